What follows belongs to an exercise in optimizing a design on an open flow for small area and a short achievable clock period; a production flow would make more cautious choices. Where RTL was checked, it was by simulation tests only, not by an equivalence proof against the original. Runs are listed by start time; runs that overlapped did not see each other's results, and the first one shown may already differ from the original design. Some runs may be left out. An edit can pass the tests and still lose a function that they never use. For runs 12, 19, 21, 23 and 24, only the layout was checked, not whether the RTL still works. No activity file was given, so power comes from the tool's default toggle rates.

File: design.v
`default_nettype none
package fpu_pkg;
    typedef enum logic [2:0] {
        ADD  = 3'b000,
        SUB  = 3'b001,
        MUL  = 3'b010,
        NONE = 3'b111
    } fp_op_e;
    typedef struct packed {
        logic        sign;
        logic [7:0]  exp;
        logic [22:0] frac;
    } fp_word_t;
    localparam logic [7:0] EXP_BIAS = 8'd127;
    localparam logic [7:0] EXP_INF  = 8'hff;
    localparam int         MANT_W   = 24;    
    typedef struct packed {
        fp_op_e              op;
        logic                a_sign;
        logic                b_eff_sign;    
        logic [MANT_W-1:0]   a_mant;
        logic [MANT_W-1:0]   b_mant;
        logic [8:0]          exp_diff;      
        logic [7:0]          big_exp;
        logic                special;
        fp_word_t            special_val;
    } exp_stage_t;
    typedef struct packed {
        fp_op_e              op;
        logic                a_sign;
        logic                b_eff_sign;
        logic [7:0]          big_exp;
        logic [MANT_W-1:0]   a_align;
        logic [MANT_W-1:0]   b_align;
        logic [2*MANT_W-1:0] pp_hi;         
        logic [2*MANT_W-1:0] pp_lo;         
        logic                special;
        fp_word_t            special_val;
    } align_stage_t;
    typedef struct packed {
        fp_op_e              op;
        logic                sign;
        logic [7:0]          exp;
        logic [2*MANT_W-1:0] mant;          
        logic                is_zero;
        logic                special;
        fp_word_t            special_val;
    } mant_stage_t;
endpackage
`default_nettype wire
`default_nettype none
module fp_exp_stage (
    input  wire                     FPUCLK,
    input  wire                     RST,
    input  wire fpu_pkg::fp_word_t  a,
    input  wire fpu_pkg::fp_word_t  b,
    input  wire fpu_pkg::fp_op_e    ctrl,
    output fpu_pkg::exp_stage_t     s1
);
    logic a_inf, b_inf, a_zero, b_zero;
    fpu_pkg::exp_stage_t nxt;
    assign a_inf  = (a.exp == fpu_pkg::EXP_INF);
    assign b_inf  = (b.exp == fpu_pkg::EXP_INF);
    assign a_zero = (a.exp == 8'd0) && (a.frac == 23'd0);
    assign b_zero = (b.exp == 8'd0) && (b.frac == 23'd0);
    always_comb
    begin
        nxt.op          = ctrl;
        nxt.a_sign      = a.sign;
        nxt.b_eff_sign  = b.sign ^ (ctrl == fpu_pkg::SUB);
        nxt.a_mant      = {1'b1, a.frac};
        nxt.b_mant      = {1'b1, b.frac};
        nxt.exp_diff    = {1'b0, a.exp} - {1'b0, b.exp};
        nxt.big_exp     = (a.exp >= b.exp) ? a.exp : b.exp;    
        nxt.special     = 1'b0;
        nxt.special_val = '0;
        case (ctrl)
            fpu_pkg::ADD, fpu_pkg::SUB:
            begin
                nxt.special = a_inf | b_inf | a_zero | b_zero;
                if (a_inf)
                    nxt.special_val = {a.sign, fpu_pkg::EXP_INF, 23'd0};
                else if (b_inf)
                    nxt.special_val = {nxt.b_eff_sign, fpu_pkg::EXP_INF, 23'd0};
                else if (a_zero)
                    nxt.special_val = {nxt.b_eff_sign, b.exp, b.frac};
                else if (b_zero)
                    nxt.special_val = a;
            end
            fpu_pkg::MUL:
            begin
                nxt.big_exp = a.exp + b.exp - fpu_pkg::EXP_BIAS;
                nxt.special = a_inf | b_inf | a_zero | b_zero;
                if (a_inf || b_inf)
                    nxt.special_val = {a.sign ^ b.sign, fpu_pkg::EXP_INF, 23'd0};
                else
                    nxt.special_val = '0;    
            end
            default: ;                       
        endcase
    end
    always_ff @(posedge FPUCLK or negedge RST)
    begin
        if (!RST)
            s1 <= '0;
        else
            s1 <= nxt;
    end
endmodule
`default_nettype wire
`default_nettype none
module fp_align_stage (
    input  wire                       FPUCLK,
    input  wire                       RST,
    input  wire fpu_pkg::exp_stage_t  s1,
    output fpu_pkg::align_stage_t     s2
);
    logic [8:0] shamt;
    logic       b_bigger;
    fpu_pkg::align_stage_t nxt;
    assign b_bigger = s1.exp_diff[8];
    assign shamt    = b_bigger ? (9'd0 - s1.exp_diff) : s1.exp_diff;
    always_comb
    begin
        nxt.op          = s1.op;
        nxt.a_sign      = s1.a_sign;
        nxt.b_eff_sign  = s1.b_eff_sign;
        nxt.big_exp     = s1.big_exp;
        nxt.a_align     = s1.a_mant;
        nxt.b_align     = s1.b_mant;
        nxt.pp_hi       = '0;
        nxt.pp_lo       = '0;
        nxt.special     = s1.special;
        nxt.special_val = s1.special_val;
        if (s1.op == fpu_pkg::ADD || s1.op == fpu_pkg::SUB)
        begin
            if (b_bigger)
                nxt.a_align = (shamt >= 9'd24) ? '0 : (s1.a_mant >> shamt);
            else
                nxt.b_align = (shamt >= 9'd24) ? '0 : (s1.b_mant >> shamt);
        end
        else if (s1.op == fpu_pkg::MUL)
        begin
            nxt.pp_hi = 48'(s1.a_mant * s1.b_mant[23:12]);
            nxt.pp_lo = 48'(s1.a_mant * s1.b_mant[11:0]);
        end
    end
    always_ff @(posedge FPUCLK or negedge RST)
    begin
        if (!RST)
            s2 <= '0;
        else
            s2 <= nxt;
    end
endmodule
`default_nettype wire
`default_nettype none
module fp_mant_stage (
    input  wire                         FPUCLK,
    input  wire                         RST,
    input  wire fpu_pkg::align_stage_t  s2,
    output fpu_pkg::mant_stage_t        s3
);
    logic        eff_add;
    logic        a_ge_b;
    logic [24:0] sum;
    logic [23:0] mag;
    logic [47:0] product;
    fpu_pkg::mant_stage_t nxt;
    assign eff_add = (s2.a_sign == s2.b_eff_sign);
    assign a_ge_b  = (s2.a_align >= s2.b_align);
    assign sum     = {1'b0, s2.a_align} + {1'b0, s2.b_align};
    assign mag     = a_ge_b ? (s2.a_align - s2.b_align) : (s2.b_align - s2.a_align);
    assign product = {s2.pp_hi[35:0], 12'd0} + s2.pp_lo;
    always_comb
    begin
        nxt.op          = s2.op;
        nxt.sign        = s2.a_sign;
        nxt.exp         = s2.big_exp;
        nxt.mant        = '0;
        nxt.is_zero     = 1'b0;
        nxt.special     = s2.special;
        nxt.special_val = s2.special_val;
        case (s2.op)
            fpu_pkg::ADD, fpu_pkg::SUB:
            begin
                if (eff_add)
                begin
                    nxt.mant = {sum, 23'd0};        
                end
                else
                begin
                    nxt.mant    = {1'b0, mag, 23'd0};
                    nxt.sign    = a_ge_b ? s2.a_sign : s2.b_eff_sign;
                    nxt.is_zero = (mag == 24'd0);
                end
            end
            fpu_pkg::MUL:
            begin
                nxt.mant = product;
                nxt.sign = s2.a_sign ^ s2.b_eff_sign;
            end
            default: ;
        endcase
    end
    always_ff @(posedge FPUCLK or negedge RST)
    begin
        if (!RST)
            s3 <= '0;
        else
            s3 <= nxt;
    end
endmodule
`default_nettype wire
`default_nettype none
module fp_norm_stage (
    input  wire                        FPUCLK,
    input  wire                        RST,
    input  wire fpu_pkg::mant_stage_t  s3,
    output fpu_pkg::fp_word_t          out
);
    logic              is_arith;
    logic              zero_sum;
    logic [4:0]        lz;
    logic [47:0]       norm_mant;
    fpu_pkg::fp_word_t nxt_out;
    function automatic logic [4:0] lead_zeros(input logic [23:0] v);
        logic [4:0] n;
        logic       found;
        int         i;
        n     = 5'd0;
        found = 1'b0;
        for (i = 23; i >= 0; i = i - 1)
        begin
            if (!found)
            begin
                if (v[i])
                    found = 1'b1;
                else
                    n = n + 5'd1;
            end
        end
        lead_zeros = n;
    endfunction
    assign is_arith  = (s3.op == fpu_pkg::ADD) || (s3.op == fpu_pkg::SUB) ||
                       (s3.op == fpu_pkg::MUL);
    assign zero_sum  = s3.is_zero || (s3.mant[47:23] == 25'd0);
    assign lz        = lead_zeros(s3.mant[46:23]);
    assign norm_mant = s3.mant << lz;
    always_comb
    begin
        nxt_out = '0;
        if (s3.special)
        begin
            nxt_out = s3.special_val;
        end
        else if (s3.op == fpu_pkg::MUL)
        begin
            if (s3.mant[47])
                nxt_out = {s3.sign, s3.exp + 8'd1, s3.mant[46:24]};
            else
                nxt_out = {s3.sign, s3.exp, s3.mant[45:23]};
        end
        else if (zero_sum)
        begin
            nxt_out = '0;                                    
        end
        else if (s3.mant[47])
        begin
            nxt_out = {s3.sign, s3.exp + 8'd1, s3.mant[46:24]};     
        end
        else
        begin
            nxt_out = {s3.sign, s3.exp - {3'd0, lz}, norm_mant[45:23]};
        end
    end
    always_ff @(posedge FPUCLK or negedge RST)
    begin
        if (!RST)
            out <= '0;
        else if (is_arith)
            out <= nxt_out;           
    end
endmodule
`default_nettype wire
`default_nettype none
module fp_alu (
    input  wire                     FPUCLK,
    input  wire                     RST,
    input  wire fpu_pkg::fp_word_t  a,
    input  wire fpu_pkg::fp_word_t  b,
    input  wire fpu_pkg::fp_op_e    ctrl,
    output fpu_pkg::fp_word_t       out
);
    fpu_pkg::exp_stage_t   s1;
    fpu_pkg::align_stage_t s2;
    fpu_pkg::mant_stage_t  s3;
    fp_exp_stage u_exp (
        .FPUCLK (FPUCLK),
        .RST    (RST),
        .a      (a),
        .b      (b),
        .ctrl   (ctrl),
        .s1     (s1)
    );
    fp_align_stage u_align (
        .FPUCLK (FPUCLK),
        .RST    (RST),
        .s1     (s1),
        .s2     (s2)
    );
    fp_mant_stage u_mant (
        .FPUCLK (FPUCLK),
        .RST    (RST),
        .s2     (s2),
        .s3     (s3)
    );
    fp_norm_stage u_norm (
        .FPUCLK (FPUCLK),
        .RST    (RST),
        .s3     (s3),
        .out    (out)
    );
endmodule
`default_nettype wire
File: run.sh
#!/bin/bash
# synth_recipe.tcl (not shown) runs the flow's synth.tcl, then flattens the netlist and writes it again
# the make line also repeats each setting of config.mk as NAME=value (left out here)
make -C /OpenROAD-flow-scripts/flow DESIGN_CONFIG=/design/flow/config.mk WORK_HOME=/design/flow/orfs CLKGATE_MAP_FILE= SYNTH_SCRIPT=/design/flow/synth_recipe.tcl finish
File: config.mk
export PLATFORM = sky130hd
export DESIGN_NAME = fp_alu
export DESIGN_NICKNAME = fp_alu
export VERILOG_FILES = /design/flow/design.v
export SDC_FILE = /design/flow/constraint.sdc
export NUM_CORES = 4
export LEC_CHECK = 0
export CAP_MARGIN = 20
export CORE_MARGIN = 2
export CORE_UTILIZATION = 40
export SLEW_MARGIN = 20
File: constraint.sdc
create_clock -name core_clock -period 14.5 [get_ports {FPUCLK}]
set_input_delay 2.9000 -clock core_clock [delete_from_list [all_inputs] [get_ports {FPUCLK}]]
set_output_delay 2.9000 -clock core_clock [all_outputs]
set_load 0.01 [all_outputs]
==> key figures, run 1 <==
Outcome
  • Status: complete, no violations

CTS
  • TritonCTS Buffers: 45
  • Later-pin clock latency in the skew report: 0.59 ns
  • Root buffer cell: clkbuf_16
  • Depth of the CTS H-tree: 2
  • Clock sinks: 394
  • CTS Buffer Depth: 3
  • Clock transition at path regs: 0.06 ns
  • Hold buffer count at CTS: 0
  • CTS tree: built

Power and ir drop
  • Combinational group share of total power: 75.8%
  • Clock power share: 10.9%
  • Total power: 0.0105 W
  • Leak: 22.3 nW
  • Sequential share of power: 13.3%
  • Sw frac: 50.3%
  • Peak VDD IR: 0.424 mV
  • Internal power: 0.00519 W
  • P_sw: 0.00526 W
  • PwrDens: 220 nW/um^2

Logic synthesis
  • Mapped Avg Cell Area: 8.74 um^2
  • Number of synthesized flops with an enable pin: 0
  • Synth warnings: 4
  • Ys flop type: dfrtp_1
  • Post-Syn Area: 43600 um^2
  • #FFs+latches synth: 394
  • Gate Count Post-Synth: 4986
  • Sequential element share of the synthesized area: 22.6%
  • Synth cell types: 104
  • Ys async rst share: 100%

Worst setup path
  • CP max-delay cell: or4_4
  • Critical Path Most Common Cell: ha_1
  • Crit. End Element: flip-flop
  • CP startpoint kind: flip-flop
  • CP required: 15.02 ns
  • Worst setup path class: flip-flop to flip-flop
  • CP arrival: 13.95 ns
  • Maximum fanout along the worst path: 8
  • Critical Path Max Stage Delay: 0.52 ns

Placed design
  • Setup slack at placement: 0.316 ns
  • Post-DP HPWL: 102 mm
  • Port bufs: 100
  • Dpl cells: 6273
  • Routability Congestion: 0.967

Floorplanning
  • Ports: 101
  • Die area: 112000 um^2
  • Area of the core: 108000 um^2
  • Die Span X: 334 um
  • Rows: 121
  • Starting Density: 40.2%
  • Chip height: 334 um

Final layout
  • Layout cell share with drive strength beyond 1: 6.13%
  • Fillers: 10724
  • Nets@finish: 5719
  • Area Overhead vs Synth: 9.06%
  • Commonest non-fill, non-tap cell in the layout: nand2_1
  • Most frequent cells in the layout: 697 x nand2_1, 575 x inv_1, 447 x fa_1
  • Layout Cells excl Fill: 6363

STA
  • Setup TNS: 0 ns
  • Worst Tran Pin Value: 1.05 ns
  • Crit share post-route: 92.6%
  • Slew HR: 30.3%
  • Final Skew: 0.0354 ns
  • Final hold violations: 0
  • Setup Viol. Count Final: 0
  • Min cycle time layout: 13.43 ns
  • Final setup margin: 1.07 ns
  • Slew Viols, Final: 0
  • Achievable Freq: 74.4 MHz

Worst hold path
  • Min-delay worst type: flip-flop to flip-flop

GRT
  • Vias in the first global route: 35695
  • Largest net degree at the start of global routing: 150
  • Antenna violations before repair: 6
  • Gr usage total: 24.7%
  • GR Overflow Total: 0
  • Global-route wire length before repair: 214 mm

Route
  • Iteration-0 DRC Markers: 2702
  • TritonRoute pass-1 iters: 6
  • Vias: 35452
  • DR DRC count: 0
  • WL final: 138 mm
  • Vias per cell: 5.57
  • WL/cell: 21.6 um
  • Antenna-violating nets left: 0

Flow run
  • Max_cap viols: 0
sequential cells by signal (all words and copies together) (netlist names):
register and flops:
u_align.s2 166, u_exp.s1 102, u_mant.s3 94, u_norm.out 32
per-stage QoR:
stage          area, um^2  hold WS [ns]  util, %
2_1_floorplan       43600         0.331        -
3_3_place_gp        45900         0.332     42.3
3_5_place_dp        45900         0.335     42.3
4_1_cts             47400         0.339     43.7
5_1_grt             47500         0.349     43.8
6_report            47500         0.342     43.8
worst max-delay path, delay by kind of cell (launching register included):
family	cells	cell delay [ns]
compound gates	26	4.26
simple gates	26	3.87
fa+ha+maj	12	3.56
mux	5	0.72
buf+inv	4	0.47
flops	1	0.37
xor+xnor	1	0.16
layer usage:
layer  vias to the layer above  global-route usage (%)  wire [um]
met2                      1143                    41.4      65600
li1                      16298                       -          -
met4                         2                    8.75       5030
met3                       269                    2.67       7820
met5                         -                       0          8
met1                     17740                    33.1      59100
power by group through the flow:
stage / logic, W / registers (W) / clock network, W
finish: 0.00792 / 0.00139 / 0.00114
detailed placement: 0.00779 / 0.00141 / 0
global placement: 0.00770 / 0.00141 / 0
global route: 0.00884 / 0.00140 / 0.00120
floorplan: 0.00611 / 0.00133 / 0
CTS: 0.00783 / 0.00139 / 0.00116
layout make-up:
type	instances	area, um^2	share of cell area, %
antenna	3	7.51	0.0158
clock buffer	60	1230	2.59
clock inverter	22	244	0.513
inverter	581	2180	4.59
multi-input combinational	3691	30400	64.1
sequential	394	9870	20.8
tap	1414	1770	3.72
timing repair buffer	198	1770	3.73
worst paths after layout:
check,cells past startpoint,end,slack [ns],startpoint
setup / recovery,74,u_norm.out[29],1.07,u_mant.s3[79]
hold / removal,0,u_align.s2[0],0.34,u_exp.s1[0]
setup reg to reg,74,u_norm.out[29],1.07,u_mant.s3[79]
hold reg to reg,0,u_align.s2[0],0.34,u_exp.s1[0]
max in group asynchronous,4,u_align.s2[35],10.02,RST
min in group asynchronous,1,u_mant.s3[28],2.16,RST
cells by family (layout without fill, tap and decap cells):
group                      count (synthesis)  after routing  synth area share [%]
buffers and inverters                    901            861                  7.98
xor gates and xnor gates                 195            195                  4.19
AOI/OAI and AO/OA                        925            925                  13.5
DFF                                      394            394                  22.6
and+or+nand+nor                         1610           1610                  17.3
muxes                                    219            219                  5.43
other                                      1              4               0.00861
adders and majority gates                741            741                  29.0
synthesized netlist by cell type, drive strengths merged (68+ instances only):
master | instances | share of area, %
nand2 | 700 | 6.0
inv | 578 | 5.0
fa | 447 | 21
dfrtp | 394 | 23
nor2 | 309 | 2.7
a21oi | 293 | 3.4
ha | 292 | 8.4
clkbuf | 270 | 2.3
o21ai | 207 | 2.4
mux2i | 189 | 4.3
and2 | 175 | 2.5
xnor2 | 122 | 2.5
nor3 | 76 | 0.93
xor2 | 68 | 1.4
what timing repair did:
item	CTS	global route
resized for setup	0	21
setup buffers	0	4
endpoints found under the setup margin	0	29
==> inputs of run 2 (changes only) <==
==> design.v (replaced) <==
`default_nettype none
package fpu_pkg;
    typedef enum logic [2:0] {
        ADD  = 3'b000,
        SUB  = 3'b001,
        MUL  = 3'b010,
        NONE = 3'b111
    } fp_op_e;
    typedef struct packed {
        logic        sign;
        logic [7:0]  exp;
        logic [22:0] frac;
    } fp_word_t;
    localparam logic [7:0] EXP_INF = 8'hff;
    typedef struct packed {
        logic        mul;
        fp_word_t    a;
        fp_word_t    b;
    } in_stage_t;
    typedef struct packed {
        logic        inf;           
        logic        kill;          
        logic        sign;
        logic [7:0]  exp;           
        logic        inv;           
        logic        cin;           
        logic [4:0]  sh;            
        logic        sat;           
        logic [31:0] row0;
        logic [31:0] row1;
    } rows_stage_t;
    typedef struct packed {
        logic        inf;
        logic        kill;
        logic        sign;
        logic [7:0]  exp;
        logic [24:0] mant;
    } sum_stage_t;
endpackage
`default_nettype wire
`default_nettype none
module fp_exp_stage (
    input  wire                     FPUCLK,
    input  wire                     RST,
    input  wire fpu_pkg::fp_word_t  a,
    input  wire fpu_pkg::fp_word_t  b,
    input  wire fpu_pkg::fp_op_e    ctrl,
    output logic                    v1,
    output fpu_pkg::in_stage_t      s1
);
    fpu_pkg::in_stage_t nxt;
    always_comb
    begin
        nxt.mul    = (ctrl == fpu_pkg::MUL);
        nxt.a      = a;
        nxt.b      = b;
        nxt.b.sign = b.sign ^ (ctrl == fpu_pkg::SUB);
    end
    always_ff @(posedge FPUCLK or negedge RST)
    begin
        if (!RST)
            v1 <= 1'b0;
        else
            v1 <= (ctrl == fpu_pkg::ADD) || (ctrl == fpu_pkg::SUB) ||
                  (ctrl == fpu_pkg::MUL);
    end
    always_ff @(posedge FPUCLK)
        s1 <= nxt;
endmodule
`default_nettype wire
`default_nettype none
module fp_align_stage (
    input  wire                       FPUCLK,
    input  wire                       RST,
    input  wire                       v1,
    input  wire fpu_pkg::in_stage_t   s1,
    output logic                      v2,
    output fpu_pkg::rows_stage_t      s2
);
    fpu_pkg::fp_word_t a, b, x, y;
    logic        a_inf, b_inf, a_zero, b_zero;
    logic        swap, y_zero, sub;
    logic [7:0]  d;
    logic [31:0] m0, m1;
    logic        lowc;
    fpu_pkg::rows_stage_t nxt;
    assign a = s1.a;
    assign b = s1.b;      
    assign a_inf  = (a.exp == fpu_pkg::EXP_INF);
    assign b_inf  = (b.exp == fpu_pkg::EXP_INF);
    assign a_zero = (a.exp == 8'd0) && (a.frac == 23'd0);
    assign b_zero = (b.exp == 8'd0) && (b.frac == 23'd0);
    fp_mul_tree u_tree (
        .x    ({1'b1, a.frac}),
        .y    ({1'b1, b.frac}),
        .r0   (m0),
        .r1   (m1),
        .lowc (lowc)
    );
    assign swap   = ({a.exp, a.frac} <= {b.exp, b.frac});
    assign x      = swap ? b : a;
    assign y      = swap ? a : b;
    assign y_zero = swap ? a_zero : b_zero;
    assign d      = swap ? (b.exp - a.exp) : (a.exp - b.exp);
    assign sub    = a.sign ^ b.sign;
    always_comb
    begin
        nxt.inf = a_inf | b_inf;
        if (s1.mul)
        begin
            nxt.kill = a_zero | b_zero;
            nxt.sign = a.sign ^ b.sign;
            nxt.exp  = a.exp + b.exp + 8'd130;       
            nxt.inv  = 1'b0;
            nxt.cin  = lowc;
            nxt.sh   = 5'd0;
            nxt.sat  = 1'b0;
            nxt.row0 = m0;
            nxt.row1 = m1;
        end
        else
        begin
            nxt.kill = 1'b0;
            nxt.sign = a_inf ? a.sign : (b_inf ? b.sign : x.sign);
            nxt.exp  = x.exp + 8'd1;
            nxt.inv  = sub;
            nxt.cin  = sub;
            nxt.sh   = d[4:0];
            nxt.sat  = (d >= 8'd24);
            nxt.row0 = {2'b01, x.frac, 7'd0};
            nxt.row1 = {1'b0, ~y_zero, y.frac, 7'd0};
        end
    end
    always_ff @(posedge FPUCLK or negedge RST)
    begin
        if (!RST)
            v2 <= 1'b0;
        else
            v2 <= v1;
    end
    always_ff @(posedge FPUCLK)
        s2 <= nxt;
endmodule
`default_nettype wire
`default_nettype none
module fp_mul_tree (
    input  wire [23:0] x,
    input  wire [23:0] y,
    output wire [31:0] r0,    
    output wire [31:0] r1,
    output wire        lowc          
);
    wire [12:0] neg, one, two;
    wire pp1;
    wire pp2;
    wire pp3;
    wire pp4;
    wire pp5;
    wire pp6;
    wire pp7;
    wire pp8;
    wire pp9;
    wire pp10;
    wire pp11;
    wire pp12;
    wire pp13;
    wire pp14;
    wire pp15;
    wire pp16;
    wire pp17;
    wire pp18;
    wire pp19;
    wire pp20;
    wire pp21;
    wire pp22;
    wire pp23;
    wire pp24;
    wire pp25;
    wire ns26;
    wire pp27;
    wire pp28;
    wire pp29;
    wire pp30;
    wire pp31;
    wire pp32;
    wire pp33;
    wire pp34;
    wire pp35;
    wire pp36;
    wire pp37;
    wire pp38;
    wire pp39;
    wire pp40;
    wire pp41;
    wire pp42;
    wire pp43;
    wire pp44;
    wire pp45;
    wire pp46;
    wire pp47;
    wire pp48;
    wire pp49;
    wire pp50;
    wire pp51;
    wire ns52;
    wire pp53;
    wire pp54;
    wire pp55;
    wire pp56;
    wire pp57;
    wire pp58;
    wire pp59;
    wire pp60;
    wire pp61;
    wire pp62;
    wire pp63;
    wire pp64;
    wire pp65;
    wire pp66;
    wire pp67;
    wire pp68;
    wire pp69;
    wire pp70;
    wire pp71;
    wire pp72;
    wire pp73;
    wire pp74;
    wire pp75;
    wire pp76;
    wire pp77;
    wire ns78;
    wire pp79;
    wire pp80;
    wire pp81;
    wire pp82;
    wire pp83;
    wire pp84;
    wire pp85;
    wire pp86;
    wire pp87;
    wire pp88;
    wire pp89;
    wire pp90;
    wire pp91;
    wire pp92;
    wire pp93;
    wire pp94;
    wire pp95;
    wire pp96;
    wire pp97;
    wire pp98;
    wire pp99;
    wire pp100;
    wire pp101;
    wire pp102;
    wire pp103;
    wire ns104;
    wire pp105;
    wire pp106;
    wire pp107;
    wire pp108;
    wire pp109;
    wire pp110;
    wire pp111;
    wire pp112;
    wire pp113;
    wire pp114;
    wire pp115;
    wire pp116;
    wire pp117;
    wire pp118;
    wire pp119;
    wire pp120;
    wire pp121;
    wire pp122;
    wire pp123;
    wire pp124;
    wire pp125;
    wire pp126;
    wire pp127;
    wire pp128;
    wire pp129;
    wire ns130;
    wire pp131;
    wire pp132;
    wire pp133;
    wire pp134;
    wire pp135;
    wire pp136;
    wire pp137;
    wire pp138;
    wire pp139;
    wire pp140;
    wire pp141;
    wire pp142;
    wire pp143;
    wire pp144;
    wire pp145;
    wire pp146;
    wire pp147;
    wire pp148;
    wire pp149;
    wire pp150;
    wire pp151;
    wire pp152;
    wire pp153;
    wire pp154;
    wire pp155;
    wire ns156;
    wire pp157;
    wire pp158;
    wire pp159;
    wire pp160;
    wire pp161;
    wire pp162;
    wire pp163;
    wire pp164;
    wire pp165;
    wire pp166;
    wire pp167;
    wire pp168;
    wire pp169;
    wire pp170;
    wire pp171;
    wire pp172;
    wire pp173;
    wire pp174;
    wire pp175;
    wire pp176;
    wire pp177;
    wire pp178;
    wire pp179;
    wire pp180;
    wire pp181;
    wire ns182;
    wire pp183;
    wire pp184;
    wire pp185;
    wire pp186;
    wire pp187;
    wire pp188;
    wire pp189;
    wire pp190;
    wire pp191;
    wire pp192;
    wire pp193;
    wire pp194;
    wire pp195;
    wire pp196;
    wire pp197;
    wire pp198;
    wire pp199;
    wire pp200;
    wire pp201;
    wire pp202;
    wire pp203;
    wire pp204;
    wire pp205;
    wire pp206;
    wire pp207;
    wire ns208;
    wire pp209;
    wire pp210;
    wire pp211;
    wire pp212;
    wire pp213;
    wire pp214;
    wire pp215;
    wire pp216;
    wire pp217;
    wire pp218;
    wire pp219;
    wire pp220;
    wire pp221;
    wire pp222;
    wire pp223;
    wire pp224;
    wire pp225;
    wire pp226;
    wire pp227;
    wire pp228;
    wire pp229;
    wire pp230;
    wire pp231;
    wire pp232;
    wire pp233;
    wire ns234;
    wire pp235;
    wire pp236;
    wire pp237;
    wire pp238;
    wire pp239;
    wire pp240;
    wire pp241;
    wire pp242;
    wire pp243;
    wire pp244;
    wire pp245;
    wire pp246;
    wire pp247;
    wire pp248;
    wire pp249;
    wire pp250;
    wire pp251;
    wire pp252;
    wire pp253;
    wire pp254;
    wire pp255;
    wire pp256;
    wire pp257;
    wire pp258;
    wire pp259;
    wire ns260;
    wire pp261;
    wire pp262;
    wire pp263;
    wire pp264;
    wire pp265;
    wire pp266;
    wire pp267;
    wire pp268;
    wire pp269;
    wire pp270;
    wire pp271;
    wire pp272;
    wire pp273;
    wire pp274;
    wire pp275;
    wire pp276;
    wire pp277;
    wire pp278;
    wire pp279;
    wire pp280;
    wire pp281;
    wire pp282;
    wire pp283;
    wire pp284;
    wire pp285;
    wire ns286;
    wire pp287;
    wire pp288;
    wire pp289;
    wire pp290;
    wire pp291;
    wire pp292;
    wire pp293;
    wire pp294;
    wire pp295;
    wire pp296;
    wire pp297;
    wire pp298;
    wire pp299;
    wire pp300;
    wire pp301;
    wire pp302;
    wire pp303;
    wire pp304;
    wire pp305;
    wire pp306;
    wire pp307;
    wire pp308;
    wire pp309;
    wire pp310;
    wire pp311;
    wire ns312;
    wire pp313;
    wire pp314;
    wire pp315;
    wire pp316;
    wire pp317;
    wire pp318;
    wire pp319;
    wire pp320;
    wire pp321;
    wire pp322;
    wire pp323;
    wire pp324;
    wire pp325;
    wire pp326;
    wire pp327;
    wire pp328;
    wire pp329;
    wire pp330;
    wire pp331;
    wire pp332;
    wire pp333;
    wire pp334;
    wire pp335;
    wire pp336;
    wire s337;
    wire c338;
    wire s339;
    wire c340;
    wire s341;
    wire c342;
    wire s343;
    wire c344;
    wire s345;
    wire c346;
    wire s347;
    wire c348;
    wire s349;
    wire c350;
    wire s351;
    wire c352;
    wire s353;
    wire c354;
    wire s355;
    wire c356;
    wire s357;
    wire c358;
    wire s359;
    wire c360;
    wire s361;
    wire c362;
    wire s363;
    wire c364;
    wire s365;
    wire c366;
    wire s367;
    wire c368;
    wire s369;
    wire c370;
    wire s371;
    wire c372;
    wire s373;
    wire c374;
    wire s375;
    wire c376;
    wire s377;
    wire c378;
    wire s379;
    wire c380;
    wire s381;
    wire c382;
    wire s383;
    wire c384;
    wire s385;
    wire c386;
    wire s387;
    wire c388;
    wire s389;
    wire c390;
    wire s391;
    wire c392;
    wire s393;
    wire c394;
    wire s395;
    wire c396;
    wire s397;
    wire c398;
    wire s399;
    wire c400;
    wire s401;
    wire c402;
    wire s403;
    wire c404;
    wire s405;
    wire c406;
    wire s407;
    wire c408;
    wire s409;
    wire c410;
    wire s411;
    wire c412;
    wire s413;
    wire c414;
    wire s415;
    wire c416;
    wire s417;
    wire c418;
    wire s419;
    wire c420;
    wire s421;
    wire c422;
    wire s423;
    wire c424;
    wire s425;
    wire c426;
    wire s427;
    wire c428;
    wire s429;
    wire c430;
    wire s431;
    wire c432;
    wire s433;
    wire c434;
    wire s435;
    wire c436;
    wire s437;
    wire c438;
    wire s439;
    wire c440;
    wire s441;
    wire c442;
    wire s443;
    wire c444;
    wire s445;
    wire c446;
    wire s447;
    wire c448;
    wire s449;
    wire c450;
    wire s451;
    wire c452;
    wire s453;
    wire c454;
    wire s455;
    wire c456;
    wire s457;
    wire c458;
    wire s459;
    wire c460;
    wire s461;
    wire c462;
    wire s463;
    wire c464;
    wire s465;
    wire c466;
    wire s467;
    wire c468;
    wire s469;
    wire c470;
    wire s471;
    wire c472;
    wire s473;
    wire c474;
    wire s475;
    wire c476;
    wire s477;
    wire c478;
    wire s479;
    wire c480;
    wire s481;
    wire c482;
    wire s483;
    wire c484;
    wire s485;
    wire c486;
    wire s487;
    wire c488;
    wire s489;
    wire c490;
    wire s491;
    wire c492;
    wire s493;
    wire c494;
    wire s495;
    wire c496;
    wire s497;
    wire c498;
    wire s499;
    wire c500;
    wire s501;
    wire c502;
    wire s503;
    wire c504;
    wire s505;
    wire c506;
    wire s507;
    wire c508;
    wire s509;
    wire c510;
    wire s511;
    wire c512;
    wire s513;
    wire c514;
    wire s515;
    wire c516;
    wire s517;
    wire c518;
    wire s519;
    wire c520;
    wire s521;
    wire c522;
    wire s523;
    wire c524;
    wire s525;
    wire c526;
    wire s527;
    wire c528;
    wire s529;
    wire c530;
    wire s531;
    wire c532;
    wire s533;
    wire c534;
    wire s535;
    wire c536;
    wire s537;
    wire c538;
    wire s539;
    wire c540;
    wire s541;
    wire c542;
    wire s543;
    wire c544;
    wire s545;
    wire c546;
    wire s547;
    wire c548;
    wire s549;
    wire c550;
    wire s551;
    wire c552;
    wire s553;
    wire c554;
    wire s555;
    wire c556;
    wire s557;
    wire c558;
    wire s559;
    wire c560;
    wire s561;
    wire c562;
    wire s563;
    wire c564;
    wire s565;
    wire c566;
    wire s567;
    wire c568;
    wire s569;
    wire c570;
    wire s571;
    wire c572;
    wire s573;
    wire c574;
    wire s575;
    wire c576;
    wire s577;
    wire c578;
    wire s579;
    wire c580;
    wire s581;
    wire c582;
    wire s583;
    wire c584;
    wire s585;
    wire c586;
    wire s587;
    wire c588;
    wire s589;
    wire c590;
    wire s591;
    wire c592;
    wire s593;
    wire c594;
    wire s595;
    wire c596;
    wire s597;
    wire c598;
    wire s599;
    wire c600;
    wire s601;
    wire c602;
    wire s603;
    wire c604;
    wire s605;
    wire c606;
    wire s607;
    wire c608;
    wire s609;
    wire c610;
    wire s611;
    wire c612;
    wire s613;
    wire c614;
    wire s615;
    wire c616;
    wire s617;
    wire c618;
    wire s619;
    wire c620;
    wire s621;
    wire c622;
    wire s623;
    wire c624;
    wire s625;
    wire c626;
    wire s627;
    wire c628;
    wire s629;
    wire c630;
    wire s631;
    wire c632;
    wire s633;
    wire c634;
    wire s635;
    wire c636;
    wire s637;
    wire c638;
    wire s639;
    wire c640;
    wire s641;
    wire c642;
    wire s643;
    wire c644;
    wire s645;
    wire c646;
    wire s647;
    wire c648;
    wire s649;
    wire c650;
    wire s651;
    wire c652;
    wire s653;
    wire c654;
    wire s655;
    wire c656;
    wire s657;
    wire c658;
    wire s659;
    wire c660;
    wire s661;
    wire c662;
    wire s663;
    wire c664;
    wire s665;
    wire c666;
    wire s667;
    wire c668;
    wire s669;
    wire c670;
    wire s671;
    wire c672;
    wire s673;
    wire c674;
    wire s675;
    wire c676;
    wire s677;
    wire c678;
    wire s679;
    wire c680;
    wire s681;
    wire c682;
    wire s683;
    wire c684;
    wire s685;
    wire c686;
    wire s687;
    wire c688;
    wire s689;
    wire c690;
    wire s691;
    wire c692;
    wire s693;
    wire c694;
    wire s695;
    wire c696;
    wire s697;
    wire c698;
    wire s699;
    wire c700;
    wire s701;
    wire c702;
    wire s703;
    wire c704;
    wire s705;
    wire c706;
    wire s707;
    wire c708;
    wire s709;
    wire c710;
    wire s711;
    wire c712;
    wire s713;
    wire c714;
    wire s715;
    wire c716;
    wire s717;
    wire c718;
    wire s719;
    wire c720;
    wire s721;
    wire c722;
    wire s723;
    wire c724;
    wire s725;
    wire c726;
    wire s727;
    wire c728;
    wire s729;
    wire c730;
    wire s731;
    wire c732;
    wire s733;
    wire c734;
    wire s735;
    wire c736;
    wire s737;
    wire c738;
    wire s739;
    wire c740;
    wire s741;
    wire c742;
    wire s743;
    wire c744;
    wire s745;
    wire c746;
    wire s747;
    wire c748;
    wire s749;
    wire c750;
    wire s751;
    wire c752;
    wire s753;
    wire c754;
    wire s755;
    wire c756;
    wire s757;
    wire c758;
    wire s759;
    wire c760;
    wire s761;
    wire c762;
    wire s763;
    wire c764;
    wire s765;
    wire c766;
    wire s767;
    wire c768;
    wire s769;
    wire c770;
    wire s771;
    wire c772;
    wire s773;
    wire c774;
    wire s775;
    wire c776;
    wire s777;
    wire c778;
    wire s779;
    wire c780;
    wire s781;
    wire c782;
    wire s783;
    wire c784;
    wire s785;
    wire c786;
    wire s787;
    wire c788;
    wire s789;
    wire c790;
    wire s791;
    wire c792;
    wire s793;
    wire c794;
    wire s795;
    wire c796;
    wire s797;
    wire c798;
    wire s799;
    wire c800;
    wire s801;
    wire c802;
    wire s803;
    wire c804;
    wire s805;
    wire c806;
    wire s807;
    wire c808;
    wire s809;
    wire c810;
    wire s811;
    wire c812;
    wire s813;
    wire c814;
    wire s815;
    wire c816;
    wire s817;
    wire c818;
    wire s819;
    wire c820;
    wire s821;
    wire c822;
    wire s823;
    wire c824;
    wire s825;
    wire c826;
    wire s827;
    wire c828;
    wire s829;
    wire c830;
    wire s831;
    wire c832;
    wire s833;
    wire c834;
    wire s835;
    wire c836;
    wire s837;
    wire c838;
    wire s839;
    wire c840;
    wire s841;
    wire c842;
    wire s843;
    wire c844;
    wire s845;
    wire c846;
    wire s847;
    wire c848;
    wire s849;
    wire c850;
    wire s851;
    wire c852;
    wire s853;
    wire c854;
    wire s855;
    wire c856;
    wire s857;
    wire c858;
    wire s859;
    wire c860;
    wire s861;
    wire c862;
    wire s863;
    wire c864;
    wire s865;
    wire c866;
    wire s867;
    wire c868;
    wire s869;
    wire c870;
    wire s871;
    wire c872;
    wire s873;
    wire c874;
    wire s875;
    wire c876;
    wire s877;
    wire c878;
    wire s879;
    wire c880;
    wire s881;
    wire c882;
    wire s883;
    wire c884;
    wire s885;
    wire c886;
    wire s887;
    wire c888;
    wire s889;
    wire c890;
    wire s891;
    wire c892;
    wire s893;
    wire c894;
    wire s895;
    wire c896;
    wire s897;
    wire c898;
    wire s899;
    wire c900;
    wire s901;
    wire c902;
    wire s903;
    wire c904;
    wire s905;
    wire c906;
    wire s907;
    wire c908;
    wire s909;
    wire c910;
    wire s911;
    wire c912;
    wire s913;
    wire c914;
    wire s915;
    wire c916;
    wire s917;
    wire c918;
    wire s919;
    wire c920;
    wire s921;
    wire c922;
    wire s923;
    wire c924;
    wire s925;
    wire c926;
    wire s927;
    wire c928;
    wire s929;
    wire c930;
    wire s931;
    wire c932;
    assign neg[0] = y[1];
    assign one[0] = y[0] ^ 1'b0;
    assign two[0] = (y[1] & ~y[0] & ~1'b0) | (~y[1] & y[0] & 1'b0);
    assign neg[1] = y[3];
    assign one[1] = y[2] ^ y[1];
    assign two[1] = (y[3] & ~y[2] & ~y[1]) | (~y[3] & y[2] & y[1]);
    assign neg[2] = y[5];
    assign one[2] = y[4] ^ y[3];
    assign two[2] = (y[5] & ~y[4] & ~y[3]) | (~y[5] & y[4] & y[3]);
    assign neg[3] = y[7];
    assign one[3] = y[6] ^ y[5];
    assign two[3] = (y[7] & ~y[6] & ~y[5]) | (~y[7] & y[6] & y[5]);
    assign neg[4] = y[9];
    assign one[4] = y[8] ^ y[7];
    assign two[4] = (y[9] & ~y[8] & ~y[7]) | (~y[9] & y[8] & y[7]);
    assign neg[5] = y[11];
    assign one[5] = y[10] ^ y[9];
    assign two[5] = (y[11] & ~y[10] & ~y[9]) | (~y[11] & y[10] & y[9]);
    assign neg[6] = y[13];
    assign one[6] = y[12] ^ y[11];
    assign two[6] = (y[13] & ~y[12] & ~y[11]) | (~y[13] & y[12] & y[11]);
    assign neg[7] = y[15];
    assign one[7] = y[14] ^ y[13];
    assign two[7] = (y[15] & ~y[14] & ~y[13]) | (~y[15] & y[14] & y[13]);
    assign neg[8] = y[17];
    assign one[8] = y[16] ^ y[15];
    assign two[8] = (y[17] & ~y[16] & ~y[15]) | (~y[17] & y[16] & y[15]);
    assign neg[9] = y[19];
    assign one[9] = y[18] ^ y[17];
    assign two[9] = (y[19] & ~y[18] & ~y[17]) | (~y[19] & y[18] & y[17]);
    assign neg[10] = y[21];
    assign one[10] = y[20] ^ y[19];
    assign two[10] = (y[21] & ~y[20] & ~y[19]) | (~y[21] & y[20] & y[19]);
    assign neg[11] = y[23];
    assign one[11] = y[22] ^ y[21];
    assign two[11] = (y[23] & ~y[22] & ~y[21]) | (~y[23] & y[22] & y[21]);
    assign neg[12] = 1'b0;
    assign one[12] = 1'b0 ^ y[23];
    assign two[12] = (1'b0 & ~1'b0 & ~y[23]) | (~1'b0 & 1'b0 & y[23]);
    assign pp1 = ((one[0] & x[0]) | (two[0] & 1'b0)) ^ neg[0];
    assign pp2 = ((one[0] & x[1]) | (two[0] & x[0])) ^ neg[0];
    assign pp3 = ((one[0] & x[2]) | (two[0] & x[1])) ^ neg[0];
    assign pp4 = ((one[0] & x[3]) | (two[0] & x[2])) ^ neg[0];
    assign pp5 = ((one[0] & x[4]) | (two[0] & x[3])) ^ neg[0];
    assign pp6 = ((one[0] & x[5]) | (two[0] & x[4])) ^ neg[0];
    assign pp7 = ((one[0] & x[6]) | (two[0] & x[5])) ^ neg[0];
    assign pp8 = ((one[0] & x[7]) | (two[0] & x[6])) ^ neg[0];
    assign pp9 = ((one[0] & x[8]) | (two[0] & x[7])) ^ neg[0];
    assign pp10 = ((one[0] & x[9]) | (two[0] & x[8])) ^ neg[0];
    assign pp11 = ((one[0] & x[10]) | (two[0] & x[9])) ^ neg[0];
    assign pp12 = ((one[0] & x[11]) | (two[0] & x[10])) ^ neg[0];
    assign pp13 = ((one[0] & x[12]) | (two[0] & x[11])) ^ neg[0];
    assign pp14 = ((one[0] & x[13]) | (two[0] & x[12])) ^ neg[0];
    assign pp15 = ((one[0] & x[14]) | (two[0] & x[13])) ^ neg[0];
    assign pp16 = ((one[0] & x[15]) | (two[0] & x[14])) ^ neg[0];
    assign pp17 = ((one[0] & x[16]) | (two[0] & x[15])) ^ neg[0];
    assign pp18 = ((one[0] & x[17]) | (two[0] & x[16])) ^ neg[0];
    assign pp19 = ((one[0] & x[18]) | (two[0] & x[17])) ^ neg[0];
    assign pp20 = ((one[0] & x[19]) | (two[0] & x[18])) ^ neg[0];
    assign pp21 = ((one[0] & x[20]) | (two[0] & x[19])) ^ neg[0];
    assign pp22 = ((one[0] & x[21]) | (two[0] & x[20])) ^ neg[0];
    assign pp23 = ((one[0] & x[22]) | (two[0] & x[21])) ^ neg[0];
    assign pp24 = ((one[0] & x[23]) | (two[0] & x[22])) ^ neg[0];
    assign pp25 = ((one[0] & 1'b0) | (two[0] & x[23])) ^ neg[0];
    assign ns26 = ~neg[0];
    assign pp27 = ((one[1] & x[0]) | (two[1] & 1'b0)) ^ neg[1];
    assign pp28 = ((one[1] & x[1]) | (two[1] & x[0])) ^ neg[1];
    assign pp29 = ((one[1] & x[2]) | (two[1] & x[1])) ^ neg[1];
    assign pp30 = ((one[1] & x[3]) | (two[1] & x[2])) ^ neg[1];
    assign pp31 = ((one[1] & x[4]) | (two[1] & x[3])) ^ neg[1];
    assign pp32 = ((one[1] & x[5]) | (two[1] & x[4])) ^ neg[1];
    assign pp33 = ((one[1] & x[6]) | (two[1] & x[5])) ^ neg[1];
    assign pp34 = ((one[1] & x[7]) | (two[1] & x[6])) ^ neg[1];
    assign pp35 = ((one[1] & x[8]) | (two[1] & x[7])) ^ neg[1];
    assign pp36 = ((one[1] & x[9]) | (two[1] & x[8])) ^ neg[1];
    assign pp37 = ((one[1] & x[10]) | (two[1] & x[9])) ^ neg[1];
    assign pp38 = ((one[1] & x[11]) | (two[1] & x[10])) ^ neg[1];
    assign pp39 = ((one[1] & x[12]) | (two[1] & x[11])) ^ neg[1];
    assign pp40 = ((one[1] & x[13]) | (two[1] & x[12])) ^ neg[1];
    assign pp41 = ((one[1] & x[14]) | (two[1] & x[13])) ^ neg[1];
    assign pp42 = ((one[1] & x[15]) | (two[1] & x[14])) ^ neg[1];
    assign pp43 = ((one[1] & x[16]) | (two[1] & x[15])) ^ neg[1];
    assign pp44 = ((one[1] & x[17]) | (two[1] & x[16])) ^ neg[1];
    assign pp45 = ((one[1] & x[18]) | (two[1] & x[17])) ^ neg[1];
    assign pp46 = ((one[1] & x[19]) | (two[1] & x[18])) ^ neg[1];
    assign pp47 = ((one[1] & x[20]) | (two[1] & x[19])) ^ neg[1];
    assign pp48 = ((one[1] & x[21]) | (two[1] & x[20])) ^ neg[1];
    assign pp49 = ((one[1] & x[22]) | (two[1] & x[21])) ^ neg[1];
    assign pp50 = ((one[1] & x[23]) | (two[1] & x[22])) ^ neg[1];
    assign pp51 = ((one[1] & 1'b0) | (two[1] & x[23])) ^ neg[1];
    assign ns52 = ~neg[1];
    assign pp53 = ((one[2] & x[0]) | (two[2] & 1'b0)) ^ neg[2];
    assign pp54 = ((one[2] & x[1]) | (two[2] & x[0])) ^ neg[2];
    assign pp55 = ((one[2] & x[2]) | (two[2] & x[1])) ^ neg[2];
    assign pp56 = ((one[2] & x[3]) | (two[2] & x[2])) ^ neg[2];
    assign pp57 = ((one[2] & x[4]) | (two[2] & x[3])) ^ neg[2];
    assign pp58 = ((one[2] & x[5]) | (two[2] & x[4])) ^ neg[2];
    assign pp59 = ((one[2] & x[6]) | (two[2] & x[5])) ^ neg[2];
    assign pp60 = ((one[2] & x[7]) | (two[2] & x[6])) ^ neg[2];
    assign pp61 = ((one[2] & x[8]) | (two[2] & x[7])) ^ neg[2];
    assign pp62 = ((one[2] & x[9]) | (two[2] & x[8])) ^ neg[2];
    assign pp63 = ((one[2] & x[10]) | (two[2] & x[9])) ^ neg[2];
    assign pp64 = ((one[2] & x[11]) | (two[2] & x[10])) ^ neg[2];
    assign pp65 = ((one[2] & x[12]) | (two[2] & x[11])) ^ neg[2];
    assign pp66 = ((one[2] & x[13]) | (two[2] & x[12])) ^ neg[2];
    assign pp67 = ((one[2] & x[14]) | (two[2] & x[13])) ^ neg[2];
    assign pp68 = ((one[2] & x[15]) | (two[2] & x[14])) ^ neg[2];
    assign pp69 = ((one[2] & x[16]) | (two[2] & x[15])) ^ neg[2];
    assign pp70 = ((one[2] & x[17]) | (two[2] & x[16])) ^ neg[2];
    assign pp71 = ((one[2] & x[18]) | (two[2] & x[17])) ^ neg[2];
    assign pp72 = ((one[2] & x[19]) | (two[2] & x[18])) ^ neg[2];
    assign pp73 = ((one[2] & x[20]) | (two[2] & x[19])) ^ neg[2];
    assign pp74 = ((one[2] & x[21]) | (two[2] & x[20])) ^ neg[2];
    assign pp75 = ((one[2] & x[22]) | (two[2] & x[21])) ^ neg[2];
    assign pp76 = ((one[2] & x[23]) | (two[2] & x[22])) ^ neg[2];
    assign pp77 = ((one[2] & 1'b0) | (two[2] & x[23])) ^ neg[2];
    assign ns78 = ~neg[2];
    assign pp79 = ((one[3] & x[0]) | (two[3] & 1'b0)) ^ neg[3];
    assign pp80 = ((one[3] & x[1]) | (two[3] & x[0])) ^ neg[3];
    assign pp81 = ((one[3] & x[2]) | (two[3] & x[1])) ^ neg[3];
    assign pp82 = ((one[3] & x[3]) | (two[3] & x[2])) ^ neg[3];
    assign pp83 = ((one[3] & x[4]) | (two[3] & x[3])) ^ neg[3];
    assign pp84 = ((one[3] & x[5]) | (two[3] & x[4])) ^ neg[3];
    assign pp85 = ((one[3] & x[6]) | (two[3] & x[5])) ^ neg[3];
    assign pp86 = ((one[3] & x[7]) | (two[3] & x[6])) ^ neg[3];
    assign pp87 = ((one[3] & x[8]) | (two[3] & x[7])) ^ neg[3];
    assign pp88 = ((one[3] & x[9]) | (two[3] & x[8])) ^ neg[3];
    assign pp89 = ((one[3] & x[10]) | (two[3] & x[9])) ^ neg[3];
    assign pp90 = ((one[3] & x[11]) | (two[3] & x[10])) ^ neg[3];
    assign pp91 = ((one[3] & x[12]) | (two[3] & x[11])) ^ neg[3];
    assign pp92 = ((one[3] & x[13]) | (two[3] & x[12])) ^ neg[3];
    assign pp93 = ((one[3] & x[14]) | (two[3] & x[13])) ^ neg[3];
    assign pp94 = ((one[3] & x[15]) | (two[3] & x[14])) ^ neg[3];
    assign pp95 = ((one[3] & x[16]) | (two[3] & x[15])) ^ neg[3];
    assign pp96 = ((one[3] & x[17]) | (two[3] & x[16])) ^ neg[3];
    assign pp97 = ((one[3] & x[18]) | (two[3] & x[17])) ^ neg[3];
    assign pp98 = ((one[3] & x[19]) | (two[3] & x[18])) ^ neg[3];
    assign pp99 = ((one[3] & x[20]) | (two[3] & x[19])) ^ neg[3];
    assign pp100 = ((one[3] & x[21]) | (two[3] & x[20])) ^ neg[3];
    assign pp101 = ((one[3] & x[22]) | (two[3] & x[21])) ^ neg[3];
    assign pp102 = ((one[3] & x[23]) | (two[3] & x[22])) ^ neg[3];
    assign pp103 = ((one[3] & 1'b0) | (two[3] & x[23])) ^ neg[3];
    assign ns104 = ~neg[3];
    assign pp105 = ((one[4] & x[0]) | (two[4] & 1'b0)) ^ neg[4];
    assign pp106 = ((one[4] & x[1]) | (two[4] & x[0])) ^ neg[4];
    assign pp107 = ((one[4] & x[2]) | (two[4] & x[1])) ^ neg[4];
    assign pp108 = ((one[4] & x[3]) | (two[4] & x[2])) ^ neg[4];
    assign pp109 = ((one[4] & x[4]) | (two[4] & x[3])) ^ neg[4];
    assign pp110 = ((one[4] & x[5]) | (two[4] & x[4])) ^ neg[4];
    assign pp111 = ((one[4] & x[6]) | (two[4] & x[5])) ^ neg[4];
    assign pp112 = ((one[4] & x[7]) | (two[4] & x[6])) ^ neg[4];
    assign pp113 = ((one[4] & x[8]) | (two[4] & x[7])) ^ neg[4];
    assign pp114 = ((one[4] & x[9]) | (two[4] & x[8])) ^ neg[4];
    assign pp115 = ((one[4] & x[10]) | (two[4] & x[9])) ^ neg[4];
    assign pp116 = ((one[4] & x[11]) | (two[4] & x[10])) ^ neg[4];
    assign pp117 = ((one[4] & x[12]) | (two[4] & x[11])) ^ neg[4];
    assign pp118 = ((one[4] & x[13]) | (two[4] & x[12])) ^ neg[4];
    assign pp119 = ((one[4] & x[14]) | (two[4] & x[13])) ^ neg[4];
    assign pp120 = ((one[4] & x[15]) | (two[4] & x[14])) ^ neg[4];
    assign pp121 = ((one[4] & x[16]) | (two[4] & x[15])) ^ neg[4];
    assign pp122 = ((one[4] & x[17]) | (two[4] & x[16])) ^ neg[4];
    assign pp123 = ((one[4] & x[18]) | (two[4] & x[17])) ^ neg[4];
    assign pp124 = ((one[4] & x[19]) | (two[4] & x[18])) ^ neg[4];
    assign pp125 = ((one[4] & x[20]) | (two[4] & x[19])) ^ neg[4];
    assign pp126 = ((one[4] & x[21]) | (two[4] & x[20])) ^ neg[4];
    assign pp127 = ((one[4] & x[22]) | (two[4] & x[21])) ^ neg[4];
    assign pp128 = ((one[4] & x[23]) | (two[4] & x[22])) ^ neg[4];
    assign pp129 = ((one[4] & 1'b0) | (two[4] & x[23])) ^ neg[4];
    assign ns130 = ~neg[4];
    assign pp131 = ((one[5] & x[0]) | (two[5] & 1'b0)) ^ neg[5];
    assign pp132 = ((one[5] & x[1]) | (two[5] & x[0])) ^ neg[5];
    assign pp133 = ((one[5] & x[2]) | (two[5] & x[1])) ^ neg[5];
    assign pp134 = ((one[5] & x[3]) | (two[5] & x[2])) ^ neg[5];
    assign pp135 = ((one[5] & x[4]) | (two[5] & x[3])) ^ neg[5];
    assign pp136 = ((one[5] & x[5]) | (two[5] & x[4])) ^ neg[5];
    assign pp137 = ((one[5] & x[6]) | (two[5] & x[5])) ^ neg[5];
    assign pp138 = ((one[5] & x[7]) | (two[5] & x[6])) ^ neg[5];
    assign pp139 = ((one[5] & x[8]) | (two[5] & x[7])) ^ neg[5];
    assign pp140 = ((one[5] & x[9]) | (two[5] & x[8])) ^ neg[5];
    assign pp141 = ((one[5] & x[10]) | (two[5] & x[9])) ^ neg[5];
    assign pp142 = ((one[5] & x[11]) | (two[5] & x[10])) ^ neg[5];
    assign pp143 = ((one[5] & x[12]) | (two[5] & x[11])) ^ neg[5];
    assign pp144 = ((one[5] & x[13]) | (two[5] & x[12])) ^ neg[5];
    assign pp145 = ((one[5] & x[14]) | (two[5] & x[13])) ^ neg[5];
    assign pp146 = ((one[5] & x[15]) | (two[5] & x[14])) ^ neg[5];
    assign pp147 = ((one[5] & x[16]) | (two[5] & x[15])) ^ neg[5];
    assign pp148 = ((one[5] & x[17]) | (two[5] & x[16])) ^ neg[5];
    assign pp149 = ((one[5] & x[18]) | (two[5] & x[17])) ^ neg[5];
    assign pp150 = ((one[5] & x[19]) | (two[5] & x[18])) ^ neg[5];
    assign pp151 = ((one[5] & x[20]) | (two[5] & x[19])) ^ neg[5];
    assign pp152 = ((one[5] & x[21]) | (two[5] & x[20])) ^ neg[5];
    assign pp153 = ((one[5] & x[22]) | (two[5] & x[21])) ^ neg[5];
    assign pp154 = ((one[5] & x[23]) | (two[5] & x[22])) ^ neg[5];
    assign pp155 = ((one[5] & 1'b0) | (two[5] & x[23])) ^ neg[5];
    assign ns156 = ~neg[5];
    assign pp157 = ((one[6] & x[0]) | (two[6] & 1'b0)) ^ neg[6];
    assign pp158 = ((one[6] & x[1]) | (two[6] & x[0])) ^ neg[6];
    assign pp159 = ((one[6] & x[2]) | (two[6] & x[1])) ^ neg[6];
    assign pp160 = ((one[6] & x[3]) | (two[6] & x[2])) ^ neg[6];
    assign pp161 = ((one[6] & x[4]) | (two[6] & x[3])) ^ neg[6];
    assign pp162 = ((one[6] & x[5]) | (two[6] & x[4])) ^ neg[6];
    assign pp163 = ((one[6] & x[6]) | (two[6] & x[5])) ^ neg[6];
    assign pp164 = ((one[6] & x[7]) | (two[6] & x[6])) ^ neg[6];
    assign pp165 = ((one[6] & x[8]) | (two[6] & x[7])) ^ neg[6];
    assign pp166 = ((one[6] & x[9]) | (two[6] & x[8])) ^ neg[6];
    assign pp167 = ((one[6] & x[10]) | (two[6] & x[9])) ^ neg[6];
    assign pp168 = ((one[6] & x[11]) | (two[6] & x[10])) ^ neg[6];
    assign pp169 = ((one[6] & x[12]) | (two[6] & x[11])) ^ neg[6];
    assign pp170 = ((one[6] & x[13]) | (two[6] & x[12])) ^ neg[6];
    assign pp171 = ((one[6] & x[14]) | (two[6] & x[13])) ^ neg[6];
    assign pp172 = ((one[6] & x[15]) | (two[6] & x[14])) ^ neg[6];
    assign pp173 = ((one[6] & x[16]) | (two[6] & x[15])) ^ neg[6];
    assign pp174 = ((one[6] & x[17]) | (two[6] & x[16])) ^ neg[6];
    assign pp175 = ((one[6] & x[18]) | (two[6] & x[17])) ^ neg[6];
    assign pp176 = ((one[6] & x[19]) | (two[6] & x[18])) ^ neg[6];
    assign pp177 = ((one[6] & x[20]) | (two[6] & x[19])) ^ neg[6];
    assign pp178 = ((one[6] & x[21]) | (two[6] & x[20])) ^ neg[6];
    assign pp179 = ((one[6] & x[22]) | (two[6] & x[21])) ^ neg[6];
    assign pp180 = ((one[6] & x[23]) | (two[6] & x[22])) ^ neg[6];
    assign pp181 = ((one[6] & 1'b0) | (two[6] & x[23])) ^ neg[6];
    assign ns182 = ~neg[6];
    assign pp183 = ((one[7] & x[0]) | (two[7] & 1'b0)) ^ neg[7];
    assign pp184 = ((one[7] & x[1]) | (two[7] & x[0])) ^ neg[7];
    assign pp185 = ((one[7] & x[2]) | (two[7] & x[1])) ^ neg[7];
    assign pp186 = ((one[7] & x[3]) | (two[7] & x[2])) ^ neg[7];
    assign pp187 = ((one[7] & x[4]) | (two[7] & x[3])) ^ neg[7];
    assign pp188 = ((one[7] & x[5]) | (two[7] & x[4])) ^ neg[7];
    assign pp189 = ((one[7] & x[6]) | (two[7] & x[5])) ^ neg[7];
    assign pp190 = ((one[7] & x[7]) | (two[7] & x[6])) ^ neg[7];
    assign pp191 = ((one[7] & x[8]) | (two[7] & x[7])) ^ neg[7];
    assign pp192 = ((one[7] & x[9]) | (two[7] & x[8])) ^ neg[7];
    assign pp193 = ((one[7] & x[10]) | (two[7] & x[9])) ^ neg[7];
    assign pp194 = ((one[7] & x[11]) | (two[7] & x[10])) ^ neg[7];
    assign pp195 = ((one[7] & x[12]) | (two[7] & x[11])) ^ neg[7];
    assign pp196 = ((one[7] & x[13]) | (two[7] & x[12])) ^ neg[7];
    assign pp197 = ((one[7] & x[14]) | (two[7] & x[13])) ^ neg[7];
    assign pp198 = ((one[7] & x[15]) | (two[7] & x[14])) ^ neg[7];
    assign pp199 = ((one[7] & x[16]) | (two[7] & x[15])) ^ neg[7];
    assign pp200 = ((one[7] & x[17]) | (two[7] & x[16])) ^ neg[7];
    assign pp201 = ((one[7] & x[18]) | (two[7] & x[17])) ^ neg[7];
    assign pp202 = ((one[7] & x[19]) | (two[7] & x[18])) ^ neg[7];
    assign pp203 = ((one[7] & x[20]) | (two[7] & x[19])) ^ neg[7];
    assign pp204 = ((one[7] & x[21]) | (two[7] & x[20])) ^ neg[7];
    assign pp205 = ((one[7] & x[22]) | (two[7] & x[21])) ^ neg[7];
    assign pp206 = ((one[7] & x[23]) | (two[7] & x[22])) ^ neg[7];
    assign pp207 = ((one[7] & 1'b0) | (two[7] & x[23])) ^ neg[7];
    assign ns208 = ~neg[7];
    assign pp209 = ((one[8] & x[0]) | (two[8] & 1'b0)) ^ neg[8];
    assign pp210 = ((one[8] & x[1]) | (two[8] & x[0])) ^ neg[8];
    assign pp211 = ((one[8] & x[2]) | (two[8] & x[1])) ^ neg[8];
    assign pp212 = ((one[8] & x[3]) | (two[8] & x[2])) ^ neg[8];
    assign pp213 = ((one[8] & x[4]) | (two[8] & x[3])) ^ neg[8];
    assign pp214 = ((one[8] & x[5]) | (two[8] & x[4])) ^ neg[8];
    assign pp215 = ((one[8] & x[6]) | (two[8] & x[5])) ^ neg[8];
    assign pp216 = ((one[8] & x[7]) | (two[8] & x[6])) ^ neg[8];
    assign pp217 = ((one[8] & x[8]) | (two[8] & x[7])) ^ neg[8];
    assign pp218 = ((one[8] & x[9]) | (two[8] & x[8])) ^ neg[8];
    assign pp219 = ((one[8] & x[10]) | (two[8] & x[9])) ^ neg[8];
    assign pp220 = ((one[8] & x[11]) | (two[8] & x[10])) ^ neg[8];
    assign pp221 = ((one[8] & x[12]) | (two[8] & x[11])) ^ neg[8];
    assign pp222 = ((one[8] & x[13]) | (two[8] & x[12])) ^ neg[8];
    assign pp223 = ((one[8] & x[14]) | (two[8] & x[13])) ^ neg[8];
    assign pp224 = ((one[8] & x[15]) | (two[8] & x[14])) ^ neg[8];
    assign pp225 = ((one[8] & x[16]) | (two[8] & x[15])) ^ neg[8];
    assign pp226 = ((one[8] & x[17]) | (two[8] & x[16])) ^ neg[8];
    assign pp227 = ((one[8] & x[18]) | (two[8] & x[17])) ^ neg[8];
    assign pp228 = ((one[8] & x[19]) | (two[8] & x[18])) ^ neg[8];
    assign pp229 = ((one[8] & x[20]) | (two[8] & x[19])) ^ neg[8];
    assign pp230 = ((one[8] & x[21]) | (two[8] & x[20])) ^ neg[8];
    assign pp231 = ((one[8] & x[22]) | (two[8] & x[21])) ^ neg[8];
    assign pp232 = ((one[8] & x[23]) | (two[8] & x[22])) ^ neg[8];
    assign pp233 = ((one[8] & 1'b0) | (two[8] & x[23])) ^ neg[8];
    assign ns234 = ~neg[8];
    assign pp235 = ((one[9] & x[0]) | (two[9] & 1'b0)) ^ neg[9];
    assign pp236 = ((one[9] & x[1]) | (two[9] & x[0])) ^ neg[9];
    assign pp237 = ((one[9] & x[2]) | (two[9] & x[1])) ^ neg[9];
    assign pp238 = ((one[9] & x[3]) | (two[9] & x[2])) ^ neg[9];
    assign pp239 = ((one[9] & x[4]) | (two[9] & x[3])) ^ neg[9];
    assign pp240 = ((one[9] & x[5]) | (two[9] & x[4])) ^ neg[9];
    assign pp241 = ((one[9] & x[6]) | (two[9] & x[5])) ^ neg[9];
    assign pp242 = ((one[9] & x[7]) | (two[9] & x[6])) ^ neg[9];
    assign pp243 = ((one[9] & x[8]) | (two[9] & x[7])) ^ neg[9];
    assign pp244 = ((one[9] & x[9]) | (two[9] & x[8])) ^ neg[9];
    assign pp245 = ((one[9] & x[10]) | (two[9] & x[9])) ^ neg[9];
    assign pp246 = ((one[9] & x[11]) | (two[9] & x[10])) ^ neg[9];
    assign pp247 = ((one[9] & x[12]) | (two[9] & x[11])) ^ neg[9];
    assign pp248 = ((one[9] & x[13]) | (two[9] & x[12])) ^ neg[9];
    assign pp249 = ((one[9] & x[14]) | (two[9] & x[13])) ^ neg[9];
    assign pp250 = ((one[9] & x[15]) | (two[9] & x[14])) ^ neg[9];
    assign pp251 = ((one[9] & x[16]) | (two[9] & x[15])) ^ neg[9];
    assign pp252 = ((one[9] & x[17]) | (two[9] & x[16])) ^ neg[9];
    assign pp253 = ((one[9] & x[18]) | (two[9] & x[17])) ^ neg[9];
    assign pp254 = ((one[9] & x[19]) | (two[9] & x[18])) ^ neg[9];
    assign pp255 = ((one[9] & x[20]) | (two[9] & x[19])) ^ neg[9];
    assign pp256 = ((one[9] & x[21]) | (two[9] & x[20])) ^ neg[9];
    assign pp257 = ((one[9] & x[22]) | (two[9] & x[21])) ^ neg[9];
    assign pp258 = ((one[9] & x[23]) | (two[9] & x[22])) ^ neg[9];
    assign pp259 = ((one[9] & 1'b0) | (two[9] & x[23])) ^ neg[9];
    assign ns260 = ~neg[9];
    assign pp261 = ((one[10] & x[0]) | (two[10] & 1'b0)) ^ neg[10];
    assign pp262 = ((one[10] & x[1]) | (two[10] & x[0])) ^ neg[10];
    assign pp263 = ((one[10] & x[2]) | (two[10] & x[1])) ^ neg[10];
    assign pp264 = ((one[10] & x[3]) | (two[10] & x[2])) ^ neg[10];
    assign pp265 = ((one[10] & x[4]) | (two[10] & x[3])) ^ neg[10];
    assign pp266 = ((one[10] & x[5]) | (two[10] & x[4])) ^ neg[10];
    assign pp267 = ((one[10] & x[6]) | (two[10] & x[5])) ^ neg[10];
    assign pp268 = ((one[10] & x[7]) | (two[10] & x[6])) ^ neg[10];
    assign pp269 = ((one[10] & x[8]) | (two[10] & x[7])) ^ neg[10];
    assign pp270 = ((one[10] & x[9]) | (two[10] & x[8])) ^ neg[10];
    assign pp271 = ((one[10] & x[10]) | (two[10] & x[9])) ^ neg[10];
    assign pp272 = ((one[10] & x[11]) | (two[10] & x[10])) ^ neg[10];
    assign pp273 = ((one[10] & x[12]) | (two[10] & x[11])) ^ neg[10];
    assign pp274 = ((one[10] & x[13]) | (two[10] & x[12])) ^ neg[10];
    assign pp275 = ((one[10] & x[14]) | (two[10] & x[13])) ^ neg[10];
    assign pp276 = ((one[10] & x[15]) | (two[10] & x[14])) ^ neg[10];
    assign pp277 = ((one[10] & x[16]) | (two[10] & x[15])) ^ neg[10];
    assign pp278 = ((one[10] & x[17]) | (two[10] & x[16])) ^ neg[10];
    assign pp279 = ((one[10] & x[18]) | (two[10] & x[17])) ^ neg[10];
    assign pp280 = ((one[10] & x[19]) | (two[10] & x[18])) ^ neg[10];
    assign pp281 = ((one[10] & x[20]) | (two[10] & x[19])) ^ neg[10];
    assign pp282 = ((one[10] & x[21]) | (two[10] & x[20])) ^ neg[10];
    assign pp283 = ((one[10] & x[22]) | (two[10] & x[21])) ^ neg[10];
    assign pp284 = ((one[10] & x[23]) | (two[10] & x[22])) ^ neg[10];
    assign pp285 = ((one[10] & 1'b0) | (two[10] & x[23])) ^ neg[10];
    assign ns286 = ~neg[10];
    assign pp287 = ((one[11] & x[0]) | (two[11] & 1'b0)) ^ neg[11];
    assign pp288 = ((one[11] & x[1]) | (two[11] & x[0])) ^ neg[11];
    assign pp289 = ((one[11] & x[2]) | (two[11] & x[1])) ^ neg[11];
    assign pp290 = ((one[11] & x[3]) | (two[11] & x[2])) ^ neg[11];
    assign pp291 = ((one[11] & x[4]) | (two[11] & x[3])) ^ neg[11];
    assign pp292 = ((one[11] & x[5]) | (two[11] & x[4])) ^ neg[11];
    assign pp293 = ((one[11] & x[6]) | (two[11] & x[5])) ^ neg[11];
    assign pp294 = ((one[11] & x[7]) | (two[11] & x[6])) ^ neg[11];
    assign pp295 = ((one[11] & x[8]) | (two[11] & x[7])) ^ neg[11];
    assign pp296 = ((one[11] & x[9]) | (two[11] & x[8])) ^ neg[11];
    assign pp297 = ((one[11] & x[10]) | (two[11] & x[9])) ^ neg[11];
    assign pp298 = ((one[11] & x[11]) | (two[11] & x[10])) ^ neg[11];
    assign pp299 = ((one[11] & x[12]) | (two[11] & x[11])) ^ neg[11];
    assign pp300 = ((one[11] & x[13]) | (two[11] & x[12])) ^ neg[11];
    assign pp301 = ((one[11] & x[14]) | (two[11] & x[13])) ^ neg[11];
    assign pp302 = ((one[11] & x[15]) | (two[11] & x[14])) ^ neg[11];
    assign pp303 = ((one[11] & x[16]) | (two[11] & x[15])) ^ neg[11];
    assign pp304 = ((one[11] & x[17]) | (two[11] & x[16])) ^ neg[11];
    assign pp305 = ((one[11] & x[18]) | (two[11] & x[17])) ^ neg[11];
    assign pp306 = ((one[11] & x[19]) | (two[11] & x[18])) ^ neg[11];
    assign pp307 = ((one[11] & x[20]) | (two[11] & x[19])) ^ neg[11];
    assign pp308 = ((one[11] & x[21]) | (two[11] & x[20])) ^ neg[11];
    assign pp309 = ((one[11] & x[22]) | (two[11] & x[21])) ^ neg[11];
    assign pp310 = ((one[11] & x[23]) | (two[11] & x[22])) ^ neg[11];
    assign pp311 = ((one[11] & 1'b0) | (two[11] & x[23])) ^ neg[11];
    assign ns312 = ~neg[11];
    assign pp313 = one[12] & x[0];
    assign pp314 = one[12] & x[1];
    assign pp315 = one[12] & x[2];
    assign pp316 = one[12] & x[3];
    assign pp317 = one[12] & x[4];
    assign pp318 = one[12] & x[5];
    assign pp319 = one[12] & x[6];
    assign pp320 = one[12] & x[7];
    assign pp321 = one[12] & x[8];
    assign pp322 = one[12] & x[9];
    assign pp323 = one[12] & x[10];
    assign pp324 = one[12] & x[11];
    assign pp325 = one[12] & x[12];
    assign pp326 = one[12] & x[13];
    assign pp327 = one[12] & x[14];
    assign pp328 = one[12] & x[15];
    assign pp329 = one[12] & x[16];
    assign pp330 = one[12] & x[17];
    assign pp331 = one[12] & x[18];
    assign pp332 = one[12] & x[19];
    assign pp333 = one[12] & x[20];
    assign pp334 = one[12] & x[21];
    assign pp335 = one[12] & x[22];
    assign pp336 = one[12] & x[23];
    assign s337 = neg[1] ^ pp3;
    assign c338 = neg[1] & pp3;
    assign s339 = pp4 ^ pp28;
    assign c340 = pp4 & pp28;
    assign s341 = neg[2] ^ pp5 ^ pp29;
    assign c342 = (neg[2] & pp5) | (pp29 & (neg[2] ^ pp5));
    assign s343 = pp53 ^ c340;
    assign c344 = pp53 & c340;
    assign s345 = pp6 ^ pp30 ^ pp54;
    assign c346 = (pp6 & pp30) | (pp54 & (pp6 ^ pp30));
    assign s347 = c342 ^ s345;
    assign c348 = c342 & s345;
    assign s349 = neg[3] ^ pp7 ^ pp31;
    assign c350 = (neg[3] & pp7) | (pp31 & (neg[3] ^ pp7));
    assign s351 = pp55 ^ pp79 ^ c346;
    assign c352 = (pp55 & pp79) | (c346 & (pp55 ^ pp79));
    assign s353 = s349 ^ c348;
    assign c354 = s349 & c348;
    assign s355 = pp8 ^ pp32 ^ pp56;
    assign c356 = (pp8 & pp32) | (pp56 & (pp8 ^ pp32));
    assign s357 = pp80 ^ c350 ^ s355;
    assign c358 = (pp80 & c350) | (s355 & (pp80 ^ c350));
    assign s359 = c352 ^ s357;
    assign c360 = c352 & s357;
    assign s361 = neg[4] ^ pp9 ^ pp33;
    assign c362 = (neg[4] & pp9) | (pp33 & (neg[4] ^ pp9));
    assign s363 = pp57 ^ pp81 ^ pp105;
    assign c364 = (pp57 & pp81) | (pp105 & (pp57 ^ pp81));
    assign s365 = c356 ^ s361 ^ s363;
    assign c366 = (c356 & s361) | (s363 & (c356 ^ s361));
    assign s367 = c358 ^ s365;
    assign c368 = c358 & s365;
    assign s369 = pp10 ^ pp34 ^ pp58;
    assign c370 = (pp10 & pp34) | (pp58 & (pp10 ^ pp34));
    assign s371 = pp82 ^ pp106 ^ c362;
    assign c372 = (pp82 & pp106) | (c362 & (pp82 ^ pp106));
    assign s373 = c364 ^ s369 ^ c366;
    assign c374 = (c364 & s369) | (c366 & (c364 ^ s369));
    assign s375 = s371 ^ c368;
    assign c376 = s371 & c368;
    assign s377 = neg[5] ^ pp11 ^ pp35;
    assign c378 = (neg[5] & pp11) | (pp35 & (neg[5] ^ pp11));
    assign s379 = pp59 ^ pp83 ^ pp107;
    assign c380 = (pp59 & pp83) | (pp107 & (pp59 ^ pp83));
    assign s381 = pp131 ^ c370 ^ s377;
    assign c382 = (pp131 & c370) | (s377 & (pp131 ^ c370));
    assign s383 = s379 ^ c372 ^ s381;
    assign c384 = (s379 & c372) | (s381 & (s379 ^ c372));
    assign s385 = c374 ^ s383;
    assign c386 = c374 & s383;
    assign s387 = pp12 ^ pp36 ^ pp60;
    assign c388 = (pp12 & pp36) | (pp60 & (pp12 ^ pp36));
    assign s389 = pp84 ^ pp108 ^ pp132;
    assign c390 = (pp84 & pp108) | (pp132 & (pp84 ^ pp108));
    assign s391 = c378 ^ c380 ^ s387;
    assign c392 = (c378 & c380) | (s387 & (c378 ^ c380));
    assign s393 = s389 ^ c382 ^ s391;
    assign c394 = (s389 & c382) | (s391 & (s389 ^ c382));
    assign s395 = c384 ^ s393;
    assign c396 = c384 & s393;
    assign s397 = neg[6] ^ pp13 ^ pp37;
    assign c398 = (neg[6] & pp13) | (pp37 & (neg[6] ^ pp13));
    assign s399 = pp61 ^ pp85 ^ pp109;
    assign c400 = (pp61 & pp85) | (pp109 & (pp61 ^ pp85));
    assign s401 = pp133 ^ pp157 ^ c388;
    assign c402 = (pp133 & pp157) | (c388 & (pp133 ^ pp157));
    assign s403 = c390 ^ s397 ^ s399;
    assign c404 = (c390 & s397) | (s399 & (c390 ^ s397));
    assign s405 = c392 ^ s401 ^ s403;
    assign c406 = (c392 & s401) | (s403 & (c392 ^ s401));
    assign s407 = c394 ^ s405;
    assign c408 = c394 & s405;
    assign s409 = pp14 ^ pp38 ^ pp62;
    assign c410 = (pp14 & pp38) | (pp62 & (pp14 ^ pp38));
    assign s411 = pp86 ^ pp110 ^ pp134;
    assign c412 = (pp86 & pp110) | (pp134 & (pp86 ^ pp110));
    assign s413 = pp158 ^ c398 ^ c400;
    assign c414 = (pp158 & c398) | (c400 & (pp158 ^ c398));
    assign s415 = s409 ^ s411 ^ c402;
    assign c416 = (s409 & s411) | (c402 & (s409 ^ s411));
    assign s417 = c404 ^ s413 ^ s415;
    assign c418 = (c404 & s413) | (s415 & (c404 ^ s413));
    assign s419 = c406 ^ c408;
    assign c420 = c406 & c408;
    assign s421 = neg[7] ^ pp15 ^ pp39;
    assign c422 = (neg[7] & pp15) | (pp39 & (neg[7] ^ pp15));
    assign s423 = pp63 ^ pp87 ^ pp111;
    assign c424 = (pp63 & pp87) | (pp111 & (pp63 ^ pp87));
    assign s425 = pp135 ^ pp159 ^ pp183;
    assign c426 = (pp135 & pp159) | (pp183 & (pp135 ^ pp159));
    assign s427 = c410 ^ c412 ^ s421;
    assign c428 = (c410 & c412) | (s421 & (c410 ^ c412));
    assign s429 = s423 ^ s425 ^ c414;
    assign c430 = (s423 & s425) | (c414 & (s423 ^ s425));
    assign s431 = s427 ^ c416 ^ s429;
    assign c432 = (s427 & c416) | (s429 & (s427 ^ c416));
    assign s433 = c418 ^ s431;
    assign c434 = c418 & s431;
    assign s435 = pp16 ^ pp40 ^ pp64;
    assign c436 = (pp16 & pp40) | (pp64 & (pp16 ^ pp40));
    assign s437 = pp88 ^ pp112 ^ pp136;
    assign c438 = (pp88 & pp112) | (pp136 & (pp88 ^ pp112));
    assign s439 = pp160 ^ pp184 ^ c422;
    assign c440 = (pp160 & pp184) | (c422 & (pp160 ^ pp184));
    assign s441 = c424 ^ c426 ^ s435;
    assign c442 = (c424 & c426) | (s435 & (c424 ^ c426));
    assign s443 = s437 ^ c428 ^ s439;
    assign c444 = (s437 & c428) | (s439 & (s437 ^ c428));
    assign s445 = s441 ^ c430 ^ s443;
    assign c446 = (s441 & c430) | (s443 & (s441 ^ c430));
    assign s447 = c432 ^ s445;
    assign c448 = c432 & s445;
    assign s449 = neg[8] ^ pp17 ^ pp41;
    assign c450 = (neg[8] & pp17) | (pp41 & (neg[8] ^ pp17));
    assign s451 = pp65 ^ pp89 ^ pp113;
    assign c452 = (pp65 & pp89) | (pp113 & (pp65 ^ pp89));
    assign s453 = pp137 ^ pp161 ^ pp185;
    assign c454 = (pp137 & pp161) | (pp185 & (pp137 ^ pp161));
    assign s455 = pp209 ^ c436 ^ c438;
    assign c456 = (pp209 & c436) | (c438 & (pp209 ^ c436));
    assign s457 = s449 ^ s451 ^ s453;
    assign c458 = (s449 & s451) | (s453 & (s449 ^ s451));
    assign s459 = c440 ^ c442 ^ s455;
    assign c460 = (c440 & c442) | (s455 & (c440 ^ c442));
    assign s461 = s457 ^ c444 ^ s459;
    assign c462 = (s457 & c444) | (s459 & (s457 ^ c444));
    assign s463 = c446 ^ s461;
    assign c464 = c446 & s461;
    assign s465 = pp18 ^ pp42 ^ pp66;
    assign c466 = (pp18 & pp42) | (pp66 & (pp18 ^ pp42));
    assign s467 = pp90 ^ pp114 ^ pp138;
    assign c468 = (pp90 & pp114) | (pp138 & (pp90 ^ pp114));
    assign s469 = pp162 ^ pp186 ^ pp210;
    assign c470 = (pp162 & pp186) | (pp210 & (pp162 ^ pp186));
    assign s471 = c450 ^ c452 ^ c454;
    assign c472 = (c450 & c452) | (c454 & (c450 ^ c452));
    assign s473 = s465 ^ s467 ^ s469;
    assign c474 = (s465 & s467) | (s469 & (s465 ^ s467));
    assign s475 = c456 ^ c458 ^ s471;
    assign c476 = (c456 & c458) | (s471 & (c456 ^ c458));
    assign s477 = s473 ^ c460 ^ s475;
    assign c478 = (s473 & c460) | (s475 & (s473 ^ c460));
    assign s479 = c462 ^ s477;
    assign c480 = c462 & s477;
    assign s481 = neg[9] ^ pp19 ^ pp43;
    assign c482 = (neg[9] & pp19) | (pp43 & (neg[9] ^ pp19));
    assign s483 = pp67 ^ pp91 ^ pp115;
    assign c484 = (pp67 & pp91) | (pp115 & (pp67 ^ pp91));
    assign s485 = pp139 ^ pp163 ^ pp187;
    assign c486 = (pp139 & pp163) | (pp187 & (pp139 ^ pp163));
    assign s487 = pp211 ^ pp235 ^ c466;
    assign c488 = (pp211 & pp235) | (c466 & (pp211 ^ pp235));
    assign s489 = c468 ^ c470 ^ s481;
    assign c490 = (c468 & c470) | (s481 & (c468 ^ c470));
    assign s491 = s483 ^ s485 ^ c472;
    assign c492 = (s483 & s485) | (c472 & (s483 ^ s485));
    assign s493 = c474 ^ s487 ^ s489;
    assign c494 = (c474 & s487) | (s489 & (c474 ^ s487));
    assign s495 = c476 ^ s491 ^ s493;
    assign c496 = (c476 & s491) | (s493 & (c476 ^ s491));
    assign s497 = c478 ^ s495;
    assign c498 = c478 & s495;
    assign s499 = pp20 ^ pp44 ^ pp68;
    assign c500 = (pp20 & pp44) | (pp68 & (pp20 ^ pp44));
    assign s501 = pp92 ^ pp116 ^ pp140;
    assign c502 = (pp92 & pp116) | (pp140 & (pp92 ^ pp116));
    assign s503 = pp164 ^ pp188 ^ pp212;
    assign c504 = (pp164 & pp188) | (pp212 & (pp164 ^ pp188));
    assign s505 = pp236 ^ c482 ^ c484;
    assign c506 = (pp236 & c482) | (c484 & (pp236 ^ c482));
    assign s507 = c486 ^ s499 ^ s501;
    assign c508 = (c486 & s499) | (s501 & (c486 ^ s499));
    assign s509 = s503 ^ c488 ^ c490;
    assign c510 = (s503 & c488) | (c490 & (s503 ^ c488));
    assign s511 = s505 ^ s507 ^ c492;
    assign c512 = (s505 & s507) | (c492 & (s505 ^ s507));
    assign s513 = s509 ^ c494 ^ s511;
    assign c514 = (s509 & c494) | (s511 & (s509 ^ c494));
    assign s515 = c496 ^ c498;
    assign c516 = c496 & c498;
    assign s517 = neg[10] ^ pp21 ^ pp45;
    assign c518 = (neg[10] & pp21) | (pp45 & (neg[10] ^ pp21));
    assign s519 = pp69 ^ pp93 ^ pp117;
    assign c520 = (pp69 & pp93) | (pp117 & (pp69 ^ pp93));
    assign s521 = pp141 ^ pp165 ^ pp189;
    assign c522 = (pp141 & pp165) | (pp189 & (pp141 ^ pp165));
    assign s523 = pp213 ^ pp237 ^ pp261;
    assign c524 = (pp213 & pp237) | (pp261 & (pp213 ^ pp237));
    assign s525 = c500 ^ c502 ^ c504;
    assign c526 = (c500 & c502) | (c504 & (c500 ^ c502));
    assign s527 = s517 ^ s519 ^ s521;
    assign c528 = (s517 & s519) | (s521 & (s517 ^ s519));
    assign s529 = s523 ^ c506 ^ c508;
    assign c530 = (s523 & c506) | (c508 & (s523 ^ c506));
    assign s531 = s525 ^ s527 ^ c510;
    assign c532 = (s525 & s527) | (c510 & (s525 ^ s527));
    assign s533 = s529 ^ c512 ^ s531;
    assign c534 = (s529 & c512) | (s531 & (s529 ^ c512));
    assign s535 = c514 ^ s533;
    assign c536 = c514 & s533;
    assign s537 = pp22 ^ pp46 ^ pp70;
    assign c538 = (pp22 & pp46) | (pp70 & (pp22 ^ pp46));
    assign s539 = pp94 ^ pp118 ^ pp142;
    assign c540 = (pp94 & pp118) | (pp142 & (pp94 ^ pp118));
    assign s541 = pp166 ^ pp190 ^ pp214;
    assign c542 = (pp166 & pp190) | (pp214 & (pp166 ^ pp190));
    assign s543 = pp238 ^ pp262 ^ c518;
    assign c544 = (pp238 & pp262) | (c518 & (pp238 ^ pp262));
    assign s545 = c520 ^ c522 ^ c524;
    assign c546 = (c520 & c522) | (c524 & (c520 ^ c522));
    assign s547 = s537 ^ s539 ^ s541;
    assign c548 = (s537 & s539) | (s541 & (s537 ^ s539));
    assign s549 = c526 ^ c528 ^ s543;
    assign c550 = (c526 & c528) | (s543 & (c526 ^ c528));
    assign s551 = s545 ^ s547 ^ c530;
    assign c552 = (s545 & s547) | (c530 & (s545 ^ s547));
    assign s553 = s549 ^ c532 ^ s551;
    assign c554 = (s549 & c532) | (s551 & (s549 ^ c532));
    assign s555 = c534 ^ s553;
    assign c556 = c534 & s553;
    assign s557 = neg[11] ^ pp23 ^ pp47;
    assign c558 = (neg[11] & pp23) | (pp47 & (neg[11] ^ pp23));
    assign s559 = pp71 ^ pp95 ^ pp119;
    assign c560 = (pp71 & pp95) | (pp119 & (pp71 ^ pp95));
    assign s561 = pp143 ^ pp167 ^ pp191;
    assign c562 = (pp143 & pp167) | (pp191 & (pp143 ^ pp167));
    assign s563 = pp215 ^ pp239 ^ pp263;
    assign c564 = (pp215 & pp239) | (pp263 & (pp215 ^ pp239));
    assign s565 = pp287 ^ c538 ^ c540;
    assign c566 = (pp287 & c538) | (c540 & (pp287 ^ c538));
    assign s567 = c542 ^ s557 ^ s559;
    assign c568 = (c542 & s557) | (s559 & (c542 ^ s557));
    assign s569 = s561 ^ s563 ^ c544;
    assign c570 = (s561 & s563) | (c544 & (s561 ^ s563));
    assign s571 = c546 ^ c548 ^ s565;
    assign c572 = (c546 & c548) | (s565 & (c546 ^ c548));
    assign s573 = s567 ^ c550 ^ s569;
    assign c574 = (s567 & c550) | (s569 & (s567 ^ c550));
    assign s575 = s571 ^ c552 ^ s573;
    assign c576 = (s571 & c552) | (s573 & (s571 ^ c552));
    assign s577 = c554 ^ s575;
    assign c578 = c554 & s575;
    assign s579 = pp24 ^ pp48 ^ pp72;
    assign c580 = (pp24 & pp48) | (pp72 & (pp24 ^ pp48));
    assign s581 = pp96 ^ pp120 ^ pp144;
    assign c582 = (pp96 & pp120) | (pp144 & (pp96 ^ pp120));
    assign s583 = pp168 ^ pp192 ^ pp216;
    assign c584 = (pp168 & pp192) | (pp216 & (pp168 ^ pp192));
    assign s585 = pp240 ^ pp264 ^ pp288;
    assign c586 = (pp240 & pp264) | (pp288 & (pp240 ^ pp264));
    assign s587 = c558 ^ c560 ^ c562;
    assign c588 = (c558 & c560) | (c562 & (c558 ^ c560));
    assign s589 = c564 ^ s579 ^ s581;
    assign c590 = (c564 & s579) | (s581 & (c564 ^ s579));
    assign s591 = s583 ^ s585 ^ c566;
    assign c592 = (s583 & s585) | (c566 & (s583 ^ s585));
    assign s593 = c568 ^ s587 ^ s589;
    assign c594 = (c568 & s587) | (s589 & (c568 ^ s587));
    assign s595 = c570 ^ c572 ^ s591;
    assign c596 = (c570 & c572) | (s591 & (c570 ^ c572));
    assign s597 = s593 ^ c574 ^ s595;
    assign c598 = (s593 & c574) | (s595 & (s593 ^ c574));
    assign s599 = c576 ^ s597;
    assign c600 = c576 & s597;
    assign s601 = pp25 ^ pp49 ^ pp73;
    assign c602 = (pp25 & pp49) | (pp73 & (pp25 ^ pp49));
    assign s603 = pp97 ^ pp121 ^ pp145;
    assign c604 = (pp97 & pp121) | (pp145 & (pp97 ^ pp121));
    assign s605 = pp169 ^ pp193 ^ pp217;
    assign c606 = (pp169 & pp193) | (pp217 & (pp169 ^ pp193));
    assign s607 = pp241 ^ pp265 ^ pp289;
    assign c608 = (pp241 & pp265) | (pp289 & (pp241 ^ pp265));
    assign s609 = pp313 ^ c580 ^ c582;
    assign c610 = (pp313 & c580) | (c582 & (pp313 ^ c580));
    assign s611 = c584 ^ c586 ^ s601;
    assign c612 = (c584 & c586) | (s601 & (c584 ^ c586));
    assign s613 = s603 ^ s605 ^ s607;
    assign c614 = (s603 & s605) | (s607 & (s603 ^ s605));
    assign s615 = c588 ^ c590 ^ s609;
    assign c616 = (c588 & c590) | (s609 & (c588 ^ c590));
    assign s617 = s611 ^ s613 ^ c592;
    assign c618 = (s611 & s613) | (c592 & (s611 ^ s613));
    assign s619 = s615 ^ c594 ^ c596;
    assign c620 = (s615 & c594) | (c596 & (s615 ^ c594));
    assign s621 = s617 ^ c598 ^ s619;
    assign c622 = (s617 & c598) | (s619 & (s617 ^ c598));
    assign s623 = 1'b1 ^ ns26 ^ pp50;
    assign c624 = (1'b1 & ns26) | (pp50 & (1'b1 ^ ns26));
    assign s625 = pp74 ^ pp98 ^ pp122;
    assign c626 = (pp74 & pp98) | (pp122 & (pp74 ^ pp98));
    assign s627 = pp146 ^ pp170 ^ pp194;
    assign c628 = (pp146 & pp170) | (pp194 & (pp146 ^ pp170));
    assign s629 = pp218 ^ pp242 ^ pp266;
    assign c630 = (pp218 & pp242) | (pp266 & (pp218 ^ pp242));
    assign s631 = pp290 ^ pp314 ^ c602;
    assign c632 = (pp290 & pp314) | (c602 & (pp290 ^ pp314));
    assign s633 = c604 ^ c606 ^ c608;
    assign c634 = (c604 & c606) | (c608 & (c604 ^ c606));
    assign s635 = s623 ^ s625 ^ s627;
    assign c636 = (s623 & s625) | (s627 & (s623 ^ s625));
    assign s637 = s629 ^ c610 ^ c612;
    assign c638 = (s629 & c610) | (c612 & (s629 ^ c610));
    assign s639 = c614 ^ s631 ^ s633;
    assign c640 = (c614 & s631) | (s633 & (c614 ^ s631));
    assign s641 = s635 ^ c616 ^ s637;
    assign c642 = (s635 & c616) | (s637 & (s635 ^ c616));
    assign s643 = s639 ^ c618 ^ s641;
    assign c644 = (s639 & c618) | (s641 & (s639 ^ c618));
    assign s645 = c620 ^ s643;
    assign c646 = c620 & s643;
    assign s647 = 1'b1 ^ pp51 ^ pp75;
    assign c648 = (1'b1 & pp51) | (pp75 & (1'b1 ^ pp51));
    assign s649 = pp99 ^ pp123 ^ pp147;
    assign c650 = (pp99 & pp123) | (pp147 & (pp99 ^ pp123));
    assign s651 = pp171 ^ pp195 ^ pp219;
    assign c652 = (pp171 & pp195) | (pp219 & (pp171 ^ pp195));
    assign s653 = pp243 ^ pp267 ^ pp291;
    assign c654 = (pp243 & pp267) | (pp291 & (pp243 ^ pp267));
    assign s655 = pp315 ^ c624 ^ c626;
    assign c656 = (pp315 & c624) | (c626 & (pp315 ^ c624));
    assign s657 = c628 ^ c630 ^ s647;
    assign c658 = (c628 & c630) | (s647 & (c628 ^ c630));
    assign s659 = s649 ^ s651 ^ s653;
    assign c660 = (s649 & s651) | (s653 & (s649 ^ s651));
    assign s661 = c632 ^ c634 ^ c636;
    assign c662 = (c632 & c634) | (c636 & (c632 ^ c634));
    assign s663 = s655 ^ s657 ^ s659;
    assign c664 = (s655 & s657) | (s659 & (s655 ^ s657));
    assign s665 = c638 ^ c640 ^ s661;
    assign c666 = (c638 & c640) | (s661 & (c638 ^ c640));
    assign s667 = s663 ^ c642 ^ s665;
    assign c668 = (s663 & c642) | (s665 & (s663 ^ c642));
    assign s669 = c644 ^ s667;
    assign c670 = c644 & s667;
    assign s671 = ns52 ^ pp76 ^ pp100;
    assign c672 = (ns52 & pp76) | (pp100 & (ns52 ^ pp76));
    assign s673 = pp124 ^ pp148 ^ pp172;
    assign c674 = (pp124 & pp148) | (pp172 & (pp124 ^ pp148));
    assign s675 = pp196 ^ pp220 ^ pp244;
    assign c676 = (pp196 & pp220) | (pp244 & (pp196 ^ pp220));
    assign s677 = pp268 ^ pp292 ^ pp316;
    assign c678 = (pp268 & pp292) | (pp316 & (pp268 ^ pp292));
    assign s679 = c648 ^ c650 ^ c652;
    assign c680 = (c648 & c650) | (c652 & (c648 ^ c650));
    assign s681 = c654 ^ s671 ^ s673;
    assign c682 = (c654 & s671) | (s673 & (c654 ^ s671));
    assign s683 = s675 ^ s677 ^ c656;
    assign c684 = (s675 & s677) | (c656 & (s675 ^ s677));
    assign s685 = c658 ^ c660 ^ s679;
    assign c686 = (c658 & c660) | (s679 & (c658 ^ c660));
    assign s687 = s681 ^ c662 ^ s683;
    assign c688 = (s681 & c662) | (s683 & (s681 ^ c662));
    assign s689 = s685 ^ c664 ^ c666;
    assign c690 = (s685 & c664) | (c666 & (s685 ^ c664));
    assign s691 = s687 ^ c668 ^ s689;
    assign c692 = (s687 & c668) | (s689 & (s687 ^ c668));
    assign s693 = 1'b1 ^ pp77 ^ pp101;
    assign c694 = (1'b1 & pp77) | (pp101 & (1'b1 ^ pp77));
    assign s695 = pp125 ^ pp149 ^ pp173;
    assign c696 = (pp125 & pp149) | (pp173 & (pp125 ^ pp149));
    assign s697 = pp197 ^ pp221 ^ pp245;
    assign c698 = (pp197 & pp221) | (pp245 & (pp197 ^ pp221));
    assign s699 = pp269 ^ pp293 ^ pp317;
    assign c700 = (pp269 & pp293) | (pp317 & (pp269 ^ pp293));
    assign s701 = c672 ^ c674 ^ c676;
    assign c702 = (c672 & c674) | (c676 & (c672 ^ c674));
    assign s703 = c678 ^ s693 ^ s695;
    assign c704 = (c678 & s693) | (s695 & (c678 ^ s693));
    assign s705 = s697 ^ s699 ^ c680;
    assign c706 = (s697 & s699) | (c680 & (s697 ^ s699));
    assign s707 = c682 ^ s701 ^ s703;
    assign c708 = (c682 & s701) | (s703 & (c682 ^ s701));
    assign s709 = c684 ^ c686 ^ s705;
    assign c710 = (c684 & c686) | (s705 & (c684 ^ c686));
    assign s711 = s707 ^ c688 ^ s709;
    assign c712 = (s707 & c688) | (s709 & (s707 ^ c688));
    assign s713 = c690 ^ s711;
    assign c714 = c690 & s711;
    assign s715 = ns78 ^ pp102 ^ pp126;
    assign c716 = (ns78 & pp102) | (pp126 & (ns78 ^ pp102));
    assign s717 = pp150 ^ pp174 ^ pp198;
    assign c718 = (pp150 & pp174) | (pp198 & (pp150 ^ pp174));
    assign s719 = pp222 ^ pp246 ^ pp270;
    assign c720 = (pp222 & pp246) | (pp270 & (pp222 ^ pp246));
    assign s721 = pp294 ^ pp318 ^ c694;
    assign c722 = (pp294 & pp318) | (c694 & (pp294 ^ pp318));
    assign s723 = c696 ^ c698 ^ c700;
    assign c724 = (c696 & c698) | (c700 & (c696 ^ c698));
    assign s725 = s715 ^ s717 ^ s719;
    assign c726 = (s715 & s717) | (s719 & (s715 ^ s717));
    assign s727 = c702 ^ c704 ^ s721;
    assign c728 = (c702 & c704) | (s721 & (c702 ^ c704));
    assign s729 = s723 ^ s725 ^ c706;
    assign c730 = (s723 & s725) | (c706 & (s723 ^ s725));
    assign s731 = s727 ^ c708 ^ c710;
    assign c732 = (s727 & c708) | (c710 & (s727 ^ c708));
    assign s733 = s729 ^ c712 ^ s731;
    assign c734 = (s729 & c712) | (s731 & (s729 ^ c712));
    assign s735 = 1'b1 ^ pp103 ^ pp127;
    assign c736 = (1'b1 & pp103) | (pp127 & (1'b1 ^ pp103));
    assign s737 = pp151 ^ pp175 ^ pp199;
    assign c738 = (pp151 & pp175) | (pp199 & (pp151 ^ pp175));
    assign s739 = pp223 ^ pp247 ^ pp271;
    assign c740 = (pp223 & pp247) | (pp271 & (pp223 ^ pp247));
    assign s741 = pp295 ^ pp319 ^ c716;
    assign c742 = (pp295 & pp319) | (c716 & (pp295 ^ pp319));
    assign s743 = c718 ^ c720 ^ s735;
    assign c744 = (c718 & c720) | (s735 & (c718 ^ c720));
    assign s745 = s737 ^ s739 ^ c722;
    assign c746 = (s737 & s739) | (c722 & (s737 ^ s739));
    assign s747 = c724 ^ c726 ^ s741;
    assign c748 = (c724 & c726) | (s741 & (c724 ^ c726));
    assign s749 = s743 ^ c728 ^ s745;
    assign c750 = (s743 & c728) | (s745 & (s743 ^ c728));
    assign s751 = s747 ^ c730 ^ s749;
    assign c752 = (s747 & c730) | (s749 & (s747 ^ c730));
    assign s753 = c732 ^ s751;
    assign c754 = c732 & s751;
    assign s755 = ns104 ^ pp128 ^ pp152;
    assign c756 = (ns104 & pp128) | (pp152 & (ns104 ^ pp128));
    assign s757 = pp176 ^ pp200 ^ pp224;
    assign c758 = (pp176 & pp200) | (pp224 & (pp176 ^ pp200));
    assign s759 = pp248 ^ pp272 ^ pp296;
    assign c760 = (pp248 & pp272) | (pp296 & (pp248 ^ pp272));
    assign s761 = pp320 ^ c736 ^ c738;
    assign c762 = (pp320 & c736) | (c738 & (pp320 ^ c736));
    assign s763 = c740 ^ s755 ^ s757;
    assign c764 = (c740 & s755) | (s757 & (c740 ^ s755));
    assign s765 = s759 ^ c742 ^ c744;
    assign c766 = (s759 & c742) | (c744 & (s759 ^ c742));
    assign s767 = s761 ^ s763 ^ c746;
    assign c768 = (s761 & s763) | (c746 & (s761 ^ s763));
    assign s769 = c748 ^ s765 ^ c750;
    assign c770 = (c748 & s765) | (c750 & (c748 ^ s765));
    assign s771 = s767 ^ c752 ^ s769;
    assign c772 = (s767 & c752) | (s769 & (s767 ^ c752));
    assign s773 = 1'b1 ^ pp129 ^ pp153;
    assign c774 = (1'b1 & pp129) | (pp153 & (1'b1 ^ pp129));
    assign s775 = pp177 ^ pp201 ^ pp225;
    assign c776 = (pp177 & pp201) | (pp225 & (pp177 ^ pp201));
    assign s777 = pp249 ^ pp273 ^ pp297;
    assign c778 = (pp249 & pp273) | (pp297 & (pp249 ^ pp273));
    assign s779 = pp321 ^ c756 ^ c758;
    assign c780 = (pp321 & c756) | (c758 & (pp321 ^ c756));
    assign s781 = c760 ^ s773 ^ s775;
    assign c782 = (c760 & s773) | (s775 & (c760 ^ s773));
    assign s783 = s777 ^ c762 ^ c764;
    assign c784 = (s777 & c762) | (c764 & (s777 ^ c762));
    assign s785 = s779 ^ s781 ^ c766;
    assign c786 = (s779 & s781) | (c766 & (s779 ^ s781));
    assign s787 = s783 ^ c768 ^ s785;
    assign c788 = (s783 & c768) | (s785 & (s783 ^ c768));
    assign s789 = c770 ^ s787;
    assign c790 = c770 & s787;
    assign s791 = ns130 ^ pp154 ^ pp178;
    assign c792 = (ns130 & pp154) | (pp178 & (ns130 ^ pp154));
    assign s793 = pp202 ^ pp226 ^ pp250;
    assign c794 = (pp202 & pp226) | (pp250 & (pp202 ^ pp226));
    assign s795 = pp274 ^ pp298 ^ pp322;
    assign c796 = (pp274 & pp298) | (pp322 & (pp274 ^ pp298));
    assign s797 = c774 ^ c776 ^ c778;
    assign c798 = (c774 & c776) | (c778 & (c774 ^ c776));
    assign s799 = s791 ^ s793 ^ s795;
    assign c800 = (s791 & s793) | (s795 & (s791 ^ s793));
    assign s801 = c780 ^ c782 ^ s797;
    assign c802 = (c780 & c782) | (s797 & (c780 ^ c782));
    assign s803 = s799 ^ c784 ^ s801;
    assign c804 = (s799 & c784) | (s801 & (s799 ^ c784));
    assign s805 = c786 ^ s803 ^ c788;
    assign c806 = (c786 & s803) | (c788 & (c786 ^ s803));
    assign s807 = 1'b1 ^ pp155 ^ pp179;
    assign c808 = (1'b1 & pp155) | (pp179 & (1'b1 ^ pp155));
    assign s809 = pp203 ^ pp227 ^ pp251;
    assign c810 = (pp203 & pp227) | (pp251 & (pp203 ^ pp227));
    assign s811 = pp275 ^ pp299 ^ pp323;
    assign c812 = (pp275 & pp299) | (pp323 & (pp275 ^ pp299));
    assign s813 = c792 ^ c794 ^ c796;
    assign c814 = (c792 & c794) | (c796 & (c792 ^ c794));
    assign s815 = s807 ^ s809 ^ s811;
    assign c816 = (s807 & s809) | (s811 & (s807 ^ s809));
    assign s817 = c798 ^ c800 ^ s813;
    assign c818 = (c798 & c800) | (s813 & (c798 ^ c800));
    assign s819 = s815 ^ c802 ^ s817;
    assign c820 = (s815 & c802) | (s817 & (s815 ^ c802));
    assign s821 = c804 ^ s819;
    assign c822 = c804 & s819;
    assign s823 = ns156 ^ pp180 ^ pp204;
    assign c824 = (ns156 & pp180) | (pp204 & (ns156 ^ pp180));
    assign s825 = pp228 ^ pp252 ^ pp276;
    assign c826 = (pp228 & pp252) | (pp276 & (pp228 ^ pp252));
    assign s827 = pp300 ^ pp324 ^ c808;
    assign c828 = (pp300 & pp324) | (c808 & (pp300 ^ pp324));
    assign s829 = c810 ^ c812 ^ s823;
    assign c830 = (c810 & c812) | (s823 & (c810 ^ c812));
    assign s831 = s825 ^ c814 ^ c816;
    assign c832 = (s825 & c814) | (c816 & (s825 ^ c814));
    assign s833 = s827 ^ s829 ^ c818;
    assign c834 = (s827 & s829) | (c818 & (s827 ^ s829));
    assign s835 = s831 ^ c820 ^ s833;
    assign c836 = (s831 & c820) | (s833 & (s831 ^ c820));
    assign s837 = 1'b1 ^ pp181 ^ pp205;
    assign c838 = (1'b1 & pp181) | (pp205 & (1'b1 ^ pp181));
    assign s839 = pp229 ^ pp253 ^ pp277;
    assign c840 = (pp229 & pp253) | (pp277 & (pp229 ^ pp253));
    assign s841 = pp301 ^ pp325 ^ c824;
    assign c842 = (pp301 & pp325) | (c824 & (pp301 ^ pp325));
    assign s843 = c826 ^ s837 ^ s839;
    assign c844 = (c826 & s837) | (s839 & (c826 ^ s837));
    assign s845 = c828 ^ c830 ^ s841;
    assign c846 = (c828 & c830) | (s841 & (c828 ^ c830));
    assign s847 = s843 ^ c832 ^ s845;
    assign c848 = (s843 & c832) | (s845 & (s843 ^ c832));
    assign s849 = c834 ^ s847;
    assign c850 = c834 & s847;
    assign s851 = ns182 ^ pp206 ^ pp230;
    assign c852 = (ns182 & pp206) | (pp230 & (ns182 ^ pp206));
    assign s853 = pp254 ^ pp278 ^ pp302;
    assign c854 = (pp254 & pp278) | (pp302 & (pp254 ^ pp278));
    assign s855 = pp326 ^ c838 ^ c840;
    assign c856 = (pp326 & c838) | (c840 & (pp326 ^ c838));
    assign s857 = s851 ^ s853 ^ c842;
    assign c858 = (s851 & s853) | (c842 & (s851 ^ s853));
    assign s859 = c844 ^ s855 ^ c846;
    assign c860 = (c844 & s855) | (c846 & (c844 ^ s855));
    assign s861 = s857 ^ c848 ^ s859;
    assign c862 = (s857 & c848) | (s859 & (s857 ^ c848));
    assign s863 = 1'b1 ^ pp207 ^ pp231;
    assign c864 = (1'b1 & pp207) | (pp231 & (1'b1 ^ pp207));
    assign s865 = pp255 ^ pp279 ^ pp303;
    assign c866 = (pp255 & pp279) | (pp303 & (pp255 ^ pp279));
    assign s867 = pp327 ^ c852 ^ c854;
    assign c868 = (pp327 & c852) | (c854 & (pp327 ^ c852));
    assign s869 = s863 ^ s865 ^ c856;
    assign c870 = (s863 & s865) | (c856 & (s863 ^ s865));
    assign s871 = s867 ^ c858 ^ s869;
    assign c872 = (s867 & c858) | (s869 & (s867 ^ c858));
    assign s873 = c860 ^ s871;
    assign c874 = c860 & s871;
    assign s875 = ns208 ^ pp232 ^ pp256;
    assign c876 = (ns208 & pp232) | (pp256 & (ns208 ^ pp232));
    assign s877 = pp280 ^ pp304 ^ pp328;
    assign c878 = (pp280 & pp304) | (pp328 & (pp280 ^ pp304));
    assign s879 = c864 ^ c866 ^ s875;
    assign c880 = (c864 & c866) | (s875 & (c864 ^ c866));
    assign s881 = s877 ^ c868 ^ s879;
    assign c882 = (s877 & c868) | (s879 & (s877 ^ c868));
    assign s883 = c870 ^ s881 ^ c872;
    assign c884 = (c870 & s881) | (c872 & (c870 ^ s881));
    assign s885 = 1'b1 ^ pp233 ^ pp257;
    assign c886 = (1'b1 & pp233) | (pp257 & (1'b1 ^ pp233));
    assign s887 = pp281 ^ pp305 ^ pp329;
    assign c888 = (pp281 & pp305) | (pp329 & (pp281 ^ pp305));
    assign s889 = c876 ^ c878 ^ s885;
    assign c890 = (c876 & c878) | (s885 & (c876 ^ c878));
    assign s891 = s887 ^ c880 ^ s889;
    assign c892 = (s887 & c880) | (s889 & (s887 ^ c880));
    assign s893 = c882 ^ s891;
    assign c894 = c882 & s891;
    assign s895 = ns234 ^ pp258 ^ pp282;
    assign c896 = (ns234 & pp258) | (pp282 & (ns234 ^ pp258));
    assign s897 = pp306 ^ pp330 ^ c886;
    assign c898 = (pp306 & pp330) | (c886 & (pp306 ^ pp330));
    assign s899 = c888 ^ s895 ^ c890;
    assign c900 = (c888 & s895) | (c890 & (c888 ^ s895));
    assign s901 = s897 ^ s899 ^ c892;
    assign c902 = (s897 & s899) | (c892 & (s897 ^ s899));
    assign s903 = 1'b1 ^ pp259 ^ pp283;
    assign c904 = (1'b1 & pp259) | (pp283 & (1'b1 ^ pp259));
    assign s905 = pp307 ^ pp331 ^ c896;
    assign c906 = (pp307 & pp331) | (c896 & (pp307 ^ pp331));
    assign s907 = s903 ^ c898 ^ s905;
    assign c908 = (s903 & c898) | (s905 & (s903 ^ c898));
    assign s909 = c900 ^ s907;
    assign c910 = c900 & s907;
    assign s911 = ns260 ^ pp284 ^ pp308;
    assign c912 = (ns260 & pp284) | (pp308 & (ns260 ^ pp284));
    assign s913 = pp332 ^ c904 ^ s911;
    assign c914 = (pp332 & c904) | (s911 & (pp332 ^ c904));
    assign s915 = c906 ^ s913 ^ c908;
    assign c916 = (c906 & s913) | (c908 & (c906 ^ s913));
    assign s917 = 1'b1 ^ pp285 ^ pp309;
    assign c918 = (1'b1 & pp285) | (pp309 & (1'b1 ^ pp285));
    assign s919 = pp333 ^ c912 ^ s917;
    assign c920 = (pp333 & c912) | (s917 & (pp333 ^ c912));
    assign s921 = c914 ^ s919;
    assign c922 = c914 & s919;
    assign s923 = ns286 ^ pp310 ^ pp334;
    assign c924 = (ns286 & pp310) | (pp334 & (ns286 ^ pp310));
    assign s925 = c918 ^ s923 ^ c920;
    assign c926 = (c918 & s923) | (c920 & (c918 ^ s923));
    assign s927 = 1'b1 ^ pp311 ^ pp335;
    assign c928 = (1'b1 & pp311) | (pp335 & (1'b1 ^ pp311));
    assign s929 = c924 ^ s927;
    assign c930 = c924 & s927;
    assign s931 = ns312 ^ pp336 ^ c928;
    assign c932 = (ns312 & pp336) | (c928 & (ns312 ^ pp336));
    wire [15:0] l0 = { c434 , c420 , s417 , c396 , c386 , c376 , s373 , c360 , c354 , s351 , c344 , s341 , c338 , pp27 , pp2 , pp1 };
    wire [15:0] l1 = { s447 , s433 , s419 , s407 , s395 , s385 , s375 , s367 , s359 , s353 , s347 , s343 , s339 , s337 , 1'b0 , neg[0] };
    wire [16:0] lsum = {1'b0, l0} + {1'b0, l1};
    assign lowc = lsum[16];
    assign r0[0] = c448;
    assign r1[0] = s463;
    assign r0[1] = c464;
    assign r1[1] = s479;
    assign r0[2] = c480;
    assign r1[2] = s497;
    assign r0[3] = s513;
    assign r1[3] = s515;
    assign r0[4] = c516;
    assign r1[4] = s535;
    assign r0[5] = c536;
    assign r1[5] = s555;
    assign r0[6] = c556;
    assign r1[6] = s577;
    assign r0[7] = c578;
    assign r1[7] = s599;
    assign r0[8] = c600;
    assign r1[8] = s621;
    assign r0[9] = c622;
    assign r1[9] = s645;
    assign r0[10] = c646;
    assign r1[10] = s669;
    assign r0[11] = c670;
    assign r1[11] = s691;
    assign r0[12] = c692;
    assign r1[12] = s713;
    assign r0[13] = c714;
    assign r1[13] = s733;
    assign r0[14] = c734;
    assign r1[14] = s753;
    assign r0[15] = c754;
    assign r1[15] = s771;
    assign r0[16] = c772;
    assign r1[16] = s789;
    assign r0[17] = c790;
    assign r1[17] = s805;
    assign r0[18] = c806;
    assign r1[18] = s821;
    assign r0[19] = c822;
    assign r1[19] = s835;
    assign r0[20] = c836;
    assign r1[20] = s849;
    assign r0[21] = c850;
    assign r1[21] = s861;
    assign r0[22] = c862;
    assign r1[22] = s873;
    assign r0[23] = c874;
    assign r1[23] = s883;
    assign r0[24] = c884;
    assign r1[24] = s893;
    assign r0[25] = c894;
    assign r1[25] = s901;
    assign r0[26] = c902;
    assign r1[26] = s909;
    assign r0[27] = c910;
    assign r1[27] = s915;
    assign r0[28] = c916;
    assign r1[28] = s921;
    assign r0[29] = c922;
    assign r1[29] = s925;
    assign r0[30] = c926;
    assign r1[30] = s929;
    assign r0[31] = c930;
    assign r1[31] = s931;
endmodule
`default_nettype wire
`default_nettype none
module fp_add_stage (
    input  wire                        FPUCLK,
    input  wire                        RST,
    input  wire                        v2,
    input  wire fpu_pkg::rows_stage_t  s2,
    output logic                       v3,
    output fpu_pkg::sum_stage_t        s3
);
    logic [23:0] yal;
    logic [31:0] row1;
    logic [32:0] sum;
    fpu_pkg::sum_stage_t nxt;
    assign yal  = s2.sat ? 24'd0 : (s2.row1[30:7] >> s2.sh);
    assign row1 = {s2.row1[31], yal, s2.row1[6:0]} ^ {32{s2.inv}};
    assign sum  = {1'b0, s2.row0} + {1'b0, row1} + {32'd0, s2.cin};
    always_comb
    begin
        nxt.inf  = s2.inf;
        nxt.kill = s2.kill;
        nxt.sign = s2.sign;
        nxt.exp  = s2.exp;
        nxt.mant = sum[31:7];
    end
    always_ff @(posedge FPUCLK or negedge RST)
    begin
        if (!RST)
            v3 <= 1'b0;
        else
            v3 <= v2;
    end
    always_ff @(posedge FPUCLK)
        s3 <= nxt;
endmodule
module fp_norm_stage (
    input  wire                        FPUCLK,
    input  wire                        RST,
    input  wire                        v3,
    input  wire fpu_pkg::sum_stage_t   s3,
    output fpu_pkg::fp_word_t          out
);
    logic [4:0]        lz;
    logic [24:0]       norm;
    fpu_pkg::fp_word_t nxt_out;
    function automatic logic [4:0] lead_zeros(input logic [24:0] v);
        logic [4:0] n;
        logic       found;
        int         i;
        n     = 5'd0;
        found = 1'b0;
        for (i = 24; i >= 0; i = i - 1)
        begin
            if (!found)
            begin
                if (v[i])
                    found = 1'b1;
                else
                    n = n + 5'd1;
            end
        end
        lead_zeros = n;
    endfunction
    assign lz   = lead_zeros(s3.mant);
    assign norm = s3.mant << lz;
    always_comb
    begin
        if (s3.inf)
            nxt_out = {s3.sign, fpu_pkg::EXP_INF, 23'd0};
        else if (s3.kill || (s3.mant == 25'd0))
            nxt_out = '0;
        else
            nxt_out = {s3.sign, s3.exp - {3'd0, lz}, norm[23:1]};
    end
    always_ff @(posedge FPUCLK or negedge RST)
    begin
        if (!RST)
            out <= '0;
        else if (v3)
            out <= nxt_out;           
    end
endmodule
`default_nettype wire
`default_nettype none
module fp_alu (
    input  wire                     FPUCLK,
    input  wire                     RST,
    input  wire fpu_pkg::fp_word_t  a,
    input  wire fpu_pkg::fp_word_t  b,
    input  wire fpu_pkg::fp_op_e    ctrl,
    output fpu_pkg::fp_word_t       out
);
    logic                 v1, v2, v3;
    fpu_pkg::in_stage_t   s1;
    fpu_pkg::rows_stage_t s2;
    fpu_pkg::sum_stage_t  s3;
    fp_exp_stage u_exp (
        .FPUCLK (FPUCLK),
        .RST    (RST),
        .a      (a),
        .b      (b),
        .ctrl   (ctrl),
        .v1     (v1),
        .s1     (s1)
    );
    fp_align_stage u_align (
        .FPUCLK (FPUCLK),
        .RST    (RST),
        .v1     (v1),
        .s1     (s1),
        .v2     (v2),
        .s2     (s2)
    );
    fp_add_stage u_add (
        .FPUCLK (FPUCLK),
        .RST    (RST),
        .v2     (v2),
        .s2     (s2),
        .v3     (v3),
        .s3     (s3)
    );
    fp_norm_stage u_norm (
        .FPUCLK (FPUCLK),
        .RST    (RST),
        .v3     (v3),
        .s3     (s3),
        .out    (out)
    );
endmodule
`default_nettype wire
==> run 2 against run 1 <==
Still clean on timing, DRC and antenna; critical path depth shrank 8; first-iteration DRC count increased by 17%; maximum frequency grew 2.0%; global-route usage rose by 3.2 points; via count down 17%; clock-buffer cell count decreased by 25; register-to-register slack improved by 0.27 ns; clock skew rose by 0.028 ns; critical endpoint is now u_norm.out[30]; largest power group unchanged; highest routed layer is now met4.
==> key figures, run 2 <==
Worst hold path
  • Worst hold path depth: 0 (unchanged)
  • Min-delay worst type: flip-flop to flip-flop

Placed design
  • Routability Congestion: 0.972 (+0.50%)
  • Placed Area: 32000 um^2 (-30%)
  • Dpl cells: 4705 (-25%)
  • Port bufs: 100 (unchanged)
  • Post-DP HPWL: 77.4 mm (-24%)

CTS
  • Hold buffer count at CTS: 0 (unchanged)
  • Depth of the CTS H-tree: 1 (-1)
  • Clock sinks: 219 (-44%)
  • Clock transition at path regs: 0.06 ns (about the same)
  • CTS tree: built
  • CTS Buffer Depth: 3 (unchanged)
  • Resize count post-CTS: 0 (unchanged)
  • TritonCTS Buffers: 29 (-36%)
  • Later-pin clock latency in the skew report: 0.66 ns (+0.07 ns)
  • Root buffer cell: clkbuf_16
  • Post-CTS setup buffer count: 0 (unchanged)

Final layout
  • Layout Cell Area excl Fill: 33000 um^2 (-31%)
  • Max reg flops: 83 (-50%)
  • Largest Register: u_align.s2
  • Layout cell share with drive strength beyond 1: 7.35% (+1.2 points)
  • Fillers: 7653 (-29%)
  • Layout Cells excl Fill: 4759 (-25%)
  • Largest regs: u_align.s2 x83, u_exp.s1 x65, u_add.s3 x36
  • Final Util: 43.5% (-0.31 points)
  • Area Overhead vs Synth: 8.03%
  • Nets@finish: 4254 (-26%)
  • Ant diodes: 0 (-3)
  • Commonest non-fill, non-tap cell in the layout: a21oi_1
  • Most frequent cells in the layout: 458 x a21oi_1, 418 x nor2_1, 272 x inv_1

Power and ir drop
  • Sw frac: 49.1% (-1.3 points)
  • Sequential share of power: 18.7% (+5.4 points)
  • Peak VDD IR: 0.120 mV (-72%)
  • Clock power share: 14.4% (+3.5 points)
  • Combinational group share of total power: 66.9% (-8.9 points)
  • Leak: 13.5 nW (-40%)
  • P_sw: 0.00264 W (-50%)
  • Internal power: 0.00274 W (-47%)
  • PwrDens: 163 nW/um^2 (-26%)

Worst setup path
  • Reg2reg path depth: 66 (-11%)
  • CP startpoint kind: flip-flop
  • Crit. End Element: flip-flop
  • Maximum fanout along the worst path: 26 (+18)
  • Worst setup path class: flip-flop to flip-flop
  • Critical Path Max Stage Delay: 0.56 ns (+0.04 ns)
  • Critical Path Most Common Cell: ha_1
  • CP arrival: 13.69 ns (-0.26 ns)
  • CP required: 15.02 ns (about the same)
  • CP max-delay cell: or3_2

Outcome
  • Status: complete, no violations

STA
  • Setup TNS: 0 ns (unchanged)
  • Setup Viol. Count Final: 0 (unchanged)
  • Slew HR: 22.7% (-7.6 points)
  • Achievable Freq: 76.0 MHz (+2.0%)
  • Min cycle time layout: 13.17 ns (-0.268 ns)
  • Worst Tran Pin Value: 1.16 ns (+0.114 ns)
  • Unrepaired setup endpoints after global routing: no
  • Crit share post-route: 90.8% (-1.8 points)
  • Final hold violations: 0 (unchanged)
  • Final Skew: 0.0630 ns (+0.0276 ns)
  • Slew Viols, Final: 0 (unchanged)

Route
  • WL final: 111 mm (-19%)
  • WL/cell: 23.4 um (+8.2%)
  • DR DRC count: 0 (unchanged)
  • Iteration-0 DRC Markers: 3171 (+17%)
  • Vias: 29371 (-17%)
  • Antenna-violating nets left: 0 (unchanged)
  • TritonRoute pass-1 iters: 6 (unchanged)
  • Vias per cell: 6.17 (+11%)

Floorplanning
  • Rows: 101 (-17%)
  • Area of the core: 75800 um^2 (-30%)
  • Chip height: 280 um (-16%)
  • Starting Density: 40.3% (+0.093 points)
  • Die area: 78600 um^2 (-30%)
  • Die Span X: 280 um (-16%)
  • Ports: 101 (unchanged)

GRT
  • Vias in the first global route: 27618 (-23%)
  • GR Layer Usage met1: 36.5% (+3.4 points)
  • GRT met3 Usage: 6.35% (+3.7 points)
  • GR Overflow Total: 0 (unchanged)
  • Global-route wire length before repair: 171 mm (-20%)
  • Global route hottest layer: met2
  • Met2 Use GR: 43.8% (+2.4 points)
  • Gr usage total: 27.9% (+3.2 points)
  • Antenna violations before repair: 0 (-6)
  • Largest net degree at the start of global routing: 87 (-42%)

Logic synthesis
  • Yosys top cell area share: 16.6% (-6.0 points)
  • Number of synthesized flops with an enable pin: 0 (unchanged)
  • Sequential element share of the synthesized area: 14.9% (-7.7 points)
  • Largest family of logic cells by synthesized area: compound AO/OA/AOI/OAI gates
  • Ys flop type: dfxtp_1
  • Synth warnings: 4 (unchanged)
  • Synth top area cells: fa_1 17%, dfxtp_1 12%, a21oi_1 7.5%
  • Post-synthesis simple-gate area fraction: 15.3% (-2.0 points)
  • Post-Syn Area: 30500 um^2 (-30%)
  • Xor and xnor area share after synthesis: 4.26% (+0.066 points)
  • Adder-cell area share of the yosys netlist: 24.6% (-4.3 points)
  • Compound-cell area share of the yosys netlist: 27.2% (+14 points)
  • Mux cell area share after synthesis: 5.08% (-0.35 points)
  • Ys async rst share: 16.0% (-84 points)
  • #FFs+latches synth: 219 (-44%)
  • Commonest cells post-synth: 458 x a21oi_1, 423 x nor2_1, 307 x clkbuf_1, 272 x inv_1, 265 x nand2_1
  • Cell taking the most area after synthesis: fa_1
  • Gate Count Post-Synth: 3939 (-21%)
  • Cell with the most instances after synthesis: a21oi_1
  • Mapped Avg Cell Area: 7.75 um^2 (-11%)
  • Synth cell types: 108 (+3.8%)

Flow run
  • Max_cap viols: 0 (unchanged)
## run 2: cells by family (layout without fill, tap and decap cells)
group	Yosys count	in the layout
xor gates and xnor gates	135	135
DFF	219	219
AOI/OAI and AO/OA	1298	1298
adders and majority gates	454	454
muxes	139	139
buffers and inverters	692	534
and+or+nand+nor	1002	1002
## run 2: layer usage
layer / share of wire [%] / vias up
li1: - / 13557
met1: 41 / 13997
met2: 44 / 1515
met3: 9.8 / 302
met4: 5.3 / 0
met5: 0 / -
## run 2: final timing paths
path,slack [ns],from,endpoint
worst min register to register,0.33,u_align.s2[81],u_add.s3[34]
worst max register to register,1.33,u_add.s3[24],u_norm.out[30]
worst min-delay path,0.33,u_align.s2[81],u_add.s3[34]
min in group asynchronous,2.38,RST,u_align.v2
worst max-delay path,1.33,u_add.s3[24],u_norm.out[30]
max in group asynchronous,11.60,RST,u_norm.out[21]
## run 2: power by group through the flow
stage	clock [W]	combinational [W]	sequential (W)
after floorplan	0	0.00254	0.000884
after global placement	0	0.00349	0.00101
after detailed placement	0	0.00353	0.00101
after CTS	0.000797	0.00355	0.00100
after global routing	0.000817	0.00404	0.00103
final	0.000773	0.00360	0.00101
## run 2: layout make-up
cell class                 instances  area (um^2)  share of cell area (%)
clock buffer                      35          798                    2.42
clock inverter                    19          211                   0.641
inverter                         285         1070                    3.24
multi-input combinational       3028        23400                    70.9
sequential                       219         4600                    13.9
tap                              978         1220                    3.71
timing repair buffer             195         1710                    5.18
## run 2: through the flow
stage / hold slack [ns] / setup slack (ns) / total power [W]
2_1_floorplan: 0.310 / 3.08 / 0.00343
3_3_place_gp: 0.310 / 1.58 / 0.00450
3_5_place_dp: 0.312 / 1.44 / 0.00454
4_1_cts: 0.326 / 1.36 / 0.00535
5_1_grt: 0.333 / 0.245 / 0.00588
6_report: 0.326 / 1.33 / 0.00538
## run 2: worst max-delay path, delay by kind of cell (launching register included)
kind | cells | cell delay, ns
flip-flops | 1 | 0.44
multiplexers | 4 | 0.90
adder cells (fa/ha/maj) | 12 | 3.66
XOR/XNOR | 1 | 0.17
AND/OR/NAND/NOR | 19 | 2.78
AO/OA/AOI/OAI | 25 | 4.23
buffers and inverters | 5 | 0.90
==> inputs of run 3 (changes only) <==
--- a/design.v
+++ b/design.v
@@ -2168,26 +2168,30 @@
     logic [4:0]        lz;
     logic [24:0]       norm;
     fpu_pkg::fp_word_t nxt_out;
-    function automatic logic [4:0] lead_zeros(input logic [24:0] v);
-        logic [4:0] n;
-        logic       found;
-        int         i;
-        n     = 5'd0;
-        found = 1'b0;
-        for (i = 24; i >= 0; i = i - 1)
-        begin
-            if (!found)
-            begin
-                if (v[i])
-                    found = 1'b1;
-                else
-                    n = n + 5'd1;
-            end
-        end
-        lead_zeros = n;
-    endfunction
-    assign lz   = lead_zeros(s3.mant);
-    assign norm = s3.mant << lz;
+    logic [31:0] v;
+    logic [15:0] z1;             
+    logic [7:0]  z2;             
+    logic [3:0]  z3;             
+    logic [1:0]  z4;             
+    logic [31:0] t16, t8, t4, t2;
+    assign v = {s3.mant, 7'd0};
+    always_comb
+    begin
+        for (int i = 0; i < 16; i++) z1[i] = ~(v[2*i] | v[2*i+1]);
+        for (int i = 0; i < 8; i++)  z2[i] = z1[2*i] & z1[2*i+1];
+        for (int i = 0; i < 4; i++)  z3[i] = z2[2*i] & z2[2*i+1];
+        for (int i = 0; i < 2; i++)  z4[i] = z3[2*i] & z3[2*i+1];
+    end
+    assign lz[4] = z4[1];
+    assign t16   = lz[4] ? {v[15:0], 16'd0} : v;
+    assign lz[3] = lz[4] ? z3[1] : z3[3];
+    assign t8    = lz[3] ? {t16[23:0], 8'd0} : t16;
+    assign lz[2] = ~|t8[31:28];
+    assign t4    = lz[2] ? {t8[27:0], 4'd0} : t8;
+    assign lz[1] = ~|t4[31:30];
+    assign t2    = lz[1] ? {t4[29:0], 2'd0} : t4;
+    assign lz[0] = ~t2[31];
+    assign norm  = lz[0] ? t2[30:6] : t2[31:7];
     always_comb
     begin
         if (s3.inf)
==> run 3 against run 2 <==
Still clean on timing, DRC and antenna; first-iteration DRC count rose by 8.4%; sequential cell count did not move; clock power rose by 3.1%; critical path depth fell by 52; critical endpoint is now u_align.s2[64].
==> key figures, run 3 <==
CTS
  • Hold buffer count at CTS: 0 (unchanged)
  • Clock sinks: 219 (unchanged)
  • CTS tree: built
  • Later-pin clock latency in the skew report: 0.59 ns (-0.07 ns)
  • Post-CTS setup buffer count: 0 (unchanged)
  • TritonCTS Buffers: 28 (-3.4%)
  • Resize count post-CTS: 0 (unchanged)
  • CTS Buffer Depth: 3 (unchanged)
  • Root buffer cell: clkbuf_16
  • Depth of the CTS H-tree: 1 (unchanged)
  • Clock transition at path regs: 0.07 ns (about the same)

Logic synthesis
  • Gate Count Post-Synth: 3652 (-7.3%)
  • #FFs+latches synth: 219 (unchanged)
  • Mux cell area share after synthesis: 3.81% (-1.3 points)
  • Synth top area cells: fa_1 18%, dfxtp_1 13%, a21oi_1 6.8%
  • Commonest cells post-synth: 384 x a21oi_1, 342 x inv_1, 332 x nor2_1, 297 x clkbuf_1, 257 x o21ai_0
  • Synth warnings: 4 (unchanged)
  • Cell with the most instances after synthesis: a21oi_1
  • Mapped Avg Cell Area: 7.72 um^2 (-0.43%)
  • Compound-cell area share of the yosys netlist: 29.1% (+1.9 points)
  • Yosys top cell area share: 18.0% (+1.4 points)
  • Largest family of logic cells by synthesized area: compound AO/OA/AOI/OAI gates
  • Post-synthesis simple-gate area fraction: 12.0% (-3.3 points)
  • Post-Syn Area: 28200 um^2 (-7.7%)
  • Synth cell types: 85 (-21%)
  • Ys flop type: dfxtp_1
  • Cell taking the most area after synthesis: fa_1
  • Adder-cell area share of the yosys netlist: 25.7% (+1.1 points)
  • Number of synthesized flops with an enable pin: 0 (unchanged)
  • Ys async rst share: 16.0% (unchanged)
  • Sequential element share of the synthesized area: 16.2% (+1.2 points)
  • Xor and xnor area share after synthesis: 3.14% (-1.1 points)

STA
  • Achievable Freq: 166 MHz (+120%)
  • Setup Viol. Count Final: 0 (unchanged)
  • Setup TNS: 0 ns (unchanged)
  • Worst Tran Pin Value: 1.11 ns (-0.0463 ns)
  • Worst Hold Slack: 0.325 ns (-0.000647 ns)
  • Final hold violations: 0 (unchanged)
  • Slew Viols, Final: 0 (unchanged)
  • Unrepaired setup endpoints after global routing: no
  • Final Skew: 0.0163 ns (-0.0467 ns)
  • Crit share post-route: 41.5% (-49 points)
  • Min cycle time layout: 6.01 ns (-7.15 ns)
  • Slew HR: 25.8% (+3.1 points)
  • Final setup margin: 8.49 ns (+7.15 ns)

Final layout
  • Most frequent cells in the layout: 384 x a21oi_1, 341 x inv_1, 326 x nor2_1
  • Fillers: 7075 (-7.6%)
  • Max reg flops: 83 (unchanged)
  • Multi-input logic area: 20800 um^2 (-11%)
  • Area Overhead vs Synth: 8.74%
  • Commonest non-fill, non-tap cell in the layout: a21oi_1
  • Layout cell share with drive strength beyond 1: 6.73% (-0.62 points)
  • Largest regs: u_align.s2 x83, u_exp.s1 x65, u_add.s3 x36
  • Largest Register: u_align.s2
  • Register area: 4600 um^2 (unchanged)
  • Nets@finish: 3960 (-6.9%)
  • Ant diodes: 0 (unchanged)

GRT
  • Largest net degree at the start of global routing: 86 (-1.1%)
  • Antenna violations before repair: 0 (unchanged)
  • Gr usage total: 27.7% (-0.20 points)
  • GR Overflow Total: 0 (unchanged)
  • Vias in the first global route: 25370 (-8.1%)
  • Global-route wire length before repair: 158 mm (-7.6%)

Route
  • WL/cell: 23.3 um (-0.42%)
  • TritonRoute pass-1 iters: 7 (+1)
  • Vias per cell: 6.10 (-1.2%)
  • DR DRC count: 0 (unchanged)
  • Iteration-0 DRC Markers: 3437 (+8.4%)
  • Vias: 27109 (-7.7%)
  • WL final: 104 mm (-6.9%)
  • Antenna-violating nets left: 0 (unchanged)

Outcome
  • Status: complete, no violations

Worst setup path
  • Crit. End Element: flip-flop
  • Maximum fanout along the worst path: 80 (+210%)
  • CP startpoint kind: flip-flop
  • Worst setup path class: flip-flop to flip-flop
  • CP required: 15.02 ns (about the same)
  • CP arrival: 6.53 ns (-7.16 ns)

Floorplanning
  • Die area: 72600 um^2 (-7.6%)
  • Starting Density: 40.3% (+0.050 points)
  • Die Span X: 270 um (-3.9%)
  • Ports: 101 (unchanged)
  • Area of the core: 69900 um^2 (-7.8%)
  • Rows: 97 (-4.0%)
  • Chip height: 270 um (-3.9%)

Power and ir drop
  • PwrDens: 156 nW/um^2 (-4.0%)
  • Total power: 0.00480 W (-11%)
  • Leak: 12.7 nW (-5.9%)
  • Peak VDD IR: 0.112 mV (-6.2%)

Worst hold path
  • Min-delay worst type: flip-flop to flip-flop

Placed design
  • Port bufs: 100 (unchanged)
  • Post-DP HPWL: 70.6 mm (-8.9%)
  • Setup slack at placement: 8.71 ns (+7.27 ns)
  • Routability Congestion: 0.938 (-3.5%)

Flow run
  • Max_cap viols: 0 (unchanged)
[run 3: cell types whose count changed after synthesis, moves of 14 or more]
cell	before	now
mux2i_1	104	68
o311a_1	11	28
o21ai_0	200	257
a221oi_1	161	115
o31ai_1	39	22
ha_1	173	152
a22oi_1	49	109
a21oi_1	458	384
inv_1	272	342
nor3_1	37	22
nor2_1	423	332
nand2b_1	29	15
[run 3: stage by stage]
| stage | utilization, % | instances | cell area, um^2 |
|---|---|---|---|
| after detailed placement | 42.4 | 4395 | 29600 |
| after floorplan | - | 3652 | 28200 |
| after global routing | 43.9 | 4447 | 30700 |
| after global placement | 42.3 | 4395 | 29600 |
| final | 43.9 | 4447 | 30700 |
| after CTS | 43.9 | 4447 | 30700 |
[run 3: final timing paths]
| check | end | start | cells after the start | slack (ns) |
|---|---|---|---|---|
| worst max-delay path | u_align.s2[64] | u_exp.s1[13] | 14 | 8.49 |
| worst min-delay path | u_add.s3[31] | u_align.s2[78] | 0 | 0.32 |
| worst max register to register | u_align.s2[64] | u_exp.s1[13] | 14 | 8.49 |
| worst min register to register | u_add.s3[31] | u_align.s2[78] | 0 | 0.32 |
| max in group asynchronous | u_norm.out[2] | RST | 2 | 11.45 |
| min in group asynchronous | u_norm.out[30] | RST | 2 | 2.73 |
[run 3: logic make-up (layout without fill, tap and decap cells)]
family | count (synthesis) | after routing
compound gates | 1281 | 1281
simple gates | 778 | 778
buf+inv | 744 | 599
fa+ha+maj | 432 | 432
flops | 219 | 219
xor+xnor | 101 | 101
mux | 97 | 97
[run 3: metal layers]
metal / wire, um / vias to the layer above / GRT usage, %
met3: 10400 / 283 / 6.23
met1: 41800 / 12919 / 36.6
met4: 5180 / 0 / 12.4
met2: 46200 / 1454 / 43.3
li1: - / 12453 / -
met5: 0 / - / 0
[run 3: report_power, final]
part           switching (W)  internal [W]  total, W
Combinational        0.00177       0.00131   0.00307
Clock               0.000316      0.000481  0.000797
Sequential          0.000160      0.000770  0.000930
Total                0.00224       0.00256   0.00480
[run 3: layout make-up]
cell class | count | share of cell area (%)
clock buffers | 33 | 2.55
clock inverters | 19 | 0.881
inverters | 356 | 4.36
multi-input cells | 2689 | 67.9
flip-flops and latches | 219 | 15.0
well taps | 940 | 3.84
repair buffers | 191 | 5.49
[run 3: worst max-delay path, cell delays in order, from the launching register on]
cell and delay (ns):
dfxtp_2 0.32, buf_4 0.62, clkinv_1 0.70, ha_1 0.52
nand2_1 0.06, nor4_1 0.84, nand3_1 0.30, a21boi_0 0.25
a31oi_4 0.70, mux2_2 0.41, a31oi_1 0.43, o31a_1 0.21
a31oi_1 0.07, or3_1 0.35, a31oi_1 0.13
--- run 4: outline of the changes from run 3 ---
design.v: 2259 -> 2252 lines; modules unchanged: 1
  fp_exp_stage: edited, 28 -> 56 lines
  fp_align_stage: edited, 72 -> 85 lines
  fp_mul_tree: edited, 1980 -> 1936 lines, shown in part
  fp_add_stage: edited, 33 -> 49 lines
  fp_norm_stage: edited, 51 -> 27 lines
  code outside the modules changed too, not shown
==> module fp_exp_stage as of run 4 <==
module fp_exp_stage (
    input  wire                     FPUCLK,
    input  wire                     RST,
    input  wire fpu_pkg::fp_word_t  a,
    input  wire fpu_pkg::fp_word_t  b,
    input  wire fpu_pkg::fp_op_e    ctrl,
    output logic                    v1,
    output fpu_pkg::in_stage_t      s1
);
    logic [23:0] y;
    logic        swap;
    fpu_pkg::in_stage_t nxt;
    assign y = {1'b1, b.frac};
    function automatic logic greater32(input logic [31:0] p, input logic [31:0] q);
        logic [31:0] g, e;
        g = p & ~q;
        e = ~(p ^ q);
        for (int w = 1; w < 32; w = w * 2)
            for (int i = 0; i < 32; i = i + 2 * w)
            begin
                g[i] = g[i + w] | (e[i + w] & g[i]);
                e[i] = e[i + w] & e[i];
            end
        greater32 = g[0];
    endfunction
    assign swap = ~greater32({1'b0, a.exp, a.frac}, {1'b0, b.exp, b.frac});
    always_comb
    begin
        nxt.mul    = (ctrl == fpu_pkg::MUL);
        nxt.a      = a;
        nxt.b_sign = b.sign ^ (ctrl == fpu_pkg::SUB);
        nxt.b_exp  = b.exp;
        for (int i = 0; i < 12; i++)
        begin
            logic y2, y1, y0;
            y2 = y[2*i+1];
            y1 = y[2*i];
            y0 = (i == 0) ? 1'b0 : y[2*i-1];
            if (i < 11)
                nxt.neg[i] = y2;
            nxt.one[i] = y1 ^ y0;
            nxt.two[i] = (y2 & ~y1 & ~y0) | (~y2 & y1 & y0);
        end
        nxt.swap = swap;
    end
    always_ff @(posedge FPUCLK or negedge RST)
    begin
        if (!RST)
            v1 <= 1'b0;
        else
            v1 <= (ctrl == fpu_pkg::ADD) || (ctrl == fpu_pkg::SUB) ||
                  (ctrl == fpu_pkg::MUL);
    end
    always_ff @(posedge FPUCLK)
        s1 <= nxt;
endmodule
==> module fp_align_stage as of run 4 <==
module fp_align_stage (
    input  wire                       FPUCLK,
    input  wire                       RST,
    input  wire                       v1,
    input  wire fpu_pkg::in_stage_t   s1,
    output logic                      v2,
    output fpu_pkg::rows_stage_t      s2
);
    fpu_pkg::fp_word_t a;
    logic [22:0] b_frac, x_frac, y_frac;
    logic [7:0]  x_exp;
    logic [23:0] y_al;
    logic [8:0]  dab, dba;
    logic [7:0]  d;
    logic        a_inf, b_inf, a_zero, b_zero;
    logic        y_zero, sub;
    logic [31:0] m0, m1;
    logic        lowc;
    fpu_pkg::rows_stage_t nxt;
    assign a = s1.a;
    always_comb
    begin
        for (int i = 0; i < 12; i++)
        begin
            b_frac[2*i] = s1.one[i] ^ ((i == 0) ? 1'b0 : s1.neg[i-1]);
            if (i < 11)
                b_frac[2*i+1] = s1.neg[i];
        end
    end
    assign a_inf  = (a.exp == fpu_pkg::EXP_INF);
    assign b_inf  = (s1.b_exp == fpu_pkg::EXP_INF);
    assign a_zero = (a.exp == 8'd0) && (a.frac == 23'd0);
    assign b_zero = (s1.b_exp == 8'd0) && (s1.neg == 11'd0) && (s1.one == 12'd0);
    fp_mul_tree u_tree (
        .x    ({1'b1, a.frac}),
        .one  (s1.one),
        .two  (s1.two),
        .neg  ({1'b1, s1.neg}),
        .r0   (m0),
        .r1   (m1),
        .lowc (lowc)
    );
    assign x_frac = s1.swap ? b_frac   : a.frac;
    assign y_frac = s1.swap ? a.frac   : b_frac;
    assign x_exp  = s1.swap ? s1.b_exp : a.exp;
    assign y_zero = s1.swap ? a_zero   : b_zero;
    assign sub    = a.sign ^ s1.b_sign;
    assign dab  = {1'b0, a.exp} - {1'b0, s1.b_exp};
    assign dba  = {1'b0, s1.b_exp} - {1'b0, a.exp};
    assign d    = dab[8] ? dba[7:0] : dab[7:0];
    assign y_al = (d >= 8'd24) ? 24'd0 : ({~y_zero, y_frac} >> d[4:0]);
    always_comb
    begin
        nxt.inf = a_inf | b_inf;
        if (s1.mul)
        begin
            nxt.kill = a_zero | b_zero;
            nxt.sign = a.sign ^ s1.b_sign;
            nxt.exp  = a.exp + s1.b_exp + 8'd130;    
            nxt.inv  = 1'b0;
            nxt.cin  = lowc;
            nxt.row0 = m0;
            nxt.row1 = m1;
        end
        else
        begin
            nxt.kill = 1'b0;
            nxt.sign = a_inf ? a.sign : (b_inf ? s1.b_sign : (s1.swap ? s1.b_sign : a.sign));
            nxt.exp  = x_exp + 8'd1;
            nxt.inv  = sub;
            nxt.cin  = sub;
            nxt.row0 = {2'b01, x_frac, 7'd0};
            nxt.row1 = {1'b0, y_al, 7'd0};
        end
    end
    always_ff @(posedge FPUCLK or negedge RST)
    begin
        if (!RST)
            v2 <= 1'b0;
        else
            v2 <= v1;
    end
    always_ff @(posedge FPUCLK)
        s2 <= nxt;
endmodule
==> module fp_mul_tree, changes in run 4, first 102 of 2689 lines <==
@@ -1,11 +1,12 @@
 module fp_mul_tree (
     input  wire [23:0] x,
-    input  wire [23:0] y,
+    input  wire [11:0] one,    
+    input  wire [11:0] two,    
+    input  wire [11:0] neg,    
     output wire [31:0] r0,    
     output wire [31:0] r1,
     output wire        lowc          
 );
-    wire [12:0] neg, one, two;
     wire pp1;
     wire pp2;
     wire pp3;
@@ -317,7 +318,7 @@
     wire pp309;
     wire pp310;
     wire pp311;
-    wire ns312;
+    wire pp312;
     wire pp313;
     wire pp314;
     wire pp315;
@@ -341,642 +342,600 @@
     wire pp333;
     wire pp334;
     wire pp335;
-    wire pp336;
-    wire s337;
-    wire c338;
-    wire s339;
-    wire c340;
-    wire s341;
-    wire c342;
-    wire s343;
-    wire c344;
-    wire s345;
-    wire c346;
-    wire s347;
-    wire c348;
-    wire s349;
-    wire c350;
-    wire s351;
-    wire c352;
-    wire s353;
-    wire c354;
-    wire s355;
-    wire c356;
-    wire s357;
-    wire c358;
-    wire s359;
-    wire c360;
-    wire s361;
-    wire c362;
-    wire s363;
-    wire c364;
-    wire s365;
-    wire c366;
-    wire s367;
-    wire c368;
-    wire s369;
-    wire c370;
-    wire s371;
-    wire c372;
-    wire s373;
-    wire c374;
-    wire s375;
-    wire c376;
-    wire s377;
-    wire c378;
-    wire s379;
-    wire c380;
-    wire s381;
-    wire c382;
-    wire s383;
-    wire c384;
-    wire s385;
-    wire c386;
-    wire s387;
-    wire c388;
-    wire s389;
-    wire c390;
-    wire s391;
-    wire c392;
-    wire s393;
-    wire c394;
-    wire s395;
-    wire c396;
-    wire s397;
-    wire c398;
-    wire s399;
-    wire c400;
-    wire s401;
-    wire c402;
-    wire s403;
-    wire c404;
-    wire s405;
-    wire c406;
-    wire s407;
-    wire c408;
-    wire s409;
==> module fp_add_stage as of run 4 <==
module fp_add_stage (
    input  wire                        FPUCLK,
    input  wire                        RST,
    input  wire                        v2,
    input  wire fpu_pkg::rows_stage_t  s2,
    output logic                       v3,
    output fpu_pkg::sum_stage_t        s3
);
    logic [32:0] sum;
    logic [24:0] m;
    fpu_pkg::sum_stage_t nxt;
    function automatic logic [5:0] lzc32(input logic [31:0] v);
        logic [1:0] c1 [16];
        logic [2:0] c2 [8];
        logic [3:0] c3 [4];
        logic [4:0] c4 [2];
        for (int i = 0; i < 16; i++)
            c1[i] = {~(v[2*i+1] | v[2*i]), ~v[2*i+1] & v[2*i]};
        for (int i = 0; i < 8; i++)
            c2[i] = (c1[2*i+1][1]) ? {c1[2*i][1], 1'b1, c1[2*i][0]} : {2'b00, c1[2*i+1][0]};
        for (int i = 0; i < 4; i++)
            c3[i] = (c2[2*i+1][2]) ? {c2[2*i][2], 1'b1, c2[2*i][1:0]} : {2'b00, c2[2*i+1][1:0]};
        for (int i = 0; i < 2; i++)
            c4[i] = (c3[2*i+1][3]) ? {c3[2*i][3], 1'b1, c3[2*i][2:0]} : {2'b00, c3[2*i+1][2:0]};
        lzc32 = (c4[1][4]) ? {c4[0][4], 1'b1, c4[0][3:0]} : {2'b00, c4[1][3:0]};
    endfunction
    logic [5:0] lzv;
    assign sum = {1'b0, s2.row0} + {1'b0, s2.row1 ^ {32{s2.inv}}} + {32'd0, s2.cin};
    assign m   = sum[31:7];
    assign lzv = lzc32({m, 7'd0});
    always_comb
    begin
        nxt.inf  = s2.inf;
        nxt.zero = s2.kill | lzv[5];
        nxt.sign = s2.sign;
        nxt.exp  = s2.exp;
        nxt.lz   = lzv[4:0];
        nxt.mant = m;
    end
    always_ff @(posedge FPUCLK or negedge RST)
    begin
        if (!RST)
            v3 <= 1'b0;
        else
            v3 <= v2;
    end
    always_ff @(posedge FPUCLK)
        s3 <= nxt;
endmodule
==> module fp_norm_stage as of run 4 <==
module fp_norm_stage (
    input  wire                        FPUCLK,
    input  wire                        RST,
    input  wire                        v3,
    input  wire fpu_pkg::sum_stage_t   s3,
    output fpu_pkg::fp_word_t          out
);
    logic [24:0]       norm;
    fpu_pkg::fp_word_t nxt_out;
    assign norm = s3.mant << s3.lz;
    always_comb
    begin
        if (s3.inf)
            nxt_out = {s3.sign, fpu_pkg::EXP_INF, 23'd0};
        else if (s3.zero)
            nxt_out = '0;
        else
            nxt_out = {s3.sign, s3.exp - {3'd0, s3.lz}, norm[23:1]};
    end
    always_ff @(posedge FPUCLK or negedge RST)
    begin
        if (!RST)
            out <= '0;
        else if (v3)
            out <= nxt_out;           
    end
endmodule
==> run 4 against run 3 <==
Synthesized cell count shrank 21%; critical path type is now input port to flip-flop; synthesized area shrank 8.3%; highest routed layer is now met5; clock-buffer cell count grew 4; still clean; critical endpoint is now u_exp.s1[0]; cell area shrank 7.4%.
==> key figures, run 4 <==
Floorplanning
  • Die Span X: 258 um (-4.2%)
  • Die area: 66700 um^2 (-8.2%)
  • Rows: 93 (-4.1%)
  • Area of the core: 64200 um^2 (-8.1%)
  • Chip height: 258 um (-4.2%)
  • Starting Density: 40.3% (-0.075 points)
  • Ports: 101 (unchanged)

Logic synthesis
  • Number of synthesized flops with an enable pin: 0 (unchanged)
  • Cell with the most instances after synthesis: inv_1
  • Yosys top cell area share: 20.1% (+2.1 points)
  • Ys async rst share: 15.2% (-0.76 points)
  • Commonest cells post-synth: 324 x inv_1, 261 x a22oi_1, 261 x xnor2_1, 260 x fa_1, 195 x dfxtp_1
  • Synth warnings: 8 (+4)
  • #FFs+latches synth: 230 (+5.0%)
  • Synth cell types: 90 (+5.9%)
  • Synth top area cells: fa_1 20%, dfxtp_1 15%, xnor2_1 8.8%
  • Post-Syn Area: 25900 um^2 (-8.3%)
  • Gate Count Post-Synth: 2880 (-21%)
  • Ys flop type: dfxtp_1
  • Sequential element share of the synthesized area: 18.5% (+2.3 points)
  • Cell taking the most area after synthesis: fa_1
  • Mapped Avg Cell Area: 8.98 um^2 (+16%)

STA
  • Setup Viol. Count Final: 0 (unchanged)
  • Achievable Freq: 208 MHz (+25%)
  • Unrepaired setup endpoints after global routing: no
  • Min cycle time layout: 4.81 ns (-1.21 ns)
  • Slew HR: 25.5% (-0.35 points)
  • Final hold violations: 0 (unchanged)
  • Final Skew: 0.0216 ns (+0.00531 ns)
  • Final setup margin: 9.69 ns (+1.21 ns)
  • Slew Viols, Final: 0 (unchanged)
  • Crit share post-route: 33.1% (-8.3 points)
  • Worst Hold Slack: 0.325 ns (+0.000363 ns)
  • Worst Tran Pin Value: 1.11 ns (-0.00650 ns)
  • Setup TNS: 0 ns (unchanged)

Power and ir drop
  • PwrDens: 192 nW/um^2 (+23%)
  • Peak VDD IR: 0.131 mV (+16%)
  • Leak: 12.1 nW (-4.6%)

Final layout
  • Most frequent cells in the layout: 324 x inv_1, 261 x a22oi_1, 261 x xnor2_1
  • Largest Register: u_exp.s1
  • Max reg flops: 78 (-6.0%)
  • Commonest non-fill, non-tap cell in the layout: inv_1
  • Largest regs: u_exp.s1 x78, u_align.s2 x77, u_add.s3 x40
  • Ant diodes: 0 (unchanged)
  • Nets@finish: 3313 (-16%)
  • Fillers: 6298 (-11%)
  • Area Overhead vs Synth: 9.81%
  • Layout cell share with drive strength beyond 1: 6.55% (-0.18 points)
  • Layout Cells excl Fill: 3711 (-17%)

Worst setup path
  • Critical Path Most Common Cell: a21oi_1
  • Crit. End Element: flip-flop
  • Critical Path Max Stage Delay: 0.61 ns (-0.23 ns)
  • Worst setup path class: input port to flip-flop
  • Crit path buf inv count: 2 (unchanged)
  • CP required: 15.00 ns (-0.02 ns)
  • Maximum fanout along the worst path: 7 (-91%)
  • CP arrival: 5.31 ns (-1.22 ns)
  • Crit path cell chain: clkdlybuf4s50_1 -> inv_1 -> ha_1 -> a21o_1 -> a21oi_1 -> nor2b_1 -> o21ai_0 -> nand2b_1 -> a21oi_1 -> o221ai_1 -> a221oi_1 -> o21a_1
  • Family with the most delay on the worst path: compound AO/OA/AOI/OAI gates
  • CP startpoint kind: input port
  • CP max-delay cell: clkdlybuf4s50_1

GRT
  • Global-route wire length before repair: 130 mm (-18%)
  • Largest net degree at the start of global routing: 78 (-9.3%)
  • Vias in the first global route: 22565 (-11%)
  • Antenna violations before repair: 2 (+2)
  • Gr usage total: 24.6% (-3.1 points)
  • GR Overflow Total: 0 (unchanged)

Route
  • Iteration-0 DRC Markers: 2111 (-39%)
  • Vias: 21648 (-20%)
  • DR DRC count: 0 (unchanged)
  • TritonRoute pass-1 iters: 6 (-1)
  • Antenna-violating nets left: 0 (unchanged)
  • Vias per cell: 5.83 (-4.3%)
  • WL/cell: 22.3 um (-4.1%)
  • WL final: 82.9 mm (-20%)

CTS
  • CTS tree: built
  • Depth of the CTS H-tree: 1 (unchanged)
  • Resize count post-CTS: 0 (unchanged)
  • Root buffer cell: clkbuf_16
  • Later-pin clock latency in the skew report: 0.57 ns (-0.02 ns)
  • CTS Buffer Depth: 3 (unchanged)
  • Clock transition at path regs: 0.06 ns (about the same)
  • TritonCTS Buffers: 26 (-7.1%)
  • Hold buffer count at CTS: 0 (unchanged)
  • Clock sinks: 230 (+5.0%)
  • Post-CTS setup buffer count: 0 (unchanged)

Placed design
  • Routability Congestion: 0.917 (-2.2%)
  • Dpl cells: 3664 (-17%)
  • Port bufs: 100 (unchanged)
  • Post-DP HPWL: 57.0 mm (-19%)
  • Setup slack at placement: 9.08 ns (+0.376 ns)

Worst hold path
  • Min-delay worst type: flip-flop to flip-flop

Flow run
  • Max_cap viols: 0 (unchanged)

Outcome
  • Status: complete, no violations
[run 4: cell count changes in the layout (fill, tap and decap cells not counted), sizes merged, moves of 59 or more]
cell / change
xnor2: +200
xor2: +77
a21oi: -238
a22oi: +153
nor2: -223
a211oi: -59
a221oi: -111
o21ai: -183
o22ai: -100
nand2: -104
[run 4: layout make-up]
class / count / area [um^2] / share of cell area, %
clock inverter: 10 / 124 / 0.436
tap: 855 / 1070 / 3.77
inverter: 332 / 1250 / 4.39
timing repair buffer: 168 / 1510 / 5.32
sequential: 230 / 4790 / 16.9
multi-input combinational: 2079 / 18900 / 66.6
clock buffer: 37 / 742 / 2.61
[run 4: metal layers]
layer	global-route usage, %	wire length (um)	vias to the layer above
met3	4.76	7450	293
met1	31.1	33200	10539
li1	-	-	9697
met5	0	13	-
met4	11.0	3930	2
met2	41.0	38300	1117
[run 4: stage by stage]
stage / cell area, um^2 / power (W) / utilization [%]
after floorplan: 25900 / 0.00349 / -
after global placement: 27500 / 0.00465 / 42.9
after detailed placement: 27500 / 0.00474 / 42.9
after CTS: 28400 / 0.00542 / 44.2
after global routing: 28400 / 0.00595 / 44.2
final: 28400 / 0.00545 / 44.2
[run 4: cell families (layout without fill, tap and decap cells)]
| kind of cell | after synthesis | in the layout | share of synthesized area [%] |
|---|---|---|---|
| multiplexers | 98 | 98 | 4.79 |
| XOR/XNOR | 378 | 378 | 12.8 |
| AND/OR/NAND/NOR | 471 | 471 | 8.85 |
| adder cells (fa/ha/maj) | 407 | 407 | 27.2 |
| AO/OA/AOI/OAI | 725 | 725 | 19.4 |
| buffers and inverters | 571 | 547 | 8.39 |
| flip-flops | 230 | 230 | 18.5 |
[run 4: path summary, 6_finish.rpt]
check / from / endpoint / slack (ns) / cells after the start
max in group asynchronous: RST / u_norm.out[0] / 11.45 / 2
min: u_align.s2[76] / u_add.s3[40] / 0.33 / 0
min reg2reg: u_align.s2[76] / u_add.s3[40] / 0.33 / 0
max: b[17] / u_exp.s1[0] / 9.69 / 12
max reg2reg: u_exp.s1[31] / u_align.s2[64] / 9.79 / 15
min in group asynchronous: RST / u_add.v3 / 2.75 / 2
[run 4: report_power, final]
part / switching [W] / internal, W
clock network: 0.000272 / 0.000392
registers: 0.000110 / 0.000797
logic: 0.00225 / 0.00163
==> inputs of run 5 (changes only) <==
--- a/config.mk
+++ b/config.mk
@@ -8,4 +8,5 @@
 export CAP_MARGIN = 20
 export CORE_MARGIN = 2
 export CORE_UTILIZATION = 40
+export CTS_BUF_LIST = sky130_fd_sc_hd__clkbuf_4 sky130_fd_sc_hd__clkbuf_8
 export SLEW_MARGIN = 20
==> run 5 against run 4 <==
Still clean; global-route usage is 0.36 points higher; synthesized cell count stayed put; sequential cell count stayed put; utilization hardly changed; critical endpoint unchanged; highest routed layer unchanged.
==> key figures, run 5 <==
Route
  • DR DRC count: 0 (unchanged)
  • WL/cell: 22.4 um (+0.37%)
  • Iteration-0 DRC Markers: 2235 (+5.9%)
  • WL final: 83.7 mm (+1.0%)
  • Vias: 21787 (+0.64%)
  • Vias per cell: 5.83 (about the same)
  • TritonRoute pass-1 iters: 7 (+1)
  • Antenna-violating nets left: 0 (unchanged)

CTS
  • Clock transition at path regs: 0.06 ns (about the same)
  • Post-CTS setup buffer count: 0 (unchanged)
  • CTS tree: built
  • Depth of the CTS H-tree: 2 (+1)
  • TritonCTS Buffers: 40 (+54%)
  • Clock sinks: 230 (unchanged)
  • Hold buffer count at CTS: 0 (unchanged)
  • Later-pin clock latency in the skew report: 0.65 ns (+0.08 ns)
  • CTS Buffer Depth: 3 (unchanged)
  • Root buffer cell: clkbuf_8
  • Resize count post-CTS: 0 (unchanged)

Final layout
  • Area Overhead vs Synth: 9.89% (about the same)
  • Nets@finish: 3327 (+0.42%)
  • Multi-input logic area: 18900 um^2 (unchanged)
  • Layout Cell Area excl Fill: 28400 um^2 (about the same)
  • Final Util: 44.2% (about the same)
  • Commonest non-fill, non-tap cell in the layout: inv_1
  • Register area: 4790 um^2 (unchanged)
  • Largest Register: u_exp.s1
  • Layout cell share with drive strength beyond 1: 7.53% (+0.99 points)
  • Most frequent cells in the layout: 324 x inv_1, 261 x a22oi_1, 261 x xnor2_1
  • Fillers: 6315 (+0.27%)
  • Max reg flops: 78 (unchanged)
  • Largest regs: u_exp.s1 x78, u_align.s2 x77, u_add.s3 x40

STA
  • Slew HR: 24.5% (-0.97 points)
  • Setup Viol. Count Final: 0 (unchanged)
  • Setup TNS: 0 ns (unchanged)
  • Final Skew: 0.0545 ns (+0.0329 ns)
  • Unrepaired setup endpoints after global routing: no
  • Slew Viols, Final: 0 (unchanged)
  • Achievable Freq: 212 MHz (+1.7%)
  • Worst Tran Pin Value: 1.12 ns (+0.0144 ns)
  • Final setup margin: 9.77 ns (+0.0803 ns)
  • Crit share post-route: 32.6% (-0.55 points)
  • Final hold violations: 0 (unchanged)
  • Min cycle time layout: 4.73 ns (-0.0803 ns)
  • Worst Hold Slack: 0.327 ns (+0.00132 ns)

Logic synthesis
  • Post-Syn Area: 25900 um^2 (unchanged)
  • Gate Count Post-Synth: 2880 (unchanged)
  • Ys async rst share: 15.2% (unchanged)
  • Commonest cells post-synth: 324 x inv_1, 261 x a22oi_1, 261 x xnor2_1, 260 x fa_1, 195 x dfxtp_1
  • Sequential element share of the synthesized area: 18.5% (unchanged)
  • Cell with the most instances after synthesis: inv_1
  • Synth cell types: 90 (unchanged)
  • Synth top area cells: fa_1 20%, dfxtp_1 15%, xnor2_1 8.8%
  • Yosys top cell area share: 20.1% (unchanged)
  • Ys flop type: dfxtp_1
  • Synth warnings: 8 (unchanged)
  • Mapped Avg Cell Area: 8.98 um^2 (unchanged)
  • Cell taking the most area after synthesis: fa_1
  • Number of synthesized flops with an enable pin: 0 (unchanged)
  • #FFs+latches synth: 230 (unchanged)

Floorplanning
  • Rows: 93 (unchanged)
  • Chip height: 258 um (unchanged)
  • Ports: 101 (unchanged)
  • Area of the core: 64200 um^2 (unchanged)
  • Die area: 66700 um^2 (unchanged)
  • Starting Density: 40.3% (unchanged)
  • Die Span X: 258 um (unchanged)

Worst setup path
  • Crit. End Element: flip-flop
  • Crit path cell chain: clkdlybuf4s50_1 -> inv_1 -> ha_1 -> a21o_1 -> a21oi_1 -> nor2b_1 -> o21ai_0 -> nand2b_1 -> a21oi_1 -> o221ai_1 -> a221oi_1 -> o21a_1
  • CP required: 15.07 ns (+0.07 ns)
  • CP startpoint kind: input port
  • CP arrival: 5.30 ns (about the same)
  • Family with the most delay on the worst path: compound AO/OA/AOI/OAI gates
  • CP max-delay cell: clkdlybuf4s50_1
  • Maximum fanout along the worst path: 7 (unchanged)
  • Crit path buf inv count: 2 (unchanged)
  • Critical Path Max Stage Delay: 0.61 ns (about the same)
  • Worst setup path class: input port to flip-flop
  • Critical Path Most Common Cell: a21oi_1

GRT
  • Antenna violations before repair: 3 (+1)
  • Global-route wire length before repair: 131 mm (+0.78%)
  • Gr usage total: 25.0% (+0.36 points)
  • GR Overflow Total: 0 (unchanged)
  • Vias in the first global route: 22702 (+0.61%)
  • Largest net degree at the start of global routing: 78 (unchanged)

Power and ir drop
  • PwrDens: 192 nW/um^2 (about the same)
  • Leak: 12.1 nW (+0.34%)
  • Peak VDD IR: 0.132 mV (+1.2%)

Worst hold path
  • Min-delay worst type: flip-flop to flip-flop

Placed design
  • Post-DP HPWL: 57.0 mm (unchanged)
  • Setup slack at placement: 9.08 ns (unchanged)
  • Port bufs: 100 (unchanged)
  • Routability Congestion: 0.917 (unchanged)
  • Placed Area: 27500 um^2 (unchanged)

Outcome
  • Status: complete, no violations

Flow run
  • Max_cap viols: 0 (unchanged)
==> run 5: cell types whose count changed in the layout (fill, tap and decap cells not counted), moves of 2 or more <==
cell / before / now
clkbuf_1: 6 / 0
clkbuf_16: 26 / 0
clkbuf_4: 0 / 15
clkbuf_8: 5 / 49
clkinv_2: 3 / 1
==> run 5: path summary, 6_finish.rpt <==
| check | startpoint | end | slack [ns] | depth (start not counted) |
|---|---|---|---|---|
| worst max-delay path | b[17] | u_exp.s1[0] | 9.77 | 12 |
| worst min-delay path | u_align.s2[66] | u_add.s3[30] | 0.33 | 0 |
| worst max register to register | u_exp.s1[31] | u_align.s2[47] | 9.79 | 11 |
| worst min register to register | u_align.s2[66] | u_add.s3[30] | 0.33 | 0 |
| max in group asynchronous | RST | u_norm.out[20] | 11.51 | 2 |
| min in group asynchronous | RST | u_norm.out[18] | 2.67 | 2 |
==> run 5: layer usage <==
metal	share of wire, %	GRT usage, %
met2	46	41.2
met5	0.019	0
met3	9.3	5.68
met1	39	30.9
met4	5.2	12.2
==> run 5: kinds of logic after synthesis <==
group | share of synthesized area, %
xor gates and xnor gates | 12.8
buffers and inverters | 8.39
muxes | 4.79
DFF | 18.5
adders and majority gates | 27.2
and+or+nand+nor | 8.85
AOI/OAI and AO/OA | 19.4
==> run 5: stage by stage <==
step                cells  power [W]
global placement     3664    0.00465
global route         3736    0.00597
finish               3736    0.00545
floorplan            2880    0.00349
detailed placement   3664    0.00474
CTS                  3735    0.00543
==> run 5: cell type report <==
class | instances | area share [%]
sequential | 230 | 16.9
clock buffer | 64 | 2.77
inverter | 332 | 4.38
timing repair buffer | 168 | 5.32
tap | 855 | 3.76
multi-input combinational | 2079 | 66.5
antenna | 1 | 0.00881
clock inverter | 7 | 0.348
==> run 5: power by group <==
group / internal, W / total [W] / switching, W
Clock: 0.000366 / 0.000659 / 0.000293
Combinational: 0.00163 / 0.00389 / 0.00225
Sequential: 0.000798 / 0.000908 / 0.000110
Total: 0.00280 / 0.00545 / 0.00266
==> inputs of run 6 (changes only) <==
--- a/design.v
+++ b/design.v
@@ -12,6 +12,9 @@
         logic [22:0] frac;
     } fp_word_t;
     localparam logic [7:0] EXP_INF = 8'hff;
+    localparam int LOWC = 12;
+    localparam int RW   = 48 - LOWC;
+    localparam int TWOC = 12;
     typedef struct packed {
         logic        mul;
         fp_word_t    a;
@@ -20,17 +23,16 @@
         logic [10:0] neg;           
         logic [11:0] one;           
         logic [11:0] two;           
-        logic        swap;          
     } in_stage_t;
     typedef struct packed {
         logic        inf;           
         logic        kill;          
         logic        sign;
         logic [7:0]  exp;           
-        logic        inv;           
         logic        cin;           
-        logic [31:0] row0;
-        logic [31:0] row1;
+        logic [RW-1:0] row0;
+        logic [RW-1:0] row1;
+        logic [RW-1:0] row2;
     } rows_stage_t;
     typedef struct packed {
         logic        inf;
@@ -53,22 +55,8 @@
     output fpu_pkg::in_stage_t      s1
 );
     logic [23:0] y;
-    logic        swap;
     fpu_pkg::in_stage_t nxt;
     assign y = {1'b1, b.frac};
-    function automatic logic greater32(input logic [31:0] p, input logic [31:0] q);
-        logic [31:0] g, e;
-        g = p & ~q;
-        e = ~(p ^ q);
-        for (int w = 1; w < 32; w = w * 2)
-            for (int i = 0; i < 32; i = i + 2 * w)
-            begin
-                g[i] = g[i + w] | (e[i + w] & g[i]);
-                e[i] = e[i + w] & e[i];
-            end
-        greater32 = g[0];
-    endfunction
-    assign swap = ~greater32({1'b0, a.exp, a.frac}, {1'b0, b.exp, b.frac});
     always_comb
     begin
         nxt.mul    = (ctrl == fpu_pkg::MUL);
@@ -86,7 +74,6 @@
             nxt.one[i] = y1 ^ y0;
             nxt.two[i] = (y2 & ~y1 & ~y0) | (~y2 & y1 & y0);
         end
-        nxt.swap = swap;
     end
     always_ff @(posedge FPUCLK or negedge RST)
     begin
@@ -110,14 +97,14 @@
     output fpu_pkg::rows_stage_t      s2
 );
     fpu_pkg::fp_word_t a;
-    logic [22:0] b_frac, x_frac, y_frac;
-    logic [7:0]  x_exp;
-    logic [23:0] y_al;
+    logic [22:0] b_frac;
+    logic        a_inf, b_inf, a_zero, b_zero;
     logic [8:0]  dab, dba;
     logic [7:0]  d;
-    logic        a_inf, b_inf, a_zero, b_zero;
-    logic        y_zero, sub;
-    logic [31:0] m0, m1;
+    logic        eswap, lswap, sub;
+    logic [23:0] a_m, b_m, xe_m, ye_m, ye_al, x_m, y_m;
+    logic [7:0]  x_exp;
+    logic [fpu_pkg::RW-1:0] m0, m1, m2;
     logic        lowc;
     fpu_pkg::rows_stage_t nxt;
     assign a = s1.a;
@@ -141,17 +128,23 @@
         .neg  ({1'b1, s1.neg}),
         .r0   (m0),
         .r1   (m1),
+        .r2   (m2),
         .lowc (lowc)
     );
-    assign x_frac = s1.swap ? b_frac   : a.frac;
-    assign y_frac = s1.swap ? a.frac   : b_frac;
-    assign x_exp  = s1.swap ? s1.b_exp : a.exp;
-    assign y_zero = s1.swap ? a_zero   : b_zero;
-    assign sub    = a.sign ^ s1.b_sign;
-    assign dab  = {1'b0, a.exp} - {1'b0, s1.b_exp};
-    assign dba  = {1'b0, s1.b_exp} - {1'b0, a.exp};
-    assign d    = dab[8] ? dba[7:0] : dab[7:0];
-    assign y_al = (d >= 8'd24) ? 24'd0 : ({~y_zero, y_frac} >> d[4:0]);
+    assign dab   = {1'b0, a.exp} - {1'b0, s1.b_exp};
+    assign dba   = {1'b0, s1.b_exp} - {1'b0, a.exp};
+    assign eswap = dab[8];
+    assign d     = eswap ? dba[7:0] : dab[7:0];
+    assign lswap = (a.exp == s1.b_exp) && (a.frac <= b_frac);
+    assign a_m = {~a_zero, a.frac};
+    assign b_m = {~(b_zero & ~a_zero), b_frac};
+    assign xe_m  = eswap ? b_m : a_m;
+    assign ye_m  = eswap ? a_m : b_m;
+    assign ye_al = (d >= 8'd24) ? 24'd0 : (ye_m >> d[4:0]);
+    assign x_m   = lswap ? ye_al : xe_m;
+    assign y_m   = lswap ? xe_m  : ye_al;
+    assign x_exp = eswap ? s1.b_exp : a.exp;
+    assign sub   = a.sign ^ s1.b_sign;
     always_comb
     begin
         nxt.inf = a_inf | b_inf;
@@ -160,20 +153,21 @@
             nxt.kill = a_zero | b_zero;
             nxt.sign = a.sign ^ s1.b_sign;
             nxt.exp  = a.exp + s1.b_exp + 8'd130;    
-            nxt.inv  = 1'b0;
             nxt.cin  = lowc;
             nxt.row0 = m0;
             nxt.row1 = m1;
+            nxt.row2 = m2;
         end
         else
         begin
             nxt.kill = 1'b0;
-            nxt.sign = a_inf ? a.sign : (b_inf ? s1.b_sign : (s1.swap ? s1.b_sign : a.sign));
+            nxt.sign = a_inf ? a.sign : (b_inf ? s1.b_sign :
+                       ((eswap | lswap) ? s1.b_sign : a.sign));
             nxt.exp  = x_exp + 8'd1;
-            nxt.inv  = sub;
             nxt.cin  = sub;
-            nxt.row0 = {2'b01, x_frac, 7'd0};
-            nxt.row1 = {1'b0, y_al, 7'd0};
+            nxt.row0 = {1'b0, x_m, {(23-fpu_pkg::LOWC){1'b0}}};
+            nxt.row1 = {1'b0, y_m, {(23-fpu_pkg::LOWC){1'b0}}} ^ {fpu_pkg::RW{sub}};
+            nxt.row2 = '0;
         end
     end
     always_ff @(posedge FPUCLK or negedge RST)
@@ -193,8 +187,9 @@
     input  wire [11:0] one,    
     input  wire [11:0] two,    
     input  wire [11:0] neg,    
-    output wire [31:0] r0,    
-    output wire [31:0] r1,
+    output wire [35:0] r0,    
+    output wire [35:0] r1,
+    output wire [35:0] r2,
     output wire        lowc          
 );
     wire pp1;
@@ -1056,76 +1051,6 @@
     wire c857;
     wire s858;
     wire c859;
-    wire s860;
-    wire c861;
-    wire s862;
-    wire c863;
-    wire s864;
-    wire c865;
-    wire s866;
-    wire c867;
-    wire s868;
-    wire c869;
-    wire s870;
-    wire c871;
-    wire s872;
-    wire c873;
-    wire s874;
-    wire c875;
-    wire s876;
-    wire c877;
-    wire s878;
-    wire c879;
-    wire s880;
-    wire c881;
-    wire s882;
-    wire c883;
-    wire s884;
-    wire c885;
-    wire s886;
-    wire c887;
-    wire s888;
-    wire c889;
-    wire s890;
-    wire c891;
-    wire s892;
-    wire c893;
-    wire s894;
-    wire c895;
-    wire s896;
-    wire c897;
-    wire s898;
-    wire c899;
-    wire s900;
-    wire c901;
-    wire s902;
-    wire c903;
-    wire s904;
-    wire c905;
-    wire s906;
-    wire c907;
-    wire s908;
-    wire c909;
-    wire s910;
-    wire c911;
-    wire s912;
-    wire c913;
-    wire s914;
-    wire c915;
-    wire s916;
-    wire c917;
-    wire s918;
-    wire c919;
-    wire s920;
-    wire c921;
-    wire s922;
-    wire c923;
-    wire s924;
-    wire c925;
-    wire s926;
-    wire c927;
-    wire s928;
-    wire c929;
     assign pp1 = ((one[0] & x[0]) | (two[0] & 1'b0)) ^ neg[0];
     assign pp2 = ((one[0] & x[1]) | (two[0] & x[0])) ^ neg[0];
     assign pp3 = ((one[0] & x[2]) | (two[0] & x[1])) ^ neg[0];
@@ -1463,666 +1388,663 @@
     assign pp335 = x[23];
     assign nf336 = ~ns26;
     assign nf337 = ~ns26;
-    assign s338 = neg[8] ^ pp17;
-    assign c339 = neg[8] & pp17;
-    assign s340 = pp18 ^ pp42;
-    assign c341 = pp18 & pp42;
-    assign s342 = neg[9] ^ pp19 ^ pp43;
-    assign c343 = (neg[9] & pp19) | (pp43 & (neg[9] ^ pp19));
-    assign s344 = pp67 ^ pp91;
-    assign c345 = pp67 & pp91;
-    assign s346 = pp20 ^ pp44 ^ pp68;
-    assign c347 = (pp20 & pp44) | (pp68 & (pp20 ^ pp44));
-    assign s348 = pp92 ^ pp116;
-    assign c349 = pp92 & pp116;
-    assign s350 = neg[10] ^ pp21 ^ pp45;
-    assign c351 = (neg[10] & pp21) | (pp45 & (neg[10] ^ pp21));
-    assign s352 = pp69 ^ pp93 ^ pp117;
-    assign c353 = (pp69 & pp93) | (pp117 & (pp69 ^ pp93));
-    assign s354 = pp141 ^ pp165;
-    assign c355 = pp141 & pp165;
-    assign s356 = pp22 ^ pp46 ^ pp70;
-    assign c357 = (pp22 & pp46) | (pp70 & (pp22 ^ pp46));
-    assign s358 = pp94 ^ pp118 ^ pp142;
-    assign c359 = (pp94 & pp118) | (pp142 & (pp94 ^ pp118));
-    assign s360 = pp166 ^ pp190;
-    assign c361 = pp166 & pp190;
-    assign s362 = 1'b1 ^ pp23 ^ pp47;
-    assign c363 = (1'b1 & pp23) | (pp47 & (1'b1 ^ pp23));
-    assign s364 = pp71 ^ pp95 ^ pp119;
-    assign c365 = (pp71 & pp95) | (pp119 & (pp71 ^ pp95));
-    assign s366 = pp143 ^ pp167 ^ pp191;
-    assign c367 = (pp143 & pp167) | (pp191 & (pp143 ^ pp167));
-    assign s368 = pp215 ^ pp239;
-    assign c369 = pp215 & pp239;
-    assign s370 = pp24 ^ pp48 ^ pp72;
-    assign c371 = (pp24 & pp48) | (pp72 & (pp24 ^ pp48));
-    assign s372 = pp96 ^ pp120 ^ pp144;
-    assign c373 = (pp96 & pp120) | (pp144 & (pp96 ^ pp120));
-    assign s374 = pp168 ^ pp192 ^ pp216;
-    assign c375 = (pp168 & pp192) | (pp216 & (pp168 ^ pp192));
-    assign s376 = pp240 ^ pp264;
-    assign c377 = pp240 & pp264;
-    assign s378 = pp25 ^ pp49 ^ pp73;
-    assign c379 = (pp25 & pp49) | (pp73 & (pp25 ^ pp49));
-    assign s380 = pp97 ^ pp121 ^ pp145;
-    assign c381 = (pp97 & pp121) | (pp145 & (pp97 ^ pp121));
-    assign s382 = pp169 ^ pp193 ^ pp217;
-    assign c383 = (pp169 & pp193) | (pp217 & (pp169 ^ pp193));
-    assign s384 = pp241 ^ pp265 ^ pp289;
-    assign c385 = (pp241 & pp265) | (pp289 & (pp241 ^ pp265));
-    assign s386 = nf336 ^ pp50 ^ pp74;
-    assign c387 = (nf336 & pp50) | (pp74 & (nf336 ^ pp50));
-    assign s388 = pp98 ^ pp122 ^ pp146;
-    assign c389 = (pp98 & pp122) | (pp146 & (pp98 ^ pp122));
-    assign s390 = pp170 ^ pp194 ^ pp218;
-    assign c391 = (pp170 & pp194) | (pp218 & (pp170 ^ pp194));
-    assign s392 = pp242 ^ pp266 ^ pp290;
-    assign c393 = (pp242 & pp266) | (pp290 & (pp242 ^ pp266));
-    assign s394 = nf337 ^ pp51 ^ pp75;
-    assign c395 = (nf337 & pp51) | (pp75 & (nf337 ^ pp51));
-    assign s396 = pp99 ^ pp123 ^ pp147;
-    assign c397 = (pp99 & pp123) | (pp147 & (pp99 ^ pp123));
-    assign s398 = pp171 ^ pp195 ^ pp219;
-    assign c399 = (pp171 & pp195) | (pp219 & (pp171 ^ pp195));
-    assign s400 = pp243 ^ pp267 ^ pp291;
-    assign c401 = (pp243 & pp267) | (pp291 & (pp243 ^ pp267));
-    assign s402 = ns52 ^ ns26 ^ pp76;
-    assign c403 = (ns52 & ns26) | (pp76 & (ns52 ^ ns26));
-    assign s404 = pp100 ^ pp124 ^ pp148;
-    assign c405 = (pp100 & pp124) | (pp148 & (pp100 ^ pp124));
-    assign s406 = pp172 ^ pp196 ^ pp220;
-    assign c407 = (pp172 & pp196) | (pp220 & (pp172 ^ pp196));
-    assign s408 = pp244 ^ pp268 ^ pp292;
-    assign c409 = (pp244 & pp268) | (pp292 & (pp244 ^ pp268));
-    assign s410 = 1'b1 ^ pp77 ^ pp101;
-    assign c411 = (1'b1 & pp77) | (pp101 & (1'b1 ^ pp77));
-    assign s412 = pp125 ^ pp149 ^ pp173;
-    assign c413 = (pp125 & pp149) | (pp173 & (pp125 ^ pp149));
-    assign s414 = pp197 ^ pp221 ^ pp245;
-    assign c415 = (pp197 & pp221) | (pp245 & (pp197 ^ pp221));
-    assign s416 = pp269 ^ pp293;
-    assign c417 = pp269 & pp293;
-    assign s418 = ns78 ^ pp102 ^ pp126;
-    assign c419 = (ns78 & pp102) | (pp126 & (ns78 ^ pp102));
-    assign s420 = pp150 ^ pp174 ^ pp198;
-    assign c421 = (pp150 & pp174) | (pp198 & (pp150 ^ pp174));
-    assign s422 = pp222 ^ pp246 ^ pp270;
-    assign c423 = (pp222 & pp246) | (pp270 & (pp222 ^ pp246));
-    assign s424 = 1'b1 ^ pp103 ^ pp127;
-    assign c425 = (1'b1 & pp103) | (pp127 & (1'b1 ^ pp103));
-    assign s426 = pp151 ^ pp175 ^ pp199;
-    assign c427 = (pp151 & pp175) | (pp199 & (pp151 ^ pp175));
-    assign s428 = pp223 ^ pp247;
-    assign c429 = pp223 & pp247;
-    assign s430 = ns104 ^ pp128 ^ pp152;
-    assign c431 = (ns104 & pp128) | (pp152 & (ns104 ^ pp128));
-    assign s432 = pp176 ^ pp200 ^ pp224;
-    assign c433 = (pp176 & pp200) | (pp224 & (pp176 ^ pp200));
-    assign s434 = 1'b1 ^ pp129 ^ pp153;
-    assign c435 = (1'b1 & pp129) | (pp153 & (1'b1 ^ pp129));
-    assign s436 = pp177 ^ pp201;
-    assign c437 = pp177 & pp201;
-    assign s438 = ns130 ^ pp154 ^ pp178;
-    assign c439 = (ns130 & pp154) | (pp178 & (ns130 ^ pp154));
-    assign s440 = 1'b1 ^ pp155;
-    assign c441 = 1'b1 & pp155;
-    assign s442 = neg[5] ^ pp11;
-    assign c443 = neg[5] & pp11;
-    assign s444 = pp12 ^ pp36;
-    assign c445 = pp12 & pp36;
-    assign s446 = neg[6] ^ pp13 ^ pp37;
-    assign c447 = (neg[6] & pp13) | (pp37 & (neg[6] ^ pp13));
-    assign s448 = pp61 ^ pp85;
-    assign c449 = pp61 & pp85;
-    assign s450 = pp14 ^ pp38 ^ pp62;
-    assign c451 = (pp14 & pp38) | (pp62 & (pp14 ^ pp38));
-    assign s452 = pp86 ^ pp110;
-    assign c453 = pp86 & pp110;
-    assign s454 = neg[7] ^ pp15 ^ pp39;
-    assign c455 = (neg[7] & pp15) | (pp39 & (neg[7] ^ pp15));
-    assign s456 = pp63 ^ pp87 ^ pp111;
-    assign c457 = (pp63 & pp87) | (pp111 & (pp63 ^ pp87));
-    assign s458 = pp135 ^ pp159;
-    assign c459 = pp135 & pp159;
-    assign s460 = pp16 ^ pp40 ^ pp64;
-    assign c461 = (pp16 & pp40) | (pp64 & (pp16 ^ pp40));
-    assign s462 = pp88 ^ pp112 ^ pp136;
-    assign c463 = (pp88 & pp112) | (pp136 & (pp88 ^ pp112));
-    assign s464 = pp160 ^ pp184;
-    assign c465 = pp160 & pp184;
-    assign s466 = pp41 ^ pp65 ^ pp89;
-    assign c467 = (pp41 & pp65) | (pp89 & (pp41 ^ pp65));
-    assign s468 = pp113 ^ pp137 ^ pp161;
-    assign c469 = (pp113 & pp137) | (pp161 & (pp113 ^ pp137));
-    assign s470 = pp185 ^ pp209 ^ s338;
-    assign c471 = (pp185 & pp209) | (s338 & (pp185 ^ pp209));
-    assign s472 = pp66 ^ pp90 ^ pp114;
-    assign c473 = (pp66 & pp90) | (pp114 & (pp66 ^ pp90));
-    assign s474 = pp138 ^ pp162 ^ pp186;
-    assign c475 = (pp138 & pp162) | (pp186 & (pp138 ^ pp162));
-    assign s476 = pp210 ^ c339 ^ s340;
-    assign c477 = (pp210 & c339) | (s340 & (pp210 ^ c339));
-    assign s478 = pp115 ^ pp139 ^ pp163;
-    assign c479 = (pp115 & pp139) | (pp163 & (pp115 ^ pp139));
-    assign s480 = pp187 ^ pp211 ^ pp235;
-    assign c481 = (pp187 & pp211) | (pp235 & (pp187 ^ pp211));
-    assign s482 = c341 ^ s344 ^ s342;
-    assign c483 = (c341 & s344) | (s342 & (c341 ^ s344));
-    assign s484 = pp140 ^ pp164 ^ pp188;
-    assign c485 = (pp140 & pp164) | (pp188 & (pp140 ^ pp164));
-    assign s486 = pp212 ^ pp236 ^ c345;
-    assign c487 = (pp212 & pp236) | (c345 & (pp212 ^ pp236));
-    assign s488 = s348 ^ c343 ^ s346;
-    assign c489 = (s348 & c343) | (s346 & (s348 ^ c343));
-    assign s490 = pp189 ^ pp213 ^ pp237;
-    assign c491 = (pp189 & pp213) | (pp237 & (pp189 ^ pp213));
-    assign s492 = pp261 ^ c349 ^ s354;
-    assign c493 = (pp261 & c349) | (s354 & (pp261 ^ c349));
-    assign s494 = c347 ^ s350 ^ s352;
-    assign c495 = (c347 & s350) | (s352 & (c347 ^ s350));
-    assign s496 = pp214 ^ pp238 ^ pp262;
-    assign c497 = (pp214 & pp238) | (pp262 & (pp214 ^ pp238));
-    assign s498 = c355 ^ s360 ^ c351;
-    assign c499 = (c355 & s360) | (c351 & (c355 ^ s360));
-    assign s500 = c353 ^ s356 ^ s358;
-    assign c501 = (c353 & s356) | (s358 & (c353 ^ s356));
-    assign s502 = pp263 ^ pp287 ^ c361;
-    assign c503 = (pp263 & pp287) | (c361 & (pp263 ^ pp287));
-    assign s504 = s368 ^ c357 ^ c359;
-    assign c505 = (s368 & c357) | (c359 & (s368 ^ c357));
-    assign s506 = s362 ^ s364 ^ s366;
-    assign c507 = (s362 & s364) | (s366 & (s362 ^ s364));
-    assign s508 = pp288 ^ c369 ^ s376;
-    assign c509 = (pp288 & c369) | (s376 & (pp288 ^ c369));
-    assign s510 = c363 ^ c365 ^ c367;
-    assign c511 = (c363 & c365) | (c367 & (c363 ^ c365));
-    assign s512 = s370 ^ s372 ^ s374;
-    assign c513 = (s370 & s372) | (s374 & (s370 ^ s372));
-    assign s514 = pp312 ^ c377 ^ c371;
-    assign c515 = (pp312 & c377) | (c371 & (pp312 ^ c377));
-    assign s516 = c373 ^ c375 ^ s378;
-    assign c517 = (c373 & c375) | (s378 & (c373 ^ c375));
-    assign s518 = s380 ^ s382 ^ s384;
-    assign c519 = (s380 & s382) | (s384 & (s380 ^ s382));
-    assign s520 = pp313 ^ c379 ^ c381;
-    assign c521 = (pp313 & c379) | (c381 & (pp313 ^ c379));
-    assign s522 = c383 ^ c385 ^ s386;
-    assign c523 = (c383 & c385) | (s386 & (c383 ^ c385));
-    assign s524 = s388 ^ s390 ^ s392;
-    assign c525 = (s388 & s390) | (s392 & (s388 ^ s390));
-    assign s526 = pp314 ^ c387 ^ c389;
-    assign c527 = (pp314 & c387) | (c389 & (pp314 ^ c387));
-    assign s528 = c391 ^ c393 ^ s394;
-    assign c529 = (c391 & c393) | (s394 & (c391 ^ c393));
-    assign s530 = s396 ^ s398 ^ s400;
-    assign c531 = (s396 & s398) | (s400 & (s396 ^ s398));
-    assign s532 = pp315 ^ c395 ^ c397;
-    assign c533 = (pp315 & c395) | (c397 & (pp315 ^ c395));
-    assign s534 = c399 ^ c401 ^ s402;
-    assign c535 = (c399 & c401) | (s402 & (c399 ^ c401));
-    assign s536 = s404 ^ s406 ^ s408;
-    assign c537 = (s404 & s406) | (s408 & (s404 ^ s406));
-    assign s538 = pp316 ^ s416 ^ c403;
-    assign c539 = (pp316 & s416) | (c403 & (pp316 ^ s416));
-    assign s540 = c405 ^ c407 ^ c409;
-    assign c541 = (c405 & c407) | (c409 & (c405 ^ c407));
-    assign s542 = s410 ^ s412 ^ s414;
-    assign c543 = (s410 & s412) | (s414 & (s410 ^ s412));
-    assign s544 = pp294 ^ pp317 ^ c417;
-    assign c545 = (pp294 & pp317) | (c417 & (pp294 ^ pp317));
-    assign s546 = c411 ^ c413 ^ c415;
-    assign c547 = (c411 & c413) | (c415 & (c411 ^ c413));
-    assign s548 = s418 ^ s420 ^ s422;
-    assign c549 = (s418 & s420) | (s422 & (s418 ^ s420));
-    assign s550 = pp271 ^ pp295 ^ pp318;
-    assign c551 = (pp271 & pp295) | (pp318 & (pp271 ^ pp295));
-    assign s552 = s428 ^ c419 ^ c421;
-    assign c553 = (s428 & c419) | (c421 & (s428 ^ c419));
-    assign s554 = c423 ^ s424 ^ s426;
-    assign c555 = (c423 & s424) | (s426 & (c423 ^ s424));
-    assign s556 = pp248 ^ pp272 ^ pp296;
-    assign c557 = (pp248 & pp272) | (pp296 & (pp248 ^ pp272));
-    assign s558 = pp319 ^ c429 ^ c425;
-    assign c559 = (pp319 & c429) | (c425 & (pp319 ^ c429));
-    assign s560 = c427 ^ s430 ^ s432;
-    assign c561 = (c427 & s430) | (s432 & (c427 ^ s430));
-    assign s562 = pp225 ^ pp249 ^ pp273;
-    assign c563 = (pp225 & pp249) | (pp273 & (pp225 ^ pp249));
-    assign s564 = pp297 ^ pp320 ^ s436;
-    assign c565 = (pp297 & pp320) | (s436 & (pp297 ^ pp320));
-    assign s566 = c431 ^ c433 ^ s434;
-    assign c567 = (c431 & c433) | (s434 & (c431 ^ c433));
-    assign s568 = pp202 ^ pp226 ^ pp250;
-    assign c569 = (pp202 & pp226) | (pp250 & (pp202 ^ pp226));
-    assign s570 = pp274 ^ pp298 ^ pp321;
-    assign c571 = (pp274 & pp298) | (pp321 & (pp274 ^ pp298));
-    assign s572 = c437 ^ c435 ^ s438;
-    assign c573 = (c437 & c435) | (s438 & (c437 ^ c435));
-    assign s574 = pp179 ^ pp203 ^ pp227;
-    assign c575 = (pp179 & pp203) | (pp227 & (pp179 ^ pp203));
-    assign s576 = pp251 ^ pp275 ^ pp299;
-    assign c577 = (pp251 & pp275) | (pp299 & (pp251 ^ pp275));
-    assign s578 = pp322 ^ s440 ^ c439;
-    assign c579 = (pp322 & s440) | (c439 & (pp322 ^ s440));
-    assign s580 = ns156 ^ pp180 ^ pp204;
-    assign c581 = (ns156 & pp180) | (pp204 & (ns156 ^ pp180));
-    assign s582 = pp228 ^ pp252 ^ pp276;
-    assign c583 = (pp228 & pp252) | (pp276 & (pp228 ^ pp252));
-    assign s584 = pp300 ^ pp323 ^ c441;
-    assign c585 = (pp300 & pp323) | (c441 & (pp300 ^ pp323));
-    assign s586 = 1'b1 ^ pp181 ^ pp205;
-    assign c587 = (1'b1 & pp181) | (pp205 & (1'b1 ^ pp181));
-    assign s588 = pp229 ^ pp253 ^ pp277;
-    assign c589 = (pp229 & pp253) | (pp277 & (pp229 ^ pp253));
-    assign s590 = pp301 ^ pp324;
-    assign c591 = pp301 & pp324;
-    assign s592 = ns182 ^ pp206 ^ pp230;
-    assign c593 = (ns182 & pp206) | (pp230 & (ns182 ^ pp206));
-    assign s594 = pp254 ^ pp278 ^ pp302;
-    assign c595 = (pp254 & pp278) | (pp302 & (pp254 ^ pp278));
-    assign s596 = 1'b1 ^ pp207 ^ pp231;
-    assign c597 = (1'b1 & pp207) | (pp231 & (1'b1 ^ pp207));
-    assign s598 = pp255 ^ pp279;
-    assign c599 = pp255 & pp279;
-    assign s600 = ns208 ^ pp232 ^ pp256;
-    assign c601 = (ns208 & pp232) | (pp256 & (ns208 ^ pp232));
-    assign s602 = 1'b1 ^ pp233;
-    assign c603 = 1'b1 & pp233;
-    assign s604 = neg[3] ^ pp7;
-    assign c605 = neg[3] & pp7;
-    assign s606 = pp8 ^ pp32;
-    assign c607 = pp8 & pp32;
-    assign s608 = neg[4] ^ pp9 ^ pp33;
-    assign c609 = (neg[4] & pp9) | (pp33 & (neg[4] ^ pp9));
-    assign s610 = pp57 ^ pp81;
-    assign c611 = pp57 & pp81;
-    assign s612 = pp10 ^ pp34 ^ pp58;
-    assign c613 = (pp10 & pp34) | (pp58 & (pp10 ^ pp34));
-    assign s614 = pp82 ^ pp106;
-    assign c615 = pp82 & pp106;
-    assign s616 = pp35 ^ pp59 ^ pp83;
-    assign c617 = (pp35 & pp59) | (pp83 & (pp35 ^ pp59));
-    assign s618 = pp107 ^ pp131 ^ s442;
-    assign c619 = (pp107 & pp131) | (s442 & (pp107 ^ pp131));
-    assign s620 = pp60 ^ pp84 ^ pp108;
-    assign c621 = (pp60 & pp84) | (pp108 & (pp60 ^ pp84));
-    assign s622 = pp132 ^ c443 ^ s444;
-    assign c623 = (pp132 & c443) | (s444 & (pp132 ^ c443));
-    assign s624 = pp109 ^ pp133 ^ pp157;
-    assign c625 = (pp109 & pp133) | (pp157 & (pp109 ^ pp133));
-    assign s626 = c445 ^ s448 ^ s446;
-    assign c627 = (c445 & s448) | (s446 & (c445 ^ s448));
-    assign s628 = pp134 ^ pp158 ^ c449;
-    assign c629 = (pp134 & pp158) | (c449 & (pp134 ^ pp158));
-    assign s630 = s452 ^ c447 ^ s450;
-    assign c631 = (s452 & c447) | (s450 & (s452 ^ c447));
-    assign s632 = pp183 ^ c453 ^ s458;
-    assign c633 = (pp183 & c453) | (s458 & (pp183 ^ c453));
-    assign s634 = c451 ^ s454 ^ s456;
-    assign c635 = (c451 & s454) | (s456 & (c451 ^ s454));
-    assign s636 = c459 ^ s464 ^ c455;
-    assign c637 = (c459 & s464) | (c455 & (c459 ^ s464));
-    assign s638 = c457 ^ s460 ^ s462;
-    assign c639 = (c457 & s460) | (s462 & (c457 ^ s460));
-    assign s640 = c465 ^ c461 ^ c463;
-    assign c641 = (c465 & c461) | (c463 & (c465 ^ c461));
-    assign s642 = s466 ^ s468 ^ s470;
-    assign c643 = (s466 & s468) | (s470 & (s466 ^ s468));
-    assign s644 = c467 ^ c469 ^ s472;
-    assign c645 = (c467 & c469) | (s472 & (c467 ^ c469));
-    assign s646 = s474 ^ c471 ^ s476;
-    assign c647 = (s474 & c471) | (s476 & (s474 ^ c471));
-    assign s648 = c473 ^ c475 ^ s478;
-    assign c649 = (c473 & c475) | (s478 & (c473 ^ c475));
-    assign s650 = s480 ^ c477 ^ s482;
-    assign c651 = (s480 & c477) | (s482 & (s480 ^ c477));
-    assign s652 = c479 ^ c481 ^ s484;
-    assign c653 = (c479 & c481) | (s484 & (c479 ^ c481));
-    assign s654 = s486 ^ c483 ^ s488;
-    assign c655 = (s486 & c483) | (s488 & (s486 ^ c483));
-    assign s656 = c485 ^ s490 ^ c487;
-    assign c657 = (c485 & s490) | (c487 & (c485 ^ s490));
-    assign s658 = s492 ^ c489 ^ s494;
-    assign c659 = (s492 & c489) | (s494 & (s492 ^ c489));
-    assign s660 = c491 ^ s496 ^ c493;
-    assign c661 = (c491 & s496) | (c493 & (c491 ^ s496));
-    assign s662 = c495 ^ s498 ^ s500;
-    assign c663 = (c495 & s498) | (s500 & (c495 ^ s498));
-    assign s664 = c497 ^ s502 ^ c499;
-    assign c665 = (c497 & s502) | (c499 & (c497 ^ s502));
-    assign s666 = c501 ^ s504 ^ s506;
-    assign c667 = (c501 & s504) | (s506 & (c501 ^ s504));
-    assign s668 = c503 ^ c505 ^ s508;
-    assign c669 = (c503 & c505) | (s508 & (c503 ^ c505));
-    assign s670 = c507 ^ s510 ^ s512;
-    assign c671 = (c507 & s510) | (s512 & (c507 ^ s510));
-    assign s672 = c509 ^ c511 ^ c513;
-    assign c673 = (c509 & c511) | (c513 & (c509 ^ c511));
-    assign s674 = s514 ^ s516 ^ s518;
-    assign c675 = (s514 & s516) | (s518 & (s514 ^ s516));
-    assign s676 = c515 ^ c517 ^ c519;
-    assign c677 = (c515 & c517) | (c519 & (c515 ^ c517));
-    assign s678 = s520 ^ s522 ^ s524;
-    assign c679 = (s520 & s522) | (s524 & (s520 ^ s522));
-    assign s680 = c521 ^ c523 ^ c525;
-    assign c681 = (c521 & c523) | (c525 & (c521 ^ c523));
-    assign s682 = s526 ^ s528 ^ s530;
-    assign c683 = (s526 & s528) | (s530 & (s526 ^ s528));
-    assign s684 = c527 ^ c529 ^ c531;
-    assign c685 = (c527 & c529) | (c531 & (c527 ^ c529));
-    assign s686 = s532 ^ s534 ^ s536;
-    assign c687 = (s532 & s534) | (s536 & (s532 ^ s534));
-    assign s688 = c533 ^ c535 ^ c537;
-    assign c689 = (c533 & c535) | (c537 & (c533 ^ c535));
-    assign s690 = s538 ^ s540 ^ s542;
-    assign c691 = (s538 & s540) | (s542 & (s538 ^ s540));
-    assign s692 = s544 ^ c539 ^ c541;
-    assign c693 = (s544 & c539) | (c541 & (s544 ^ c539));
-    assign s694 = c543 ^ s546 ^ s548;
-    assign c695 = (c543 & s546) | (s548 & (c543 ^ s546));
-    assign s696 = s550 ^ c545 ^ c547;
-    assign c697 = (s550 & c545) | (c547 & (s550 ^ c545));
-    assign s698 = c549 ^ s552 ^ s554;
-    assign c699 = (c549 & s552) | (s554 & (c549 ^ s552));
-    assign s700 = c551 ^ s556 ^ c553;
-    assign c701 = (c551 & s556) | (c553 & (c551 ^ s556));
-    assign s702 = c555 ^ s558 ^ s560;
-    assign c703 = (c555 & s558) | (s560 & (c555 ^ s558));
-    assign s704 = c557 ^ s562 ^ c559;
-    assign c705 = (c557 & s562) | (c559 & (c557 ^ s562));
-    assign s706 = s564 ^ c561 ^ s566;
-    assign c707 = (s564 & c561) | (s566 & (s564 ^ c561));
-    assign s708 = c563 ^ s568 ^ s570;
-    assign c709 = (c563 & s568) | (s570 & (c563 ^ s568));
-    assign s710 = c565 ^ c567 ^ s572;
-    assign c711 = (c565 & c567) | (s572 & (c565 ^ c567));
-    assign s712 = c569 ^ c571 ^ s574;
-    assign c713 = (c569 & c571) | (s574 & (c569 ^ c571));
-    assign s714 = s576 ^ c573 ^ s578;
-    assign c715 = (s576 & c573) | (s578 & (s576 ^ c573));
-    assign s716 = c575 ^ c577 ^ s580;
-    assign c717 = (c575 & c577) | (s580 & (c575 ^ c577));
-    assign s718 = s582 ^ s584 ^ c579;
-    assign c719 = (s582 & s584) | (c579 & (s582 ^ s584));
-    assign s720 = s590 ^ c581 ^ c583;
-    assign c721 = (s590 & c581) | (c583 & (s590 ^ c581));
-    assign s722 = s586 ^ s588 ^ c585;
-    assign c723 = (s586 & s588) | (c585 & (s586 ^ s588));
-    assign s724 = pp325 ^ c591 ^ c587;
-    assign c725 = (pp325 & c591) | (c587 & (pp325 ^ c591));
-    assign s726 = c589 ^ s592 ^ s594;
-    assign c727 = (c589 & s592) | (s594 & (c589 ^ s592));
-    assign s728 = pp303 ^ pp326 ^ s598;
-    assign c729 = (pp303 & pp326) | (s598 & (pp303 ^ pp326));
-    assign s730 = c593 ^ c595 ^ s596;
-    assign c731 = (c593 & c595) | (s596 & (c593 ^ c595));
-    assign s732 = pp280 ^ pp304 ^ pp327;
-    assign c733 = (pp280 & pp304) | (pp327 & (pp280 ^ pp304));
-    assign s734 = c599 ^ c597 ^ s600;
-    assign c735 = (c599 & c597) | (s600 & (c599 ^ c597));
-    assign s736 = pp257 ^ pp281 ^ pp305;
-    assign c737 = (pp257 & pp281) | (pp305 & (pp257 ^ pp281));
-    assign s738 = pp328 ^ s602 ^ c601;
-    assign c739 = (pp328 & s602) | (c601 & (pp328 ^ s602));
-    assign s740 = ns234 ^ pp258 ^ pp282;
-    assign c741 = (ns234 & pp258) | (pp282 & (ns234 ^ pp258));
-    assign s742 = pp306 ^ pp329 ^ c603;
-    assign c743 = (pp306 & pp329) | (c603 & (pp306 ^ pp329));
-    assign s744 = 1'b1 ^ pp259 ^ pp283;
-    assign c745 = (1'b1 & pp259) | (pp283 & (1'b1 ^ pp259));
-    assign s746 = pp307 ^ pp330;
-    assign c747 = pp307 & pp330;
-    assign s748 = ns260 ^ pp284 ^ pp308;
-    assign c749 = (ns260 & pp284) | (pp308 & (ns260 ^ pp284));
-    assign s750 = 1'b1 ^ pp285;
-    assign c751 = 1'b1 & pp285;
-    assign s752 = neg[2] ^ pp5;
-    assign c753 = neg[2] & pp5;
-    assign s754 = pp6 ^ pp30;
-    assign c755 = pp6 & pp30;
-    assign s756 = pp31 ^ pp55 ^ pp79;
-    assign c757 = (pp31 & pp55) | (pp79 & (pp31 ^ pp55));
-    assign s758 = pp56 ^ pp80 ^ c605;
-    assign c759 = (pp56 & pp80) | (c605 & (pp56 ^ pp80));
-    assign s760 = pp105 ^ c607 ^ s610;
-    assign c761 = (pp105 & c607) | (s610 & (pp105 ^ c607));
-    assign s762 = c611 ^ s614 ^ c609;
-    assign c763 = (c611 & s614) | (c609 & (c611 ^ s614));
-    assign s764 = c615 ^ c613 ^ s616;
-    assign c765 = (c615 & c613) | (s616 & (c615 ^ c613));
-    assign s766 = c617 ^ s620 ^ c619;
-    assign c767 = (c617 & s620) | (c619 & (c617 ^ s620));
-    assign s768 = c621 ^ s624 ^ c623;
-    assign c769 = (c621 & s624) | (c623 & (c621 ^ s624));
-    assign s770 = c625 ^ s628 ^ c627;
-    assign c771 = (c625 & s628) | (c627 & (c625 ^ s628));
-    assign s772 = c629 ^ s632 ^ c631;
-    assign c773 = (c629 & s632) | (c631 & (c629 ^ s632));
-    assign s774 = c633 ^ c635 ^ s636;
-    assign c775 = (c633 & c635) | (s636 & (c633 ^ c635));
-    assign s776 = c637 ^ c639 ^ s640;
-    assign c777 = (c637 & c639) | (s640 & (c637 ^ c639));
-    assign s778 = c641 ^ s644 ^ c643;
-    assign c779 = (c641 & s644) | (c643 & (c641 ^ s644));
-    assign s780 = c645 ^ s648 ^ c647;
-    assign c781 = (c645 & s648) | (c647 & (c645 ^ s648));
-    assign s782 = c649 ^ s652 ^ c651;
-    assign c783 = (c649 & s652) | (c651 & (c649 ^ s652));
-    assign s784 = c653 ^ s656 ^ c655;
-    assign c785 = (c653 & s656) | (c655 & (c653 ^ s656));
-    assign s786 = c657 ^ s660 ^ c659;
-    assign c787 = (c657 & s660) | (c659 & (c657 ^ s660));
-    assign s788 = c661 ^ s664 ^ c663;
-    assign c789 = (c661 & s664) | (c663 & (c661 ^ s664));
-    assign s790 = c665 ^ s668 ^ c667;
-    assign c791 = (c665 & s668) | (c667 & (c665 ^ s668));
-    assign s792 = c669 ^ c671 ^ s672;
-    assign c793 = (c669 & c671) | (s672 & (c669 ^ c671));
-    assign s794 = c673 ^ c675 ^ s676;
-    assign c795 = (c673 & c675) | (s676 & (c673 ^ c675));
-    assign s796 = c677 ^ c679 ^ s680;
-    assign c797 = (c677 & c679) | (s680 & (c677 ^ c679));
-    assign s798 = c681 ^ c683 ^ s684;
-    assign c799 = (c681 & c683) | (s684 & (c681 ^ c683));
-    assign s800 = c685 ^ c687 ^ s688;
-    assign c801 = (c685 & c687) | (s688 & (c685 ^ c687));
-    assign s802 = s692 ^ c689 ^ c691;
-    assign c803 = (s692 & c689) | (c691 & (s692 ^ c689));
-    assign s804 = c693 ^ s696 ^ c695;
-    assign c805 = (c693 & s696) | (c695 & (c693 ^ s696));
-    assign s806 = c697 ^ s700 ^ c699;
-    assign c807 = (c697 & s700) | (c699 & (c697 ^ s700));
-    assign s808 = c701 ^ s704 ^ c703;
-    assign c809 = (c701 & s704) | (c703 & (c701 ^ s704));
-    assign s810 = s708 ^ c705 ^ c707;
-    assign c811 = (s708 & c705) | (c707 & (s708 ^ c705));
-    assign s812 = c709 ^ s712 ^ c711;
-    assign c813 = (c709 & s712) | (c711 & (c709 ^ s712));
-    assign s814 = c713 ^ s716 ^ s718;
-    assign c815 = (c713 & s716) | (s718 & (c713 ^ s716));
-    assign s816 = c717 ^ s720 ^ s722;
-    assign c817 = (c717 & s720) | (s722 & (c717 ^ s720));
-    assign s818 = c721 ^ s724 ^ s726;
-    assign c819 = (c721 & s724) | (s726 & (c721 ^ s724));
-    assign s820 = c725 ^ s728 ^ c727;
-    assign c821 = (c725 & s728) | (c727 & (c725 ^ s728));
-    assign s822 = s732 ^ c729 ^ c731;
-    assign c823 = (s732 & c729) | (c731 & (s732 ^ c729));
-    assign s824 = c733 ^ s736 ^ c735;
-    assign c825 = (c733 & s736) | (c735 & (c733 ^ s736));
-    assign s826 = c737 ^ s740 ^ s742;
-    assign c827 = (c737 & s740) | (s742 & (c737 ^ s740));
-    assign s828 = s746 ^ c741 ^ s744;
-    assign c829 = (s746 & c741) | (s744 & (s746 ^ c741));
-    assign s830 = pp331 ^ c747 ^ c745;
-    assign c831 = (pp331 & c747) | (c745 & (pp331 ^ c747));
-    assign s832 = pp309 ^ pp332 ^ s750;
-    assign c833 = (pp309 & pp332) | (s750 & (pp309 ^ pp332));
-    assign s834 = ns286 ^ pp310 ^ pp333;
-    assign c835 = (ns286 & pp310) | (pp333 & (ns286 ^ pp310));
-    assign s836 = 1'b1 ^ pp311;
-    assign c837 = 1'b1 & pp311;
-    assign s838 = neg[1] ^ pp3;
-    assign c839 = neg[1] & pp3;
-    assign s840 = pp4 ^ pp28;
-    assign c841 = pp4 & pp28;
-    assign s842 = pp29 ^ pp53 ^ s752;
-    assign c843 = (pp29 & pp53) | (s752 & (pp29 ^ pp53));
-    assign s844 = pp54 ^ c753 ^ s754;
-    assign c845 = (pp54 & c753) | (s754 & (pp54 ^ c753));
-    assign s846 = c755 ^ s604 ^ s756;
-    assign c847 = (c755 & s604) | (s756 & (c755 ^ s604));
-    assign s848 = s606 ^ c757 ^ s758;
-    assign c849 = (s606 & c757) | (s758 & (s606 ^ c757));
-    assign s850 = s608 ^ c759 ^ s760;
-    assign c851 = (s608 & c759) | (s760 & (s608 ^ c759));
-    assign s852 = s612 ^ c761 ^ s762;
-    assign c853 = (s612 & c761) | (s762 & (s612 ^ c761));
-    assign s854 = c763 ^ s618 ^ s764;
-    assign c855 = (c763 & s618) | (s764 & (c763 ^ s618));
-    assign s856 = s622 ^ c765 ^ s766;
-    assign c857 = (s622 & c765) | (s766 & (s622 ^ c765));
-    assign s858 = s626 ^ c767 ^ s768;
-    assign c859 = (s626 & c767) | (s768 & (s626 ^ c767));
-    assign s860 = s630 ^ c769 ^ s770;
-    assign c861 = (s630 & c769) | (s770 & (s630 ^ c769));
-    assign s862 = s634 ^ c771 ^ s772;
-    assign c863 = (s634 & c771) | (s772 & (s634 ^ c771));
-    assign s864 = s638 ^ c773 ^ s774;
-    assign c865 = (s638 & c773) | (s774 & (s638 ^ c773));
-    assign s866 = s642 ^ c775 ^ s776;
-    assign c867 = (s642 & c775) | (s776 & (s642 ^ c775));
-    assign s868 = s646 ^ c777 ^ s778;
-    assign c869 = (s646 & c777) | (s778 & (s646 ^ c777));
-    assign s870 = s650 ^ c779 ^ s780;
-    assign c871 = (s650 & c779) | (s780 & (s650 ^ c779));
-    assign s872 = s654 ^ c781 ^ s782;
-    assign c873 = (s654 & c781) | (s782 & (s654 ^ c781));
-    assign s874 = s658 ^ c783 ^ s784;
-    assign c875 = (s658 & c783) | (s784 & (s658 ^ c783));
-    assign s876 = s662 ^ c785 ^ s786;
-    assign c877 = (s662 & c785) | (s786 & (s662 ^ c785));
-    assign s878 = s666 ^ c787 ^ s788;
-    assign c879 = (s666 & c787) | (s788 & (s666 ^ c787));
-    assign s880 = s670 ^ c789 ^ s790;
-    assign c881 = (s670 & c789) | (s790 & (s670 ^ c789));
-    assign s882 = s674 ^ c791 ^ s792;
-    assign c883 = (s674 & c791) | (s792 & (s674 ^ c791));
-    assign s884 = s678 ^ c793 ^ s794;
-    assign c885 = (s678 & c793) | (s794 & (s678 ^ c793));
-    assign s886 = s682 ^ c795 ^ s796;
-    assign c887 = (s682 & c795) | (s796 & (s682 ^ c795));
-    assign s888 = s686 ^ c797 ^ s798;
-    assign c889 = (s686 & c797) | (s798 & (s686 ^ c797));
-    assign s890 = s690 ^ c799 ^ s800;
-    assign c891 = (s690 & c799) | (s800 & (s690 ^ c799));
-    assign s892 = s694 ^ c801 ^ s802;
-    assign c893 = (s694 & c801) | (s802 & (s694 ^ c801));
-    assign s894 = s698 ^ c803 ^ s804;
-    assign c895 = (s698 & c803) | (s804 & (s698 ^ c803));
-    assign s896 = s702 ^ c805 ^ s806;
-    assign c897 = (s702 & c805) | (s806 & (s702 ^ c805));
-    assign s898 = s706 ^ c807 ^ s808;
-    assign c899 = (s706 & c807) | (s808 & (s706 ^ c807));
-    assign s900 = s710 ^ c809 ^ s810;
-    assign c901 = (s710 & c809) | (s810 & (s710 ^ c809));
-    assign s902 = s714 ^ c811 ^ s812;
-    assign c903 = (s714 & c811) | (s812 & (s714 ^ c811));
-    assign s904 = c715 ^ s814 ^ c813;
-    assign c905 = (c715 & s814) | (c813 & (c715 ^ s814));
-    assign s906 = c719 ^ s816 ^ c815;
-    assign c907 = (c719 & s816) | (c815 & (c719 ^ s816));
-    assign s908 = c723 ^ s818 ^ c817;
-    assign c909 = (c723 & s818) | (c817 & (c723 ^ s818));
-    assign s910 = s730 ^ c819 ^ s820;
-    assign c911 = (s730 & c819) | (s820 & (s730 ^ c819));
-    assign s912 = s734 ^ c821 ^ s822;
-    assign c913 = (s734 & c821) | (s822 & (s734 ^ c821));
-    assign s914 = s738 ^ c823 ^ s824;
-    assign c915 = (s738 & c823) | (s824 & (s738 ^ c823));
-    assign s916 = c739 ^ s826 ^ c825;
-    assign c917 = (c739 & s826) | (c825 & (c739 ^ s826));
-    assign s918 = c743 ^ s828 ^ c827;
-    assign c919 = (c743 & s828) | (c827 & (c743 ^ s828));
-    assign s920 = s748 ^ c829 ^ s830;
-    assign c921 = (s748 & c829) | (s830 & (s748 ^ c829));
-    assign s922 = c749 ^ c831 ^ s832;
-    assign c923 = (c749 & c831) | (s832 & (c749 ^ c831));
-    assign s924 = c751 ^ s834 ^ c833;
-    assign c925 = (c751 & s834) | (c833 & (c751 ^ s834));
-    assign s926 = pp334 ^ s836 ^ c835;
-    assign c927 = (pp334 & s836) | (c835 & (pp334 ^ s836));
-    assign s928 = pp335 ^ c837;
-    assign c929 = pp335 & c837;
-    wire [15:0] l0 = { c863 , c861 , c859 , c857 , c855 , c853 , c851 , c849 , c847 , c845 , c843 , c841 , c839 , s838 , pp2 , neg[0] };
-    wire [15:0] l1 = { s864 , s862 , s860 , s858 , s856 , s854 , s852 , s850 , s848 , s846 , s844 , s842 , s840 , pp27 , 1'b0 , pp1 };
-    wire [16:0] lsum = {1'b0, l0} + {1'b0, l1};
-    assign lowc = lsum[16];
-    assign r0[0] = c865;
-    assign r1[0] = s866;
-    assign r0[1] = c867;
-    assign r1[1] = s868;
-    assign r0[2] = c869;
-    assign r1[2] = s870;
-    assign r0[3] = c871;
-    assign r1[3] = s872;
-    assign r0[4] = c873;
-    assign r1[4] = s874;
-    assign r0[5] = c875;
-    assign r1[5] = s876;
-    assign r0[6] = c877;
-    assign r1[6] = s878;
-    assign r0[7] = c879;
-    assign r1[7] = s880;
-    assign r0[8] = c881;
-    assign r1[8] = s882;
-    assign r0[9] = c883;
-    assign r1[9] = s884;
-    assign r0[10] = c885;
-    assign r1[10] = s886;
-    assign r0[11] = c887;
-    assign r1[11] = s888;
-    assign r0[12] = c889;
-    assign r1[12] = s890;
-    assign r0[13] = c891;
-    assign r1[13] = s892;
-    assign r0[14] = c893;
-    assign r1[14] = s894;
-    assign r0[15] = c895;
-    assign r1[15] = s896;
-    assign r0[16] = c897;
-    assign r1[16] = s898;
-    assign r0[17] = c899;
-    assign r1[17] = s900;
-    assign r0[18] = c901;
-    assign r1[18] = s902;
-    assign r0[19] = c903;
-    assign r1[19] = s904;
-    assign r0[20] = c905;
-    assign r1[20] = s906;
-    assign r0[21] = c907;
-    assign r1[21] = s908;
-    assign r0[22] = c909;
-    assign r1[22] = s910;
-    assign r0[23] = c911;
-    assign r1[23] = s912;
-    assign r0[24] = c913;
-    assign r1[24] = s914;
-    assign r0[25] = c915;
-    assign r1[25] = s916;
-    assign r0[26] = c917;
-    assign r1[26] = s918;
-    assign r0[27] = c919;
-    assign r1[27] = s920;
-    assign r0[28] = c921;
-    assign r1[28] = s922;
-    assign r0[29] = c923;
-    assign r1[29] = s924;
-    assign r0[30] = c925;
-    assign r1[30] = s926;
-    assign r0[31] = c927;
-    assign r1[31] = s928;
+    assign s338 = neg[1] ^ pp3;
+    assign c339 = neg[1] & pp3;
+    assign s340 = pp4 ^ pp28;
+    assign c341 = pp4 & pp28;
+    assign s342 = neg[2] ^ pp5 ^ pp29;
+    assign c343 = (neg[2] & pp5) | (pp29 & (neg[2] ^ pp5));
+    assign s344 = pp6 ^ pp30 ^ pp54;
+    assign c345 = (pp6 & pp30) | (pp54 & (pp6 ^ pp30));
+    assign s346 = neg[3] ^ pp7 ^ pp31;
+    assign c347 = (neg[3] & pp7) | (pp31 & (neg[3] ^ pp7));
+    assign s348 = pp55 ^ pp79;
+    assign c349 = pp55 & pp79;
+    assign s350 = pp8 ^ pp32 ^ pp56;
+    assign c351 = (pp8 & pp32) | (pp56 & (pp8 ^ pp32));
+    assign s352 = neg[4] ^ pp9 ^ pp33;
+    assign c353 = (neg[4] & pp9) | (pp33 & (neg[4] ^ pp9));
+    assign s354 = pp57 ^ pp81 ^ pp105;
+    assign c355 = (pp57 & pp81) | (pp105 & (pp57 ^ pp81));
+    assign s356 = pp10 ^ pp34 ^ pp58;
+    assign c357 = (pp10 & pp34) | (pp58 & (pp10 ^ pp34));
+    assign s358 = pp82 ^ pp106;
+    assign c359 = pp82 & pp106;
+    assign s360 = neg[5] ^ pp11 ^ pp35;
+    assign c361 = (neg[5] & pp11) | (pp35 & (neg[5] ^ pp11));
+    assign s362 = pp59 ^ pp83 ^ pp107;
+    assign c363 = (pp59 & pp83) | (pp107 & (pp59 ^ pp83));
+    assign s364 = pp12 ^ pp36 ^ pp60;
+    assign c365 = (pp12 & pp36) | (pp60 & (pp12 ^ pp36));
+    assign s366 = pp84 ^ pp108 ^ pp132;
+    assign c367 = (pp84 & pp108) | (pp132 & (pp84 ^ pp108));
+    assign s368 = neg[6] ^ pp13;
+    assign c369 = neg[6] & pp13;
+    assign s370 = neg[8] ^ pp17;
+    assign c371 = neg[8] & pp17;
+    assign s372 = pp18 ^ pp42;
+    assign c373 = pp18 & pp42;
+    assign s374 = neg[9] ^ pp19 ^ pp43;
+    assign c375 = (neg[9] & pp19) | (pp43 & (neg[9] ^ pp19));
+    assign s376 = pp67 ^ pp91;
+    assign c377 = pp67 & pp91;
+    assign s378 = pp20 ^ pp44 ^ pp68;
+    assign c379 = (pp20 & pp44) | (pp68 & (pp20 ^ pp44));
+    assign s380 = pp92 ^ pp116;
+    assign c381 = pp92 & pp116;
+    assign s382 = neg[10] ^ pp21 ^ pp45;
+    assign c383 = (neg[10] & pp21) | (pp45 & (neg[10] ^ pp21));
+    assign s384 = pp69 ^ pp93 ^ pp117;
+    assign c385 = (pp69 & pp93) | (pp117 & (pp69 ^ pp93));
+    assign s386 = pp141 ^ pp165;
+    assign c387 = pp141 & pp165;
+    assign s388 = pp22 ^ pp46 ^ pp70;
+    assign c389 = (pp22 & pp46) | (pp70 & (pp22 ^ pp46));
+    assign s390 = pp94 ^ pp118 ^ pp142;
+    assign c391 = (pp94 & pp118) | (pp142 & (pp94 ^ pp118));
+    assign s392 = pp166 ^ pp190;
+    assign c393 = pp166 & pp190;
+    assign s394 = 1'b1 ^ pp23 ^ pp47;
+    assign c395 = (1'b1 & pp23) | (pp47 & (1'b1 ^ pp23));
+    assign s396 = pp71 ^ pp95 ^ pp119;
+    assign c397 = (pp71 & pp95) | (pp119 & (pp71 ^ pp95));
+    assign s398 = pp143 ^ pp167 ^ pp191;
+    assign c399 = (pp143 & pp167) | (pp191 & (pp143 ^ pp167));
+    assign s400 = pp215 ^ pp239;
+    assign c401 = pp215 & pp239;
+    assign s402 = pp24 ^ pp48 ^ pp72;
+    assign c403 = (pp24 & pp48) | (pp72 & (pp24 ^ pp48));
+    assign s404 = pp96 ^ pp120 ^ pp144;
+    assign c405 = (pp96 & pp120) | (pp144 & (pp96 ^ pp120));
+    assign s406 = pp168 ^ pp192 ^ pp216;
+    assign c407 = (pp168 & pp192) | (pp216 & (pp168 ^ pp192));
+    assign s408 = pp240 ^ pp264;
+    assign c409 = pp240 & pp264;
+    assign s410 = pp25 ^ pp49 ^ pp73;
+    assign c411 = (pp25 & pp49) | (pp73 & (pp25 ^ pp49));
+    assign s412 = pp97 ^ pp121 ^ pp145;
+    assign c413 = (pp97 & pp121) | (pp145 & (pp97 ^ pp121));
+    assign s414 = pp169 ^ pp193 ^ pp217;
+    assign c415 = (pp169 & pp193) | (pp217 & (pp169 ^ pp193));
+    assign s416 = pp241 ^ pp265 ^ pp289;
+    assign c417 = (pp241 & pp265) | (pp289 & (pp241 ^ pp265));
+    assign s418 = nf336 ^ pp50 ^ pp74;
+    assign c419 = (nf336 & pp50) | (pp74 & (nf336 ^ pp50));
+    assign s420 = pp98 ^ pp122 ^ pp146;
+    assign c421 = (pp98 & pp122) | (pp146 & (pp98 ^ pp122));
+    assign s422 = pp170 ^ pp194 ^ pp218;
+    assign c423 = (pp170 & pp194) | (pp218 & (pp170 ^ pp194));
+    assign s424 = pp242 ^ pp266 ^ pp290;
+    assign c425 = (pp242 & pp266) | (pp290 & (pp242 ^ pp266));
+    assign s426 = nf337 ^ pp51 ^ pp75;
+    assign c427 = (nf337 & pp51) | (pp75 & (nf337 ^ pp51));
+    assign s428 = pp99 ^ pp123 ^ pp147;
+    assign c429 = (pp99 & pp123) | (pp147 & (pp99 ^ pp123));
+    assign s430 = pp171 ^ pp195 ^ pp219;
+    assign c431 = (pp171 & pp195) | (pp219 & (pp171 ^ pp195));
+    assign s432 = pp243 ^ pp267 ^ pp291;
+    assign c433 = (pp243 & pp267) | (pp291 & (pp243 ^ pp267));
+    assign s434 = ns52 ^ ns26 ^ pp76;
+    assign c435 = (ns52 & ns26) | (pp76 & (ns52 ^ ns26));
+    assign s436 = pp100 ^ pp124 ^ pp148;
+    assign c437 = (pp100 & pp124) | (pp148 & (pp100 ^ pp124));
+    assign s438 = pp172 ^ pp196 ^ pp220;
+    assign c439 = (pp172 & pp196) | (pp220 & (pp172 ^ pp196));
+    assign s440 = pp244 ^ pp268 ^ pp292;
+    assign c441 = (pp244 & pp268) | (pp292 & (pp244 ^ pp268));
+    assign s442 = 1'b1 ^ pp77 ^ pp101;
+    assign c443 = (1'b1 & pp77) | (pp101 & (1'b1 ^ pp77));
+    assign s444 = pp125 ^ pp149 ^ pp173;
+    assign c445 = (pp125 & pp149) | (pp173 & (pp125 ^ pp149));
+    assign s446 = pp197 ^ pp221 ^ pp245;
+    assign c447 = (pp197 & pp221) | (pp245 & (pp197 ^ pp221));
+    assign s448 = pp269 ^ pp293;
+    assign c449 = pp269 & pp293;
+    assign s450 = ns78 ^ pp102 ^ pp126;
+    assign c451 = (ns78 & pp102) | (pp126 & (ns78 ^ pp102));
+    assign s452 = pp150 ^ pp174 ^ pp198;
+    assign c453 = (pp150 & pp174) | (pp198 & (pp150 ^ pp174));
+    assign s454 = pp222 ^ pp246 ^ pp270;
+    assign c455 = (pp222 & pp246) | (pp270 & (pp222 ^ pp246));
+    assign s456 = 1'b1 ^ pp103 ^ pp127;
+    assign c457 = (1'b1 & pp103) | (pp127 & (1'b1 ^ pp103));
+    assign s458 = pp151 ^ pp175 ^ pp199;
+    assign c459 = (pp151 & pp175) | (pp199 & (pp151 ^ pp175));
+    assign s460 = pp223 ^ pp247;
+    assign c461 = pp223 & pp247;
+    assign s462 = ns104 ^ pp128 ^ pp152;
+    assign c463 = (ns104 & pp128) | (pp152 & (ns104 ^ pp128));
+    assign s464 = pp176 ^ pp200 ^ pp224;
+    assign c465 = (pp176 & pp200) | (pp224 & (pp176 ^ pp200));
+    assign s466 = 1'b1 ^ pp129 ^ pp153;
+    assign c467 = (1'b1 & pp129) | (pp153 & (1'b1 ^ pp129));
+    assign s468 = pp177 ^ pp201;
+    assign c469 = pp177 & pp201;
+    assign s470 = ns130 ^ pp154 ^ pp178;
+    assign c471 = (ns130 & pp154) | (pp178 & (ns130 ^ pp154));
+    assign s472 = 1'b1 ^ pp155;
+    assign c473 = 1'b1 & pp155;
+    assign s474 = pp53 ^ c341;
+    assign c475 = pp53 & c341;
+    assign s476 = c343 ^ s344;
+    assign c477 = c343 & s344;
+    assign s478 = s348 ^ c345 ^ s346;
+    assign c479 = (s348 & c345) | (s346 & (s348 ^ c345));
+    assign s480 = pp80 ^ c349 ^ c347;
+    assign c481 = (pp80 & c349) | (c347 & (pp80 ^ c349));
+    assign s482 = c351 ^ s352 ^ s354;
+    assign c483 = (c351 & s352) | (s354 & (c351 ^ s352));
+    assign s484 = s358 ^ c353 ^ c355;
+    assign c485 = (s358 & c353) | (c355 & (s358 ^ c353));
+    assign s486 = pp131 ^ c359 ^ c357;
+    assign c487 = (pp131 & c359) | (c357 & (pp131 ^ c359));
+    assign s488 = s360 ^ s362;
+    assign c489 = s360 & s362;
+    assign s490 = c361 ^ c363 ^ s364;
+    assign c491 = (c361 & c363) | (s364 & (c361 ^ c363));
+    assign s492 = pp37 ^ pp61 ^ pp85;
+    assign c493 = (pp37 & pp61) | (pp85 & (pp37 ^ pp61));
+    assign s494 = pp109 ^ pp133 ^ pp157;
+    assign c495 = (pp109 & pp133) | (pp157 & (pp109 ^ pp133));
+    assign s496 = pp14 ^ pp38 ^ pp62;
+    assign c497 = (pp14 & pp38) | (pp62 & (pp14 ^ pp38));
+    assign s498 = pp86 ^ pp110 ^ pp134;
+    assign c499 = (pp86 & pp110) | (pp134 & (pp86 ^ pp110));
+    assign s500 = neg[7] ^ pp15 ^ pp39;
+    assign c501 = (neg[7] & pp15) | (pp39 & (neg[7] ^ pp15));
+    assign s502 = pp63 ^ pp87 ^ pp111;
+    assign c503 = (pp63 & pp87) | (pp111 & (pp63 ^ pp87));
+    assign s504 = pp135 ^ pp159;
+    assign c505 = pp135 & pp159;
+    assign s506 = pp16 ^ pp40 ^ pp64;
+    assign c507 = (pp16 & pp40) | (pp64 & (pp16 ^ pp40));
+    assign s508 = pp88 ^ pp112 ^ pp136;
+    assign c509 = (pp88 & pp112) | (pp136 & (pp88 ^ pp112));
+    assign s510 = pp160 ^ pp184;
+    assign c511 = pp160 & pp184;
+    assign s512 = pp41 ^ pp65 ^ pp89;
+    assign c513 = (pp41 & pp65) | (pp89 & (pp41 ^ pp65));
+    assign s514 = pp113 ^ pp137 ^ pp161;
+    assign c515 = (pp113 & pp137) | (pp161 & (pp113 ^ pp137));
+    assign s516 = pp185 ^ pp209 ^ s370;
+    assign c517 = (pp185 & pp209) | (s370 & (pp185 ^ pp209));
+    assign s518 = pp66 ^ pp90 ^ pp114;
+    assign c519 = (pp66 & pp90) | (pp114 & (pp66 ^ pp90));
+    assign s520 = pp138 ^ pp162 ^ pp186;
+    assign c521 = (pp138 & pp162) | (pp186 & (pp138 ^ pp162));
+    assign s522 = pp210 ^ c371 ^ s372;
+    assign c523 = (pp210 & c371) | (s372 & (pp210 ^ c371));
+    assign s524 = pp115 ^ pp139 ^ pp163;
+    assign c525 = (pp115 & pp139) | (pp163 & (pp115 ^ pp139));
+    assign s526 = pp187 ^ pp211 ^ pp235;
+    assign c527 = (pp187 & pp211) | (pp235 & (pp187 ^ pp211));
+    assign s528 = c373 ^ s376 ^ s374;
+    assign c529 = (c373 & s376) | (s374 & (c373 ^ s376));
+    assign s530 = pp140 ^ pp164 ^ pp188;
+    assign c531 = (pp140 & pp164) | (pp188 & (pp140 ^ pp164));
+    assign s532 = pp212 ^ pp236 ^ c377;
+    assign c533 = (pp212 & pp236) | (c377 & (pp212 ^ pp236));
+    assign s534 = s380 ^ c375 ^ s378;
+    assign c535 = (s380 & c375) | (s378 & (s380 ^ c375));
+    assign s536 = pp189 ^ pp213 ^ pp237;
+    assign c537 = (pp189 & pp213) | (pp237 & (pp189 ^ pp213));
+    assign s538 = pp261 ^ c381 ^ s386;
+    assign c539 = (pp261 & c381) | (s386 & (pp261 ^ c381));
+    assign s540 = c379 ^ s382 ^ s384;
+    assign c541 = (c379 & s382) | (s384 & (c379 ^ s382));
+    assign s542 = pp214 ^ pp238 ^ pp262;
+    assign c543 = (pp214 & pp238) | (pp262 & (pp214 ^ pp238));
+    assign s544 = c387 ^ s392 ^ c383;
+    assign c545 = (c387 & s392) | (c383 & (c387 ^ s392));
+    assign s546 = c385 ^ s388 ^ s390;
+    assign c547 = (c385 & s388) | (s390 & (c385 ^ s388));
+    assign s548 = pp263 ^ pp287 ^ c393;
+    assign c549 = (pp263 & pp287) | (c393 & (pp263 ^ pp287));
+    assign s550 = s400 ^ c389 ^ c391;
+    assign c551 = (s400 & c389) | (c391 & (s400 ^ c389));
+    assign s552 = s394 ^ s396 ^ s398;
+    assign c553 = (s394 & s396) | (s398 & (s394 ^ s396));
+    assign s554 = pp288 ^ c401 ^ s408;
+    assign c555 = (pp288 & c401) | (s408 & (pp288 ^ c401));
+    assign s556 = c395 ^ c397 ^ c399;
+    assign c557 = (c395 & c397) | (c399 & (c395 ^ c397));
+    assign s558 = s402 ^ s404 ^ s406;
+    assign c559 = (s402 & s404) | (s406 & (s402 ^ s404));
+    assign s560 = pp312 ^ c409 ^ c403;
+    assign c561 = (pp312 & c409) | (c403 & (pp312 ^ c409));
+    assign s562 = c405 ^ c407 ^ s410;
+    assign c563 = (c405 & c407) | (s410 & (c405 ^ c407));
+    assign s564 = s412 ^ s414 ^ s416;
+    assign c565 = (s412 & s414) | (s416 & (s412 ^ s414));
+    assign s566 = pp313 ^ c411 ^ c413;
+    assign c567 = (pp313 & c411) | (c413 & (pp313 ^ c411));
+    assign s568 = c415 ^ c417 ^ s418;
+    assign c569 = (c415 & c417) | (s418 & (c415 ^ c417));
+    assign s570 = s420 ^ s422 ^ s424;
+    assign c571 = (s420 & s422) | (s424 & (s420 ^ s422));
+    assign s572 = pp314 ^ c419 ^ c421;
+    assign c573 = (pp314 & c419) | (c421 & (pp314 ^ c419));
+    assign s574 = c423 ^ c425 ^ s426;
+    assign c575 = (c423 & c425) | (s426 & (c423 ^ c425));
+    assign s576 = s428 ^ s430 ^ s432;
+    assign c577 = (s428 & s430) | (s432 & (s428 ^ s430));
+    assign s578 = pp315 ^ c427 ^ c429;
+    assign c579 = (pp315 & c427) | (c429 & (pp315 ^ c427));
+    assign s580 = c431 ^ c433 ^ s434;
+    assign c581 = (c431 & c433) | (s434 & (c431 ^ c433));
+    assign s582 = s436 ^ s438 ^ s440;
+    assign c583 = (s436 & s438) | (s440 & (s436 ^ s438));
+    assign s584 = pp316 ^ s448 ^ c435;
+    assign c585 = (pp316 & s448) | (c435 & (pp316 ^ s448));
+    assign s586 = c437 ^ c439 ^ c441;
+    assign c587 = (c437 & c439) | (c441 & (c437 ^ c439));
+    assign s588 = s442 ^ s444 ^ s446;
+    assign c589 = (s442 & s444) | (s446 & (s442 ^ s444));
+    assign s590 = pp294 ^ pp317 ^ c449;
+    assign c591 = (pp294 & pp317) | (c449 & (pp294 ^ pp317));
+    assign s592 = c443 ^ c445 ^ c447;
+    assign c593 = (c443 & c445) | (c447 & (c443 ^ c445));
+    assign s594 = s450 ^ s452 ^ s454;
+    assign c595 = (s450 & s452) | (s454 & (s450 ^ s452));
+    assign s596 = pp271 ^ pp295 ^ pp318;
+    assign c597 = (pp271 & pp295) | (pp318 & (pp271 ^ pp295));
+    assign s598 = s460 ^ c451 ^ c453;
+    assign c599 = (s460 & c451) | (c453 & (s460 ^ c451));
+    assign s600 = c455 ^ s456 ^ s458;
+    assign c601 = (c455 & s456) | (s458 & (c455 ^ s456));
+    assign s602 = pp248 ^ pp272 ^ pp296;
+    assign c603 = (pp248 & pp272) | (pp296 & (pp248 ^ pp272));
+    assign s604 = pp319 ^ c461 ^ c457;
+    assign c605 = (pp319 & c461) | (c457 & (pp319 ^ c461));
+    assign s606 = c459 ^ s462 ^ s464;
+    assign c607 = (c459 & s462) | (s464 & (c459 ^ s462));
+    assign s608 = pp225 ^ pp249 ^ pp273;
+    assign c609 = (pp225 & pp249) | (pp273 & (pp225 ^ pp249));
+    assign s610 = pp297 ^ pp320 ^ s468;
+    assign c611 = (pp297 & pp320) | (s468 & (pp297 ^ pp320));
+    assign s612 = c463 ^ c465 ^ s466;
+    assign c613 = (c463 & c465) | (s466 & (c463 ^ c465));
+    assign s614 = pp202 ^ pp226 ^ pp250;
+    assign c615 = (pp202 & pp226) | (pp250 & (pp202 ^ pp226));
+    assign s616 = pp274 ^ pp298 ^ pp321;
+    assign c617 = (pp274 & pp298) | (pp321 & (pp274 ^ pp298));
+    assign s618 = c469 ^ c467 ^ s470;
+    assign c619 = (c469 & c467) | (s470 & (c469 ^ c467));
+    assign s620 = pp179 ^ pp203 ^ pp227;
+    assign c621 = (pp179 & pp203) | (pp227 & (pp179 ^ pp203));
+    assign s622 = pp251 ^ pp275 ^ pp299;
+    assign c623 = (pp251 & pp275) | (pp299 & (pp251 ^ pp275));
+    assign s624 = pp322 ^ s472 ^ c471;
+    assign c625 = (pp322 & s472) | (c471 & (pp322 ^ s472));
+    assign s626 = ns156 ^ pp180 ^ pp204;
+    assign c627 = (ns156 & pp180) | (pp204 & (ns156 ^ pp180));
+    assign s628 = pp228 ^ pp252 ^ pp276;
+    assign c629 = (pp228 & pp252) | (pp276 & (pp228 ^ pp252));
+    assign s630 = pp300 ^ pp323 ^ c473;
+    assign c631 = (pp300 & pp323) | (c473 & (pp300 ^ pp323));
+    assign s632 = 1'b1 ^ pp181 ^ pp205;
+    assign c633 = (1'b1 & pp181) | (pp205 & (1'b1 ^ pp181));
+    assign s634 = pp229 ^ pp253 ^ pp277;
+    assign c635 = (pp229 & pp253) | (pp277 & (pp229 ^ pp253));
+    assign s636 = pp301 ^ pp324;
+    assign c637 = pp301 & pp324;
+    assign s638 = ns182 ^ pp206 ^ pp230;
+    assign c639 = (ns182 & pp206) | (pp230 & (ns182 ^ pp206));
+    assign s640 = pp254 ^ pp278 ^ pp302;
+    assign c641 = (pp254 & pp278) | (pp302 & (pp254 ^ pp278));
+    assign s642 = 1'b1 ^ pp207 ^ pp231;
+    assign c643 = (1'b1 & pp207) | (pp231 & (1'b1 ^ pp207));
+    assign s644 = pp255 ^ pp279;
+    assign c645 = pp255 & pp279;
+    assign s646 = ns208 ^ pp232 ^ pp256;
+    assign c647 = (ns208 & pp232) | (pp256 & (ns208 ^ pp232));
+    assign s648 = 1'b1 ^ pp233;
+    assign c649 = 1'b1 & pp233;
+    assign s650 = s350 ^ c479;
+    assign c651 = s350 & c479;
+    assign s652 = c481 ^ s482;
+    assign c653 = c481 & s482;
+    assign s654 = s356 ^ c483 ^ s484;
+    assign c655 = (s356 & c483) | (s484 & (s356 ^ c483));
+    assign s656 = c485 ^ s488 ^ s486;
+    assign c657 = (c485 & s488) | (s486 & (c485 ^ s488));
+    assign s658 = s366 ^ c489 ^ c487;
+    assign c659 = (s366 & c489) | (c487 & (s366 ^ c489));
+    assign s660 = s368 ^ c365 ^ c367;
+    assign c661 = (s368 & c365) | (c367 & (s368 ^ c365));
+    assign s662 = s492 ^ s494;
+    assign c663 = s492 & s494;
+    assign s664 = pp158 ^ c369 ^ c493;
+    assign c665 = (pp158 & c369) | (c493 & (pp158 ^ c369));
+    assign s666 = c495 ^ s496 ^ s498;
+    assign c667 = (c495 & s496) | (s498 & (c495 ^ s496));
+    assign s668 = pp183 ^ s504 ^ c497;
+    assign c669 = (pp183 & s504) | (c497 & (pp183 ^ s504));
+    assign s670 = c499 ^ s500 ^ s502;
+    assign c671 = (c499 & s500) | (s502 & (c499 ^ s500));
+    assign s672 = c505 ^ s510 ^ c501;
+    assign c673 = (c505 & s510) | (c501 & (c505 ^ s510));
+    assign s674 = c503 ^ s506 ^ s508;
+    assign c675 = (c503 & s506) | (s508 & (c503 ^ s506));
+    assign s676 = c511 ^ c507 ^ c509;
+    assign c677 = (c511 & c507) | (c509 & (c511 ^ c507));
+    assign s678 = s512 ^ s514 ^ s516;
+    assign c679 = (s512 & s514) | (s516 & (s512 ^ s514));
+    assign s680 = c513 ^ c515 ^ s518;
+    assign c681 = (c513 & c515) | (s518 & (c513 ^ c515));
+    assign s682 = s520 ^ c517 ^ s522;
+    assign c683 = (s520 & c517) | (s522 & (s520 ^ c517));
+    assign s684 = c519 ^ c521 ^ s524;
+    assign c685 = (c519 & c521) | (s524 & (c519 ^ c521));
+    assign s686 = s526 ^ c523 ^ s528;
+    assign c687 = (s526 & c523) | (s528 & (s526 ^ c523));
+    assign s688 = c525 ^ c527 ^ s530;
+    assign c689 = (c525 & c527) | (s530 & (c525 ^ c527));
+    assign s690 = s532 ^ c529 ^ s534;
+    assign c691 = (s532 & c529) | (s534 & (s532 ^ c529));
+    assign s692 = c531 ^ s536 ^ c533;
+    assign c693 = (c531 & s536) | (c533 & (c531 ^ s536));
+    assign s694 = s538 ^ c535 ^ s540;
+    assign c695 = (s538 & c535) | (s540 & (s538 ^ c535));
+    assign s696 = c537 ^ s542 ^ c539;
+    assign c697 = (c537 & s542) | (c539 & (c537 ^ s542));
+    assign s698 = c541 ^ s544 ^ s546;
+    assign c699 = (c541 & s544) | (s546 & (c541 ^ s544));
+    assign s700 = c543 ^ s548 ^ c545;
+    assign c701 = (c543 & s548) | (c545 & (c543 ^ s548));
+    assign s702 = c547 ^ s550 ^ s552;
+    assign c703 = (c547 & s550) | (s552 & (c547 ^ s550));
+    assign s704 = c549 ^ c551 ^ s554;
+    assign c705 = (c549 & c551) | (s554 & (c549 ^ c551));
+    assign s706 = c553 ^ s556 ^ s558;
+    assign c707 = (c553 & s556) | (s558 & (c553 ^ s556));
+    assign s708 = c555 ^ c557 ^ c559;
+    assign c709 = (c555 & c557) | (c559 & (c555 ^ c557));
+    assign s710 = s560 ^ s562 ^ s564;
+    assign c711 = (s560 & s562) | (s564 & (s560 ^ s562));
+    assign s712 = c561 ^ c563 ^ c565;
+    assign c713 = (c561 & c563) | (c565 & (c561 ^ c563));
+    assign s714 = s566 ^ s568 ^ s570;
+    assign c715 = (s566 & s568) | (s570 & (s566 ^ s568));
+    assign s716 = c567 ^ c569 ^ c571;
+    assign c717 = (c567 & c569) | (c571 & (c567 ^ c569));
+    assign s718 = s572 ^ s574 ^ s576;
+    assign c719 = (s572 & s574) | (s576 & (s572 ^ s574));
+    assign s720 = c573 ^ c575 ^ c577;
+    assign c721 = (c573 & c575) | (c577 & (c573 ^ c575));
+    assign s722 = s578 ^ s580 ^ s582;
+    assign c723 = (s578 & s580) | (s582 & (s578 ^ s580));
+    assign s724 = c579 ^ c581 ^ c583;
+    assign c725 = (c579 & c581) | (c583 & (c579 ^ c581));
+    assign s726 = s584 ^ s586 ^ s588;
+    assign c727 = (s584 & s586) | (s588 & (s584 ^ s586));
+    assign s728 = s590 ^ c585 ^ c587;
+    assign c729 = (s590 & c585) | (c587 & (s590 ^ c585));
+    assign s730 = c589 ^ s592 ^ s594;
+    assign c731 = (c589 & s592) | (s594 & (c589 ^ s592));
+    assign s732 = s596 ^ c591 ^ c593;
+    assign c733 = (s596 & c591) | (c593 & (s596 ^ c591));
+    assign s734 = c595 ^ s598 ^ s600;
+    assign c735 = (c595 & s598) | (s600 & (c595 ^ s598));
+    assign s736 = c597 ^ s602 ^ c599;
+    assign c737 = (c597 & s602) | (c599 & (c597 ^ s602));
+    assign s738 = c601 ^ s604 ^ s606;
+    assign c739 = (c601 & s604) | (s606 & (c601 ^ s604));
+    assign s740 = c603 ^ s608 ^ c605;
+    assign c741 = (c603 & s608) | (c605 & (c603 ^ s608));
+    assign s742 = s610 ^ c607 ^ s612;
+    assign c743 = (s610 & c607) | (s612 & (s610 ^ c607));
+    assign s744 = c609 ^ s614 ^ s616;
+    assign c745 = (c609 & s614) | (s616 & (c609 ^ s614));
+    assign s746 = c611 ^ c613 ^ s618;
+    assign c747 = (c611 & c613) | (s618 & (c611 ^ c613));
+    assign s748 = c615 ^ c617 ^ s620;
+    assign c749 = (c615 & c617) | (s620 & (c615 ^ c617));
+    assign s750 = s622 ^ c619 ^ s624;
+    assign c751 = (s622 & c619) | (s624 & (s622 ^ c619));
+    assign s752 = c621 ^ c623 ^ s626;
+    assign c753 = (c621 & c623) | (s626 & (c621 ^ c623));
+    assign s754 = s628 ^ s630 ^ c625;
+    assign c755 = (s628 & s630) | (c625 & (s628 ^ s630));
+    assign s756 = s636 ^ c627 ^ c629;
+    assign c757 = (s636 & c627) | (c629 & (s636 ^ c627));
+    assign s758 = s632 ^ s634 ^ c631;
+    assign c759 = (s632 & s634) | (c631 & (s632 ^ s634));
+    assign s760 = pp325 ^ c637 ^ c633;
+    assign c761 = (pp325 & c637) | (c633 & (pp325 ^ c637));
+    assign s762 = c635 ^ s638 ^ s640;
+    assign c763 = (c635 & s638) | (s640 & (c635 ^ s638));
+    assign s764 = pp303 ^ pp326 ^ s644;
+    assign c765 = (pp303 & pp326) | (s644 & (pp303 ^ pp326));
+    assign s766 = c639 ^ c641 ^ s642;
+    assign c767 = (c639 & c641) | (s642 & (c639 ^ c641));
+    assign s768 = pp280 ^ pp304 ^ pp327;
+    assign c769 = (pp280 & pp304) | (pp327 & (pp280 ^ pp304));
+    assign s770 = c645 ^ c643 ^ s646;
+    assign c771 = (c645 & c643) | (s646 & (c645 ^ c643));
+    assign s772 = pp257 ^ pp281 ^ pp305;
+    assign c773 = (pp257 & pp281) | (pp305 & (pp257 ^ pp281));
+    assign s774 = pp328 ^ s648 ^ c647;
+    assign c775 = (pp328 & s648) | (c647 & (pp328 ^ s648));
+    assign s776 = ns234 ^ pp258 ^ pp282;
+    assign c777 = (ns234 & pp258) | (pp282 & (ns234 ^ pp258));
+    assign s778 = pp306 ^ pp329 ^ c649;
+    assign c779 = (pp306 & pp329) | (c649 & (pp306 ^ pp329));
+    assign s780 = 1'b1 ^ pp259 ^ pp283;
+    assign c781 = (1'b1 & pp259) | (pp283 & (1'b1 ^ pp259));
+    assign s782 = pp307 ^ pp330;
+    assign c783 = pp307 & pp330;
+    assign s784 = ns260 ^ pp284 ^ pp308;
+    assign c785 = (ns260 & pp284) | (pp308 & (ns260 ^ pp284));
+    assign s786 = 1'b1 ^ pp285;
+    assign c787 = 1'b1 & pp285;
+    assign s788 = s490 ^ s658;
+    assign c789 = s490 & s658;
+    assign s790 = s662 ^ s660 ^ c491;
+    assign c791 = (s662 & s660) | (c491 & (s662 ^ s660));
+    assign s792 = c663 ^ c661 ^ s664;
+    assign c793 = (c663 & c661) | (s664 & (c663 ^ c661));
+    assign s794 = c665 ^ c667 ^ s668;
+    assign c795 = (c665 & c667) | (s668 & (c665 ^ c667));
+    assign s796 = c669 ^ c671 ^ s672;
+    assign c797 = (c669 & c671) | (s672 & (c669 ^ c671));
+    assign s798 = c673 ^ c675 ^ s676;
+    assign c799 = (c673 & c675) | (s676 & (c673 ^ c675));
+    assign s800 = c677 ^ s680 ^ c679;
+    assign c801 = (c677 & s680) | (c679 & (c677 ^ s680));
+    assign s802 = c681 ^ s684 ^ c683;
+    assign c803 = (c681 & s684) | (c683 & (c681 ^ s684));
+    assign s804 = c685 ^ s688 ^ c687;
+    assign c805 = (c685 & s688) | (c687 & (c685 ^ s688));
+    assign s806 = c689 ^ s692 ^ c691;
+    assign c807 = (c689 & s692) | (c691 & (c689 ^ s692));
+    assign s808 = c693 ^ s696 ^ c695;
+    assign c809 = (c693 & s696) | (c695 & (c693 ^ s696));
+    assign s810 = c697 ^ s700 ^ c699;
+    assign c811 = (c697 & s700) | (c699 & (c697 ^ s700));
+    assign s812 = c701 ^ s704 ^ c703;
+    assign c813 = (c701 & s704) | (c703 & (c701 ^ s704));
+    assign s814 = c705 ^ c707 ^ s708;
+    assign c815 = (c705 & c707) | (s708 & (c705 ^ c707));
+    assign s816 = c709 ^ c711 ^ s712;
+    assign c817 = (c709 & c711) | (s712 & (c709 ^ c711));
+    assign s818 = c713 ^ c715 ^ s716;
+    assign c819 = (c713 & c715) | (s716 & (c713 ^ c715));
+    assign s820 = c717 ^ c719 ^ s720;
+    assign c821 = (c717 & c719) | (s720 & (c717 ^ c719));
+    assign s822 = c721 ^ c723 ^ s724;
+    assign c823 = (c721 & c723) | (s724 & (c721 ^ c723));
+    assign s824 = s728 ^ c725 ^ c727;
+    assign c825 = (s728 & c725) | (c727 & (s728 ^ c725));
+    assign s826 = c729 ^ s732 ^ c731;
+    assign c827 = (c729 & s732) | (c731 & (c729 ^ s732));
+    assign s828 = c733 ^ s736 ^ c735;
+    assign c829 = (c733 & s736) | (c735 & (c733 ^ s736));
+    assign s830 = c737 ^ s740 ^ c739;
+    assign c831 = (c737 & s740) | (c739 & (c737 ^ s740));
+    assign s832 = s744 ^ c741 ^ c743;
+    assign c833 = (s744 & c741) | (c743 & (s744 ^ c741));
+    assign s834 = c745 ^ s748 ^ c747;
+    assign c835 = (c745 & s748) | (c747 & (c745 ^ s748));
+    assign s836 = c749 ^ s752 ^ s754;
+    assign c837 = (c749 & s752) | (s754 & (c749 ^ s752));
+    assign s838 = c753 ^ s756 ^ s758;
+    assign c839 = (c753 & s756) | (s758 & (c753 ^ s756));
+    assign s840 = c757 ^ s760 ^ s762;
+    assign c841 = (c757 & s760) | (s762 & (c757 ^ s760));
+    assign s842 = c761 ^ s764 ^ c763;
+    assign c843 = (c761 & s764) | (c763 & (c761 ^ s764));
+    assign s844 = s768 ^ c765 ^ c767;
+    assign c845 = (s768 & c765) | (c767 & (s768 ^ c765));
+    assign s846 = c769 ^ s772 ^ c771;
+    assign c847 = (c769 & s772) | (c771 & (c769 ^ s772));
+    assign s848 = c773 ^ s776 ^ s778;
+    assign c849 = (c773 & s776) | (s778 & (c773 ^ s776));
+    assign s850 = s782 ^ c777 ^ s780;
+    assign c851 = (s782 & c777) | (s780 & (s782 ^ c777));
+    assign s852 = pp331 ^ c783 ^ c781;
+    assign c853 = (pp331 & c783) | (c781 & (pp331 ^ c783));
+    assign s854 = pp309 ^ pp332 ^ s786;
+    assign c855 = (pp309 & pp332) | (s786 & (pp309 ^ pp332));
+    assign s856 = ns286 ^ pp310 ^ pp333;
+    assign c857 = (ns286 & pp310) | (pp333 & (ns286 ^ pp310));
+    assign s858 = 1'b1 ^ pp311;
+    assign c859 = 1'b1 & pp311;
+    wire [11:0] l0 = { s788 , c655 , c653 , c651 , s480 , c477 , c475 , s342 , c339 , pp27 , pp2 , neg[0] };
+    wire [11:0] l1 = { c657 , s656 , s654 , s652 , s650 , s478 , s476 , s474 , s340 , s338 , 1'b0 , pp1 };
+    wire [11:0] lg = l0 & l1;
+    wire [11:0] lp = l0 | l1;
+    wire cg1 = lg[1] | (lp[1] & lg[0]);
+    wire cp1 = lp[1] & lp[0];
+    wire cg2 = lg[3] | (lp[3] & lg[2]);
+    wire cp2 = lp[3] & lp[2];
+    wire cg3 = lg[5] | (lp[5] & lg[4]);
+    wire cp3 = lp[5] & lp[4];
+    wire cg4 = lg[7] | (lp[7] & lg[6]);
+    wire cp4 = lp[7] & lp[6];
+    wire cg5 = lg[9] | (lp[9] & lg[8]);
+    wire cp5 = lp[9] & lp[8];
+    wire cg6 = lg[11] | (lp[11] & lg[10]);
+    wire cp6 = lp[11] & lp[10];
+    wire cg7 = cg2 | (cp2 & cg1);
+    wire cp7 = cp2 & cp1;
+    wire cg8 = cg4 | (cp4 & cg3);
+    wire cp8 = cp4 & cp3;
+    wire cg9 = cg6 | (cp6 & cg5);
+    wire cp9 = cp6 & cp5;
+    wire cg10 = cg8 | (cp8 & cg7);
+    wire cp10 = cp8 & cp7;
+    wire cg11 = cg9 | (cp9 & cg10);
+    wire cp11 = cp9 & cp10;
+    assign lowc = cg11;
+    assign r0[0] = c789;
+    assign r1[0] = s790;
+    assign r2[0] = c659;
+    assign r0[1] = c791;
+    assign r1[1] = s792;
+    assign r2[1] = s666;
+    assign r0[2] = c793;
+    assign r1[2] = s794;
+    assign r2[2] = s670;
+    assign r0[3] = c795;
+    assign r1[3] = s796;
+    assign r2[3] = s674;
+    assign r0[4] = c797;
+    assign r1[4] = s798;
+    assign r2[4] = s678;
+    assign r0[5] = c799;
+    assign r1[5] = s800;
+    assign r2[5] = s682;
+    assign r0[6] = c801;
+    assign r1[6] = s802;
+    assign r2[6] = s686;
+    assign r0[7] = c803;
+    assign r1[7] = s804;
+    assign r2[7] = s690;
+    assign r0[8] = c805;
+    assign r1[8] = s806;
+    assign r2[8] = s694;
+    assign r0[9] = c807;
+    assign r1[9] = s808;
+    assign r2[9] = s698;
+    assign r0[10] = c809;
+    assign r1[10] = s810;
+    assign r2[10] = s702;
+    assign r0[11] = c811;
+    assign r1[11] = s812;
+    assign r2[11] = s706;
+    assign r0[12] = c813;
+    assign r1[12] = s814;
+    assign r2[12] = s710;
+    assign r0[13] = c815;
+    assign r1[13] = s816;
+    assign r2[13] = s714;
+    assign r0[14] = c817;
+    assign r1[14] = s818;
+    assign r2[14] = s718;
+    assign r0[15] = c819;
+    assign r1[15] = s820;
+    assign r2[15] = s722;
+    assign r0[16] = c821;
+    assign r1[16] = s822;
+    assign r2[16] = s726;
+    assign r0[17] = c823;
+    assign r1[17] = s824;
+    assign r2[17] = s730;
+    assign r0[18] = c825;
+    assign r1[18] = s826;
+    assign r2[18] = s734;
+    assign r0[19] = c827;
+    assign r1[19] = s828;
+    assign r2[19] = s738;
+    assign r0[20] = c829;
+    assign r1[20] = s830;
+    assign r2[20] = s742;
+    assign r0[21] = c831;
+    assign r1[21] = s832;
+    assign r2[21] = s746;
+    assign r0[22] = c833;
+    assign r1[22] = s834;
+    assign r2[22] = s750;
+    assign r0[23] = c835;
+    assign r1[23] = s836;
+    assign r2[23] = c751;
+    assign r0[24] = c837;
+    assign r1[24] = s838;
+    assign r2[24] = c755;
+    assign r0[25] = c839;
+    assign r1[25] = s840;
+    assign r2[25] = c759;
+    assign r0[26] = c841;
+    assign r1[26] = s842;
+    assign r2[26] = s766;
+    assign r0[27] = c843;
+    assign r1[27] = s844;
+    assign r2[27] = s770;
+    assign r0[28] = c845;
+    assign r1[28] = s846;
+    assign r2[28] = s774;
+    assign r0[29] = c847;
+    assign r1[29] = s848;
+    assign r2[29] = c775;
+    assign r0[30] = c849;
+    assign r1[30] = s850;
+    assign r2[30] = c779;
+    assign r0[31] = c851;
+    assign r1[31] = s852;
+    assign r2[31] = s784;
+    assign r0[32] = c853;
+    assign r1[32] = s854;
+    assign r2[32] = c785;
+    assign r0[33] = c855;
+    assign r1[33] = s856;
+    assign r2[33] = c787;
+    assign r0[34] = c857;
+    assign r1[34] = s858;
+    assign r2[34] = pp334;
+    assign r0[35] = c859;
+    assign r1[35] = pp335;
+    assign r2[35] = 1'b0;
 endmodule
 `default_nettype wire
 `default_nettype none
@@ -2134,7 +2056,8 @@
     output logic                       v3,
     output fpu_pkg::sum_stage_t        s3
 );
-    logic [32:0] sum;
+    localparam int RW = fpu_pkg::RW;
+    logic [RW:0] sum;
     logic [24:0] m;
     fpu_pkg::sum_stage_t nxt;
     function automatic logic [5:0] lzc32(input logic [31:0] v);
@@ -2153,8 +2076,24 @@
         lzc32 = (c4[1][4]) ? {c4[0][4], 1'b1, c4[0][3:0]} : {2'b00, c4[1][3:0]};
     endfunction
     logic [5:0] lzv;
-    assign sum = {1'b0, s2.row0} + {1'b0, s2.row1 ^ {32{s2.inv}}} + {32'd0, s2.cin};
-    assign m   = sum[31:7];
+    localparam int T = fpu_pkg::TWOC - fpu_pkg::LOWC;
+    logic [RW-1:0] op_a, op_b;
+    logic [RW-1:T] cs_s, cs_c;
+    assign cs_s = s2.row0[RW-1:T] ^ s2.row1[RW-1:T] ^ s2.row2[RW-1:T];
+    assign cs_c = (s2.row0[RW-1:T] & s2.row1[RW-1:T]) |
+                  (s2.row2[RW-1:T] & (s2.row0[RW-1:T] ^ s2.row1[RW-1:T]));
+    if (T > 0)
+    begin : g_two
+        assign op_a = {cs_s, s2.row0[T-1:0]};
+        assign op_b = {cs_c[RW-2:T], 1'b0, s2.row1[T-1:0]};
+    end
+    else
+    begin : g_three
+        assign op_a = cs_s;
+        assign op_b = {cs_c[RW-2:0], 1'b0};
+    end
+    assign sum  = {1'b0, op_a} + {1'b0, op_b} + {{RW{1'b0}}, s2.cin};
+    assign m   = sum[RW-1:RW-25];
     assign lzv = lzc32({m, 7'd0});
     always_comb
     begin
--- a/config.mk
+++ b/config.mk
@@ -8,5 +8,4 @@
 export CAP_MARGIN = 20
 export CORE_MARGIN = 2
 export CORE_UTILIZATION = 40
-export CTS_BUF_LIST = sky130_fd_sc_hd__clkbuf_4 sky130_fd_sc_hd__clkbuf_8
 export SLEW_MARGIN = 20
==> run 6 against run 5 <==
Cell area is 7.1% higher; synthesized area is 6.6% higher; via count is 13% higher; worst hold slack hardly changed; sequential share of layout area is 1.6 points higher; setup slack worse by 0.20 ns; utilization is 0.23 points higher; clock power is 36% higher; maximum frequency is 4.0% lower; clock skew is 0.026 ns lower; final cell count is 6.0% higher; register-to-register slack worse by 0.21 ns; largest power group unchanged.
==> key figures, run 6 <==
Final layout
  • Layout cell share with drive strength beyond 1: 6.82% (-0.71 points)
  • Register area: 5620 um^2 (+17%)
  • Max reg flops: 119 (+53%)
  • Multi-input logic area: 19900 um^2 (+5.4%)
  • Nets@finish: 3511 (+5.5%)
  • Largest regs: u_align.s2 x119, u_exp.s1 x77, u_add.s3 x40
  • Fillers: 6595 (+4.4%)
  • Commonest non-fill, non-tap cell in the layout: xnor2_1
  • Area Overhead vs Synth: 10.4%
  • Most frequent cells in the layout: 319 x xnor2_1, 268 x inv_1, 263 x a22oi_1
  • Largest Register: u_align.s2

Logic synthesis
  • Synth cell types: 89 (-1.1%)
  • Mapped Avg Cell Area: 8.87 um^2 (-1.2%)
  • Post-Syn Area: 27600 um^2 (+6.6%)
  • Ys flop type: dfxtp_1
  • Yosys top cell area share: 18.9% (-1.2 points)
  • Commonest cells post-synth: 319 x xnor2_1, 268 x inv_1, 263 x a22oi_1, 261 x fa_1, 236 x dfxtp_1
  • Ys async rst share: 12.9% (-2.3 points)
  • Gate Count Post-Synth: 3109 (+8.0%)
  • Synth top area cells: fa_1 19%, dfxtp_1 17%, xnor2_1 10%
  • Synth warnings: 8 (unchanged)
  • #FFs+latches synth: 271 (+18%)
  • Number of synthesized flops with an enable pin: 0 (unchanged)
  • Sequential element share of the synthesized area: 20.3% (+1.8 points)
  • Cell with the most instances after synthesis: xnor2_1
  • Cell taking the most area after synthesis: fa_1

GRT
  • Largest net degree at the start of global routing: 65 (-17%)
  • GR Overflow Total: 0 (unchanged)
  • Gr usage total: 28.6% (+3.6 points)
  • Antenna violations before repair: 1 (-2)
  • Vias in the first global route: 24735 (+9.0%)
  • Global-route wire length before repair: 154 mm (+18%)

Worst setup path
  • Critical Path Max Stage Delay: 0.76 ns (+0.15 ns)
  • Crit path cell chain: inv_1 -> ha_1 -> nand2b_1 -> a21oi_2 -> o21ai_2 -> nand2_2 -> buf_4 -> a31o_2 -> a32oi_1 -> a311oi_1 -> a21oi_1 -> o221ai_1 -> o211a_1
  • CP max-delay cell: a32oi_1
  • Maximum fanout along the worst path: 43 (+36)
  • CP required: 14.96 ns (-0.11 ns)
  • Reg2reg setup slack: 9.58 ns (-0.21 ns)
  • Family with the most delay on the worst path: compound AO/OA/AOI/OAI gates
  • Launch point of the worst reg-to-reg path: u_exp.s1[37]
  • CP arrival: 5.38 ns (+0.08 ns)
  • Worst setup path class: flip-flop to flip-flop
  • Crit. End Element: flip-flop
  • Crit path buf inv count: 2 (unchanged)
  • Reg2reg path depth: 13 (+2)
  • Reg2reg end: u_align.s2[48]
  • CP startpoint kind: flip-flop

Floorplanning
  • Rows: 96 (+3.2%)
  • Die area: 71100 um^2 (+6.5%)
  • Ports: 101 (unchanged)
  • Starting Density: 40.3% (about the same)
  • Area of the core: 68500 um^2 (+6.6%)
  • Chip height: 267 um (+3.2%)
  • Die Span X: 267 um (+3.2%)

STA
  • Achievable Freq: 203 MHz (-4.0%)
  • Setup TNS: 0 ns (unchanged)
  • Worst Hold Slack: 0.326 ns (-0.000452 ns)
  • Slew HR: 21.9% (-2.6 points)
  • Crit share post-route: 34.0% (+1.4 points)
  • Min cycle time layout: 4.92 ns (+0.199 ns)
  • Unrepaired setup endpoints after global routing: no
  • Final Skew: 0.0284 ns (-0.0262 ns)
  • Slew Viols, Final: 0 (unchanged)
  • Setup Viol. Count Final: 0 (unchanged)
  • Worst Tran Pin Value: 1.17 ns (+0.0507 ns)
  • Final hold violations: 0 (unchanged)

Route
  • WL final: 103 mm (+23%)
  • TritonRoute pass-1 iters: 8 (+1)
  • Antenna-violating nets left: 0 (unchanged)
  • DR DRC count: 0 (unchanged)
  • WL/cell: 25.9 um (+16%)
  • Vias: 24588 (+13%)
  • Vias per cell: 6.21 (+6.4%)
  • Iteration-0 DRC Markers: 2815 (+26%)

CTS
  • CTS Buffer Depth: 3 (unchanged)
  • Root buffer cell: clkbuf_16
  • Clock sinks: 271 (+18%)
  • CTS tree: built
  • Post-CTS setup buffer count: 0 (unchanged)
  • Hold buffer count at CTS: 0 (unchanged)
  • Resize count post-CTS: 0 (unchanged)
  • Clock transition at path regs: 0.06 ns (about the same)
  • TritonCTS Buffers: 34 (-15%)
  • Later-pin clock latency in the skew report: 0.58 ns (-0.07 ns)
  • Depth of the CTS H-tree: 2 (unchanged)

Worst hold path
  • Worst Hold Path EP: u_add.s3[37]
  • Min-delay worst type: flip-flop to flip-flop
  • Hold Startpoint: u_align.s2[116]
  • Worst hold path depth: 0 (unchanged)

Power and ir drop
  • Peak VDD IR: 0.111 mV (-16%)
  • Leak: 12.3 nW (+1.2%)
  • Total power: 0.00559 W (+2.5%)
  • PwrDens: 184 nW/um^2 (-4.4%)

Placed design
  • Routability Congestion: 0.978 (+6.7%)
  • Port bufs: 100 (unchanged)
  • Post-DP HPWL: 70.0 mm (+23%)

Flow run
  • Max_cap viols: 0 (unchanged)

Outcome
  • Status: complete, no violations
run 6: changes by cell type after synthesis, moves of 25 or more:
| cell | delta |
|---|---|
| inv_1 | -56 |
| xnor2_1 | +58 |
| dfxtp_1 | +41 |
| nor3_1 | +25 |
| xor2_1 | -86 |
| nor2_1 | +36 |
run 6: worst reg2reg max path, stage by stage, from the launching register on:
cell and delay [ns]:
dfxtp_1 0.43, inv_1 0.09, ha_1 0.42, nand2b_1 0.20, a21oi_2 0.10, o21ai_2 0.65
nand2_2 0.49, buf_4 0.44, a31o_2 0.30, a32oi_1 0.76, a311oi_1 0.21, a21oi_1 0.38
o221ai_1 0.17, o211a_1 0.16
run 6: cells by family (layout without fill, tap and decap cells):
kind of cell               count (synthesis)  in the layout  share of synthesized area [%]
DFF                                      271            271                           20.3
other                                      0              1                              0
adders and majority gates                391            391                           24.8
AOI/OAI and AO/OA                        820            820                           20.7
buffers and inverters                    547            516                           7.50
xor gates and xnor gates                 350            350                           11.1
and+or+nand+nor                          647            647                           11.7
muxes                                     83             83                           3.83
run 6: worst max path at each step:
stage | endpoint | from | cells after the start | slack, ns
floorplan | u_align.s2[51] | u_exp.s1[25] | 11 | 10.32
global placement | u_align.s2[49] | u_exp.s1[67] | 14 | 9.79
detailed placement | u_align.s2[49] | u_exp.s1[67] | 14 | 9.65
CTS | u_align.s2[49] | u_exp.s1[67] | 14 | 9.59
global route | u_align.s2[49] | u_exp.s1[67] | 14 | 9.21
finish | u_align.s2[48] | u_exp.s1[37] | 13 | 9.58
run 6: metrics by stage:
stage | cell area (um^2) | cells | utilization [%] | setup WS [ns]
finish | 30400 | 3961 | 44.5 | 9.58
global route | 30400 | 3960 | 44.5 | 9.21
CTS | 30400 | 3960 | 44.5 | 9.59
detailed placement | 29300 | 3898 | 42.7 | 9.65
global placement | 29300 | 3898 | 42.7 | 9.79
floorplan | 27600 | 3109 | - | 10.32
run 6: area by class of cell:
| class | instances | area share, % |
|---|---|---|
| Multi-Input combinational cell | 2291 | 65.4 |
| Tap cell | 882 | 3.62 |
| Antenna cell | 1 | 0.00822 |
| Timing Repair Buffer | 175 | 5.14 |
| Inverter | 279 | 3.44 |
| Clock inverter | 17 | 0.777 |
| Sequential cell | 271 | 18.5 |
| Clock buffer | 45 | 3.13 |
run 6: metal layers:
metal	routed length, um	global-route usage (%)	share of wire [%]
met1	40900	37.1	40
met5	13	0.277	0.013
met3	11400	7.44	11
met2	44600	44.4	43
met4	5700	13.8	5.6
run 6: report_power, final:
group / internal [W] / switching (W)
Sequential: 0.000936 / 0.000140
Clock: 0.000526 / 0.000369
Combinational: 0.00146 / 0.00216
Total: 0.00292 / 0.00267
==> inputs of run 7 (changes only) <==
==> flow/run.sh (new file) <==
#!/bin/bash
# The standard layout, except that the buffers placed on the ports are
# sky130_fd_sc_hd__buf_2 cells rather than the flow's default pick (a slow
# clkdlybuf4s50 delay cell). Everything else is standard.sh unchanged.
set -euo pipefail
export BUFFER_PORTS_ARGS="-buffer_cell sky130_fd_sc_hd__buf_2"
bash standard.sh > standard.log 2>&1
==> standard.sh (new file) <==
#!/bin/bash
# synth_recipe.tcl (not shown) runs the flow's synth.tcl, then flattens the netlist and writes it again
# the make line also repeats each setting of config.mk as NAME=value (left out here)
make -C /OpenROAD-flow-scripts/flow DESIGN_CONFIG=/design/flow/config.mk WORK_HOME=/design/flow/orfs CLKGATE_MAP_FILE= SYNTH_SCRIPT=/design/flow/synth_recipe.tcl "${@:-finish}"
removed: run.sh
==> run 7 against run 6 <==
First-iteration DRC count shrank 6.6%; via count shrank 3.6%; clock skew shrank 0.0055 ns; still clean; synthesized cell count is the same; synthesized area is the same; sequential share of layout area grew 0.41 points; final cell count is essentially flat; maximum frequency grew 1.9%; wire length shrank 7.0%; die area is the same; global-route usage shrank 2.0 points; largest cell class unchanged; utilization shrank 0.97 points.
==> key figures, run 7 <==
CTS
  • TritonCTS Buffers: 31 (-8.8%)
  • Clock transition at path regs: 0.06 ns (about the same)
  • Depth of the CTS H-tree: 1 (-1)
  • Root buffer cell: clkbuf_16
  • Clock sinks: 271 (unchanged)
  • Post-CTS setup buffer count: 0 (unchanged)
  • Later-pin clock latency in the skew report: 0.63 ns (+0.05 ns)
  • Resize count post-CTS: 0 (unchanged)
  • CTS tree: built
  • Hold buffer count at CTS: 0 (unchanged)
  • CTS Buffer Depth: 3 (unchanged)

Route
  • Antenna-violating nets left: 0 (unchanged)
  • DR DRC count: 0 (unchanged)
  • Vias per cell: 5.99 (-3.6%)
  • TritonRoute pass-1 iters: 6 (-2)
  • Iteration-0 DRC Markers: 2629 (-6.6%)
  • Vias: 23697 (-3.6%)
  • WL/cell: 24.1 um (-6.9%)
  • WL final: 95.5 mm (-7.0%)

Worst setup path
  • Reg2reg setup slack: 9.67 ns (+0.09 ns)
  • Maximum fanout along the worst path: 56 (+30%)
  • Worst setup path class: flip-flop to flip-flop
  • CP arrival: 5.34 ns (-0.04 ns)
  • Reg2reg path depth: 14 (+1)
  • CP required: 15.01 ns (+0.05 ns)
  • Launch point of the worst reg-to-reg path: u_exp.s1[67]
  • Crit. End Element: flip-flop
  • Reg2reg end: u_align.s2[55]
  • CP startpoint kind: flip-flop

GRT
  • Gr usage total: 26.6% (-2.0 points)
  • GRT met3 Usage: 5.82% (-1.6 points)
  • Global route hottest layer: met2
  • Global-route wire length before repair: 145 mm (-6.0%)
  • Largest net degree at the start of global routing: 65 (unchanged)
  • Antenna violations before repair: 1 (unchanged)
  • GR Layer Usage met1: 35.4% (-1.7 points)
  • Met2 Use GR: 41.4% (-3.0 points)
  • Vias in the first global route: 23620 (-4.5%)
  • GR Overflow Total: 0 (unchanged)

Logic synthesis
  • Ys flop type: dfxtp_1
  • #FFs+latches synth: 271 (unchanged)
  • Synth top area cells: fa_1 19%, dfxtp_1 17%, xnor2_1 10%
  • Yosys top cell area share: 18.9% (unchanged)
  • Number of synthesized flops with an enable pin: 0 (unchanged)
  • Synth cell types: 89 (unchanged)
  • Cell taking the most area after synthesis: fa_1
  • Sequential element share of the synthesized area: 20.3% (unchanged)
  • Synth warnings: 8 (unchanged)
  • Ys async rst share: 12.9% (unchanged)
  • Mapped Avg Cell Area: 8.87 um^2 (unchanged)
  • Post-Syn Area: 27600 um^2 (unchanged)
  • Commonest cells post-synth: 319 x xnor2_1, 268 x inv_1, 263 x a22oi_1, 261 x fa_1, 236 x dfxtp_1
  • Cell with the most instances after synthesis: xnor2_1
  • Gate Count Post-Synth: 3109 (unchanged)

STA
  • Crit share post-route: 33.3% (-0.63 points)
  • Slew HR: 24.5% (+2.6 points)
  • Final Skew: 0.0229 ns (-0.00546 ns)
  • Worst Tran Pin Value: 1.13 ns (-0.0407 ns)
  • Final setup margin: 9.67 ns (+0.0920 ns)
  • Min cycle time layout: 4.83 ns (-0.0920 ns)
  • Setup Viol. Count Final: 0 (unchanged)
  • Achievable Freq: 207 MHz (+1.9%)
  • Unrepaired setup endpoints after global routing: no
  • Setup TNS: 0 ns (unchanged)
  • Final hold violations: 0 (unchanged)
  • Slew Viols, Final: 0 (unchanged)

Worst hold path
  • Min-delay worst type: flip-flop to flip-flop
  • Hold Startpoint: u_align.s2[112]
  • Worst Hold Path EP: u_add.s3[33]
  • Worst hold path depth: 0 (unchanged)

Final layout
  • Max reg flops: 119 (unchanged)
  • Nets@finish: 3508 (-0.085%)
  • Largest Register: u_align.s2
  • Largest regs: u_align.s2 x119, u_exp.s1 x77, u_add.s3 x40
  • Layout cell share with drive strength beyond 1: 9.92% (+3.1 points)
  • Most frequent cells in the layout: 319 x xnor2_1, 268 x inv_1, 263 x a22oi_1
  • Layout Cell Area excl Fill: 29800 um^2 (-2.2%)
  • Area Overhead vs Synth: 8.01%
  • Commonest non-fill, non-tap cell in the layout: xnor2_1

Floorplanning
  • Die area: 71100 um^2 (unchanged)
  • Starting Density: 40.3% (unchanged)
  • Ports: 101 (unchanged)
  • Area of the core: 68500 um^2 (unchanged)
  • Rows: 96 (unchanged)
  • Chip height: 267 um (unchanged)
  • Die Span X: 267 um (unchanged)

Power and ir drop
  • PwrDens: 182 nW/um^2 (-0.88%)
  • Leak: 12.2 nW (-0.47%)
  • Peak VDD IR: 0.117 mV (+5.4%)
  • Total power: 0.00542 W (-3.0%)

Placed design
  • Placed Area: 28800 um^2 (-1.7%)
  • Routability Congestion: 0.964 (-1.5%)
  • Port bufs: 100 (unchanged)
  • Setup slack at placement: 9.80 ns (+0.147 ns)
  • Post-DP HPWL: 66.4 mm (-5.2%)

Outcome
  • Status: complete, no violations

Flow run
  • Max_cap viols: 0 (unchanged)
==> run 7: cell counts after synthesis <==
Identical to the previous run, type by type.
==> run 7: per-layer routing <==
layer  routed length [um]  vias up  part of all wire [%]
met5                    0        -                     0
met2                41700     1300                    44
met4                 4580        0                   4.8
met3                 9700      285                    10
met1                39500    11447                    41
li1                     -    10665                     -
==> run 7: worst max path at each step <==
| stage | slack (ns) | endpoint | cells after the start | start |
|---|---|---|---|---|
| 2_1_floorplan | 10.32 | u_align.s2[51] | 11 | u_exp.s1[25] |
| 3_3_place_gp | 9.83 | u_align.s2[51] | 14 | u_exp.s1[33] |
| 3_5_place_dp | 9.80 | u_align.s2[51] | 14 | u_exp.s1[33] |
| 4_1_cts | 9.77 | u_align.s2[51] | 14 | u_exp.s1[33] |
| 5_1_grt | 9.43 | u_align.s2[51] | 14 | u_exp.s1[67] |
| 6_report | 9.67 | u_align.s2[55] | 14 | u_exp.s1[67] |
==> run 7: logic make-up after synthesis <==
| logic type | share of synthesized area [%] |
|---|---|
| AO/OA/AOI/OAI | 20.7 |
| XOR/XNOR | 11.1 |
| adder cells (fa/ha/maj) | 24.8 |
| buffers and inverters | 7.50 |
| flip-flops | 20.3 |
| multiplexers | 3.83 |
| AND/OR/NAND/NOR | 11.7 |
==> run 7: stage by stage <==
stage	utilization (%)	hold slack, ns	instances
floorplan	-	0.310	3109
global placement	42.0	0.312	3898
detailed placement	42.0	0.312	3898
CTS	43.5	0.324	3956
global route	43.5	0.336	3956
finish	43.5	0.324	3959
==> run 7: power breakdown <==
group	leakage, nW	internal [W]	switching (W)
clock	0.501	0.000442	0.000341
combinational	9.34	0.00142	0.00215
sequential	2.39	0.000936	0.000134
total	12.2	0.00280	0.00262
==> run 7: worst max-delay path, cell delays in order (launching register included) <==
cell and delay [ns]:
dfxtp_1 0.41, inv_1 0.08, ha_1 0.21, fa_1 0.42
nand2b_1 0.21, a21oi_2 0.24, o21ai_2 0.29, nand2_2 0.32
buf_4 0.58, mux4_2 0.63, mux2i_1 0.30, mux2i_1 0.25
mux2i_1 0.41, o21ai_0 0.15, and3_1 0.20
==> run 7: layout make-up <==
cell class | count | area [um^2]
Fill cell | 6759 | 38700
Multi-Input combinational cell | 2291 | 19900
Sequential cell | 271 | 5620
Tap cell | 882 | 1100
Timing Repair Buffer | 175 | 1060
Inverter | 279 | 1050
Clock buffer | 42 | 867
Clock inverter | 16 | 151
Antenna cell | 3 | 7.51
==> inputs of run 8 (changes only) <==
--- a/design.v
+++ b/design.v
@@ -14,7 +14,6 @@
     localparam logic [7:0] EXP_INF = 8'hff;
     localparam int LOWC = 12;
     localparam int RW   = 48 - LOWC;
-    localparam int TWOC = 12;
     typedef struct packed {
         logic        mul;
         fp_word_t    a;
@@ -29,17 +28,19 @@
         logic        kill;          
         logic        sign;
         logic [7:0]  exp;           
+        logic        add;           
+        logic        sub;           
         logic        cin;           
+        logic [2:0]  sh;            
         logic [RW-1:0] row0;
         logic [RW-1:0] row1;
         logic [RW-1:0] row2;
     } rows_stage_t;
     typedef struct packed {
         logic        inf;
-        logic        zero;
+        logic        kill;
         logic        sign;
         logic [7:0]  exp;
-        logic [4:0]  lz;
         logic [24:0] mant;
     } sum_stage_t;
 endpackage
@@ -96,13 +97,14 @@
     output logic                      v2,
     output fpu_pkg::rows_stage_t      s2
 );
+    localparam int Z = 23 - fpu_pkg::LOWC;    
     fpu_pkg::fp_word_t a;
     logic [22:0] b_frac;
     logic        a_inf, b_inf, a_zero, b_zero;
     logic [8:0]  dab, dba;
     logic [7:0]  d;
-    logic        eswap, lswap, sub;
-    logic [23:0] a_m, b_m, xe_m, ye_m, ye_al, x_m, y_m;
+    logic        eswap, swap, sub;
+    logic [23:0] a_m, b_m, x_m, y_m, y_c;
     logic [7:0]  x_exp;
     logic [fpu_pkg::RW-1:0] m0, m1, m2;
     logic        lowc;
@@ -135,19 +137,20 @@
     assign dba   = {1'b0, s1.b_exp} - {1'b0, a.exp};
     assign eswap = dab[8];
     assign d     = eswap ? dba[7:0] : dab[7:0];
-    assign lswap = (a.exp == s1.b_exp) && (a.frac <= b_frac);
-    assign a_m = {~a_zero, a.frac};
-    assign b_m = {~(b_zero & ~a_zero), b_frac};
-    assign xe_m  = eswap ? b_m : a_m;
-    assign ye_m  = eswap ? a_m : b_m;
-    assign ye_al = (d >= 8'd24) ? 24'd0 : (ye_m >> d[4:0]);
-    assign x_m   = lswap ? ye_al : xe_m;
-    assign y_m   = lswap ? xe_m  : ye_al;
+    assign swap  = eswap | ((a.exp == s1.b_exp) && (a.frac <= b_frac));
+    assign a_m   = {~a_zero, a.frac};
+    assign b_m   = {~(b_zero & ~a_zero), b_frac};
+    assign x_m   = swap ? b_m : a_m;
+    assign y_m   = swap ? a_m : b_m;
+    assign y_c   = (d >= 8'd24) ? 24'd0 : (y_m >> {d[4:3], 3'b000});
     assign x_exp = eswap ? s1.b_exp : a.exp;
     assign sub   = a.sign ^ s1.b_sign;
     always_comb
     begin
         nxt.inf = a_inf | b_inf;
+        nxt.add = ~s1.mul;
+        nxt.sub = sub;
+        nxt.sh  = d[2:0];
         if (s1.mul)
         begin
             nxt.kill = a_zero | b_zero;
@@ -162,11 +165,11 @@
         begin
             nxt.kill = 1'b0;
             nxt.sign = a_inf ? a.sign : (b_inf ? s1.b_sign :
-                       ((eswap | lswap) ? s1.b_sign : a.sign));
+                       (swap ? s1.b_sign : a.sign));
             nxt.exp  = x_exp + 8'd1;
             nxt.cin  = sub;
-            nxt.row0 = {1'b0, x_m, {(23-fpu_pkg::LOWC){1'b0}}};
-            nxt.row1 = {1'b0, y_m, {(23-fpu_pkg::LOWC){1'b0}}} ^ {fpu_pkg::RW{sub}};
+            nxt.row0 = {1'b0, x_m, {Z{1'b0}}};
+            nxt.row1 = {1'b0, y_c, {Z{1'b0}}};
             nxt.row2 = '0;
         end
     end
@@ -2057,52 +2060,25 @@
     output fpu_pkg::sum_stage_t        s3
 );
     localparam int RW = fpu_pkg::RW;
-    logic [RW:0] sum;
-    logic [24:0] m;
+    localparam int Z  = 23 - fpu_pkg::LOWC;    
+    logic [RW-1:0] r1m, cs_s, cs_c, op_b;
+    logic [23:0]   y_al;
+    logic [RW:0]   sum;
     fpu_pkg::sum_stage_t nxt;
-    function automatic logic [5:0] lzc32(input logic [31:0] v);
-        logic [1:0] c1 [16];
-        logic [2:0] c2 [8];
-        logic [3:0] c3 [4];
-        logic [4:0] c4 [2];
-        for (int i = 0; i < 16; i++)
-            c1[i] = {~(v[2*i+1] | v[2*i]), ~v[2*i+1] & v[2*i]};
-        for (int i = 0; i < 8; i++)
-            c2[i] = (c1[2*i+1][1]) ? {c1[2*i][1], 1'b1, c1[2*i][0]} : {2'b00, c1[2*i+1][0]};
-        for (int i = 0; i < 4; i++)
-            c3[i] = (c2[2*i+1][2]) ? {c2[2*i][2], 1'b1, c2[2*i][1:0]} : {2'b00, c2[2*i+1][1:0]};
-        for (int i = 0; i < 2; i++)
-            c4[i] = (c3[2*i+1][3]) ? {c3[2*i][3], 1'b1, c3[2*i][2:0]} : {2'b00, c3[2*i+1][2:0]};
-        lzc32 = (c4[1][4]) ? {c4[0][4], 1'b1, c4[0][3:0]} : {2'b00, c4[1][3:0]};
-    endfunction
-    logic [5:0] lzv;
-    localparam int T = fpu_pkg::TWOC - fpu_pkg::LOWC;
-    logic [RW-1:0] op_a, op_b;
-    logic [RW-1:T] cs_s, cs_c;
-    assign cs_s = s2.row0[RW-1:T] ^ s2.row1[RW-1:T] ^ s2.row2[RW-1:T];
-    assign cs_c = (s2.row0[RW-1:T] & s2.row1[RW-1:T]) |
-                  (s2.row2[RW-1:T] & (s2.row0[RW-1:T] ^ s2.row1[RW-1:T]));
-    if (T > 0)
-    begin : g_two
-        assign op_a = {cs_s, s2.row0[T-1:0]};
-        assign op_b = {cs_c[RW-2:T], 1'b0, s2.row1[T-1:0]};
-    end
-    else
-    begin : g_three
-        assign op_a = cs_s;
-        assign op_b = {cs_c[RW-2:0], 1'b0};
-    end
-    assign sum  = {1'b0, op_a} + {1'b0, op_b} + {{RW{1'b0}}, s2.cin};
-    assign m   = sum[RW-1:RW-25];
-    assign lzv = lzc32({m, 7'd0});
+    assign r1m  = s2.add ? '0 : s2.row1;
+    assign cs_s = s2.row0 ^ r1m ^ s2.row2;
+    assign cs_c = (s2.row0 & r1m) | (s2.row2 & (s2.row0 ^ r1m));
+    assign y_al = s2.row1[RW-2:Z] >> s2.sh;
+    assign op_b = s2.add ? ({1'b0, y_al, {Z{1'b0}}} ^ {RW{s2.sub}})
+                         : {cs_c[RW-2:0], 1'b0};
+    assign sum  = {1'b0, cs_s} + {1'b0, op_b} + {{RW{1'b0}}, s2.cin};
     always_comb
     begin
         nxt.inf  = s2.inf;
-        nxt.zero = s2.kill | lzv[5];
+        nxt.kill = s2.kill;
         nxt.sign = s2.sign;
         nxt.exp  = s2.exp;
-        nxt.lz   = lzv[4:0];
-        nxt.mant = m;
+        nxt.mant = sum[RW-1:RW-25];
     end
     always_ff @(posedge FPUCLK or negedge RST)
     begin
@@ -2121,17 +2097,34 @@
     input  wire fpu_pkg::sum_stage_t   s3,
     output fpu_pkg::fp_word_t          out
 );
+    logic [5:0]        lzv;
     logic [24:0]       norm;
     fpu_pkg::fp_word_t nxt_out;
-    assign norm = s3.mant << s3.lz;
+    function automatic logic [5:0] lzc32(input logic [31:0] v);
+        logic [1:0] c1 [16];
+        logic [2:0] c2 [8];
+        logic [3:0] c3 [4];
+        logic [4:0] c4 [2];
+        for (int i = 0; i < 16; i++)
+            c1[i] = {~(v[2*i+1] | v[2*i]), ~v[2*i+1] & v[2*i]};
+        for (int i = 0; i < 8; i++)
+            c2[i] = (c1[2*i+1][1]) ? {c1[2*i][1], 1'b1, c1[2*i][0]} : {2'b00, c1[2*i+1][0]};
+        for (int i = 0; i < 4; i++)
+            c3[i] = (c2[2*i+1][2]) ? {c2[2*i][2], 1'b1, c2[2*i][1:0]} : {2'b00, c2[2*i+1][1:0]};
+        for (int i = 0; i < 2; i++)
+            c4[i] = (c3[2*i+1][3]) ? {c3[2*i][3], 1'b1, c3[2*i][2:0]} : {2'b00, c3[2*i+1][2:0]};
+        lzc32 = (c4[1][4]) ? {c4[0][4], 1'b1, c4[0][3:0]} : {2'b00, c4[1][3:0]};
+    endfunction
+    assign lzv  = lzc32({s3.mant, 7'd0});
+    assign norm = s3.mant << lzv[4:0];
     always_comb
     begin
         if (s3.inf)
             nxt_out = {s3.sign, fpu_pkg::EXP_INF, 23'd0};
-        else if (s3.zero)
+        else if (s3.kill || lzv[5])
             nxt_out = '0;
         else
-            nxt_out = {s3.sign, s3.exp - {3'd0, s3.lz}, norm[23:1]};
+            nxt_out = {s3.sign, s3.exp - {3'd0, lzv[4:0]}, norm[23:1]};
     end
     always_ff @(posedge FPUCLK or negedge RST)
     begin
==> run 8 against run 7 <==
Wire length shrank 6.3%; register-to-register slack better by 0.23 ns; sequential cell count up 1; maximum frequency up 5.0%; clock-buffer cell count is 5 lower; die area down 3.9%; sequential share of layout area increased by 0.68 points; critical path depth increased by 2; first-iteration DRC count decreased by 5.7%; clock power is about 10% higher; critical path type unchanged; largest power group unchanged.
==> key figures, run 8 <==
Power and ir drop
  • PwrDens: 176 nW/um^2 (-3.4%)
  • Peak VDD IR: 0.134 mV (+14%)
  • Internal power: 0.00273 W (-2.5%)
  • Leak: 12.1 nW (-0.77%)
  • Combinational group share of total power: 61.4% (-4.4 points)
  • P_sw: 0.00233 W (-11%)
  • Sequential share of power: 21.6% (+1.9 points)
  • Sw frac: 46.1% (-2.3 points)
  • Clock power share: 17.0% (+2.6 points)

Worst hold path
  • Hold Startpoint: u_align.s2[122]
  • Min-delay worst type: flip-flop to flip-flop
  • Worst hold path depth: 0 (unchanged)
  • Worst Hold Path EP: u_add.s3[33]

Worst setup path
  • Reg2reg path depth: 16 (+2)
  • Reg2reg end: u_add.s3[24]
  • Launch point of the worst reg-to-reg path: u_align.s2[113]
  • CP required: 15.03 ns (+0.02 ns)
  • Worst setup path class: flip-flop to flip-flop
  • Maximum fanout along the worst path: 43 (-23%)
  • Reg2reg setup slack: 9.90 ns (+0.23 ns)
  • Crit path from: u_align.s2[113]
  • CP startpoint kind: flip-flop
  • CP arrival: 5.14 ns (-0.20 ns)
  • Crit. End Element: flip-flop

GRT
  • Gr usage total: 26.0% (-0.60 points)
  • Antenna violations before repair: 0 (-1)
  • Vias in the first global route: 22955 (-2.8%)
  • Largest net degree at the start of global routing: 98 (+51%)
  • Global-route wire length before repair: 137 mm (-5.5%)
  • GR Overflow Total: 0 (unchanged)

Final layout
  • Nets@finish: 3380 (-3.6%)
  • Most frequent cells in the layout: 325 x xnor2_1, 317 x inv_1, 261 x a22oi_1, 261 x fa_1, 231 x dfxtp_1
  • Largest Register: u_align.s2
  • Layout cell share with drive strength beyond 1: 9.71% (-0.21 points)
  • Largest regs: u_align.s2 x124, u_exp.s1 x77, u_add.s3 x36
  • Layout Cells excl Fill: 3811 (-3.7%)
  • Multi-input logic area: 18700 um^2 (-6.2%)
  • Layout Cell Area excl Fill: 28800 um^2 (-3.3%)
  • Register area: 5630 um^2 (+0.20%)
  • Fillers: 6357 (-5.9%)
  • Area Overhead vs Synth: 8.73%
  • Max reg flops: 124 (+4.2%)
  • Commonest non-fill, non-tap cell in the layout: xnor2_1

CTS
  • Clock transition at path regs: 0.06 ns (about the same)
  • Resize count post-CTS: 0 (unchanged)
  • Post-CTS setup buffer count: 0 (unchanged)
  • Root buffer cell: clkbuf_16
  • CTS tree: built
  • Hold buffer count at CTS: 0 (unchanged)
  • Clock sinks: 272 (+0.37%)
  • CTS Buffer Depth: 3 (unchanged)
  • TritonCTS Buffers: 31 (unchanged)
  • Depth of the CTS H-tree: 1 (unchanged)
  • Later-pin clock latency in the skew report: 0.61 ns (-0.02 ns)

Logic synthesis
  • Gate Count Post-Synth: 2954 (-5.0%)
  • Mapped Avg Cell Area: 8.97 um^2 (+1.1%)
  • Ys async rst share: 12.9% (-0.047 points)
  • Cell taking the most area after synthesis: fa_1
  • Yosys top cell area share: 19.7% (+0.78 points)
  • Number of synthesized flops with an enable pin: 0 (unchanged)
  • Synth cell types: 83 (-6.7%)
  • Cell with the most instances after synthesis: xnor2_1
  • Synth warnings: 8 (unchanged)
  • #FFs+latches synth: 272 (+0.37%)
  • Sequential element share of the synthesized area: 21.2% (+0.91 points)
  • Ys flop type: dfxtp_1
  • Commonest cells post-synth: 325 x xnor2_1, 318 x inv_1, 261 x a22oi_1, 261 x fa_1, 237 x dfxtp_1
  • Post-Syn Area: 26500 um^2 (-3.9%)
  • Synth top area cells: fa_1 20%, dfxtp_1 18%, xnor2_1 11%

STA
  • Final hold violations: 0 (unchanged)
  • Slew Viols, Final: 0 (unchanged)
  • Setup Viol. Count Final: 0 (unchanged)
  • Setup TNS: 0 ns (unchanged)
  • Unrepaired setup endpoints after global routing: no
  • Final setup margin: 9.90 ns (+0.231 ns)
  • Crit share post-route: 31.7% (-1.6 points)
  • Final Skew: 0.0185 ns (-0.00442 ns)
  • Achievable Freq: 217 MHz (+5.0%)
  • Min cycle time layout: 4.60 ns (-0.231 ns)
  • Slew HR: 23.8% (-0.70 points)
  • Worst Tran Pin Value: 1.14 ns (+0.0105 ns)
  • Worst Hold Slack: 0.325 ns (+0.00128 ns)

Route
  • TritonRoute pass-1 iters: 6 (unchanged)
  • Iteration-0 DRC Markers: 2478 (-5.7%)
  • WL/cell: 23.5 um (-2.7%)
  • WL final: 89.4 mm (-6.3%)
  • Vias per cell: 5.88 (-1.8%)
  • Vias: 22397 (-5.5%)
  • Antenna-violating nets left: 0 (unchanged)
  • DR DRC count: 0 (unchanged)

Outcome
  • Status: complete, no violations

Floorplanning
  • Die Span X: 261 um (-2.0%)
  • Rows: 94 (-2.1%)
  • Die area: 68300 um^2 (-3.9%)
  • Area of the core: 65600 um^2 (-4.1%)
  • Starting Density: 40.4% (+0.090 points)
  • Chip height: 261 um (-2.0%)
  • Ports: 101 (unchanged)

Placed design
  • Setup slack at placement: 9.73 ns (-0.0657 ns)
  • Dpl cells: 3752 (-3.7%)
  • Post-DP HPWL: 62.2 mm (-6.2%)
  • Routability Congestion: 1.04 (+7.8%)
  • Placed Area: 27700 um^2 (-3.8%)
  • Port bufs: 100 (unchanged)

Flow run
  • Max_cap viols: 0 (unchanged)
run 8: cell count changes after synthesis, sizes merged, moves of 16 or more:
cell,change
nand2,+22
mux2i,+25
inv,+50
nor3,-29
buf,-19
o211ai,+16
a211oi,-20
nand3,-21
run 8: how the worst max path moves through the flow:
stage / to / slack [ns] / cells past startpoint
floorplan: u_align.s2[50] / 10.60 / 11
global placement: u_add.s3[24] / 9.78 / 13
detailed placement: u_add.s3[24] / 9.73 / 15
CTS: u_add.s3[24] / 9.72 / 15
global route: u_add.s3[24] / 9.31 / 15
finish: u_add.s3[24] / 9.90 / 16
run 8: routing by layer:
metal	routed length [um]	track usage (%)	vias to the layer above	part of all wire, %
li1	-	-	9885	-
met1	35700	34.0	10756	40
met2	39100	40.3	1412	44
met3	9400	5.91	344	11
met4	5170	13.5	0	5.8
met5	0	0	-	0
run 8: cells by family after synthesis:
| kind of cell | count (synthesis) | share of synthesized area, % |
|---|---|---|
| AOI/OAI and AO/OA | 717 | 18.5 |
| buffers and inverters | 565 | 8.22 |
| and+or+nand+nor | 546 | 9.93 |
| adders and majority gates | 391 | 25.9 |
| xor gates and xnor gates | 363 | 12.1 |
| DFF | 272 | 21.2 |
| muxes | 100 | 4.17 |
run 8: worst max-delay path, stage by stage (launching register included):
cell      delay, ns
dfxtp_1        0.30
buf_4          0.30
clkinv_1       0.58
buf_4          0.48
nand2_1        0.12
fa_1           0.41
inv_1          0.09
ha_1           0.29
a21o_1         0.20
a21oi_1        0.16
o221a_2        0.20
o21ai_0        0.29
a211oi_1       0.43
o21ai_0        0.21
o21a_1         0.22
nor2_1         0.11
xnor2_1        0.12
run 8: area by class of cell:
| cell class | count | share of cell area [%] |
|---|---|---|
| timing repair buffer | 172 | 3.61 |
| sequential | 272 | 19.5 |
| clock inverter | 21 | 1.05 |
| multi-input combinational | 2117 | 64.9 |
| antenna | 1 | 0.00869 |
| inverter | 327 | 4.27 |
| clock buffer | 37 | 2.88 |
| tap | 864 | 3.75 |
run 8: power groups by stage:
stage | logic [W] | registers (W) | clock network (W)
after detailed placement | 0.00303 | 0.00111 | 0
after global routing | 0.00340 | 0.00111 | 0.000911
after CTS | 0.00304 | 0.00109 | 0.000883
after floorplan | 0.00207 | 0.00106 | 0
final | 0.00311 | 0.00109 | 0.000861
after global placement | 0.00299 | 0.00110 | 0
run 8: through the flow:
stage                     power [W]  util (%)
after global routing        0.00543      43.9
after detailed placement    0.00414      42.2
after CTS                   0.00502      43.9
after global placement      0.00409      42.2
final                       0.00506      43.9
after floorplan             0.00313         -
==> inputs of run 9 (changes only) <==
==> run.sh (new file) <==
#!/bin/bash
# synth_recipe.tcl (not shown) runs the flow's synth.tcl, then flattens the netlist and writes it again
# the make line also repeats each setting of config.mk as NAME=value (left out here)
make -C /OpenROAD-flow-scripts/flow DESIGN_CONFIG=/design/flow/config.mk WORK_HOME=/design/flow/orfs CLKGATE_MAP_FILE= SYNTH_SCRIPT=/design/flow/synth_recipe.tcl finish
removed: flow/run.sh
removed: standard.sh
==> run 9 against run 8 <==
Sequential power is essentially flat; clock skew up 0.013 ns; still clean; critical path type unchanged; die area did not move; sequential share of layout area decreased by 0.41 points; non-clock buffer count grew 2.
==> key figures, run 9 <==
GRT
  • GRT met3 Usage: 6.55% (+0.64 points)
  • Vias in the first global route: 22602 (-1.5%)
  • GR Layer Usage met1: 34.0% (+0.065 points)
  • Gr usage total: 25.8% (-0.22 points)
  • Global route hottest layer: met2
  • Antenna violations before repair: 2 (+2)
  • GR Overflow Total: 0 (unchanged)
  • Met2 Use GR: 40.2% (-0.13 points)
  • Largest net degree at the start of global routing: 102 (+4.1%)
  • Global-route wire length before repair: 135 mm (-1.0%)

Logic synthesis
  • Mapped Avg Cell Area: 8.97 um^2 (unchanged)
  • Ys flop type: dfxtp_1
  • Synth warnings: 8 (unchanged)
  • Yosys top cell area share: 19.7% (unchanged)
  • Number of synthesized flops with an enable pin: 0 (unchanged)
  • Synth top area cells: fa_1 20%, dfxtp_1 18%, xnor2_1 11%
  • #FFs+latches synth: 272 (unchanged)
  • Commonest cells post-synth: 325 x xnor2_1, 318 x inv_1, 261 x a22oi_1, 261 x fa_1, 237 x dfxtp_1
  • Synth cell types: 83 (unchanged)
  • Gate Count Post-Synth: 2954 (unchanged)
  • Post-Syn Area: 26500 um^2 (unchanged)
  • Ys async rst share: 12.9% (unchanged)
  • Cell taking the most area after synthesis: fa_1
  • Sequential element share of the synthesized area: 21.2% (unchanged)
  • Cell with the most instances after synthesis: xnor2_1

STA
  • Final Skew: 0.0316 ns (+0.0131 ns)
  • Slew HR: 20.2% (-3.6 points)
  • Min cycle time layout: 4.54 ns (-0.0617 ns)
  • Final setup margin: 9.96 ns (+0.0617 ns)
  • Setup TNS: 0 ns (unchanged)
  • Setup Viol. Count Final: 0 (unchanged)
  • Slew Viols, Final: 0 (unchanged)
  • Worst Tran Pin Value: 1.19 ns (+0.0538 ns)
  • Worst Hold Slack: 0.323 ns (-0.00205 ns)
  • Final hold violations: 0 (unchanged)
  • Achievable Freq: 220 MHz (+1.4%)
  • Unrepaired setup endpoints after global routing: no
  • Crit share post-route: 31.3% (-0.43 points)

CTS
  • Post-CTS setup buffer count: 0 (unchanged)
  • Root buffer cell: clkbuf_16
  • CTS Buffer Depth: 3 (unchanged)
  • TritonCTS Buffers: 34 (+9.7%)
  • Resize count post-CTS: 0 (unchanged)
  • Clock transition at path regs: 0.06 ns (about the same)
  • CTS tree: built
  • Hold buffer count at CTS: 0 (unchanged)
  • Depth of the CTS H-tree: 2 (+1)
  • Later-pin clock latency in the skew report: 0.58 ns (-0.03 ns)
  • Clock sinks: 272 (unchanged)

Placed design
  • Port bufs: 100 (unchanged)
  • Routability Congestion: 0.986 (-5.0%)
  • Setup slack at placement: 9.83 ns (+0.101 ns)
  • Dpl cells: 3754 (+0.053%)
  • Post-DP HPWL: 62.2 mm (about the same)
  • Placed Area: 28200 um^2 (+1.9%)

Worst setup path
  • Crit path buf inv count: 5 (+1)
  • CP arrival: 5.05 ns (-0.09 ns)
  • Critical Path Max Stage Delay: 0.56 ns (-0.02 ns)
  • Crit path cell chain: buf_4 -> clkinv_1 -> buf_4 -> nand2_1 -> fa_1 -> inv_1 -> ha_1 -> a211oi_1 -> o211ai_1 -> a211oi_1 -> o21ai_0 -> buf_4 -> a211oi_1 -> o21ai_0 -> o21a_1 -> nor2_1 -> xnor2_1
  • Launch point of the worst reg-to-reg path: u_align.s2[113]
  • CP max-delay cell: a211oi_1
  • Maximum fanout along the worst path: 66 (+53%)
  • CP required: 15.01 ns (-0.02 ns)
  • Family with the most delay on the worst path: compound AO/OA/AOI/OAI gates
  • Worst setup path class: flip-flop to flip-flop
  • Crit. End Element: flip-flop
  • Crit path from: u_align.s2[113]
  • CP startpoint kind: flip-flop

Final layout
  • Multi-input logic area: 18700 um^2 (unchanged)
  • Commonest non-fill, non-tap cell in the layout: xnor2_1
  • Largest Register: u_align.s2
  • Max reg flops: 124 (unchanged)
  • Most frequent cells in the layout: 325 x xnor2_1, 317 x inv_1, 261 x a22oi_1, 261 x fa_1, 232 x dfxtp_1
  • Fillers: 6425 (+1.1%)
  • Layout cell share with drive strength beyond 1: 6.44% (-3.3 points)
  • Register area: 5630 um^2 (about the same)
  • Ant diodes: 0 (-1)
  • Layout Cell Area excl Fill: 29400 um^2 (+2.1%)
  • Area Overhead vs Synth: 11.1%
  • Nets@finish: 3385 (+0.15%)
  • Layout Cells excl Fill: 3816 (+0.13%)
  • Largest regs: u_align.s2 x124, u_exp.s1 x77, u_add.s3 x36

Floorplanning
  • Chip height: 261 um (unchanged)
  • Rows: 94 (unchanged)
  • Starting Density: 40.4% (unchanged)
  • Die area: 68300 um^2 (unchanged)
  • Ports: 101 (unchanged)
  • Area of the core: 65600 um^2 (unchanged)
  • Die Span X: 261 um (unchanged)

Route
  • TritonRoute pass-1 iters: 6 (unchanged)
  • DR DRC count: 0 (unchanged)
  • Vias: 22365 (-0.14%)
  • Vias per cell: 5.86 (-0.27%)
  • WL final: 88.5 mm (-1.0%)
  • WL/cell: 23.2 um (-1.1%)
  • Antenna-violating nets left: 0 (unchanged)
  • Iteration-0 DRC Markers: 2472 (-0.24%)

Worst hold path
  • Min-delay worst type: flip-flop to flip-flop
  • Hold Startpoint: u_align.s2[116]

Power and ir drop
  • Peak VDD IR: 0.106 mV (-21%)
  • PwrDens: 174 nW/um^2 (-0.80%)
  • Leak: 12.2 nW (+0.42%)

Outcome
  • Status: complete, no violations

Flow run
  • Max_cap viols: 0 (unchanged)
-- run 9: final timing paths --
path                            slack, ns  depth (start not counted)       endpoint
worst max-delay path                 9.96                         17   u_add.s3[24]
worst min-delay path                 0.32                          0   u_add.s3[27]
min in group asynchronous            2.76                          2  u_norm.out[1]
worst min register to register       0.32                          0   u_add.s3[27]
worst max register to register       9.96                         17   u_add.s3[24]
max in group asynchronous           11.43                          2  u_norm.out[6]
-- run 9: logic make-up after synthesis --
kind of cell               after synthesis  share of synthesized area, %
DFF                                    272                          21.2
adders and majority gates              391                          25.9
xor gates and xnor gates               363                          12.1
and+or+nand+nor                        546                          9.93
muxes                                  100                          4.17
AOI/OAI and AO/OA                      717                          18.5
buffers and inverters                  565                          8.22
-- run 9: worst register-to-register path: cells and delay by family, from the launching register on --
| family | cells | cell delay [ns] |
|---|---|---|
| and+or+nand+nor | 2 | 0.26 |
| DFF | 1 | 0.30 |
| buffers and inverters | 5 | 1.05 |
| AOI/OAI and AO/OA | 7 | 1.93 |
| adders and majority gates | 2 | 0.83 |
| xor gates and xnor gates | 1 | 0.12 |
-- run 9: through the flow --
| step | power, W | util (%) |
|---|---|---|
| after floorplan | 0.00313 | - |
| after global placement | 0.00414 | 42.9 |
| after detailed placement | 0.00418 | 42.9 |
| after CTS | 0.00511 | 44.8 |
| after global routing | 0.00551 | 44.8 |
| final | 0.00513 | 44.8 |
-- run 9: layout make-up --
class | count | area share (%)
repair buffers | 174 | 5.29
inverters | 327 | 4.18
flip-flops and latches | 272 | 19.1
clock buffers | 47 | 3.44
clock inverters | 15 | 0.757
multi-input cells | 2117 | 63.5
well taps | 864 | 3.67
-- run 9: where the power goes --
part / internal (W) / total (W) / leakage, nW / switching [W]
logic: 0.00132 / 0.00313 / 9.20 / 0.00181
clock network: 0.000551 / 0.000909 / 0.602 / 0.000358
registers: 0.000934 / 0.00109 / 2.39 / 0.000155
total: 0.00280 / 0.00513 / 12.2 / 0.00233
-- run 9: per-layer routing --
metal  wire length (um)  vias to the layer above  share of wire [%]
met5                  0                        -                  0
met4               4240                        0                4.8
met3               9290                      297                 10
met2              38900                     1291                 44
met1              36100                    10893                 41
li1                   -                     9884                  -
==> inputs of run 10 (changes only) <==
==> flow/run.sh (new file) <==
#!/bin/bash
# The standard layout, except that the buffers placed on the ports are
# sky130_fd_sc_hd__buf_2 cells rather than the flow's default pick (a slow
# clkdlybuf4s50 delay cell). Everything else is standard.sh unchanged.
set -euo pipefail
export BUFFER_PORTS_ARGS="-buffer_cell sky130_fd_sc_hd__buf_2"
bash standard.sh > standard.log 2>&1
==> standard.sh (new file) <==
#!/bin/bash
# synth_recipe.tcl (not shown) runs the flow's synth.tcl, then flattens the netlist and writes it again
# the make line also repeats each setting of config.mk as NAME=value (left out here)
make -C /OpenROAD-flow-scripts/flow DESIGN_CONFIG=/design/flow/config.mk WORK_HOME=/design/flow/orfs CLKGATE_MAP_FILE= SYNTH_SCRIPT=/design/flow/synth_recipe.tcl "${@:-finish}"
--- a/config.mk
+++ b/config.mk
@@ -8,4 +8,6 @@
 export CAP_MARGIN = 20
 export CORE_MARGIN = 2
 export CORE_UTILIZATION = 40
+export CTS_CLUSTER_DIAMETER = 150
+export CTS_CLUSTER_SIZE = 30
 export SLEW_MARGIN = 20
removed: run.sh
==> run 10 against run 9 <==
Clock-buffer cell count down 30; still clean; via count decreased by 0.37%; synthesized cell count unchanged; worst hold slack better by 0.013 ns; combinational power about the same; largest cell class unchanged; wire length increased by 0.52%; synthesized area did not move; global-route usage rose by 0.076 points; setup slack lost 0.068 ns; sequential share of layout area up 0.89 points.
==> key figures, run 10 <==
Final layout
  • Layout Cells excl Fill: 3774 (-1.1%)
  • Largest regs: u_align.s2 x124, u_exp.s1 x77, u_add.s3 x36
  • Max reg flops: 124 (unchanged)
  • Ant diodes: 0 (unchanged)
  • Largest Register: u_align.s2
  • Area Overhead vs Synth: 6.16%
  • Commonest non-fill, non-tap cell in the layout: xnor2_1
  • Nets@finish: 3363 (-0.65%)
  • Final Util: 42.9% (-2.0 points)
  • Most frequent cells in the layout: 325 x xnor2_1, 317 x inv_1, 261 x a22oi_1, 261 x fa_1, 231 x dfxtp_1
  • Layout cell share with drive strength beyond 1: 8.63% (+2.2 points)

Floorplanning
  • Starting Density: 40.4% (unchanged)
  • Die area: 68300 um^2 (unchanged)
  • Die Span X: 261 um (unchanged)
  • Rows: 94 (unchanged)
  • Chip height: 261 um (unchanged)
  • Area of the core: 65600 um^2 (unchanged)
  • Ports: 101 (unchanged)

Route
  • Vias: 22282 (-0.37%)
  • WL/cell: 23.6 um (+1.6%)
  • DR DRC count: 0 (unchanged)
  • TritonRoute pass-1 iters: 6 (unchanged)
  • Antenna-violating nets left: 0 (unchanged)
  • Vias per cell: 5.90 (+0.74%)
  • WL final: 89.0 mm (+0.52%)
  • Iteration-0 DRC Markers: 2237 (-9.5%)

CTS
  • Post-CTS setup buffer count: 0 (unchanged)
  • Resize count post-CTS: 0 (unchanged)
  • Clock transition at path regs: 0.11 ns (+0.05 ns)
  • Depth of the CTS H-tree: 1 (-1)
  • Hold buffer count at CTS: 0 (unchanged)
  • CTS Buffer Depth: 3 (unchanged)
  • TritonCTS Buffers: 14 (-59%)
  • Later-pin clock latency in the skew report: 0.57 ns (about the same)
  • Clock sinks: 272 (unchanged)
  • Root buffer cell: clkbuf_16
  • CTS tree: built

Placed design
  • Dpl cells: 3752 (-0.053%)
  • Routability Congestion: 1.04 (+5.3%)
  • Port bufs: 100 (unchanged)
  • Post-DP HPWL: 62.2 mm (about the same)

STA
  • Achievable Freq: 217 MHz (-1.5%)
  • Final Skew: 0.0559 ns (+0.0243 ns)
  • Setup TNS: 0 ns (unchanged)
  • Slew Viols, Final: 0 (unchanged)
  • Unrepaired setup endpoints after global routing: no
  • Slew HR: 21.7% (+1.5 points)
  • Min cycle time layout: 4.61 ns (+0.0678 ns)
  • Crit share post-route: 31.8% (+0.47 points)
  • Final hold violations: 0 (unchanged)
  • Setup Viol. Count Final: 0 (unchanged)
  • Worst Tran Pin Value: 1.17 ns (-0.0220 ns)

GRT
  • Met2 Use GR: 40.2% (+0.096 points)
  • GR Overflow Total: 0 (unchanged)
  • Global-route wire length before repair: 136 mm (+0.44%)
  • GR Layer Usage met1: 33.9% (-0.12 points)
  • Global route hottest layer: met2
  • Antenna violations before repair: 1 (-1)
  • Largest net degree at the start of global routing: 98 (-3.9%)
  • GRT met3 Usage: 5.95% (-0.60 points)
  • Gr usage total: 25.9% (+0.076 points)
  • Vias in the first global route: 22752 (+0.66%)

Logic synthesis
  • Sequential element share of the synthesized area: 21.2% (unchanged)
  • Synth warnings: 8 (unchanged)
  • Number of synthesized flops with an enable pin: 0 (unchanged)
  • Synth cell types: 83 (unchanged)
  • Cell taking the most area after synthesis: fa_1
  • Ys async rst share: 12.9% (unchanged)
  • Mapped Avg Cell Area: 8.97 um^2 (unchanged)
  • Post-Syn Area: 26500 um^2 (unchanged)
  • #FFs+latches synth: 272 (unchanged)
  • Yosys top cell area share: 19.7% (unchanged)
  • Commonest cells post-synth: 325 x xnor2_1, 318 x inv_1, 261 x a22oi_1, 261 x fa_1, 237 x dfxtp_1
  • Cell with the most instances after synthesis: xnor2_1
  • Synth top area cells: fa_1 20%, dfxtp_1 18%, xnor2_1 11%
  • Ys flop type: dfxtp_1
  • Gate Count Post-Synth: 2954 (unchanged)

Power and ir drop
  • PwrDens: 166 nW/um^2 (-4.7%)
  • Leak: 11.8 nW (-3.1%)
  • Peak VDD IR: 0.119 mV (+13%)
  • Total power: 0.00467 W (-8.9%)

Worst setup path
  • Crit path buf inv count: 4 (-1)
  • Worst setup path class: flip-flop to flip-flop
  • Maximum fanout along the worst path: 43 (-35%)
  • Reg2reg end: u_add.s3[24]
  • Family with the most delay on the worst path: compound AO/OA/AOI/OAI gates
  • CP max-delay cell: clkinv_1
  • Critical Path Max Stage Delay: 0.58 ns (+0.02 ns)
  • Launch point of the worst reg-to-reg path: u_align.s2[113]
  • Crit path cell chain: buf_4 -> clkinv_1 -> buf_4 -> nand2_1 -> fa_1 -> inv_1 -> ha_1 -> a21o_1 -> a21oi_1 -> o221a_2 -> o21ai_0 -> a211oi_1 -> o21ai_0 -> o21a_1 -> nor2_1 -> xnor2_1
  • Reg2reg path depth: 16 (-1)
  • Reg2reg setup slack: 9.89 ns (-0.07 ns)
  • CP startpoint kind: flip-flop
  • CP arrival: 5.10 ns (+0.05 ns)
  • CP required: 15.00 ns (about the same)
  • Crit. End Element: flip-flop

Outcome
  • Status: complete, no violations

Worst hold path
  • Worst hold path depth: 0 (unchanged)
  • Min-delay worst type: flip-flop to flip-flop
  • Worst Hold Path EP: u_add.s3[33]
  • Hold Startpoint: u_align.s2[122]

Flow run
  • Max_cap viols: 0 (unchanged)
-- run 10: cell count changes in the layout (fill, tap and decap cells not counted), sizes merged --
cell	delta
clkinv	-7
clkdlybuf4s50	-100
clkinvlp	-1
inv	+1
bufinv	-3
clkbuf	-30
buf	+98
-- run 10: per-stage QoR --
step	setup WS [ns]	hold slack [ns]	area, um^2
after global routing	9.32	0.341	28100
after floorplan	10.60	0.310	26500
after global placement	9.78	0.314	27700
after CTS	9.73	0.335	28100
after detailed placement	9.73	0.314	27700
final	9.89	0.336	28100
-- run 10: worst max-delay path by stage --
stage,start,endpoint,depth (start not counted)
6_report,u_align.s2[113],u_add.s3[24],16
3_3_place_gp,u_align.s2[113],u_add.s3[24],13
2_1_floorplan,u_exp.s1[31],u_align.s2[50],11
4_1_cts,u_align.s2[113],u_add.s3[24],15
5_1_grt,u_align.s2[113],u_add.s3[24],15
3_5_place_dp,u_align.s2[113],u_add.s3[24],15
-- run 10: routing by layer --
metal	vias up	part of all wire, %	routed length [um]
met5	-	0.015	13
met2	1432	44	39000
li1	9820	-	-
met1	10692	40	35800
met3	336	11	9440
met4	2	5.3	4750
-- run 10: layout make-up --
type                       instances  area [um^2]
clock buffer                      17          372
clock inverter                     5         80.1
fill                            6409        37500
inverter                         327         1230
multi-input combinational       2117        18700
sequential                       272         5630
tap                              864         1080
timing repair buffer             172         1040
-- run 10: logic make-up (layout without fill, tap and decap cells) --
logic type	after synthesis	count (layout)	synth area share (%)
buf+inv	565	521	8.22
flops	272	272	21.2
fa+ha+maj	391	391	25.9
compound gates	717	717	18.5
simple gates	546	546	9.93
mux	100	100	4.17
xor+xnor	363	363	12.1
-- run 10: where the power goes --
group	switching, W	total [W]	internal, W
clock network	0.000279	0.000476	0.000196
logic	0.00183	0.00311	0.00127
registers	0.000158	0.00109	0.000932
total	0.00227	0.00467	0.00240
==> inputs of run 11 (changes only) <==
--- a/config.mk
+++ b/config.mk
@@ -7,7 +7,5 @@
 export LEC_CHECK = 0
 export CAP_MARGIN = 20
 export CORE_MARGIN = 2
-export CORE_UTILIZATION = 40
-export CTS_CLUSTER_DIAMETER = 150
-export CTS_CLUSTER_SIZE = 30
+export CORE_UTILIZATION = 55
 export SLEW_MARGIN = 20
==> run 11 against run 10 <==
Maximum frequency decreased by 3.3%; via count is 0.22% higher; utilization is 17 points higher; global-route usage grew 9.5 points; highest routed layer unchanged; synthesized cell count stayed put.
==> key figures, run 11 <==
Power and ir drop
  • Combinational group share of total power: 61.8% (-4.7 points)
  • Sw frac: 46.5% (-2.1 points)
  • Internal power: 0.00266 W (+11%)
  • PwrDens: 175 nW/um^2 (+5.5%)
  • Total power: 0.00498 W (+6.5%)
  • Leak: 12.1 nW (+2.4%)
  • P_sw: 0.00232 W (+2.0%)
  • Clock power share: 16.1% (+5.9 points)
  • Sequential share of power: 22.1% (-1.2 points)
  • Peak VDD IR: 0.118 mV (-0.99%)

Final layout
  • Ant diodes: 0 (unchanged)
  • Layout Cells excl Fill: 3558 (-5.7%)
  • Register area: 5630 um^2 (about the same)
  • Layout cell share with drive strength beyond 1: 9.68% (+1.1 points)
  • Multi-input logic area: 18700 um^2 (about the same)
  • Final Util: 59.6% (+17 points)
  • Fillers: 4268 (-33%)
  • Max reg flops: 124 (unchanged)
  • Most frequent cells in the layout: 325 x xnor2_1, 317 x inv_1, 261 x a22oi_1, 261 x fa_1, 229 x dfxtp_1
  • Commonest non-fill, non-tap cell in the layout: xnor2_1
  • Largest regs: u_align.s2 x124, u_exp.s1 x77, u_add.s3 x36
  • Largest Register: u_align.s2
  • Nets@finish: 3379 (+0.48%)
  • Area Overhead vs Synth: 7.20%

Worst setup path
  • Worst setup path class: flip-flop to flip-flop
  • CP max-delay cell: dfxtp_1
  • Maximum fanout along the worst path: 23 (-47%)
  • CP startpoint kind: flip-flop
  • Crit path cell chain: inv_1 -> mux4_2 -> xnor2_1 -> nor2_1 -> a21oi_1 -> ha_1 -> a21oi_1 -> o21a_1 -> o221a_2 -> o21ai_0 -> a211oi_1 -> o21ai_0 -> o21a_1 -> nor2_1 -> xnor2_1
  • CP required: 15.01 ns (about the same)
  • Critical Path Max Stage Delay: 0.87 ns (+0.29 ns)
  • Reg2reg end: u_add.s3[24]
  • Reg2reg setup slack: 9.74 ns (-0.16 ns)
  • Crit path buf inv count: 1 (-3)
  • Crit. End Element: flip-flop
  • CP arrival: 5.27 ns (+0.17 ns)
  • Launch point of the worst reg-to-reg path: u_align.s2[109]
  • Levels on crit path: 15 (-1)
  • Reg2reg path depth: 15 (-1)
  • Family with the most delay on the worst path: compound AO/OA/AOI/OAI gates

Route
  • Iteration-0 DRC Markers: 2575 (+15%)
  • WL/cell: 24.9 um (+5.4%)
  • Antenna-violating nets left: 0 (unchanged)
  • DR DRC count: 0 (unchanged)
  • TritonRoute pass-1 iters: 6 (unchanged)
  • Vias per cell: 6.28 (+6.3%)
  • Vias: 22331 (+0.22%)
  • WL final: 88.4 mm (-0.63%)

Worst hold path
  • Hold Startpoint: u_align.s2[115]
  • Worst hold path depth: 0 (unchanged)
  • Worst Hold Path EP: u_add.s3[26]
  • Min-delay worst type: flip-flop to flip-flop

CTS
  • Hold buffer count at CTS: 0 (unchanged)
  • CTS tree: built
  • Post-CTS setup buffer count: 0 (unchanged)
  • Clock sinks: 272 (unchanged)
  • Resize count post-CTS: 0 (unchanged)
  • Clock transition at path regs: 0.06 ns (-0.05 ns)
  • TritonCTS Buffers: 31 (+17)
  • Later-pin clock latency in the skew report: 0.59 ns (+0.02 ns)
  • Root buffer cell: clkbuf_16
  • Depth of the CTS H-tree: 1 (unchanged)
  • CTS Buffer Depth: 3 (unchanged)

Placed design
  • Port bufs: 100 (unchanged)
  • Routability Congestion: 0.969 (-6.7%)
  • Post-DP HPWL: 60.7 mm (-2.4%)
  • Dpl cells: 3502 (-6.7%)

GRT
  • Gr usage total: 35.4% (+9.5 points)
  • Largest net degree at the start of global routing: 87 (-11%)
  • Global-route wire length before repair: 136 mm (-0.40%)
  • GR Overflow Total: 0 (unchanged)
  • Vias in the first global route: 22433 (-1.4%)
  • Antenna violations before repair: 3 (+2)

Flow run
  • Max_cap viols: 0 (unchanged)

Logic synthesis
  • Synth top area cells: fa_1 20%, dfxtp_1 18%, xnor2_1 11%
  • Ys flop type: dfxtp_1
  • Sequential element share of the synthesized area: 21.2% (unchanged)
  • Synth warnings: 8 (unchanged)
  • Ys async rst share: 12.9% (unchanged)
  • Yosys top cell area share: 19.7% (unchanged)
  • Cell with the most instances after synthesis: xnor2_1
  • #FFs+latches synth: 272 (unchanged)
  • Cell taking the most area after synthesis: fa_1
  • Number of synthesized flops with an enable pin: 0 (unchanged)
  • Synth cell types: 83 (unchanged)
  • Post-Syn Area: 26500 um^2 (unchanged)
  • Gate Count Post-Synth: 2954 (unchanged)
  • Commonest cells post-synth: 325 x xnor2_1, 318 x inv_1, 261 x a22oi_1, 261 x fa_1, 237 x dfxtp_1
  • Mapped Avg Cell Area: 8.97 um^2 (unchanged)

Floorplanning
  • Die Span X: 223 um (-14%)
  • Ports: 101 (unchanged)
  • Starting Density: 55.6% (+15 points)
  • Area of the core: 47600 um^2 (-27%)
  • Chip height: 223 um (-14%)
  • Die area: 49900 um^2 (-27%)
  • Rows: 80 (-15%)

STA
  • Final Skew: 0.0182 ns (-0.0377 ns)
  • Setup TNS: 0 ns (unchanged)
  • Achievable Freq: 210 MHz (-3.3%)
  • Crit share post-route: 32.9% (+1.1 points)
  • Setup Viol. Count Final: 0 (unchanged)
  • Slew HR: 33.4% (+12 points)
  • Worst Tran Pin Value: 1.00 ns (-0.173 ns)
  • Final hold violations: 0 (unchanged)
  • Min cycle time layout: 4.76 ns (+0.157 ns)
  • Unrepaired setup endpoints after global routing: no
  • Slew Viols, Final: 0 (unchanged)

Outcome
  • Status: complete, no violations
[run 11: cell counts after synthesis]
No cell type changed its count.
[run 11: metrics by stage]
step / cell area [um^2] / setup WS (ns) / hold slack (ns)
6_report: 28400 / 9.74 / 0.325
5_1_grt: 28400 / 9.26 / 0.334
4_1_cts: 28400 / 9.69 / 0.326
3_5_place_dp: 27400 / 9.72 / 0.313
3_3_place_gp: 27400 / 9.83 / 0.313
2_1_floorplan: 26500 / 10.60 / 0.310
[run 11: logic make-up (layout without fill, tap and decap cells)]
| group | Yosys count | in the layout | share of synthesized area, % |
|---|---|---|---|
| XOR/XNOR | 363 | 363 | 12.1 |
| AO/OA/AOI/OAI | 717 | 717 | 18.5 |
| adder cells (fa/ha/maj) | 391 | 391 | 25.9 |
| AND/OR/NAND/NOR | 546 | 546 | 9.93 |
| flip-flops | 272 | 272 | 21.2 |
| buffers and inverters | 565 | 554 | 8.22 |
| multiplexers | 100 | 100 | 4.17 |
[run 11: worst max-delay path by stage]
stage	from	to	slack (ns)
CTS	u_align.s2[113]	u_add.s3[24]	9.69
detailed placement	u_align.s2[113]	u_add.s3[24]	9.72
floorplan	u_exp.s1[31]	u_align.s2[50]	10.60
finish	u_align.s2[109]	u_add.s3[24]	9.74
global route	u_align.s2[109]	u_add.s3[24]	9.26
global placement	u_align.s2[113]	u_add.s3[24]	9.83
[run 11: cell type report]
class	instances	area share (%)
multi-input cells	2117	65.8
well taps	615	2.71
clock inverters	18	0.727
clock buffers	38	2.93
inverters	327	4.33
repair buffers	171	3.64
flip-flops and latches	272	19.8
[run 11: metal layers]
| metal | up-vias | share of wire [%] | GRT usage, % |
|---|---|---|---|
| met5 | - | 0.015 | 0 |
| met4 | 2 | 4.3 | 12.5 |
| met3 | 260 | 12 | 8.76 |
| met2 | 1374 | 42 | 51.8 |
| met1 | 10808 | 42 | 50.8 |
| li1 | 9887 | - | - |
[run 11: power by group through the flow]
stage / combinational, W / sequential [W] / clock [W]
after floorplan: 0.00207 / 0.00106 / 0
after global placement: 0.00295 / 0.00111 / 0
after detailed placement: 0.00299 / 0.00111 / 0
after CTS: 0.00300 / 0.00109 / 0.000814
after global routing: 0.00338 / 0.00112 / 0.000846
final: 0.00308 / 0.00110 / 0.000802
## Run 12: large edit since run 11, in outline
design.v: 2184 -> 2880 lines; modules unchanged: 5
  fp_mul_tree: edited, 1864 -> 2560 lines, shown in part
==> module fp_mul_tree as of run 12, first 112 of 2560 lines <==
module fp_mul_tree (
    input  wire [23:0] x,
    input  wire [11:0] one,    
    input  wire [11:0] two,    
    input  wire [11:0] neg,    
    output wire [35:0] r0,    
    output wire [35:0] r1,
    output wire [35:0] r2,
    output wire        lowc          
);
    wire pp1;
    wire pp2;
    wire pp3;
    wire pp4;
    wire pp5;
    wire pp6;
    wire pp7;
    wire pp8;
    wire pp9;
    wire pp10;
    wire pp11;
    wire pp12;
    wire pp13;
    wire pp14;
    wire pp15;
    wire pp16;
    wire pp17;
    wire pp18;
    wire pp19;
    wire pp20;
    wire pp21;
    wire pp22;
    wire pp23;
    wire pp24;
    wire pp25;
    wire ns26;
    wire pp27;
    wire pp28;
    wire pp29;
    wire pp30;
    wire pp31;
    wire pp32;
    wire pp33;
    wire pp34;
    wire pp35;
    wire pp36;
    wire pp37;
    wire pp38;
    wire pp39;
    wire pp40;
    wire pp41;
    wire pp42;
    wire pp43;
    wire pp44;
    wire pp45;
    wire pp46;
    wire pp47;
    wire pp48;
    wire pp49;
    wire pp50;
    wire pp51;
    wire ns52;
    wire pp53;
    wire pp54;
    wire pp55;
    wire pp56;
    wire pp57;
    wire pp58;
    wire pp59;
    wire pp60;
    wire pp61;
    wire pp62;
    wire pp63;
    wire pp64;
    wire pp65;
    wire pp66;
    wire pp67;
    wire pp68;
    wire pp69;
    wire pp70;
    wire pp71;
    wire pp72;
    wire pp73;
    wire pp74;
    wire pp75;
    wire pp76;
    wire pp77;
    wire ns78;
    wire pp79;
    wire pp80;
    wire pp81;
    wire pp82;
    wire pp83;
    wire pp84;
    wire pp85;
    wire pp86;
    wire pp87;
    wire pp88;
    wire pp89;
    wire pp90;
    wire pp91;
    wire pp92;
    wire pp93;
    wire pp94;
    wire pp95;
    wire pp96;
    wire pp97;
    wire pp98;
    wire pp99;
    wire pp100;
    wire pp101;
    wire pp102;
--- a/config.mk
+++ b/config.mk
@@ -7,5 +7,7 @@
 export LEC_CHECK = 0
 export CAP_MARGIN = 20
 export CORE_MARGIN = 2
-export CORE_UTILIZATION = 55
+export CORE_UTILIZATION = 40
+export CTS_CLUSTER_DIAMETER = 150
+export CTS_CLUSTER_SIZE = 26
 export SLEW_MARGIN = 20
==> run 12 against run 11 <==
Non-clock buffer count is 1 lower; clock power is 38% lower; clock-buffer cell count is 20 lower; sequential cell count stayed put; critical path type unchanged; worst hold slack better by 0.0094 ns; maximum frequency is 2.0% higher; largest cell class unchanged.
==> key figures, run 12 <==
CTS
  • Clock transition at path regs: 0.11 ns (+0.05 ns)
  • CTS Buffer Depth: 3 (unchanged)
  • Root buffer cell: clkbuf_16
  • TritonCTS Buffers: 15 (-52%)
  • CTS tree: built
  • Hold buffer count at CTS: 0 (unchanged)
  • Clock sinks: 272 (unchanged)
  • Post-CTS setup buffer count: 0 (unchanged)
  • Depth of the CTS H-tree: 1 (unchanged)
  • Resize count post-CTS: 0 (unchanged)
  • Later-pin clock latency in the skew report: 0.56 ns (-0.03 ns)

STA
  • Final Skew: 0.0617 ns (+0.0435 ns)
  • Unrepaired setup endpoints after global routing: no
  • Crit share post-route: 32.2% (-0.64 points)
  • Worst Tran Pin Value: 1.05 ns (+0.0483 ns)
  • Slew HR: 28.3% (-5.0 points)
  • Min cycle time layout: 4.67 ns (-0.0925 ns)
  • Setup Viol. Count Final: 0 (unchanged)
  • Worst Hold Slack: 0.334 ns (+0.00941 ns)
  • Achievable Freq: 214 MHz (+2.0%)
  • Slew Viols, Final: 0 (unchanged)
  • Final hold violations: 0 (unchanged)
  • Setup TNS: 0 ns (unchanged)

Logic synthesis
  • Number of synthesized flops with an enable pin: 0 (unchanged)
  • Gate Count Post-Synth: 2920 (-1.2%)
  • Commonest cells post-synth: 363 x inv_1, 321 x xnor2_1, 263 x a22oi_1, 261 x fa_1, 237 x dfxtp_1
  • Post-Syn Area: 26700 um^2 (+0.71%)
  • Sequential element share of the synthesized area: 21.1% (-0.15 points)
  • Synth top area cells: fa_1 20%, dfxtp_1 18%, xnor2_1 11%
  • Yosys top cell area share: 19.6% (-0.14 points)
  • #FFs+latches synth: 272 (unchanged)
  • Ys flop type: dfxtp_1
  • Cell taking the most area after synthesis: fa_1
  • Ys async rst share: 12.9% (unchanged)
  • Synth warnings: 8 (unchanged)
  • Mapped Avg Cell Area: 9.14 um^2 (+1.9%)
  • Synth cell types: 78 (-6.0%)
  • Cell with the most instances after synthesis: inv_1

Final layout
  • Area Overhead vs Synth: 6.28%
  • Max reg flops: 124 (unchanged)
  • Layout cell share with drive strength beyond 1: 8.88% (-0.81 points)
  • Most frequent cells in the layout: 363 x inv_1, 320 x xnor2_1, 263 x a22oi_1
  • Largest regs: u_align.s2 x124, u_exp.s1 x77, u_add.s3 x36
  • Nets@finish: 3326 (-1.6%)
  • Largest Register: u_align.s2
  • Ant diodes: 0 (unchanged)
  • Commonest non-fill, non-tap cell in the layout: inv_1

Worst setup path
  • Reg2reg path depth: 14 (-1)
  • Critical Path Max Stage Delay: 0.71 ns (-0.16 ns)
  • CP max-delay cell: a221oi_1
  • Family with the most delay on the worst path: compound AO/OA/AOI/OAI gates
  • Levels on crit path: 14 (-1)
  • Worst setup path class: flip-flop to flip-flop
  • CP startpoint kind: flip-flop
  • CP arrival: 5.12 ns (-0.15 ns)
  • Crit. End Element: flip-flop
  • Crit path buf inv count: 2 (+1)
  • CP required: 14.95 ns (-0.06 ns)
  • Maximum fanout along the worst path: 92 (+300%)
  • Crit path cell chain: buf_4 -> nand2b_1 -> fa_1 -> inv_1 -> ha_1 -> a211oi_1 -> o21ai_0 -> a221oi_1 -> a31oi_1 -> a221oi_1 -> o21ai_0 -> a21oi_1 -> o21bai_1 -> xor2_1

Power and ir drop
  • PwrDens: 162 nW/um^2 (-7.4%)
  • Peak VDD IR: 0.131 mV (+11%)
  • Leak: 12.0 nW (-0.78%)

GRT
  • Largest net degree at the start of global routing: 93 (+6.9%)
  • Gr usage total: 24.5% (-11 points)
  • Vias in the first global route: 22640 (+0.92%)
  • Global-route wire length before repair: 133 mm (-1.8%)
  • Global route hottest layer: met2
  • Met2 Use GR: 39.7% (-12 points)
  • GR Overflow Total: 0 (unchanged)
  • GRT met3 Usage: 4.64% (-4.1 points)
  • Antenna violations before repair: 1 (-2)
  • GR Layer Usage met1: 31.5% (-19 points)

Worst hold path
  • Min-delay worst type: flip-flop to flip-flop
  • Worst hold path depth: 0 (unchanged)

Floorplanning
  • Die area: 68800 um^2 (+38%)
  • Area of the core: 65900 um^2 (+38%)
  • Die Span X: 262 um (+17%)
  • Starting Density: 40.5% (-15 points)
  • Ports: 101 (unchanged)
  • Rows: 94 (+18%)
  • Chip height: 262 um (+17%)

Route
  • TritonRoute pass-1 iters: 9 (+3)
  • Antenna-violating nets left: 0 (unchanged)
  • WL/cell: 23.2 um (-6.6%)
  • Vias: 21798 (-2.4%)
  • Vias per cell: 5.83 (-7.1%)
  • Iteration-0 DRC Markers: 2486 (-3.5%)
  • WL final: 86.8 mm (-1.9%)
  • DR DRC count: 0 (unchanged)

Placed design
  • Post-DP HPWL: 59.4 mm (-2.1%)
  • Port bufs: 100 (unchanged)
  • Routability Congestion: 0.943 (-2.7%)

Outcome
  • Status: complete, no violations

Flow run
  • Max_cap viols: 0 (unchanged)
## run 12: cell types whose count changed after synthesis, sizes merged, moves of 19 or more
cell    delta
mux2i     +39
nand2b    +20
nand2     -76
o211ai    -21
inv       +44
a21oi     -19
## run 12: worst paths after layout
| check | from | endpoint | slack (ns) |
|---|---|---|---|
| min in group asynchronous | RST | u_add.v3 | 2.41 |
| worst max-delay path | u_align.s2[113] | u_add.s3[21] | 9.83 |
| worst min register to register | u_align.s2[117] | u_add.s3[28] | 0.33 |
| worst max register to register | u_align.s2[113] | u_add.s3[21] | 9.83 |
| worst min-delay path | u_align.s2[117] | u_add.s3[28] | 0.33 |
| max in group asynchronous | RST | u_align.v2 | 11.57 |
## run 12: logic make-up (layout without fill, tap and decap cells)
logic type               Yosys count  count (layout)  share of synthesized area [%]
AO/OA/AOI/OAI                    674             674                           17.4
adder cells (fa/ha/maj)          395             395                           25.8
flip-flops                       272             272                           21.1
AND/OR/NAND/NOR                  450             450                           8.41
XOR/XNOR                         361             361                           11.9
multiplexers                     154             154                           6.63
buffers and inverters            614             567                           8.84
## run 12: routing by layer
metal  wire length [um]  vias to the layer above
met3               8030                      323
met1              34500                    10626
met5                  0                        -
li1                   -                     9655
met2              39600                     1194
met4               4650                        0
## run 12: power by group
group,switching (W),internal (W),total [W]
clock,0.000277,0.000221,0.000498
sequential,0.000167,0.000930,0.00110
combinational,0.00173,0.00127,0.00301
## run 12: cell type report
type,instances,area [um^2]
Sequential cell,272,5630
Tap cell,864,1080
Fill cell,6471,37500
Inverter,374,1410
Timing Repair Buffer,170,1030
Clock inverter,5,85.1
Clock buffer,18,397
Multi-Input combinational cell,2034,18700
## run 12: metrics by stage
step | setup slack, ns | instances | utilization (%) | power [W] | area (um^2)
CTS | 9.76 | 3737 | 43.1 | 0.00457 | 28400
global route | 9.40 | 3737 | 43.1 | 0.00496 | 28400
global placement | 9.79 | 3714 | 42.3 | 0.00400 | 27900
detailed placement | 9.71 | 3714 | 42.3 | 0.00407 | 27900
finish | 9.83 | 3737 | 43.1 | 0.00460 | 28400
floorplan | 9.89 | 2920 | - | 0.00313 | 26700
## run 12: worst reg2reg max path: stages, from the launching register on
cell,delay (ns)
dfxtp_2,0.32
buf_4,0.60
nand2b_1,0.22
fa_1,0.42
inv_1,0.06
ha_1,0.21
a211oi_1,0.21
o21ai_0,0.12
a221oi_1,0.71
a31oi_1,0.37
a221oi_1,0.58
o21ai_0,0.25
a21oi_1,0.27
o21bai_1,0.10
xor2_1,0.14
==> inputs of run 13 (changes only) <==
==> design.v: back to that of run 8 <==
--- a/config.mk
+++ b/config.mk
@@ -5,9 +5,9 @@
 export SDC_FILE = /design/flow/constraint.sdc
 export NUM_CORES = 4
 export LEC_CHECK = 0
-export CAP_MARGIN = 20
+export CAP_MARGIN = 70
 export CORE_MARGIN = 2
 export CORE_UTILIZATION = 40
 export CTS_CLUSTER_DIAMETER = 150
 export CTS_CLUSTER_SIZE = 26
-export SLEW_MARGIN = 20
+export SLEW_MARGIN = 70
==> run 13 against run 12 <==
Sequential cell count stayed put; highest routed layer is now met5; register-to-register slack better by 0.56 ns; maximum frequency is 14% higher; non-clock buffer count is 15 higher.
==> key figures, run 13 <==
Route
  • WL final: 89.8 mm (+3.5%)
  • Antenna-violating nets left: 0 (unchanged)
  • Metal2 WL: 39.7 mm (+0.21%)
  • Met1 wire length: 36.0 mm (+4.3%)
  • DR DRC count: 0 (unchanged)
  • Iteration-0 DRC Markers: 2457 (-1.2%)
  • Top metal layer carrying routed signals: met5
  • TritonRoute pass-1 iters: 6 (-3)
  • Vias: 22377 (+2.7%)
  • Vias per cell: 5.90 (+1.2%)
  • Met3 WL: 9.64 mm (+20%)
  • WL/cell: 23.7 um (+2.0%)

Floorplanning
  • Die area: 68300 um^2 (-0.69%)
  • Area of the core: 65600 um^2 (-0.36%)
  • Die Span X: 261 um (-0.35%)
  • Rows: 94 (unchanged)
  • Ports: 101 (unchanged)
  • Chip height: 261 um (-0.35%)
  • Starting Density: 40.4% (-0.14 points)

Worst setup path
  • Critical Path Max Stage Delay: 0.50 ns (-0.21 ns)
  • Launch point of the worst reg-to-reg path: u_exp.s1[40]
  • Reg2reg setup slack: 10.39 ns (+0.56 ns)
  • Crit path buf inv count: 2 (unchanged)
  • Reg2reg path depth: 11 (-3)
  • Family with the most delay on the worst path: compound AO/OA/AOI/OAI gates
  • CP startpoint kind: flip-flop
  • Crit. End Element: flip-flop
  • Worst setup path class: flip-flop to flip-flop
  • Maximum fanout along the worst path: 7 (-92%)
  • CP arrival: 4.54 ns (-0.58 ns)
  • Reg2reg end: u_align.s2[60]
  • Crit path cell chain: inv_1 -> ha_1 -> nand4_1 -> o21ai_4 -> buf_4 -> mux2_2 -> a211oi_1 -> a311oi_4 -> nor2_2 -> nand2_1 -> o32ai_1
  • CP required: 14.93 ns (-0.02 ns)
  • CP max-delay cell: dfxtp_1

STA
  • Setup TNS: 0 ns (unchanged)
  • Slew HR: 67.8% (+40 points)
  • Achievable Freq: 243 MHz (+14%)
  • Final hold violations: 0 (unchanged)
  • Worst Tran Pin Value: 0.482 ns (-0.566 ns)
  • Slew Viols, Final: 0 (unchanged)
  • Min cycle time layout: 4.11 ns (-0.561 ns)
  • Crit share post-route: 28.4% (-3.9 points)
  • Setup Viol. Count Final: 0 (unchanged)
  • Unrepaired setup endpoints after global routing: no
  • Final Skew: 0.0385 ns (-0.0232 ns)

GRT
  • Largest net degree at the start of global routing: 55 (-41%)
  • Gr usage total: 26.1% (+1.6 points)
  • Global-route wire length before repair: 137 mm (+3.1%)
  • Antenna violations before repair: 5 (+4)
  • GR Overflow Total: 0 (unchanged)
  • Vias in the first global route: 22841 (+0.89%)

CTS
  • Post-CTS setup buffer count: 0 (unchanged)
  • TritonCTS Buffers: 15 (unchanged)
  • Hold buffer count at CTS: 0 (unchanged)
  • CTS Buffer Depth: 3 (unchanged)
  • Later-pin clock latency in the skew report: 0.56 ns (about the same)
  • Clock transition at path regs: 0.10 ns (about the same)
  • Clock sinks: 272 (unchanged)
  • Root buffer cell: clkbuf_16
  • Depth of the CTS H-tree: 1 (unchanged)
  • CTS tree: built
  • Resize count post-CTS: 0 (unchanged)

Logic synthesis
  • Synth warnings: 8 (unchanged)
  • #FFs+latches synth: 272 (unchanged)
  • Synth top area cells: fa_1 20%, dfxtp_1 18%, xnor2_1 11%
  • Number of synthesized flops with an enable pin: 0 (unchanged)
  • Mapped Avg Cell Area: 8.97 um^2 (-1.8%)
  • Yosys top cell area share: 19.7% (+0.14 points)
  • Gate Count Post-Synth: 2954 (+1.2%)
  • Commonest cells post-synth: 325 x xnor2_1, 318 x inv_1, 261 x a22oi_1, 261 x fa_1, 237 x dfxtp_1
  • Cell taking the most area after synthesis: fa_1
  • Ys async rst share: 12.9% (unchanged)
  • Synth cell types: 83 (+6.4%)
  • Cell with the most instances after synthesis: xnor2_1
  • Ys flop type: dfxtp_1
  • Sequential element share of the synthesized area: 21.2% (+0.15 points)
  • Post-Syn Area: 26500 um^2 (-0.70%)

Final layout
  • Most frequent cells in the layout: 316 x xnor2_1, 313 x inv_1, 261 x a22oi_1, 261 x fa_1, 226 x dfxtp_1
  • Max reg flops: 124 (unchanged)
  • Layout Cells excl Fill: 3792 (+1.5%)
  • Layout cell share with drive strength beyond 1: 10.8% (+2.0 points)
  • Largest regs: u_align.s2 x124, u_exp.s1 x77, u_add.s3 x36
  • Commonest non-fill, non-tap cell in the layout: xnor2_1
  • Area Overhead vs Synth: 8.51%
  • Nets@finish: 3377 (+1.5%)
  • Largest Register: u_align.s2
  • Fillers: 6408 (-0.97%)

Power and ir drop
  • Peak VDD IR: 0.105 mV (-20%)
  • Total power: 0.00473 W (+2.7%)
  • PwrDens: 164 nW/um^2 (+1.3%)
  • Leak: 12.0 nW (+0.13%)

Worst hold path
  • Hold Startpoint: u_align.s2[124]
  • Worst Hold Path EP: u_add.s3[35]
  • Worst hold path depth: 0 (unchanged)
  • Min-delay worst type: flip-flop to flip-flop

Placed design
  • Dpl cells: 3763 (+1.3%)
  • Port bufs: 100 (unchanged)
  • Post-DP HPWL: 63.1 mm (+6.2%)
  • Routability Congestion: 1.04 (+10%)

Flow run
  • Max_cap viols: 0 (unchanged)

Outcome
  • Status: complete, no violations
[run 13: logic make-up after synthesis]
kind of cell,count (synthesis),synth area share (%)
DFF,272,21.2
muxes,100,4.17
buffers and inverters,565,8.22
xor gates and xnor gates,363,12.1
adders and majority gates,391,25.9
and+or+nand+nor,546,9.93
AOI/OAI and AO/OA,717,18.5
[run 13: metrics by stage]
stage	hold slack, ns	utilization (%)	worst slack, ns	instance area, um^2
5_1_grt	0.344	43.8	10.00	28700
6_report	0.324	43.8	10.39	28700
3_3_place_gp	0.314	42.2	9.78	27700
3_5_place_dp	0.312	42.8	10.27	28100
2_1_floorplan	0.310	-	10.60	26500
4_1_cts	0.325	43.5	10.26	28500
[run 13: per-layer routing]
layer / up-vias / GRT usage (%)
li1: 9861 / -
met1: 10892 / 34.2
met2: 1315 / 41.3
met3: 307 / 5.71
met4: 2 / 11.8
met5: - / 0
[run 13: layout make-up]
class	instances	area [um^2]	share of cell area [%]
Multi-Input combinational cell	2117	18900	65.9
Sequential cell	272	5650	19.7
Clock buffer	20	404	1.41
Inverter	327	1240	4.33
Timing Repair Buffer	185	1370	4.76
Clock inverter	5	53.8	0.187
Tap cell	864	1080	3.76
Antenna cell	2	5.00	0.0174
[run 13: worst reg2reg max path, delay by kind of cell (launching register included)]
family	cells	cell delay (ns)
simple gates	3	1.08
fa+ha+maj	1	0.41
mux	1	0.35
compound gates	4	1.31
buf+inv	2	0.32
flops	1	0.50
[run 13: where the power goes]
part / leakage, nW / internal [W] / switching (W)
combinational: 9.40 / 0.00130 / 0.00185
sequential: 2.39 / 0.000932 / 0.000163
clock: 0.223 / 0.000205 / 0.000273
total: 12.0 / 0.00244 / 0.00229
[run 13: how the worst max path moves through the flow]
| stage | start | slack, ns | depth (start not counted) | to |
|---|---|---|---|---|
| finish | u_exp.s1[40] | 10.39 | 11 | u_align.s2[60] |
| global route | u_align.s2[113] | 10.00 | 16 | u_add.s3[24] |
| CTS | u_align.s2[113] | 10.26 | 16 | u_add.s3[24] |
| detailed placement | u_align.s2[113] | 10.27 | 16 | u_add.s3[24] |
| global placement | u_align.s2[113] | 9.78 | 13 | u_add.s3[24] |
| floorplan | u_exp.s1[31] | 10.60 | 11 | u_align.s2[50] |
## Run 14: large edit since run 13, in outline
design.v: 2184 -> 2887 lines; modules unchanged: 3
  fp_align_stage: edited, 94 -> 96 lines
  fp_mul_tree: edited, 1864 -> 2560 lines, shown in part
  fp_add_stage: edited, 39 -> 42 lines
  code outside the modules changed too, not shown
==> module fp_align_stage, changes in run 14 <==
@@ -58,8 +58,10 @@
     begin
         nxt.inf = a_inf | b_inf;
         nxt.add = ~s1.mul;
+        nxt.mul = s1.mul;
         nxt.sub = sub;
-        nxt.sh  = d[2:0];
+        nxt.sh   = d[2:0];
+        nxt.sh_n = ~d[2:0];
         if (s1.mul)
         begin
             nxt.kill = a_zero | b_zero;
==> module fp_mul_tree as of run 14, first 112 of 2560 lines <==
module fp_mul_tree (
    input  wire [23:0] x,
    input  wire [11:0] one,    
    input  wire [11:0] two,    
    input  wire [11:0] neg,    
    output wire [35:0] r0,    
    output wire [35:0] r1,
    output wire [35:0] r2,
    output wire        lowc          
);
    wire pp1;
    wire pp2;
    wire pp3;
    wire pp4;
    wire pp5;
    wire pp6;
    wire pp7;
    wire pp8;
    wire pp9;
    wire pp10;
    wire pp11;
    wire pp12;
    wire pp13;
    wire pp14;
    wire pp15;
    wire pp16;
    wire pp17;
    wire pp18;
    wire pp19;
    wire pp20;
    wire pp21;
    wire pp22;
    wire pp23;
    wire pp24;
    wire pp25;
    wire ns26;
    wire pp27;
    wire pp28;
    wire pp29;
    wire pp30;
    wire pp31;
    wire pp32;
    wire pp33;
    wire pp34;
    wire pp35;
    wire pp36;
    wire pp37;
    wire pp38;
    wire pp39;
    wire pp40;
    wire pp41;
    wire pp42;
    wire pp43;
    wire pp44;
    wire pp45;
    wire pp46;
    wire pp47;
    wire pp48;
    wire pp49;
    wire pp50;
    wire pp51;
    wire ns52;
    wire pp53;
    wire pp54;
    wire pp55;
    wire pp56;
    wire pp57;
    wire pp58;
    wire pp59;
    wire pp60;
    wire pp61;
    wire pp62;
    wire pp63;
    wire pp64;
    wire pp65;
    wire pp66;
    wire pp67;
    wire pp68;
    wire pp69;
    wire pp70;
    wire pp71;
    wire pp72;
    wire pp73;
    wire pp74;
    wire pp75;
    wire pp76;
    wire pp77;
    wire ns78;
    wire pp79;
    wire pp80;
    wire pp81;
    wire pp82;
    wire pp83;
    wire pp84;
    wire pp85;
    wire pp86;
    wire pp87;
    wire pp88;
    wire pp89;
    wire pp90;
    wire pp91;
    wire pp92;
    wire pp93;
    wire pp94;
    wire pp95;
    wire pp96;
    wire pp97;
    wire pp98;
    wire pp99;
    wire pp100;
    wire pp101;
    wire pp102;
==> module fp_add_stage, changes in run 14 <==
@@ -12,10 +12,13 @@
     logic [23:0]   y_al;
     logic [RW:0]   sum;
     fpu_pkg::sum_stage_t nxt;
-    assign r1m  = s2.add ? '0 : s2.row1;
+    assign r1m  = s2.mul ? s2.row1 : '0;
     assign cs_s = s2.row0 ^ r1m ^ s2.row2;
     assign cs_c = (s2.row0 & r1m) | (s2.row2 & (s2.row0 ^ r1m));
-    assign y_al = s2.row1[RW-2:Z] >> s2.sh;
+    logic [23:0] y_lo, y_hi;
+    assign y_lo = s2.row1[RW-2:Z] >> s2.sh;
+    assign y_hi = s2.row1[RW-2:Z] >> ~s2.sh_n;
+    assign y_al = {y_hi[23:12], y_lo[11:0]};
     assign op_b = s2.add ? ({1'b0, y_al, {Z{1'b0}}} ^ {RW{s2.sub}})
                          : {cs_c[RW-2:0], 1'b0};
     assign sum  = {1'b0, cs_s} + {1'b0, op_b} + {{RW{1'b0}}, s2.cin};
--- a/config.mk
+++ b/config.mk
@@ -5,9 +5,9 @@
 export SDC_FILE = /design/flow/constraint.sdc
 export NUM_CORES = 4
 export LEC_CHECK = 0
-export CAP_MARGIN = 70
+export CAP_MARGIN = 50
 export CORE_MARGIN = 2
 export CORE_UTILIZATION = 40
 export CTS_CLUSTER_DIAMETER = 150
 export CTS_CLUSTER_SIZE = 26
-export SLEW_MARGIN = 70
+export SLEW_MARGIN = 50
==> run 14 against run 13 <==
Final cell count shrank 1.8%; maximum frequency shrank 8.0%; non-clock buffer count shrank 18; largest power group unchanged; critical endpoint is now u_add.s3[24]; sequential cell count grew 3; power shrank 3.8%.
==> key figures, run 14 <==
Logic synthesis
  • Gate Count Post-Synth: 2895 (-2.0%)
  • Synth top area cells: fa_1 20%, dfxtp_1 18%, xnor2_1 11%
  • Synth warnings: 8 (unchanged)
  • Ys flop type: dfxtp_1
  • Sequential element share of the synthesized area: 21.6% (+0.34 points)
  • Synth cell types: 75 (-9.6%)
  • Ys async rst share: 12.7% (-0.14 points)
  • Yosys top cell area share: 19.8% (+0.10 points)
  • Number of synthesized flops with an enable pin: 0 (unchanged)
  • Cell taking the most area after synthesis: fa_1
  • Commonest cells post-synth: 345 x inv_1, 332 x xnor2_1, 264 x a22oi_1, 261 x fa_1, 240 x dfxtp_1
  • Mapped Avg Cell Area: 9.10 um^2 (+1.5%)
  • Cell with the most instances after synthesis: inv_1
  • #FFs+latches synth: 275 (+1.1%)
  • Post-Syn Area: 26400 um^2 (-0.51%)

GRT
  • Antenna violations before repair: 0 (-5)
  • Gr usage total: 24.8% (-1.3 points)
  • Largest net degree at the start of global routing: 113 (+110%)
  • GR Overflow Total: 0 (unchanged)
  • Vias in the first global route: 22078 (-3.3%)
  • Global-route wire length before repair: 130 mm (-5.1%)

Power and ir drop
  • P_sw: 0.00214 W (-6.4%)
  • Sequential share of power: 24.6% (+1.4 points)
  • Combinational group share of total power: 64.1% (-2.6 points)
  • PwrDens: 162 nW/um^2 (-1.5%)
  • Peak VDD IR: 0.0980 mV (-6.6%)
  • Sw frac: 47.1% (-1.3 points)
  • Clock power share: 11.3% (+1.2 points)
  • Internal power: 0.00240 W (-1.3%)
  • Leak: 11.9 nW (-0.91%)

Worst setup path
  • Reg2reg end: u_add.s3[24]
  • Maximum fanout along the worst path: 14 (+7)
  • Reg2reg setup slack: 10.03 ns (-0.36 ns)
  • CP arrival: 4.89 ns (+0.35 ns)
  • CP startpoint kind: flip-flop
  • Reg2reg path depth: 15 (+4)
  • Worst setup path class: flip-flop to flip-flop
  • CP required: 14.93 ns (about the same)
  • Crit. End Element: flip-flop
  • Launch point of the worst reg-to-reg path: u_align.s2[108]

Floorplanning
  • Rows: 94 (unchanged)
  • Chip height: 261 um (-0.25%)
  • Ports: 101 (unchanged)
  • Starting Density: 40.2% (-0.14 points)
  • Area of the core: 65500 um^2 (-0.18%)
  • Die Span X: 261 um (-0.25%)
  • Die area: 68000 um^2 (-0.51%)

Route
  • Vias per cell: 5.71 (-3.3%)
  • Met1 wire length: 34.5 mm (-4.1%)
  • Vias: 21258 (-5.0%)
  • Iteration-0 DRC Markers: 2120 (-14%)
  • WL/cell: 22.6 um (-4.7%)
  • Antenna-violating nets left: 0 (unchanged)
  • WL final: 84.1 mm (-6.4%)
  • DR DRC count: 0 (unchanged)
  • Metal2 WL: 37.7 mm (-4.8%)
  • Top metal layer carrying routed signals: met4
  • TritonRoute pass-1 iters: 6 (unchanged)
  • Met3 WL: 7.47 mm (-22%)

STA
  • Unrepaired setup endpoints after global routing: no
  • Crit share post-route: 30.8% (+2.5 points)
  • Final hold violations: 0 (unchanged)
  • Setup Viol. Count Final: 0 (unchanged)
  • Slew HR: 51.0% (-17 points)
  • Final Skew: 0.0398 ns (+0.00129 ns)
  • Achievable Freq: 224 MHz (-8.0%)
  • Setup TNS: 0 ns (unchanged)
  • Final setup margin: 10.03 ns (-0.356 ns)
  • Slew Viols, Final: 0 (unchanged)
  • Worst Tran Pin Value: 0.735 ns (+0.253 ns)
  • Min cycle time layout: 4.47 ns (+0.356 ns)

Final layout
  • Largest Register: u_align.s2
  • Commonest non-fill, non-tap cell in the layout: inv_1
  • Ant diodes: 0 (-2)
  • Layout cell share with drive strength beyond 1: 9.05% (-1.8 points)
  • Most frequent cells in the layout: 344 x inv_1, 332 x xnor2_1, 264 x a22oi_1
  • Max reg flops: 127 (+2.4%)
  • Area Overhead vs Synth: 6.56%
  • Largest regs: u_align.s2 x127, u_exp.s1 x77, u_add.s3 x36
  • Nets@finish: 3313 (-1.9%)

CTS
  • Post-CTS setup buffer count: 0 (unchanged)
  • CTS tree: built
  • CTS Buffer Depth: 3 (unchanged)
  • Resize count post-CTS: 0 (unchanged)
  • Clock sinks: 275 (+1.1%)
  • Root buffer cell: clkbuf_16
  • Hold buffer count at CTS: 0 (unchanged)
  • Depth of the CTS H-tree: 1 (unchanged)
  • TritonCTS Buffers: 15 (unchanged)
  • Clock transition at path regs: 0.10 ns (about the same)
  • Later-pin clock latency in the skew report: 0.55 ns (about the same)

Outcome
  • Status: complete, no violations

Placed design
  • Routability Congestion: 0.986 (-5.0%)
  • Post-DP HPWL: 59.5 mm (-5.8%)
  • Port bufs: 100 (unchanged)
  • Setup slack at placement: 9.95 ns (-0.320 ns)

Worst hold path
  • Worst Hold Path EP: u_add.s3[34]
  • Worst hold path depth: 0 (unchanged)
  • Min-delay worst type: flip-flop to flip-flop
  • Hold Startpoint: u_align.s2[127]

Flow run
  • Max_cap viols: 0 (unchanged)
==> run 14: cell count changes after synthesis, sizes merged, moves of 15 or more <==
cell / before / now
inv: 325 / 350
nor2b: 27 / 12
mux2i: 80 / 116
a21oi: 146 / 128
o211ai: 36 / 7
buf: 77 / 61
nand2: 188 / 150
o21ai: 97 / 115
==> run 14: cell families (layout without fill, tap and decap cells) <==
| group | count (synthesis) | count (layout) | synth area share, % |
|---|---|---|---|
| AOI/OAI and AO/OA | 653 | 653 | 16.7 |
| buffers and inverters | 583 | 549 | 8.50 |
| and+or+nand+nor | 478 | 478 | 8.94 |
| adders and majority gates | 394 | 394 | 26.1 |
| xor gates and xnor gates | 363 | 363 | 12.1 |
| DFF | 275 | 275 | 21.6 |
| muxes | 149 | 149 | 6.11 |
==> run 14: cell type report <==
class	instances	area, um^2
clock buffers	18	387
clock inverters	6	103
fillers	6454	37400
inverters	358	1350
multi-input cells	2037	18500
flip-flops and latches	275	5700
well taps	864	1080
repair buffers	167	1010
==> run 14: how the worst max path moves through the flow <==
stage                          from           end  slack (ns)  depth (start not counted)
global placement    u_align.s2[112]  u_add.s3[24]        9.79                         15
floorplan           u_align.s2[112]  u_add.s3[14]       10.34                         19
detailed placement  u_align.s2[117]  u_add.s3[14]        9.95                         14
CTS                 u_align.s2[117]  u_add.s3[14]        9.94                         14
global route        u_align.s2[112]  u_add.s3[24]        9.69                         15
finish              u_align.s2[108]  u_add.s3[24]       10.03                         15
==> run 14: worst max-delay path, cell delays in order, from the launching register on <==
cell	delay [ns]
dfxtp_1	0.75
mux2i_1	0.27
mux4_2	0.50
xnor2_1	0.13
nor2_1	0.09
a21oi_1	0.05
ha_1	0.39
nand4_1	0.11
or4_1	0.56
a211oi_1	0.23
a21boi_0	0.50
o2111ai_1	0.23
nand3b_1	0.16
a21o_1	0.15
a21oi_1	0.08
xnor2_1	0.13
==> run 14: stage by stage <==
stage	power [W]	hold WS, ns	cell area, um^2	instances	util, %
detailed placement	0.00402	0.316	27600	3701	42.1
finish	0.00455	0.337	28100	3725	42.9
floorplan	0.00308	0.310	26400	2895	-
CTS	0.00454	0.339	28100	3725	42.9
global placement	0.00397	0.314	27500	3698	42.0
global route	0.00495	0.342	28100	3725	42.9
==> run 14: power groups by stage <==
stage	clock [W]	combinational (W)	sequential [W]
after floorplan	0	0.00201	0.00107
after global placement	0	0.00284	0.00113
after detailed placement	0	0.00288	0.00114
after CTS	0.000527	0.00289	0.00112
after global routing	0.000554	0.00325	0.00114
final	0.000512	0.00292	0.00112
==> run 14: layer usage <==
metal	up-vias	track usage, %
li1	9564	-
met1	10300	32.6
met2	1108	39.3
met3	286	4.53
met4	0	11.8
met5	-	0
==> inputs of run 15 (changes only) <==
==> design.v: back to that of run 8 <==
==> run 15 against run 14 <==
Final cell count is 1.4% higher; maximum frequency is 2.5% higher; sequential power hardly changed; combinational power is 6% higher; non-clock buffer count is 7 higher; cell area is 0.33% higher; critical path type unchanged.
==> key figures, run 15 <==
Route
  • TritonRoute pass-1 iters: 6 (unchanged)
  • Antenna-violating nets left: 0 (unchanged)
  • Iteration-0 DRC Markers: 2319 (+9.4%)
  • Vias: 22111 (+4.0%)
  • Vias per cell: 5.85 (+2.6%)
  • WL/cell: 23.6 um (+4.4%)
  • WL final: 89.0 mm (+5.9%)
  • DR DRC count: 0 (unchanged)

CTS
  • Post-CTS setup buffer count: 0 (unchanged)
  • Clock sinks: 272 (-1.1%)
  • Root buffer cell: clkbuf_16
  • Depth of the CTS H-tree: 1 (unchanged)
  • Later-pin clock latency in the skew report: 0.57 ns (+0.02 ns)
  • TritonCTS Buffers: 15 (unchanged)
  • CTS tree: built
  • Hold buffer count at CTS: 0 (unchanged)
  • CTS Buffer Depth: 3 (unchanged)
  • Resize count post-CTS: 0 (unchanged)
  • Clock transition at path regs: 0.10 ns (about the same)

Final layout
  • Area Overhead vs Synth: 6.36%
  • Final Util: 42.9% (+0.062 points)
  • Nets@finish: 3366 (+1.6%)
  • Max reg flops: 124 (-2.4%)
  • Largest regs: u_align.s2 x124, u_exp.s1 x77, u_add.s3 x36
  • Layout cell share with drive strength beyond 1: 8.96% (-0.093 points)
  • Fillers: 6412 (-0.65%)
  • Ant diodes: 0 (unchanged)
  • Most frequent cells in the layout: 325 x xnor2_1, 315 x inv_1, 261 x a22oi_1, 261 x fa_1, 227 x dfxtp_1
  • Largest Register: u_align.s2
  • Commonest non-fill, non-tap cell in the layout: xnor2_1

Worst setup path
  • CP startpoint kind: flip-flop
  • CP max-delay cell: a2111oi_0
  • Worst setup path class: flip-flop to flip-flop
  • CP arrival: 4.83 ns (-0.06 ns)
  • Family with the most delay on the worst path: compound AO/OA/AOI/OAI gates
  • Crit path buf inv count: 4 (+4)
  • CP required: 14.97 ns (+0.04 ns)
  • Critical Path Max Stage Delay: 0.43 ns (-0.32 ns)
  • Reg2reg setup slack: 10.14 ns (+0.11 ns)
  • Crit path cell chain: buf_4 -> clkinv_1 -> buf_6 -> buf_4 -> nand2_1 -> fa_1 -> a21oi_1 -> ha_1 -> a21o_1 -> a21o_1 -> a2111oi_0 -> o22ai_1 -> a211oi_1 -> o21ai_0 -> o21a_1 -> nor2_1 -> xnor2_1
  • Maximum fanout along the worst path: 43 (+29)
  • Crit. End Element: flip-flop

STA
  • Slew HR: 54.9% (+3.9 points)
  • Slew Viols, Final: 0 (unchanged)
  • Setup TNS: 0 ns (unchanged)
  • Final Skew: 0.0412 ns (+0.00142 ns)
  • Min cycle time layout: 4.36 ns (-0.108 ns)
  • Final hold violations: 0 (unchanged)
  • Unrepaired setup endpoints after global routing: no
  • Worst Tran Pin Value: 0.675 ns (-0.0597 ns)
  • Crit share post-route: 30.1% (-0.74 points)
  • Setup Viol. Count Final: 0 (unchanged)
  • Achievable Freq: 229 MHz (+2.5%)

Power and ir drop
  • Peak VDD IR: 0.111 mV (+13%)
  • PwrDens: 166 nW/um^2 (+2.2%)
  • Leak: 11.8 nW (-0.64%)

Floorplanning
  • Area of the core: 65600 um^2 (+0.18%)
  • Ports: 101 (unchanged)
  • Die Span X: 261 um (+0.26%)
  • Chip height: 261 um (+0.26%)
  • Starting Density: 40.4% (+0.14 points)
  • Die area: 68300 um^2 (+0.51%)
  • Rows: 94 (unchanged)

Logic synthesis
  • Yosys top cell area share: 19.7% (-0.10 points)
  • Sequential element share of the synthesized area: 21.2% (-0.34 points)
  • Commonest cells post-synth: 325 x xnor2_1, 318 x inv_1, 261 x a22oi_1, 261 x fa_1, 237 x dfxtp_1
  • Synth warnings: 8 (unchanged)
  • Mapped Avg Cell Area: 8.97 um^2 (-1.5%)
  • Number of synthesized flops with an enable pin: 0 (unchanged)
  • Cell taking the most area after synthesis: fa_1
  • Post-Syn Area: 26500 um^2 (+0.52%)
  • Ys async rst share: 12.9% (+0.14 points)
  • Ys flop type: dfxtp_1
  • Synth cell types: 83 (+11%)
  • Cell with the most instances after synthesis: xnor2_1
  • Synth top area cells: fa_1 20%, dfxtp_1 18%, xnor2_1 11%
  • #FFs+latches synth: 272 (-1.1%)
  • Gate Count Post-Synth: 2954 (+2.0%)

GRT
  • Gr usage total: 25.9% (+1.1 points)
  • Vias in the first global route: 22580 (+2.3%)
  • Antenna violations before repair: 2 (+2)
  • GR Overflow Total: 0 (unchanged)
  • Global-route wire length before repair: 136 mm (+4.4%)
  • Largest net degree at the start of global routing: 98 (-13%)

Outcome
  • Status: complete, no violations

Placed design
  • Routability Congestion: 1.04 (+5.3%)
  • Port bufs: 100 (unchanged)
  • Post-DP HPWL: 62.2 mm (+4.6%)

Worst hold path
  • Min-delay worst type: flip-flop to flip-flop

Flow run
  • Max_cap viols: 0 (unchanged)
==> run 15: cell types whose count changed after synthesis, sizes merged, moves of 8 or more <==
cell / change
nand3: +13
nand2: +38
inv: -25
and3: +8
buf: +16
mux2i: -36
a21oi: +18
o211ai: +29
o21ai: -18
nor2: +10
and2: -12
mux2: -13
nor2b: +15
==> run 15: routing by layer <==
layer	vias up	share of wire, %	track usage, %
li1	9822	-	-
met1	10640	40	34.0
met2	1332	44	40.7
met3	315	11	5.96
met4	2	5.3	11.7
met5	-	0.015	0
==> run 15: final cells by class <==
type                    count  area (um^2)  share of cell area, %
multi-input cells        2117        18700                   66.4
flip-flops and latches    272         5640                   20.0
inverters                 327         1230                   4.37
well taps                 864         1080                   3.84
repair buffers            174         1070                   3.81
clock buffers              18          387                   1.37
clock inverters             5         58.8                  0.209
==> run 15: through the flow <==
step | cell area [um^2] | power (W) | hold WS (ns) | instances | worst slack, ns
2_1_floorplan | 26500 | 0.00313 | 0.310 | 2954 | 10.60
3_3_place_gp | 27700 | 0.00409 | 0.314 | 3752 | 9.78
3_5_place_dp | 27700 | 0.00414 | 0.312 | 3753 | 9.83
4_1_cts | 28200 | 0.00462 | 0.328 | 3776 | 9.80
5_1_grt | 28200 | 0.00503 | 0.341 | 3777 | 9.77
6_report | 28200 | 0.00466 | 0.334 | 3777 | 10.14
==> run 15: final timing paths <==
check / to / cells after the start / start
worst max register to register: u_add.s3[24] / 17 / u_align.s2[113]
min in group asynchronous: u_norm.out[2] / 1 / RST
worst max-delay path: u_add.s3[24] / 17 / u_align.s2[113]
worst min-delay path: u_add.s3[27] / 0 / u_align.s2[116]
max in group asynchronous: u_norm.out[24] / 1 / RST
worst min register to register: u_add.s3[27] / 0 / u_align.s2[116]
==> run 15: logic make-up (layout without fill, tap and decap cells) <==
| kind of cell | Yosys count | count (layout) | share of synthesized area, % |
|---|---|---|---|
| muxes | 100 | 100 | 4.17 |
| adders and majority gates | 391 | 391 | 25.9 |
| buffers and inverters | 565 | 524 | 8.22 |
| DFF | 272 | 272 | 21.2 |
| and+or+nand+nor | 546 | 546 | 9.93 |
| xor gates and xnor gates | 363 | 363 | 12.1 |
| AOI/OAI and AO/OA | 717 | 717 | 18.5 |
==> run 15: report_power, final <==
part | switching [W] | internal, W
Sequential | 0.000158 | 0.000932
Combinational | 0.00183 | 0.00127
Clock | 0.000272 | 0.000199
Total | 0.00226 | 0.00240
==> inputs of run 16 (changes only) <==
==> config.mk (replaced) <==
export PLATFORM = sky130hd
export DESIGN_NAME = fp_alu
export DESIGN_NICKNAME = fp_alu
export VERILOG_FILES = /design/flow/design.v
export SDC_FILE = /design/flow/constraint.sdc
export NUM_CORES = 4
export LEC_CHECK = 0
export CAP_MARGIN = 85
export CORE_MARGIN = 2
export CORE_UTILIZATION = 40
export CTS_CLUSTER_DIAMETER = 150
export CTS_CLUSTER_SIZE = 20
export SLEW_MARGIN = 85
==> run 16 against run 15 <==
Critical endpoint is now u_align.s2[89]; largest cell class unchanged; utilization increased by 12 points; sequential share of layout area fell by 4.2 points; synthesized area unchanged; power increased by 23%; critical path type unchanged; non-clock buffer count rose by 296; clock-buffer cell count up 8; synthesized cell count unchanged; clock power grew 12%; largest power group unchanged; clock skew down 0.0034 ns; first-iteration DRC count increased by 11%.
==> key figures, run 16 <==
STA
  • Final Skew: 0.0378 ns (-0.00336 ns)
  • Min cycle time layout: 8.86 ns (+4.50 ns)
  • Final setup margin: 5.64 ns (-4.50 ns)
  • Slew Viols, Final: 0 (unchanged)
  • Setup TNS: 0 ns (unchanged)
  • Achievable Freq: 113 MHz (-51%)
  • Setup Viol. Count Final: 0 (unchanged)
  • Final hold violations: 0 (unchanged)
  • Unrepaired setup endpoints after global routing: no
  • Worst Tran Pin Value: 0.350 ns (-0.325 ns)
  • Worst Hold Slack: 0.332 ns (-0.00169 ns)
  • Crit share post-route: 61.1% (+31 points)
  • Slew HR: 76.5% (+22 points)

Logic synthesis
  • Cell with the most instances after synthesis: xnor2_1
  • Number of synthesized flops with an enable pin: 0 (unchanged)
  • Sequential element share of the synthesized area: 21.2% (unchanged)
  • Ys flop type: dfxtp_1
  • Synth cell types: 83 (unchanged)
  • Gate Count Post-Synth: 2954 (unchanged)
  • Post-Syn Area: 26500 um^2 (unchanged)
  • Cell taking the most area after synthesis: fa_1
  • Yosys top cell area share: 19.7% (unchanged)
  • Mapped Avg Cell Area: 8.97 um^2 (unchanged)
  • Synth warnings: 8 (unchanged)
  • Commonest cells post-synth: 325 x xnor2_1, 318 x inv_1, 261 x a22oi_1, 261 x fa_1, 237 x dfxtp_1
  • #FFs+latches synth: 272 (unchanged)
  • Ys async rst share: 12.9% (unchanged)
  • Synth top area cells: fa_1 20%, dfxtp_1 18%, xnor2_1 11%

Placed design
  • Routability Congestion: 1.04 (unchanged)
  • Port bufs: 100 (unchanged)
  • Post-DP HPWL: 72.9 mm (+17%)
  • Placed Area: 33100 um^2 (+20%)
  • Setup slack at placement: 9.30 ns (-0.536 ns)

Final layout
  • Largest regs: u_align.s2 x124, u_exp.s1 x77, u_add.s3 x36
  • Largest Register: u_align.s2
  • Nets@finish: 3665 (+8.9%)
  • Layout Cell Area excl Fill: 36300 um^2 (+29%)
  • Commonest non-fill, non-tap cell in the layout: inv_1
  • Fillers: 5478 (-15%)
  • Max reg flops: 124 (unchanged)
  • Area Overhead vs Synth: 37.0%
  • Layout cell share with drive strength beyond 1: 32.1% (+23 points)
  • Most frequent cells in the layout: 309 x inv_1, 257 x fa_1, 176 x nand2_1

Route
  • WL final: 95.7 mm (+7.5%)
  • Iteration-0 DRC Markers: 2571 (+11%)
  • TritonRoute pass-1 iters: 9 (+3)
  • DR DRC count: 0 (unchanged)
  • Vias per cell: 5.91 (+0.98%)
  • Vias: 24125 (+9.1%)
  • WL/cell: 23.5 um (-0.50%)
  • Antenna-violating nets left: 0 (unchanged)

Floorplanning
  • Ports: 101 (unchanged)
  • Chip height: 261 um (unchanged)
  • Starting Density: 40.4% (unchanged)
  • Area of the core: 65600 um^2 (unchanged)
  • Die Span X: 261 um (unchanged)
  • Rows: 94 (unchanged)
  • Die area: 68300 um^2 (unchanged)

GRT
  • Gr usage total: 27.1% (+1.2 points)
  • GRT met3 Usage: 5.91% (-0.048 points)
  • GR Overflow Total: 0 (unchanged)
  • Global route hottest layer: met2
  • Vias in the first global route: 24700 (+9.4%)
  • Global-route wire length before repair: 143 mm (+5.2%)
  • Largest net degree at the start of global routing: 39 (-60%)
  • Met2 Use GR: 42.9% (+2.3 points)
  • GR Layer Usage met1: 35.0% (+1.0 points)
  • Antenna violations before repair: 3 (+1)

Worst setup path
  • Launch point of the worst reg-to-reg path: u_exp.s1[64]
  • CP startpoint kind: flip-flop
  • CP arrival: 9.34 ns (+4.51 ns)
  • CP required: 14.98 ns (about the same)
  • Maximum fanout along the worst path: 27 (-37%)
  • Crit path from: u_exp.s1[64]
  • Crit. End Element: flip-flop
  • Worst setup path class: flip-flop to flip-flop

Power and ir drop
  • PwrDens: 158 nW/um^2 (-4.5%)
  • Combinational group share of total power: 70.8% (+4.3 points)
  • Clock power share: 9.2% (-0.9 points)
  • P_sw: 0.00270 W (+19%)
  • Sw frac: 47.0% (-1.5 points)
  • Peak VDD IR: 0.142 mV (+28%)
  • Leak: 14.9 nW (+26%)
  • Internal power: 0.00304 W (+27%)
  • Sequential share of power: 20.0% (-3.4 points)

CTS
  • Clock transition at path regs: 0.10 ns (about the same)
  • Resize count post-CTS: 0 (unchanged)
  • Clock sinks: 272 (unchanged)
  • TritonCTS Buffers: 18 (+3)
  • Depth of the CTS H-tree: 1 (unchanged)
  • Hold buffer count at CTS: 0 (unchanged)
  • Root buffer cell: clkbuf_16
  • CTS tree: built
  • Later-pin clock latency in the skew report: 0.57 ns (about the same)
  • CTS Buffer Depth: 3 (unchanged)
  • Post-CTS setup buffer count: 0 (unchanged)

Flow run
  • Max_cap viols: 0 (unchanged)

Outcome
  • Status: complete, no violations

Worst hold path
  • Hold Startpoint: u_align.s2[119]
  • Min-delay worst type: flip-flop to flip-flop
## run 16: layout make-up
class / count / area, um^2 / share of cell area (%)
diodes: 1 / 2.50 / 0.00689
clock buffers: 26 / 480 / 1.32
clock inverters: 4 / 63.8 / 0.176
inverters: 327 / 1310 / 3.60
multi-input cells: 2117 / 22600 / 62.3
flip-flops and latches: 272 / 5740 / 15.8
well taps: 864 / 1080 / 2.98
repair buffers: 470 / 4990 / 13.7
## run 16: kinds of logic (layout without fill, tap and decap cells)
family	count (synthesis)	in the layout	synth area share, %
AOI/OAI and AO/OA	717	717	18.5
DFF	272	272	21.2
xor gates and xnor gates	363	363	12.1
muxes	100	100	4.17
other	0	1	0
and+or+nand+nor	546	546	9.93
buffers and inverters	565	827	8.22
adders and majority gates	391	391	25.9
## run 16: power by group through the flow
| stage | clock, W | combinational [W] | sequential, W |
|---|---|---|---|
| 6_report | 0.000529 | 0.00406 | 0.00115 |
| 2_1_floorplan | 0 | 0.00207 | 0.00106 |
| 4_1_cts | 0.000543 | 0.00373 | 0.00113 |
| 5_1_grt | 0.000568 | 0.00438 | 0.00117 |
| 3_3_place_gp | 0 | 0.00299 | 0.00110 |
| 3_5_place_dp | 0 | 0.00372 | 0.00114 |
## run 16: worst max-delay path: stages, from the launching register on
cell and delay [ns]:
dfxtp_1 0.35, buf_8 0.10, buf_8 0.19, buf_8 0.23, ha_1 0.27, a21o_1 0.17
a21o_1 0.21, a2111oi_4 0.35, clkdlybuf4s50_1 0.54, clkdlybuf4s50_1 0.48, clkdlybuf4s50_1 0.48, clkdlybuf4s50_1 0.48
clkdlybuf4s50_1 0.51, clkdlybuf4s50_1 0.49, clkdlybuf4s50_1 0.52, clkdlybuf4s50_1 0.50, clkdlybuf4s50_1 0.49, clkdlybuf4s50_1 0.48
buf_1 0.15, nand4_4 0.11, buf_2 0.20, nand2_4 0.20, buf_8 0.20, buf_8 0.21
nand2_1 0.10, o211ai_1 0.14, clkdlybuf4s50_1 0.54, nand2_1 0.05
## run 16: layer usage
metal / routed length [um] / part of all wire, %
met1: 36500 / 38
met4: 5900 / 6.2
met5: 25 / 0.026
met2: 43100 / 45
met3: 10200 / 11
## run 16: final timing paths
path                                  end  slack, ns  depth (start not counted)
setup reg to reg           u_align.s2[89]       5.64                         27
min in group asynchronous  u_norm.out[15]       2.10                          1
hold / removal               u_add.s3[30]       0.33                          0
hold reg to reg              u_add.s3[30]       0.33                          0
setup / recovery           u_align.s2[89]       5.64                         27
max in group asynchronous  u_norm.out[13]      12.10                          2
## run 16: metrics by stage
stage          total power, W  std cells  utilization, %
3_5_place_dp          0.00486       4002            50.5
6_report              0.00574       4081            55.3
3_3_place_gp          0.00409       3752            42.2
4_1_cts               0.00540       4032            51.3
5_1_grt               0.00611       4080            55.3
2_1_floorplan         0.00313       2954               -
==> inputs of run 17 (changes only) <==
==> design.v: back to that of run 14 <==
==> flow/run.sh (replaced) <==
#!/bin/bash
# The standard layout (standard.sh) with two changes:
#  - the buffers placed on the ports are sky130_fd_sc_hd__buf_2 cells rather
#    than the flow's default pick (a slow clkdlybuf4s50 delay cell);
#  - after the standard synthesis, flow/fapol.py re-derives the inverters
#    around the full-adder cells (a full adder is self-dual), which removes
#    many inv_1 cells; registers and all other cells are left as they are.
# Each step's full output goes to a log file of its own in this folder.
set -euo pipefail
export BUFFER_PORTS_ARGS="-buffer_cell sky130_fd_sc_hd__buf_2"
R=orfs/results/sky130hd/fp_alu/base
bash standard.sh synth > synth.log 2>&1
cp $R/1_2_yosys.v yosys_netlist_orig.v
python3 flow/fapol.py yosys_netlist_orig.v $R/1_2_yosys.v > fapol.log 2>&1
touch $R/1_2_yosys.v
bash standard.sh > standard.log 2>&1
==> flow/fapol.py (new file) <==
#!/usr/bin/env python3
"""Full-adder polarity pass on a synthesized sky130 netlist.

A full adder is self-dual: FA(~a, ~b, ~c) = (~sum, ~cout). Synthesis leaves
many inv_1 cells between full adders. This pass gives each fa_1 cell a
polarity (flipped or not) and re-derives where inverters are needed, so that
every pin still gets the same logical value; it keeps the polarity that
needs the fewest inverters. Only inv_1 cells whose input and output are
internal nets are touched; registers and every other cell stay as they are.

Usage: fapol.py IN.v OUT.v
"""
import re
import sys

INV = "sky130_fd_sc_hd__inv_1"
FA = "sky130_fd_sc_hd__fa_1"
OUTPINS = {"X", "Y", "Q", "Q_N", "SUM", "COUT", "HI", "LO"}

src = open(sys.argv[1]).read()
m = re.search(r"module\s+(\w+)\s*\((.*?)\);", src, re.S)
body_start = m.end()
end = src.rindex("endmodule")
body = src[body_start:end]

# split body into statements
stmts = [s for s in re.split(r";\s*\n", body)]
decls, insts, others = [], [], []
inst_re = re.compile(r"^\s*(sky130_fd_sc_hd__\w+)\s+(\S+)\s*\((.*)\)\s*$", re.S)
ports = set()
for s in stmts:
    if not s.strip():
        continue
    mi = inst_re.match(s)
    if mi:
        pins = [(p, n.strip()) for p, n in re.findall(r"\.(\w+)\(([^()]*)\)", mi.group(3))]
        insts.append([mi.group(1), mi.group(2), pins])
    else:
        st = s.strip()
        if st.startswith("input") or st.startswith("output"):
            for nm in re.findall(r"[\w\\\[\]$.]+", st.split("]")[-1] if "[" in st.split()[1] else st):
                pass
        decls.append(s)
        if st.startswith("assign"):
            others.append(st)

# port names (whole buses count)
hdr = src[:body_start]
portnames = set()
for s in decls:
    st = s.strip()
    mm = re.match(r"(input|output)\s+(\[[^\]]*\]\s*)?(\S+)", st)
    if mm:
        portnames.add(mm.group(3))
for s in others:
    # anything in an assign is left alone
    for nm in re.findall(r"\\?[\w$.]+(?:\s*\[\d+\])?", s):
        portnames.add(nm.split("[")[0].strip())

def is_port(net):
    base = net.split("[")[0].strip()
    return base in portnames or net.startswith("1'b") or net in portnames

# drivers
driver = {}
for idx, (typ, name, pins) in enumerate(insts):
    for p, n in pins:
        if p in OUTPINS:
            driver[n] = (idx, p)

removable = set()
for idx, (typ, name, pins) in enumerate(insts):
    if typ == INV:
        d = dict(pins)
        if not is_port(d["A"]) and not is_port(d["Y"]) and d["A"] and d["Y"]:
            removable.add(idx)

def root(net):
    par = 0
    seen = 0
    while net in driver and driver[net][0] in removable:
        idx = driver[net][0]
        net = dict(insts[idx][2])["A"]
        par ^= 1
        seen += 1
        if seen > 100:
            raise SystemExit("inverter loop")
    return net, par

fa_idx = [i for i, c in enumerate(insts) if c[0] == FA]
pol = {i: 0 for i in fa_idx}

# loads: (inst idx, pin, root net, logical parity)
loads = []
for idx, (typ, name, pins) in enumerate(insts):
    if idx in removable:
        continue
    for k, (p, n) in enumerate(pins):
        if p in OUTPINS or not n or n.startswith("1'b"):
            continue
        r, q = root(n)
        loads.append((idx, k, r, q))

def rootpol(r):
    d = driver.get(r)
    if d and d[0] in pol:
        return pol[d[0]]
    return 0

def need(l):
    idx, k, r, q = l
    return q ^ pol.get(idx, 0) ^ rootpol(r)

by_root = {}
for l in loads:
    by_root.setdefault(l[2], []).append(l)
fa_in_roots = {i: set() for i in fa_idx}
for l in loads:
    if l[0] in fa_in_roots:
        fa_in_roots[l[0]].add(l[2])
fa_out_roots = {i: [n for p, n in insts[i][2] if p in ("SUM", "COUT")] for i in fa_idx}

def root_cost(r):
    return 1 if any(need(l) for l in by_root.get(r, [])) else 0

def local_roots(i):
    return set(fa_in_roots[i]) | set(fa_out_roots[i])

def total():
    return sum(root_cost(r) for r in by_root)

before = total()
improved = True
passes = 0
while improved and passes < 50:
    improved = False
    passes += 1
    for i in fa_idx:
        rs = local_roots(i)
        c0 = sum(root_cost(r) for r in rs)
        pol[i] ^= 1
        c1 = sum(root_cost(r) for r in rs)
        if c1 < c0:
            improved = True
        else:
            pol[i] ^= 1
# then a short annealing run from the greedy result, keeping the best
import random
random.seed(1)
best = total()
best_pol = dict(pol)
cur = best
T = 1.0
steps = 40 * len(fa_idx) * 20
for step in range(steps):
    i = random.choice(fa_idx)
    rs = local_roots(i)
    c0 = sum(root_cost(r) for r in rs)
    pol[i] ^= 1
    c1 = sum(root_cost(r) for r in rs)
    dlt = c1 - c0
    if dlt <= 0 or random.random() < pow(2.718, -dlt / T):
        cur += dlt
        if cur < best:
            best = cur
            best_pol = dict(pol)
    else:
        pol[i] ^= 1
    T = max(0.05, 1.0 - step / steps)
pol.update(best_pol)
after = total()
sys.stderr.write(f"inverters: {len(removable)} removable, needed before {before}, after {after}, flipped {sum(pol.values())} of {len(fa_idx)} full adders\n")

# rewrite: drop removable inverters, add one inverter per root that needs it
newwires = []
newinsts = []
invnet = {}
for r, ls in by_root.items():
    if any(need(l) for l in ls):
        k = len(invnet)
        nn = f"fapol_n{k}"
        invnet[r] = nn
        newwires.append(nn)
        newinsts.append((INV, f"fapol_inv{k}", [("A", r), ("Y", nn)]))
for l in loads:
    idx, k, r, q = l
    p, n = insts[idx][2][k]
    insts[idx][2][k] = (p, invnet[r] if need(l) else r)

def fmt(n):
    return n + " " if n.startswith("\\") else n

out = [hdr]
for s in decls:
    out.append(s + ";\n")
for w in newwires:
    out.append(f"  wire {w};\n")
for idx, (typ, name, pins) in enumerate(insts):
    if idx in removable:
        continue
    out.append(f"  {typ} {name} (\n" + ",\n".join(f"    .{p}({fmt(n)})" for p, n in pins) + "\n  );\n")
for typ, name, pins in newinsts:
    out.append(f"  {typ} {name} (\n" + ",\n".join(f"    .{p}({fmt(n)})" for p, n in pins) + "\n  );\n")
out.append("endmodule\n")
open(sys.argv[2], "w").write("".join(out))
--- a/config.mk
+++ b/config.mk
@@ -5,9 +5,9 @@
 export SDC_FILE = /design/flow/constraint.sdc
 export NUM_CORES = 4
 export LEC_CHECK = 0
-export CAP_MARGIN = 85
+export CAP_MARGIN = 70
 export CORE_MARGIN = 2
 export CORE_UTILIZATION = 40
 export CTS_CLUSTER_DIAMETER = 150
 export CTS_CLUSTER_SIZE = 20
-export SLEW_MARGIN = 85
+export SLEW_MARGIN = 70
==> run 17 against run 16 <==
Still clean; setup slack gained 4.6 ns; via count shrank 13%; clock power shrank 0.9%; die area shrank 2.2%; register-to-register slack gained 4.6 ns; largest power group unchanged.
==> key figures, run 17 <==
Final layout
  • Area Overhead vs Synth: 9.00%
  • Largest Register: u_align.s2
  • Max reg flops: 127 (+2.4%)
  • Nets@finish: 3211 (-12%)
  • Layout Cells excl Fill: 3616 (-11%)
  • Most frequent cells in the layout: 330 x xnor2_1, 264 x a22oi_1, 261 x fa_1
  • Layout Cell Area excl Fill: 28200 um^2 (-22%)
  • Commonest non-fill, non-tap cell in the layout: xnor2_1
  • Largest regs: u_align.s2 x127, u_exp.s1 x77, u_add.s3 x36
  • Ant diodes: 0 (-1)
  • Layout cell share with drive strength beyond 1: 10.9% (-21 points)

Outcome
  • Status: complete, no violations

CTS
  • Root buffer cell: clkbuf_16
  • Clock sinks: 275 (+1.1%)
  • Later-pin clock latency in the skew report: 0.58 ns (about the same)
  • Resize count post-CTS: 0 (unchanged)
  • Depth of the CTS H-tree: 1 (unchanged)
  • Post-CTS setup buffer count: 0 (unchanged)
  • Hold buffer count at CTS: 0 (unchanged)
  • CTS tree: built
  • CTS Buffer Depth: 3 (unchanged)
  • TritonCTS Buffers: 18 (unchanged)
  • Clock transition at path regs: 0.09 ns (about the same)

Flow run
  • Max_cap viols: 0 (unchanged)

STA
  • Slew HR: 68.5% (-8.0 points)
  • Worst Tran Pin Value: 0.460 ns (+0.110 ns)
  • Crit share post-route: 29.6% (-31 points)
  • Slew Viols, Final: 0 (unchanged)
  • Setup Viol. Count Final: 0 (unchanged)
  • Min cycle time layout: 4.30 ns (-4.56 ns)
  • Final Skew: 0.0553 ns (+0.0175 ns)
  • Achievable Freq: 233 MHz (+110%)
  • Final hold violations: 0 (unchanged)
  • Unrepaired setup endpoints after global routing: no
  • Setup TNS: 0 ns (unchanged)

Worst setup path
  • Reg2reg path depth: 14 (-48%)
  • Crit path buf inv count: 4 (-14)
  • Family with the most delay on the worst path: buffers and inverters
  • CP required: 14.95 ns (-0.03 ns)
  • Critical Path Max Stage Delay: 0.45 ns (-0.09 ns)
  • CP arrival: 4.75 ns (-4.59 ns)
  • CP max-delay cell: ha_1
  • Worst setup path class: flip-flop to flip-flop
  • Crit path cell chain: buf_6 -> clkinv_2 -> ha_1 -> nand3_1 -> nor4_2 -> nand3_1 -> nor4_1 -> nor2_1 -> o31ai_4 -> buf_4 -> buf_8 -> mux2i_1 -> mux2i_1 -> a22o_1
  • Maximum fanout along the worst path: 25 (-7.4%)
  • Crit. End Element: flip-flop
  • CP startpoint kind: flip-flop
  • Levels on crit path: 14 (-48%)

Logic synthesis
  • Post-Syn Area: 25900 um^2 (-2.2%)
  • Synth warnings: 8 (unchanged)
  • Gate Count Post-Synth: 2776 (-6.0%)
  • Mapped Avg Cell Area: 9.33 um^2 (+4.1%)

Placed design
  • Post-DP HPWL: 59.5 mm (-18%)
  • Placed Area: 27600 um^2 (-17%)
  • Routability Congestion: 0.934 (-10%)
  • Port bufs: 100 (unchanged)
  • Dpl cells: 3583 (-10%)

Route
  • WL final: 84.0 mm (-12%)
  • Vias per cell: 5.79 (-2.1%)
  • Antenna-violating nets left: 0 (unchanged)
  • DR DRC count: 0 (unchanged)
  • WL/cell: 23.2 um (-1.0%)
  • Iteration-0 DRC Markers: 2402 (-6.6%)
  • Vias: 20923 (-13%)
  • TritonRoute pass-1 iters: 6 (-3)

Power and ir drop
  • Combinational group share of total power: 64.1% (-6.7 points)
  • Peak VDD IR: 0.119 mV (-16%)
  • Clock power share: 11.4% (+2.2 points)
  • P_sw: 0.00215 W (-20%)
  • Internal power: 0.00245 W (-20%)
  • Total power: 0.00459 W (-20%)
  • Sw frac: 46.8% (-0.21 points)
  • Sequential share of power: 24.5% (+4.5 points)
  • PwrDens: 163 nW/um^2 (+2.9%)
  • Leak: 11.7 nW (-22%)

Worst hold path
  • Worst hold path depth: 0 (unchanged)
  • Min-delay worst type: flip-flop to flip-flop

GRT
  • GR Overflow Total: 0 (unchanged)
  • Vias in the first global route: 21647 (-12%)
  • Global-route wire length before repair: 129 mm (-9.8%)
  • Largest net degree at the start of global routing: 89 (+130%)
  • Gr usage total: 24.8% (-2.2 points)
  • Antenna violations before repair: 0 (-3)

Floorplanning
  • Die area: 66800 um^2 (-2.2%)
  • Area of the core: 64200 um^2 (-2.1%)
  • Die Span X: 259 um (-1.1%)
  • Ports: 101 (unchanged)
  • Rows: 93 (-1.1%)
  • Starting Density: 40.3% (about the same)
  • Chip height: 259 um (-1.1%)
run 17: worst paths after layout:
check / startpoint / endpoint / slack, ns
setup / recovery: u_exp.s1[33] / u_align.s2[61] / 10.20
hold / removal: u_align.s2[119] / u_add.s3[26] / 0.33
setup reg to reg: u_exp.s1[33] / u_align.s2[61] / 10.20
hold reg to reg: u_align.s2[119] / u_add.s3[26] / 0.33
max in group asynchronous: RST / u_add.v3 / 12.04
min in group asynchronous: RST / u_norm.out[11] / 2.20
run 17: through the flow:
stage                     worst slack, ns  hold slack [ns]  utilization, %
final                               10.20            0.331            44.0
after global routing                10.10            0.339            44.0
after CTS                           10.42            0.332            43.7
after detailed placement            10.45            0.312            42.9
after global placement               9.79            0.315            42.2
after floorplan                     10.34            0.310               -
run 17: routing by layer:
metal | GRT usage [%] | share of wire [%] | vias up
met5 | 0 | 0 | -
met4 | 10.6 | 4.5 | 0
met3 | 5.11 | 9.4 | 238
met2 | 39.4 | 45 | 1083
met1 | 32.9 | 41 | 10225
li1 | - | - | 9377
run 17: final cells by class:
| cell class | count | area [um^2] |
|---|---|---|
| inverters | 239 | 920 |
| clock buffers | 26 | 490 |
| fillers | 6291 | 36000 |
| clock inverters | 3 | 57.6 |
| flip-flops and latches | 275 | 5730 |
| multi-input cells | 2037 | 18600 |
| repair buffers | 181 | 1390 |
| well taps | 855 | 1070 |
run 17: power groups by stage:
stage,Clock (W),Sequential (W),Combinational [W]
after floorplan,0,0.00108,0.00198
after global placement,0,0.00114,0.00282
after detailed placement,0,0.00114,0.00288
after CTS,0.000543,0.00113,0.00289
after global routing,0.000570,0.00115,0.00324
final,0.000524,0.00112,0.00295
==> inputs of run 18 (changes only) <==
==> flow/run.sh (replaced) <==
#!/bin/bash
# The standard layout, except that the buffers placed on the ports are
# sky130_fd_sc_hd__buf_2 cells rather than the flow's default pick (a slow
# clkdlybuf4s50 delay cell). Everything else is standard.sh unchanged.
set -euo pipefail
export BUFFER_PORTS_ARGS="-buffer_cell sky130_fd_sc_hd__buf_2"
bash standard.sh > standard.log 2>&1
removed: flow/fapol.py
==> run 18 against run 17 <==
Largest cell class unchanged; worst hold slack gained 0.0014 ns; critical path depth grew 1; utilization shrank 0.40 points; sequential power is essentially flat; combinational power is essentially flat; critical endpoint is now u_align.s2[51]; die area grew 1.7%.
==> key figures, run 18 <==
Outcome
  • Status: complete, no violations

Final layout
  • Area Overhead vs Synth: 8.30%
  • Ant diodes: 0 (unchanged)
  • Nets@finish: 3324 (+3.5%)
  • Max reg flops: 127 (unchanged)
  • Layout cell share with drive strength beyond 1: 10.2% (-0.64 points)
  • Most frequent cells in the layout: 343 x inv_1, 328 x xnor2_1, 264 x a22oi_1
  • Commonest non-fill, non-tap cell in the layout: inv_1
  • Layout Cell Area excl Fill: 28500 um^2 (+1.1%)
  • Largest Register: u_align.s2
  • Largest regs: u_align.s2 x127, u_exp.s1 x77, u_add.s3 x36

GRT
  • Gr usage total: 24.8% (-0.057 points)
  • Antenna violations before repair: 0 (unchanged)
  • Global-route wire length before repair: 131 mm (+1.2%)
  • GR Overflow Total: 0 (unchanged)
  • Vias in the first global route: 22068 (+1.9%)
  • Largest net degree at the start of global routing: 60 (-33%)

Worst hold path
  • Min-delay worst type: flip-flop to flip-flop
  • Hold Startpoint: u_align.s2[119]

CTS
  • Clock sinks: 275 (unchanged)
  • Clock transition at path regs: 0.10 ns (about the same)
  • Hold buffer count at CTS: 0 (unchanged)
  • Depth of the CTS H-tree: 1 (unchanged)
  • CTS tree: built
  • CTS Buffer Depth: 3 (unchanged)
  • Later-pin clock latency in the skew report: 0.56 ns (-0.02 ns)
  • Root buffer cell: clkbuf_16
  • Resize count post-CTS: 0 (unchanged)
  • TritonCTS Buffers: 19 (+1)
  • Post-CTS setup buffer count: 0 (unchanged)

Floorplanning
  • Area of the core: 65500 um^2 (+2.0%)
  • Chip height: 261 um (+0.85%)
  • Die Span X: 261 um (+0.85%)
  • Ports: 101 (unchanged)
  • Die area: 68000 um^2 (+1.7%)
  • Rows: 94 (+1.1%)
  • Starting Density: 40.2% (-0.11 points)

Route
  • Iteration-0 DRC Markers: 1988 (-17%)
  • Antenna-violating nets left: 0 (unchanged)
  • Vias per cell: 5.70 (-1.5%)
  • TritonRoute pass-1 iters: 6 (unchanged)
  • WL/cell: 22.5 um (-3.2%)
  • DR DRC count: 0 (unchanged)
  • WL final: 84.0 mm (about the same)
  • Vias: 21306 (+1.8%)

STA
  • Achievable Freq: 245 MHz (+5.3%)
  • Slew HR: 69.5% (+1.1 points)
  • Min cycle time layout: 4.08 ns (-0.216 ns)
  • Setup Viol. Count Final: 0 (unchanged)
  • Slew Viols, Final: 0 (unchanged)
  • Final hold violations: 0 (unchanged)
  • Setup TNS: 0 ns (unchanged)
  • Crit share post-route: 28.1% (-1.5 points)
  • Unrepaired setup endpoints after global routing: no
  • Final Skew: 0.0357 ns (-0.0196 ns)
  • Worst Tran Pin Value: 0.452 ns (-0.00752 ns)

Logic synthesis
  • Synth warnings: 8 (unchanged)
  • Compound-cell area share of the yosys netlist: 16.7%
  • Synth cell types: 75
  • Cell taking the most area after synthesis: fa_1
  • Xor and xnor area share after synthesis: 12.1%
  • Commonest cells post-synth: 345 x inv_1, 332 x xnor2_1, 264 x a22oi_1, 261 x fa_1, 240 x dfxtp_1
  • Synth top area cells: fa_1 20%, dfxtp_1 18%, xnor2_1 11%
  • Mapped Avg Cell Area: 9.10 um^2 (-2.5%)
  • Ys flop type: dfxtp_1
  • Ys async rst share: 12.7%
  • Post-Syn Area: 26400 um^2 (+1.7%)
  • Post-synthesis simple-gate area fraction: 8.94%
  • Sequential element share of the synthesized area: 21.6%
  • Number of synthesized flops with an enable pin: 0
  • #FFs+latches synth: 275
  • Yosys top cell area share: 19.8%
  • Cell with the most instances after synthesis: inv_1
  • Mux cell area share after synthesis: 6.11%
  • Largest family of logic cells by synthesized area: adder cells
  • Gate Count Post-Synth: 2895 (+4.3%)
  • Adder-cell area share of the yosys netlist: 26.1%

Worst setup path
  • Maximum fanout along the worst path: 26 (+4.0%)
  • Reg2reg setup slack: 10.42 ns (+0.22 ns)
  • CP arrival: 4.56 ns (-0.19 ns)
  • Worst setup path class: flip-flop to flip-flop
  • Crit. End Element: flip-flop
  • Crit path from: u_exp.s1[40]
  • Critical Path Most Common Cell: buf_1
  • Crit path cell chain: inv_1 -> ha_1 -> a211oi_1 -> o21bai_1 -> a21oi_2 -> buf_4 -> mux2i_1 -> o311ai_2 -> a31oi_1 -> xor2_1 -> o211ai_1 -> buf_1 -> buf_1 -> buf_1 -> a2bb2oi_1
  • Critical Path Max Stage Delay: 0.50 ns (+0.05 ns)
  • CP startpoint kind: flip-flop
  • Launch point of the worst reg-to-reg path: u_exp.s1[40]
  • CP max-delay cell: dfxtp_1
  • CP required: 14.98 ns (+0.03 ns)

Placed design
  • Port bufs: 100 (unchanged)
  • Placed Area: 27900 um^2 (+1.1%)
  • Post-DP HPWL: 59.8 mm (+0.45%)
  • Routability Congestion: 0.986 (+5.6%)

Power and ir drop
  • Peak VDD IR: 0.115 mV (-3.3%)
  • PwrDens: 162 nW/um^2 (-0.60%)
  • Leak: 12.1 nW (+3.2%)

Flow run
  • Max_cap viols: 0 (unchanged)
[run 18: per-stage QoR]
stage               worst slack [ns]  instances  hold slack (ns)  total power, W  util (%)
floorplan                      10.34       2895            0.310         0.00308         -
CTS                            10.37       3736            0.334         0.00460      43.4
global placement                9.79       3698            0.314         0.00397      42.0
finish                         10.42       3738            0.333         0.00462      43.6
global route                   10.04       3738            0.342         0.00502      43.6
detailed placement             10.40       3706            0.312         0.00404      42.5
[run 18: logic make-up after synthesis]
| family | after synthesis |
|---|---|
| compound gates | 653 |
| buf+inv | 583 |
| simple gates | 478 |
| fa+ha+maj | 394 |
| xor+xnor | 363 |
| flops | 275 |
| mux | 149 |
[run 18: where the power goes]
part	internal [W]	switching [W]	leakage, nW
clock network	0.000256	0.000291	0.277
registers	0.000938	0.000187	2.42
logic	0.00125	0.00170	9.37
total	0.00244	0.00217	12.1
[run 18: per-layer routing]
layer  vias up  share of wire (%)  wire (um)  track usage, %
li1       9595                  -          -               -
met1     10404                 41      34300            32.0
met2      1044                 46      38400            40.5
met3       263                8.8       7420            4.79
met4         0                4.6       3880            10.5
met5         -                  0          0               0
[run 18: final timing paths]
| check | to | cells past startpoint |
|---|---|---|
| min | u_add.s3[26] | 0 |
| min reg2reg | u_add.s3[26] | 0 |
| max | u_align.s2[51] | 15 |
| max reg2reg | u_align.s2[51] | 15 |
| min in group asynchronous | u_exp.v1 | 1 |
| max in group asynchronous | u_add.v3 | 1 |
[run 18: critical path, delay by kind of cell (launching register included)]
kind                       cells  cell delay, ns
DFF                            1            0.50
adders and majority gates      1            0.37
muxes                          1            0.33
xor gates and xnor gates       1            0.31
buffers and inverters          5            0.92
AOI/OAI and AO/OA              7            1.58
[run 18: final cells by class]
type	count	area, um^2
Fill cell	6377	37000
Multi-Input combinational cell	2037	18600
Sequential cell	275	5730
Inverter	358	1360
Timing Repair Buffer	174	1210
Tap cell	864	1080
Clock buffer	26	512
Clock inverter	4	61.3
==> inputs of run 19 (changes only) <==
--- a/design.v
+++ b/design.v
@@ -22,6 +22,7 @@
         logic [10:0] neg;           
         logic [11:0] one;           
         logic [11:0] two;           
+        logic [11:0] b_even;        
     } in_stage_t;
     typedef struct packed {
         logic        inf;           
@@ -75,6 +76,7 @@
             if (i < 11)
                 nxt.neg[i] = y2;
             nxt.one[i] = y1 ^ y0;
+            nxt.b_even[i] = y1;
             nxt.two[i] = (y2 & ~y1 & ~y0) | (~y2 & y1 & y0);
         end
     end
@@ -116,7 +118,7 @@
     begin
         for (int i = 0; i < 12; i++)
         begin
-            b_frac[2*i] = s1.one[i] ^ ((i == 0) ? 1'b0 : s1.neg[i-1]);
+            b_frac[2*i] = s1.b_even[i];
             if (i < 11)
                 b_frac[2*i+1] = s1.neg[i];
         end
@@ -124,7 +126,7 @@
     assign a_inf  = (a.exp == fpu_pkg::EXP_INF);
     assign b_inf  = (s1.b_exp == fpu_pkg::EXP_INF);
     assign a_zero = (a.exp == 8'd0) && (a.frac == 23'd0);
-    assign b_zero = (s1.b_exp == 8'd0) && (s1.neg == 11'd0) && (s1.one == 12'd0);
+    assign b_zero = (s1.b_exp == 8'd0) && (b_frac == 23'd0);
     fp_mul_tree u_tree (
         .x    ({1'b1, a.frac}),
         .one  (s1.one),
==> run 19 against run 18 <==
Global-route usage up 0.36 points; final cell count up 0.56%; clock power about the same; synthesized area up 1.2%; still clean on timing, DRC and antenna; via count up 1.9%; sequential cell count up 11; non-clock buffer count up 8; power up 0.55%; sequential power about the same; clock-buffer cell count unchanged.
==> key figures, run 19 <==
CTS
  • Clock transition at path regs: 0.09 ns (about the same)
  • TritonCTS Buffers: 19 (unchanged)
  • Depth of the CTS H-tree: 1 (unchanged)
  • Clock sinks: 286 (+4.0%)
  • Hold buffer count at CTS: 0 (unchanged)
  • CTS tree: built
  • Post-CTS setup buffer count: 0 (unchanged)
  • Later-pin clock latency in the skew report: 0.57 ns (about the same)
  • Resize count post-CTS: 0 (unchanged)
  • CTS Buffer Depth: 3 (unchanged)
  • Root buffer cell: clkbuf_16

Placed design
  • Routability Congestion: 0.920 (-6.7%)
  • Post-DP HPWL: 63.6 mm (+6.3%)
  • Port bufs: 100 (unchanged)

GRT
  • Vias in the first global route: 22532 (+2.1%)
  • Antenna violations before repair: 3 (+3)
  • Gr usage total: 25.1% (+0.36 points)
  • Global-route wire length before repair: 136 mm (+4.0%)
  • Largest net degree at the start of global routing: 55 (-8.3%)
  • GR Overflow Total: 0 (unchanged)

Route
  • Vias per cell: 5.77 (+1.3%)
  • WL/cell: 23.6 um (+5.1%)
  • Antenna-violating nets left: 0 (unchanged)
  • WL final: 88.8 mm (+5.7%)
  • DR DRC count: 0 (unchanged)
  • Vias: 21705 (+1.9%)
  • TritonRoute pass-1 iters: 6 (unchanged)
  • Iteration-0 DRC Markers: 2185 (+9.9%)

Floorplanning
  • Die area: 68800 um^2 (+1.2%)
  • Ports: 101 (unchanged)
  • Rows: 94 (unchanged)
  • Starting Density: 40.5% (+0.27 points)
  • Area of the core: 65900 um^2 (+0.54%)
  • Die Span X: 262 um (+0.59%)
  • Chip height: 262 um (+0.59%)

STA
  • Final Skew: 0.0632 ns (+0.0275 ns)
  • Worst Hold Slack: 0.331 ns (-0.00218 ns)
  • Slew Viols, Final: 0 (unchanged)
  • Unrepaired setup endpoints after global routing: no
  • Setup Viol. Count Final: 0 (unchanged)
  • Achievable Freq: 236 MHz (-3.6%)
  • Slew HR: 67.1% (-2.4 points)
  • Worst Tran Pin Value: 0.493 ns (+0.0408 ns)
  • Final hold violations: 0 (unchanged)
  • Crit share post-route: 29.2% (+1.0 points)
  • Setup TNS: 0 ns (unchanged)
  • Min cycle time layout: 4.23 ns (+0.151 ns)

Worst setup path
  • Critical Path Max Stage Delay: 0.75 ns (+0.25 ns)
  • Family with the most delay on the worst path: simple AND/OR/NAND/NOR gates
  • CP required: 14.97 ns (about the same)
  • Maximum fanout along the worst path: 23 (-12%)
  • Crit path buf inv count: 2 (-3)
  • CP startpoint kind: flip-flop
  • Crit. End Element: flip-flop
  • CP arrival: 4.70 ns (+0.14 ns)
  • Worst setup path class: flip-flop to flip-flop
  • Launch point of the worst reg-to-reg path: u_add.s3[21]
  • Crit path cell chain: or4_1 -> nor4_4 -> a31o_1 -> buf_4 -> clkinv_2 -> ha_1 -> nor2b_1 -> o21ai_0 -> a21boi_0 -> o21ai_0 -> nand2b_1 -> nor3_1 -> xor2_1 -> a21oi_1 -> nor2_1
  • Crit path from: u_add.s3[21]
  • Critical Path Most Common Cell: o21ai_0
  • CP max-delay cell: or4_1

Logic synthesis
  • Synth warnings: 8 (unchanged)
  • Synth cell types: 84 (+12%)
  • Mapped Avg Cell Area: 9.18 um^2 (+0.86%)
  • Sequential element share of the synthesized area: 22.1% (+0.57 points)
  • Yosys top cell area share: 19.6% (-0.24 points)
  • Number of synthesized flops with an enable pin: 0 (unchanged)
  • Commonest cells post-synth: 369 x inv_1, 315 x xnor2_1, 277 x a22oi_1, 261 x fa_1, 251 x dfxtp_1
  • Ys async rst share: 12.2% (-0.49 points)
  • Cell with the most instances after synthesis: inv_1
  • Cell taking the most area after synthesis: fa_1
  • Post-Syn Area: 26700 um^2 (+1.2%)
  • Ys flop type: dfxtp_1
  • #FFs+latches synth: 286 (+4.0%)
  • Gate Count Post-Synth: 2905 (+0.35%)
  • Synth top area cells: fa_1 20%, dfxtp_1 19%, xnor2_1 10%

Final layout
  • Largest regs: u_align.s2 x127, u_exp.s1 x88, u_add.s3 x36
  • Largest Register: u_align.s2
  • Nets@finish: 3346 (+0.66%)
  • Area Overhead vs Synth: 9.26%
  • Layout cell share with drive strength beyond 1: 10.7% (+0.48 points)
  • Most frequent cells in the layout: 366 x inv_1, 315 x xnor2_1, 277 x a22oi_1
  • Ant diodes: 0 (unchanged)
  • Commonest non-fill, non-tap cell in the layout: inv_1
  • Max reg flops: 127 (unchanged)

Power and ir drop
  • PwrDens: 159 nW/um^2 (-1.5%)
  • Combinational group share of total power: 63.3% (-0.5 points)
  • Leak: 12.4 nW (+3.1%)
  • Sw frac: 46.9% (-0.21 points)
  • Peak VDD IR: 0.110 mV (-4.8%)
  • Internal power: 0.00247 W (+0.95%)
  • Sequential share of power: 25.0% (+0.6 points)
  • P_sw: 0.00218 W (+0.10%)
  • Clock power share: 11.8% (about the same)

Outcome
  • Status: complete, no violations

Worst hold path
  • Min-delay worst type: flip-flop to flip-flop
  • Hold Startpoint: u_align.s2[128]

Flow run
  • Max_cap viols: 0 (unchanged)
run 19: cell types whose count changed in the layout (fill, tap and decap cells not counted), sizes merged, moves of 7 or more:
| cell | previous run | this run |
|---|---|---|
| inv | 354 | 378 |
| a21oi | 128 | 119 |
| nand2 | 150 | 131 |
| o21ai | 115 | 105 |
| o22ai | 11 | 4 |
| xnor2 | 332 | 315 |
| mux2 | 26 | 14 |
| nor2 | 129 | 111 |
| a22oi | 264 | 277 |
| mux2i | 116 | 137 |
| nor2b | 12 | 20 |
| a2bb2oi | 9 | 0 |
| dfxtp | 240 | 251 |
| buf | 172 | 182 |
run 19: path summary, 6_finish.rpt:
path,to,slack [ns],cells past startpoint
min reg2reg,u_add.s3[35],0.33,0
max reg2reg,u_norm.out[30],10.27,15
max,u_norm.out[30],10.27,15
max in group asynchronous,u_norm.out[8],12.00,1
min in group asynchronous,u_add.v3,2.24,1
min,u_add.s3[35],0.33,0
run 19: kinds of logic (layout without fill, tap and decap cells):
kind of cell	Yosys count	after routing	synth area share, %
compound gates	663	663	17.1
xor+xnor	351	351	11.5
fa+ha+maj	390	390	25.6
buf+inv	602	592	8.67
flops	286	286	22.1
mux	160	160	6.55
simple gates	453	453	8.44
run 19: power groups by stage:
stage	Clock (W)	Combinational [W]	Sequential [W]
after CTS	0.000560	0.00290	0.00115
after detailed placement	0	0.00288	0.00117
after floorplan	0	0.00196	0.00110
after global placement	0	0.00277	0.00117
final	0.000546	0.00294	0.00116
after global routing	0.000586	0.00323	0.00118
run 19: routing by layer:
| layer | wire (um) | track usage, % |
|---|---|---|
| met3 | 7930 | 4.61 |
| met2 | 40100 | 40.4 |
| met5 | 8 | 0 |
| met4 | 3960 | 10.3 |
| met1 | 36800 | 33.3 |
run 19: cell type report:
type,count,area [um^2]
fill,6430,36700
inverter,381,1460
sequential,286,5970
clock inverter,3,41.3
timing repair buffer,182,1400
tap,864,1080
clock buffer,26,502
multi-input combinational,2017,18700
run 19: stage by stage:
stage	setup slack [ns]	cell area (um^2)	utilization, %	total power (W)	instances
after floorplan	10.10	26700	-	0.00307	2905
after global placement	9.89	27900	42.3	0.00394	3708
after detailed placement	10.09	28500	43.3	0.00406	3728
after CTS	10.04	29100	44.1	0.00461	3757
after global routing	9.94	29100	44.2	0.00500	3759
final	10.27	29100	44.2	0.00464	3759
run 19: worst register-to-register path, delay by kind of cell, from the launching register on:
kind | cells | cell delay (ns)
AO/OA/AOI/OAI | 5 | 0.88
XOR/XNOR | 1 | 0.20
adder cells (fa/ha/maj) | 1 | 0.33
buffers and inverters | 2 | 0.61
flip-flops | 1 | 0.39
AND/OR/NAND/NOR | 6 | 1.76
==> inputs of run 20 (changes only) <==
--- a/design.v
+++ b/design.v
@@ -22,7 +22,6 @@
         logic [10:0] neg;           
         logic [11:0] one;           
         logic [11:0] two;           
-        logic [11:0] b_even;        
     } in_stage_t;
     typedef struct packed {
         logic        inf;           
@@ -76,7 +75,6 @@
             if (i < 11)
                 nxt.neg[i] = y2;
             nxt.one[i] = y1 ^ y0;
-            nxt.b_even[i] = y1;
             nxt.two[i] = (y2 & ~y1 & ~y0) | (~y2 & y1 & y0);
         end
     end
@@ -118,7 +116,7 @@
     begin
         for (int i = 0; i < 12; i++)
         begin
-            b_frac[2*i] = s1.b_even[i];
+            b_frac[2*i] = s1.one[i] ^ ((i == 0) ? 1'b0 : s1.neg[i-1]);
             if (i < 11)
                 b_frac[2*i+1] = s1.neg[i];
         end
@@ -126,7 +124,7 @@
     assign a_inf  = (a.exp == fpu_pkg::EXP_INF);
     assign b_inf  = (s1.b_exp == fpu_pkg::EXP_INF);
     assign a_zero = (a.exp == 8'd0) && (a.frac == 23'd0);
-    assign b_zero = (s1.b_exp == 8'd0) && (b_frac == 23'd0);
+    assign b_zero = (s1.b_exp == 8'd0) && (s1.neg == 11'd0) && (s1.one == 12'd0);
     fp_mul_tree u_tree (
         .x    ({1'b1, a.frac}),
         .one  (s1.one),
--- a/config.mk
+++ b/config.mk
@@ -5,9 +5,10 @@
 export SDC_FILE = /design/flow/constraint.sdc
 export NUM_CORES = 4
 export LEC_CHECK = 0
-export CAP_MARGIN = 70
+export CAP_MARGIN = 60
 export CORE_MARGIN = 2
 export CORE_UTILIZATION = 40
 export CTS_CLUSTER_DIAMETER = 150
 export CTS_CLUSTER_SIZE = 20
-export SLEW_MARGIN = 70
+export PLACE_DENSITY = 0.75
+export SLEW_MARGIN = 60
==> run 20 against run 19 <==
Final cell count shrank 0.72%; clock power shrank 2%; cell area shrank 3.3%; combinational power is essentially flat; synthesized cell count shrank 0.34%; sequential share of layout area shrank 0.25 points; clock-buffer cell count shrank 3; critical path depth grew 1.
==> key figures, run 20 <==
Route
  • TritonRoute pass-1 iters: 6 (unchanged)
  • WL/cell: 20.7 um (-12%)
  • DR DRC count: 0 (unchanged)
  • Antenna-violating nets left: 0 (unchanged)
  • WL final: 77.3 mm (-13%)
  • Vias per cell: 5.71 (-1.2%)
  • Vias: 21299 (-1.9%)
  • Iteration-0 DRC Markers: 2599 (+19%)

Floorplanning
  • Die area: 68000 um^2 (-1.2%)
  • Ports: 101 (unchanged)
  • Rows: 94 (unchanged)
  • Die Span X: 261 um (-0.59%)
  • Chip height: 261 um (-0.59%)
  • Area of the core: 65500 um^2 (-0.54%)
  • Starting Density: 40.2% (-0.27 points)

Logic synthesis
  • Post-Syn Area: 26400 um^2 (-1.2%)
  • Gate Count Post-Synth: 2895 (-0.34%)
  • Commonest cells post-synth: 345 x inv_1, 332 x xnor2_1, 264 x a22oi_1, 261 x fa_1, 240 x dfxtp_1
  • Ys async rst share: 12.7% (+0.49 points)
  • Cell taking the most area after synthesis: fa_1
  • Synth warnings: 8 (unchanged)
  • Mapped Avg Cell Area: 9.10 um^2 (-0.85%)
  • Yosys top cell area share: 19.8% (+0.24 points)
  • #FFs+latches synth: 275 (-3.8%)
  • Sequential element share of the synthesized area: 21.6% (-0.57 points)
  • Number of synthesized flops with an enable pin: 0 (unchanged)
  • Synth cell types: 75 (-11%)
  • Cell with the most instances after synthesis: inv_1
  • Synth top area cells: fa_1 20%, dfxtp_1 18%, xnor2_1 11%
  • Ys flop type: dfxtp_1

Worst hold path
  • Min-delay worst type: flip-flop to flip-flop
  • Worst hold path depth: 0 (unchanged)

Final layout
  • Commonest non-fill, non-tap cell in the layout: inv_1
  • Nets@finish: 3321 (-0.75%)
  • Most frequent cells in the layout: 342 x inv_1, 331 x xnor2_1, 264 x a22oi_1
  • Area Overhead vs Synth: 6.91%
  • Layout cell share with drive strength beyond 1: 9.38% (-1.3 points)
  • Max reg flops: 127 (unchanged)
  • Layout Cells excl Fill: 3732 (-0.72%)
  • Largest Register: u_align.s2
  • Ant diodes: 0 (unchanged)
  • Largest regs: u_align.s2 x127, u_exp.s1 x77, u_add.s3 x36

Worst setup path
  • CP startpoint kind: flip-flop
  • CP arrival: 4.78 ns (+0.08 ns)
  • Crit. End Element: flip-flop
  • CP required: 14.93 ns (-0.04 ns)
  • Maximum fanout along the worst path: 19 (-17%)
  • Reg2reg path depth: 16 (+1)
  • Worst setup path class: flip-flop to flip-flop

CTS
  • Hold buffer count at CTS: 0 (unchanged)
  • Resize count post-CTS: 0 (unchanged)
  • Root buffer cell: clkbuf_16
  • CTS tree: built
  • Post-CTS setup buffer count: 0 (unchanged)
  • Clock sinks: 275 (-3.8%)
  • Depth of the CTS H-tree: 1 (unchanged)
  • TritonCTS Buffers: 18 (-1)
  • Later-pin clock latency in the skew report: 0.57 ns (about the same)
  • Clock transition at path regs: 0.08 ns (about the same)
  • CTS Buffer Depth: 3 (unchanged)

GRT
  • Antenna violations before repair: 0 (-3)
  • Global-route wire length before repair: 121 mm (-11%)
  • Gr usage total: 22.6% (-2.5 points)
  • Vias in the first global route: 21133 (-6.2%)
  • Largest net degree at the start of global routing: 67 (+22%)
  • GR Overflow Total: 0 (unchanged)

STA
  • Min cycle time layout: 4.35 ns (+0.117 ns)
  • Setup TNS: 0 ns (unchanged)
  • Final Skew: 0.0390 ns (-0.0242 ns)
  • Crit share post-route: 30.0% (+0.81 points)
  • Slew HR: 59.6% (-7.5 points)
  • Achievable Freq: 230 MHz (-2.7%)
  • Final hold violations: 0 (unchanged)
  • Setup Viol. Count Final: 0 (unchanged)
  • Slew Viols, Final: 0 (unchanged)
  • Unrepaired setup endpoints after global routing: no
  • Worst Tran Pin Value: 0.600 ns (+0.107 ns)

Power and ir drop
  • Total power: 0.00457 W (-1.5%)
  • Leak: 11.9 nW (-4.0%)
  • PwrDens: 162 nW/um^2 (+1.9%)
  • Peak VDD IR: 0.103 mV (-6.3%)

Outcome
  • Status: complete, no violations

Placed design
  • Port bufs: 100 (unchanged)
  • Post-DP HPWL: 53.8 mm (-15%)
  • Routability Congestion: 0.998 (+8.4%)
  • Dpl cells: 3705 (-0.62%)

Flow run
  • Max_cap viols: 0 (unchanged)
## run 20: cell types whose count changed in the layout (fill, tap and decap cells not counted), moves of 12 or more
| cell | previous run | this run |
|---|---|---|
| nand2_1 | 130 | 150 |
| inv_1 | 366 | 342 |
| nor2_1 | 108 | 128 |
| buf_6 | 17 | 1 |
| mux2_2 | 14 | 26 |
| mux2i_1 | 134 | 116 |
| a22oi_1 | 277 | 264 |
| dfxtp_4 | 15 | 2 |
| xnor2_1 | 315 | 331 |
| o21ai_0 | 91 | 112 |
| buf_4 | 43 | 69 |
## run 20: logic make-up (layout without fill, tap and decap cells)
kind of cell | after synthesis | after routing | share of synthesized area (%)
xor+xnor | 363 | 363 | 12.1
mux | 149 | 149 | 6.11
flops | 275 | 275 | 21.6
buf+inv | 583 | 556 | 8.50
compound gates | 653 | 653 | 16.7
simple gates | 478 | 478 | 8.94
fa+ha+maj | 394 | 394 | 26.1
## run 20: worst paths after layout
kind                                 startpoint             end  slack (ns)
min in group asynchronous                   RST  u_norm.out[30]        2.28
worst max register to register  u_align.s2[112]    u_add.s3[14]       10.15
max in group asynchronous                   RST        u_add.v3       11.89
worst max-delay path            u_align.s2[112]    u_add.s3[14]       10.15
worst min-delay path            u_align.s2[121]    u_add.s3[28]        0.33
worst min register to register  u_align.s2[121]    u_add.s3[28]        0.33
## run 20: worst max-delay path, stage by stage, from the launching register on
cell	delay, ns
dfxtp_2	0.66
mux2i_1	0.41
mux2i_1	0.15
mux2i_1	0.19
xnor2_1	0.13
nor2_1	0.06
a21oi_1	0.15
ha_1	0.32
and4_1	0.26
nand4_1	0.11
nor2_1	0.05
a221oi_1	0.50
nor2b_1	0.14
a221o_1	0.36
or4_1	0.43
and2_1	0.18
xor2_1	0.13
## run 20: stage by stage
step / hold WS [ns] / instance area [um^2] / utilization (%) / worst slack [ns]
finish: 0.330 / 28200 / 43.0 / 10.15
global route: 0.335 / 28200 / 43.0 / 9.89
CTS: 0.330 / 28100 / 43.0 / 10.15
detailed placement: 0.312 / 27600 / 42.2 / 10.19
global placement: 0.312 / 27600 / 42.1 / 9.89
floorplan: 0.310 / 26400 / - / 10.34
## run 20: power by group
group          total [W]  internal (W)  leakage, nW  switching [W]
registers        0.00111      0.000938         2.42       0.000168
logic            0.00293       0.00124         9.28        0.00169
clock network   0.000536      0.000238        0.251       0.000297
## run 20: final cells by class
cell class / count / area [um^2]
flip-flops and latches: 275 / 5700
multi-input cells: 2037 / 18500
well taps: 864 / 1080
inverters: 358 / 1350
clock inverters: 3 / 43.8
fillers: 6292 / 37300
clock buffers: 23 / 479
repair buffers: 172 / 1050
## run 20: routing by layer
| metal | wire length, um | global-route usage [%] |
|---|---|---|
| met1 | 30200 | 29.1 |
| met2 | 34100 | 35.4 |
| met3 | 8720 | 5.98 |
| met4 | 4280 | 10.6 |
| met5 | 0 | 0 |
==> inputs of run 21 (changes only) <==
--- a/design.v
+++ b/design.v
@@ -22,6 +22,7 @@
         logic [10:0] neg;           
         logic [11:0] one;           
         logic [11:0] two;           
+        logic [11:0] b_even;        
     } in_stage_t;
     typedef struct packed {
         logic        inf;           
@@ -75,6 +76,7 @@
             if (i < 11)
                 nxt.neg[i] = y2;
             nxt.one[i] = y1 ^ y0;
+            nxt.b_even[i] = y1;
             nxt.two[i] = (y2 & ~y1 & ~y0) | (~y2 & y1 & y0);
         end
     end
@@ -105,7 +107,7 @@
     logic        a_inf, b_inf, a_zero, b_zero;
     logic [8:0]  dab, dba;
     logic [7:0]  d;
-    logic        eswap, swap, sub;
+    logic        eswap, lswap, swap, sub;
     logic [23:0] a_m, b_m, x_m, y_m, y_c;
     logic [7:0]  x_exp;
     logic [fpu_pkg::RW-1:0] m0, m1, m2;
@@ -116,7 +118,7 @@
     begin
         for (int i = 0; i < 12; i++)
         begin
-            b_frac[2*i] = s1.one[i] ^ ((i == 0) ? 1'b0 : s1.neg[i-1]);
+            b_frac[2*i] = s1.b_even[i];
             if (i < 11)
                 b_frac[2*i+1] = s1.neg[i];
         end
@@ -124,7 +126,7 @@
     assign a_inf  = (a.exp == fpu_pkg::EXP_INF);
     assign b_inf  = (s1.b_exp == fpu_pkg::EXP_INF);
     assign a_zero = (a.exp == 8'd0) && (a.frac == 23'd0);
-    assign b_zero = (s1.b_exp == 8'd0) && (s1.neg == 11'd0) && (s1.one == 12'd0);
+    assign b_zero = (s1.b_exp == 8'd0) && (b_frac == 23'd0);
     fp_mul_tree u_tree (
         .x    ({1'b1, a.frac}),
         .one  (s1.one),
@@ -139,12 +141,14 @@
     assign dba   = {1'b0, s1.b_exp} - {1'b0, a.exp};
     assign eswap = dab[8];
     assign d     = eswap ? dba[7:0] : dab[7:0];
-    assign swap  = eswap | ((a.exp == s1.b_exp) && (a.frac <= b_frac));
+    assign lswap = (a.exp == s1.b_exp) && (a.frac <= b_frac);
+    assign swap  = eswap | lswap;
     assign a_m   = {~a_zero, a.frac};
     assign b_m   = {~(b_zero & ~a_zero), b_frac};
     assign x_m   = swap ? b_m : a_m;
-    assign y_m   = swap ? a_m : b_m;
-    assign y_c   = (d >= 8'd24) ? 24'd0 : (y_m >> {d[4:3], 3'b000});
+    assign y_m   = eswap ? a_m : b_m;
+    assign y_c   = lswap ? a_m :
+                   ((d >= 8'd24) ? 24'd0 : (y_m >> {d[4:3], 3'b000}));
     assign x_exp = eswap ? s1.b_exp : a.exp;
     assign sub   = a.sign ^ s1.b_sign;
     always_comb
--- a/config.mk
+++ b/config.mk
@@ -5,10 +5,10 @@
 export SDC_FILE = /design/flow/constraint.sdc
 export NUM_CORES = 4
 export LEC_CHECK = 0
-export CAP_MARGIN = 60
+export CAP_MARGIN = 70
 export CORE_MARGIN = 2
 export CORE_UTILIZATION = 40
 export CTS_CLUSTER_DIAMETER = 150
 export CTS_CLUSTER_SIZE = 20
 export PLACE_DENSITY = 0.75
-export SLEW_MARGIN = 60
+export SLEW_MARGIN = 70
==> run 21 against run 20 <==
Still clean; die area increased by 3.5%; maximum frequency increased by 8.3%; synthesized cell count increased by 4.9%; register-to-register slack improved by 0.39 ns; via count increased by 8.1%; clock skew decreased by 0.0094 ns; clock-buffer cell count increased by 2; sequential power increased by 5%; critical path depth decreased by 15; sequential share of layout area decreased by 0.052 points; setup slack improved by 0.33 ns; critical path type is now flip-flop to output pin; largest power group unchanged.
==> key figures, run 21 <==
Power and ir drop
  • PwrDens: 155 nW/um^2 (-4.4%)
  • Sequential share of power: 25.5% (+1.3 points)
  • P_sw: 0.00215 W (about the same)
  • Peak VDD IR: 0.120 mV (+17%)
  • Internal power: 0.00245 W (+1.1%)
  • Sw frac: 46.8% (-0.29 points)
  • Combinational group share of total power: 63.1% (-1.0 points)
  • Clock power share: 11.4% (-0.3 points)
  • Leak: 12.6 nW (+5.1%)

Placed design
  • Post-DP HPWL: 59.4 mm (+10%)
  • Routability Congestion: 0.952 (-4.6%)
  • Port bufs: 100 (unchanged)
  • Dpl cells: 3846 (+3.8%)
  • Setup slack at placement: 10.54 ns (+0.354 ns)

STA
  • Worst Tran Pin Value: 0.521 ns (-0.0797 ns)
  • Setup TNS: 0 ns (unchanged)
  • Setup Viol. Count Final: 0 (unchanged)
  • Worst Hold Slack: 0.330 ns (+0.0000170 ns)
  • Final setup margin: 10.48 ns (+0.332 ns)
  • Unrepaired setup endpoints after global routing: no
  • Slew Viols, Final: 0 (unchanged)
  • Crit share post-route: 27.7% (-2.3 points)
  • Min cycle time layout: 4.02 ns (-0.332 ns)
  • Final Skew: 0.0296 ns (-0.00941 ns)
  • Achievable Freq: 249 MHz (+8.3%)
  • Final hold violations: 0 (unchanged)
  • Slew HR: 65.2% (+5.6 points)

Final layout
  • Commonest non-fill, non-tap cell in the layout: inv_1
  • Ant diodes: 0 (unchanged)
  • Largest regs: u_align.s2 x127, u_exp.s1 x88, u_add.s3 x36
  • Layout Cells excl Fill: 3877 (+3.9%)
  • Max reg flops: 127 (unchanged)
  • Layout cell share with drive strength beyond 1: 10.5% (+1.1 points)
  • Largest Register: u_align.s2
  • Nets@finish: 3455 (+4.0%)
  • Area Overhead vs Synth: 8.59%
  • Most frequent cells in the layout: 364 x inv_1, 319 x xnor2_1, 261 x a22oi_1, 261 x fa_1, 224 x dfxtp_1
  • Final Util: 44.0% (+0.97 points)

Worst setup path
  • Crit path from: u_norm.out[1]
  • Maximum fanout along the worst path: 2 (-17)
  • Crit path cell chain: buf_2
  • CP max-delay cell: dfrtp_1
  • Reg2reg setup slack: 10.54 ns (+0.39 ns)
  • Crit. End Element: output pin
  • Worst setup path class: flip-flop to output pin
  • Crit path buf inv count: 1 (+1)
  • Launch point of the worst reg-to-reg path: u_align.s2[111]
  • CP required: 11.60 ns (-3.33 ns)
  • Family with the most delay on the worst path: flip-flops
  • CP arrival: 1.12 ns (-3.66 ns)
  • Critical Path Max Stage Delay: 0.41 ns (-0.25 ns)
  • CP startpoint kind: flip-flop

CTS
  • Clock sinks: 286 (+4.0%)
  • Depth of the CTS H-tree: 1 (unchanged)
  • TritonCTS Buffers: 18 (unchanged)
  • Post-CTS setup buffer count: 0 (unchanged)
  • Root buffer cell: clkbuf_16
  • CTS Buffer Depth: 3 (unchanged)
  • Clock transition at path regs: 0.08 ns (about the same)
  • Later-pin clock latency in the skew report: 0.57 ns (about the same)
  • Hold buffer count at CTS: 0 (unchanged)
  • Resize count post-CTS: 0 (unchanged)
  • CTS tree: built

Route
  • WL final: 85.9 mm (+11%)
  • Antenna-violating nets left: 0 (unchanged)
  • TritonRoute pass-1 iters: 6 (unchanged)
  • Vias: 23034 (+8.1%)
  • WL/cell: 22.1 um (+6.9%)
  • Iteration-0 DRC Markers: 3003 (+16%)
  • DR DRC count: 0 (unchanged)
  • Vias per cell: 5.94 (+4.1%)

Logic synthesis
  • Sequential element share of the synthesized area: 21.6% (+0.067 points)
  • Synth top area cells: fa_1 19%, dfxtp_1 18%, xnor2_1 10%
  • Cell taking the most area after synthesis: fa_1
  • Ys flop type: dfxtp_1
  • Gate Count Post-Synth: 3038 (+4.9%)
  • Post-Syn Area: 27300 um^2 (+3.6%)
  • #FFs+latches synth: 286 (+4.0%)
  • Yosys top cell area share: 19.1% (-0.68 points)
  • Ys async rst share: 12.2% (-0.49 points)
  • Synth warnings: 8 (unchanged)
  • Number of synthesized flops with an enable pin: 0 (unchanged)
  • Commonest cells post-synth: 367 x inv_1, 322 x xnor2_1, 261 x a22oi_1, 261 x fa_1, 251 x dfxtp_1
  • Mapped Avg Cell Area: 8.98 um^2 (-1.3%)
  • Cell with the most instances after synthesis: inv_1
  • Synth cell types: 83 (+11%)

GRT
  • Vias in the first global route: 22283 (+5.4%)
  • Antenna violations before repair: 1 (+1)
  • Largest net degree at the start of global routing: 59 (-12%)
  • Global-route wire length before repair: 131 mm (+8.3%)
  • Gr usage total: 23.9% (+1.2 points)
  • GR Overflow Total: 0 (unchanged)

Floorplanning
  • Starting Density: 40.5% (+0.26 points)
  • Chip height: 265 um (+1.7%)
  • Area of the core: 67400 um^2 (+2.9%)
  • Die area: 70300 um^2 (+3.5%)
  • Die Span X: 265 um (+1.7%)
  • Ports: 101 (unchanged)
  • Rows: 95 (+1.1%)

Flow run
  • Max_cap viols: 0 (unchanged)

Worst hold path
  • Min-delay worst type: flip-flop to flip-flop
  • Hold Startpoint: u_align.s2[126]

Outcome
  • Status: complete, no violations
run 21: cell types whose count changed after synthesis, sizes merged, moves of 14 or more:
| cell | delta |
|---|---|
| nand2 | +55 |
| o211ai | +37 |
| o21ai | -30 |
| inv | +26 |
| mux2 | -17 |
| buf | +14 |
| nand3 | +14 |
run 21: layout make-up:
class / count / area (um^2)
flip-flops and latches: 286 / 5980
clock inverters: 3 / 33.8
fillers: 6324 / 37800
inverters: 378 / 1440
clock buffers: 25 / 477
multi-input cells: 2134 / 19200
well taps: 873 / 1090
repair buffers: 178 / 1400
run 21: final timing paths:
path / end / depth (start not counted)
max in group asynchronous: u_add.v3 / 1
min in group asynchronous: u_align.v2 / 1
worst min register to register: u_add.s3[33] / 0
worst max register to register: u_add.s3[24] / 15
worst max-delay path: out[1] / 1
worst min-delay path: u_add.s3[33] / 0
run 21: power by group through the flow:
| stage | Clock [W] | Combinational (W) | Sequential (W) |
|---|---|---|---|
| after floorplan | 0 | 0.00200 | 0.00111 |
| after detailed placement | 0 | 0.00280 | 0.00119 |
| after global routing | 0.000561 | 0.00319 | 0.00119 |
| final | 0.000523 | 0.00290 | 0.00117 |
| after global placement | 0 | 0.00271 | 0.00118 |
| after CTS | 0.000535 | 0.00281 | 0.00117 |
run 21: kinds of logic (layout without fill, tap and decap cells):
group,Yosys count,in the layout,share of synthesized area [%]
mux,136,136,5.76
compound gates,699,699,17.6
fa+ha+maj,391,391,25.1
buf+inv,618,584,8.75
simple gates,550,550,9.69
xor+xnor,358,358,11.5
flops,286,286,21.6
run 21: stage by stage:
step | power (W) | cell area, um^2
floorplan | 0.00311 | 27300
global placement | 0.00389 | 28400
detailed placement | 0.00398 | 29000
CTS | 0.00452 | 29500
global route | 0.00495 | 29600
finish | 0.00460 | 29600
run 21: routing by layer:
metal | GRT usage (%) | share of wire [%]
met1 | 31.2 | 39
met2 | 35.5 | 42
met3 | 7.55 | 13
met4 | 12.0 | 5.9
met5 | 0 | 0.015
==> inputs of run 22 (changes only) <==
--- a/design.v
+++ b/design.v
@@ -22,7 +22,6 @@
         logic [10:0] neg;           
         logic [11:0] one;           
         logic [11:0] two;           
-        logic [11:0] b_even;        
     } in_stage_t;
     typedef struct packed {
         logic        inf;           
@@ -76,7 +75,6 @@
             if (i < 11)
                 nxt.neg[i] = y2;
             nxt.one[i] = y1 ^ y0;
-            nxt.b_even[i] = y1;
             nxt.two[i] = (y2 & ~y1 & ~y0) | (~y2 & y1 & y0);
         end
     end
@@ -107,7 +105,7 @@
     logic        a_inf, b_inf, a_zero, b_zero;
     logic [8:0]  dab, dba;
     logic [7:0]  d;
-    logic        eswap, lswap, swap, sub;
+    logic        eswap, swap, sub;
     logic [23:0] a_m, b_m, x_m, y_m, y_c;
     logic [7:0]  x_exp;
     logic [fpu_pkg::RW-1:0] m0, m1, m2;
@@ -118,7 +116,7 @@
     begin
         for (int i = 0; i < 12; i++)
         begin
-            b_frac[2*i] = s1.b_even[i];
+            b_frac[2*i] = s1.one[i] ^ ((i == 0) ? 1'b0 : s1.neg[i-1]);
             if (i < 11)
                 b_frac[2*i+1] = s1.neg[i];
         end
@@ -126,7 +124,7 @@
     assign a_inf  = (a.exp == fpu_pkg::EXP_INF);
     assign b_inf  = (s1.b_exp == fpu_pkg::EXP_INF);
     assign a_zero = (a.exp == 8'd0) && (a.frac == 23'd0);
-    assign b_zero = (s1.b_exp == 8'd0) && (b_frac == 23'd0);
+    assign b_zero = (s1.b_exp == 8'd0) && (s1.neg == 11'd0) && (s1.one == 12'd0);
     fp_mul_tree u_tree (
         .x    ({1'b1, a.frac}),
         .one  (s1.one),
@@ -141,14 +139,12 @@
     assign dba   = {1'b0, s1.b_exp} - {1'b0, a.exp};
     assign eswap = dab[8];
     assign d     = eswap ? dba[7:0] : dab[7:0];
-    assign lswap = (a.exp == s1.b_exp) && (a.frac <= b_frac);
-    assign swap  = eswap | lswap;
+    assign swap  = eswap | ((a.exp == s1.b_exp) && (a.frac <= b_frac));
     assign a_m   = {~a_zero, a.frac};
     assign b_m   = {~(b_zero & ~a_zero), b_frac};
     assign x_m   = swap ? b_m : a_m;
-    assign y_m   = eswap ? a_m : b_m;
-    assign y_c   = lswap ? a_m :
-                   ((d >= 8'd24) ? 24'd0 : (y_m >> {d[4:3], 3'b000}));
+    assign y_m   = swap ? a_m : b_m;
+    assign y_c   = (d >= 8'd24) ? 24'd0 : (y_m >> {d[4:3], 3'b000});
     assign x_exp = eswap ? s1.b_exp : a.exp;
     assign sub   = a.sign ^ s1.b_sign;
     always_comb
--- a/config.mk
+++ b/config.mk
@@ -12,3 +12,4 @@
 export CTS_CLUSTER_SIZE = 20
 export PLACE_DENSITY = 0.75
 export SLEW_MARGIN = 70
+export SYNTH_HIERARCHICAL = 1
==> run 22 against run 21 <==
Sequential share of layout area decreased by 1.2 points; wire length up 4.2%; sequential cell count is 9 lower; power increased by 6.0%; clock-buffer cell count is 1 higher; largest cell class unchanged; highest routed layer is now met4.
==> key figures, run 22 <==
STA
  • Final hold violations: 0 (unchanged)
  • Worst Tran Pin Value: 0.490 ns (-0.0308 ns)
  • Final Skew: 0.0345 ns (+0.00492 ns)
  • Slew Viols, Final: 0 (unchanged)
  • Achievable Freq: 245 MHz (-1.7%)
  • Setup TNS: 0 ns (unchanged)
  • Setup Viol. Count Final: 0 (unchanged)
  • Min cycle time layout: 4.09 ns (+0.0703 ns)
  • Unrepaired setup endpoints after global routing: no
  • Crit share post-route: 28.2% (+0.48 points)
  • Slew HR: 67.0% (+1.8 points)

Worst setup path
  • Maximum fanout along the worst path: 30 (+28)
  • CP arrival: 4.57 ns (+3.45 ns)
  • Worst setup path class: flip-flop to flip-flop
  • Critical Path Max Stage Delay: 0.51 ns (+0.10 ns)
  • Critical Path Most Common Cell: ha_1
  • CP startpoint kind: flip-flop
  • Crit. End Element: flip-flop
  • CP max-delay cell: a211o_4
  • Crit path from: u_add.s3[13]
  • Crit path cell chain: nor4_1 -> and2_1 -> o211ai_4 -> clkbuf_4 -> a211o_4 -> inv_2 -> ha_1 -> inv_1 -> ha_1 -> or3_1 -> o311ai_1 -> o31ai_1 -> a211oi_1 -> mux2_1 -> nand2_1
  • CP required: 14.98 ns (+3.38 ns)
  • Crit path buf inv count: 3 (+2)
  • Family with the most delay on the worst path: compound AO/OA/AOI/OAI gates
  • Launch point of the worst reg-to-reg path: u_add.s3[13]

Logic synthesis
  • Mapped Avg Cell Area: 9.29 um^2 (+3.4%)
  • Synth cell types: 113 (+36%)
  • Sequential element share of the synthesized area: 20.4% (-1.2 points)
  • Post-Syn Area: 28000 um^2 (+2.6%)
  • #FFs+latches synth: 277 (-3.1%)
  • Ys async rst share: 12.6% (+0.40 points)
  • Cell taking the most area after synthesis: fa_1
  • Gate Count Post-Synth: 3013 (-0.82%)
  • Cell with the most instances after synthesis: xnor2_1
  • Ys flop type: dfxtp_1
  • Synth warnings: 14 (+6)
  • Yosys top cell area share: 18.6% (-0.55 points)
  • Commonest cells post-synth: 283 x xnor2_1, 278 x a22oi_1, 263 x inv_1, 260 x fa_1, 242 x dfxtp_1
  • Synth top area cells: fa_1 19%, dfxtp_1 17%, xnor2_1 8.9%
  • Number of synthesized flops with an enable pin: 0 (unchanged)

CTS
  • Root buffer cell: clkbuf_16
  • Later-pin clock latency in the skew report: 0.56 ns (about the same)
  • TritonCTS Buffers: 18 (unchanged)
  • Hold buffer count at CTS: 0 (unchanged)
  • Resize count post-CTS: 0 (unchanged)
  • CTS Buffer Depth: 3 (unchanged)
  • Depth of the CTS H-tree: 1 (unchanged)
  • Clock transition at path regs: 0.10 ns (+0.02 ns)
  • Post-CTS setup buffer count: 0 (unchanged)
  • CTS tree: built
  • Clock sinks: 277 (-3.1%)

Route
  • Vias per cell: 6.02 (+1.3%)
  • WL final: 89.5 mm (+4.2%)
  • Iteration-0 DRC Markers: 3360 (+12%)
  • Vias: 23666 (+2.7%)
  • Antenna-violating nets left: 0 (unchanged)
  • TritonRoute pass-1 iters: 6 (unchanged)
  • WL/cell: 22.7 um (+2.7%)
  • DR DRC count: 0 (unchanged)

Floorplanning
  • Chip height: 269 um (+1.3%)
  • Die Span X: 269 um (+1.3%)
  • Rows: 97 (+2.1%)
  • Area of the core: 69700 um^2 (+3.4%)
  • Ports: 101 (unchanged)
  • Starting Density: 40.2% (-0.31 points)
  • Die area: 72100 um^2 (+2.5%)

Power and ir drop
  • Leak: 12.2 nW (-2.5%)
  • Combinational group share of total power: 65.8% (+2.7 points)
  • Clock power share: 10.7% (-0.7 points)
  • PwrDens: 161 nW/um^2 (+3.6%)
  • Total power: 0.00488 W (+6.0%)
  • Peak VDD IR: 0.128 mV (+6.4%)
  • P_sw: 0.00237 W (+10%)
  • Internal power: 0.00251 W (+2.5%)
  • Sequential share of power: 23.5% (-2.0 points)
  • Sw frac: 48.5% (+1.8 points)

Outcome
  • Status: complete, no violations

Final layout
  • Largest Register: u_align.s2
  • Area Overhead vs Synth: 8.35%
  • Nets@finish: 3437 (-0.52%)
  • Most frequent cells in the layout: 282 x xnor2_1, 278 x a22oi_1, 260 x inv_1, 260 x fa_1, 224 x dfxtp_1
  • Final Util: 43.5% (-0.43 points)
  • Largest regs: u_align.s2 x129, u_exp.s1 x77, u_add.s3 x36
  • Layout cell share with drive strength beyond 1: 12.6% (+2.1 points)
  • Max reg flops: 129 (+1.6%)
  • Fillers: 6701 (+6.0%)
  • Commonest non-fill, non-tap cell in the layout: xnor2_1

GRT
  • Gr usage total: 24.3% (+0.40 points)
  • GR Overflow Total: 0 (unchanged)
  • Antenna violations before repair: 2 (+1)
  • Global-route wire length before repair: 137 mm (+4.8%)
  • Vias in the first global route: 23490 (+5.4%)
  • Largest net degree at the start of global routing: 78 (+32%)

Placed design
  • Port bufs: 100 (unchanged)
  • Post-DP HPWL: 61.7 mm (+4.0%)
  • Routability Congestion: 1.07 (+12%)

Flow run
  • Max_cap viols: 0 (unchanged)

Worst hold path
  • Hold Startpoint: u_align.s2[121]
  • Min-delay worst type: flip-flop to flip-flop
-- run 22: changes by cell type after synthesis, moves of 23 or more --
| cell | delta |
|---|---|
| nand2_1 | -51 |
| buf_1 | -52 |
| o21ai_0 | +36 |
| xnor2_1 | -39 |
| a21oi_1 | -28 |
| a211oi_1 | +23 |
| inv_1 | -104 |
| and2_1 | +35 |
| buf_2 | +52 |
| nor2_1 | -44 |
| xor2_1 | +42 |
-- run 22: worst reg2reg max path: cells and delay by family (launching register included) --
family                   cells  cell delay (ns)
multiplexers                 1             0.36
AO/OA/AOI/OAI                5             1.19
flip-flops                   1             0.42
adder cells (fa/ha/maj)      2             0.41
AND/OR/NAND/NOR              4             1.08
buffers and inverters        3             0.55
-- run 22: final timing paths --
kind,slack [ns],endpoint,cells after the start
min in group asynchronous,2.22,u_norm.out[18],1
min reg2reg,0.33,u_add.s3[28],0
max,10.41,u_norm.out[29],15
max in group asynchronous,12.02,u_add.v3,1
min,0.33,u_add.s3[28],0
max reg2reg,10.41,u_norm.out[29],15
-- run 22: final cells by class --
class	count	area, um^2	share of cell area, %
inverter	271	1020	3.38
clock buffer	26	480	1.58
clock inverter	3	45.0	0.148
multi-input combinational	2231	20600	67.8
tap	940	1180	3.88
sequential	277	5770	19.0
antenna	3	7.51	0.0247
timing repair buffer	183	1260	4.17
-- run 22: per-module statistics from Yosys, one instance, submodules excluded, excerpt --
module | cells inside | flip-flops and latches | area, um^2 | times used
fp_norm_stage | 357 | 32 | 2980 | 1
fp_add_stage | 539 | 37 | 4870 | 1
fp_mul_tree | 1150 | 0 | 10800 | 1
fp_exp_stage | 126 | 78 | 1900 | 1
fp_align_stage | 841 | 130 | 7480 | 1
-- run 22: per-layer routing --
| metal | GRT usage [%] | vias up | routed length (um) |
|---|---|---|---|
| met5 | 0 | - | 0 |
| met4 | 10.2 | 0 | 4370 |
| met3 | 6.81 | 327 | 11300 |
| met2 | 37.7 | 1586 | 38900 |
| met1 | 31.6 | 11351 | 34900 |
| li1 | - | 10402 | - |
-- run 22: kinds of logic (layout without fill, tap and decap cells) --
family / after synthesis / in the layout / share of synthesized area [%]
AOI/OAI and AO/OA: 790 / 790 / 20.4
muxes: 143 / 143 / 5.62
xor gates and xnor gates: 362 / 362 / 11.4
DFF: 277 / 277 / 20.4
buffers and inverters: 511 / 483 / 7.64
other: 2 / 11 / 0.0268
adders and majority gates: 390 / 390 / 24.4
and+or+nand+nor: 538 / 538 / 10.2
-- run 22: power groups by stage --
stage	sequential [W]	clock [W]	combinational, W
final	0.00114	0.000524	0.00321
after floorplan	0.00109	0	0.00212
after detailed placement	0.00116	0	0.00308
after global placement	0.00114	0	0.00297
after CTS	0.00114	0.000540	0.00309
after global routing	0.00116	0.000566	0.00346
-- run 22: per-stage QoR --
| step | area [um^2] | worst slack, ns | cells | hold WS (ns) |
|---|---|---|---|---|
| 6_report | 30300 | 10.41 | 3934 | 0.331 |
| 5_1_grt | 30300 | 10.15 | 3931 | 0.339 |
| 4_1_cts | 30100 | 10.45 | 3925 | 0.331 |
| 3_5_place_dp | 29600 | 10.49 | 3896 | 0.312 |
| 3_3_place_gp | 29100 | 10.20 | 3883 | 0.311 |
| 2_1_floorplan | 28000 | 10.84 | 3019 | 0.310 |
==> inputs of run 23 (changes only) <==
--- a/design.v
+++ b/design.v
@@ -105,7 +105,7 @@
     logic        a_inf, b_inf, a_zero, b_zero;
     logic [8:0]  dab, dba;
     logic [7:0]  d;
-    logic        eswap, swap, sub;
+    logic        eswap, lswap, swap, sub;
     logic [23:0] a_m, b_m, x_m, y_m, y_c;
     logic [7:0]  x_exp;
     logic [fpu_pkg::RW-1:0] m0, m1, m2;
@@ -139,12 +139,14 @@
     assign dba   = {1'b0, s1.b_exp} - {1'b0, a.exp};
     assign eswap = dab[8];
     assign d     = eswap ? dba[7:0] : dab[7:0];
-    assign swap  = eswap | ((a.exp == s1.b_exp) && (a.frac <= b_frac));
+    assign lswap = (a.exp == s1.b_exp) && (a.frac <= b_frac);
+    assign swap  = eswap | lswap;
     assign a_m   = {~a_zero, a.frac};
     assign b_m   = {~(b_zero & ~a_zero), b_frac};
     assign x_m   = swap ? b_m : a_m;
-    assign y_m   = swap ? a_m : b_m;
-    assign y_c   = (d >= 8'd24) ? 24'd0 : (y_m >> {d[4:3], 3'b000});
+    assign y_m   = eswap ? a_m : b_m;
+    assign y_c   = lswap ? a_m :
+                   ((d >= 8'd24) ? 24'd0 : (y_m >> {d[4:3], 3'b000}));
     assign x_exp = eswap ? s1.b_exp : a.exp;
     assign sub   = a.sign ^ s1.b_sign;
     always_comb
--- a/config.mk
+++ b/config.mk
@@ -12,4 +12,3 @@
 export CTS_CLUSTER_SIZE = 20
 export PLACE_DENSITY = 0.75
 export SLEW_MARGIN = 70
-export SYNTH_HIERARCHICAL = 1
==> run 23 against run 22 <==
Cell area decreased by 3.2%; first-iteration DRC count decreased by 15%; sequential share of layout area increased by 0.49 points; register-to-register slack got worse by 0.03 ns; via count decreased by 4.0%; global-route usage decreased by 0.99 points; synthesized cell count increased by 1.0%; largest cell class unchanged; highest routed layer is now met5.
==> key figures, run 23 <==
Outcome
  • Status: complete, no violations

STA
  • Min cycle time layout: 4.12 ns (+0.0290 ns)
  • Worst Tran Pin Value: 0.479 ns (-0.0107 ns)
  • Final setup margin: 10.38 ns (-0.0290 ns)
  • Achievable Freq: 243 MHz (-0.70%)
  • Unrepaired setup endpoints after global routing: no
  • Slew HR: 67.7% (+0.72 points)
  • Final Skew: 0.0338 ns (-0.000756 ns)
  • Setup Viol. Count Final: 0 (unchanged)
  • Setup TNS: 0 ns (unchanged)
  • Slew Viols, Final: 0 (unchanged)
  • Worst Hold Slack: 0.328 ns (-0.00293 ns)
  • Final hold violations: 0 (unchanged)
  • Crit share post-route: 28.4% (+0.20 points)

Final layout
  • Largest Register: u_align.s2
  • Nets@finish: 3463 (+0.76%)
  • Multi-input logic area: 19300 um^2 (-6.3%)
  • Largest regs: u_align.s2 x127, u_exp.s1 x77, u_add.s3 x36
  • Area Overhead vs Synth: 8.01%
  • Most frequent cells in the layout: 364 x inv_1, 319 x xnor2_1, 270 x a22oi_1
  • Max reg flops: 127 (-1.6%)
  • Fillers: 6409 (-4.4%)
  • Commonest non-fill, non-tap cell in the layout: inv_1
  • Layout cell share with drive strength beyond 1: 10.1% (-2.5 points)
  • Ant diodes: 0 (-3)
  • Register area: 5730 um^2 (-0.69%)

Worst setup path
  • CP required: 15.00 ns (+0.02 ns)
  • Worst setup path class: flip-flop to flip-flop
  • Reg2reg path depth: 14 (-1)
  • CP arrival: 4.62 ns (+0.05 ns)
  • Crit. End Element: flip-flop
  • Reg2reg end: u_align.s2[67]
  • CP startpoint kind: flip-flop
  • Maximum fanout along the worst path: 21 (-30%)
  • Launch point of the worst reg-to-reg path: u_exp.s1[32]
  • Crit path from: u_exp.s1[32]
  • Reg2reg setup slack: 10.38 ns (-0.03 ns)

GRT
  • Vias in the first global route: 22544 (-4.0%)
  • GR Overflow Total: 0 (unchanged)
  • Global-route wire length before repair: 129 mm (-5.7%)
  • Antenna violations before repair: 2 (unchanged)
  • Largest net degree at the start of global routing: 63 (-19%)
  • Gr usage total: 23.3% (-0.99 points)

CTS
  • Hold buffer count at CTS: 0 (unchanged)
  • Later-pin clock latency in the skew report: 0.57 ns (about the same)
  • CTS tree: built
  • Post-CTS setup buffer count: 0 (unchanged)
  • Clock transition at path regs: 0.10 ns (about the same)
  • Depth of the CTS H-tree: 1 (unchanged)
  • Root buffer cell: clkbuf_16
  • TritonCTS Buffers: 18 (unchanged)
  • CTS Buffer Depth: 3 (unchanged)
  • Resize count post-CTS: 0 (unchanged)
  • Clock sinks: 275 (-0.72%)

Logic synthesis
  • Cell taking the most area after synthesis: fa_1
  • Yosys top cell area share: 19.2% (+0.63 points)
  • Number of synthesized flops with an enable pin: 0 (unchanged)
  • Synth warnings: 8 (-6)
  • Ys async rst share: 12.7% (+0.092 points)
  • Synth cell types: 85 (-25%)
  • Commonest cells post-synth: 370 x inv_1, 320 x xnor2_1, 270 x a22oi_1, 261 x fa_1, 240 x dfxtp_1
  • Synth top area cells: fa_1 19%, dfxtp_1 18%, xnor2_1 10%
  • Sequential element share of the synthesized area: 20.9% (+0.46 points)
  • Mapped Avg Cell Area: 8.93 um^2 (-3.9%)
  • Post-Syn Area: 27200 um^2 (-2.9%)
  • Gate Count Post-Synth: 3043 (+1.0%)
  • #FFs+latches synth: 275 (-0.72%)
  • Ys flop type: dfxtp_1
  • Cell with the most instances after synthesis: inv_1

Placed design
  • Routability Congestion: 0.991 (-7.2%)
  • Port bufs: 100 (unchanged)
  • Setup slack at placement: 10.51 ns (+0.0145 ns)
  • Post-DP HPWL: 57.7 mm (-6.5%)

Route
  • Vias: 22722 (-4.0%)
  • Met3 WL: 10.8 mm (-4.9%)
  • DR DRC count: 0 (unchanged)
  • Top metal layer carrying routed signals: met5
  • TritonRoute pass-1 iters: 6 (unchanged)
  • Antenna-violating nets left: 0 (unchanged)
  • Vias per cell: 5.85 (-2.8%)
  • Met1 wire length: 32.6 mm (-6.4%)
  • Metal2 WL: 35.3 mm (-9.3%)
  • WL/cell: 21.3 um (-6.1%)
  • Iteration-0 DRC Markers: 2857 (-15%)
  • WL final: 83.0 mm (-7.3%)

Worst hold path
  • Min-delay worst type: flip-flop to flip-flop
  • Worst Hold Path EP: u_add.s3[26]
  • Worst hold path depth: 0 (unchanged)
  • Hold Startpoint: u_align.s2[119]

Power and ir drop
  • PwrDens: 158 nW/um^2 (-1.4%)
  • Peak VDD IR: 0.101 mV (-21%)
  • Leak: 12.4 nW (+1.2%)

Floorplanning
  • Area of the core: 67300 um^2 (-3.4%)
  • Starting Density: 40.4% (+0.22 points)
  • Rows: 95 (-2.1%)
  • Die Span X: 265 um (-1.4%)
  • Die area: 70100 um^2 (-2.9%)
  • Chip height: 265 um (-1.4%)
  • Ports: 101 (unchanged)

Flow run
  • Max_cap viols: 0 (unchanged)
## run 23: how the worst max path moves through the flow
stage / endpoint / slack, ns
2_1_floorplan: u_add.s3[24] / 10.31
3_3_place_gp: u_add.s3[24] / 10.08
3_5_place_dp: u_align.s2[67] / 10.51
4_1_cts: out[22] / 10.46
5_1_grt: u_align.s2[69] / 10.13
6_report: u_align.s2[67] / 10.38
## run 23: layout make-up
type                    count  share of cell area (%)
multi-input cells        2147                    65.7
flip-flops and latches    275                    19.5
inverters                 381                    4.94
repair buffers            181                    4.37
well taps                 873                    3.72
clock buffers              25                    1.62
clock inverters             5                   0.175
## run 23: logic make-up (layout without fill, tap and decap cells)
family,Yosys count,in the layout,share of synthesized area (%)
mux,127,127,5.47
flops,275,275,20.9
fa+ha+maj,395,395,25.3
simple gates,537,537,9.64
xor+xnor,365,365,11.8
compound gates,723,723,18.1
buf+inv,621,592,8.76
## run 23: power by group
part | switching, W | leakage (nW) | internal [W]
Combinational | 0.00172 | 9.71 | 0.00129
Clock | 0.000283 | 0.256 | 0.000236
Sequential | 0.000186 | 2.42 | 0.000943
Total | 0.00219 | 12.4 | 0.00247
## run 23: stage by stage
| stage | total power (W) | std cells | utilization (%) | cell area, um^2 |
|---|---|---|---|---|
| after floorplan | 0.00317 | 3043 | - | 27200 |
| after global placement | 0.00397 | 3843 | 42.1 | 28400 |
| after detailed placement | 0.00407 | 3855 | 42.7 | 28700 |
| after CTS | 0.00460 | 3885 | 43.5 | 29300 |
| after global routing | 0.00503 | 3887 | 43.6 | 29400 |
| final | 0.00465 | 3887 | 43.6 | 29400 |
## run 23: critical path, stage by stage, from the launching register on
cell	delay, ns
dfxtp_1	0.33
buf_4	0.40
clkinv_2	0.48
ha_1	0.47
nand4_1	0.14
nor3_1	0.25
o21ai_0	0.13
o211ai_1	0.32
buf_1	0.19
o21ai_4	0.10
buf_4	0.19
nor4_4	0.40
buf_2	0.23
and3_1	0.23
a221o_1	0.17
## run 23: layer usage
metal  vias to the layer above  global-route usage [%]
met1                     10762                    31.1
li1                      10129                       -
met2                      1509                    35.3
met4                         2                    10.0
met5                         -                       0
met3                       320                    6.56
==> inputs of run 24 (changes only) <==
==> flow/run.sh (replaced) <==
#!/bin/bash
# The standard layout (standard.sh) with two changes:
#  - the buffers placed on the ports are sky130_fd_sc_hd__buf_2 cells rather
#    than the flow's default pick (a slow clkdlybuf4s50 delay cell);
#  - after the standard synthesis, flow/fapol.py re-derives the inverters
#    around the full-adder cells (a full adder is self-dual), which removes
#    many inv_1 cells; registers and all other cells are left as they are.
# Each step's full output goes to a log file of its own in this folder.
set -euo pipefail
export BUFFER_PORTS_ARGS="-buffer_cell sky130_fd_sc_hd__buf_2"
R=orfs/results/sky130hd/fp_alu/base
bash standard.sh synth > synth.log 2>&1
cp $R/1_2_yosys.v yosys_netlist_orig.v
python3 flow/fapol.py yosys_netlist_orig.v $R/1_2_yosys.v > fapol.log 2>&1
touch $R/1_2_yosys.v
bash standard.sh > standard.log 2>&1
==> flow/fapol.py: back to that of run 17 <==
==> run 24 against run 23 <==
Sequential share of layout area increased by 0.33 points; clock-buffer cell count unchanged; die area decreased by 1.7%; first-iteration DRC count decreased by 4.5%; via count decreased by 2.3%; critical path type unchanged; largest cell class unchanged; largest power group unchanged.
==> key figures, run 24 <==
Outcome
  • Status: complete, no violations

GRT
  • GR Overflow Total: 0 (unchanged)
  • Met2 Use GR: 34.7% (-0.56 points)
  • Gr usage total: 22.7% (-0.60 points)
  • GR Layer Usage met1: 30.3% (-0.78 points)
  • GRT met3 Usage: 6.19% (-0.36 points)
  • Largest net degree at the start of global routing: 73 (+16%)
  • Antenna violations before repair: 0 (-2)
  • Global route hottest layer: met2
  • Global-route wire length before repair: 125 mm (-3.4%)
  • Vias in the first global route: 21726 (-3.6%)

Route
  • Vias: 22206 (-2.3%)
  • Iteration-0 DRC Markers: 2728 (-4.5%)
  • DR DRC count: 0 (unchanged)
  • Antenna-violating nets left: 0 (unchanged)
  • WL final: 80.3 mm (-3.3%)
  • TritonRoute pass-1 iters: 20 (+14)
  • WL/cell: 21.4 um (+0.26%)
  • Vias per cell: 5.92 (+1.3%)

Power and ir drop
  • Clock power share: 11.5% (+0.3 points)
  • Internal power: 0.00247 W (+0.29%)
  • P_sw: 0.00214 W (-1.9%)
  • PwrDens: 160 nW/um^2 (+0.99%)
  • Sw frac: 46.4% (-0.56 points)
  • Combinational group share of total power: 63.8% (-0.8 points)
  • Leak: 12.0 nW (-3.3%)
  • Peak VDD IR: 0.105 mV (+4.1%)
  • Sequential share of power: 24.7% (+0.4 points)

Placed design
  • Routability Congestion: 0.986 (-0.48%)
  • Port bufs: 100 (unchanged)
  • Post-DP HPWL: 56.0 mm (-3.0%)
  • Dpl cells: 3721 (-3.5%)

STA
  • Final Skew: 0.0335 ns (-0.000322 ns)
  • Unrepaired setup endpoints after global routing: no
  • Worst Hold Slack: 0.330 ns (+0.00214 ns)
  • Slew Viols, Final: 0 (unchanged)
  • Slew HR: 62.1% (-5.7 points)
  • Min cycle time layout: 4.15 ns (+0.0377 ns)
  • Worst Tran Pin Value: 0.563 ns (+0.0842 ns)
  • Final hold violations: 0 (unchanged)
  • Achievable Freq: 241 MHz (-0.91%)
  • Setup Viol. Count Final: 0 (unchanged)
  • Setup TNS: 0 ns (unchanged)
  • Crit share post-route: 28.6% (+0.26 points)

Worst hold path
  • Min-delay worst type: flip-flop to flip-flop
  • Worst hold path depth: 0 (unchanged)

Final layout
  • Layout Cells excl Fill: 3750 (-3.5%)
  • Layout cell share with drive strength beyond 1: 10.3% (+0.20 points)
  • Nets@finish: 3337 (-3.6%)
  • Largest Register: u_align.s2
  • Ant diodes: 0 (unchanged)
  • Area Overhead vs Synth: 7.97% (about the same)
  • Max reg flops: 127 (unchanged)
  • Commonest non-fill, non-tap cell in the layout: xnor2_1
  • Most frequent cells in the layout: 319 x xnor2_1, 270 x a22oi_1, 261 x fa_1
  • Largest regs: u_align.s2 x127, u_exp.s1 x77, u_add.s3 x36

CTS
  • Depth of the CTS H-tree: 1 (unchanged)
  • Clock sinks: 275 (unchanged)
  • Clock transition at path regs: 0.09 ns (about the same)
  • Post-CTS setup buffer count: 0 (unchanged)
  • Resize count post-CTS: 0 (unchanged)
  • TritonCTS Buffers: 18 (unchanged)
  • Root buffer cell: clkbuf_16
  • CTS tree: built
  • Hold buffer count at CTS: 0 (unchanged)
  • CTS Buffer Depth: 3 (unchanged)
  • Later-pin clock latency in the skew report: 0.56 ns (about the same)

Floorplanning
  • Area of the core: 66000 um^2 (-1.9%)
  • Starting Density: 40.5% (+0.094 points)
  • Ports: 101 (unchanged)
  • Die Span X: 262 um (-0.84%)
  • Die area: 68900 um^2 (-1.7%)
  • Rows: 94 (-1.1%)
  • Chip height: 262 um (-0.84%)

Worst setup path
  • CP arrival: 4.62 ns (about the same)
  • Maximum fanout along the worst path: 32 (+52%)
  • Crit path cell chain: inv_1 -> ha_1 -> fa_1 -> nand3b_1 -> a21oi_4 -> nand2b_4 -> o21ai_1 -> a221oi_2 -> mux4_2 -> nor4_4 -> buf_2 -> buf_2 -> a32oi_1 -> o21ai_1
  • CP required: 14.97 ns (-0.03 ns)
  • Family with the most delay on the worst path: compound AO/OA/AOI/OAI gates
  • Crit. End Element: flip-flop
  • CP startpoint kind: flip-flop
  • Worst setup path class: flip-flop to flip-flop
  • Critical Path Max Stage Delay: 0.60 ns (+0.12 ns)
  • CP max-delay cell: mux4_2
  • Levels on crit path: 14 (unchanged)
  • Reg2reg path depth: 14 (unchanged)
  • Crit path buf inv count: 3 (-2)

Logic synthesis
  • Synth warnings: 8 (unchanged)
  • Gate Count Post-Synth: 2920 (-4.0%)
  • Mapped Avg Cell Area: 9.15 um^2 (+2.4%)
  • Post-Syn Area: 26700 um^2 (-1.7%)

Flow run
  • Max_cap viols: 0 (unchanged)
## run 24: worst paths after layout
path	start	end	slack, ns
max	u_exp.s1[67]	u_align.s2[56]	10.35
min	u_align.s2[118]	u_add.s3[25]	0.33
max reg2reg	u_exp.s1[67]	u_align.s2[56]	10.35
min reg2reg	u_align.s2[118]	u_add.s3[25]	0.33
max in group asynchronous	RST	u_add.v3	12.01
min in group asynchronous	RST	u_norm.out[9]	2.23
## run 24: final cells by class
class                   instances  area [um^2]
clock buffers                  25          498
clock inverters                 3         41.3
fillers                      6285        37100
inverters                     258          985
multi-input cells            2147        19300
flip-flops and latches        275         5720
well taps                     864         1080
repair buffers                178         1220
## run 24: power groups by stage
stage               logic, W  clock network [W]  registers [W]
CTS                  0.00288           0.000546        0.00113
floorplan            0.00206                  0        0.00109
global route         0.00326           0.000571        0.00116
global placement     0.00281                  0        0.00115
finish               0.00295           0.000530        0.00114
detailed placement   0.00288                  0        0.00115
## run 24: layer usage
layer | up-vias | wire (um)
met2 | 1431 | 34600
met4 | 0 | 3650
met3 | 275 | 9970
li1 | 9869 | -
met5 | - | 0
met1 | 10631 | 32000
## run 24: metrics by stage
step,util [%],area (um^2),setup WS [ns],total power (W)
final,43.7,28900,10.35,0.00462
after global routing,43.7,28900,10.12,0.00499
after CTS,43.5,28700,10.41,0.00456
after detailed placement,42.7,28200,10.44,0.00403
after global placement,42.3,27900,10.08,0.00396
after floorplan,-,26700,10.31,0.00315
==> inputs of run 25 (changes only) <==
--- a/design.v
+++ b/design.v
@@ -105,7 +105,7 @@
     logic        a_inf, b_inf, a_zero, b_zero;
     logic [8:0]  dab, dba;
     logic [7:0]  d;
-    logic        eswap, lswap, swap, sub;
+    logic        eswap, swap, sub;
     logic [23:0] a_m, b_m, x_m, y_m, y_c;
     logic [7:0]  x_exp;
     logic [fpu_pkg::RW-1:0] m0, m1, m2;
@@ -139,14 +139,12 @@
     assign dba   = {1'b0, s1.b_exp} - {1'b0, a.exp};
     assign eswap = dab[8];
     assign d     = eswap ? dba[7:0] : dab[7:0];
-    assign lswap = (a.exp == s1.b_exp) && (a.frac <= b_frac);
-    assign swap  = eswap | lswap;
+    assign swap  = eswap | ((a.exp == s1.b_exp) && (a.frac <= b_frac));
     assign a_m   = {~a_zero, a.frac};
     assign b_m   = {~(b_zero & ~a_zero), b_frac};
     assign x_m   = swap ? b_m : a_m;
-    assign y_m   = eswap ? a_m : b_m;
-    assign y_c   = lswap ? a_m :
-                   ((d >= 8'd24) ? 24'd0 : (y_m >> {d[4:3], 3'b000}));
+    assign y_m   = swap ? a_m : b_m;
+    assign y_c   = (d >= 8'd24) ? 24'd0 : (y_m >> {d[4:3], 3'b000});
     assign x_exp = eswap ? s1.b_exp : a.exp;
     assign sub   = a.sign ^ s1.b_sign;
     always_comb
==> flow/run.sh (replaced) <==
#!/bin/bash
# The standard layout, except that the buffers placed on the ports are
# sky130_fd_sc_hd__buf_2 cells rather than the flow's default pick (a slow
# clkdlybuf4s50 delay cell). Everything else is standard.sh unchanged.
set -euo pipefail
export BUFFER_PORTS_ARGS="-buffer_cell sky130_fd_sc_hd__buf_2"
bash standard.sh > standard.log 2>&1
--- a/config.mk
+++ b/config.mk
@@ -8,6 +8,7 @@
 export CAP_MARGIN = 70
 export CORE_MARGIN = 2
 export CORE_UTILIZATION = 40
+export CTS_BUF_LIST = sky130_fd_sc_hd__clkbuf_8 sky130_fd_sc_hd__clkbuf_16
 export CTS_CLUSTER_DIAMETER = 150
 export CTS_CLUSTER_SIZE = 20
 export PLACE_DENSITY = 0.75
removed: flow/fapol.py
==> run 25 against run 24 <==
First-iteration DRC count decreased by 12%; power decreased by 0.16%; highest routed layer unchanged; critical endpoint is now u_add.s3[15]; clock power increased by 6.2%; largest power group unchanged; utilization decreased by 0.32 points; still clean; non-clock buffer count unchanged; clock-buffer cell count decreased by 7; combinational power about the same.
==> key figures, run 25 <==
Outcome
  • Status: complete, no violations

STA
  • Achievable Freq: 244 MHz (+1.3%)
  • Final hold violations: 0 (unchanged)
  • Min cycle time layout: 4.10 ns (-0.0532 ns)
  • Setup TNS: 0 ns (unchanged)
  • Slew Viols, Final: 0 (unchanged)
  • Slew HR: 67.6% (+5.6 points)
  • Setup Viol. Count Final: 0 (unchanged)
  • Unrepaired setup endpoints after global routing: no
  • Crit share post-route: 28.3% (-0.37 points)
  • Final Skew: 0.0439 ns (+0.0105 ns)
  • Worst Tran Pin Value: 0.481 ns (-0.0825 ns)

Route
  • Vias: 21292 (-4.1%)
  • DR DRC count: 0 (unchanged)
  • Iteration-0 DRC Markers: 2409 (-12%)
  • Antenna-violating nets left: 0 (unchanged)
  • Vias per cell: 5.69 (-3.8%)
  • WL final: 77.4 mm (-3.5%)
  • TritonRoute pass-1 iters: 6 (-70%)
  • WL/cell: 20.7 um (-3.2%)

Logic synthesis
  • Number of synthesized flops with an enable pin: 0
  • Commonest cells post-synth: 345 x inv_1, 332 x xnor2_1, 264 x a22oi_1, 261 x fa_1, 240 x dfxtp_1
  • Yosys top cell area share: 19.8%
  • Post-synthesis simple-gate area fraction: 8.94%
  • Ys flop type: dfxtp_1
  • Synth warnings: 8 (unchanged)
  • Xor and xnor area share after synthesis: 12.1%
  • Ys async rst share: 12.7%
  • Mapped Avg Cell Area: 9.10 um^2 (-0.52%)
  • Compound-cell area share of the yosys netlist: 16.7%
  • Cell taking the most area after synthesis: fa_1
  • Synth cell types: 75
  • Post-Syn Area: 26400 um^2 (-1.4%)
  • #FFs+latches synth: 275
  • Sequential element share of the synthesized area: 21.6%
  • Cell with the most instances after synthesis: inv_1
  • Adder-cell area share of the yosys netlist: 26.1%
  • Largest family of logic cells by synthesized area: adder cells
  • Mux cell area share after synthesis: 6.11%
  • Synth top area cells: fa_1 20%, dfxtp_1 18%, xnor2_1 11%
  • Gate Count Post-Synth: 2895 (-0.86%)

Worst setup path
  • CP arrival: 4.57 ns (-0.05 ns)
  • Reg2reg path depth: 17 (+3)
  • Launch point of the worst reg-to-reg path: u_align.s2[112]
  • Reg2reg setup slack: 10.40 ns (+0.05 ns)
  • Reg2reg end: u_add.s3[15]
  • Crit. End Element: flip-flop
  • Worst setup path class: flip-flop to flip-flop
  • Maximum fanout along the worst path: 19 (-41%)
  • CP required: 14.97 ns (about the same)
  • CP startpoint kind: flip-flop

Final layout
  • Layout cell share with drive strength beyond 1: 9.95% (-0.34 points)
  • Max reg flops: 127 (unchanged)
  • Area Overhead vs Synth: 7.91% (about the same)
  • Nets@finish: 3327 (-0.30%)
  • Commonest non-fill, non-tap cell in the layout: inv_1
  • Layout Cells excl Fill: 3739 (-0.29%)
  • Most frequent cells in the layout: 347 x inv_1, 329 x xnor2_1, 264 x a22oi_1
  • Ant diodes: 0 (unchanged)
  • Largest regs: u_align.s2 x127, u_exp.s1 x77, u_add.s3 x36
  • Largest Register: u_align.s2

GRT
  • Global-route wire length before repair: 121 mm (-3.3%)
  • Largest net degree at the start of global routing: 64 (-12%)
  • Gr usage total: 22.6% (-0.079 points)
  • Vias in the first global route: 21162 (-2.6%)
  • Antenna violations before repair: 1 (+1)
  • GR Overflow Total: 0 (unchanged)

CTS
  • CTS tree: built
  • Resize count post-CTS: 0 (unchanged)
  • Clock transition at path regs: 0.10 ns (about the same)
  • Depth of the CTS H-tree: 1 (unchanged)
  • Post-CTS setup buffer count: 0 (unchanged)
  • Clock sinks: 275 (unchanged)
  • CTS Buffer Depth: 3 (unchanged)
  • Root buffer cell: clkbuf_16
  • Hold buffer count at CTS: 0 (unchanged)
  • Later-pin clock latency in the skew report: 0.57 ns (about the same)
  • TritonCTS Buffers: 18 (unchanged)

Power and ir drop
  • Leak: 12.1 nW (+0.71%)
  • PwrDens: 162 nW/um^2 (+1.3%)
  • Peak VDD IR: 0.103 mV (-1.9%)
  • Total power: 0.00461 W (-0.16%)

Floorplanning
  • Die Span X: 261 um (-0.68%)
  • Area of the core: 65500 um^2 (-0.71%)
  • Ports: 101 (unchanged)
  • Chip height: 261 um (-0.68%)
  • Die area: 68000 um^2 (-1.4%)
  • Rows: 94 (unchanged)
  • Starting Density: 40.2% (-0.27 points)

Worst hold path
  • Worst Hold Path EP: u_add.s3[28]
  • Worst hold path depth: 0 (unchanged)
  • Hold Startpoint: u_align.s2[121]
  • Min-delay worst type: flip-flop to flip-flop

Placed design
  • Routability Congestion: 0.998 (+1.2%)
  • Dpl cells: 3710 (-0.30%)
  • Post-DP HPWL: 54.0 mm (-3.5%)
  • Port bufs: 100 (unchanged)

Flow run
  • Max_cap viols: 0 (unchanged)
==> run 25: worst max path at each step <==
stage / start / endpoint / slack, ns / cells past startpoint
finish: u_align.s2[112] / u_add.s3[15] / 10.40 / 17
global route: u_align.s2[112] / u_add.s3[15] / 10.14 / 17
CTS: u_align.s2[112] / u_add.s3[24] / 10.37 / 15
detailed placement: u_align.s2[112] / u_add.s3[24] / 10.41 / 15
global placement: u_align.s2[112] / u_add.s3[14] / 9.89 / 15
floorplan: u_align.s2[112] / u_add.s3[14] / 10.34 / 19
==> run 25: area by class of cell <==
type	count	area [um^2]
Clock buffer	18	450
Clock inverter	9	115
Fill cell	6300	37100
Inverter	358	1360
Multi-Input combinational cell	2037	18600
Sequential cell	275	5710
Tap cell	864	1080
Timing Repair Buffer	178	1170
==> run 25: worst max-delay path, cell delays in order, from the launching register on <==
cell and delay, ns:
dfxtp_4 0.54, mux2i_1 0.37, mux2i_1 0.15, mux2i_1 0.19, xnor2_1 0.14, nor2_1 0.05, a21oi_1 0.14, ha_1 0.32
and4_1 0.25, nand4_1 0.12, nor2_1 0.05, a221oi_1 0.28, buf_1 0.19, nor2b_1 0.09, a221o_1 0.34, or4_1 0.43
a31oi_1 0.21, xnor2_1 0.14
==> run 25: cells by family (layout without fill, tap and decap cells) <==
| logic type | count (synthesis) | count (layout) |
|---|---|---|
| flip-flops | 275 | 275 |
| adder cells (fa/ha/maj) | 394 | 394 |
| XOR/XNOR | 363 | 363 |
| multiplexers | 149 | 149 |
| AO/OA/AOI/OAI | 653 | 653 |
| buffers and inverters | 583 | 563 |
| AND/OR/NAND/NOR | 478 | 478 |
==> run 25: stage by stage <==
step                setup WS (ns)  instance area [um^2]  hold slack (ns)  util [%]
global placement             9.89                 27600            0.312      42.1
CTS                         10.37                 28400            0.330      43.3
floorplan                   10.34                 26400            0.310         -
global route                10.14                 28400            0.335      43.4
finish                      10.40                 28400            0.329      43.4
detailed placement          10.41                 27800            0.312      42.4
==> run 25: metal layers <==
metal | wire length, um | track usage, % | vias to the layer above
met4 | 4080 | 10.7 | 0
met5 | 0 | 0 | -
met3 | 8010 | 5.11 | 290
met2 | 34600 | 35.6 | 1247
li1 | - | - | 9607
met1 | 30800 | 29.4 | 10148
==> run 25: report_power, final <==
part / internal [W] / switching, W
logic: 0.00125 / 0.00169
clock network: 0.000266 / 0.000297
registers: 0.000939 / 0.000170
total: 0.00245 / 0.00216
==> inputs of run 26 (changes only) <==
==> flow/run.sh (replaced) <==
#!/bin/bash
# The standard layout (standard.sh) with two changes:
#  - the buffers placed on the ports are sky130_fd_sc_hd__buf_2 cells rather
#    than the flow's default pick (a slow clkdlybuf4s50 delay cell);
#  - after the standard synthesis, flow/fapol.py re-derives the inverters
#    around the full-adder cells (a full adder is self-dual), which removes
#    many inv_1 cells; registers and all other cells are left as they are.
# Each step's full output goes to a log file of its own in this folder.
set -euo pipefail
export BUFFER_PORTS_ARGS="-buffer_cell sky130_fd_sc_hd__buf_2"
R=orfs/results/sky130hd/fp_alu/base
bash standard.sh synth > synth.log 2>&1
cp $R/1_2_yosys.v yosys_netlist_orig.v
python3 flow/fapol.py yosys_netlist_orig.v $R/1_2_yosys.v > fapol.log 2>&1
touch $R/1_2_yosys.v
bash standard.sh > standard.log 2>&1
==> flow/fapol.py: back to that of run 17 <==
--- a/config.mk
+++ b/config.mk
@@ -8,7 +8,6 @@
 export CAP_MARGIN = 70
 export CORE_MARGIN = 2
 export CORE_UTILIZATION = 40
-export CTS_BUF_LIST = sky130_fd_sc_hd__clkbuf_8 sky130_fd_sc_hd__clkbuf_16
 export CTS_CLUSTER_DIAMETER = 150
 export CTS_CLUSTER_SIZE = 20
 export PLACE_DENSITY = 0.75
==> run 26 against run 25 <==
Wire length rose by 0.37%; highest routed layer unchanged; global-route usage is 0.39 points higher; register-to-register slack worse by 0.07 ns; still clean; setup slack got worse by 0.071 ns; first-iteration DRC count increased by 15%; critical endpoint is now u_align.s2[54]; synthesized area shrank 1.7%; die area is 1.7% lower.
==> key figures, run 26 <==
Outcome
  • Status: complete, no violations

Route
  • Antenna-violating nets left: 0 (unchanged)
  • Vias: 20921 (-1.7%)
  • Iteration-0 DRC Markers: 2767 (+15%)
  • WL final: 77.7 mm (+0.37%)
  • WL/cell: 21.5 um (+3.9%)
  • DR DRC count: 0 (unchanged)
  • TritonRoute pass-1 iters: 7 (+1)
  • Vias per cell: 5.79 (+1.7%)

STA
  • Worst Tran Pin Value: 0.454 ns (-0.0267 ns)
  • Final hold violations: 0 (unchanged)
  • Setup Viol. Count Final: 0 (unchanged)
  • Unrepaired setup endpoints after global routing: no
  • Final setup margin: 10.33 ns (-0.0708 ns)
  • Final Skew: 0.0427 ns (-0.00119 ns)
  • Crit share post-route: 28.8% (+0.49 points)
  • Min cycle time layout: 4.17 ns (+0.0708 ns)
  • Slew HR: 69.7% (+2.1 points)
  • Slew Viols, Final: 0 (unchanged)
  • Achievable Freq: 240 MHz (-1.7%)
  • Setup TNS: 0 ns (unchanged)

Final layout
  • Ant diodes: 0 (unchanged)
  • Final Util: 43.5% (+0.12 points)
  • Most frequent cells in the layout: 329 x xnor2_1, 264 x a22oi_1, 261 x fa_1
  • Largest regs: u_align.s2 x127, u_exp.s1 x77, u_add.s3 x36
  • Area Overhead vs Synth: 7.93% (about the same)
  • Layout Cell Area excl Fill: 28000 um^2 (-1.7%)
  • Max reg flops: 127 (unchanged)
  • Largest Register: u_align.s2
  • Layout cell share with drive strength beyond 1: 10.3% (+0.39 points)
  • Nets@finish: 3210 (-3.5%)
  • Commonest non-fill, non-tap cell in the layout: xnor2_1

CTS
  • TritonCTS Buffers: 17 (-1)
  • Later-pin clock latency in the skew report: 0.55 ns (-0.02 ns)
  • CTS Buffer Depth: 3 (unchanged)
  • Depth of the CTS H-tree: 1 (unchanged)
  • Post-CTS setup buffer count: 0 (unchanged)
  • Hold buffer count at CTS: 0 (unchanged)
  • Root buffer cell: clkbuf_16
  • Clock transition at path regs: 0.08 ns (-0.02 ns)
  • CTS tree: built
  • Resize count post-CTS: 0 (unchanged)
  • Clock sinks: 275 (unchanged)

Power and ir drop
  • P_sw: 0.00211 W (-2.4%)
  • Internal power: 0.00241 W (-1.8%)
  • Sw frac: 46.6% (-0.15 points)
  • PwrDens: 161 nW/um^2 (-0.42%)
  • Peak VDD IR: 0.131 mV (+27%)
  • Sequential share of power: 24.8% (+0.8 points)
  • Clock power share: 10.8% (-1.4 points)
  • Combinational group share of total power: 64.4% (+0.6 points)
  • Total power: 0.00452 W (-2.1%)
  • Leak: 11.6 nW (-3.7%)

Worst setup path
  • Crit. End Element: flip-flop
  • Reg2reg path depth: 13 (-4)
  • Crit path from: u_exp.s1[32]
  • Launch point of the worst reg-to-reg path: u_exp.s1[32]
  • Reg2reg end: u_align.s2[54]
  • CP Capture Point: u_align.s2[54]
  • Maximum fanout along the worst path: 49 (+30)
  • CP arrival: 4.61 ns (+0.04 ns)
  • Reg2reg setup slack: 10.33 ns (-0.07 ns)
  • Worst setup path class: flip-flop to flip-flop
  • CP startpoint kind: flip-flop
  • CP required: 14.94 ns (-0.03 ns)

Floorplanning
  • Starting Density: 40.3% (+0.11 points)
  • Chip height: 259 um (-0.84%)
  • Area of the core: 64200 um^2 (-2.0%)
  • Die area: 66800 um^2 (-1.7%)
  • Ports: 101 (unchanged)
  • Rows: 93 (-1.1%)
  • Die Span X: 259 um (-0.84%)

Logic synthesis
  • Mapped Avg Cell Area: 9.33 um^2 (+2.5%)
  • Gate Count Post-Synth: 2776 (-4.1%)
  • Post-Syn Area: 25900 um^2 (-1.7%)
  • Synth warnings: 8 (unchanged)

Flow run
  • Max_cap viols: 0 (unchanged)

GRT
  • Antenna violations before repair: 0 (-1)
  • Global-route wire length before repair: 121 mm (about the same)
  • Vias in the first global route: 20781 (-1.8%)
  • Gr usage total: 23.0% (+0.39 points)
  • Largest net degree at the start of global routing: 55 (-14%)
  • GR Overflow Total: 0 (unchanged)

Placed design
  • Placed Area: 27400 um^2 (-1.4%)
  • Setup slack at placement: 10.44 ns (+0.0337 ns)
  • Routability Congestion: 0.952 (-4.5%)
  • Port bufs: 100 (unchanged)
  • Post-DP HPWL: 54.4 mm (+0.77%)

Worst hold path
  • Min-delay worst type: flip-flop to flip-flop
run 26: changes by cell type in the layout (fill, tap and decap cells not counted), sizes merged:
cell	before	now
buf	176	180
bufinv	2	0
clkbuf	20	24
inv	356	232
run 26: area by class of cell:
type	instances	area, um^2
Clock buffer	23	458
Clock inverter	2	13.8
Sequential cell	275	5710
Fill cell	6082	36300
Timing Repair Buffer	181	1250
Inverter	239	912
Tap cell	855	1070
Multi-Input combinational cell	2037	18600
run 26: how the worst min path moves through the flow:
stage               startpoint           end  slack [ns]  cells past startpoint
2_1_floorplan  u_align.s2[118]  u_add.s3[25]        0.31                      0
3_3_place_gp   u_align.s2[122]  u_add.s3[29]        0.31                      0
3_5_place_dp   u_align.s2[118]  u_add.s3[25]        0.31                      0
4_1_cts        u_align.s2[118]  u_add.s3[25]        0.33                      0
5_1_grt        u_align.s2[127]  u_add.s3[34]        0.34                      0
6_report       u_align.s2[120]  u_add.s3[27]        0.33                      0
run 26: metal layers:
metal | up-vias | part of all wire (%) | global-route usage, % | routed length [um]
met5 | - | 0 | 0 | 0
met4 | 0 | 5.6 | 10.7 | 4350
met3 | 272 | 11 | 4.52 | 8370
met2 | 1284 | 44 | 35.9 | 34000
met1 | 9992 | 40 | 30.7 | 31000
li1 | 9373 | - | - | -
run 26: power by group through the flow:
stage                     clock network [W]  logic, W  registers [W]
after floorplan                           0   0.00198        0.00108
after global placement                    0   0.00277        0.00113
after detailed placement                  0   0.00284        0.00114
after CTS                          0.000500   0.00284        0.00112
after global routing               0.000524   0.00319        0.00114
final                              0.000487   0.00291        0.00112
run 26: stage by stage:
stage          hold WS, ns  std cells
3_3_place_gp         0.312       3574
5_1_grt              0.341       3612
3_5_place_dp         0.312       3585
2_1_floorplan        0.310       2776
4_1_cts              0.331       3610
6_report             0.329       3612
run 26: critical path, cell delays in order, from the launching register on:
cell       delay [ns]
dfxtp_1          0.34
buf_4            0.41
clkinv_2         0.46
ha_1             0.48
nand2_1          0.08
nor4_1           0.40
nand3_1          0.15
nor4_1           0.31
nor2_1           0.11
o31ai_4          0.09
clkbuf_8         0.45
mux2_2           0.41
o21ai_0          0.17
a2bb2oi_1        0.20
==> inputs of run 27 (changes only) <==
==> flow/run.sh (replaced) <==
#!/bin/bash
# The standard layout, except that the buffers placed on the ports are
# sky130_fd_sc_hd__buf_2 cells rather than the flow's default pick (a slow
# clkdlybuf4s50 delay cell). Everything else is standard.sh unchanged.
set -euo pipefail
export BUFFER_PORTS_ARGS="-buffer_cell sky130_fd_sc_hd__buf_2"
bash standard.sh > standard.log 2>&1
removed: flow/fapol.py
==> run 27 against run 26 <==
Still clean; synthesized area is 1.7% higher; sequential cell count stayed put; setup slack better by 0.071 ns; via count is 1.7% higher; non-clock buffer count is 3 lower; maximum frequency is 1.7% higher; sequential share of layout area is 0.34 points lower; die area is 1.7% higher; first-iteration DRC count is 13% lower; final cell count is 3.5% higher; highest routed layer unchanged.
==> key figures, run 27 <==
STA
  • Setup Viol. Count Final: 0 (unchanged)
  • Unrepaired setup endpoints after global routing: no
  • Achievable Freq: 244 MHz (+1.7%)
  • Slew Viols, Final: 0 (unchanged)
  • Min cycle time layout: 4.10 ns (-0.0709 ns)
  • Final hold violations: 0 (unchanged)
  • Final Skew: 0.0420 ns (-0.000713 ns)
  • Crit share post-route: 28.3% (-0.49 points)
  • Worst Hold Slack: 0.329 ns (-0.000228 ns)
  • Setup TNS: 0 ns (unchanged)
  • Worst Tran Pin Value: 0.475 ns (+0.0211 ns)
  • Slew HR: 68.0% (-1.7 points)

Final layout
  • Commonest non-fill, non-tap cell in the layout: inv_1
  • Nets@finish: 3327 (+3.6%)
  • Layout Cells excl Fill: 3740 (+3.5%)
  • Area Overhead vs Synth: 7.92% (about the same)
  • Max reg flops: 127 (unchanged)
  • Most frequent cells in the layout: 342 x inv_1, 329 x xnor2_1, 264 x a22oi_1
  • Layout cell share with drive strength beyond 1: 9.95% (-0.39 points)
  • Largest Register: u_align.s2
  • Largest regs: u_align.s2 x127, u_exp.s1 x77, u_add.s3 x36

Logic synthesis
  • Cell with the most instances after synthesis: inv_1
  • Commonest cells post-synth: 345 x inv_1, 332 x xnor2_1, 264 x a22oi_1, 261 x fa_1, 240 x dfxtp_1
  • Post-Syn Area: 26400 um^2 (+1.7%)
  • Synth top area cells: fa_1 20%, dfxtp_1 18%, xnor2_1 11%
  • Gate Count Post-Synth: 2895 (+4.3%)
  • Yosys top cell area share: 19.8%
  • Number of synthesized flops with an enable pin: 0
  • Sequential element share of the synthesized area: 21.6%
  • Synth cell types: 75
  • Ys async rst share: 12.7%
  • Cell taking the most area after synthesis: fa_1
  • #FFs+latches synth: 275
  • Mapped Avg Cell Area: 9.10 um^2 (-2.5%)
  • Ys flop type: dfxtp_1
  • Synth warnings: 8 (unchanged)

Route
  • Iteration-0 DRC Markers: 2419 (-13%)
  • WL/cell: 20.7 um (-3.9%)
  • Vias: 21281 (+1.7%)
  • Vias per cell: 5.69 (-1.8%)
  • WL final: 77.4 mm (-0.48%)
  • Antenna-violating nets left: 0 (unchanged)
  • TritonRoute pass-1 iters: 6 (-1)
  • DR DRC count: 0 (unchanged)

Placed design
  • Post-DP HPWL: 54.0 mm (-0.76%)
  • Routability Congestion: 0.998 (+4.7%)
  • Port bufs: 100 (unchanged)
  • Dpl cells: 3710 (+3.5%)

Worst setup path
  • CP required: 14.97 ns (+0.03 ns)
  • CP max-delay cell: dfxtp_4
  • Critical Path Max Stage Delay: 0.54 ns (+0.06 ns)
  • CP startpoint kind: flip-flop
  • Critical Path Most Common Cell: mux2i_1
  • Family with the most delay on the worst path: simple AND/OR/NAND/NOR gates
  • Worst setup path class: flip-flop to flip-flop
  • Crit path cell chain: mux2i_1 -> mux2i_1 -> mux2i_1 -> xnor2_1 -> nor2_1 -> a21oi_1 -> ha_1 -> and4_1 -> nand4_1 -> nor2_1 -> a221oi_1 -> buf_1 -> nor2b_1 -> a221o_1 -> or4_1 -> a31oi_1 -> xnor2_1
  • Crit path buf inv count: 1 (-2)
  • Crit. End Element: flip-flop
  • Maximum fanout along the worst path: 19 (-61%)
  • CP arrival: 4.57 ns (-0.04 ns)

GRT
  • Antenna violations before repair: 1 (+1)
  • Vias in the first global route: 21162 (+1.8%)
  • Global-route wire length before repair: 121 mm (about the same)
  • Largest net degree at the start of global routing: 64 (+16%)
  • Gr usage total: 22.6% (-0.39 points)
  • GR Overflow Total: 0 (unchanged)

Power and ir drop
  • Total power: 0.00461 W (+2.1%)
  • Clock power share: 12.3% (+1.5 points)
  • Sequential share of power: 24.0% (-0.8 points)
  • P_sw: 0.00215 W (+2.3%)
  • Leak: 12.0 nW (+3.6%)
  • Combinational group share of total power: 63.7% (-0.7 points)
  • PwrDens: 162 nW/um^2 (+0.41%)
  • Sw frac: 46.7% (+0.081 points)
  • Peak VDD IR: 0.103 mV (-21%)
  • Internal power: 0.00246 W (+2.0%)

CTS
  • CTS tree: built
  • Hold buffer count at CTS: 0 (unchanged)
  • Root buffer cell: clkbuf_16
  • Post-CTS setup buffer count: 0 (unchanged)
  • Clock sinks: 275 (unchanged)
  • Clock transition at path regs: 0.10 ns (+0.02 ns)
  • CTS Buffer Depth: 3 (unchanged)
  • Later-pin clock latency in the skew report: 0.57 ns (+0.02 ns)
  • Depth of the CTS H-tree: 1 (unchanged)
  • Resize count post-CTS: 0 (unchanged)
  • TritonCTS Buffers: 18 (+1)

Floorplanning
  • Area of the core: 65500 um^2 (+2.0%)
  • Die Span X: 261 um (+0.85%)
  • Chip height: 261 um (+0.85%)
  • Ports: 101 (unchanged)
  • Starting Density: 40.2% (-0.11 points)
  • Rows: 94 (+1.1%)
  • Die area: 68000 um^2 (+1.7%)

Outcome
  • Status: complete, no violations

Flow run
  • Max_cap viols: 0 (unchanged)

Worst hold path
  • Min-delay worst type: flip-flop to flip-flop
[run 27: worst register-to-register path: stages, from the launching register on]
cell and delay (ns):
dfxtp_4 0.54, mux2i_1 0.37, mux2i_1 0.15, mux2i_1 0.19
xnor2_1 0.14, nor2_1 0.05, a21oi_1 0.14, ha_1 0.32
and4_1 0.25, nand4_1 0.12, nor2_1 0.05, a221oi_1 0.28
buf_1 0.19, nor2b_1 0.09, a221o_1 0.34, or4_1 0.43
a31oi_1 0.21, xnor2_1 0.14
[run 27: layer usage]
metal  up-vias  part of all wire (%)  GRT usage (%)
met2      1230                    44           35.6
li1       9607                     -              -
met4         0                   5.2           10.7
met3       272                    10           5.11
met1     10172                    40           29.4
met5         -                     0              0
[run 27: cells by family after synthesis]
kind of cell | count (synthesis) | synth area share [%]
and+or+nand+nor | 478 | 8.94
buffers and inverters | 583 | 8.50
xor gates and xnor gates | 363 | 12.1
muxes | 149 | 6.11
adders and majority gates | 394 | 26.1
AOI/OAI and AO/OA | 653 | 16.7
DFF | 275 | 21.6
[run 27: through the flow]
step,cell area [um^2],setup slack (ns),util (%)
after floorplan,26400,10.34,-
after global placement,27600,9.89,42.1
after detailed placement,27800,10.41,42.4
after CTS,28400,10.37,43.3
after global routing,28400,10.14,43.4
final,28400,10.40,43.4
[run 27: final cells by class]
| class | instances | area, um^2 |
|---|---|---|
| Fill cell | 6299 | 37100 |
| Multi-Input combinational cell | 2037 | 18600 |
| Sequential cell | 275 | 5710 |
| Inverter | 358 | 1360 |
| Timing Repair Buffer | 178 | 1170 |
| Tap cell | 864 | 1080 |
| Clock buffer | 23 | 469 |
| Clock inverter | 4 | 96.3 |
| Antenna cell | 1 | 2.50 |
[run 27: worst paths after layout]
check,from,to,slack (ns),cells past startpoint
worst max register to register,u_align.s2[112],u_add.s3[15],10.40,17
max in group asynchronous,RST,u_add.v3,12.02,1
worst min-delay path,u_align.s2[121],u_add.s3[28],0.33,0
min in group asynchronous,RST,u_norm.out[30],2.22,1
worst max-delay path,u_align.s2[112],u_add.s3[15],10.40,17
worst min register to register,u_align.s2[121],u_add.s3[28],0.33,0
[run 27: power by group through the flow]
| stage | clock [W] | sequential [W] | combinational (W) |
|---|---|---|---|
| 6_report | 0.000566 | 0.00111 | 0.00294 |
| 2_1_floorplan | 0 | 0.00107 | 0.00201 |
| 3_3_place_gp | 0 | 0.00112 | 0.00279 |
| 4_1_cts | 0.000577 | 0.00111 | 0.00287 |
| 3_5_place_dp | 0 | 0.00113 | 0.00286 |
| 5_1_grt | 0.000600 | 0.00113 | 0.00325 |

## static timing again, ports no longer ideal
The results above use ideal ports. As a check the final layouts listed here were re-extracted and re-timed, cells and wires unchanged. Step 1 assumes that a clkbuf_16 drives the clock port and a buf_2 every other input. Step 2 also shifts input and output timing later by t, the mid clock arrival at the registers, as if the neighbouring blocks saw the same clock. Three values: ideal ports, drivers, drivers and shift; two values: the first two.
run	shift t [ns]	setup slack, ns	hold slack, ns	clock arrival spread, ns	worst register clock-pin slew, ns
run 1	0.635	1.067 / 1.067 / 1.067	0.342 / 0.342 / 0.342	0.035 / 0.036	0.07 / 0.07
run 2	0.694	1.335 / 1.335 / 1.335	0.326 / 0.326 / 0.326	0.063 / 0.063	0.07 / 0.07
run 3	0.647	8.486 / 8.486 / 8.486	0.325 / 0.325 / 0.325	0.016 / 0.017	0.07 / 0.07
run 4	0.624	9.694 / 9.727 / 9.103	0.325 / 0.325 / 0.325	0.022 / 0.022	0.07 / 0.07
run 5	0.684	9.775 / 9.789 / 9.124	0.327 / 0.327 / 0.327	0.054 / 0.055	0.08 / 0.08
run 6	0.624	9.575 / 9.575 / 9.575	0.326 / 0.326 / 0.326	0.030 / 0.030	0.07 / 0.07
run 7	0.680	9.667 / 9.667 / 9.667	0.324 / 0.324 / 0.324	0.023 / 0.024	0.06 / 0.06
run 8	0.663	9.899 / 9.899 / 9.899	0.325 / 0.325 / 0.325	0.019 / 0.018	0.07 / 0.07
run 9	0.626	9.960 / 9.960 / 9.960	0.323 / 0.323 / 0.323	0.032 / 0.032	0.06 / 0.06
run 10	0.600	9.892 / 9.892 / 9.892	0.336 / 0.336 / 0.336	0.056 / 0.056	0.12 / 0.12
run 11	0.639	9.735 / 9.735 / 9.735	0.325 / 0.325 / 0.325	0.018 / 0.018	0.07 / 0.07
run 12	0.589	9.828 / 9.828 / 9.828	0.334 / 0.334 / 0.334	0.064 / 0.064	0.12 / 0.12
run 13	0.607	10.388 / 10.388 / 10.388	0.324 / 0.324 / 0.324	0.039 / 0.039	0.12 / 0.12
run 14	0.585	10.033 / 10.033 / 10.033	0.337 / 0.337 / 0.337	0.040 / 0.039	0.11 / 0.11
run 15	0.609	10.140 / 10.140 / 10.140	0.334 / 0.334 / 0.334	0.041 / 0.042	0.11 / 0.11
run 16	0.619	5.639 / 5.639 / 5.639	0.332 / 0.332 / 0.332	0.043 / 0.043	0.11 / 0.11
run 17	0.608	10.203 / 10.203 / 10.203	0.331 / 0.331 / 0.331	0.058 / 0.058	0.10 / 0.10
run 18	0.605	10.419 / 10.419 / 10.419	0.333 / 0.333 / 0.333	0.038 / 0.038	0.10 / 0.10
run 19	0.605	10.268 / 10.268 / 10.268	0.331 / 0.331 / 0.331	0.063 / 0.063	0.10 / 0.10
run 20	0.613	10.152 / 10.152 / 10.152	0.330 / 0.330 / 0.330	0.040 / 0.039	0.10 / 0.10
run 21	0.615	10.484 / 10.421 / 10.537	0.330 / 0.330 / 0.330	0.029 / 0.030	0.10 / 0.10
run 22	0.605	10.414 / 10.414 / 10.414	0.331 / 0.331 / 0.331	0.036 / 0.035	0.11 / 0.11
run 23	0.605	10.385 / 10.385 / 10.385	0.328 / 0.328 / 0.328	0.034 / 0.034	0.10 / 0.10
run 24	0.605	10.347 / 10.347 / 10.347	0.330 / 0.330 / 0.330	0.033 / 0.033	0.09 / 0.09
run 25	0.611	10.400 / 10.400 / 10.400	0.329 / 0.329 / 0.329	0.044 / 0.044	0.10 / 0.10
run 26	0.589	10.329 / 10.329 / 10.329	0.329 / 0.329 / 0.329	0.043 / 0.043	0.09 / 0.09
run 27	0.610	10.400 / 10.400 / 10.400	0.329 / 0.329 / 0.329	0.042 / 0.042	0.10 / 0.10
After both steps setup and hold are still met in every run listed. For run 5, which loses most, drivers alone change the setup slack by +0.014 ns; drivers and shift together by -0.651 ns.
